Background: an optimization exercise with open tools, aiming at small area. Do not read the settings as production practice.
Where RTL was checked, it was by simulation tests only, not by an equivalence proof against the original.
Runs are listed by start time; runs that overlapped did not see each other's results, and the first one shown may already differ from the original design.
Some runs may be left out. An edit can pass the tests and still lose a function that they never use.
No functional check of the RTL was part of runs 3, 4, 8, 10 to 16, 19 to 24, 26 to 28, 42 to 45, 54, 58, 63 and 64.
Power and IR drop assume default switching activity.

==> design/flow/design.v <==
package layer_pkg;
   typedef logic signed [16-1:0] data_t;
   typedef logic [$clog2(8)-1:0] vec_addr_t;
   typedef logic [$clog2(16 / 2)-1:0] row_t;
endpackage
package layer_coef_pkg;
   localparam int WEIGHT_ENTRIES = 4 * 8 * (16 / 4);
   localparam int BIAS_ENTRIES   = 4 * (16 / 4);
   localparam logic [WEIGHT_ENTRIES*16-1:0] weight_table = {
      {
         -16'sd38,  16'sd33,  16'sd109, 16'sd24,  -16'sd3,   -16'sd45,  -16'sd19,  16'sd48,
         16'sd103,  16'sd18,  16'sd82,  -16'sd28, 16'sd101,  -16'sd64,  -16'sd108, 16'sd3,
         -16'sd18,  16'sd107, 16'sd2,   -16'sd45, -16'sd85,  16'sd22,   16'sd86,   16'sd32,
         -16'sd1,   -16'sd105, 16'sd81, 16'sd42,  16'sd45,   16'sd39,   -16'sd54,  16'sd63
      },
      {
         16'sd29,   -16'sd75, -16'sd24, 16'sd89,  -16'sd12,  -16'sd72,  16'sd114,  -16'sd15,
         -16'sd11,  -16'sd4,  -16'sd36, 16'sd105, 16'sd53,   -16'sd50,  -16'sd37,  16'sd72,
         -16'sd110, -16'sd77, 16'sd9,   16'sd71,  16'sd1,    16'sd100,  16'sd15,   -16'sd72,
         16'sd90,   16'sd84,  16'sd7,   -16'sd36, 16'sd56,   -16'sd106, 16'sd20,   16'sd22
      },
      {
         -16'sd109, -16'sd24, 16'sd30,  16'sd68,  -16'sd123, -16'sd41,  16'sd119,  16'sd31,
         16'sd54,   16'sd121, 16'sd12,  16'sd60,  -16'sd48,  16'sd3,    -16'sd37,  16'sd78,
         16'sd93,   -16'sd101, 16'sd116, -16'sd83, 16'sd31,  -16'sd49,  16'sd124,  16'sd29,
         -16'sd78,  16'sd8,   16'sd67,  16'sd81,  16'sd87,   16'sd63,   -16'sd18,  -16'sd105
      },
      {
         -16'sd2,   -16'sd5,  16'sd22,  -16'sd23, 16'sd96,   -16'sd58,  16'sd36,   -16'sd70,
         16'sd126,  16'sd113, -16'sd73, 16'sd94,  -16'sd73,  16'sd92,   -16'sd104, -16'sd98,
         -16'sd64,  -16'sd77, -16'sd4,  -16'sd9,  -16'sd113, 16'sd20,   16'sd21,   -16'sd3,
         16'sd115,  16'sd106, 16'sd14,  -16'sd126, -16'sd1,  -16'sd93,  16'sd0,    16'sd126
      }
   };
   localparam logic [BIAS_ENTRIES*16-1:0] bias_table = {
      {-16'sd70, 16'sd120, 16'sd71,  -16'sd60},
      {-16'sd47, 16'sd115, -16'sd83, 16'sd67},
      {16'sd41,  16'sd38,  -16'sd81, -16'sd106},
      {16'sd103, 16'sd83,  16'sd0,   -16'sd10}
   };
endpackage
module layer_sequencer (
   input  logic                 clk,
   input  logic                 reset,
   input  logic                 s_valid,
   input  logic                 m_ready,
   output logic                 s_ready,
   output logic                 m_valid,
   output logic                 vec_wr_en,    
   output layer_pkg::vec_addr_t pos,          
   output logic                 active0,      
   output logic                 start0,       
   output layer_pkg::row_t      row0,
   output logic                 active1,
   output logic                 start1,
   output layer_pkg::row_t      row1,
   output logic                 out_sel       
);
   layer_pkg::vec_addr_t load_cnt;    
   logic vec_pending;    
   logic run0, done0;
   logic run1, done1;
   logic fire0, fire1;
   logic gap;            
   assign s_ready   = (pos == load_cnt)
                      && (load_cnt != '0 || (!vec_pending && !(row1 == 3'd7 && !run1)));
   assign vec_wr_en = s_ready & s_valid;
   assign gap       = (pos == load_cnt) && (load_cnt != '0) && !s_valid;
   assign m_valid = out_sel ? done1 : done0;
   assign fire0   = m_ready & done0 & !out_sel;
   assign fire1   = m_ready & done1 & out_sel;
   assign start0 = (pos == 3'd0) && !run0 && (!done0 || fire0)
                   && (row0 != '0 || vec_pending || vec_wr_en);
   assign start1 = (pos == 3'd1) && !run1 && (!done1 || fire1)
                   && (row1 != '0 || vec_pending || vec_wr_en);
   assign active0 = start0 | run0;
   assign active1 = start1 | run1;
   always_ff @(posedge clk) begin
      if (reset) begin
         pos         <= '0;
         load_cnt    <= '0;
         vec_pending <= 1'b0;
         out_sel     <= 1'b0;
         run0        <= 1'b0;
         done0       <= 1'b0;
         row0        <= '0;
         run1        <= 1'b0;
         done1       <= 1'b0;
         row1        <= '0;
      end else begin
         pos <= pos + 1'b1;
         if (vec_wr_en)
            load_cnt <= load_cnt + 1'b1;
         if (vec_wr_en && load_cnt == 3'd7)
            vec_pending <= 1'b1;
         else if (run1 && pos == 3'd0 && row1 == 3'd6)
            vec_pending <= 1'b0;
         if (fire0 | fire1)
            out_sel <= !out_sel;
         if (start0)
            run0 <= 1'b1;
         else if (run0 && (pos == 3'd7 || (gap && row0 == '0)))
            run0 <= 1'b0;
         if (run0 && pos == 3'd7 && !(gap && row0 == '0)) begin
            done0 <= 1'b1;
            row0  <= row0 + 1'b1;
         end else if (fire0)
            done0 <= 1'b0;
         if (start1)
            run1 <= 1'b1;
         else if (run1 && (pos == 3'd0 || (gap && row1 == '0)))
            run1 <= 1'b0;
         if (run1 && pos == 3'd0 && !(gap && row1 == '0)) begin
            done1 <= 1'b1;
            row1  <= row1 + 1'b1;
         end else if (fire1)
            done1 <= 1'b0;
      end
   end
endmodule
module mac_lane #(
   parameter int LANE = 0
) (
   input  logic                 clk,
   input  logic                 active,    
   input  logic                 start,     
   input  layer_pkg::row_t      row,
   input  layer_pkg::vec_addr_t pos,
   input  layer_pkg::data_t     x_word,
   output layer_pkg::data_t     acc
);
   localparam int ROWS = 16 / 2;
   logic [ROWS*8*8-1:0] w_rom;
   logic [ROWS*8-1:0]               b_rom;
   genvar i;
   generate
      for (i = 0; i < ROWS * 8; i++) begin : g_w
         localparam int J = 2 * (i / 8) + LANE;
         localparam int C = (i % 8 + 8 - LANE) % 8;
         localparam int E = (J % 4) * 8 * (16 / 4)
                            + (J / 4) * 8 + C;
         assign w_rom[i*8 +: 8] =
            layer_coef_pkg::weight_table[(layer_coef_pkg::WEIGHT_ENTRIES - 1 - E) * 16 +: 8];
      end
      for (i = 0; i < ROWS; i++) begin : g_b
         localparam int J = 2 * i + LANE;
         localparam int E = (J % 4) * (16 / 4) + J / 4;
         assign b_rom[i*8 +: 8] =
            layer_coef_pkg::bias_table[(layer_coef_pkg::BIAS_ENTRIES - 1 - E) * 16 +: 8];
      end
   endgenerate
   logic signed [7:0]  weight;
   logic signed [7:0]  bias;
   layer_pkg::data_t   addend;
   layer_pkg::data_t   product;
   assign weight  = active ? w_rom[{row, pos}*8 +: 8] : 8'sd0;
   assign bias    = b_rom[row*8 +: 8];
   assign addend  = start ? layer_pkg::data_t'(bias) : acc;
   assign product = layer_pkg::data_t'(x_word * weight);    
   always_ff @(posedge clk)
      acc <= addend + product;
endmodule
module mac_array (
   input  logic                 clk,
   input  logic                 vec_wr_en,
   input  layer_pkg::data_t     data_in,
   input  layer_pkg::vec_addr_t pos,
   input  logic                 active0,
   input  logic                 start0,
   input  layer_pkg::row_t      row0,
   input  logic                 active1,
   input  logic                 start1,
   input  layer_pkg::row_t      row1,
   output layer_pkg::data_t     acc0,
   output layer_pkg::data_t     acc1
);
   layer_pkg::data_t ring [0:8-1];
   layer_pkg::data_t x_in;    
   assign x_in = vec_wr_en ? data_in : ring[0];
   always_ff @(posedge clk) begin
      for (int k = 0; k < 8 - 1; k++)
         ring[k] <= ring[k+1];
      ring[8-1] <= x_in;
   end
   mac_lane #(.LANE(0)) u_lane0 (
      .clk    (clk),
      .active (active0),
      .start  (start0),
      .row    (row0),
      .pos    (pos),
      .x_word (x_in),
      .acc    (acc0)
   );
   mac_lane #(.LANE(1)) u_lane1 (
      .clk    (clk),
      .active (active1),
      .start  (start1),
      .row    (row1),
      .pos    (pos),
      .x_word (ring[8-1]),
      .acc    (acc1)
   );
endmodule
module result_buffer (
   input  logic             out_sel,
   input  layer_pkg::data_t acc0,
   input  layer_pkg::data_t acc1,
   output layer_pkg::data_t data_out
);
   layer_pkg::data_t result;
   assign result   = out_sel ? acc1 : acc0;
   assign data_out = result[16-1] ? '0 : result;
endmodule
module layer_top (
   input  logic             clk,
   input  logic             reset,
   input  logic             s_valid,
   input  logic             m_ready,
   input  layer_pkg::data_t data_in,
   output logic             s_ready,
   output logic             m_valid,
   output layer_pkg::data_t data_out
);
   logic                 vec_wr_en;
   layer_pkg::vec_addr_t pos;
   logic                 active0, start0, active1, start1;
   layer_pkg::row_t      row0, row1;
   logic                 out_sel;
   layer_pkg::data_t     acc0, acc1;
   layer_sequencer u_sequencer (
      .clk       (clk),
      .reset     (reset),
      .s_valid   (s_valid),
      .m_ready   (m_ready),
      .s_ready   (s_ready),
      .m_valid   (m_valid),
      .vec_wr_en (vec_wr_en),
      .pos       (pos),
      .active0   (active0),
      .start0    (start0),
      .row0      (row0),
      .active1   (active1),
      .start1    (start1),
      .row1      (row1),
      .out_sel   (out_sel)
   );
   mac_array u_mac_array (
      .clk       (clk),
      .vec_wr_en (vec_wr_en),
      .data_in   (data_in),
      .pos       (pos),
      .active0   (active0),
      .start0    (start0),
      .row0      (row0),
      .active1   (active1),
      .start1    (start1),
      .row1      (row1),
      .acc0      (acc0),
      .acc1      (acc1)
   );
   result_buffer u_result_buffer (
      .out_sel  (out_sel),
      .acc0     (acc0),
      .acc1     (acc1),
      .data_out (data_out)
   );
endmodule
==> design/flow/run.sh <==
#!/bin/bash
# synth_recipe.tcl (not shown) runs the flow's synth.tcl, then flattens the netlist and writes it again
# the make line also repeats each setting of config.mk as NAME=value (left out here)
make -C /OpenROAD-flow-scripts/flow DESIGN_CONFIG=/design/flow/config.mk WORK_HOME=/design/flow/orfs CLKGATE_MAP_FILE= SYNTH_SCRIPT=/design/flow/synth_recipe.tcl finish
==> design/flow/config.mk <==
export PLATFORM = sky130hd
export DESIGN_NAME = layer_top
export DESIGN_NICKNAME = layer_top
export VERILOG_FILES = /design/flow/design.v
export SDC_FILE = /design/flow/constraint.sdc
export NUM_CORES = 4
export LEC_CHECK = 0
export CAP_MARGIN = 20
export CORE_MARGIN = 2
export CORE_UTILIZATION = 40
export SLEW_MARGIN = 20
==> design/flow/constraint.sdc <==
create_clock -name core_clock -period 7.0 [get_ports {clk}]
set_input_delay 1.4000 -clock core_clock [delete_from_list [all_inputs] [get_ports {clk}]]
set_output_delay 1.4000 -clock core_clock [all_outputs]
set_load 0.01 [all_outputs]
==> results of run 1 <==
==> logic make-up after synthesis <==
logic type               share of synthesized area
buffers and inverters                       0.0665
other                                     0.000290
AND/OR/NAND/NOR                              0.151
XOR/XNOR                                    0.0398
AO/OA/AOI/OAI                               0.0945
multiplexers                                0.0493
flip-flops                                   0.275
adder cells (fa/ha/maj)                      0.323
==> metal layers <==
| layer | routed length, um | vias to the layer above | part of all wire | GRT usage |
|---|---|---|---|---|
| met2 | 17600 | 307 | 0.47 | 0.381 |
| met5 | 0 | - | 0 | 0 |
| met4 | 1310 | 0 | 0.035 | 0.0976 |
| li1 | - | 4613 | - | - |
| met1 | 16500 | 4950 | 0.44 | 0.314 |
| met3 | 2220 | 75 | 0.059 | 0.0442 |
==> through the flow <==
stage / hold WS, ps / power [W] / setup TNS, ps / setup slack, ps
after floorplan: 310 / 0.00372 / 0 / 107
after global placement: 310 / 0.00489 / -2340 / -381
after detailed placement: 312 / 0.00496 / -3150 / -493
after CTS: 327 / 0.00596 / 0 / 53.5
after global routing: 332 / 0.00649 / -76.6 / -68.6
final: 326 / 0.00599 / 0 / 204
==> cells in the mapped netlist, drive strengths merged (19+ instances only) <==
master,instances,area share
nor3,19,0.0082
nand2b,21,0.010
nand3,24,0.0097
inv,149,0.043
dfxtp,178,0.28
nor2,85,0.025
clkbuf,46,0.013
nand2,153,0.044
xnor2,37,0.025
mux2i,30,0.023
fa,150,0.23
and2,46,0.022
nor2b,24,0.012
o21ai,48,0.019
buf,24,0.0093
ha,94,0.091
a21oi,47,0.018
==> sequential cells by signal (all words and copies together), names as in the netlist, 3 cells and up <==
signal	cells
u_mac_array.ring	128
u_sequencer.load_cnt	3
u_mac_array.u_lane1.acc	16
u_sequencer.row0	3
u_sequencer.row1	3
u_sequencer.pos	3
u_mac_array.u_lane0.acc	16
==> power groups by stage <==
stage	Combinational [W]	Clock, W	Sequential (W)
after floorplan	0.00214	0	0.00158
after global placement	0.00313	0	0.00176
after detailed placement	0.00319	0	0.00177
after CTS	0.00323	0.000990	0.00175
after global routing	0.00368	0.00103	0.00179
final	0.00326	0.000969	0.00175
==> layout make-up <==
cell class | instances | share of cell area
inverter | 151 | 0.0375
tap | 402 | 0.0333
clock buffer | 17 | 0.0281
timing repair buffer | 160 | 0.0854
multi-input combinational | 948 | 0.569
clock inverter | 15 | 0.0114
sequential | 178 | 0.236
==> worst paths after layout <==
kind | from | endpoint | cells after the start
setup / recovery | m_ready | u_mac_array.u_lane0.acc[15] | 23
hold / removal | u_mac_array.ring[2][13] | u_mac_array.ring[1][13] | 0
setup reg to reg | u_sequencer.pos[1] | u_mac_array.u_lane0.acc[13] | 22
hold reg to reg | u_mac_array.ring[2][13] | u_mac_array.ring[1][13] | 0
==> repair_timing <==
item / CTS / global route
setup buffers: 0 / 2
pin swaps: 0 / 5
endpoints found under the setup margin: 2 / 8
gates resized for setup: 2 / 21
==> cells in the final DEF, fill, tap and decap left out, types with 10 or more instances in the layout <==
cell type,n
nor2_1,84
nand2_1,153
xnor2_1,37
clkdlybuf4s50_1,36
o21a_1,10
nand3_1,23
mux2i_1,30
o211ai_1,14
clkbuf_16,17
o21ai_0,46
and2_1,45
a21oi_1,35
inv_1,149
buf_4,124
ha_1,93
nor3_1,17
mux2_2,16
nand2b_1,21
a21oi_2,12
dfxtp_1,177
fa_1,150
nor2b_1,24
and3_1,14
==> results.ini, run 1 <==
[yosys]
synthDistinctLibCells = 71
synthesis.nets = 1611
synth_area_mm2 = 0.0129
synth-seq-cells = 178
ys_warn_count = 6
synth_cells = 1347
synth_edf_count = 0
async_flop_share = 0
synth_top_flop_cell = dfxtp_1
syn_avg_cell_area_um2 = 9.60
ys_seq_area_frac = 0.275

[worst_setup_path]
critPathBufInv = 5
cp-end-kind = register
cp-start-kind = input pin
reg2reg_slack_ps = 350
cp_slowest_cell = or4b_4
cpLargestDelayFamily = adder cells
crit_required_ps = 7340
arrival_ps = 7140
cp_cell_sequence = clkdlybuf4s50_1 > nand2b_1 > a21oi_2 > nor2_1 > a21o_1 > or4b_4 > buf_4 > or2_2 > fa_1 > inv_1 > fa_1 > inv_1 > fa_1 > inv_1 > fa_1 > ha_1 > xnor2_1 > xnor2_1 > xnor2_1 > xnor2_1 > xnor3_1 > xor3_1 > xor2_1
critPathKind = input pin to register
slowest_delay_ps = 580
cp_max_fo = 8

[clock_network]
root_buffer = clkbuf_16
clkTransAtPathRegs_ps = 80
cts_tree = built
cts-hold-fix-buffers = 0
cts_buffer_depth = 2
cts_sinks = 178
htreeDepth = 4
insertion_delay_ps = 470
cts-buffers-inserted = 17

[cells_and_area]
drive_above_1_share = 0.144
ff_latch_area_mm2 = 0.00356
utilization = 0.477
diodes = 0
fillers = 3013
multi_input_area_mm2 = 0.00860
layout.nets = 1720
instances_no_fill = 1871
postLayoutCellArea_mm2 = 0.0151
syn_to_final_growth_pct = 16.9

[power]
switchingPower_w = 0.00250
intPower_w = 0.00349
pwr-share-seq = 0.293
swShare = 0.418
comb_power_share = 0.545
clkPwrFrac = 0.162
ir_worst_vdd_mv = 0.254
p_leak_nw = 6.83
powerDensity_mw_per_mm2 = 396

[die]
fp.dieH_um = 184
rows = 65
dieArea_mm2 = 0.0338
ios = 38
fp.dieW_um = 184
core_mm2 = 0.0317
initial_core_util = 0.408

[sta]
slew_viol_final = 0
clock_skew_ps = 22.0
fin_crit_sh = 0.971
tightest_slew_ps = 945
setup_viol = 0
finalHoldViolations = 0
slew_headroom = 0.368
rsz0062_at_grt = yes
fin_crit_ps = 6800
fmax_ghz = 0.147

[outcome]
status = finished clean

[placement]
place_hpwl_um = 29400
placed_cells = 1837
port_buffers = 36
place_area_mm2 = 0.0144
place_congestion = 0.957

[global_route]
antenna_found_initial = 1
gr-total-overflow = 0
grt_max_degree = 45
grt.total_usage = 0.237
grt_first_pass_wirelength_um = 59400
grt_pass1_vias = 10400

[detailed_routing]
postRouteAntennaNets = 0
drc = 0
drtIter0Drc = 696
via_per_inst = 5.32
routed_wl_um = 37600
vias = 9945
drt-pass1-iter-count = 5
wl_per_cell_um = 20.1

[hold_path]
worst_hold_path_type = register to register

[flow_run]
drv_cap = 0

==> run 2, diff against run 1 <==
--- a/design/flow/config.mk
+++ b/design/flow/config.mk
@@ -6,6 +6,8 @@
 export NUM_CORES = 4
 export LEC_CHECK = 0
-export CAP_MARGIN = 20
+export CAP_MARGIN = 0
 export CORE_MARGIN = 2
 export CORE_UTILIZATION = 40
-export SLEW_MARGIN = 20
+export CTS_BUF_LIST = sky130_fd_sc_hd__clkbuf_4 sky130_fd_sc_hd__clkbuf_8
+export GPL_TIMING_DRIVEN = 0
+export SLEW_MARGIN = 0
==> results.ini, run 2 <==
[clock_network]
htreeDepth = 4  ; unchanged
cts_tree = built  ; unchanged
clkTransAtPathRegs_ps = 120  ; was 80 ps
insertion_delay_ps = 500  ; was 470 ps
cts-hold-fix-buffers = 0  ; unchanged
root_buffer = clkbuf_8  ; was clkbuf_16
cts-buffers-inserted = 17  ; unchanged

[yosys]
synth_edf_count = 0  ; unchanged
synth_commonest_cells = 178 x dfxtp_1, 153 x nand2_1, 150 x fa_1, 149 x inv_1, 94 x ha_1  ; unchanged
synth_area_leaders = dfxtp_1 28%, fa_1 23%, ha_1 9.1%  ; unchanged
ys_seq_area_frac = 0.275  ; unchanged
synth-seq-cells = 178  ; unchanged
synth_cells = 1347  ; unchanged
ys_warn_count = 6  ; unchanged
synth_area_leader_cell = dfxtp_1  ; unchanged
yosys.area.top_type_share = 0.275  ; unchanged
synth_area_mm2 = 0.0129  ; unchanged
syn_avg_cell_area_um2 = 9.60  ; unchanged
yosysMostFrequentCell = dfxtp_1  ; unchanged

[sta]
layout_setup_ws_ps = 149  ; was 204 ps
setup_tns_ps = 0  ; unchanged
slew_headroom = 0.301  ; was 0.368
fmax_ghz = 0.146  ; was 0.147 GHz
tightest_slew_ps = 1040  ; was 945 ps
clock_skew_ps = 27.4  ; was 22.0 ps
finalHoldViolations = 0  ; unchanged
slew_viol_final = 0  ; unchanged
fin_crit_sh = 0.979  ; was 0.971

[die]
rows = 65  ; unchanged
initial_core_util = 0.408  ; unchanged
ios = 38  ; unchanged
dieArea_mm2 = 0.0338  ; unchanged
fp.dieH_um = 184  ; unchanged

[cells_and_area]
regMostFlops = u_mac_array.ring  ; unchanged
instances_no_fill = 1831  ; was 1871
drive_above_1_share = 0.136  ; was 0.144
layout.nets = 1680  ; was 1720
largest_reg_flops = 128  ; unchanged
utilization = 0.467  ; was 0.477
syn_to_final_growth_pct = 14.4  ; was 16.9%
layout_commonest_cell = dfxtp_1  ; unchanged
largest_registers = u_mac_array.ring x128, u_mac_array.u_lane0.acc x16, u_mac_array.u_lane1.acc x16  ; unchanged
final_cell_mix = 175 x dfxtp_1, 150 x nand2_1, 150 x fa_1, 147 x inv_1, 88 x ha_1  ; was 177 x dfxtp_1, 153 x nand2_1, 150 x fa_1, 149 x inv_1, 124 x buf_4
postLayoutCellArea_mm2 = 0.0148  ; was 0.0151 mm2

[worst_setup_path]
cp-end-kind = register  ; unchanged
arrival_ps = 7260  ; was 7140 ps
cpLargestDelayFamily = adder cells  ; unchanged
critPathKind = register to register  ; was input pin to register
crit_required_ps = 7410  ; was 7340 ps

[power]
powerDensity_mw_per_mm2 = 374  ; was 396 mW/mm2
finalPower_w = 0.00554  ; was 0.00599 W
p_leak_nw = 6.50  ; was 6.83 nW
ir_worst_vdd_mv = 0.238  ; was 0.254 mV

[global_route]
antenna_found_initial = 1  ; unchanged
grt_first_pass_wirelength_um = 59300  ; was 59400 um
grt_max_degree = 20  ; was 45
gr-total-overflow = 0  ; unchanged
grt.total_usage = 0.236  ; was 0.237
grt_pass1_vias = 10200  ; was 10400

[detailed_routing]
wl_per_cell_um = 20.9  ; was 20.1 um
postRouteAntennaNets = 0  ; unchanged
drtIter0Drc = 667  ; was 696
drc = 0  ; unchanged

[flow_run]
drv_cap = 0  ; unchanged

[placement]
placed_cells = 1784  ; was 1837
place_congestion = 0.962  ; was 0.957
port_buffers = 35  ; was 36
place_ws_ps = -1850  ; was -493 ps
place_area_mm2 = 0.0138  ; was 0.0144 mm2

[hold_path]
worst_hold_path_type = register to register  ; unchanged

[outcome]
status = finished clean  ; unchanged

==> run 2: power breakdown <==
group,internal (W),switching [W]
clock,0.000280,0.000453
combinational,0.00140,0.00168
sequential,0.00144,0.000284
total,0.00313,0.00241
==> run 2: cell families after synthesis <==
logic type,count (synthesis),share of synthesized area
simple gates,411,0.151
fa+ha+maj,244,0.323
buf+inv,221,0.0665
compound gates,189,0.0945
flops,178,0.275
mux,53,0.0493
xor+xnor,50,0.0398
other cells,1,0.000290
==> run 2: metal layers <==
| layer | vias up | wire (um) | part of all wire | global-route usage |
|---|---|---|---|---|
| li1 | 4518 | - | - | - |
| met1 | 4981 | 17300 | 0.45 | 0.329 |
| met2 | 340 | 17700 | 0.46 | 0.376 |
| met3 | 60 | 2220 | 0.058 | 0.0331 |
| met4 | 0 | 996 | 0.026 | 0.0790 |
| met5 | - | 0 | 0 | 0 |
==> run 2: final cells by class <==
class	count	area, um2
Tap cell	402	503
Clock buffer	18	248
Timing Repair Buffer	57	522
Multi-Input combinational cell	949	8840
Sequential cell	178	3570
Clock inverter	14	163
Buffer	62	375
Inverter	151	577
Fill cell	3046	16900
==> run 2: final timing paths <==
kind	startpoint	to	slack (ps)	depth (start not counted)
worst max-delay path	u_sequencer.pos[0]	u_mac_array.u_lane0.acc[14]	150	29
worst min-delay path	u_mac_array.ring[4][12]	u_mac_array.ring[3][12]	320	0
worst max register to register	u_sequencer.pos[0]	u_mac_array.u_lane0.acc[14]	150	29
worst min register to register	u_mac_array.ring[4][12]	u_mac_array.ring[3][12]	320	0
==> run 2: repair_timing <==
item | in CTS | in global routing
cloned | 0 | 1
setup endpoints to repair | 17 | 7
setup buffers | 11 | 11
gates resized for setup | 99 | 62
pin swaps | 7 | 14
## Run 3: large edit since run 2, in outline
design/flow/design.v: 267 -> 245 lines; modules unchanged: 0
  layer_sequencer: edited, 79 -> 79 lines, shown in part
  mac_array: edited, 41 -> 43 lines, not shown
  result_buffer: edited, 10 -> 23 lines, not shown
  layer_top: edited, 54 -> 59 lines, not shown
  removed: mac_lane
==> module layer_sequencer, changes in run 3, first 27 of 65 lines <==
@@ -8,9 +8,9 @@
    output logic                 vec_wr_en,    
    output layer_pkg::vec_addr_t pos,          
-   output logic                 active0,      
-   output logic                 start0,       
+   output logic                 run0,         
+   output logic                 en0,          
    output layer_pkg::row_t      row0,
-   output logic                 active1,
-   output logic                 start1,
+   output logic                 run1,
+   output logic                 en1,
    output layer_pkg::row_t      row1,
    output logic                 out_sel       
@@ -18,6 +18,6 @@
    layer_pkg::vec_addr_t load_cnt;    
    logic vec_pending;    
-   logic run0, done0;
-   logic run1, done1;
+   logic start0, done0;
+   logic start1, done1;
    logic fire0, fire1;
    logic gap;            
@@ -29,10 +29,10 @@
    assign fire0   = m_ready & done0 & !out_sel;
    assign fire1   = m_ready & done1 & out_sel;
-   assign start0 = (pos == 3'd0) && !run0 && (!done0 || fire0)
==> design/flow/config.mk (replaced) <==
export PLATFORM = sky130hd
export DESIGN_NAME = layer_top
export DESIGN_NICKNAME = layer_top
export VERILOG_FILES = /design/flow/design.v
export SDC_FILE = /design/flow/constraint.sdc
export NUM_CORES = 4
export LEC_CHECK = 0
export CAP_MARGIN = 20
export CORE_MARGIN = 2
export CORE_UTILIZATION = 40
export SLEW_MARGIN = 20
==> results.ini, run 3 <==
[outcome]
error_message = ERROR: Module `\mac_lane' referenced in module `\mac_array' in cell `\u_lane1' is not part of the design.
status = aborted with a tool error  ; was finished clean
lastStage = Yosys front end

[yosys]
ys_warn_count = 0  ; was 6

## Run 4: large edit since run 3, in outline
design/flow/design.v: 245 -> 502 lines; modules unchanged: 1
  mac_lane: new, 257 lines, shown in part
  mac_array: edited, 43 -> 43 lines
  result_buffer: edited, 23 -> 23 lines, not shown
  layer_top: edited, 59 -> 59 lines
==> module mac_lane as of run 4, first 23 of 257 lines <==
module mac_lane #(
   parameter int LANE = 0
) (
   input  logic                 clk,
   input  logic                 run,       
   input  logic                 en,        
   input  layer_pkg::row_t      row,
   input  layer_pkg::vec_addr_t pos,
   input  layer_pkg::data_t     x_word,
   output layer_pkg::data_t     acc,
   output logic [16/8-1:1] acc_cy    
);
   localparam int ROWS = 16 / 2;
   localparam int ENTRIES = ROWS * 8;
   logic [ENTRIES*8-1:0] w_rom;
   logic [4*ENTRIES-1:0] d_one, d_two, d_neg;
   logic [ROWS*8-1:0]    b_rom;
   genvar i;
   generate
      for (i = 0; i < ENTRIES; i++) begin : g_w
         localparam int J = 2 * (i / 8) + LANE;
         localparam int C = (i % 8 + 2 * 8 - 1 - LANE) % 8;
         localparam int E = (J % 4) * 8 * (16 / 4)
==> module mac_array, changes in run 4 <==
@@ -11,7 +11,7 @@
    input  layer_pkg::row_t      row1,
    output layer_pkg::data_t     acc0,
-   output logic [16/4-1:1] acc0_cy,
+   output logic [16/8-1:1] acc0_cy,
    output layer_pkg::data_t     acc1,
-   output logic [16/4-1:1] acc1_cy
+   output logic [16/8-1:1] acc1_cy
 );
    layer_pkg::data_t ring [0:8-1];
==> module layer_top, changes in run 4 <==
@@ -15,5 +15,5 @@
    logic                 out_sel;
    layer_pkg::data_t     acc0, acc1;
-   logic [16/4-1:1] acc0_cy, acc1_cy;
+   logic [16/8-1:1] acc0_cy, acc1_cy;
    layer_sequencer u_sequencer (
       .clk       (clk),
==> results.ini, run 4 <==
[global_route]
grt_max_degree = 34
grt_first_pass_wirelength_um = 59100
grt.total_usage = 0.237
grt_pass1_vias = 9992
gr-total-overflow = 0
antenna_found_initial = 1

[yosys]
synthesis.nets = 1423
synth_area_mm2 = 0.0125
synth_area_leader_cell = dfxtp_1
async_flop_share = 0
synth_edf_count = 34
synthDistinctLibCells = 77
synth_area_leaders = dfxtp_1 23%, fa_1 15%, edfxtp_1 8.1%
syn_avg_cell_area_um2 = 10.0
yosysMostFrequentCell = dfxtp_1
ys_seq_area_frac = 0.314
synth_cells = 1252
synth_top_flop_cell = dfxtp_1
synth-seq-cells = 180
synth_commonest_cells = 146 x dfxtp_1, 120 x inv_1, 96 x a22oi_1, 92 x fa_1, 79 x xnor2_1
ys_warn_count = 7  ; was 0
yosys.area.top_type_share = 0.233

[die]
fp.dieH_um = 181
ios = 38
fp.dieW_um = 181
initial_core_util = 0.408
dieArea_mm2 = 0.0328
rows = 64
core_mm2 = 0.0307

[worst_setup_path]
crit_required_ps = 7200
crit_cells = 30
cp-start-kind = register
cp-end-kind = register
startpoint = u_sequencer.pos[1]
arrival_ps = 7320
critPathBufInv = 8
slowest_delay_ps = 540
crit_top_cell = fa_2
reg2reg_slack_ps = -120
worstSetupEndpoint = u_mac_array.u_lane0.acc[15]
ff2ff_path_depth = 30
r2r_end = u_mac_array.u_lane0.acc[15]
cp_max_fo = 5
cpLargestDelayFamily = adder cells
rr_startpoint = u_sequencer.pos[1]
cp_slowest_cell = mux4_2
critPathKind = register to register

[cells_and_area]
regMostFlops = u_mac_array.ring
final_cell_mix = 194 x buf_4, 143 x dfxtp_1, 112 x inv_1, 89 x a22oi_1, 76 x fa_1
largest_registers = u_mac_array.ring x128, u_mac_array.u_lane0.acc x16, u_mac_array.u_lane1.acc x16
largest_reg_flops = 128
layout.nets = 1584
layout_commonest_cell = buf_4
diodes = 0
syn_to_final_growth_pct = 23.1
drive_above_1_share = 0.259

[sta]
setup_viol = 2
layout_setup_ws_ps = -119
clock_skew_ps = 21.3
rsz0062_at_grt = yes
slew_viol_final = 0
tightest_slew_ps = 956
fmax_ghz = 0.140
finalHoldViolations = 0
fin_crit_ps = 7120
slew_headroom = 0.361
fin_crit_sh = 1.02

[detailed_routing]
via_per_inst = 5.42
drc = 0
wl_per_cell_um = 21.0
drtIter0Drc = 1001
drt-pass1-iter-count = 5
vias = 9870
postRouteAntennaNets = 0
routed_wl_um = 38200

[outcome]
so_faults = setup timing
status = complete, but fails checks  ; was aborted with a tool error

[clock_network]
cts-buffers-inserted = 17
cts-hold-fix-buffers = 0
cts_sinks = 180
cts_buffer_depth = 2
cts_resized = 32
cts_setup_buffers = 14
insertion_delay_ps = 450
root_buffer = clkbuf_16
cts_tree = built
htreeDepth = 4
clkTransAtPathRegs_ps = 90

[placement]
place_congestion = 0.971
place_hpwl_um = 29900
place_ws_ps = -237
port_buffers = 36

[flow_run]
drv_cap = 0

[hold_path]
worst_hold_path_type = register to register

[run 4: area by class of cell]
| type | count | area, um2 |
|---|---|---|
| repair buffers | 237 | 1930 |
| flip-flops and latches | 180 | 3950 |
| clock inverters | 15 | 196 |
| well taps | 396 | 495 |
| fillers | 2840 | 15300 |
| inverters | 126 | 480 |
| clock buffers | 17 | 425 |
| multi-input cells | 851 | 7970 |
[run 4: worst min path at each step]
stage | end | from | depth (start not counted)
6_report | u_mac_array.ring[3][14] | u_mac_array.ring[4][14] | 0
3_3_place_gp | u_mac_array.ring[1][5] | u_mac_array.ring[2][5] | 0
5_1_grt | u_mac_array.ring[3][9] | u_mac_array.ring[4][9] | 0
2_1_floorplan | u_mac_array.ring[0][0] | u_mac_array.ring[1][0] | 0
3_5_place_dp | u_mac_array.ring[0][11] | u_mac_array.ring[1][11] | 0
4_1_cts | u_mac_array.ring[3][14] | u_mac_array.ring[4][14] | 0
[run 4: cell families (layout without fill, tap and decap cells)]
family,count (synthesis),after routing,share of synthesized area
buf+inv,221,395,0.0768
simple gates,218,218,0.0816
compound gates,283,283,0.158
fa+ha+maj,151,151,0.206
mux,63,63,0.0667
other cells,1,1,0.000299
flops,180,180,0.314
xor+xnor,135,135,0.0965
[run 4: stage by stage]
step           utilization  setup TNS, ps  cells  instance area [um2]  hold WS (ps)
4_1_cts              0.500           -148   1822                15400           328
3_5_place_dp         0.472           -472   1776                14500           312
5_1_grt              0.502           -629   1822                15400           332
2_1_floorplan            -           -460   1252                12800           310
3_3_place_gp         0.472           -394   1776                14500           310
6_report             0.502           -169   1822                15400           326
[run 4: layer usage]
metal / up-vias / routed length, um / part of all wire / track usage
li1: 4592 / - / - / -
met5: - / 18 / 0.00047 / 0
met1: 4846 / 17100 / 0.45 / 0.325
met4: 2 / 1110 / 0.029 / 0.0761
met3: 62 / 2220 / 0.058 / 0.0329
met2: 368 / 17700 / 0.46 / 0.386
Power of run 4 is not shown: the default activity estimate is doubtful for this run.
==> run 5, diff against run 4 <==
--- a/design/flow/design.v
+++ b/design/flow/design.v
@@ -129,5 +129,5 @@
    input  layer_pkg::data_t     x_word,
    output layer_pkg::data_t     acc,
-   output logic [16/8-1:1] acc_cy    
+   output logic [16/4-1:1] acc_cy    
 );
    localparam int ROWS = 16 / 2;
@@ -336,5 +336,5 @@
    logic [15:0] cy;
    logic [15:0] sum;
-   logic [1:1] cy_out;
+   logic [3:1] cy_out;
    assign cy[0] = 1'b0;
    assign sum[0] = op_a[0] ^ op_b[0] ^ cy[0];
@@ -345,5 +345,6 @@
    assign cy[3] = (op_a[2] & op_b[2]) | (op_a[2] & cy[2]) | (op_b[2] & cy[2]);
    assign sum[3] = op_a[3] ^ op_b[3] ^ cy[3];
-   assign cy[4] = (op_a[3] & op_b[3]) | (op_a[3] & cy[3]) | (op_b[3] & cy[3]);
+   assign cy_out[1] = (op_a[3] & op_b[3]) | (op_a[3] & cy[3]) | (op_b[3] & cy[3]);
+   assign cy[4] = run & acc_cy[1];
    assign sum[4] = op_a[4] ^ op_b[4] ^ cy[4];
    assign cy[5] = (op_a[4] & op_b[4]) | (op_a[4] & cy[4]) | (op_b[4] & cy[4]);
@@ -353,6 +354,6 @@
    assign cy[7] = (op_a[6] & op_b[6]) | (op_a[6] & cy[6]) | (op_b[6] & cy[6]);
    assign sum[7] = op_a[7] ^ op_b[7] ^ cy[7];
-   assign cy_out[1] = (op_a[7] & op_b[7]) | (op_a[7] & cy[7]) | (op_b[7] & cy[7]);
-   assign cy[8] = run & acc_cy[1];
+   assign cy_out[2] = (op_a[7] & op_b[7]) | (op_a[7] & cy[7]) | (op_b[7] & cy[7]);
+   assign cy[8] = run & acc_cy[2];
    assign sum[8] = op_a[8] ^ op_b[8] ^ cy[8];
    assign cy[9] = (op_a[8] & op_b[8]) | (op_a[8] & cy[8]) | (op_b[8] & cy[8]);
@@ -362,5 +363,6 @@
    assign cy[11] = (op_a[10] & op_b[10]) | (op_a[10] & cy[10]) | (op_b[10] & cy[10]);
    assign sum[11] = op_a[11] ^ op_b[11] ^ cy[11];
-   assign cy[12] = (op_a[11] & op_b[11]) | (op_a[11] & cy[11]) | (op_b[11] & cy[11]);
+   assign cy_out[3] = (op_a[11] & op_b[11]) | (op_a[11] & cy[11]) | (op_b[11] & cy[11]);
+   assign cy[12] = run & acc_cy[3];
    assign sum[12] = op_a[12] ^ op_b[12] ^ cy[12];
    assign cy[13] = (op_a[12] & op_b[12]) | (op_a[12] & cy[12]) | (op_b[12] & cy[12]);
@@ -388,7 +390,7 @@
    input  layer_pkg::row_t      row1,
    output layer_pkg::data_t     acc0,
-   output logic [16/8-1:1] acc0_cy,
+   output logic [16/4-1:1] acc0_cy,
    output layer_pkg::data_t     acc1,
-   output logic [16/8-1:1] acc1_cy
+   output logic [16/4-1:1] acc1_cy
 );
    layer_pkg::data_t ring [0:8-1];
@@ -422,10 +424,10 @@
    input  logic             out_sel,
    input  layer_pkg::data_t acc0,
-   input  logic [16/8-1:1] acc0_cy,
+   input  logic [16/4-1:1] acc0_cy,
    input  layer_pkg::data_t acc1,
-   input  logic [16/8-1:1] acc1_cy,
+   input  logic [16/4-1:1] acc1_cy,
    output layer_pkg::data_t data_out
 );
-   localparam int NSEG = 16 / 8;
+   localparam int NSEG = 16 / 4;
    layer_pkg::data_t                 acc;
    logic [NSEG-1:1]                  acc_cy;
@@ -437,5 +439,5 @@
       carries = '0;
       for (int k = 1; k < NSEG; k++)
-         carries[k*8] = acc_cy[k];
+         carries[k*4] = acc_cy[k];
    end
    assign result   = acc + carries;
@@ -458,5 +460,5 @@
    logic                 out_sel;
    layer_pkg::data_t     acc0, acc1;
-   logic [16/8-1:1] acc0_cy, acc1_cy;
+   logic [16/4-1:1] acc0_cy, acc1_cy;
    layer_sequencer u_sequencer (
       .clk       (clk),
--- a/design/flow/config.mk
+++ b/design/flow/config.mk
@@ -6,6 +6,7 @@
 export NUM_CORES = 4
 export LEC_CHECK = 0
-export CAP_MARGIN = 20
+export CAP_MARGIN = 0
 export CORE_MARGIN = 2
 export CORE_UTILIZATION = 40
-export SLEW_MARGIN = 20
+export GPL_TIMING_DRIVEN = 0
+export SLEW_MARGIN = 0
==> results.ini, run 5 <==
[sta]
fin_crit_sh = 0.961  ; was 1.02
slew_headroom = 0.336  ; was 0.361
slew_viol_final = 0  ; unchanged
fin_crit_ps = 6730  ; was 7120 ps
hold_ws_ps = 323  ; was 326 ps
fmax_ghz = 0.149  ; was 0.140 GHz
setup_viol = 0  ; was 2

[detailed_routing]
drt-pass1-iter-count = 7  ; was 5
via_per_inst = 5.54  ; was 5.42
wl_per_cell_um = 21.7  ; was 21.0 um
postRouteAntennaNets = 0  ; unchanged
routed_wl_um = 39700  ; was 38200 um
drc = 0  ; unchanged
drtIter0Drc = 1015  ; was 1001

[worst_setup_path]
cp_slowest_cell = fa_1  ; was mux4_2
r2r_end = u_mac_array.u_lane1.acc[15]  ; was u_mac_array.u_lane0.acc[15]
crit_cells = 24  ; was 30
ff2ff_path_depth = 24  ; was 30
crit_required_ps = 7180  ; was 7200 ps
cp-end-kind = register  ; unchanged
critPathKind = register to register  ; unchanged
crit_top_cell = fa_1  ; was fa_2

[cells_and_area]
syn_to_final_growth_pct = 14.3  ; was 23.1%
ff_latch_area_mm2 = 0.00407  ; was 0.00395 mm2
seq_cell_count = 184  ; was 180
diodes = 0  ; unchanged
largest_reg_flops = 128  ; unchanged
n_clock_buffer = 17  ; unchanged
fillers = 2990  ; was 2840
inverters = 144  ; was 126
buffers = 147  ; was 237
largest_registers = u_mac_array.ring x128, u_mac_array.u_lane0.acc x16, u_mac_array.u_lane1.acc x16  ; unchanged
seq-cell-share = 0.276  ; was 0.256
final_cell_mix = 142 x dfxtp_1, 135 x inv_1, 109 x nand2_1, 96 x a22oi_1, 91 x fa_1  ; was 194 x buf_4, 143 x dfxtp_1, 112 x inv_1, 89 x a22oi_1, 76 x fa_1
drive_above_1_share = 0.128  ; was 0.259
area_dominant_class = multi-input gates  ; unchanged
layout.nets = 1583  ; was 1584
nMultiInputCombCells = 916  ; was 851

[yosys]
synth_top_flop_cell = dfxtp_1  ; unchanged
synthAdderAreaFrac = 0.202  ; was 0.206
synth_compound_area_frac = 0.162  ; was 0.158
synth_area_leader_cell = dfxtp_1  ; unchanged
synth_comb_area_leader = adder cells  ; unchanged
synthesis.nets = 1520  ; was 1423
synth-xor-area-share = 0.0962  ; was 0.0965
synth_cells = 1347  ; was 1252
synth_area_leaders = dfxtp_1 23%, fa_1 14%, edfxtp_1 8.8%  ; was dfxtp_1 23%, fa_1 15%, edfxtp_1 8.1%
ys_seq_area_frac = 0.315  ; was 0.314
yosys.area.top_type_share = 0.226  ; was 0.233
yosysMostFrequentCell = dfxtp_1  ; unchanged
synth-seq-cells = 184  ; was 180
synth_area_mm2 = 0.0129  ; was 0.0125 mm2
synthDistinctLibCells = 79  ; was 77

[die]
dieArea_mm2 = 0.0337  ; was 0.0328 mm2
fp.dieH_um = 184  ; was 181 um
rows = 65  ; was 64
fp.dieW_um = 184  ; was 181 um

[global_route]
grt_pass1_vias = 10100  ; was 9992
gr-total-overflow = 0  ; unchanged
antenna_found_initial = 0  ; was 1
grt_max_degree = 22  ; was 34

[clock_network]
insertion_delay_ps = 440  ; was 450 ps
root_buffer = clkbuf_16  ; unchanged
cts_tree = built  ; unchanged
cts-buffers-inserted = 17  ; unchanged
clkTransAtPathRegs_ps = 80  ; was 90 ps
htreeDepth = 4  ; unchanged
cts_sinks = 184  ; was 180

[placement]
port_buffers = 35  ; was 36

[outcome]
status = finished clean  ; was complete, but fails checks

[hold_path]
worst_hold_path_type = register to register  ; unchanged

## run 5: changes by cell type in the layout (fill, tap and decap cells not counted), sizes merged, moves of 9 or more
| cell | before | now |
|---|---|---|
| nor2 | 77 | 65 |
| inv | 133 | 148 |
| buf | 201 | 58 |
| nor2b | 13 | 24 |
| nand3 | 17 | 7 |
| nand2 | 55 | 110 |
| clkbuf | 17 | 71 |
| mux2 | 22 | 13 |
| o21ai | 37 | 51 |
## run 5: worst min-delay path by stage
| stage | start | to | slack [ps] | cells after the start |
|---|---|---|---|---|
| floorplan | u_mac_array.ring[1][0] | u_mac_array.ring[0][0] | 310 | 0 |
| global placement | u_mac_array.ring[1][15] | u_mac_array.ring[0][15] | 310 | 0 |
| detailed placement | u_mac_array.ring[3][2] | u_mac_array.ring[2][2] | 310 | 0 |
| global route | u_mac_array.ring[2][3] | u_mac_array.ring[1][3] | 330 | 0 |
| CTS | u_mac_array.ring[1][15] | u_mac_array.ring[0][15] | 320 | 0 |
| finish | u_mac_array.ring[1][9] | u_mac_array.ring[0][9] | 320 | 0 |
## run 5: routing by layer
layer	part of all wire	track usage	vias up
li1	-	-	4701
met1	0.43	0.332	4828
met2	0.45	0.383	486
met3	0.072	0.0343	99
met4	0.051	0.107	0
met5	0	0	-
## run 5: stage by stage
stage	setup slack (ps)	area (um2)	cells	TNS, ps	util
floorplan	257	12900	1347	0	-
global placement	-1510	13800	1784	-9780	0.435
detailed placement	-1480	13800	1784	-7400	0.435
CTS	-28.6	14600	1819	-28.6	0.460
global route	-7.99	14800	1825	-12.4	0.466
finish	272	14800	1825	0	0.466
## run 5: timing repair
| action | 4_1_cts | 5_1_grt |
|---|---|---|
| pin swaps | 0 | 6 |
| hold buffers | 0 | 0 |
| resized for setup | 49 | 58 |
| cloned | 0 | 0 |
| setup endpoints to repair | 18 | 2 |
| setup buffers | 6 | 10 |
Power of run 5 is not shown: the default activity estimate is doubtful for this run.
==> run 6, diff against run 5 <==
--- a/design/flow/config.mk
+++ b/design/flow/config.mk
@@ -6,7 +6,7 @@
 export NUM_CORES = 4
 export LEC_CHECK = 0
-export CAP_MARGIN = 0
+export CAP_MARGIN = 20
 export CORE_MARGIN = 2
 export CORE_UTILIZATION = 40
 export GPL_TIMING_DRIVEN = 0
-export SLEW_MARGIN = 0
+export SLEW_MARGIN = 20
==> results.ini, run 6 <==
[die]
rows = 65  ; unchanged
fp.dieW_um = 184  ; unchanged
ios = 38  ; unchanged
dieArea_mm2 = 0.0337  ; unchanged

[yosys]
synthMuxAreaShare = 0.0451  ; unchanged
synth_comb_area_leader = adder cells  ; unchanged
yosysMostFrequentCell = dfxtp_1  ; unchanged
synth-seq-cells = 184  ; unchanged
synth_area_leaders = dfxtp_1 23%, fa_1 14%, edfxtp_1 8.8%  ; unchanged
synth_edf_count = 38  ; unchanged
yosys.area_share.simple = 0.100  ; unchanged
yosys.area.top_type_share = 0.226  ; unchanged
synthAdderAreaFrac = 0.202  ; unchanged
async_flop_share = 0  ; unchanged
synth_area_leader_cell = dfxtp_1  ; unchanged
ys_seq_area_frac = 0.315  ; unchanged
synth_cells = 1347  ; unchanged
synthesis.nets = 1520  ; unchanged
synthDistinctLibCells = 79  ; unchanged
synth_top_flop_cell = dfxtp_1  ; unchanged
synth_area_mm2 = 0.0129  ; unchanged

[sta]
rsz0062_at_grt = yes
clock_skew_ps = 24.9  ; was 23.8 ps
tightest_slew_ps = 1090  ; was 996 ps
setup_viol = 0  ; unchanged
setup_tns_ps = 0  ; unchanged
fin_crit_ps = 6790  ; was 6730 ps
fmax_ghz = 0.147  ; was 0.149 GHz
finalHoldViolations = 0  ; unchanged
slew_viol_final = 0  ; unchanged

[global_route]
grtUsageMet3 = 0.0424  ; was 0.0343
gr-total-overflow = 0  ; unchanged
grt.total_usage = 0.243  ; about the same
top_usage_layer = met2  ; unchanged
grt_first_pass_wirelength_um = 61800  ; was 61700 um
grt_pass1_vias = 10300  ; was 10100
antenna_found_initial = 0  ; unchanged
gr-usage-met1 = 0.325  ; was 0.332
grtUsageMet2 = 0.377  ; was 0.383
grt_max_degree = 23  ; was 22

[placement]
place_area_mm2 = 0.0138  ; about the same
place_ws_ps = -1480  ; about the same
place_hpwl_um = 30400  ; about the same
port_buffers = 35  ; unchanged
place_congestion = 0.968  ; unchanged
placed_cells = 1784  ; unchanged

[worst_setup_path]
cp-end-kind = register  ; unchanged
critPathKind = register to register  ; unchanged
arrival_ps = 6980  ; was 6910 ps

[cells_and_area]
largest_reg_flops = 128  ; unchanged
largest_registers = u_mac_array.ring x128, u_mac_array.u_lane0.acc x16, u_mac_array.u_lane1.acc x16  ; unchanged
layout.nets = 1582  ; was 1583
multi_input_area_mm2 = 0.00800  ; was 0.00801 mm2
fillers = 3019  ; was 2990
syn_to_final_growth_pct = 14.4  ; was 14.3%
final_cell_mix = 142 x dfxtp_1, 135 x inv_1, 109 x nand2_1, 96 x a22oi_1, 91 x fa_1  ; unchanged
postLayoutCellArea_mm2 = 0.0148  ; about the same
drive_above_1_share = 0.126  ; was 0.128
layout_commonest_cell = dfxtp_1  ; unchanged

[detailed_routing]
drt-pass1-iter-count = 5  ; was 7
wl_met1_um = 17600  ; was 17100 um
wl_per_cell_um = 21.8  ; was 21.7 um
drtIter0Drc = 914  ; was 1015
drc = 0  ; unchanged
via_per_inst = 5.61  ; was 5.54

[clock_network]
cts_buffer_depth = 2  ; unchanged
root_buffer = clkbuf_16  ; unchanged
cts_sinks = 184  ; unchanged
cts_tree = built  ; unchanged

[hold_path]
worst_hold_path_type = register to register  ; unchanged

[outcome]
status = finished clean  ; unchanged

[run 6: cell counts after synthesis]
No cell type changed its count.
[run 6: layout make-up]
cell class                      instances  share of cell area
Timing Repair Buffer                   48              0.0303
Tap cell                              402              0.0340
Clock inverter                         14              0.0134
Inverter                              144              0.0371
Sequential cell                       184               0.276
Clock buffer                           18              0.0305
Buffer                                 98              0.0376
Multi-Input combinational cell        916               0.541
[run 6: what timing repair did]
action | 4_1_cts | 5_1_grt
setup endpoints to repair | 18 | 2
gates resized for setup | 53 | 57
setup buffers | 5 | 8
pin swaps | 1 | 7
hold buffers | 0 | 0
[run 6: worst max-delay path: stages (launching register included)]
cell,delay (ps)
dfxtp_4,360
clkbuf_8,180
clkinvlp_4,170
ha_4,290
nor2b_1,530
a2111oi_2,130
nor4_1,440
a31oi_2,140
clkbuf_4,250
a22oi_1,260
xnor2_1,130
fa_1,510
fa_1,540
inv_1,50
fa_1,430
inv_1,80
fa_1,170
inv_1,50
fa_1,380
fa_1,400
xnor2_1,190
xnor2_1,170
xnor2_1,160
xnor2_1,170
xnor3_1,340
[run 6: logic make-up (layout without fill, tap and decap cells)]
logic type | count (synthesis) | in the layout
xor+xnor | 134 | 134
other cells | 1 | 1
compound gates | 309 | 309
simple gates | 275 | 275
mux | 44 | 44
flops | 184 | 184
buf+inv | 247 | 322
fa+ha+maj | 153 | 153
[run 6: worst paths after layout]
check | from | slack (ps) | cells past startpoint | to
worst max-delay path | u_sequencer.pos[0] | 210 | 24 | u_mac_array.u_lane1.acc[15]
worst min-delay path | u_mac_array.ring[1][10] | 330 | 0 | u_mac_array.ring[0][10]
worst max register to register | u_sequencer.pos[0] | 210 | 24 | u_mac_array.u_lane1.acc[15]
worst min register to register | u_mac_array.ring[1][10] | 330 | 0 | u_mac_array.ring[0][10]
Power of run 6 is not shown: the default activity estimate is doubtful for this run.
==> run 7, diff against run 6 <==
--- a/design/flow/config.mk
+++ b/design/flow/config.mk
@@ -6,7 +6,9 @@
 export NUM_CORES = 4
 export LEC_CHECK = 0
-export CAP_MARGIN = 20
+export CAP_MARGIN = 0
 export CORE_MARGIN = 2
 export CORE_UTILIZATION = 40
+export CTS_CLUSTER_DIAMETER = 100
+export CTS_CLUSTER_SIZE = 30
 export GPL_TIMING_DRIVEN = 0
-export SLEW_MARGIN = 20
+export SLEW_MARGIN = 0
==> results.ini, run 7 <==
[global_route]
grtUsageMet3 = 0.0343  ; was 0.0424
grt_max_degree = 22  ; was 23
gr-total-overflow = 0  ; unchanged

[cells_and_area]
utilization = 0.466  ; was 0.467
drive_above_1_share = 0.128  ; was 0.126
postLayoutCellArea_mm2 = 0.0148  ; about the same
regMostFlops = u_mac_array.ring  ; unchanged
diodes = 0  ; unchanged
largest_reg_flops = 128  ; unchanged
largest_registers = u_mac_array.ring x128, u_mac_array.u_lane0.acc x16, u_mac_array.u_lane1.acc x16  ; unchanged
layout_commonest_cell = dfxtp_1  ; unchanged

[sta]
fin_crit_sh = 0.961  ; was 0.969
setup_viol = 0  ; unchanged
slew_viol_final = 0  ; unchanged
layout_setup_ws_ps = 272  ; was 214 ps
fin_crit_ps = 6730  ; was 6790 ps
clock_skew_ps = 23.8  ; was 24.9 ps

[worst_setup_path]
cp-end-kind = register  ; unchanged
cp_slowest_cell = fa_1  ; unchanged
startpoint = u_sequencer.pos[1]  ; was u_sequencer.pos[0]
arrival_ps = 6910  ; was 6980 ps
crit_required_ps = 7180  ; was 7190 ps
reg2reg_slack_ps = 270  ; was 210 ps
cp_max_fo = 10  ; unchanged

[placement]
place_ws_ps = -1480  ; about the same
place_congestion = 0.968  ; unchanged

[detailed_routing]
postRouteAntennaNets = 0  ; unchanged
drc = 0  ; unchanged
routed_wl_um = 39700  ; about the same
wl_per_cell_um = 21.7  ; was 21.8 um
wl_met2_um = 17700  ; was 17500 um
wl_met3_um = 2870  ; was 2420 um

[yosys]
synth_edf_count = 38  ; unchanged
async_flop_share = 0  ; unchanged
synth_area_mm2 = 0.0129  ; unchanged
ys_seq_area_frac = 0.315  ; unchanged
syn_avg_cell_area_um2 = 9.59  ; unchanged
synth_cells = 1347  ; unchanged
synth-seq-cells = 184  ; unchanged
ys_warn_count = 7  ; unchanged
yosysMostFrequentCell = dfxtp_1  ; unchanged
synth_area_leaders = dfxtp_1 23%, fa_1 14%, edfxtp_1 8.8%  ; unchanged

[hold_path]
min_from = u_mac_array.ring[1][9]  ; was u_mac_array.ring[1][10]
hold-path-cell-count = 0  ; unchanged

[flow_run]
drv_cap = 0  ; unchanged

[outcome]
status = finished clean  ; unchanged

[clock_network]
clkTransAtPathRegs_ps = 80  ; was 90 ps
htreeDepth = 4  ; unchanged

[die]
rows = 65  ; unchanged

==> run 7: critical path: cells and delay by family, from the launching register on <==
| family | cells | cell delay, ps |
|---|---|---|
| flops | 1 | 370 |
| simple gates | 2 | 450 |
| compound gates | 2 | 730 |
| fa+ha+maj | 7 | 2650 |
| xor+xnor | 6 | 1210 |
| buf+inv | 7 | 1080 |
==> run 7: cell type report <==
class / count / area, um2 / area share
plain buffers: 96 / 536 / 0.0363
well taps: 402 / 503 / 0.0341
clock inverters: 15 / 195 / 0.0132
multi-input cells: 916 / 8010 / 0.542
inverters: 144 / 548 / 0.0371
flip-flops and latches: 184 / 4070 / 0.276
repair buffers: 51 / 470 / 0.0319
clock buffers: 17 / 425 / 0.0288
==> run 7: timing repair <==
action,in CTS,in global routing
setup buffers,6,10
pin swaps,0,6
gates resized for setup,49,58
setup endpoints to repair,18,2
==> run 7: how the worst max path moves through the flow <==
stage	endpoint	slack, ps	cells past startpoint
floorplan	u_mac_array.u_lane0.acc[15]	260	25
finish	u_mac_array.u_lane1.acc[15]	270	24
global route	u_mac_array.u_lane0.acc[15]	-8	26
global placement	u_mac_array.u_lane0.acc[15]	-1510	25
detailed placement	u_mac_array.u_lane0.acc[15]	-1480	25
CTS	u_mac_array.u_lane0.acc[15]	-30	26
==> run 7: cells by family (layout without fill, tap and decap cells) <==
| logic type | after synthesis | after routing | share of synthesized area |
|---|---|---|---|
| AOI/OAI and AO/OA | 309 | 309 | 0.162 |
| and+or+nand+nor | 275 | 275 | 0.100 |
| buffers and inverters | 247 | 323 | 0.0794 |
| DFF | 184 | 184 | 0.315 |
| adders and majority gates | 153 | 153 | 0.202 |
| xor gates and xnor gates | 134 | 134 | 0.0962 |
| muxes | 44 | 44 | 0.0451 |
| other | 1 | 1 | 0.000290 |
Power of run 7 is not shown: the default activity estimate is doubtful for this run.
## Run 8: large edit since run 7, in outline
design/flow/design.v: 504 -> 626 lines; modules unchanged: 0
  layer_sequencer: edited, 79 -> 58 lines, not shown
  mac_lane: edited, 259 -> 432 lines, shown in part
  mac_array: edited, 43 -> 30 lines, not shown
  result_buffer: edited, 23 -> 16 lines
  layer_top: edited, 59 -> 49 lines, not shown
  code outside the modules changed too, not shown
==> module mac_lane, changes in run 8, first 20 of 584 lines <==
@@ -1,217 +1,390 @@
-module mac_lane #(
-   parameter int LANE = 0
-) (
+module mac_lane (
    input  logic                 clk,
-   input  logic                 run,       
-   input  logic                 en,        
-   input  layer_pkg::row_t      row,
+   input  logic                 run,        
+   input  logic                 en,         
+   input  layer_pkg::out_idx_t  out_idx,
    input  layer_pkg::vec_addr_t pos,
-   input  layer_pkg::data_t     x_word,
+   input  layer_pkg::data_t     x_a,
+   input  layer_pkg::data_t     x_b,
    output layer_pkg::data_t     acc,
    output logic [16/4-1:1] acc_cy    
 );
-   localparam int ROWS = 16 / 2;
==> module result_buffer as of run 8 <==
module result_buffer (
   input  layer_pkg::data_t acc,
   input  logic [16/4-1:1] acc_cy,
   output layer_pkg::data_t data_out
);
   localparam int NSEG = 16 / 4;
   logic [16-1:0] carries;
   layer_pkg::data_t         result;
   always_comb begin
      carries = '0;
      for (int k = 1; k < NSEG; k++)
         carries[k*4] = acc_cy[k];
   end
   assign result   = acc + carries;
   assign data_out = result[16-1] ? '0 : result;
endmodule
==> design/flow/config.mk (replaced) <==
export PLATFORM = sky130hd
export DESIGN_NAME = layer_top
export DESIGN_NICKNAME = layer_top
export VERILOG_FILES = /design/flow/design.v
export SDC_FILE = /design/flow/constraint.sdc
export NUM_CORES = 4
export LEC_CHECK = 0
export CAP_MARGIN = 20
export CORE_MARGIN = 2
export CORE_UTILIZATION = 40
export SLEW_MARGIN = 20
==> results.ini, run 8 <==
[worst_setup_path]
slowest_delay_ps = 560  ; was 540 ps
cp_max_fo = 7  ; was 10
cp_slowest_cell = fa_1  ; unchanged
cpLargestDelayFamily = adder cells  ; unchanged
cp-start-kind = input pin  ; was register
crit_required_ps = 7170  ; was 7180 ps
cp-end-kind = register  ; unchanged

[sta]
slew_headroom = 0.425  ; was 0.336
setup_viol = 4  ; was 0
setup_tns_ps = -1490  ; was 0 ps
fin_crit_sh = 1.14  ; was 0.961
layout_setup_ws_ps = -990  ; was 272 ps
clock_skew_ps = 22.6  ; was 23.8 ps
tightest_slew_ps = 848  ; was 996 ps
finalHoldViolations = 0  ; unchanged
fin_crit_ps = 7990  ; was 6730 ps
slew_viol_final = 0  ; unchanged
rsz0062_at_grt = yes

[yosys]
synthDistinctLibCells = 79  ; unchanged
synth_commonest_cells = 141 x dfxtp_1, 128 x inv_1, 93 x fa_1, 83 x xnor2_1, 57 x nand2_1  ; was 146 x dfxtp_1, 137 x inv_1, 110 x nand2_1, 97 x a22oi_1, 92 x fa_1
synthesis.nets = 1351  ; was 1520
syn_avg_cell_area_um2 = 9.75  ; was 9.59 um2
synth_area_leaders = dfxtp_1 24%, fa_1 16%, xnor2_1 6.2%  ; was dfxtp_1 23%, fa_1 14%, edfxtp_1 8.8%
synth_area_leader_cell = dfxtp_1  ; unchanged
synth_cells = 1196  ; was 1347
synth_top_flop_cell = dfxtp_1  ; unchanged
yosysMostFrequentCell = dfxtp_1  ; unchanged
ys_seq_area_frac = 0.291  ; was 0.315
synth_area_mm2 = 0.0117  ; was 0.0129 mm2
synth-seq-cells = 160  ; was 184
synth_edf_count = 19  ; was 38
ys_warn_count = 8  ; was 7

[die]
rows = 62  ; was 65
dieArea_mm2 = 0.0305  ; was 0.0337 mm2
ios = 38  ; unchanged
fp.dieH_um = 175  ; was 184 um

[cells_and_area]
layout_commonest_cell = buf_4  ; was dfxtp_1
final_cell_mix = 267 x buf_4, 138 x dfxtp_1, 124 x inv_1, 84 x fa_1, 81 x xnor2_1  ; was 142 x dfxtp_1, 135 x inv_1, 109 x nand2_1, 96 x a22oi_1, 91 x fa_1
fillers = 2593  ; was 2990
syn_to_final_growth_pct = 29.3  ; was 14.3%
diodes = 0  ; unchanged
largest_registers = u_mac_array.ring x128, u_mac_array.u_lane.acc x16, u_sequencer.out_idx x4  ; was u_mac_array.ring x128, u_mac_array.u_lane0.acc x16, u_mac_array.u_lane1.acc x16
largest_reg_flops = 128  ; unchanged
ff_latch_area_mm2 = 0.00340  ; was 0.00407 mm2
layout.nets = 1599  ; was 1583
regMostFlops = u_mac_array.ring  ; unchanged
drive_above_1_share = 0.276  ; was 0.128

[placement]
place_hpwl_um = 28100  ; was 30400 um
port_buffers = 36  ; was 35
place_ws_ps = -1800  ; was -1480 ps

[clock_network]
cts-hold-fix-buffers = 0  ; unchanged
cts_sinks = 160  ; was 184
cts_buffer_depth = 2  ; unchanged
cts-buffers-inserted = 17  ; unchanged
insertion_delay_ps = 430  ; was 440 ps
clkTransAtPathRegs_ps = 70  ; was 80 ps
htreeDepth = 4  ; unchanged

[detailed_routing]
vias = 9623  ; was 10100
routed_wl_um = 35600  ; was 39700 um
postRouteAntennaNets = 0  ; unchanged
drtIter0Drc = 858  ; was 1015
via_per_inst = 5.23  ; was 5.54
drt-pass1-iter-count = 5  ; was 7

[global_route]
grt_max_degree = 35  ; was 22
grt.total_usage = 0.241  ; was 0.243
grt_first_pass_wirelength_um = 56400  ; was 61700 um
antenna_found_initial = 0  ; unchanged

[flow_run]
drv_cap = 0  ; unchanged

[outcome]
so_faults = setup timing
status = complete, but fails checks  ; was finished clean

[hold_path]
worst_hold_path_type = register to register  ; unchanged

run 8: changes by cell type after synthesis, moves of 19 or more:
cell | previous run | this run
edfxtp_1 | 38 | 19
a21oi_1 | 71 | 46
nand2_1 | 110 | 57
o22ai_1 | 3 | 51
a22oi_1 | 97 | 49
ha_1 | 61 | 42
run 8: routing by layer:
metal	part of all wire	global-route usage	wire length [um]	up-vias
li1	-	-	-	4563
met1	0.46	0.341	16500	4644
met2	0.44	0.373	15700	344
met3	0.062	0.0372	2210	72
met4	0.036	0.0920	1280	0
met5	0	0	0	-
run 8: worst paths after layout:
path                                              from                         end  slack, ps  depth (start not counted)
worst max-delay path                           m_ready  u_mac_array.u_lane.acc[15]       -990                         30
worst min-delay path            u_mac_array.ring[6][2]      u_mac_array.ring[5][2]        320                          0
worst max register to register      u_sequencer.pos[0]  u_mac_array.u_lane.acc[15]       -620                         30
worst min register to register  u_mac_array.ring[6][2]      u_mac_array.ring[5][2]        320                          0
run 8: stage by stage:
step,utilization,area [um2],hold WS (ps),instances
after floorplan,-,11900,310,1196
after global placement,0.499,14300,310,1797
after detailed placement,0.499,14300,312,1797
after CTS,0.524,15100,320,1838
after global routing,0.526,15100,321,1841
final,0.526,15100,320,1841
run 8: final cells by class:
class | instances | area share
multi-input cells | 819 | 0.499
clock inverters | 15 | 0.0106
clock buffers | 17 | 0.0282
repair buffers | 317 | 0.173
flip-flops and latches | 160 | 0.225
inverters | 129 | 0.0321
well taps | 384 | 0.0319
run 8: cell families after synthesis:
kind of cell	synth area share
xor gates and xnor gates	0.106
buffers and inverters	0.0808
DFF	0.291
adders and majority gates	0.205
muxes	0.0661
and+or+nand+nor	0.0902
other	0.000322
AOI/OAI and AO/OA	0.160
run 8: timing repair:
action,in CTS,in global routing
gates resized for setup,15,8
setup endpoints to repair,9,10
setup buffers,9,3
pin swaps,6,19
Power of run 8 is left out: the tool's default activity adds up to more than one toggle a clock period on the data nets, which glitch-free logic cannot reach.
==> run 9, diff against run 8 <==
==> design/flow/design.v: back to that of run 5 <==
==> results.ini, run 9 <==
[yosys]
async_flop_share = 0  ; unchanged
ys_seq_area_frac = 0.315  ; was 0.291
synthesis.nets = 1520  ; was 1351
synth_commonest_cells = 146 x dfxtp_1, 137 x inv_1, 110 x nand2_1, 97 x a22oi_1, 92 x fa_1  ; was 141 x dfxtp_1, 128 x inv_1, 93 x fa_1, 83 x xnor2_1, 57 x nand2_1
yosysMostFrequentCell = dfxtp_1  ; unchanged
synth_cells = 1347  ; was 1196
yosys.area.top_type_share = 0.226  ; was 0.242
ys_warn_count = 7  ; was 8
synth_area_leader_cell = dfxtp_1  ; unchanged

[sta]
layout_setup_ws_ps = 278  ; was -990 ps
fin_crit_sh = 0.960  ; was 1.14
finalHoldViolations = 0  ; unchanged
hold_ws_ps = 324  ; was 320 ps
fin_crit_ps = 6720  ; was 7990 ps
slew_viol_final = 0  ; unchanged
setup_viol = 0  ; was 4
clock_skew_ps = 22.0  ; was 22.6 ps
tightest_slew_ps = 1030  ; was 848 ps
fmax_ghz = 0.149  ; was 0.125 GHz
setup_tns_ps = 0  ; was -1490 ps

[cells_and_area]
drive_above_1_share = 0.0975  ; was 0.276
largest_reg_flops = 128  ; unchanged
regMostFlops = u_mac_array.ring  ; unchanged
fillers = 3023  ; was 2593
layout_commonest_cell = dfxtp_1  ; was buf_4
layout.nets = 1535  ; was 1599
final_cell_mix = 145 x dfxtp_1, 137 x inv_1, 110 x nand2_1, 97 x a22oi_1, 92 x fa_1  ; was 267 x buf_4, 138 x dfxtp_1, 124 x inv_1, 84 x fa_1, 81 x xnor2_1
postLayoutCellArea_mm2 = 0.0143  ; was 0.0151 mm2
instances_no_fill = 1777  ; was 1841
diodes = 0  ; unchanged
largest_registers = u_mac_array.ring x128, u_mac_array.u_lane0.acc x16, u_mac_array.u_lane1.acc x16  ; was u_mac_array.ring x128, u_mac_array.u_lane.acc x16, u_sequencer.out_idx x4

[clock_network]
root_buffer = clkbuf_16  ; unchanged
cts-buffers-inserted = 17  ; unchanged
cts_setup_buffers = 0  ; was 9
cts_buffer_depth = 2  ; unchanged
cts_tree = built  ; unchanged
insertion_delay_ps = 460  ; was 430 ps
htreeDepth = 4  ; unchanged

[die]
initial_core_util = 0.408  ; was 0.406
fp.dieW_um = 184  ; was 175 um
rows = 65  ; was 62
dieArea_mm2 = 0.0337  ; was 0.0305 mm2
core_mm2 = 0.0316  ; was 0.0287 mm2

[detailed_routing]
via_per_inst = 5.53  ; was 5.23
drt-pass1-iter-count = 6  ; was 5
routed_wl_um = 38100  ; was 35600 um
wl_per_cell_um = 21.5  ; was 19.4 um
vias = 9834  ; was 9623
drtIter0Drc = 959  ; was 858

[worst_setup_path]
cp-end-kind = register  ; unchanged
cpLargestDelayFamily = adder cells  ; unchanged
critPathKind = register to register  ; was input pin to register
cp_slowest_cell = fa_1  ; unchanged
slowest_delay_ps = 550  ; was 560 ps
critPathBufInv = 5  ; was 4
cp_max_fo = 9  ; was 7
cp-start-kind = register  ; was input pin
cp_cell_sequence = inv_1 > ha_1 > buf_4 > nand2b_1 > o311ai_0 > o2111a_1 > a31oi_1 > a22oi_1 > xnor2_1 > fa_1 > fa_1 > inv_1 > fa_1 > inv_1 > fa_1 > inv_1 > fa_1 > fa_1 > xnor2_1 > xnor2_1 > xnor2_1 > xnor2_1 > xnor3_1
crit_top_cell = fa_1
arrival_ps = 6920  ; was 8160 ps

[placement]
port_buffers = 36  ; unchanged
placed_cells = 1745  ; was 1797
place_hpwl_um = 29100  ; was 28100 um
place_ws_ps = 333  ; was -1800 ps
place_congestion = 0.999  ; was 0.952

[global_route]
gr-total-overflow = 0  ; unchanged
antenna_found_initial = 0  ; unchanged
grt_first_pass_wirelength_um = 59500  ; was 56400 um
grt_pass1_vias = 9864  ; was 9738

[outcome]
status = finished clean  ; was complete, but fails checks

[flow_run]
drv_cap = 0  ; unchanged

-- run 9: per-layer routing --
metal,global-route usage,vias to the layer above,share of wire
met2,0.357,384,0.44
met1,0.323,4760,0.45
li1,-,4590,-
met5,0,-,0
met4,0.126,0,0.058
met3,0.0319,100,0.051
-- run 9: logic make-up (layout without fill, tap and decap cells) --
family	after synthesis	count (layout)	share of synthesized area
buf+inv	247	275	0.0794
fa+ha+maj	153	153	0.202
compound gates	309	309	0.162
xor+xnor	134	134	0.0962
flops	184	184	0.315
simple gates	275	275	0.100
mux	44	44	0.0451
other cells	1	1	0.000290
-- run 9: cell type report --
| type | count | area [um2] | area share |
|---|---|---|---|
| multi-input combinational | 916 | 7830 | 0.546 |
| sequential | 184 | 4070 | 0.283 |
| timing repair buffer | 99 | 833 | 0.0581 |
| inverter | 144 | 541 | 0.0377 |
| tap | 402 | 503 | 0.0351 |
| clock buffer | 23 | 499 | 0.0348 |
| clock inverter | 9 | 73.8 | 0.00514 |
-- run 9: repair_timing --
item	in CTS	in global routing
gates resized for setup	0	4
setup endpoints to repair	0	2
endpoints found under the hold margin	0	0
hold buffers	0	0
-- run 9: worst paths after layout --
check / slack, ps / start / cells past startpoint / end
max: 280 / u_sequencer.pos[1] / 23 / u_mac_array.u_lane0.acc[15]
min: 320 / u_mac_array.ring[3][1] / 0 / u_mac_array.ring[2][1]
min reg2reg: 320 / u_mac_array.ring[3][1] / 0 / u_mac_array.ring[2][1]
max reg2reg: 280 / u_sequencer.pos[1] / 23 / u_mac_array.u_lane0.acc[15]
Power of run 9 is not shown: the default activity estimate is doubtful for this run.
==> run 10: too many edits to list; what changed since run 9 <==
design/flow/design.v: 504 -> 651 lines; modules unchanged: 0
  layer_sequencer: edited, 79 -> 66 lines, not shown
  mac_lane: edited, 259 -> 444 lines, shown in part
  mac_array: edited, 43 -> 32 lines, not shown
  result_buffer: edited, 23 -> 16 lines
  layer_top: edited, 59 -> 52 lines, not shown
  code outside the modules changed too, not shown
==> module mac_lane, changes in run 10, first 26 of 596 lines <==
@@ -1,217 +1,402 @@
-module mac_lane #(
-   parameter int LANE = 0
-) (
+module mac_lane (
    input  logic                 clk,
-   input  logic                 run,       
-   input  logic                 en,        
-   input  layer_pkg::row_t      row,
+   input  logic                 run,        
+   input  logic                 en,         
+   input  layer_pkg::out_idx_t  out_idx,
    input  layer_pkg::vec_addr_t pos,
-   input  layer_pkg::data_t     x_word,
+   input  logic [5:0]           entry_next,    
+   input  layer_pkg::data_t     x_a,
+   input  layer_pkg::data_t     x_b,
    output layer_pkg::data_t     acc,
    output logic [16/4-1:1] acc_cy    
 );
-   localparam int ROWS = 16 / 2;
-   localparam int ENTRIES = ROWS * 8;
-   logic [ENTRIES*8-1:0] w_rom;
-   logic [4*ENTRIES-1:0] d_one, d_two, d_neg;
-   logic [ROWS*8-1:0]    b_rom;
+   localparam int ENTRIES = 16 * 4;
==> module result_buffer as of run 10 <==
module result_buffer (
   input  layer_pkg::data_t acc,
   input  logic [16/4-1:1] acc_cy,
   output layer_pkg::data_t data_out
);
   localparam int NSEG = 16 / 4;
   logic [16-1:0] carries;
   layer_pkg::data_t         result;
   always_comb begin
      carries = '0;
      for (int k = 1; k < NSEG; k++)
         carries[k*4] = acc_cy[k];
   end
   assign result   = acc + carries;
   assign data_out = result[16-1] ? '0 : result;
endmodule
==> results.ini, run 10 <==
[outcome]
status = finished clean  ; unchanged

[cells_and_area]
layout_commonest_cell = dfxtp_1  ; unchanged
instances_no_fill = 1650  ; was 1777
diodes = 0  ; unchanged
syn_to_final_growth_pct = 13.3  ; was 11.1%
fillers = 2776  ; was 3023
largest_reg_flops = 128  ; unchanged
layout.nets = 1415  ; was 1535

[global_route]
grt_max_degree = 48  ; was 38
grt.total_usage = 0.210  ; was 0.234

[placement]
place_area_mm2 = 0.0127  ; was 0.0138 mm2
port_buffers = 36  ; unchanged
place_congestion = 0.948  ; was 0.999

[sta]
fin_crit_ps = 6740  ; was 6720 ps
tightest_slew_ps = 840  ; was 1030 ps
setup_viol = 0  ; unchanged
layout_setup_ws_ps = 257  ; was 278 ps
fin_crit_sh = 0.963  ; was 0.960
hold_ws_ps = 320  ; was 324 ps
rsz0062_at_grt = no  ; unchanged

[yosys]
synth-seq-cells = 176  ; was 184
synth_edf_count = 19  ; was 38
async_flop_share = 0  ; unchanged
yosysMostFrequentCell = dfxtp_1  ; unchanged
synthesis.nets = 1387  ; was 1520
syn_avg_cell_area_um2 = 9.59  ; about the same
ys_seq_area_frac = 0.316  ; was 0.315
synth_area_leaders = dfxtp_1 27%, fa_1 16%, ha_1 5.2%  ; was dfxtp_1 23%, fa_1 14%, edfxtp_1 8.8%
synth_cells = 1225  ; was 1347

[die]
rows = 62  ; was 65
dieArea_mm2 = 0.0308  ; was 0.0337 mm2
core_mm2 = 0.0289  ; was 0.0316 mm2
fp.dieH_um = 175  ; was 184 um
fp.dieW_um = 175  ; was 184 um

[clock_network]
cts_buffer_depth = 2  ; unchanged
cts_tree = built  ; unchanged
cts_sinks = 176  ; was 184
clkTransAtPathRegs_ps = 80  ; was 90 ps

[worst_setup_path]
cp_slowest_cell = fa_1  ; unchanged
r2r_end = u_mac_array.u_lane.acc[15]  ; was u_mac_array.u_lane0.acc[15]
crit_top_cell = fa_1  ; unchanged
slowest_delay_ps = 550  ; about the same
startpoint = data_in[9]  ; was u_sequencer.pos[1]
cp-start-kind = input pin  ; was register
cp_cell_sequence = clkdlybuf4s50_1 > mux2_4 > a22oi_2 > xnor2_1 > ha_2 > inv_1 > fa_1 > fa_1 > fa_1 > inv_1 > fa_1 > inv_1 > fa_1 > fa_1 > inv_1 > fa_1 > xnor2_1 > xnor3_1 > xnor3_1 > xnor3_1 > xnor3_1  ; was inv_1 > ha_1 > buf_4 > nand2b_1 > o311ai_0 > o2111a_1 > a31oi_1 > a22oi_1 > xnor2_1 > fa_1 > fa_1 > inv_1 > fa_1 > inv_1 > fa_1 > inv_1 > fa_1 > fa_1 > xnor2_1 > xnor2_1 > xnor2_1 > xnor2_1 > xnor3_1

[detailed_routing]
drtIter0Drc = 816  ; was 959
wl_per_cell_um = 19.0  ; was 21.5 um

[hold_path]
min_from = u_mac_array.ring[3][7]  ; was u_mac_array.ring[3][1]
holdPathEnd = u_mac_array.ring[2][7]  ; was u_mac_array.ring[2][1]

[run 10: cell types whose count changed after synthesis, moves of 12 or more]
cell,delta
a21oi_1,-12
a22oi_1,-24
buf_2,-16
clkbuf_1,+17
edfxtp_1,-19
ha_1,-12
inv_1,-20
mux2_2,+17
nand2_1,-32
nand3_1,+15
xnor2_1,-26
[run 10: final cells by class]
class	count	area (um2)	area share
well taps	384	480	0.0361
flip-flops and latches	176	3710	0.279
repair buffers	96	822	0.0617
multi-input cells	843	7270	0.546
clock buffers	18	439	0.0330
clock inverters	14	146	0.0110
inverters	119	447	0.0335
[run 10: metal layers]
metal	vias to the layer above	wire length [um]	GRT usage
met1	4373	13900	0.277
met3	51	1870	0.0398
met2	331	14800	0.339
met4	0	873	0.0833
met5	-	0	0
li1	4230	-	-
[run 10: how the worst max path moves through the flow]
stage | end | slack, ps
after floorplan | u_mac_array.u_lane.acc[15] | 80
after global placement | u_mac_array.u_lane.acc[15] | -470
after detailed placement | u_mac_array.u_lane.acc[15] | -630
after CTS | u_mac_array.u_lane.acc[15] | 60
after global routing | u_mac_array.u_lane.acc[15] | 80
final | u_mac_array.u_lane.acc[15] | 260
[run 10: cell families after synthesis]
kind of cell / count (synthesis) / share of synthesized area
flip-flops: 176 / 0.316
multiplexers: 58 / 0.0533
other: 1 / 0.000319
AND/OR/NAND/NOR: 241 / 0.0997
buffers and inverters: 206 / 0.0671
AO/OA/AOI/OAI: 292 / 0.166
XOR/XNOR: 109 / 0.0871
adder cells (fa/ha/maj): 142 / 0.211
[run 10: timing repair]
action,in CTS,in global routing
setup buffers,2,0
pin swaps,5,4
gates resized for setup,5,0
endpoints found under the setup margin,1,1
Power of run 10 is not shown: default switching activity piles up to over one toggle a cycle in this logic, so the estimate is an artifact.
==> run 11: too many edits to list; what changed since run 10 <==
design/flow/design.v: 651 -> 649 lines; modules unchanged: 4
  mac_lane: edited, 444 -> 442 lines, shown in part
==> module mac_lane, changes in run 11, first 16 of 433 lines <==
@@ -182,221 +182,219 @@
    assign pp_b3[15] = ((one_b[3] & x_b[9]) | (two_b[3] & x_b[8])) ^ neg_b[3];
    logic s1, c2, s3, c4, s5, c6, s7, c8, s9, c10, s11, c12, s13, c14, s15, c16;
-   logic s17, c18, s19, s20, c21, s22, c23, s24, c25, s26, c27, s28, c29, s30, c31, s32;
-   logic c33, s34, c35, s36, c37, s38, c39, s40, c41, s42, c43, s44, c45, s46, c47, s48;
-   logic c49, s50, c51, s52, c53, s54, c55, s56, c57, s58, c59, s60, c61, s62, c63, s64;
-   logic c65, s66, c67, s68, c69, s70, c71, s72, c73, s74, c75, s76, c77, s78, c79, s80;
-   logic c81, s82, c83, s84, s85, s86, s87, c88, s89, c90, s91, c92, s93, c94, s95, c96;
+   logic s17, c18, s19, c20, s21, c22, s23, c24, s25, c26, s27, c28, s29, c30, s31, c32;
+   logic s33, c34, s35, c36, s37, c38, s39, c40, s41, c42, s43, c44, s45, c46, s47, c48;
+   logic s49, c50, s51, c52, s53, c54, s55, c56, s57, c58, s59, c60, s61, c62, s63, c64;
+   logic s65, c66, s67, c68, s69, c70, s71, c72, s73, c74, s75, c76, s77, c78, s79, c80;
+   logic s81, c82, s83, c84, s85, c86, s87, c88, s89, c90, s91, c92, s93, c94, s95, c96;
    logic s97, c98, s99, c100, s101, c102, s103, c104, s105, c106, s107, c108, s109, c110, s111, c112;
    logic s113, c114, s115, c116, s117, c118, s119, c120, s121, c122, s123, c124, s125, c126, s127, c128;
-   logic s129, c130, s131, c132, s133, c134, s135, c136, s137, c138, s139, s140, s141, c142, s143, c144;
==> results.ini, run 11 <==
[outcome]
status = complete, but fails checks  ; was finished clean
so_faults = setup timing

[yosys]
synthesis.nets = 1342  ; was 1387
synth_top_flop_cell = dfxtp_1  ; unchanged
syn_avg_cell_area_um2 = 9.42  ; was 9.59 um2
synth_area_leader_cell = dfxtp_1  ; unchanged
ys_warn_count = 8  ; unchanged
yosys.area.top_type_share = 0.279  ; was 0.267
synthDistinctLibCells = 63  ; was 68
synth-seq-cells = 173  ; was 176
ys_seq_area_frac = 0.321  ; was 0.316
synth_area_mm2 = 0.0113  ; was 0.0118 mm2
synth_area_leaders = dfxtp_1 28%, fa_1 17%, xnor2_1 6.4%  ; was dfxtp_1 27%, fa_1 16%, ha_1 5.2%
yosysMostFrequentCell = dfxtp_1  ; unchanged
async_flop_share = 0  ; unchanged
synth_commonest_cells = 157 x dfxtp_1, 118 x inv_1, 96 x fa_1, 82 x xnor2_1, 80 x a21oi_1  ; was 157 x dfxtp_1, 117 x inv_1, 93 x fa_1, 78 x nand2_1, 73 x a22oi_1

[global_route]
grt_first_pass_wirelength_um = 48900  ; was 49600 um
gr-total-overflow = 0  ; unchanged

[worst_setup_path]
critPathKind = register to register  ; was input pin to register
cp-start-kind = register  ; was input pin
slowest_delay_ps = 530  ; was 550 ps
arrival_ps = 8260  ; was 6920 ps
ff2ff_path_depth = 36  ; was 25
cp-end-kind = register  ; unchanged
cp_slowest_cell = fa_1  ; unchanged
startpoint = u_sequencer.out_idx[0]  ; was data_in[9]
cpLargestDelayFamily = adder cells  ; unchanged
crit_top_cell = fa_2  ; was fa_1
worstSetupEndpoint = u_mac_array.u_lane.acc[15]  ; unchanged

[sta]
setup_viol = 2  ; was 0
slew_viol_final = 0  ; unchanged
fin_crit_sh = 1.15  ; was 0.963
rsz0062_at_grt = yes  ; was no
fmax_ghz = 0.124  ; was 0.148 GHz
layout_setup_ws_ps = -1070  ; was 257 ps
fin_crit_ps = 8070  ; was 6740 ps

[placement]
place_congestion = 0.911  ; was 0.948
place_hpwl_um = 23100  ; about the same
place_ws_ps = -1530  ; was -630 ps
port_buffers = 36  ; unchanged

[clock_network]
cts_resized = 9  ; was 5
cts-hold-fix-buffers = 0  ; unchanged
cts_setup_buffers = 0  ; was 2
clkTransAtPathRegs_ps = 70  ; was 80 ps
cts-buffers-inserted = 17  ; unchanged
cts_buffer_depth = 2  ; unchanged
cts_tree = built  ; unchanged
insertion_delay_ps = 440  ; was 450 ps

[detailed_routing]
drc = 0  ; unchanged
drtIter0Drc = 875  ; was 816
wl_per_cell_um = 18.5  ; was 19.0 um
postRouteAntennaNets = 0  ; unchanged
routed_wl_um = 30900  ; was 31400 um
vias = 8872  ; was 8985

[hold_path]
hold-path-cell-count = 0  ; unchanged
holdPathEnd = u_mac_array.ring[5][3]  ; was u_mac_array.ring[2][7]
worst_hold_path_type = register to register  ; unchanged
min_from = u_mac_array.ring[6][3]  ; was u_mac_array.ring[3][7]

[cells_and_area]
diodes = 0  ; unchanged
layout_commonest_cell = dfxtp_1  ; unchanged
largest_reg_flops = 128  ; unchanged
largest_registers = u_mac_array.ring x128, u_mac_array.u_lane.acc x16  ; unchanged
regMostFlops = u_mac_array.ring  ; unchanged
final_cell_mix = 155 x dfxtp_1, 124 x buf_4, 108 x inv_1, 83 x fa_1, 82 x xnor2_1  ; was 157 x dfxtp_1, 117 x inv_1, 93 x fa_1, 78 x nand2_1, 71 x a22oi_1

[die]
dieArea_mm2 = 0.0296  ; was 0.0308 mm2
fp.dieW_um = 172  ; was 175 um
rows = 61  ; was 62
ios = 38  ; unchanged
core_mm2 = 0.0278  ; was 0.0289 mm2
initial_core_util = 0.406  ; was 0.407

[flow_run]
drv_cap = 0  ; unchanged

[run 11: changes by cell type after synthesis, sizes merged, moves of 8 or more]
cell   previous run  this run
xnor2            58        82
mux2i            27        15
o21ai            56        47
a22o             10         2
nor3              4        14
nor2             61        69
nand3            22        11
a21oi            59        80
ha               49        28
o31ai             6        14
[run 11: layer usage]
metal / GRT usage / share of wire / up-vias
met5: 0 / 0 / -
met4: 0.0771 / 0.027 / 0
met3: 0.0446 / 0.068 / 59
met2: 0.349 / 0.46 / 344
met1: 0.300 / 0.45 / 4296
li1: - / - / 4173
[run 11: cells by family (layout without fill, tap and decap cells)]
logic type      count (synthesis)  in the layout  synth area share
fa+ha+maj                     124            124             0.201
mux                            45             45            0.0443
xor+xnor                      128            128             0.102
flops                         173            173             0.321
compound gates                291            291             0.168
simple gates                  215            215            0.0870
buf+inv                       221            314            0.0758
other cells                     1              1          0.000332
[run 11: area by class of cell]
class / instances / area, um2 / area share
Multi-Input combinational cell: 804 / 6880 / 0.517
Sequential cell: 173 / 3630 / 0.272
Timing Repair Buffer: 161 / 1310 / 0.0984
Tap cell: 378 / 473 / 0.0355
Inverter: 121 / 457 / 0.0343
Clock buffer: 19 / 453 / 0.0340
Clock inverter: 13 / 116 / 0.00873
[run 11: metrics by stage]
| step | util | cell area, um2 | cells | setup TNS [ps] | hold WS (ps) |
|---|---|---|---|---|---|
| 6_report | 0.480 | 13300 | 1669 | -1110 | 322 |
| 3_3_place_gp | 0.457 | 12700 | 1636 | -2170 | 310 |
| 4_1_cts | 0.478 | 13300 | 1668 | -1140 | 323 |
| 3_5_place_dp | 0.457 | 12700 | 1636 | -2350 | 312 |
| 5_1_grt | 0.480 | 13300 | 1669 | -1790 | 323 |
| 2_1_floorplan | - | 11300 | 1198 | -985 | 310 |
Power of run 11 is left out for the same reason.
==> run 12, diff against run 11 <==
--- a/design/flow/config.mk
+++ b/design/flow/config.mk
@@ -9,3 +9,4 @@
 export CORE_MARGIN = 2
 export CORE_UTILIZATION = 40
+export GPL_TIMING_DRIVEN = 0
 export SLEW_MARGIN = 20
==> results.ini, run 12 <==
[outcome]
status = complete, but fails checks  ; unchanged
so_faults = setup timing  ; unchanged

[clock_network]
cts-hold-fix-buffers = 0  ; unchanged
cts-buffers-inserted = 17  ; unchanged
cts_resized = 38  ; was 9
cts_sinks = 173  ; unchanged
root_buffer = clkbuf_16  ; unchanged
cts_setup_buffers = 5  ; was 0
htreeDepth = 4  ; unchanged
cts_tree = built  ; unchanged
clkTransAtPathRegs_ps = 80  ; was 70 ps

[hold_path]
min_from = u_mac_array.ring[5][6]  ; was u_mac_array.ring[6][3]

[cells_and_area]
layout.nets = 1400  ; was 1422
final_cell_mix = 155 x dfxtp_1, 110 x inv_1, 83 x fa_1, 80 x xnor2_1, 78 x a21oi_1  ; was 155 x dfxtp_1, 124 x buf_4, 108 x inv_1, 83 x fa_1, 82 x xnor2_1
largest_registers = u_mac_array.ring x128, u_mac_array.u_lane.acc x16  ; unchanged
instances_no_fill = 1647  ; was 1669
regMostFlops = u_mac_array.ring  ; unchanged
diodes = 0  ; unchanged
fillers = 2717  ; was 2674
layout_commonest_cell = dfxtp_1  ; unchanged
largest_reg_flops = 128  ; unchanged
drive_above_1_share = 0.104  ; was 0.176

[global_route]
top_usage_layer = met2  ; unchanged
gr-usage-met1 = 0.322  ; was 0.300
grtUsageMet2 = 0.373  ; was 0.349
gr-total-overflow = 0  ; unchanged
antenna_found_initial = 0  ; unchanged
grt_pass1_vias = 8963  ; was 8778

[sta]
setup_viol = 3  ; was 2
layout_setup_ws_ps = -1370  ; was -1070 ps
clock_skew_ps = 10.8  ; was 12.7 ps
slew_viol_final = 0  ; unchanged
rsz0062_at_grt = yes  ; unchanged
tightest_slew_ps = 1050  ; was 823 ps
fmax_ghz = 0.119  ; was 0.124 GHz

[detailed_routing]
wl_per_cell_um = 20.3  ; was 18.5 um
drt-pass1-iter-count = 5  ; was 6
routed_wl_um = 33400  ; was 30900 um
top_layer = met4  ; unchanged
wl_met2_um = 15200  ; was 14200 um
wl_met1_um = 15100  ; was 13800 um
wl_met3_um = 2210  ; was 2100 um
drc = 0  ; unchanged
via_per_inst = 5.42  ; was 5.32

[yosys]
synth-seq-cells = 173  ; unchanged
async_flop_share = 0  ; unchanged
synth_commonest_cells = 157 x dfxtp_1, 118 x inv_1, 96 x fa_1, 82 x xnor2_1, 80 x a21oi_1  ; unchanged
synthesis.nets = 1342  ; unchanged
synth_edf_count = 16  ; unchanged
synth_area_leaders = dfxtp_1 28%, fa_1 17%, xnor2_1 6.4%  ; unchanged
ys_seq_area_frac = 0.321  ; unchanged
yosys.area.top_type_share = 0.279  ; unchanged
ys_warn_count = 8  ; unchanged
synth_area_leader_cell = dfxtp_1  ; unchanged
yosysMostFrequentCell = dfxtp_1  ; unchanged
synth_top_flop_cell = dfxtp_1  ; unchanged

[worst_setup_path]
cp_slowest_cell = clkdlybuf4s50_1  ; was fa_1
slowest_delay_ps = 510  ; was 530 ps
cp-end-kind = register  ; unchanged
critPathKind = input pin to register  ; was register to register
rr_startpoint = u_mac_array.u_lane.wb_q[1]  ; was u_sequencer.out_idx[0]
crit_required_ps = 7200  ; was 7190 ps
cp-start-kind = input pin  ; was register

[placement]
place_ws_ps = -1870  ; was -1530 ps
port_buffers = 36  ; unchanged
place_congestion = 0.932  ; was 0.911
place_hpwl_um = 24800  ; was 23100 um

[die]
rows = 61  ; unchanged
dieArea_mm2 = 0.0296  ; unchanged
initial_core_util = 0.406  ; unchanged
core_mm2 = 0.0278  ; unchanged

==> run 12: cell types whose count changed in the layout (fill, tap and decap cells not counted), sizes merged <==
cell / previous run / this run
clkbuf: 19 / 89
buf: 125 / 32
inv: 121 / 128
bufinv: 1 / 0
clkinvlp: 1 / 0
clkinv: 11 / 7
==> run 12: cell type report <==
class | instances | area (um2) | area share
Buffer | 98 | 467 | 0.0360
Timing Repair Buffer | 41 | 402 | 0.0310
Sequential cell | 173 | 3630 | 0.280
Tap cell | 378 | 473 | 0.0365
Inverter | 121 | 459 | 0.0354
Multi-Input combinational cell | 804 | 6930 | 0.534
Clock buffer | 18 | 439 | 0.0339
Clock inverter | 14 | 168 | 0.0129
==> run 12: critical path, delay by kind of cell <==
| kind | cells | cell delay (ps) |
|---|---|---|
| buffers and inverters | 8 | 920 |
| and+or+nand+nor | 1 | 90 |
| xor gates and xnor gates | 8 | 1430 |
| adders and majority gates | 15 | 4470 |
| muxes | 1 | 240 |
==> run 12: through the flow <==
stage | utilization | instance area (um2)
floorplan | - | 11300
global placement | 0.438 | 12200
detailed placement | 0.438 | 12200
CTS | 0.465 | 12900
global route | 0.467 | 13000
finish | 0.467 | 13000
==> run 12: cell families (layout without fill, tap and decap cells) <==
group	Yosys count	after routing	share of synthesized area
multiplexers	45	45	0.0443
buffers and inverters	221	292	0.0758
AO/OA/AOI/OAI	291	291	0.168
other	1	1	0.000332
adder cells (fa/ha/maj)	124	124	0.201
AND/OR/NAND/NOR	215	215	0.0870
XOR/XNOR	128	128	0.102
flip-flops	173	173	0.321
==> run 12: path summary, 6_finish.rpt <==
kind,to,slack [ps],depth (start not counted)
max,u_mac_array.u_lane.acc[15],-1370,33
min reg2reg,u_mac_array.ring[4][6],320,0
max reg2reg,u_mac_array.u_lane.acc[15],-1360,32
min,u_mac_array.ring[4][6],320,0
Power of run 12 is left out for the same reason.
==> run 13, diff against run 12 <==
==> design/flow/flow/run.sh (new file) <==
#!/bin/bash
# The standard layout, with the port buffers made of the platform's
# smallest plain buffer instead of the delay buffer buffer_ports picks.
# Each ORFS step keeps its own log under orfs/logs; make's output goes to
# flow_make.log here.
set -euo pipefail
bash standard.sh "BUFFER_PORTS_ARGS=-buffer_cell sky130_fd_sc_hd__buf_1" finish > flow_make.log 2>&1
==> design/flow/standard.sh (new file) <==
#!/bin/bash
# synth_recipe.tcl (not shown) runs the flow's synth.tcl, then flattens the netlist and writes it again
# the make line also repeats each setting of config.mk as NAME=value (left out here)
make -C /OpenROAD-flow-scripts/flow DESIGN_CONFIG=/design/flow/config.mk WORK_HOME=/design/flow/orfs CLKGATE_MAP_FILE= SYNTH_SCRIPT=/design/flow/synth_recipe.tcl "${@:-finish}"
--- a/design/flow/config.mk
+++ b/design/flow/config.mk
@@ -9,4 +9,3 @@
 export CORE_MARGIN = 2
 export CORE_UTILIZATION = 40
-export GPL_TIMING_DRIVEN = 0
 export SLEW_MARGIN = 20
removed: design/flow/run.sh
==> results.ini, run 13 <==
[sta]
slew_viol_final = 0  ; unchanged
hold_ws_ps = 319  ; was 323 ps
layout_setup_ws_ps = -1040  ; was -1370 ps
fin_crit_sh = 1.15  ; was 1.20
clock_skew_ps = 13.3  ; was 10.8 ps
slew_headroom = 0.348  ; was 0.298
finalHoldViolations = 0  ; unchanged
fin_crit_ps = 8040  ; was 8370 ps
setup_viol = 1  ; was 3
rsz0062_at_grt = yes  ; unchanged

[die]
fp.dieH_um = 172  ; unchanged
core_mm2 = 0.0278  ; unchanged
fp.dieW_um = 172  ; unchanged
initial_core_util = 0.406  ; unchanged
dieArea_mm2 = 0.0296  ; unchanged

[global_route]
antenna_found_initial = 0  ; unchanged
grt.total_usage = 0.221  ; was 0.236
grt_first_pass_wirelength_um = 48900  ; was 52000 um
gr-total-overflow = 0  ; unchanged

[worst_setup_path]
cp-start-kind = register  ; was input pin
crit_required_ps = 7180  ; was 7200 ps
crit_cells = 35  ; was 33
cp-end-kind = register  ; unchanged
critPathBufInv = 6  ; was 8
crit_top_cell = fa_2  ; unchanged
startpoint = u_sequencer.out_idx[1]  ; was data_in[0]
critPathKind = register to register  ; was input pin to register
reg2reg_slack_ps = -1040  ; was -1360 ps
slowest_delay_ps = 510  ; about the same
cp_slowest_cell = fa_1  ; was clkdlybuf4s50_1
ff2ff_path_depth = 35  ; was 32
worstSetupEndpoint = u_mac_array.u_lane.acc[15]  ; unchanged
r2r_end = u_mac_array.u_lane.acc[15]  ; unchanged
arrival_ps = 8220  ; was 8570 ps

[clock_network]
cts_sinks = 173  ; unchanged
cts_buffer_depth = 2  ; unchanged
insertion_delay_ps = 440  ; was 450 ps
cts-buffers-inserted = 17  ; unchanged
root_buffer = clkbuf_16  ; unchanged

[detailed_routing]
postRouteAntennaNets = 0  ; unchanged
drc = 0  ; unchanged
routed_wl_um = 31400  ; was 33400 um
drt-pass1-iter-count = 6  ; was 5
drtIter0Drc = 930  ; was 746
vias = 8964  ; was 8928

[yosys]
synth_cells = 1198  ; unchanged
synth_commonest_cells = 157 x dfxtp_1, 118 x inv_1, 96 x fa_1, 82 x xnor2_1, 80 x a21oi_1  ; unchanged
synth_edf_count = 16  ; unchanged
synth_area_leader_cell = dfxtp_1  ; unchanged
async_flop_share = 0  ; unchanged
yosysMostFrequentCell = dfxtp_1  ; unchanged
synth_top_flop_cell = dfxtp_1  ; unchanged
yosys.area.top_type_share = 0.279  ; unchanged
synth-seq-cells = 173  ; unchanged
synth_area_mm2 = 0.0113  ; unchanged
ys_warn_count = 8  ; unchanged

[hold_path]
min_from = u_mac_array.ring[3][7]  ; was u_mac_array.ring[5][6]
hold-path-cell-count = 0  ; unchanged

[placement]
place_hpwl_um = 23400  ; was 24800 um
place_ws_ps = -1220  ; was -1870 ps
place_congestion = 0.916  ; was 0.932
port_buffers = 36  ; unchanged

[cells_and_area]
layout_commonest_cell = dfxtp_1  ; unchanged
largest_reg_flops = 128  ; unchanged
largest_registers = u_mac_array.ring x128, u_mac_array.u_lane.acc x16  ; unchanged
fillers = 2679  ; was 2717
final_cell_mix = 155 x dfxtp_1, 123 x buf_4, 113 x inv_1, 84 x fa_1, 82 x xnor2_1  ; was 155 x dfxtp_1, 110 x inv_1, 83 x fa_1, 80 x xnor2_1, 78 x a21oi_1
regMostFlops = u_mac_array.ring  ; unchanged

[flow_run]
drv_cap = 0  ; unchanged

[outcome]
so_faults = setup timing  ; unchanged
status = complete, but fails checks  ; unchanged

-- run 13: cell counts after synthesis --
No cell type changed its count.
-- run 13: worst min path at each step --
stage / endpoint / slack [ps]
after floorplan: u_mac_array.ring[0][0] / 310
after global placement: u_mac_array.ring[4][9] / 310
after detailed placement: u_mac_array.ring[4][13] / 310
after CTS: u_mac_array.ring[2][7] / 320
after global routing: u_mac_array.ring[2][7] / 330
final: u_mac_array.ring[2][7] / 320
-- run 13: layer usage --
metal | global-route usage | share of wire
met1 | 0.306 | 0.45
met2 | 0.346 | 0.46
met4 | 0.0654 | 0.021
met5 | 0 | 0
met3 | 0.0490 | 0.077
-- run 13: repair_timing --
action | 4_1_cts | 5_1_grt
endpoints found under the hold margin | 0 | 0
hold buffers | 0 | 0
resized for setup | 7 | 3
pin swaps | 3 | 0
setup buffers | 0 | 2
setup endpoints to repair | 3 | 3
-- run 13: layout make-up --
cell class                      instances  area (um2)  share of cell area
Clock buffer                           17         425              0.0326
Clock inverter                         15         130             0.00997
Inverter                              121         457              0.0350
Multi-Input combinational cell        804        6860               0.525
Sequential cell                       173        3630               0.278
Tap cell                              378         473              0.0362
Timing Repair Buffer                  160        1080              0.0826
-- run 13: cell families after synthesis --
group	share of synthesized area
compound gates	0.168
buf+inv	0.0758
simple gates	0.0870
flops	0.321
xor+xnor	0.102
fa+ha+maj	0.201
mux	0.0443
other cells	0.000332
-- run 13: through the flow --
step | utilization | instances | instance area (um2)
global route | 0.470 | 1668 | 13100
CTS | 0.469 | 1666 | 13000
finish | 0.470 | 1668 | 13100
floorplan | - | 1198 | 11300
detailed placement | 0.449 | 1634 | 12500
global placement | 0.449 | 1634 | 12500
-- run 13: worst reg2reg max path: cells and delay by family (launching register included) --
family	cells	cell delay (ps)
fa+ha+maj	17	5400
xor+xnor	7	1190
flops	1	390
buf+inv	6	330
compound gates	3	250
simple gates	2	200
Power of run 13 is left out for the same reason.
==> run 14: too many edits to list; what changed since run 13 <==
design/flow/design.v: 649 -> 651 lines; modules unchanged: 4
  mac_lane: edited, 442 -> 444 lines, shown in part
==> module mac_lane, changes in run 14, first 13 of 433 lines <==
@@ -182,219 +182,221 @@
    assign pp_b3[15] = ((one_b[3] & x_b[9]) | (two_b[3] & x_b[8])) ^ neg_b[3];
    logic s1, c2, s3, c4, s5, c6, s7, c8, s9, c10, s11, c12, s13, c14, s15, c16;
-   logic s17, c18, s19, c20, s21, c22, s23, c24, s25, c26, s27, c28, s29, c30, s31, c32;
-   logic s33, c34, s35, c36, s37, c38, s39, c40, s41, c42, s43, c44, s45, c46, s47, c48;
-   logic s49, c50, s51, c52, s53, c54, s55, c56, s57, c58, s59, c60, s61, c62, s63, c64;
-   logic s65, c66, s67, c68, s69, c70, s71, c72, s73, c74, s75, c76, s77, c78, s79, c80;
-   logic s81, c82, s83, c84, s85, c86, s87, c88, s89, c90, s91, c92, s93, c94, s95, c96;
+   logic s17, c18, s19, s20, c21, s22, c23, s24, c25, s26, c27, s28, c29, s30, c31, s32;
+   logic c33, s34, c35, s36, c37, s38, c39, s40, c41, s42, c43, s44, c45, s46, c47, s48;
+   logic c49, s50, c51, s52, c53, s54, c55, s56, c57, s58, c59, s60, c61, s62, c63, s64;
+   logic c65, s66, c67, s68, c69, s70, c71, s72, c73, s74, c75, s76, c77, s78, c79, s80;
+   logic c81, s82, c83, s84, s85, s86, s87, c88, s89, c90, s91, c92, s93, c94, s95, c96;
removed: design/flow/flow/run.sh
removed: design/flow/standard.sh
==> design/flow/run.sh (new file) <==
#!/bin/bash
# synth_recipe.tcl (not shown) runs the flow's synth.tcl, then flattens the netlist and writes it again
# the make line also repeats each setting of config.mk as NAME=value (left out here)
make -C /OpenROAD-flow-scripts/flow DESIGN_CONFIG=/design/flow/config.mk WORK_HOME=/design/flow/orfs CLKGATE_MAP_FILE= SYNTH_SCRIPT=/design/flow/synth_recipe.tcl finish
==> results.ini, run 14 <==
[worst_setup_path]
crit_top_cell = fa_1  ; was fa_2
cp_max_fo = 3  ; was 5
cp-end-kind = register  ; unchanged
cp-start-kind = input pin  ; was register
cpLargestDelayFamily = adder cells  ; unchanged
slowest_delay_ps = 490  ; was 510 ps
critPathKind = input pin to register  ; was register to register
arrival_ps = 6880  ; was 8220 ps
cp_slowest_cell = fa_1  ; unchanged

[yosys]
synth_area_leaders = dfxtp_1 27%, fa_1 16%, xnor2_1 5.7%  ; was dfxtp_1 28%, fa_1 17%, xnor2_1 6.4%
synth-seq-cells = 176  ; was 173
synthDistinctLibCells = 64  ; was 63
ys_seq_area_frac = 0.314  ; was 0.321
synth_cells = 1251  ; was 1198
synth_comb_area_leader = adder cells  ; unchanged
synth_edf_count = 19  ; was 16
synth_top_flop_cell = dfxtp_1  ; unchanged
yosys.area.top_type_share = 0.266  ; was 0.279
syn_avg_cell_area_um2 = 9.45  ; was 9.42 um2
synth_area_leader_cell = dfxtp_1  ; unchanged
yosysMostFrequentCell = dfxtp_1  ; unchanged
ys_warn_count = 8  ; unchanged
synthesis.nets = 1415  ; was 1342
synth_commonest_cells = 157 x dfxtp_1, 136 x inv_1, 95 x fa_1, 78 x a21oi_1, 78 x nand2_1  ; was 157 x dfxtp_1, 118 x inv_1, 96 x fa_1, 82 x xnor2_1, 80 x a21oi_1
synth-xor-area-share = 0.0942  ; was 0.102
async_flop_share = 0  ; unchanged

[global_route]
grt.total_usage = 0.205  ; was 0.221
grt_pass1_vias = 8820  ; was 8707
grt_first_pass_wirelength_um = 49200  ; was 48900 um
antenna_found_initial = 0  ; unchanged
grt_max_degree = 46  ; was 53
gr-total-overflow = 0  ; unchanged

[placement]
place_congestion = 0.937  ; was 0.916
port_buffers = 36  ; unchanged

[detailed_routing]
routed_wl_um = 30900  ; was 31400 um
drt-pass1-iter-count = 5  ; was 6
drtIter0Drc = 800  ; was 930
wl_per_cell_um = 18.6  ; was 18.8 um
postRouteAntennaNets = 0  ; unchanged
vias = 9041  ; was 8964
drc = 0  ; unchanged

[clock_network]
cts-hold-fix-buffers = 0  ; unchanged
htreeDepth = 4  ; unchanged
cts-buffers-inserted = 17  ; unchanged
clkTransAtPathRegs_ps = 70  ; about the same
cts_resized = 0  ; was 7
cts_tree = built  ; unchanged
insertion_delay_ps = 440  ; about the same
root_buffer = clkbuf_16  ; unchanged
cts_setup_buffers = 0  ; unchanged

[sta]
setup_tns_ps = 0  ; was -1040 ps
fmax_ghz = 0.149  ; was 0.124 GHz
rsz0062_at_grt = no  ; was yes
setup_viol = 0  ; was 1
tightest_slew_ps = 919  ; was 954 ps
slew_viol_final = 0  ; unchanged
fin_crit_ps = 6710  ; was 8040 ps
fin_crit_sh = 0.958  ; was 1.15

[cells_and_area]
final_cell_mix = 157 x dfxtp_1, 136 x inv_1, 95 x fa_1, 78 x nand2_1, 78 x a21oi_1  ; was 155 x dfxtp_1, 123 x buf_4, 113 x inv_1, 84 x fa_1, 82 x xnor2_1
drive_above_1_share = 0.0954  ; was 0.167
largest_reg_flops = 128  ; unchanged
syn_to_final_growth_pct = 12.3  ; was 15.7%
layout.nets = 1430  ; was 1421
regMostFlops = u_mac_array.ring  ; unchanged

[die]
initial_core_util = 0.409  ; was 0.406
dieArea_mm2 = 0.0309  ; was 0.0296 mm2
core_mm2 = 0.0289  ; was 0.0278 mm2
fp.dieH_um = 176  ; was 172 um
ios = 38  ; unchanged

[flow_run]
drv_cap = 0  ; unchanged

[outcome]
status = finished clean  ; was complete, but fails checks

run 14: cell types whose count changed after synthesis, moves of 9 or more:
cell,delta
ha_1,+21
inv_1,+18
o21ai_0,+11
a22o_1,+9
o31ai_1,-9
run 14: stage by stage:
stage	hold WS [ps]	cells	setup slack (ps)	utilization	instance area, um2
finish	323	1663	294	0.459	13300
floorplan	310	1251	217	-	11800
global placement	310	1630	-185	0.439	12700
detailed placement	312	1630	-276	0.439	12700
CTS	325	1662	84.6	0.458	13300
global route	326	1663	35.8	0.459	13300
run 14: cell type report:
class                           count  area [um2]
Fill cell                        2791       15700
Multi-Input combinational cell    842        7220
Sequential cell                   176        3710
Timing Repair Buffer               90         778
Inverter                          139         522
Tap cell                          384         480
Clock buffer                       19         433
Clock inverter                     13         128
run 14: logic make-up after synthesis:
kind of cell,after synthesis
buf+inv,233
other cells,1
fa+ha+maj,144
simple gates,218
compound gates,303
mux,52
xor+xnor,124
flops,176
run 14: per-layer routing:
metal | up-vias | global-route usage | share of wire | routed length, um
li1 | 4237 | - | - | -
met1 | 4350 | 0.279 | 0.45 | 13800
met2 | 391 | 0.326 | 0.46 | 14100
met3 | 63 | 0.0294 | 0.066 | 2040
met4 | 0 | 0.0837 | 0.030 | 925
met5 | - | 0 | 0 | 0
run 14: final timing paths:
check                                             start                    endpoint  slack, ps  depth (start not counted)
worst max-delay path                         data_in[8]  u_mac_array.u_lane.acc[15]        290                         19
worst min-delay path            u_mac_array.ring[2][14]     u_mac_array.ring[1][14]        320                          0
worst max register to register   u_sequencer.out_idx[1]  u_mac_array.u_lane.acc[15]        400                         25
worst min register to register  u_mac_array.ring[2][14]     u_mac_array.ring[1][14]        320                          0
Power of run 14 is left out for the same reason.
==> run 15, diff against run 14 <==
==> design/flow/design.v: back to that of run 10 <==
==> design/flow/flow/run.sh (new file) <==
#!/bin/bash
# The standard layout, with the port buffers made of the platform's
# smallest plain buffer instead of the delay buffer buffer_ports picks.
# Each ORFS step keeps its own log under orfs/logs; make's output goes to
# flow_make.log here.
set -euo pipefail
bash standard.sh "BUFFER_PORTS_ARGS=-buffer_cell sky130_fd_sc_hd__buf_1" finish > flow_make.log 2>&1
==> design/flow/standard.sh (new file) <==
#!/bin/bash
# synth_recipe.tcl (not shown) runs the flow's synth.tcl, then flattens the netlist and writes it again
# the make line also repeats each setting of config.mk as NAME=value (left out here)
make -C /OpenROAD-flow-scripts/flow DESIGN_CONFIG=/design/flow/config.mk WORK_HOME=/design/flow/orfs CLKGATE_MAP_FILE= SYNTH_SCRIPT=/design/flow/synth_recipe.tcl "${@:-finish}"
removed: design/flow/run.sh
==> results.ini, run 15 <==
[yosys]
syn_avg_cell_area_um2 = 9.59  ; was 9.45 um2
synth_commonest_cells = 157 x dfxtp_1, 117 x inv_1, 93 x fa_1, 78 x nand2_1, 73 x a22oi_1  ; was 157 x dfxtp_1, 136 x inv_1, 95 x fa_1, 78 x a21oi_1, 78 x nand2_1
synth_cells = 1225  ; was 1251
async_flop_share = 0  ; unchanged
synth_edf_count = 19  ; unchanged
yosys.area.top_type_share = 0.267  ; was 0.266
synth-seq-cells = 176  ; unchanged
synthesis.nets = 1387  ; was 1415
yosysMostFrequentCell = dfxtp_1  ; unchanged
synthDistinctLibCells = 68  ; was 64

[flow_run]
drv_cap = 0  ; unchanged

[detailed_routing]
wl_met3_um = 1870  ; was 2040 um
top_layer = met5  ; was met4
wl_met1_um = 13800  ; about the same
wl_per_cell_um = 19.2  ; was 18.6 um
vias = 8940  ; was 9041
postRouteAntennaNets = 0  ; unchanged
drc = 0  ; unchanged
drt-pass1-iter-count = 6  ; was 5
via_per_inst = 5.43  ; was 5.44
routed_wl_um = 31600  ; was 30900 um

[die]
fp.dieH_um = 175  ; was 176 um
dieArea_mm2 = 0.0308  ; was 0.0309 mm2
ios = 38  ; unchanged
initial_core_util = 0.407  ; was 0.409
fp.dieW_um = 175  ; was 176 um
core_mm2 = 0.0289  ; about the same

[worst_setup_path]
critPathBufInv = 6  ; was 3
crit_required_ps = 7190  ; was 7170 ps
cp_slowest_cell = fa_1  ; unchanged
cpLargestDelayFamily = adder cells  ; unchanged
cp-start-kind = register  ; was input pin
arrival_ps = 6890  ; was 6880 ps
cp-end-kind = register  ; unchanged
cp_max_fo = 7  ; was 3
slowest_delay_ps = 550  ; was 490 ps

[clock_network]
cts-buffers-inserted = 17  ; unchanged
cts_buffer_depth = 2  ; unchanged
cts_sinks = 176  ; unchanged
root_buffer = clkbuf_16  ; unchanged
insertion_delay_ps = 450  ; was 440 ps
cts_tree = built  ; unchanged
clkTransAtPathRegs_ps = 70  ; about the same
cts-hold-fix-buffers = 0  ; unchanged

[sta]
setup_tns_ps = 0  ; unchanged
finalHoldViolations = 0  ; unchanged
slew_viol_final = 0  ; unchanged
rsz0062_at_grt = no  ; unchanged
fin_crit_sh = 0.957  ; was 0.958
slew_headroom = 0.450  ; was 0.385
setup_viol = 0  ; unchanged
fin_crit_ps = 6700  ; was 6710 ps
tightest_slew_ps = 824  ; was 919 ps

[cells_and_area]
layout.nets = 1412  ; was 1430
largest_reg_flops = 128  ; unchanged
layout_commonest_cell = dfxtp_1  ; unchanged
drive_above_1_share = 0.111  ; was 0.0954
diodes = 0  ; unchanged
largest_registers = u_mac_array.ring x128, u_mac_array.u_lane.acc x16  ; unchanged
syn_to_final_growth_pct = 11.4  ; was 12.3%
final_cell_mix = 157 x dfxtp_1, 115 x inv_1, 92 x fa_1, 78 x nand2_1, 70 x a22oi_1  ; was 157 x dfxtp_1, 136 x inv_1, 95 x fa_1, 78 x nand2_1, 78 x a21oi_1

[outcome]
status = finished clean  ; unchanged

[placement]
place_congestion = 0.943  ; was 0.937
port_buffers = 36  ; unchanged
place_hpwl_um = 23300  ; was 23000 um

[hold_path]
worst_hold_path_type = register to register  ; unchanged

[global_route]
grt_pass1_vias = 8714  ; was 8820
antenna_found_initial = 1  ; was 0
grt.total_usage = 0.208  ; was 0.205
grt_first_pass_wirelength_um = 49500  ; was 49200 um
gr-total-overflow = 0  ; unchanged

-- run 15: per-stage QoR --
stage	util	instances	worst slack (ps)	hold slack, ps	area [um2]
detailed placement	0.430	1609	-252	312	12400
global route	0.454	1647	57.4	329	13100
global placement	0.430	1609	-134	310	12400
CTS	0.450	1641	14.8	326	13000
finish	0.454	1647	303	325	13100
floorplan	-	1225	76.9	310	11800
-- run 15: worst paths after layout --
kind / end / depth (start not counted) / startpoint / slack, ps
worst max-delay path: u_mac_array.u_lane.acc[15] / 25 / u_sequencer.out_idx[1] / 300
worst min-delay path: u_mac_array.ring[2][6] / 0 / u_mac_array.ring[3][6] / 320
worst max register to register: u_mac_array.u_lane.acc[15] / 25 / u_sequencer.out_idx[1] / 300
worst min register to register: u_mac_array.ring[2][6] / 0 / u_mac_array.ring[3][6] / 320
-- run 15: layer usage --
metal,vias up,global-route usage
met5,-,0
met4,2,0.0809
met3,58,0.0275
met2,359,0.342
met1,4292,0.278
li1,4229,-
-- run 15: repair_timing --
item | in CTS | in global routing
setup buffers | 0 | 5
pin swaps | 0 | 4
endpoints found under the setup margin | 1 | 1
resized for setup | 1 | 10
cloned | 0 | 1
hold endpoints to repair | 0 | 0
-- run 15: cells by family (layout without fill, tap and decap cells) --
logic type,Yosys count,count (layout),synth area share
compound gates,292,292,0.166
buf+inv,206,244,0.0671
simple gates,241,241,0.0997
fa+ha+maj,142,142,0.211
other cells,1,1,0.000319
flops,176,176,0.316
mux,58,58,0.0533
xor+xnor,109,109,0.0871
-- run 15: layout make-up --
type / instances / area, um2
clock buffer: 18 / 439
clock inverter: 14 / 138
fill: 2760 / 15800
inverter: 119 / 447
multi-input combinational: 843 / 7280
sequential: 176 / 3710
tap: 384 / 480
timing repair buffer: 93 / 592
Power of run 15 is left out for the same reason.
==> run 16, diff against run 15 <==
==> design/flow/design.v: back to that of run 14 <==
==> results.ini, run 16 <==
[outcome]
status = finished clean  ; unchanged

[die]
rows = 62  ; unchanged
fp.dieW_um = 176  ; was 175 um
fp.dieH_um = 176  ; was 175 um
core_mm2 = 0.0289  ; about the same
initial_core_util = 0.409  ; was 0.407
ios = 38  ; unchanged

[detailed_routing]
drc = 0  ; unchanged
wl_per_cell_um = 18.4  ; was 19.2 um
routed_wl_um = 30500  ; was 31600 um
vias = 8892  ; was 8940
drt-pass1-iter-count = 6  ; unchanged

[sta]
slew_viol_final = 0  ; unchanged
fmax_ghz = 0.151  ; was 0.149 GHz
finalHoldViolations = 0  ; unchanged
clock_skew_ps = 13.0  ; was 13.9 ps
setup_tns_ps = 0  ; unchanged
slew_headroom = 0.383  ; was 0.450
fin_crit_sh = 0.948  ; was 0.957

[yosys]
yosysMostFrequentCell = dfxtp_1  ; unchanged
synth_commonest_cells = 157 x dfxtp_1, 136 x inv_1, 95 x fa_1, 78 x a21oi_1, 78 x nand2_1  ; was 157 x dfxtp_1, 117 x inv_1, 93 x fa_1, 78 x nand2_1, 73 x a22oi_1
yosys.area.top_type_share = 0.266  ; was 0.267
synth_top_flop_cell = dfxtp_1  ; unchanged
syn_avg_cell_area_um2 = 9.45  ; was 9.59 um2
synth_area_leader_cell = dfxtp_1  ; unchanged
synthesis.nets = 1415  ; was 1387
synth_area_leaders = dfxtp_1 27%, fa_1 16%, xnor2_1 5.7%  ; was dfxtp_1 27%, fa_1 16%, ha_1 5.2%
ys_warn_count = 8  ; unchanged
async_flop_share = 0  ; unchanged
synthDistinctLibCells = 64  ; was 68
synth-seq-cells = 176  ; unchanged

[cells_and_area]
layout.nets = 1420  ; was 1412
layout_commonest_cell = dfxtp_1  ; unchanged
drive_above_1_share = 0.0875  ; was 0.111
syn_to_final_growth_pct = 10.3  ; was 11.4%
largest_registers = u_mac_array.ring x128, u_mac_array.u_lane.acc x16  ; unchanged
largest_reg_flops = 128  ; unchanged
diodes = 0  ; unchanged
regMostFlops = u_mac_array.ring  ; unchanged
final_cell_mix = 157 x dfxtp_1, 136 x inv_1, 95 x fa_1, 78 x nand2_1, 78 x a21oi_1  ; was 157 x dfxtp_1, 115 x inv_1, 92 x fa_1, 78 x nand2_1, 70 x a22oi_1
instances_no_fill = 1653  ; was 1647

[global_route]
grt_max_degree = 46  ; was 47
gr-total-overflow = 0  ; unchanged
grt_pass1_vias = 8747  ; was 8714
grt.total_usage = 0.203  ; was 0.208
antenna_found_initial = 0  ; was 1

[worst_setup_path]
crit_top_cell = fa_1  ; unchanged
crit_required_ps = 7170  ; was 7190 ps
critPathKind = register to register  ; unchanged
arrival_ps = 6800  ; was 6890 ps
cp-start-kind = register  ; unchanged
cp_slowest_cell = fa_1  ; unchanged
slowest_delay_ps = 500  ; was 550 ps
cp-end-kind = register  ; unchanged
cpLargestDelayFamily = adder cells  ; unchanged
cp_max_fo = 13  ; was 7

[clock_network]
cts_sinks = 176  ; unchanged
root_buffer = clkbuf_16  ; unchanged
cts_tree = built  ; unchanged
clkTransAtPathRegs_ps = 70  ; about the same
htreeDepth = 4  ; unchanged
cts_buffer_depth = 2  ; unchanged
cts-buffers-inserted = 17  ; unchanged
insertion_delay_ps = 440  ; was 450 ps
cts_resized = 0  ; was 1

[hold_path]
worst_hold_path_type = register to register  ; unchanged

[placement]
place_congestion = 0.937  ; was 0.943
place_hpwl_um = 22700  ; was 23300 um
port_buffers = 36  ; unchanged
placed_cells = 1620  ; was 1609

[flow_run]
drv_cap = 0  ; unchanged

-- run 16: logic make-up after synthesis --
kind of cell	after synthesis	share of synthesized area
AO/OA/AOI/OAI	303	0.169
XOR/XNOR	124	0.0942
adder cells (fa/ha/maj)	144	0.213
buffers and inverters	233	0.0751
flip-flops	176	0.314
multiplexers	52	0.0486
other	1	0.000317
AND/OR/NAND/NOR	218	0.0860
-- run 16: timing repair --
item / CTS / global route
setup buffers: 0 / 1
setup endpoints to repair: 0 / 1
hold buffers: 0 / 0
-- run 16: metal layers --
metal	routed length, um	GRT usage
met1	13900	0.277
met2	14300	0.333
met3	1870	0.0290
met4	430	0.0613
met5	0	0
-- run 16: per-stage QoR --
stage	hold WS, ps	instance area, um2	setup slack [ps]	util
after detailed placement	312	12400	75.1	0.428
final	318	13000	366	0.451
after global placement	310	12400	147	0.428
after global routing	318	13000	33.3	0.451
after floorplan	310	11800	217	-
after CTS	320	13000	173	0.450
-- run 16: path summary, 6_finish.rpt --
| check | slack (ps) | startpoint | endpoint | cells after the start |
|---|---|---|---|---|
| setup reg to reg | 370 | u_sequencer.out_idx[1] | u_mac_array.u_lane.acc[15] | 25 |
| hold reg to reg | 320 | u_mac_array.ring[6][4] | u_mac_array.ring[5][4] | 0 |
| hold / removal | 320 | u_mac_array.ring[6][4] | u_mac_array.ring[5][4] | 0 |
| setup / recovery | 370 | u_sequencer.out_idx[1] | u_mac_array.u_lane.acc[15] | 25 |
-- run 16: cell type report --
cell class,count,area [um2]
Sequential cell,176,3710
Timing Repair Buffer,80,478
Clock inverter,11,178
Fill cell,2746,15900
Tap cell,384,480
Clock buffer,21,450
Inverter,139,522
Multi-Input combinational cell,842,7220
Power of run 16 is left out for the same reason.
==> run 17, diff against run 16 <==
--- a/design/flow/design.v
+++ b/design/flow/design.v
@@ -59,13 +59,15 @@
    logic done;           
    logic fire;
+   logic can_start;
    logic start;
+   logic last_start;     
    logic gap;            
    assign m_valid = done;
    assign fire    = done & m_ready;
-   assign start = (pos[1:0] == 2'd0) && (pos[2] != out_idx[0]) && !run && (!done || fire)
-                  && (out_idx != '0 || vec_pending || vec_wr_en);
-   assign en    = start | run;
-   assign s_ready   = (pos == load_cnt)
-                      && (load_cnt != '0 || !vec_pending || (start && out_idx == 4'd15));
+   assign can_start  = (pos[1:0] == 2'd0) && (pos[2] != out_idx[0]) && !run && (!done || fire);
+   assign start      = can_start && (out_idx != '0 || vec_pending || vec_wr_en);
+   assign last_start = can_start && out_idx == 4'd15;
+   assign en         = start | run;
+   assign s_ready   = (pos == load_cnt) && (load_cnt != '0 || !vec_pending || last_start);
    assign vec_wr_en = s_ready & s_valid;
    assign gap       = (pos == load_cnt) && (load_cnt != '0) && !s_valid;
==> design/flow/run.sh (new file) <==
#!/bin/bash
# synth_recipe.tcl (not shown) runs the flow's synth.tcl, then flattens the netlist and writes it again
# the make line also repeats each setting of config.mk as NAME=value (left out here)
make -C /OpenROAD-flow-scripts/flow DESIGN_CONFIG=/design/flow/config.mk WORK_HOME=/design/flow/orfs CLKGATE_MAP_FILE= SYNTH_SCRIPT=/design/flow/synth_recipe.tcl finish
removed: design/flow/flow/run.sh
removed: design/flow/standard.sh
==> results.ini, run 17 <==
[placement]
place_ws_ps = -203  ; was 75.1 ps
place_hpwl_um = 23000  ; was 22700 um
place_congestion = 0.907  ; was 0.937
placed_cells = 1630  ; was 1620

[sta]
fin_crit_ps = 6750  ; was 6630 ps
setup_viol = 0  ; unchanged
clock_skew_ps = 22.0  ; was 13.0 ps
fmax_ghz = 0.148  ; was 0.151 GHz
hold_ws_ps = 324  ; was 318 ps
slew_viol_final = 0  ; unchanged

[global_route]
gr-usage-met1 = 0.296  ; was 0.277
grt_max_degree = 52  ; was 46
antenna_found_initial = 0  ; unchanged
grt.total_usage = 0.211  ; was 0.203
top_usage_layer = met2  ; unchanged
gr-total-overflow = 0  ; unchanged

[worst_setup_path]
cp-start-kind = input pin  ; was register
rr_startpoint = u_sequencer.out_idx[1]  ; unchanged
reg2reg_slack_ps = 400  ; was 370 ps
critPathKind = input pin to register  ; was register to register
cp-end-kind = register  ; unchanged
ff2ff_path_depth = 23  ; was 25
crit_required_ps = 7200  ; was 7170 ps
cp_max_fo = 4  ; was 13

[die]
ios = 38  ; unchanged
rows = 62  ; unchanged
fp.dieH_um = 176  ; about the same
initial_core_util = 0.409  ; about the same
core_mm2 = 0.0289  ; about the same
dieArea_mm2 = 0.0309  ; about the same

[clock_network]
insertion_delay_ps = 450  ; was 440 ps
cts-buffers-inserted = 17  ; unchanged
cts_buffer_depth = 2  ; unchanged
htreeDepth = 4  ; unchanged
cts_sinks = 176  ; unchanged
cts-hold-fix-buffers = 0  ; unchanged
root_buffer = clkbuf_16  ; unchanged

[hold_path]
hold-path-cell-count = 0  ; unchanged
holdPathEnd = u_mac_array.ring[4][15]  ; was u_mac_array.ring[5][4]
min_from = u_mac_array.ring[5][15]  ; was u_mac_array.ring[6][4]

[cells_and_area]
syn_to_final_growth_pct = 12.4  ; was 10.3%
largest_reg_flops = 128  ; unchanged
ff_latch_area_mm2 = 0.00371  ; unchanged
layout.nets = 1429  ; was 1420
diodes = 0  ; unchanged
utilization = 0.460  ; was 0.451
final_cell_mix = 157 x dfxtp_1, 131 x inv_1, 95 x fa_1, 86 x nand2_1, 85 x xnor2_1  ; was 157 x dfxtp_1, 136 x inv_1, 95 x fa_1, 78 x nand2_1, 78 x a21oi_1
instances_no_fill = 1662  ; was 1653
regMostFlops = u_mac_array.ring  ; unchanged
fillers = 2804  ; was 2746
drive_above_1_share = 0.0955  ; was 0.0875

[yosys]
async_flop_share = 0  ; unchanged
synthesis.nets = 1418  ; was 1415
ys_seq_area_frac = 0.315  ; was 0.314
synthDistinctLibCells = 64  ; unchanged
synth_top_flop_cell = dfxtp_1  ; unchanged
ys_warn_count = 6  ; was 8
synth_area_leaders = dfxtp_1 27%, fa_1 16%, xnor2_1 6.3%  ; was dfxtp_1 27%, fa_1 16%, xnor2_1 5.7%
yosysMostFrequentCell = dfxtp_1  ; unchanged
synth-seq-cells = 176  ; unchanged
synth_edf_count = 19  ; unchanged
synth_area_mm2 = 0.0118  ; about the same
yosys.area.top_type_share = 0.266  ; about the same
synth_commonest_cells = 157 x dfxtp_1, 132 x inv_1, 95 x fa_1, 86 x nand2_1, 85 x xnor2_1  ; was 157 x dfxtp_1, 136 x inv_1, 95 x fa_1, 78 x a21oi_1, 78 x nand2_1

[detailed_routing]
drtIter0Drc = 828  ; was 1040
wl_met3_um = 1700  ; was 1870 um
wl_per_cell_um = 18.8  ; was 18.4 um
top_layer = met4  ; unchanged
drt-pass1-iter-count = 7  ; was 6

[flow_run]
drv_cap = 0  ; unchanged

[outcome]
status = finished clean  ; unchanged

==> run 17: layout make-up <==
cell class,instances,area share
Inverter,134,0.0379
Clock inverter,15,0.0148
Timing Repair Buffer,84,0.0543
Tap cell,384,0.0362
Clock buffer,17,0.0321
Sequential cell,176,0.280
Multi-Input combinational cell,852,0.545
==> run 17: critical path, stage by stage <==
cell and delay [ps]:
clkdlybuf4s50_1 420, mux2_2 330, a22oi_1 230, xor2_1 280, fa_1 450, fa_1 390
fa_1 500, inv_1 50, fa_1 470, inv_1 50, fa_1 420, fa_1 400
fa_1 390, xnor2_1 180, xnor2_1 160, xnor2_1 150, xnor2_1 160, xnor2_1 180
xnor3_1 340
==> run 17: how the worst max path moves through the flow <==
stage | from | end | slack (ps)
2_1_floorplan | u_sequencer.out_idx[0] | u_mac_array.u_lane.acc[15] | 260
3_3_place_gp | data_in[5] | u_mac_array.u_lane.acc[15] | -190
3_5_place_dp | data_in[5] | u_mac_array.u_lane.acc[15] | -200
4_1_cts | data_in[5] | u_mac_array.u_lane.acc[15] | 250
5_1_grt | data_in[5] | u_mac_array.u_lane.acc[15] | 2
6_report | data_in[5] | u_mac_array.u_lane.acc[15] | 250
==> run 17: cells by family (layout without fill, tap and decap cells) <==
| family | count (synthesis) | count (layout) | share of synthesized area |
|---|---|---|---|
| adder cells (fa/ha/maj) | 144 | 144 | 0.213 |
| buffers and inverters | 226 | 250 | 0.0742 |
| XOR/XNOR | 126 | 126 | 0.0959 |
| flip-flops | 176 | 176 | 0.315 |
| AO/OA/AOI/OAI | 292 | 292 | 0.161 |
| AND/OR/NAND/NOR | 239 | 239 | 0.0939 |
| other | 1 | 1 | 0.000318 |
| multiplexers | 50 | 50 | 0.0469 |
==> run 17: what timing repair did <==
action / CTS / global route
setup buffers: 0 / 0
endpoints found under the setup margin: 0 / 1
resized for setup: 0 / 2
Power of run 17 is left out for the same reason.
==> run 18, diff against run 17 <==
--- a/design/flow/design.v
+++ b/design/flow/design.v
@@ -118,5 +118,5 @@
    input  layer_pkg::data_t     x_b,
    output layer_pkg::data_t     acc,
-   output logic [16/4-1:1] acc_cy    
+   output logic [16-1:0] acc_cy    
 );
    localparam int ENTRIES = 16 * 4;
@@ -510,5 +510,5 @@
    logic [15:0] cy;
    logic [15:0] sum;
-   logic [3:1] cy_out;
+   logic [15:0] cy_out;
    assign cy[0] = 1'b0;
    assign sum[0] = op_a[0] ^ op_b[0] ^ cy[0];
@@ -519,8 +519,8 @@
    assign cy[3] = (op_a[2] & op_b[2]) | (op_a[2] & cy[2]) | (op_b[2] & cy[2]);
    assign sum[3] = op_a[3] ^ op_b[3] ^ cy[3];
-   assign cy_out[1] = (op_a[3] & op_b[3]) | (op_a[3] & cy[3]) | (op_b[3] & cy[3]);
-   assign cy[4] = run & acc_cy[1];
+   assign cy[4] = (op_a[3] & op_b[3]) | (op_a[3] & cy[3]) | (op_b[3] & cy[3]);
    assign sum[4] = op_a[4] ^ op_b[4] ^ cy[4];
-   assign cy[5] = (op_a[4] & op_b[4]) | (op_a[4] & cy[4]) | (op_b[4] & cy[4]);
+   assign cy_out[5] = (op_a[4] & op_b[4]) | (op_a[4] & cy[4]) | (op_b[4] & cy[4]);
+   assign cy[5] = run & acc_cy[5];
    assign sum[5] = op_a[5] ^ op_b[5] ^ cy[5];
    assign cy[6] = (op_a[5] & op_b[5]) | (op_a[5] & cy[5]) | (op_b[5] & cy[5]);
@@ -528,8 +528,8 @@
    assign cy[7] = (op_a[6] & op_b[6]) | (op_a[6] & cy[6]) | (op_b[6] & cy[6]);
    assign sum[7] = op_a[7] ^ op_b[7] ^ cy[7];
-   assign cy_out[2] = (op_a[7] & op_b[7]) | (op_a[7] & cy[7]) | (op_b[7] & cy[7]);
-   assign cy[8] = run & acc_cy[2];
+   assign cy[8] = (op_a[7] & op_b[7]) | (op_a[7] & cy[7]) | (op_b[7] & cy[7]);
    assign sum[8] = op_a[8] ^ op_b[8] ^ cy[8];
-   assign cy[9] = (op_a[8] & op_b[8]) | (op_a[8] & cy[8]) | (op_b[8] & cy[8]);
+   assign cy_out[9] = (op_a[8] & op_b[8]) | (op_a[8] & cy[8]) | (op_b[8] & cy[8]);
+   assign cy[9] = run & acc_cy[9];
    assign sum[9] = op_a[9] ^ op_b[9] ^ cy[9];
    assign cy[10] = (op_a[9] & op_b[9]) | (op_a[9] & cy[9]) | (op_b[9] & cy[9]);
@@ -537,8 +537,8 @@
    assign cy[11] = (op_a[10] & op_b[10]) | (op_a[10] & cy[10]) | (op_b[10] & cy[10]);
    assign sum[11] = op_a[11] ^ op_b[11] ^ cy[11];
-   assign cy_out[3] = (op_a[11] & op_b[11]) | (op_a[11] & cy[11]) | (op_b[11] & cy[11]);
-   assign cy[12] = run & acc_cy[3];
+   assign cy[12] = (op_a[11] & op_b[11]) | (op_a[11] & cy[11]) | (op_b[11] & cy[11]);
    assign sum[12] = op_a[12] ^ op_b[12] ^ cy[12];
-   assign cy[13] = (op_a[12] & op_b[12]) | (op_a[12] & cy[12]) | (op_b[12] & cy[12]);
+   assign cy_out[13] = (op_a[12] & op_b[12]) | (op_a[12] & cy[12]) | (op_b[12] & cy[12]);
+   assign cy[13] = run & acc_cy[13];
    assign sum[13] = op_a[13] ^ op_b[13] ^ cy[13];
    assign cy[14] = (op_a[13] & op_b[13]) | (op_a[13] & cy[13]) | (op_b[13] & cy[13]);
@@ -546,9 +546,24 @@
    assign cy[15] = (op_a[14] & op_b[14]) | (op_a[14] & cy[14]) | (op_b[14] & cy[14]);
    assign sum[15] = op_a[15] ^ op_b[15] ^ cy[15];
+   assign cy_out[0] = 1'b0;
+   assign cy_out[1] = 1'b0;
+   assign cy_out[2] = 1'b0;
+   assign cy_out[3] = 1'b0;
+   assign cy_out[4] = 1'b0;
+   assign cy_out[6] = 1'b0;
+   assign cy_out[7] = 1'b0;
+   assign cy_out[8] = 1'b0;
+   assign cy_out[10] = 1'b0;
+   assign cy_out[11] = 1'b0;
+   assign cy_out[12] = 1'b0;
+   assign cy_out[14] = 1'b0;
+   assign cy_out[15] = 1'b0;
+   logic [15:0] cy_q;    
    always_ff @(posedge clk)
       if (en) begin
-         acc    <= sum;
-         acc_cy <= cy_out;
+         acc  <= sum;
+         cy_q <= cy_out & 16'h2220;
       end
+   assign acc_cy = cy_q & 16'h2220;
 endmodule
 module mac_array (
@@ -563,5 +578,5 @@
    input  logic [5:0]           entry_next,
    output layer_pkg::data_t     acc,
-   output logic [16/4-1:1] acc_cy
+   output logic [16-1:0] acc_cy
 );
    layer_pkg::data_t ring [0:8-1];
@@ -586,16 +601,9 @@
 module result_buffer (
    input  layer_pkg::data_t acc,
-   input  logic [16/4-1:1] acc_cy,
+   input  logic [16-1:0] acc_cy,
    output layer_pkg::data_t data_out
 );
-   localparam int NSEG = 16 / 4;
-   logic [16-1:0] carries;
-   layer_pkg::data_t         result;
-   always_comb begin
-      carries = '0;
-      for (int k = 1; k < NSEG; k++)
-         carries[k*4] = acc_cy[k];
-   end
-   assign result   = acc + carries;
+   layer_pkg::data_t result;
+   assign result   = acc + acc_cy;
    assign data_out = result[16-1] ? '0 : result;
 endmodule
@@ -617,5 +625,5 @@
    logic [5:0]           entry_next;
    layer_pkg::data_t     acc;
-   logic [16/4-1:1] acc_cy;
+   logic [16-1:0] acc_cy;
    layer_sequencer u_sequencer (
       .clk       (clk),
==> design/flow/flow/run.sh (new file) <==
#!/bin/bash
# The standard layout, with the port buffers made of the platform's
# smallest plain buffer instead of the delay buffer buffer_ports picks.
# Each ORFS step keeps its own log under orfs/logs; make's output goes to
# flow_make.log here.
set -euo pipefail
bash standard.sh "BUFFER_PORTS_ARGS=-buffer_cell sky130_fd_sc_hd__buf_1" finish > flow_make.log 2>&1
==> design/flow/standard.sh (new file) <==
#!/bin/bash
# synth_recipe.tcl (not shown) runs the flow's synth.tcl, then flattens the netlist and writes it again
# the make line also repeats each setting of config.mk as NAME=value (left out here)
make -C /OpenROAD-flow-scripts/flow DESIGN_CONFIG=/design/flow/config.mk WORK_HOME=/design/flow/orfs CLKGATE_MAP_FILE= SYNTH_SCRIPT=/design/flow/synth_recipe.tcl "${@:-finish}"
removed: design/flow/run.sh
==> results.ini, run 18 <==
[die]
initial_core_util = 0.409  ; about the same
fp.dieW_um = 176  ; about the same
ios = 38  ; unchanged
dieArea_mm2 = 0.0309  ; about the same
rows = 62  ; unchanged

[yosys]
synth_edf_count = 19  ; unchanged
ys_warn_count = 5  ; was 6
synth-seq-cells = 176  ; unchanged
synth_area_leaders = dfxtp_1 27%, fa_1 16%, xnor2_1 6.9%  ; was dfxtp_1 27%, fa_1 16%, xnor2_1 6.3%
yosysMostFrequentCell = dfxtp_1  ; unchanged
synth_area_mm2 = 0.0118  ; about the same
synthesis.nets = 1421  ; was 1418
syn_avg_cell_area_um2 = 9.40  ; was 9.41 um2
synth_cells = 1256  ; was 1254
synth_area_leader_cell = dfxtp_1  ; unchanged
synth_commonest_cells = 157 x dfxtp_1, 136 x inv_1, 95 x fa_1, 93 x xnor2_1, 89 x nand2_1  ; was 157 x dfxtp_1, 132 x inv_1, 95 x fa_1, 86 x nand2_1, 85 x xnor2_1
ys_seq_area_frac = 0.315  ; about the same

[sta]
fin_crit_sh = 0.913  ; was 0.964
fmax_ghz = 0.157  ; was 0.148 GHz
clock_skew_ps = 20.5  ; was 22.0 ps
slew_headroom = 0.308  ; was 0.444
finalHoldViolations = 0  ; unchanged
fin_crit_ps = 6390  ; was 6750 ps
setup_tns_ps = 0  ; unchanged
slew_viol_final = 0  ; unchanged
setup_viol = 0  ; unchanged
hold_ws_ps = 321  ; was 324 ps
rsz0062_at_grt = no  ; unchanged

[worst_setup_path]
startpoint = u_sequencer.out_idx[0]  ; was data_in[5]
crit_required_ps = 7180  ; was 7200 ps
reg2reg_slack_ps = 610  ; was 400 ps
cp-start-kind = register  ; was input pin
ff2ff_path_depth = 22  ; was 23
critPathKind = register to register  ; was input pin to register
r2r_end = u_mac_array.u_lane.acc[15]  ; unchanged
cp_max_fo = 12  ; was 4
rr_startpoint = u_sequencer.out_idx[0]  ; was u_sequencer.out_idx[1]
arrival_ps = 6570  ; was 6950 ps

[detailed_routing]
via_per_inst = 5.43  ; was 5.38
drtIter0Drc = 874  ; was 828
drc = 0  ; unchanged
vias = 8929  ; was 8939
drt-pass1-iter-count = 6  ; was 7

[clock_network]
root_buffer = clkbuf_16  ; unchanged
cts_resized = 0  ; unchanged
cts-buffers-inserted = 17  ; unchanged
cts-hold-fix-buffers = 0  ; unchanged
cts_sinks = 176  ; unchanged
cts_buffer_depth = 2  ; unchanged

[global_route]
grt_max_degree = 43  ; was 52
grt_first_pass_wirelength_um = 48300  ; was 50600 um
grt_pass1_vias = 8531  ; was 8964
antenna_found_initial = 0  ; unchanged
gr-total-overflow = 0  ; unchanged
grt.total_usage = 0.205  ; was 0.211

[cells_and_area]
utilization = 0.446  ; was 0.460
fillers = 2815  ; was 2804
largest_reg_flops = 128  ; unchanged
final_cell_mix = 157 x dfxtp_1, 136 x inv_1, 95 x fa_1, 93 x xnor2_1, 89 x nand2_1  ; was 157 x dfxtp_1, 131 x inv_1, 95 x fa_1, 86 x nand2_1, 85 x xnor2_1
largest_registers = u_mac_array.ring x128, u_mac_array.u_lane.acc x16  ; unchanged
layout.nets = 1413  ; was 1429
diodes = 0  ; unchanged
syn_to_final_growth_pct = 9.05  ; was 12.4%
regMostFlops = u_mac_array.ring  ; unchanged
instances_no_fill = 1645  ; was 1662

[outcome]
status = finished clean  ; unchanged

[placement]
port_buffers = 36  ; unchanged
place_congestion = 0.930  ; was 0.907

[hold_path]
hold-path-cell-count = 0  ; unchanged
holdPathEnd = u_mac_array.ring[2][2]  ; was u_mac_array.ring[4][15]
worst_hold_path_type = register to register  ; unchanged

run 18: through the flow:
stage / cell area, um2 / worst slack [ps]
after floorplan: 11800 / 950
after global placement: 12300 / 741
after detailed placement: 12300 / 636
after CTS: 12900 / 612
after global routing: 12900 / 287
final: 12900 / 610
run 18: kinds of logic after synthesis:
family	synth area share
compound gates	0.164
buf+inv	0.0762
simple gates	0.0861
flops	0.315
fa+ha+maj	0.214
xor+xnor	0.0943
mux	0.0506
other cells	0.000318
run 18: worst max-delay path, cell delays in order (launching register included):
cell     delay (ps)
dfxtp_1         510
inv_1           180
ha_1            280
nor3b_2         170
nand4_1         110
buf_4           250
mux2_2          420
a22o_1          260
fa_1            380
fa_1            490
inv_1            50
fa_1            500
inv_1            50
fa_1            470
inv_1            50
fa_1            430
fa_1            380
xnor2_1         180
xnor2_1         160
xnor2_1         150
xnor2_1         150
xnor2_1         160
xnor3_1         330
run 18: worst max path at each step:
stage	endpoint	slack, ps	depth (start not counted)
global route	u_mac_array.u_lane.acc[15]	290	24
floorplan	u_mac_array.u_lane.acc[15]	950	23
finish	u_mac_array.u_lane.acc[15]	610	22
global placement	u_mac_array.u_lane.acc[15]	740	18
CTS	u_mac_array.u_lane.acc[15]	610	22
detailed placement	u_mac_array.u_lane.acc[15]	640	22
run 18: cell type report:
class                   instances  area, um2  share of cell area
clock buffers                  19        443              0.0344
repair buffers                 63        338              0.0262
multi-input cells             849       7200               0.559
well taps                     384        480              0.0373
inverters                     141        529              0.0411
flip-flops and latches        176       3710               0.288
clock inverters                13        169              0.0131
run 18: routing by layer:
layer	part of all wire	vias up	track usage
met5	0	-	0
met4	0.032	0	0.0806
met3	0.062	56	0.0364
met2	0.46	330	0.323
met1	0.45	4351	0.279
li1	-	4192	-
Power of run 18 is left out for the same reason.
==> run 19, diff against run 18 <==
--- a/design/flow/design.v
+++ b/design/flow/design.v
@@ -519,19 +519,20 @@
    assign cy[3] = (op_a[2] & op_b[2]) | (op_a[2] & cy[2]) | (op_b[2] & cy[2]);
    assign sum[3] = op_a[3] ^ op_b[3] ^ cy[3];
-   assign cy[4] = (op_a[3] & op_b[3]) | (op_a[3] & cy[3]) | (op_b[3] & cy[3]);
+   assign cy_out[4] = (op_a[3] & op_b[3]) | (op_a[3] & cy[3]) | (op_b[3] & cy[3]);
+   assign cy[4] = run & acc_cy[4];
    assign sum[4] = op_a[4] ^ op_b[4] ^ cy[4];
-   assign cy_out[5] = (op_a[4] & op_b[4]) | (op_a[4] & cy[4]) | (op_b[4] & cy[4]);
-   assign cy[5] = run & acc_cy[5];
+   assign cy[5] = (op_a[4] & op_b[4]) | (op_a[4] & cy[4]) | (op_b[4] & cy[4]);
    assign sum[5] = op_a[5] ^ op_b[5] ^ cy[5];
    assign cy[6] = (op_a[5] & op_b[5]) | (op_a[5] & cy[5]) | (op_b[5] & cy[5]);
    assign sum[6] = op_a[6] ^ op_b[6] ^ cy[6];
-   assign cy[7] = (op_a[6] & op_b[6]) | (op_a[6] & cy[6]) | (op_b[6] & cy[6]);
+   assign cy_out[7] = (op_a[6] & op_b[6]) | (op_a[6] & cy[6]) | (op_b[6] & cy[6]);
+   assign cy[7] = run & acc_cy[7];
    assign sum[7] = op_a[7] ^ op_b[7] ^ cy[7];
    assign cy[8] = (op_a[7] & op_b[7]) | (op_a[7] & cy[7]) | (op_b[7] & cy[7]);
    assign sum[8] = op_a[8] ^ op_b[8] ^ cy[8];
-   assign cy_out[9] = (op_a[8] & op_b[8]) | (op_a[8] & cy[8]) | (op_b[8] & cy[8]);
-   assign cy[9] = run & acc_cy[9];
+   assign cy[9] = (op_a[8] & op_b[8]) | (op_a[8] & cy[8]) | (op_b[8] & cy[8]);
    assign sum[9] = op_a[9] ^ op_b[9] ^ cy[9];
-   assign cy[10] = (op_a[9] & op_b[9]) | (op_a[9] & cy[9]) | (op_b[9] & cy[9]);
+   assign cy_out[10] = (op_a[9] & op_b[9]) | (op_a[9] & cy[9]) | (op_b[9] & cy[9]);
+   assign cy[10] = run & acc_cy[10];
    assign sum[10] = op_a[10] ^ op_b[10] ^ cy[10];
    assign cy[11] = (op_a[10] & op_b[10]) | (op_a[10] & cy[10]) | (op_b[10] & cy[10]);
@@ -550,9 +551,8 @@
    assign cy_out[2] = 1'b0;
    assign cy_out[3] = 1'b0;
-   assign cy_out[4] = 1'b0;
+   assign cy_out[5] = 1'b0;
    assign cy_out[6] = 1'b0;
-   assign cy_out[7] = 1'b0;
    assign cy_out[8] = 1'b0;
-   assign cy_out[10] = 1'b0;
+   assign cy_out[9] = 1'b0;
    assign cy_out[11] = 1'b0;
    assign cy_out[12] = 1'b0;
@@ -563,7 +563,7 @@
       if (en) begin
          acc  <= sum;
-         cy_q <= cy_out & 16'h2220;
+         cy_q <= cy_out & 16'h2490;
       end
-   assign acc_cy = cy_q & 16'h2220;
+   assign acc_cy = cy_q & 16'h2490;
 endmodule
 module mac_array (
==> results.ini, run 19 <==
[outcome]
status = finished clean  ; unchanged

[worst_setup_path]
cp-end-kind = register  ; unchanged
cp_max_fo = 13  ; was 12
crit_required_ps = 7200  ; was 7180 ps
arrival_ps = 6580  ; was 6570 ps
worstSetupEndpoint = u_mac_array.u_lane.acc[15]  ; unchanged
cp-start-kind = register  ; unchanged
r2r_end = u_mac_array.u_lane.acc[15]  ; unchanged
rr_startpoint = u_sequencer.out_idx[1]  ; was u_sequencer.out_idx[0]
ff2ff_path_depth = 24  ; was 22

[clock_network]
insertion_delay_ps = 450  ; about the same
cts-buffers-inserted = 17  ; unchanged
htreeDepth = 4  ; unchanged
root_buffer = clkbuf_16  ; unchanged
cts_resized = 0  ; unchanged
cts_buffer_depth = 2  ; unchanged
cts_setup_buffers = 0  ; unchanged
clkTransAtPathRegs_ps = 80  ; was 70 ps
cts_sinks = 177  ; was 176

[detailed_routing]
drt-pass1-iter-count = 6  ; unchanged
via_per_inst = 5.30  ; was 5.43
postRouteAntennaNets = 0  ; unchanged
routed_wl_um = 30200  ; was 31000 um
vias = 8815  ; was 8929
drtIter0Drc = 903  ; was 874

[placement]
place_congestion = 0.894  ; was 0.930
place_hpwl_um = 22100  ; was 23000 um
port_buffers = 36  ; unchanged

[yosys]
synthDistinctLibCells = 61  ; unchanged
ys_seq_area_frac = 0.315  ; about the same
synth_top_flop_cell = dfxtp_1  ; unchanged
synth_cells = 1260  ; was 1256
synth_area_leaders = dfxtp_1 26%, fa_1 16%, xnor2_1 6.7%  ; was dfxtp_1 27%, fa_1 16%, xnor2_1 6.9%
synth_edf_count = 20  ; was 19
synth-seq-cells = 177  ; was 176
syn_avg_cell_area_um2 = 9.44  ; was 9.40 um2
synth_area_mm2 = 0.0119  ; was 0.0118 mm2
synthesis.nets = 1425  ; was 1421

[sta]
finalHoldViolations = 0  ; unchanged
setup_tns_ps = 0  ; unchanged
fin_crit_ps = 6390  ; about the same
slew_viol_final = 0  ; unchanged
fmax_ghz = 0.157  ; about the same
slew_headroom = 0.431  ; was 0.308
clock_skew_ps = 12.7  ; was 20.5 ps

[hold_path]
worst_hold_path_type = register to register  ; unchanged
min_from = u_mac_array.ring[1][15]  ; was u_mac_array.ring[3][2]
holdPathEnd = u_mac_array.ring[0][15]  ; was u_mac_array.ring[2][2]
hold-path-cell-count = 0  ; unchanged

[die]
ios = 38  ; unchanged
core_mm2 = 0.0295  ; was 0.0289 mm2
fp.dieW_um = 176  ; about the same
initial_core_util = 0.403  ; was 0.409

[cells_and_area]
syn_to_final_growth_pct = 9.51  ; was 9.05%
regMostFlops = u_mac_array.ring  ; unchanged
fillers = 2899  ; was 2815
drive_above_1_share = 0.0849  ; was 0.0785
diodes = 0  ; unchanged
largest_reg_flops = 128  ; unchanged
layout_commonest_cell = dfxtp_1  ; unchanged
largest_registers = u_mac_array.ring x128, u_mac_array.u_lane.acc x16  ; unchanged
final_cell_mix = 157 x dfxtp_1, 130 x inv_1, 95 x fa_1, 92 x nand2_1, 91 x xnor2_1  ; was 157 x dfxtp_1, 136 x inv_1, 95 x fa_1, 93 x xnor2_1, 89 x nand2_1
layout.nets = 1424  ; was 1413

[global_route]
grtUsageMet2 = 0.315  ; was 0.323
antenna_found_initial = 1  ; was 0
gr-usage-met1 = 0.280  ; was 0.279
grt.total_usage = 0.202  ; was 0.205
grtUsageMet3 = 0.0357  ; was 0.0364
grt_max_degree = 48  ; was 43
grt_pass1_vias = 8684  ; was 8531

[flow_run]
drv_cap = 0  ; unchanged

run 19: cells by family after synthesis:
kind of cell,share of synthesized area
AOI/OAI and AO/OA,0.156
xor gates and xnor gates,0.107
adders and majority gates,0.212
buffers and inverters,0.0757
DFF,0.315
muxes,0.0418
other,0.000315
and+or+nand+nor,0.0921
run 19: per-stage QoR:
step	cells	area [um2]	setup slack (ps)	util	hold slack (ps)
4_1_cts	1662	13000	616	0.442	323
6_report	1662	13000	615	0.442	321
5_1_grt	1662	13000	244	0.442	326
3_3_place_gp	1630	12400	620	0.421	310
2_1_floorplan	1260	11900	823	-	310
3_5_place_dp	1630	12400	522	0.421	312
run 19: critical path: stages, from the launching register on:
cell	delay (ps)
dfxtp_1	440
inv_1	140
ha_1	210
nor3b_2	150
nand4_1	100
buf_4	270
mux2_2	450
a22oi_1	250
xor2_1	230
fa_1	460
inv_1	90
fa_1	150
inv_1	50
fa_1	480
inv_1	50
fa_1	470
inv_1	50
fa_1	420
fa_1	390
xnor2_1	170
xnor2_1	170
xnor2_1	170
xnor3_1	360
xnor2_1	190
xnor3_1	230
run 19: area by class of cell:
class                      count  area [um2]  area share
multi-input combinational    856        7260       0.557
sequential                   177        3740       0.287
inverter                     135         507      0.0389
tap                          390         488      0.0375
clock buffer                  17         425      0.0327
timing repair buffer          72         405      0.0311
clock inverter                15         195      0.0150
run 19: per-layer routing:
metal	vias to the layer above	wire length [um]
li1	4196	-
met1	4221	13800
met2	346	13700
met3	50	2020
met4	2	760
met5	-	13
Power of run 19 is left out for the same reason.
==> run 20, diff against run 19 <==
--- a/design/flow/design.v
+++ b/design/flow/design.v
@@ -526,20 +526,19 @@
    assign cy[6] = (op_a[5] & op_b[5]) | (op_a[5] & cy[5]) | (op_b[5] & cy[5]);
    assign sum[6] = op_a[6] ^ op_b[6] ^ cy[6];
-   assign cy_out[7] = (op_a[6] & op_b[6]) | (op_a[6] & cy[6]) | (op_b[6] & cy[6]);
-   assign cy[7] = run & acc_cy[7];
+   assign cy[7] = (op_a[6] & op_b[6]) | (op_a[6] & cy[6]) | (op_b[6] & cy[6]);
    assign sum[7] = op_a[7] ^ op_b[7] ^ cy[7];
-   assign cy[8] = (op_a[7] & op_b[7]) | (op_a[7] & cy[7]) | (op_b[7] & cy[7]);
+   assign cy_out[8] = (op_a[7] & op_b[7]) | (op_a[7] & cy[7]) | (op_b[7] & cy[7]);
+   assign cy[8] = run & acc_cy[8];
    assign sum[8] = op_a[8] ^ op_b[8] ^ cy[8];
    assign cy[9] = (op_a[8] & op_b[8]) | (op_a[8] & cy[8]) | (op_b[8] & cy[8]);
    assign sum[9] = op_a[9] ^ op_b[9] ^ cy[9];
-   assign cy_out[10] = (op_a[9] & op_b[9]) | (op_a[9] & cy[9]) | (op_b[9] & cy[9]);
-   assign cy[10] = run & acc_cy[10];
+   assign cy[10] = (op_a[9] & op_b[9]) | (op_a[9] & cy[9]) | (op_b[9] & cy[9]);
    assign sum[10] = op_a[10] ^ op_b[10] ^ cy[10];
    assign cy[11] = (op_a[10] & op_b[10]) | (op_a[10] & cy[10]) | (op_b[10] & cy[10]);
    assign sum[11] = op_a[11] ^ op_b[11] ^ cy[11];
-   assign cy[12] = (op_a[11] & op_b[11]) | (op_a[11] & cy[11]) | (op_b[11] & cy[11]);
+   assign cy_out[12] = (op_a[11] & op_b[11]) | (op_a[11] & cy[11]) | (op_b[11] & cy[11]);
+   assign cy[12] = run & acc_cy[12];
    assign sum[12] = op_a[12] ^ op_b[12] ^ cy[12];
-   assign cy_out[13] = (op_a[12] & op_b[12]) | (op_a[12] & cy[12]) | (op_b[12] & cy[12]);
-   assign cy[13] = run & acc_cy[13];
+   assign cy[13] = (op_a[12] & op_b[12]) | (op_a[12] & cy[12]) | (op_b[12] & cy[12]);
    assign sum[13] = op_a[13] ^ op_b[13] ^ cy[13];
    assign cy[14] = (op_a[13] & op_b[13]) | (op_a[13] & cy[13]) | (op_b[13] & cy[13]);
@@ -553,8 +552,9 @@
    assign cy_out[5] = 1'b0;
    assign cy_out[6] = 1'b0;
-   assign cy_out[8] = 1'b0;
+   assign cy_out[7] = 1'b0;
    assign cy_out[9] = 1'b0;
+   assign cy_out[10] = 1'b0;
    assign cy_out[11] = 1'b0;
-   assign cy_out[12] = 1'b0;
+   assign cy_out[13] = 1'b0;
    assign cy_out[14] = 1'b0;
    assign cy_out[15] = 1'b0;
@@ -563,7 +563,7 @@
       if (en) begin
          acc  <= sum;
-         cy_q <= cy_out & 16'h2490;
+         cy_q <= cy_out & 16'h1110;
       end
-   assign acc_cy = cy_q & 16'h2490;
+   assign acc_cy = cy_q & 16'h1110;
 endmodule
 module mac_array (
==> design/flow/flow/run.sh (replaced) <==
#!/bin/bash
# The standard layout (standard.sh) with extra ORFS make variables, one
# per line in flow/make_vars. Each ORFS step keeps its own log under
# orfs/logs; make's own output goes to flow_make.log here.
set -euo pipefail
args=()
while IFS= read -r line; do
   [[ -z "$line" || "$line" == \#* ]] && continue
   args+=("$line")
done < flow/make_vars
bash standard.sh "${args[@]}" finish > flow_make.log 2>&1
==> design/flow/flow/make_vars (new file) <==
BUFFER_PORTS_ARGS=-buffer_cell sky130_fd_sc_hd__buf_1
GLOBAL_PLACEMENT_ARGS=-timing_driven_repair_tns_end_percent 0
==> results.ini, run 20 <==
[sta]
setup_tns_ps = 0  ; unchanged
slew_viol_final = 0  ; unchanged
finalHoldViolations = 0  ; unchanged
setup_viol = 0  ; unchanged
clock_skew_ps = 13.1  ; was 12.7 ps
tightest_slew_ps = 975  ; was 848 ps
fin_crit_ps = 6660  ; was 6390 ps
rsz0062_at_grt = no  ; unchanged
slew_headroom = 0.350  ; was 0.431

[detailed_routing]
top_layer = met4  ; was met5
via_per_inst = 5.41  ; was 5.30
drtIter0Drc = 878  ; was 903
wl_met1_um = 14300  ; was 13800 um
drc = 0  ; unchanged
vias = 8917  ; was 8815
drt-pass1-iter-count = 6  ; unchanged
wl_per_cell_um = 19.0  ; was 18.2 um
postRouteAntennaNets = 0  ; unchanged

[worst_setup_path]
cp-end-kind = register  ; unchanged
crit_top_cell = fa_1  ; unchanged
crit_required_ps = 7180  ; was 7200 ps
cp-start-kind = register  ; unchanged
cp_cell_sequence = inv_1 > ha_1 > nor3b_2 > nand4_1 > buf_4 > mux2_4 > a22oi_1 > xor2_1 > fa_1 > fa_1 > fa_1 > inv_1 > fa_1 > inv_1 > fa_1 > fa_1 > fa_1 > xnor2_1 > xnor2_1 > xnor2_1 > xnor2_1 > xnor2_1 > xnor3_1  ; was inv_1 > ha_1 > nor3b_2 > nand4_1 > buf_4 > mux2_2 > a22oi_1 > xor2_1 > fa_1 > inv_1 > fa_1 > inv_1 > fa_1 > inv_1 > fa_1 > inv_1 > fa_1 > fa_1 > xnor2_1 > xnor2_1 > xnor2_1 > xnor3_1 > xnor2_1 > xnor3_1
slowest_delay_ps = 480  ; about the same
cp_slowest_cell = fa_1  ; unchanged
cp_max_fo = 10  ; was 13
cpLargestDelayFamily = adder cells  ; unchanged
critPathKind = register to register  ; unchanged

[clock_network]
clkTransAtPathRegs_ps = 70  ; was 80 ps
cts-hold-fix-buffers = 0  ; unchanged
htreeDepth = 4  ; unchanged
cts_tree = built  ; unchanged
cts-buffers-inserted = 17  ; unchanged
cts_setup_buffers = 0  ; unchanged
cts_resized = 0  ; unchanged
insertion_delay_ps = 440  ; was 450 ps

[global_route]
gr-total-overflow = 0  ; unchanged
antenna_found_initial = 0  ; was 1
grt_max_degree = 52  ; was 48
grtUsageMet3 = 0.0381  ; was 0.0357
top_usage_layer = met2  ; unchanged
grtUsageMet2 = 0.334  ; was 0.315

[die]
initial_core_util = 0.409  ; was 0.403
dieArea_mm2 = 0.0309  ; was 0.0311 mm2
core_mm2 = 0.0289  ; was 0.0295 mm2
fp.dieH_um = 176  ; about the same
fp.dieW_um = 176  ; about the same
rows = 62  ; was 63

[placement]
port_buffers = 36  ; unchanged
place_congestion = 0.935  ; was 0.894

[yosys]
synth-seq-cells = 176  ; was 177
synth_top_flop_cell = dfxtp_1  ; unchanged
synth_area_mm2 = 0.0118  ; was 0.0119 mm2
synthDistinctLibCells = 64  ; was 61
synth_area_leaders = dfxtp_1 27%, fa_1 16%, xnor2_1 6.3%  ; was dfxtp_1 26%, fa_1 16%, xnor2_1 6.7%
synth_cells = 1254  ; was 1260
synth_commonest_cells = 157 x dfxtp_1, 132 x inv_1, 95 x fa_1, 86 x nand2_1, 85 x xnor2_1  ; was 157 x dfxtp_1, 130 x inv_1, 95 x fa_1, 92 x nand2_1, 91 x xnor2_1
ys_warn_count = 5  ; unchanged
async_flop_share = 0  ; unchanged
yosysMostFrequentCell = dfxtp_1  ; unchanged
yosys.area.top_type_share = 0.266  ; was 0.264

[cells_and_area]
largest_registers = u_mac_array.ring x128, u_mac_array.u_lane.acc x16  ; unchanged
utilization = 0.447  ; was 0.442
drive_above_1_share = 0.0839  ; was 0.0849
layout.nets = 1416  ; was 1424
largest_reg_flops = 128  ; unchanged
fillers = 2816  ; was 2899
regMostFlops = u_mac_array.ring  ; unchanged

[outcome]
status = finished clean  ; unchanged

[hold_path]
worst_hold_path_type = register to register  ; unchanged

[flow_run]
drv_cap = 0  ; unchanged

==> run 20: path summary, 6_finish.rpt <==
check | startpoint | endpoint | slack (ps) | depth (start not counted)
worst max register to register | u_sequencer.out_idx[1] | u_mac_array.u_lane.acc[15] | 340 | 23
worst min register to register | u_mac_array.ring[6][9] | u_mac_array.ring[5][9] | 320 | 0
worst max-delay path | u_sequencer.out_idx[1] | u_mac_array.u_lane.acc[15] | 340 | 23
worst min-delay path | u_mac_array.ring[6][9] | u_mac_array.ring[5][9] | 320 | 0
==> run 20: cell type report <==
class / count / area [um2] / share of cell area
Timing Repair Buffer: 71 / 402 / 0.0311
Sequential cell: 176 / 3710 / 0.288
Multi-Input combinational cell: 852 / 7230 / 0.560
Clock buffer: 19 / 454 / 0.0352
Inverter: 134 / 503 / 0.0390
Clock inverter: 12 / 121 / 0.00941
Tap cell: 384 / 480 / 0.0372
==> run 20: worst reg2reg max path, delay by kind of cell, from the launching register on <==
family	cells	cell delay [ps]
buffers and inverters	4	490
AND/OR/NAND/NOR	2	330
multiplexers	1	380
flip-flops	1	310
AO/OA/AOI/OAI	1	240
adder cells (fa/ha/maj)	8	3250
XOR/XNOR	7	1410
==> run 20: through the flow <==
stage	std cells	setup slack [ps]	area [um2]	hold slack, ps
detailed placement	1616	126	12300	312
finish	1648	340	12900	317
CTS	1647	274	12900	316
floorplan	1254	264	11800	310
global placement	1616	206	12300	310
global route	1648	34.3	12900	317
==> run 20: cells by family after synthesis <==
family | share of synthesized area
compound gates | 0.161
fa+ha+maj | 0.213
xor+xnor | 0.0959
mux | 0.0469
flops | 0.315
buf+inv | 0.0742
simple gates | 0.0939
other cells | 0.000318
Power of run 20 is left out for the same reason.
==> run 21, diff against run 20 <==
==> design/flow/flow/make_vars (replaced) <==
BUFFER_PORTS_ARGS=-buffer_cell sky130_fd_sc_hd__buf_1
CTS_BUF_LIST=sky130_fd_sc_hd__clkbuf_8
==> results.ini, run 21 <==
[yosys]
synth_area_mm2 = 0.0118  ; unchanged
yosys.area.top_type_share = 0.266  ; unchanged
synth_area_leaders = dfxtp_1 27%, fa_1 16%, xnor2_1 6.3%  ; unchanged
ys_seq_area_frac = 0.315  ; unchanged
synthesis.nets = 1418  ; unchanged
ys_warn_count = 5  ; unchanged
synthDistinctLibCells = 64  ; unchanged
synth_top_flop_cell = dfxtp_1  ; unchanged
synth-seq-cells = 176  ; unchanged
synth_area_leader_cell = dfxtp_1  ; unchanged
synth_edf_count = 19  ; unchanged
syn_avg_cell_area_um2 = 9.41  ; unchanged
yosysMostFrequentCell = dfxtp_1  ; unchanged

[cells_and_area]
syn_to_final_growth_pct = 7.74  ; was 9.32%
layout_commonest_cell = dfxtp_1  ; unchanged
largest_reg_flops = 128  ; unchanged
drive_above_1_share = 0.0839  ; unchanged
ff_latch_area_mm2 = 0.00371  ; unchanged
layout.nets = 1416  ; unchanged
multi_input_area_mm2 = 0.00723  ; unchanged
diodes = 0  ; unchanged
final_cell_mix = 157 x dfxtp_1, 133 x inv_1, 95 x fa_1, 86 x nand2_1, 84 x xnor2_1  ; was 157 x dfxtp_1, 132 x inv_1, 95 x fa_1, 86 x nand2_1, 84 x xnor2_1
fillers = 2841  ; was 2816
largest_registers = u_mac_array.ring x128, u_mac_array.u_lane.acc x16  ; unchanged

[global_route]
grtUsageMet3 = 0.0407  ; was 0.0381
grt_pass1_vias = 8803  ; was 8861
grtUsageMet2 = 0.331  ; was 0.334
antenna_found_initial = 0  ; unchanged
top_usage_layer = met2  ; unchanged
grt_first_pass_wirelength_um = 49400  ; was 49600 um
gr-total-overflow = 0  ; unchanged
grt.total_usage = 0.207  ; was 0.208
grt_max_degree = 52  ; unchanged

[detailed_routing]
postRouteAntennaNets = 0  ; unchanged
via_per_inst = 5.38  ; was 5.41
routed_wl_um = 31100  ; was 31300 um
drt-pass1-iter-count = 5  ; was 6
wl_met3_um = 1990  ; was 1930 um
wl_met1_um = 14000  ; was 14300 um
wl_met2_um = 14300  ; about the same

[flow_run]
drv_cap = 0  ; unchanged

[clock_network]
cts_tree = built  ; unchanged
cts_sinks = 176  ; unchanged
cts_buffer_depth = 2  ; unchanged
cts_setup_buffers = 0  ; unchanged
clkTransAtPathRegs_ps = 100  ; was 70 ps
cts-hold-fix-buffers = 0  ; unchanged
insertion_delay_ps = 490  ; was 440 ps

[die]
dieArea_mm2 = 0.0309  ; unchanged
fp.dieW_um = 176  ; unchanged
initial_core_util = 0.409  ; unchanged
rows = 62  ; unchanged
ios = 38  ; unchanged
core_mm2 = 0.0289  ; unchanged

[sta]
slew_headroom = 0.350  ; about the same
rsz0062_at_grt = no  ; unchanged
finalHoldViolations = 0  ; unchanged
clock_skew_ps = 19.8  ; was 13.1 ps
fin_crit_sh = 0.952  ; was 0.951
slew_viol_final = 0  ; unchanged
tightest_slew_ps = 975  ; about the same
fmax_ghz = 0.150  ; about the same
setup_viol = 0  ; unchanged
setup_tns_ps = 0  ; unchanged

[outcome]
status = finished clean  ; unchanged

[placement]
place_ws_ps = 126  ; unchanged
port_buffers = 36  ; unchanged
place_hpwl_um = 22800  ; unchanged

[worst_setup_path]
cp_max_fo = 10  ; unchanged
critPathKind = register to register  ; unchanged
cp-end-kind = register  ; unchanged

==> run 21: cell counts after synthesis <==
Identical to the previous run, type by type.
==> run 21: final timing paths <==
kind,cells past startpoint,endpoint,start,slack (ps)
worst max-delay path,23,u_mac_array.u_lane.acc[15],u_sequencer.out_idx[1],330
worst min-delay path,0,u_mac_array.ring[5][9],u_mac_array.ring[6][9],320
worst max register to register,23,u_mac_array.u_lane.acc[15],u_sequencer.out_idx[1],330
worst min register to register,0,u_mac_array.ring[5][9],u_mac_array.ring[6][9],320
==> run 21: logic make-up after synthesis <==
family / Yosys count / share of synthesized area
DFF: 176 / 0.315
adders and majority gates: 144 / 0.213
other: 1 / 0.000318
xor gates and xnor gates: 126 / 0.0959
muxes: 50 / 0.0469
AOI/OAI and AO/OA: 292 / 0.161
and+or+nand+nor: 239 / 0.0939
buffers and inverters: 226 / 0.0742
==> run 21: stage by stage <==
step	util	instance area, um2	instances	hold slack (ps)
3_5_place_dp	0.426	12300	1616	312
6_report	0.441	12700	1648	316
4_1_cts	0.440	12700	1647	317
5_1_grt	0.441	12700	1648	314
3_3_place_gp	0.426	12300	1616	310
2_1_floorplan	-	11800	1254	310
==> run 21: final cells by class <==
class                           count  area share
Clock buffer                       17      0.0184
Clock inverter                     14      0.0122
Inverter                          134      0.0396
Multi-Input combinational cell    852       0.568
Sequential cell                   176       0.292
Tap cell                          384      0.0378
Timing Repair Buffer               71      0.0316
==> run 21: critical path, cell delays in order (launching register included) <==
cell and delay, ps:
dfxtp_1 320, inv_1 140, ha_1 230, nor3b_2 170
nand4_1 150, buf_4 250, mux2_4 370, a22oi_1 240
xor2_1 230, fa_1 450, fa_1 390, fa_1 480
inv_1 50, fa_1 470, inv_1 50, fa_1 440
fa_1 390, fa_1 390, xnor2_1 190, xnor2_1 160
xnor2_1 170, xnor2_1 100, xnor2_1 220, xnor3_1 340
Power of run 21 is left out for the same reason.
==> run 22, diff against run 21 <==
--- a/design/flow/design.v
+++ b/design/flow/design.v
@@ -160,20 +160,12 @@
    assign bias   = b_rom[out_idx*8 +: 8];
    assign addend = run ? acc : {{8{bias[7]}}, bias};
-   logic [7:0] wa_q, wb_q;
-   always_ff @(posedge clk) begin
-      wa_q <= wa_rom[entry_next*8 +: 8];
-      wb_q <= wb_rom[entry_next*8 +: 8];
-   end
-   logic [8:0] wxa, wxb;
-   assign wxa = {wa_q, 1'b0};
-   assign wxb = {wb_q, 1'b0};
    generate
       for (i = 0; i < 4; i++) begin : g_digit
-         assign one_a[i] = wxa[2*i+1] ^ wxa[2*i];
-         assign two_a[i] = (wxa[2*i+2] & ~wxa[2*i+1] & ~wxa[2*i]) | (~wxa[2*i+2] & wxa[2*i+1] & wxa[2*i]);
-         assign neg_a[i] = wxa[2*i+2] & ~(wxa[2*i+1] & wxa[2*i]);
-         assign one_b[i] = wxb[2*i+1] ^ wxb[2*i];
-         assign two_b[i] = (wxb[2*i+2] & ~wxb[2*i+1] & ~wxb[2*i]) | (~wxb[2*i+2] & wxb[2*i+1] & wxb[2*i]);
-         assign neg_b[i] = wxb[2*i+2] & ~(wxb[2*i+1] & wxb[2*i]);
+         assign one_a[i] = a_one[i*ENTRIES + entry];
+         assign two_a[i] = a_two[i*ENTRIES + entry];
+         assign neg_a[i] = a_neg[i*ENTRIES + entry];
+         assign one_b[i] = b_one[i*ENTRIES + entry];
+         assign two_b[i] = b_two[i*ENTRIES + entry];
+         assign neg_b[i] = b_neg[i*ENTRIES + entry];
       end
    endgenerate
==> design/flow/flow/make_vars (replaced) <==
BUFFER_PORTS_ARGS=-buffer_cell sky130_fd_sc_hd__buf_1
==> results.ini, run 22 <==
[cells_and_area]
diodes = 0  ; unchanged
final_cell_mix = 253 x buf_4, 135 x dfxtp_1, 128 x inv_1, 91 x xnor2_1, 91 x fa_1  ; was 157 x dfxtp_1, 133 x inv_1, 95 x fa_1, 86 x nand2_1, 84 x xnor2_1
largest_reg_flops = 128  ; unchanged
postLayoutCellArea_mm2 = 0.0150  ; was 0.0127 mm2
largest_registers = u_mac_array.ring x128, u_mac_array.u_lane.acc x16, u_sequencer.out_idx x4  ; was u_mac_array.ring x128, u_mac_array.u_lane.acc x16
layout.nets = 1622  ; was 1416
utilization = 0.507  ; was 0.441
instances_no_fill = 1862  ; was 1648
regMostFlops = u_mac_array.ring  ; unchanged

[global_route]
grt.total_usage = 0.265  ; was 0.207
grt_pass1_vias = 10200  ; was 8803

[worst_setup_path]
cp-end-kind = register  ; unchanged
critPathBufInv = 4  ; unchanged
crit_top_cell = xnor3_1  ; was fa_1
cp-start-kind = register  ; unchanged
critPathKind = register to register  ; unchanged
r2r_end = u_mac_array.u_lane.acc[15]  ; unchanged
cp_max_fo = 6  ; was 10
reg2reg_slack_ps = -300  ; was 330 ps
crit_required_ps = 7190  ; was 7230 ps
crit_cells = 27  ; was 23

[sta]
fin_crit_ps = 7300  ; was 6670 ps
finalHoldViolations = 0  ; unchanged
slew_viol_final = 0  ; unchanged
layout_setup_ws_ps = -303  ; was 333 ps
fmax_ghz = 0.137  ; was 0.150 GHz
hold_ws_ps = 311  ; was 316 ps
setup_viol = 1  ; was 0
slew_headroom = 0.364  ; was 0.350
setup_tns_ps = -303  ; was 0 ps

[flow_run]
drv_cap = 0  ; unchanged

[yosys]
yosys.area.top_type_share = 0.236  ; was 0.266
synth_area_leader_cell = dfxtp_1  ; unchanged
yosysMostFrequentCell = dfxtp_1  ; unchanged
ys_warn_count = 5  ; unchanged
synth_commonest_cells = 141 x dfxtp_1, 131 x inv_1, 95 x fa_1, 92 x xnor2_1, 62 x a22oi_1  ; was 157 x dfxtp_1, 132 x inv_1, 95 x fa_1, 86 x nand2_1, 85 x xnor2_1
synth_cells = 1231  ; was 1254
ys_seq_area_frac = 0.283  ; was 0.315
synth_area_mm2 = 0.0120  ; was 0.0118 mm2
synth_area_leaders = dfxtp_1 24%, fa_1 16%, xnor2_1 6.7%  ; was dfxtp_1 27%, fa_1 16%, xnor2_1 6.3%
syn_avg_cell_area_um2 = 9.73  ; was 9.41 um2
synthDistinctLibCells = 90  ; was 64
synth-seq-cells = 160  ; was 176
async_flop_share = 0  ; unchanged

[clock_network]
cts_tree = built  ; unchanged
htreeDepth = 4  ; unchanged
insertion_delay_ps = 440  ; was 490 ps
clkTransAtPathRegs_ps = 80  ; was 100 ps
cts-buffers-inserted = 17  ; unchanged
root_buffer = clkbuf_16  ; was clkbuf_8
cts_sinks = 160  ; was 176
cts_buffer_depth = 2  ; unchanged

[detailed_routing]
drt-pass1-iter-count = 5  ; unchanged
drtIter0Drc = 861  ; was 840
vias = 9996  ; was 8873
postRouteAntennaNets = 0  ; unchanged
wl_per_cell_um = 21.4  ; was 18.8 um
via_per_inst = 5.37  ; was 5.38

[placement]
place_congestion = 0.983  ; was 0.935
port_buffers = 36  ; unchanged
place_area_mm2 = 0.0142  ; was 0.0123 mm2
placed_cells = 1824  ; was 1616

[die]
fp.dieW_um = 177  ; was 176 um
ios = 38  ; unchanged
dieArea_mm2 = 0.0314  ; was 0.0309 mm2
fp.dieH_um = 177  ; was 176 um
core_mm2 = 0.0296  ; was 0.0289 mm2
rows = 63  ; was 62

[outcome]
status = complete, but fails checks  ; was finished clean
so_faults = setup timing

[hold_path]
worst_hold_path_type = register to register  ; unchanged

[run 22: routing by layer]
| layer | track usage | vias up | part of all wire |
|---|---|---|---|
| met4 | 0.0758 | 0 | 0.023 |
| met5 | 0 | - | 0 |
| li1 | - | 4644 | - |
| met3 | 0.0455 | 54 | 0.065 |
| met1 | 0.387 | 4908 | 0.48 |
| met2 | 0.400 | 390 | 0.43 |
[run 22: kinds of logic after synthesis]
| logic type | after synthesis | share of synthesized area |
|---|---|---|
| compound gates | 288 | 0.171 |
| buf+inv | 225 | 0.0822 |
| simple gates | 217 | 0.0909 |
| flops | 160 | 0.283 |
| fa+ha+maj | 143 | 0.209 |
| xor+xnor | 137 | 0.106 |
| mux | 60 | 0.0579 |
| other cells | 1 | 0.000313 |
[run 22: layout make-up]
type	instances	area, um2
clock buffers	17	425
clock inverters	15	139
fillers	2793	14600
inverters	135	514
multi-input cells	846	7770
flip-flops and latches	160	3410
well taps	390	488
repair buffers	299	2230
[run 22: worst min path at each step]
stage	from	endpoint	slack, ps	cells past startpoint
6_report	u_mac_array.ring[1][10]	u_mac_array.ring[0][10]	310	0
5_1_grt	u_mac_array.ring[7][11]	u_mac_array.ring[6][11]	320	0
4_1_cts	u_mac_array.ring[2][12]	u_mac_array.ring[1][12]	310	0
3_5_place_dp	u_mac_array.ring[3][14]	u_mac_array.ring[2][14]	310	0
3_3_place_gp	u_mac_array.ring[6][0]	u_mac_array.ring[5][0]	310	0
2_1_floorplan	u_mac_array.ring[1][0]	u_mac_array.ring[0][0]	310	0
[run 22: what timing repair did]
action	CTS	global route
setup endpoints to repair	1	1
resized for setup	21	4
pin swaps	15	1
setup buffers	5	1
Power of run 22 is not shown: the default activity estimate is doubtful for this run.
==> run 23, diff against run 22 <==
--- a/design/flow/design.v
+++ b/design/flow/design.v
@@ -511,8 +511,8 @@
    assign cy[3] = (op_a[2] & op_b[2]) | (op_a[2] & cy[2]) | (op_b[2] & cy[2]);
    assign sum[3] = op_a[3] ^ op_b[3] ^ cy[3];
-   assign cy_out[4] = (op_a[3] & op_b[3]) | (op_a[3] & cy[3]) | (op_b[3] & cy[3]);
-   assign cy[4] = run & acc_cy[4];
+   assign cy[4] = (op_a[3] & op_b[3]) | (op_a[3] & cy[3]) | (op_b[3] & cy[3]);
    assign sum[4] = op_a[4] ^ op_b[4] ^ cy[4];
-   assign cy[5] = (op_a[4] & op_b[4]) | (op_a[4] & cy[4]) | (op_b[4] & cy[4]);
+   assign cy_out[5] = (op_a[4] & op_b[4]) | (op_a[4] & cy[4]) | (op_b[4] & cy[4]);
+   assign cy[5] = run & acc_cy[5];
    assign sum[5] = op_a[5] ^ op_b[5] ^ cy[5];
    assign cy[6] = (op_a[5] & op_b[5]) | (op_a[5] & cy[5]) | (op_b[5] & cy[5]);
@@ -520,8 +520,8 @@
    assign cy[7] = (op_a[6] & op_b[6]) | (op_a[6] & cy[6]) | (op_b[6] & cy[6]);
    assign sum[7] = op_a[7] ^ op_b[7] ^ cy[7];
-   assign cy_out[8] = (op_a[7] & op_b[7]) | (op_a[7] & cy[7]) | (op_b[7] & cy[7]);
-   assign cy[8] = run & acc_cy[8];
+   assign cy[8] = (op_a[7] & op_b[7]) | (op_a[7] & cy[7]) | (op_b[7] & cy[7]);
    assign sum[8] = op_a[8] ^ op_b[8] ^ cy[8];
-   assign cy[9] = (op_a[8] & op_b[8]) | (op_a[8] & cy[8]) | (op_b[8] & cy[8]);
+   assign cy_out[9] = (op_a[8] & op_b[8]) | (op_a[8] & cy[8]) | (op_b[8] & cy[8]);
+   assign cy[9] = run & acc_cy[9];
    assign sum[9] = op_a[9] ^ op_b[9] ^ cy[9];
    assign cy[10] = (op_a[9] & op_b[9]) | (op_a[9] & cy[9]) | (op_b[9] & cy[9]);
@@ -529,8 +529,8 @@
    assign cy[11] = (op_a[10] & op_b[10]) | (op_a[10] & cy[10]) | (op_b[10] & cy[10]);
    assign sum[11] = op_a[11] ^ op_b[11] ^ cy[11];
-   assign cy_out[12] = (op_a[11] & op_b[11]) | (op_a[11] & cy[11]) | (op_b[11] & cy[11]);
-   assign cy[12] = run & acc_cy[12];
+   assign cy[12] = (op_a[11] & op_b[11]) | (op_a[11] & cy[11]) | (op_b[11] & cy[11]);
    assign sum[12] = op_a[12] ^ op_b[12] ^ cy[12];
-   assign cy[13] = (op_a[12] & op_b[12]) | (op_a[12] & cy[12]) | (op_b[12] & cy[12]);
+   assign cy_out[13] = (op_a[12] & op_b[12]) | (op_a[12] & cy[12]) | (op_b[12] & cy[12]);
+   assign cy[13] = run & acc_cy[13];
    assign sum[13] = op_a[13] ^ op_b[13] ^ cy[13];
    assign cy[14] = (op_a[13] & op_b[13]) | (op_a[13] & cy[13]) | (op_b[13] & cy[13]);
@@ -542,11 +542,11 @@
    assign cy_out[2] = 1'b0;
    assign cy_out[3] = 1'b0;
-   assign cy_out[5] = 1'b0;
+   assign cy_out[4] = 1'b0;
    assign cy_out[6] = 1'b0;
    assign cy_out[7] = 1'b0;
-   assign cy_out[9] = 1'b0;
+   assign cy_out[8] = 1'b0;
    assign cy_out[10] = 1'b0;
    assign cy_out[11] = 1'b0;
-   assign cy_out[13] = 1'b0;
+   assign cy_out[12] = 1'b0;
    assign cy_out[14] = 1'b0;
    assign cy_out[15] = 1'b0;
@@ -555,7 +555,7 @@
       if (en) begin
          acc  <= sum;
-         cy_q <= cy_out & 16'h1110;
+         cy_q <= cy_out & 16'h2220;
       end
-   assign acc_cy = cy_q & 16'h1110;
+   assign acc_cy = cy_q & 16'h2220;
 endmodule
 module mac_array (
==> results.ini, run 23 <==
[outcome]
status = finished clean  ; was complete, but fails checks

[sta]
fin_crit_sh = 0.947  ; was 1.04
tightest_slew_ps = 944  ; was 952 ps
fin_crit_ps = 6630  ; was 7300 ps
slew_viol_final = 0  ; unchanged
setup_tns_ps = 0  ; was -303 ps
clock_skew_ps = 39.7  ; was 14.8 ps
setup_viol = 0  ; was 1
rsz0062_at_grt = no  ; was yes

[cells_and_area]
regMostFlops = u_mac_array.ring  ; unchanged
final_cell_mix = 136 x dfxtp_1, 130 x buf_4, 116 x inv_1, 95 x xnor2_1, 92 x fa_1  ; was 253 x buf_4, 135 x dfxtp_1, 128 x inv_1, 91 x xnor2_1, 91 x fa_1
postLayoutCellArea_mm2 = 0.0137  ; was 0.0150 mm2
drive_above_1_share = 0.207  ; was 0.266
layout_commonest_cell = dfxtp_1  ; was buf_4
largest_reg_flops = 128  ; unchanged
diodes = 0  ; unchanged
largest_registers = u_mac_array.ring x128, u_mac_array.u_lane.acc x16, u_sequencer.out_idx x4  ; unchanged
layout.nets = 1453  ; was 1622

[detailed_routing]
drt-pass1-iter-count = 5  ; unchanged
routed_wl_um = 35300  ; was 39900 um
vias = 9172  ; was 9996
via_per_inst = 5.45  ; was 5.37
drc = 0  ; unchanged

[die]
core_mm2 = 0.0279  ; was 0.0296 mm2
rows = 61  ; was 63
dieArea_mm2 = 0.0299  ; was 0.0314 mm2
ios = 38  ; unchanged
fp.dieH_um = 173  ; was 177 um
fp.dieW_um = 173  ; was 177 um

[clock_network]
cts_resized = 0  ; was 21
cts-buffers-inserted = 17  ; unchanged
cts_sinks = 160  ; unchanged
root_buffer = clkbuf_16  ; unchanged
cts_setup_buffers = 0  ; was 5
clkTransAtPathRegs_ps = 70  ; was 80 ps
cts-hold-fix-buffers = 0  ; unchanged
htreeDepth = 4  ; unchanged
insertion_delay_ps = 460  ; was 440 ps
cts_buffer_depth = 2  ; unchanged

[yosys]
synthAdderAreaFrac = 0.218  ; was 0.209
synthMuxAreaShare = 0.0490  ; was 0.0579
synth_area_leader_cell = dfxtp_1  ; unchanged
yosys.area.top_type_share = 0.247  ; was 0.236
synth_edf_count = 19  ; unchanged
synth-xor-area-share = 0.109  ; was 0.106
synth_compound_area_frac = 0.164  ; was 0.171
ys_warn_count = 5  ; unchanged
synth_cells = 1178  ; was 1231
synth_area_leaders = dfxtp_1 25%, fa_1 17%, xnor2_1 7.4%  ; was dfxtp_1 24%, fa_1 16%, xnor2_1 6.7%
syn_avg_cell_area_um2 = 9.69  ; was 9.73 um2
synth-seq-cells = 160  ; unchanged
synth_top_flop_cell = dfxtp_1  ; unchanged
yosys.area_share.simple = 0.0886  ; was 0.0909

[global_route]
grt.total_usage = 0.241  ; was 0.265
grt_first_pass_wirelength_um = 55000  ; was 61400 um
grt_max_degree = 41  ; was 27
gr-total-overflow = 0  ; unchanged
antenna_found_initial = 0  ; was 1
grt_pass1_vias = 9391  ; was 10200

[worst_setup_path]
cp_max_fo = 7  ; was 6
crit_required_ps = 7190  ; about the same
crit_top_cell = xnor2_1  ; was xnor3_1
critPathKind = register to register  ; unchanged
cpLargestDelayFamily = adder cells  ; unchanged
arrival_ps = 6820  ; was 7490 ps
cp-start-kind = register  ; unchanged
cp-end-kind = register  ; unchanged

[flow_run]
drv_cap = 0  ; unchanged

[placement]
place_hpwl_um = 27600  ; was 32600 um
port_buffers = 36  ; unchanged

[hold_path]
worst_hold_path_type = register to register  ; unchanged

-- run 23: path summary, 6_finish.rpt --
path | start | to | slack [ps] | cells after the start
hold reg to reg | u_mac_array.ring[6][2] | u_mac_array.ring[5][2] | 320 | 0
setup / recovery | u_sequencer.pos[0] | u_mac_array.u_lane.acc[15] | 370 | 27
hold / removal | u_mac_array.ring[6][2] | u_mac_array.ring[5][2] | 320 | 0
setup reg to reg | u_sequencer.pos[0] | u_mac_array.u_lane.acc[15] | 370 | 27
-- run 23: worst reg2reg max path, cell delays in order, from the launching register on --
cell       delay (ps)
dfxtp_4           380
inv_6              60
ha_4              260
buf_4             150
and2b_4           260
nor2_1             60
a211oi_2          300
a21oi_2           110
a2bb2oi_4         190
xnor2_2           170
ha_1              320
fa_2              370
fa_1              480
inv_1              70
fa_1              500
inv_1              50
fa_1              470
inv_1              60
fa_2              380
fa_2              360
xnor2_2           180
xnor2_1           150
xnor2_1           160
xnor2_1           110
xnor2_1           240
xnor2_2           150
xnor3_1           240
xnor3_1           170
-- run 23: cell type report --
type	count	area, um2
clock buffer	17	425
timing repair buffer	177	1300
sequential	160	3410
multi-input combinational	808	7420
fill	2633	14300
tap	378	473
clock inverter	15	158
inverter	127	490
-- run 23: stage by stage --
stage	cells	hold slack, ps	setup slack (ps)
floorplan	1178	310	77.7
global placement	1640	310	79.1
detailed placement	1640	312	22.6
CTS	1672	327	2.90
global route	1682	329	66.4
finish	1682	320	371
-- run 23: logic make-up after synthesis --
kind of cell,Yosys count
flops,160
fa+ha+maj,142
mux,46
xor+xnor,135
other cells,1
compound gates,274
buf+inv,210
simple gates,210
-- run 23: routing by layer --
metal	share of wire	up-vias	track usage
met4	0.039	0	0.0971
met3	0.075	76	0.0528
met1	0.46	4476	0.341
met2	0.43	395	0.355
li1	-	4225	-
met5	0	-	0
Power of run 23 is not shown: the default activity estimate is doubtful for this run.
==> run 24, diff against run 23 <==
--- a/design/flow/design.v
+++ b/design/flow/design.v
@@ -160,12 +160,20 @@
    assign bias   = b_rom[out_idx*8 +: 8];
    assign addend = run ? acc : {{8{bias[7]}}, bias};
+   logic [7:0] wa_q, wb_q;
+   always_ff @(posedge clk) begin
+      wa_q <= wa_rom[entry_next*8 +: 8];
+      wb_q <= wb_rom[entry_next*8 +: 8];
+   end
+   logic [8:0] wxa, wxb;
+   assign wxa = {wa_q, 1'b0};
+   assign wxb = {wb_q, 1'b0};
    generate
       for (i = 0; i < 4; i++) begin : g_digit
-         assign one_a[i] = a_one[i*ENTRIES + entry];
-         assign two_a[i] = a_two[i*ENTRIES + entry];
-         assign neg_a[i] = a_neg[i*ENTRIES + entry];
-         assign one_b[i] = b_one[i*ENTRIES + entry];
-         assign two_b[i] = b_two[i*ENTRIES + entry];
-         assign neg_b[i] = b_neg[i*ENTRIES + entry];
+         assign one_a[i] = wxa[2*i+1] ^ wxa[2*i];
+         assign two_a[i] = (wxa[2*i+2] & ~wxa[2*i+1] & ~wxa[2*i]) | (~wxa[2*i+2] & wxa[2*i+1] & wxa[2*i]);
+         assign neg_a[i] = wxa[2*i+2] & ~(wxa[2*i+1] & wxa[2*i]);
+         assign one_b[i] = wxb[2*i+1] ^ wxb[2*i];
+         assign two_b[i] = (wxb[2*i+2] & ~wxb[2*i+1] & ~wxb[2*i]) | (~wxb[2*i+2] & wxb[2*i+1] & wxb[2*i]);
+         assign neg_b[i] = wxb[2*i+2] & ~(wxb[2*i+1] & wxb[2*i]);
       end
    endgenerate
@@ -513,8 +521,8 @@
    assign cy[4] = (op_a[3] & op_b[3]) | (op_a[3] & cy[3]) | (op_b[3] & cy[3]);
    assign sum[4] = op_a[4] ^ op_b[4] ^ cy[4];
-   assign cy_out[5] = (op_a[4] & op_b[4]) | (op_a[4] & cy[4]) | (op_b[4] & cy[4]);
-   assign cy[5] = run & acc_cy[5];
+   assign cy[5] = (op_a[4] & op_b[4]) | (op_a[4] & cy[4]) | (op_b[4] & cy[4]);
    assign sum[5] = op_a[5] ^ op_b[5] ^ cy[5];
-   assign cy[6] = (op_a[5] & op_b[5]) | (op_a[5] & cy[5]) | (op_b[5] & cy[5]);
+   assign cy_out[6] = (op_a[5] & op_b[5]) | (op_a[5] & cy[5]) | (op_b[5] & cy[5]);
+   assign cy[6] = run & acc_cy[6];
    assign sum[6] = op_a[6] ^ op_b[6] ^ cy[6];
    assign cy[7] = (op_a[6] & op_b[6]) | (op_a[6] & cy[6]) | (op_b[6] & cy[6]);
@@ -522,8 +530,8 @@
    assign cy[8] = (op_a[7] & op_b[7]) | (op_a[7] & cy[7]) | (op_b[7] & cy[7]);
    assign sum[8] = op_a[8] ^ op_b[8] ^ cy[8];
-   assign cy_out[9] = (op_a[8] & op_b[8]) | (op_a[8] & cy[8]) | (op_b[8] & cy[8]);
-   assign cy[9] = run & acc_cy[9];
+   assign cy[9] = (op_a[8] & op_b[8]) | (op_a[8] & cy[8]) | (op_b[8] & cy[8]);
    assign sum[9] = op_a[9] ^ op_b[9] ^ cy[9];
-   assign cy[10] = (op_a[9] & op_b[9]) | (op_a[9] & cy[9]) | (op_b[9] & cy[9]);
+   assign cy_out[10] = (op_a[9] & op_b[9]) | (op_a[9] & cy[9]) | (op_b[9] & cy[9]);
+   assign cy[10] = run & acc_cy[10];
    assign sum[10] = op_a[10] ^ op_b[10] ^ cy[10];
    assign cy[11] = (op_a[10] & op_b[10]) | (op_a[10] & cy[10]) | (op_b[10] & cy[10]);
@@ -531,8 +539,8 @@
    assign cy[12] = (op_a[11] & op_b[11]) | (op_a[11] & cy[11]) | (op_b[11] & cy[11]);
    assign sum[12] = op_a[12] ^ op_b[12] ^ cy[12];
-   assign cy_out[13] = (op_a[12] & op_b[12]) | (op_a[12] & cy[12]) | (op_b[12] & cy[12]);
-   assign cy[13] = run & acc_cy[13];
+   assign cy[13] = (op_a[12] & op_b[12]) | (op_a[12] & cy[12]) | (op_b[12] & cy[12]);
    assign sum[13] = op_a[13] ^ op_b[13] ^ cy[13];
-   assign cy[14] = (op_a[13] & op_b[13]) | (op_a[13] & cy[13]) | (op_b[13] & cy[13]);
+   assign cy_out[14] = (op_a[13] & op_b[13]) | (op_a[13] & cy[13]) | (op_b[13] & cy[13]);
+   assign cy[14] = run & acc_cy[14];
    assign sum[14] = op_a[14] ^ op_b[14] ^ cy[14];
    assign cy[15] = (op_a[14] & op_b[14]) | (op_a[14] & cy[14]) | (op_b[14] & cy[14]);
@@ -543,11 +551,11 @@
    assign cy_out[3] = 1'b0;
    assign cy_out[4] = 1'b0;
-   assign cy_out[6] = 1'b0;
+   assign cy_out[5] = 1'b0;
    assign cy_out[7] = 1'b0;
    assign cy_out[8] = 1'b0;
-   assign cy_out[10] = 1'b0;
+   assign cy_out[9] = 1'b0;
    assign cy_out[11] = 1'b0;
    assign cy_out[12] = 1'b0;
-   assign cy_out[14] = 1'b0;
+   assign cy_out[13] = 1'b0;
    assign cy_out[15] = 1'b0;
    logic [15:0] cy_q;    
@@ -555,7 +563,7 @@
       if (en) begin
          acc  <= sum;
-         cy_q <= cy_out & 16'h2220;
+         cy_q <= cy_out & 16'h4440;
       end
-   assign acc_cy = cy_q & 16'h2220;
+   assign acc_cy = cy_q & 16'h4440;
 endmodule
 module mac_array (
==> results.ini, run 24 <==
[clock_network]
cts-buffers-inserted = 17  ; unchanged
htreeDepth = 4  ; unchanged
insertion_delay_ps = 440  ; was 460 ps
cts_tree = built  ; unchanged
cts_sinks = 176  ; was 160
cts-hold-fix-buffers = 0  ; unchanged
root_buffer = clkbuf_16  ; unchanged
cts_buffer_depth = 2  ; unchanged
cts_setup_buffers = 0  ; unchanged

[global_route]
grtUsageMet3 = 0.0325  ; was 0.0528
grtUsageMet2 = 0.318  ; was 0.355
grt_first_pass_wirelength_um = 47900  ; was 55000 um
top_usage_layer = met2  ; unchanged
gr-usage-met1 = 0.270  ; was 0.341
grt_max_degree = 49  ; was 41

[yosys]
synth_area_leader_cell = dfxtp_1  ; unchanged
synth_area_leaders = dfxtp_1 27%, fa_1 16%, xnor2_1 5.8%  ; was dfxtp_1 25%, fa_1 17%, xnor2_1 7.4%
synth_cells = 1246  ; was 1178
synthDistinctLibCells = 65  ; was 69
synth_edf_count = 19  ; unchanged
async_flop_share = 0  ; unchanged
ys_warn_count = 5  ; unchanged
yosysMostFrequentCell = dfxtp_1  ; unchanged
synth_top_flop_cell = dfxtp_1  ; unchanged
synth_commonest_cells = 157 x dfxtp_1, 127 x inv_1, 95 x fa_1, 92 x nand2_1, 78 x xnor2_1  ; was 141 x dfxtp_1, 119 x inv_1, 97 x xnor2_1, 95 x fa_1, 59 x nor2_1

[cells_and_area]
drive_above_1_share = 0.0737  ; was 0.207
syn_to_final_growth_pct = 8.72  ; was 19.9%
final_cell_mix = 157 x dfxtp_1, 127 x inv_1, 95 x fa_1, 92 x nand2_1, 78 x xnor2_1  ; was 136 x dfxtp_1, 130 x buf_4, 116 x inv_1, 95 x xnor2_1, 92 x fa_1
largest_reg_flops = 128  ; unchanged
largest_registers = u_mac_array.ring x128, u_mac_array.u_lane.acc x16  ; was u_mac_array.ring x128, u_mac_array.u_lane.acc x16, u_sequencer.out_idx x4
layout_commonest_cell = dfxtp_1  ; unchanged
regMostFlops = u_mac_array.ring  ; unchanged
fillers = 2789  ; was 2633
layout.nets = 1399  ; was 1453

[sta]
finalHoldViolations = 0  ; unchanged
rsz0062_at_grt = no  ; unchanged
tightest_slew_ps = 899  ; was 944 ps
slew_viol_final = 0  ; unchanged
setup_tns_ps = 0  ; unchanged
fin_crit_sh = 0.886  ; was 0.947

[worst_setup_path]
arrival_ps = 6380  ; was 6820 ps
slowest_delay_ps = 560  ; was 500 ps
cp-start-kind = register  ; unchanged
critPathBufInv = 8  ; was 5
cpLargestDelayFamily = adder cells  ; unchanged
rr_startpoint = u_sequencer.out_idx[0]  ; was u_sequencer.pos[0]
ff2ff_path_depth = 22  ; was 27
critPathKind = register to register  ; unchanged
cp_max_fo = 19  ; was 7
crit_top_cell = fa_1  ; was xnor2_1
reg2reg_slack_ps = 800  ; was 370 ps
r2r_end = u_mac_array.u_lane.acc[13]  ; was u_mac_array.u_lane.acc[15]
crit_required_ps = 7170  ; was 7190 ps

[die]
core_mm2 = 0.0289  ; was 0.0279 mm2
fp.dieW_um = 176  ; was 173 um
initial_core_util = 0.409  ; about the same
fp.dieH_um = 176  ; was 173 um
ios = 38  ; unchanged

[detailed_routing]
wl_per_cell_um = 18.2  ; was 21.0 um
drtIter0Drc = 889  ; was 774
wl_met3_um = 1640  ; was 2660 um
wl_met1_um = 13400  ; was 16100 um
drt-pass1-iter-count = 6  ; was 5
top_layer = met4  ; unchanged
wl_met2_um = 13800  ; was 15100 um

[hold_path]
min_from = u_mac_array.ring[6][4]  ; was u_mac_array.ring[6][2]
holdPathEnd = u_mac_array.ring[5][4]  ; was u_mac_array.ring[5][2]
hold-path-cell-count = 0  ; unchanged

[placement]
place_hpwl_um = 21600  ; was 27600 um
port_buffers = 36  ; unchanged

[outcome]
status = finished clean  ; unchanged

## run 24: final cells by class
type	instances	area, um2	area share
inverter	131	492	0.0382
multi-input combinational	846	7250	0.563
clock inverter	14	140	0.0109
timing repair buffer	63	338	0.0263
sequential	176	3710	0.289
clock buffer	18	450	0.0350
tap	384	480	0.0374
## run 24: through the flow
| stage | util | hold slack, ps | area [um2] | cells | worst slack, ps |
|---|---|---|---|---|---|
| 4_1_cts | 0.444 | 325 | 12900 | 1632 | 772 |
| 3_5_place_dp | 0.424 | 312 | 12300 | 1600 | 803 |
| 2_1_floorplan | - | 310 | 11800 | 1246 | 1180 |
| 3_3_place_gp | 0.424 | 309 | 12300 | 1600 | 940 |
| 5_1_grt | 0.444 | 329 | 12900 | 1632 | 435 |
| 6_report | 0.444 | 324 | 12900 | 1632 | 796 |
## run 24: logic make-up after synthesis
logic type,Yosys count,share of synthesized area
other,1,0.000317
multiplexers,57,0.0527
XOR/XNOR,124,0.0954
buffers and inverters,224,0.0747
flip-flops,176,0.314
AND/OR/NAND/NOR,244,0.0967
adder cells (fa/ha/maj),144,0.213
AO/OA/AOI/OAI,276,0.154
## run 24: worst max-delay path by stage
stage / to / slack, ps / from / depth (start not counted)
floorplan: u_mac_array.u_lane.acc[13] / 1180 / u_sequencer.out_idx[0] / 24
global placement: u_mac_array.u_lane.acc[13] / 940 / u_sequencer.out_idx[0] / 22
detailed placement: u_mac_array.u_lane.acc[13] / 800 / u_sequencer.out_idx[0] / 22
CTS: u_mac_array.u_lane.acc[13] / 770 / u_sequencer.out_idx[0] / 22
global route: u_mac_array.u_lane.acc[13] / 430 / u_sequencer.out_idx[0] / 22
finish: u_mac_array.u_lane.acc[13] / 800 / u_sequencer.out_idx[0] / 22
Power of run 24 is not shown: default switching activity piles up to over one toggle a cycle in this logic, so the estimate is an artifact.
==> run 25, diff against run 24 <==
==> design/flow/design.v: back to that of run 18 <==
==> design/flow/flow/make_vars (replaced) <==
BUFFER_PORTS_ARGS=-buffer_cell sky130_fd_sc_hd__buf_1
CTS_BUF_LIST=sky130_fd_sc_hd__clkbuf_8
GPL_TIMING_DRIVEN=0
==> results.ini, run 25 <==
[clock_network]
cts_sinks = 176  ; unchanged
clkTransAtPathRegs_ps = 110  ; was 80 ps
cts-hold-fix-buffers = 0  ; unchanged
cts-buffers-inserted = 17  ; unchanged
cts_setup_buffers = 0  ; unchanged
insertion_delay_ps = 470  ; was 440 ps
cts_buffer_depth = 2  ; unchanged

[sta]
slew_viol_final = 0  ; unchanged
fmax_ghz = 0.150  ; was 0.161 GHz
fin_crit_sh = 0.952  ; was 0.886
slew_headroom = 0.290  ; was 0.397
layout_setup_ws_ps = 338  ; was 796 ps

[yosys]
ys_warn_count = 5  ; unchanged
synth_area_mm2 = 0.0118  ; about the same
synth_area_leader_cell = dfxtp_1  ; unchanged
synth_cells = 1256  ; was 1246
synth_area_leaders = dfxtp_1 27%, fa_1 16%, xnor2_1 6.9%  ; was dfxtp_1 27%, fa_1 16%, xnor2_1 5.8%
async_flop_share = 0  ; unchanged
yosysMostFrequentCell = dfxtp_1  ; unchanged
syn_avg_cell_area_um2 = 9.40  ; was 9.49 um2
ys_seq_area_frac = 0.315  ; was 0.314
synth_edf_count = 19  ; unchanged
synth_top_flop_cell = dfxtp_1  ; unchanged
synth_commonest_cells = 157 x dfxtp_1, 136 x inv_1, 95 x fa_1, 93 x xnor2_1, 89 x nand2_1  ; was 157 x dfxtp_1, 127 x inv_1, 95 x fa_1, 92 x nand2_1, 78 x xnor2_1
yosys.area.top_type_share = 0.266  ; about the same
synth-seq-cells = 176  ; unchanged
synthDistinctLibCells = 61  ; was 65

[die]
fp.dieH_um = 176  ; about the same
dieArea_mm2 = 0.0309  ; was 0.0310 mm2
rows = 62  ; unchanged
ios = 38  ; unchanged

[detailed_routing]
top_layer = met4  ; unchanged
wl_met1_um = 15100  ; was 13400 um
drc = 0  ; unchanged
drtIter0Drc = 1080  ; was 889
vias = 9402  ; was 8871
wl_per_cell_um = 20.1  ; was 18.2 um
wl_met2_um = 15900  ; was 13800 um
postRouteAntennaNets = 0  ; unchanged

[hold_path]
min_from = u_mac_array.ring[5][11]  ; was u_mac_array.ring[6][4]
worst_hold_path_type = register to register  ; unchanged

[cells_and_area]
diodes = 0  ; unchanged
largest_reg_flops = 128  ; unchanged
drive_above_1_share = 0.0650  ; was 0.0737
instances_no_fill = 1707  ; was 1632
syn_to_final_growth_pct = 8.88  ; was 8.72%
largest_registers = u_mac_array.ring x128, u_mac_array.u_lane.acc x16  ; unchanged
postLayoutCellArea_mm2 = 0.0129  ; about the same

[global_route]
gr-usage-met1 = 0.315  ; was 0.270
antenna_found_initial = 0  ; unchanged
gr-total-overflow = 0  ; unchanged
grt.total_usage = 0.230  ; was 0.197
grt_max_degree = 20  ; was 49
grt_pass1_vias = 9133  ; was 8752
grtUsageMet2 = 0.371  ; was 0.318

[worst_setup_path]
cp_max_fo = 10  ; was 19
crit_cells = 20  ; was 22
critPathBufInv = 5  ; was 8
ff2ff_path_depth = 20  ; was 22
cp_slowest_cell = buf_1  ; was fa_1
critPathKind = register to register  ; unchanged
crit_required_ps = 7220  ; was 7170 ps
slowest_delay_ps = 620  ; was 560 ps
cp-end-kind = register  ; unchanged
arrival_ps = 6890  ; was 6380 ps
cpLargestDelayFamily = adder cells  ; unchanged

[placement]
placed_cells = 1676  ; was 1600
place_ws_ps = -3.70  ; was 803 ps
place_congestion = 0.943  ; was 0.930

[outcome]
status = finished clean  ; unchanged

[flow_run]
drv_cap = 0  ; unchanged

==> run 25: changes by cell type after synthesis, sizes merged, moves of 5 or more <==
| cell | delta |
|---|---|
| inv | +9 |
| xnor2 | +13 |
| o22ai | +9 |
| nor2b | -10 |
| xor2 | -13 |
| or2 | -6 |
| o211ai | +8 |
| nand2b | -5 |
| and2 | +10 |
| a211oi | -6 |
| a21oi | +25 |
==> run 25: logic make-up (layout without fill, tap and decap cells) <==
family / after synthesis / count (layout) / share of synthesized area
AND/OR/NAND/NOR: 223 / 223 / 0.0861
other: 1 / 1 / 0.000318
buffers and inverters: 231 / 298 / 0.0762
flip-flops: 176 / 176 / 0.315
AO/OA/AOI/OAI: 301 / 301 / 0.164
XOR/XNOR: 124 / 124 / 0.0943
multiplexers: 55 / 55 / 0.0506
adder cells (fa/ha/maj): 145 / 145 / 0.214
==> run 25: worst reg2reg max path, stage by stage, from the launching register on <==
cell and delay (ps):
dfxtp_1 500, buf_1 570, buf_1 620, xnor2_1 190
a21oi_1 100, ha_1 330, fa_1 410, fa_1 490
inv_1 50, fa_1 490, inv_1 50, fa_1 480
inv_1 60, fa_1 440, fa_1 440, xnor2_1 200
xnor2_1 160, xnor2_1 150, xnor2_1 170, xnor2_1 180
xnor3_1 350
==> run 25: what timing repair did <==
action / in CTS / in global routing
gates cloned: 0 / 0
endpoints found under the setup margin: 1 / 1
resized for setup: 1 / 2
==> run 25: layout make-up <==
| cell class | instances | area (um2) |
|---|---|---|
| multi-input combinational | 849 | 7200 |
| inverter | 141 | 529 |
| buffer | 89 | 365 |
| clock inverter | 13 | 168 |
| clock buffer | 19 | 262 |
| tap | 384 | 480 |
| timing repair buffer | 36 | 135 |
| sequential | 176 | 3720 |
| fill | 2856 | 16000 |
Power of run 25 is left out for the same reason.
==> run 26, diff against run 25 <==
--- a/design/flow/design.v
+++ b/design/flow/design.v
@@ -521,8 +521,8 @@
    assign cy[4] = (op_a[3] & op_b[3]) | (op_a[3] & cy[3]) | (op_b[3] & cy[3]);
    assign sum[4] = op_a[4] ^ op_b[4] ^ cy[4];
-   assign cy_out[5] = (op_a[4] & op_b[4]) | (op_a[4] & cy[4]) | (op_b[4] & cy[4]);
-   assign cy[5] = run & acc_cy[5];
+   assign cy[5] = (op_a[4] & op_b[4]) | (op_a[4] & cy[4]) | (op_b[4] & cy[4]);
    assign sum[5] = op_a[5] ^ op_b[5] ^ cy[5];
-   assign cy[6] = (op_a[5] & op_b[5]) | (op_a[5] & cy[5]) | (op_b[5] & cy[5]);
+   assign cy_out[6] = (op_a[5] & op_b[5]) | (op_a[5] & cy[5]) | (op_b[5] & cy[5]);
+   assign cy[6] = run & acc_cy[6];
    assign sum[6] = op_a[6] ^ op_b[6] ^ cy[6];
    assign cy[7] = (op_a[6] & op_b[6]) | (op_a[6] & cy[6]) | (op_b[6] & cy[6]);
@@ -530,15 +530,14 @@
    assign cy[8] = (op_a[7] & op_b[7]) | (op_a[7] & cy[7]) | (op_b[7] & cy[7]);
    assign sum[8] = op_a[8] ^ op_b[8] ^ cy[8];
-   assign cy_out[9] = (op_a[8] & op_b[8]) | (op_a[8] & cy[8]) | (op_b[8] & cy[8]);
-   assign cy[9] = run & acc_cy[9];
+   assign cy[9] = (op_a[8] & op_b[8]) | (op_a[8] & cy[8]) | (op_b[8] & cy[8]);
    assign sum[9] = op_a[9] ^ op_b[9] ^ cy[9];
    assign cy[10] = (op_a[9] & op_b[9]) | (op_a[9] & cy[9]) | (op_b[9] & cy[9]);
    assign sum[10] = op_a[10] ^ op_b[10] ^ cy[10];
-   assign cy[11] = (op_a[10] & op_b[10]) | (op_a[10] & cy[10]) | (op_b[10] & cy[10]);
+   assign cy_out[11] = (op_a[10] & op_b[10]) | (op_a[10] & cy[10]) | (op_b[10] & cy[10]);
+   assign cy[11] = run & acc_cy[11];
    assign sum[11] = op_a[11] ^ op_b[11] ^ cy[11];
    assign cy[12] = (op_a[11] & op_b[11]) | (op_a[11] & cy[11]) | (op_b[11] & cy[11]);
    assign sum[12] = op_a[12] ^ op_b[12] ^ cy[12];
-   assign cy_out[13] = (op_a[12] & op_b[12]) | (op_a[12] & cy[12]) | (op_b[12] & cy[12]);
-   assign cy[13] = run & acc_cy[13];
+   assign cy[13] = (op_a[12] & op_b[12]) | (op_a[12] & cy[12]) | (op_b[12] & cy[12]);
    assign sum[13] = op_a[13] ^ op_b[13] ^ cy[13];
    assign cy[14] = (op_a[13] & op_b[13]) | (op_a[13] & cy[13]) | (op_b[13] & cy[13]);
@@ -551,10 +550,11 @@
    assign cy_out[3] = 1'b0;
    assign cy_out[4] = 1'b0;
-   assign cy_out[6] = 1'b0;
+   assign cy_out[5] = 1'b0;
    assign cy_out[7] = 1'b0;
    assign cy_out[8] = 1'b0;
+   assign cy_out[9] = 1'b0;
    assign cy_out[10] = 1'b0;
-   assign cy_out[11] = 1'b0;
    assign cy_out[12] = 1'b0;
+   assign cy_out[13] = 1'b0;
    assign cy_out[14] = 1'b0;
    assign cy_out[15] = 1'b0;
@@ -563,7 +563,7 @@
       if (en) begin
          acc  <= sum;
-         cy_q <= cy_out & 16'h2220;
+         cy_q <= cy_out & 16'h0840;
       end
-   assign acc_cy = cy_q & 16'h2220;
+   assign acc_cy = cy_q & 16'h0840;
 endmodule
 module mac_array (
==> design/flow/flow/make_vars (replaced) <==
BUFFER_PORTS_ARGS=-buffer_cell sky130_fd_sc_hd__buf_1
CTS_BUF_LIST=sky130_fd_sc_hd__clkbuf_8
==> results.ini, run 26 <==
[die]
dieArea_mm2 = 0.0307  ; was 0.0309 mm2
fp.dieH_um = 175  ; was 176 um
core_mm2 = 0.0288  ; was 0.0289 mm2
initial_core_util = 0.408  ; was 0.409
rows = 62  ; unchanged
fp.dieW_um = 175  ; was 176 um
tapCellCount = 384  ; unchanged

[clock_network]
cts_sinks = 175  ; was 176
cts_buffer_depth = 2  ; unchanged
htreeDepth = 4  ; unchanged
cts-buffers-inserted = 17  ; unchanged
cts_tree = built  ; unchanged
root_buffer = clkbuf_8  ; unchanged

[cells_and_area]
inverters = 132  ; was 141
layout_commonest_cell = dfxtp_1  ; unchanged
layout.nonclk_buf_frac = 0.0459  ; was 0.0389
largest_registers = u_mac_array.ring x128, u_mac_array.u_lane.acc x16  ; unchanged
postLayoutCellArea_mm2 = 0.0130  ; was 0.0129 mm2
seq_cell_count = 175  ; was 176
drive_above_1_share = 0.111  ; was 0.0650
multi_input_area_mm2 = 0.00728  ; was 0.00720 mm2
final_cell_mix = 157 x dfxtp_1, 129 x inv_1, 94 x xnor2_1, 92 x fa_1, 74 x nand2_1  ; was 155 x dfxtp_1, 137 x inv_1, 95 x fa_1, 93 x xnor2_1, 89 x nand2_1
multi_input_area_share = 0.562  ; was 0.560
regMostFlops = u_mac_array.ring  ; unchanged
buffers = 95  ; was 125
seq-cell-share = 0.284  ; was 0.289
clock_cell_area_share = 0.0329  ; was 0.0334
n_clock_buffer = 18  ; was 19
ff_latch_area_mm2 = 0.00368  ; was 0.00372 mm2

[worst_setup_path]
cp-start-kind = register  ; unchanged
cp_max_fo = 9  ; was 10
crit_required_ps = 7220  ; about the same

[yosys]
synthesis.nets = 1397  ; was 1421
syn_avg_cell_area_um2 = 9.51  ; was 9.40 um2
synthDistinctLibCells = 59  ; was 61
yosys.area.top_type_share = 0.268  ; was 0.266
yosysMostFrequentCell = dfxtp_1  ; unchanged
synth_area_leader_cell = dfxtp_1  ; unchanged
synth_cells = 1234  ; was 1256
synth_area_leaders = dfxtp_1 27%, fa_1 16%, xnor2_1 7.2%  ; was dfxtp_1 27%, fa_1 16%, xnor2_1 6.9%
synth_area_mm2 = 0.0117  ; was 0.0118 mm2
ys_warn_count = 5  ; unchanged
async_flop_share = 0  ; unchanged
synth_commonest_cells = 157 x dfxtp_1, 129 x inv_1, 96 x xnor2_1, 95 x fa_1, 75 x a22oi_1  ; was 157 x dfxtp_1, 136 x inv_1, 95 x fa_1, 93 x xnor2_1, 89 x nand2_1

[detailed_routing]
drtIter0Drc = 851  ; was 1080
via_per_inst = 5.31  ; was 5.51
wl_met1_um = 13700  ; was 15100 um
wl_met3_um = 1590  ; was 2500 um
drc = 0  ; unchanged
vias = 8799  ; was 9402
wl_per_cell_um = 18.1  ; was 20.1 um

[sta]
fin_crit_sh = 0.959  ; was 0.952
setup_tns_ps = 0  ; unchanged
tightest_slew_ps = 1020  ; was 1070 ps
clock_skew_ps = 17.0  ; was 24.3 ps
fmax_ghz = 0.149  ; was 0.150 GHz
fin_crit_ps = 6710  ; was 6660 ps
setup_viol = 0  ; unchanged

[outcome]
status = finished clean  ; unchanged

[global_route]
grt_max_degree = 50  ; was 20
grtUsageMet3 = 0.0272  ; was 0.0364
grt_first_pass_wirelength_um = 47900  ; was 54100 um
grtUsageMet2 = 0.324  ; was 0.371
top_usage_layer = met2  ; unchanged
antenna_found_initial = 0  ; unchanged
gr-usage-met1 = 0.274  ; was 0.315
gr-total-overflow = 0  ; unchanged

[placement]
place_hpwl_um = 22600  ; was 26300 um
place_area_mm2 = 0.0124  ; about the same
port_buffers = 36  ; unchanged

[flow_run]
drv_cap = 0  ; unchanged

run 26: cell types whose count changed after synthesis, sizes merged, moves of 8 or more:
cell / change
a21oi: -24
nand2: -15
buf: -9
inv: -9
a211oi: +8
a21o: +8
clkbuf: +8
o211ai: -8
run 26: timing repair:
item / 4_1_cts / 5_1_grt
setup buffers: 3 / 0
setup endpoints to repair: 1 / 1
resized for setup: 1 / 15
pin swaps: 0 / 7
run 26: path summary, 6_finish.rpt:
| path | from | to | slack (ps) | depth (start not counted) |
|---|---|---|---|---|
| setup / recovery | u_sequencer.out_idx[0] | u_mac_array.u_lane.acc[15] | 290 | 24 |
| hold / removal | u_mac_array.ring[3][15] | u_mac_array.ring[2][15] | 320 | 0 |
| setup reg to reg | u_sequencer.out_idx[0] | u_mac_array.u_lane.acc[15] | 290 | 24 |
| hold reg to reg | u_mac_array.ring[3][15] | u_mac_array.ring[2][15] | 320 | 0 |
run 26: per-stage QoR:
step | setup WS (ps) | std cells
floorplan | 97.7 | 1234
global placement | -131 | 1621
detailed placement | -207 | 1621
CTS | 7.56 | 1656
global route | -10.5 | 1656
finish | 286 | 1656
run 26: kinds of logic after synthesis:
family / after synthesis / share of synthesized area
compound gates: 294 / 0.165
simple gates: 222 / 0.0894
buf+inv: 221 / 0.0721
flops: 175 / 0.314
fa+ha+maj: 143 / 0.213
xor+xnor: 123 / 0.0942
mux: 55 / 0.0519
other cells: 1 / 0.000320
run 26: critical path, cell delays in order (launching register included):
cell     delay [ps]
dfxtp_1         320
inv_1           130
ha_4            170
nor3b_4         210
nand4_4         130
buf_12          180
mux2_2          330
a22oi_2         210
xnor2_1         170
fa_1            480
fa_1            400
fa_1            490
inv_1            50
fa_1            470
inv_1            50
fa_1            440
fa_1            400
fa_1            400
fa_2            380
xnor2_2         160
xnor2_1         190
xnor2_1         150
xnor2_1         160
xnor2_1         150
xnor3_1         230
Power of run 26 is left out for the same reason.
==> run 27, diff against run 26 <==
--- a/design/flow/design.v
+++ b/design/flow/design.v
@@ -541,5 +541,6 @@
    assign cy[13] = (op_a[12] & op_b[12]) | (op_a[12] & cy[12]) | (op_b[12] & cy[12]);
    assign sum[13] = op_a[13] ^ op_b[13] ^ cy[13];
-   assign cy[14] = (op_a[13] & op_b[13]) | (op_a[13] & cy[13]) | (op_b[13] & cy[13]);
+   assign cy_out[14] = (op_a[13] & op_b[13]) | (op_a[13] & cy[13]) | (op_b[13] & cy[13]);
+   assign cy[14] = run & acc_cy[14];
    assign sum[14] = op_a[14] ^ op_b[14] ^ cy[14];
    assign cy[15] = (op_a[14] & op_b[14]) | (op_a[14] & cy[14]) | (op_b[14] & cy[14]);
@@ -557,5 +558,4 @@
    assign cy_out[12] = 1'b0;
    assign cy_out[13] = 1'b0;
-   assign cy_out[14] = 1'b0;
    assign cy_out[15] = 1'b0;
    logic [15:0] cy_q;    
@@ -563,7 +563,7 @@
       if (en) begin
          acc  <= sum;
-         cy_q <= cy_out & 16'h0840;
+         cy_q <= cy_out & 16'h4840;
       end
-   assign acc_cy = cy_q & 16'h0840;
+   assign acc_cy = cy_q & 16'h4840;
 endmodule
 module mac_array (
==> design/flow/flow/run.sh (replaced) <==
#!/bin/bash
# The standard synthesis, then its combinational logic mapped again by
# ABC with an area-oriented script (flow/abc_resyn.script): the standard
# synthesis's registers and adder cells stay exactly as they are, with their
# names. Then the standard layout of that netlist, with extra ORFS make
# variables from flow/make_vars (one per line).
# Logs: flow_synth.log and flow_make.log (make's output), flow_resyn.log
# (Yosys); each ORFS step also keeps its own log under orfs/logs.
set -euo pipefail
args=()
while IFS= read -r line; do
   [[ -z "$line" || "$line" == \#* ]] && continue
   args+=("$line")
done < flow/make_vars

bash standard.sh "${args[@]}" synth > flow_synth.log 2>&1

RES=orfs/results/$FLOW_PLATFORM/layer_top/base
LIB=$FLOW_HOME/platforms/$FLOW_PLATFORM/lib/sky130_fd_sc_hd__tt_025C_1v80.lib
YOSYS=$FLOW_HOME/../tools/install/yosys/bin/yosys
DONT_USE=$(grep -o 'sky130_fd_sc_hd__[a-z0-9_]*' $FLOW_HOME/platforms/$FLOW_PLATFORM/config.mk | sort -u | sed 's/^/-dont_use /' | tr '\n' ' ')
cp $RES/1_2_yosys.v 1_2_yosys_standard.v
cat > resyn.ys <<EOT
read_liberty -ignore_miss_func $LIB
read_verilog 1_2_yosys_standard.v
hierarchy -top $FLOW_TOP
blackbox sky130_fd_sc_hd__dfxtp_1 sky130_fd_sc_hd__edfxtp_1 sky130_fd_sc_hd__fa_1 sky130_fd_sc_hd__ha_1 sky130_fd_sc_hd__conb_1
tee -o resyn_stat_before.txt stat -liberty $LIB
flatten
opt -purge
abc -script $PWD/flow/abc_resyn.script -liberty $LIB $DONT_USE -constr $PWD/orfs/objects/$FLOW_PLATFORM/layer_top/base/abc.constr
splitnets
opt_clean -purge
hilomap -singleton -hicell sky130_fd_sc_hd__conb_1 HI -locell sky130_fd_sc_hd__conb_1 LO
insbuf -buf sky130_fd_sc_hd__buf_4 A X
tee -o resyn_stat_after.txt stat -liberty $LIB
write_verilog -noattr -nohex -nodec 1_2_yosys_resyn.v
EOT
$YOSYS -s resyn.ys > flow_resyn.log 2>&1
# The new netlist must be fully mapped and hold the same registers
cat > resyn_check.ys <<EOT
read_liberty -lib $LIB
read_verilog 1_2_yosys_resyn.v
hierarchy -check -top $FLOW_TOP
check -assert -mapped
EOT
$YOSYS -s resyn_check.ys > flow_resyn_check.log 2>&1
regs() { grep -oE 'sky130_fd_sc_hd__e?dfxtp_[0-9]+ +\\?[^ ]+' "$1" | sort; }
if ! diff <(regs 1_2_yosys_standard.v) <(regs 1_2_yosys_resyn.v) > flow_resyn_regs.diff; then
   echo "registers differ from the standard synthesis" >&2
   exit 1
fi
cp 1_2_yosys_resyn.v $RES/1_2_yosys.v
rm -f $RES/1_synth.odb
bash standard.sh "${args[@]}" finish > flow_make.log 2>&1
==> design/flow/flow/abc_resyn.script (new file) <==
&get -n
&st
&syn2
&dch -f
&nf -a -R 1000
&put
topo
stime -c
dnsize -c
==> results.ini, run 27 <==
[worst_setup_path]
critPathKind = register to register  ; unchanged
startpoint = u_sequencer.out_idx[0]  ; unchanged
rr_startpoint = u_sequencer.out_idx[0]  ; unchanged
reg2reg_slack_ps = 600  ; was 290 ps
cp_max_fo = 21  ; was 9
ff2ff_path_depth = 17  ; was 24
r2r_end = u_mac_array.u_lane.acc[10]  ; was u_mac_array.u_lane.acc[15]
crit_required_ps = 7220  ; about the same
cp-start-kind = register  ; unchanged

[detailed_routing]
via_per_inst = 5.42  ; was 5.31
wl_met2_um = 12500  ; was 14000 um
vias = 8832  ; was 8799
drtIter0Drc = 930  ; was 851
wl_met1_um = 13900  ; was 13700 um
wl_met3_um = 2530  ; was 1590 um
routed_wl_um = 29500  ; was 29900 um
drc = 0  ; unchanged
drt-pass1-iter-count = 5  ; unchanged

[yosys]
synth_area_mm2 = 0.0112  ; was 0.0117 mm2
ys_warn_count = 5  ; unchanged
synthesis.nets = 1310  ; was 1397

[sta]
hold_ws_ps = 323  ; was 319 ps
setup_viol = 0  ; unchanged
finalHoldViolations = 0  ; unchanged
clock_skew_ps = 35.7  ; was 17.0 ps
slew_viol_final = 0  ; unchanged
fin_crit_ps = 6400  ; was 6710 ps
fin_crit_sh = 0.914  ; was 0.959
setup_tns_ps = 0  ; unchanged
tightest_slew_ps = 966  ; was 1020 ps
rsz0062_at_grt = no
slew_headroom = 0.356  ; was 0.322
layout_setup_ws_ps = 603  ; was 286 ps
fmax_ghz = 0.156  ; was 0.149 GHz

[placement]
place_congestion = 0.936  ; was 0.925
place_ws_ps = 608  ; was -207 ps
place_hpwl_um = 21900  ; was 22600 um
port_buffers = 36  ; unchanged

[cells_and_area]
multi_input_area_mm2 = 0.00701  ; was 0.00728 mm2
final_cell_mix = 157 x dfxtp_1, 115 x clkinv_1, 95 x fa_1, 94 x nand2_1, 88 x xnor2_1  ; was 157 x dfxtp_1, 129 x inv_1, 94 x xnor2_1, 92 x fa_1, 74 x nand2_1
regMostFlops = u_mac_array.ring  ; unchanged
diodes = 0  ; unchanged
fillers = 2728  ; was 2762
layout_commonest_cell = dfxtp_1  ; unchanged
largest_registers = u_mac_array.ring x128, u_mac_array.u_lane.acc x16  ; unchanged
syn_to_final_growth_pct = 11.5  ; was 10.5%
ff_latch_area_mm2 = 0.00371  ; was 0.00368 mm2

[die]
rows = 61  ; was 62
ios = 38  ; unchanged
dieArea_mm2 = 0.0293  ; was 0.0307 mm2
fp.dieH_um = 171  ; was 175 um
fp.dieW_um = 171  ; was 175 um

[clock_network]
cts_tree = built  ; unchanged
cts_resized = 0  ; was 1
cts_buffer_depth = 2  ; unchanged
cts_setup_buffers = 0  ; was 3
root_buffer = clkbuf_8  ; unchanged
insertion_delay_ps = 490  ; was 480 ps
cts-buffers-inserted = 17  ; unchanged
htreeDepth = 4  ; unchanged
cts-hold-fix-buffers = 0  ; unchanged
cts_sinks = 176  ; was 175

[hold_path]
min_from = u_mac_array.ring[6][13]  ; was u_mac_array.ring[3][15]
hold-path-cell-count = 0  ; unchanged
holdPathEnd = u_mac_array.ring[5][13]  ; was u_mac_array.ring[2][15]

[global_route]
grt_first_pass_wirelength_um = 47400  ; was 47900 um
grt.total_usage = 0.211  ; was 0.200
antenna_found_initial = 0  ; unchanged
gr-total-overflow = 0  ; unchanged

[flow_run]
drv_cap = 0  ; unchanged

[outcome]
status = finished clean  ; unchanged

run 27: per-stage QoR:
| step | instance area (um2) | util | instances |
|---|---|---|---|
| 6_report | 12400 | 0.451 | 1630 |
| 5_1_grt | 12400 | 0.451 | 1630 |
| 4_1_cts | 12400 | 0.451 | 1630 |
| 3_5_place_dp | 12100 | 0.437 | 1598 |
| 3_3_place_gp | 12100 | 0.437 | 1598 |
| 2_1_floorplan | 11200 | - | 1146 |
run 27: area by class of cell:
class / count / area share
timing repair buffer: 75 / 0.0354
inverter: 115 / 0.0347
multi-input combinational: 854 / 0.563
sequential: 176 / 0.298
clock buffer: 17 / 0.0188
clock inverter: 15 / 0.0119
tap: 378 / 0.0380
run 27: routing by layer:
| metal | global-route usage | up-vias |
|---|---|---|
| li1 | - | 4168 |
| met3 | 0.0472 | 47 |
| met1 | 0.310 | 4224 |
| met4 | 0.0711 | 0 |
| met2 | 0.303 | 393 |
| met5 | 0 | - |
run 27: how the worst max path moves through the flow:
stage	to	slack, ps	cells past startpoint
after floorplan	u_mac_array.u_lane.acc[15]	540	21
after global placement	u_mac_array.u_lane.acc[10]	700	14
after detailed placement	u_mac_array.u_lane.acc[10]	610	17
after CTS	u_mac_array.u_lane.acc[10]	580	17
after global routing	u_mac_array.u_lane.acc[10]	180	17
final	u_mac_array.u_lane.acc[10]	600	17
run 27: worst max-delay path: stages (launching register included):
cell and delay (ps):
dfxtp_1 540, clkinv_1 240, ha_1 290, nand3_1 200, buf_12 220, mux2i_1 780
o22ai_1 180, xor2_1 180, ha_1 290, clkinv_1 80, fa_1 520, clkinv_1 80
fa_1 480, fa_1 450, fa_1 390, fa_1 380, fa_1 390, fa_1 430
Power of run 27 is left out for the same reason.
==> run 28, diff against run 27 <==
==> design/flow/flow/abc_resyn.script (replaced) <==
strash
dch -f
amap
topo
stime -c
==> results.ini, run 28 <==
[outcome]
status = finished clean  ; unchanged

[placement]
place_hpwl_um = 26400  ; was 21900 um
port_buffers = 36  ; unchanged
place_congestion = 1.02  ; was 0.936

[detailed_routing]
routed_wl_um = 34700  ; was 29500 um
via_per_inst = 5.71  ; was 5.42
drtIter0Drc = 1028  ; was 930
vias = 9792  ; was 8832
drt-pass1-iter-count = 6  ; was 5
postRouteAntennaNets = 0  ; unchanged
wl_per_cell_um = 20.2  ; was 18.1 um
drc = 0  ; unchanged

[worst_setup_path]
cp_max_fo = 17  ; was 21
critPathBufInv = 4  ; unchanged
arrival_ps = 6810  ; was 6620 ps
cpLargestDelayFamily = adder cells  ; unchanged
slowest_delay_ps = 700  ; was 780 ps
cp-end-kind = register  ; unchanged
ff2ff_path_depth = 18  ; was 17
reg2reg_slack_ps = 420  ; was 600 ps
cp_slowest_cell = o22ai_1  ; was mux2i_1
crit_required_ps = 7230  ; was 7220 ps
critPathKind = register to register  ; unchanged
cp-start-kind = register  ; unchanged
crit_top_cell = fa_1  ; unchanged
r2r_end = u_mac_array.u_lane.acc[10]  ; unchanged

[die]
rows = 60  ; was 61
fp.dieH_um = 170  ; was 171 um
fp.dieW_um = 170  ; was 171 um
initial_core_util = 0.407  ; was 0.404
core_mm2 = 0.0270  ; was 0.0276 mm2
ios = 38  ; unchanged
dieArea_mm2 = 0.0288  ; was 0.0293 mm2

[sta]
slew_viol_final = 0  ; unchanged
finalHoldViolations = 0  ; unchanged
rsz0062_at_grt = no  ; unchanged
fin_crit_ps = 6580  ; was 6400 ps
clock_skew_ps = 21.0  ; was 35.7 ps
fin_crit_sh = 0.940  ; was 0.914
hold_ws_ps = 328  ; was 323 ps
setup_viol = 0  ; unchanged
setup_tns_ps = 0  ; unchanged

[hold_path]
min_from = u_mac_array.ring[1][14]  ; was u_mac_array.ring[6][13]
worst_hold_path_type = register to register  ; unchanged
holdPathEnd = u_mac_array.ring[0][14]  ; was u_mac_array.ring[5][13]
hold-path-cell-count = 0  ; unchanged

[clock_network]
cts_sinks = 176  ; unchanged
htreeDepth = 4  ; unchanged
cts_setup_buffers = 0  ; unchanged
insertion_delay_ps = 470  ; was 490 ps
cts-buffers-inserted = 17  ; unchanged
cts_buffer_depth = 2  ; unchanged
clkTransAtPathRegs_ps = 120  ; was 110 ps

[cells_and_area]
diodes = 0  ; unchanged
drive_above_1_share = 0.0582  ; was 0.0551
layout_commonest_cell = clkinv_1  ; was dfxtp_1
syn_to_final_growth_pct = 12.1  ; was 11.5%
multi_input_area_mm2 = 0.00658  ; was 0.00701 mm2
largest_registers = u_mac_array.ring x128, u_mac_array.u_lane.acc x16  ; unchanged
layout.nets = 1525  ; was 1403
largest_reg_flops = 128  ; unchanged

[global_route]
grt_first_pass_wirelength_um = 54100  ; was 47400 um
gr-total-overflow = 0  ; unchanged
grt.total_usage = 0.246  ; was 0.211
grt_max_degree = 37  ; was 35
grt_pass1_vias = 9536  ; was 8518
antenna_found_initial = 1  ; was 0

[yosys]
ys_warn_count = 5  ; unchanged
syn_avg_cell_area_um2 = 8.66  ; was 9.74 um2
synth_area_mm2 = 0.0110  ; was 0.0112 mm2

[flow_run]
drv_cap = 0  ; unchanged

## run 28: how the worst max path moves through the flow
stage,startpoint,to,depth (start not counted)
after floorplan,u_sequencer.out_idx[0],u_mac_array.u_lane.acc[15],28
after global placement,u_sequencer.out_idx[0],u_mac_array.u_lane.acc[15],28
after detailed placement,u_sequencer.out_idx[0],u_mac_array.u_lane.acc[15],28
after CTS,u_sequencer.out_idx[0],u_mac_array.u_lane.acc[15],28
after global routing,u_sequencer.out_idx[0],u_mac_array.u_lane.acc[15],28
final,u_sequencer.out_idx[0],u_mac_array.u_lane.acc[10],18
## run 28: area by class of cell
cell class	count	share of cell area
tap	341	0.0347
clock buffer	18	0.0202
multi-input combinational	902	0.535
sequential	176	0.302
inverter	187	0.0574
clock inverter	14	0.0149
timing repair buffer	77	0.0360
## run 28: timing repair
item | CTS | global route
gates resized for setup | 0 | 6
endpoints found under the setup margin | 0 | 2
hold buffers | 0 | 0
## run 28: layer usage
| layer | wire length (um) | share of wire | global-route usage |
|---|---|---|---|
| met5 | 0 | 0 | 0 |
| met4 | 1630 | 0.047 | 0.118 |
| met3 | 2480 | 0.071 | 0.0394 |
| met2 | 16300 | 0.47 | 0.409 |
| met1 | 14300 | 0.41 | 0.314 |
## run 28: per-stage QoR
step | worst slack [ps] | util | cells | instance area [um2]
detailed placement | 358 | 0.439 | 1683 | 11800
CTS | 325 | 0.455 | 1715 | 12300
global route | 90.3 | 0.456 | 1715 | 12300
finish | 417 | 0.456 | 1715 | 12300
global placement | 442 | 0.439 | 1683 | 11800
floorplan | 640 | - | 1266 | 11000
Power of run 28 is not shown: the default activity estimate is doubtful for this run.
==> run 29, diff against run 28 <==
==> design/flow/design.v: back to that of run 18 <==
==> design/flow/flow/run.sh (replaced) <==
#!/bin/bash
# The standard layout (standard.sh) with extra ORFS make variables, one
# per line in flow/make_vars. Each ORFS step keeps its own log under
# orfs/logs; make's own output goes to flow_make.log here.
set -euo pipefail
args=()
while IFS= read -r line; do
   [[ -z "$line" || "$line" == \#* ]] && continue
   args+=("$line")
done < flow/make_vars
bash standard.sh "${args[@]}" finish > flow_make.log 2>&1
==> design/flow/flow/make_vars (replaced) <==
BUFFER_PORTS_ARGS=-buffer_cell sky130_fd_sc_hd__buf_1
CTS_BUF_LIST=sky130_fd_sc_hd__clkbuf_8 sky130_fd_sc_hd__clkbuf_16
removed: design/flow/flow/abc_resyn.script
==> results.ini, run 29 <==
[yosys]
yosys.area.top_type_share = 0.266
synthDistinctLibCells = 61
ys_seq_area_frac = 0.315
synth_cells = 1256  ; was 1266
synth_edf_count = 19
synth_top_flop_cell = dfxtp_1
ys_warn_count = 5  ; unchanged
synth-seq-cells = 176
synth_area_mm2 = 0.0118  ; was 0.0110 mm2
synth_area_leaders = dfxtp_1 27%, fa_1 16%, xnor2_1 6.9%
synth_area_leader_cell = dfxtp_1
yosysMostFrequentCell = dfxtp_1

[detailed_routing]
wl_met2_um = 14200  ; was 16300 um
wl_met1_um = 13800  ; was 14300 um
wl_per_cell_um = 18.8  ; was 20.2 um
drc = 0  ; unchanged
postRouteAntennaNets = 0  ; unchanged
wl_met3_um = 1880  ; was 2480 um
routed_wl_um = 31000  ; was 34700 um
via_per_inst = 5.42  ; was 5.71
vias = 8923  ; was 9792
top_layer = met4  ; unchanged

[cells_and_area]
layout.nets = 1413  ; was 1525
drive_above_1_share = 0.0785  ; was 0.0582
final_cell_mix = 157 x dfxtp_1, 137 x inv_1, 95 x fa_1, 93 x xnor2_1, 89 x nand2_1  ; was 186 x clkinv_1, 175 x nor2_1, 157 x dfxtp_1, 119 x o21ai_0, 110 x o22ai_1
syn_to_final_growth_pct = 9.05  ; was 12.1%
diodes = 0  ; unchanged
regMostFlops = u_mac_array.ring  ; unchanged
layout_commonest_cell = dfxtp_1  ; was clkinv_1
instances_no_fill = 1645  ; was 1715
largest_registers = u_mac_array.ring x128, u_mac_array.u_lane.acc x16  ; unchanged

[flow_run]
drv_cap = 0  ; unchanged

[global_route]
grtUsageMet2 = 0.323  ; was 0.409
grt_pass1_vias = 8531  ; was 9536
top_usage_layer = met2  ; unchanged
grt.total_usage = 0.205  ; was 0.246
antenna_found_initial = 0  ; was 1
gr-total-overflow = 0  ; unchanged
grt_max_degree = 43  ; was 37

[die]
dieArea_mm2 = 0.0309  ; was 0.0288 mm2
fp.dieW_um = 176  ; was 170 um
ios = 38  ; unchanged
core_mm2 = 0.0289  ; was 0.0270 mm2
rows = 62  ; was 60

[placement]
port_buffers = 36  ; unchanged
placed_cells = 1613  ; was 1683
place_congestion = 0.930  ; was 1.02

[worst_setup_path]
cp-start-kind = register  ; unchanged
cp_max_fo = 12  ; was 17
crit_required_ps = 7180  ; was 7230 ps
arrival_ps = 6570  ; was 6810 ps
critPathKind = register to register  ; unchanged

[clock_network]
clkTransAtPathRegs_ps = 70  ; was 120 ps
cts_tree = built  ; unchanged
cts_setup_buffers = 0  ; unchanged
htreeDepth = 4  ; unchanged
cts_resized = 0  ; unchanged
cts_sinks = 176  ; unchanged
cts-hold-fix-buffers = 0  ; unchanged
cts_buffer_depth = 2  ; unchanged
root_buffer = clkbuf_16  ; was clkbuf_8

[sta]
setup_viol = 0  ; unchanged
hold_ws_ps = 321  ; was 328 ps
clock_skew_ps = 20.5  ; was 21.0 ps
fin_crit_ps = 6390  ; was 6580 ps
slew_headroom = 0.362  ; was 0.432
rsz0062_at_grt = no  ; unchanged
tightest_slew_ps = 957  ; was 850 ps
finalHoldViolations = 0  ; unchanged
fmax_ghz = 0.157  ; was 0.152 GHz

[outcome]
status = finished clean  ; unchanged

==> run 29: worst paths after layout <==
kind                            slack [ps]  depth (start not counted)              startpoint                    endpoint
worst max-delay path                   610                         22  u_sequencer.out_idx[0]  u_mac_array.u_lane.acc[15]
worst max register to register         610                         22  u_sequencer.out_idx[0]  u_mac_array.u_lane.acc[15]
worst min register to register         320                          0  u_mac_array.ring[3][2]      u_mac_array.ring[2][2]
worst min-delay path                   320                          0  u_mac_array.ring[3][2]      u_mac_array.ring[2][2]
==> run 29: through the flow <==
stage | worst slack (ps) | area [um2]
after floorplan | 950 | 11800
after global placement | 741 | 12300
after detailed placement | 636 | 12300
after CTS | 612 | 12900
after global routing | 287 | 12900
final | 612 | 12900
==> run 29: worst max-delay path: stages (launching register included) <==
cell and delay, ps:
dfxtp_1 510, inv_1 180, ha_1 280, nor3b_2 160
nand4_1 110, buf_4 250, mux2_2 420, a22o_1 260
fa_1 380, fa_1 490, inv_1 50, fa_1 500
inv_1 50, fa_1 470, inv_1 50, fa_1 430
fa_1 380, xnor2_1 180, xnor2_1 160, xnor2_1 150
xnor2_1 150, xnor2_1 160, xnor3_1 330
==> run 29: kinds of logic after synthesis <==
kind of cell             share of synthesized area
AND/OR/NAND/NOR                             0.0861
multiplexers                                0.0506
other                                     0.000318
XOR/XNOR                                    0.0943
AO/OA/AOI/OAI                                0.164
buffers and inverters                       0.0762
adder cells (fa/ha/maj)                      0.214
flip-flops                                   0.315
==> run 29: area by class of cell <==
type                    instances  area (um2)
clock inverters                14         173
inverters                     141         529
clock buffers                  18         439
fillers                      2815       16000
flip-flops and latches        176        3710
repair buffers                 63         338
well taps                     384         480
multi-input cells             849        7200
Power of run 29 is not shown: default switching activity piles up to over one toggle a cycle in this logic, so the estimate is an artifact.
==> run 30, diff against run 29 <==
==> design/flow/flow/make_vars (replaced) <==
BUFFER_PORTS_ARGS=-buffer_cell sky130_fd_sc_hd__buf_1
CTS_BUF_LIST=sky130_fd_sc_hd__clkbuf_8
CTS_CLUSTER_SIZE=10
==> results.ini, run 30 <==
[global_route]
grt_pass1_vias = 8518  ; was 8531
grt.total_usage = 0.204  ; was 0.205
grt_first_pass_wirelength_um = 48300  ; about the same
grt_max_degree = 43  ; unchanged
gr-total-overflow = 0  ; unchanged

[yosys]
synth_top_flop_cell = dfxtp_1  ; unchanged
async_flop_share = 0  ; unchanged
synth_cells = 1256  ; unchanged
synth_area_leader_cell = dfxtp_1  ; unchanged
synth_commonest_cells = 157 x dfxtp_1, 136 x inv_1, 95 x fa_1, 93 x xnor2_1, 89 x nand2_1  ; unchanged
syn_avg_cell_area_um2 = 9.40  ; unchanged
synthesis.nets = 1421  ; unchanged
synth_edf_count = 19  ; unchanged
yosys.area.top_type_share = 0.266  ; unchanged
synth-seq-cells = 176  ; unchanged
yosysMostFrequentCell = dfxtp_1  ; unchanged
synth_area_leaders = dfxtp_1 27%, fa_1 16%, xnor2_1 6.9%  ; unchanged
synth_area_mm2 = 0.0118  ; unchanged
ys_warn_count = 5  ; unchanged

[worst_setup_path]
crit_required_ps = 7220  ; was 7180 ps
slowest_delay_ps = 530  ; was 510 ps
critPathBufInv = 4  ; was 5
cp_slowest_cell = dfxtp_1  ; unchanged
cp_cell_sequence = inv_1 > ha_1 > nor3b_2 > nand4_1 > buf_4 > mux2_2 > a22oi_1 > xnor2_1 > fa_1 > inv_1 > fa_1 > inv_1 > fa_1 > fa_1 > fa_1 > fa_1 > xnor2_1 > xnor2_1 > xnor2_1 > xnor2_1 > xnor2_1 > xnor3_1  ; was inv_1 > ha_1 > nor3b_2 > nand4_1 > buf_4 > mux2_2 > a22o_1 > fa_1 > fa_1 > inv_1 > fa_1 > inv_1 > fa_1 > inv_1 > fa_1 > fa_1 > xnor2_1 > xnor2_1 > xnor2_1 > xnor2_1 > xnor2_1 > xnor3_1
cp-start-kind = register  ; unchanged
crit_cells = 22  ; unchanged
cp_max_fo = 12  ; unchanged
critPathKind = register to register  ; unchanged
ff2ff_path_depth = 22  ; unchanged
cp-end-kind = register  ; unchanged
cpLargestDelayFamily = adder cells  ; unchanged

[clock_network]
cts-hold-fix-buffers = 0  ; unchanged
cts_sinks = 176  ; unchanged
cts_buffer_depth = 2  ; unchanged
insertion_delay_ps = 470  ; was 450 ps
cts_setup_buffers = 0  ; unchanged
root_buffer = clkbuf_8  ; was clkbuf_16
htreeDepth = 4  ; unchanged
clkTransAtPathRegs_ps = 100  ; was 70 ps
cts_resized = 0  ; unchanged

[detailed_routing]
vias = 8945  ; was 8923
wl_per_cell_um = 18.9  ; was 18.8 um
drc = 0  ; unchanged
routed_wl_um = 31000  ; about the same
drt-pass1-iter-count = 5  ; was 6
postRouteAntennaNets = 0  ; unchanged
drtIter0Drc = 892  ; was 874

[flow_run]
drv_cap = 0  ; unchanged

[die]
core_mm2 = 0.0289  ; unchanged
rows = 62  ; unchanged
dieArea_mm2 = 0.0309  ; unchanged
fp.dieW_um = 176  ; unchanged
initial_core_util = 0.409  ; unchanged

[cells_and_area]
syn_to_final_growth_pct = 7.43  ; was 9.05%
diodes = 0  ; unchanged
regMostFlops = u_mac_array.ring  ; unchanged
drive_above_1_share = 0.0785  ; unchanged
layout.nets = 1413  ; unchanged
largest_reg_flops = 128  ; unchanged
layout_commonest_cell = dfxtp_1  ; unchanged

[sta]
fin_crit_ps = 6390  ; about the same
setup_viol = 0  ; unchanged
fmax_ghz = 0.157  ; about the same
rsz0062_at_grt = no  ; unchanged
tightest_slew_ps = 1000  ; was 957 ps
fin_crit_sh = 0.913  ; about the same
clock_skew_ps = 20.8  ; was 20.5 ps

[outcome]
status = finished clean  ; unchanged

[placement]
place_hpwl_um = 23000  ; unchanged
port_buffers = 36  ; unchanged

[hold_path]
worst_hold_path_type = register to register  ; unchanged

[run 30: cell counts after synthesis]
No cell type changed its count.
[run 30: metal layers]
metal / wire (um) / up-vias / GRT usage
li1: - / 4195 / -
met1: 14000 / 4357 / 0.277
met2: 14300 / 335 / 0.325
met3: 1770 / 58 / 0.0335
met4: 993 / 0 / 0.0826
met5: 0 / - / 0
[run 30: per-stage QoR]
stage | std cells | instance area [um2] | utilization | hold slack (ps) | setup slack [ps]
floorplan | 1256 | 11800 | - | 310 | 950
global placement | 1613 | 12300 | 0.425 | 310 | 741
detailed placement | 1613 | 12300 | 0.425 | 312 | 636
CTS | 1645 | 12700 | 0.439 | 319 | 604
global route | 1645 | 12700 | 0.439 | 328 | 280
finish | 1645 | 12700 | 0.439 | 322 | 612
[run 30: path summary, 6_finish.rpt]
path	startpoint	end	slack, ps
min reg2reg	u_mac_array.ring[3][2]	u_mac_array.ring[2][2]	320
min	u_mac_array.ring[3][2]	u_mac_array.ring[2][2]	320
max	u_sequencer.out_idx[0]	u_mac_array.u_lane.acc[15]	610
max reg2reg	u_sequencer.out_idx[0]	u_mac_array.u_lane.acc[15]	610
[run 30: cells by family after synthesis]
| family | count (synthesis) | share of synthesized area |
|---|---|---|
| AO/OA/AOI/OAI | 301 | 0.164 |
| buffers and inverters | 231 | 0.0762 |
| AND/OR/NAND/NOR | 223 | 0.0861 |
| flip-flops | 176 | 0.315 |
| adder cells (fa/ha/maj) | 145 | 0.214 |
| XOR/XNOR | 124 | 0.0943 |
| multiplexers | 55 | 0.0506 |
| other | 1 | 0.000318 |
[run 30: area by class of cell]
class / instances / area [um2]
clock inverter: 14 / 173
clock buffer: 18 / 248
fill: 2847 / 16200
timing repair buffer: 63 / 338
multi-input combinational: 849 / 7200
inverter: 141 / 529
tap: 384 / 480
sequential: 176 / 3710
Power of run 30 is left out for the same reason.
==> run 31, diff against run 30 <==
==> design/flow/flow/make_vars (replaced) <==
BUFFER_PORTS_ARGS=-buffer_cell sky130_fd_sc_hd__buf_1
CTS_BUF_LIST=sky130_fd_sc_hd__clkbuf_8
==> results.ini, run 31 <==
[outcome]
status = finished clean  ; unchanged

[die]
fp.dieW_um = 176  ; unchanged
ios = 38  ; unchanged
rows = 62  ; unchanged
fp.dieH_um = 176  ; unchanged
initial_core_util = 0.409  ; unchanged

[global_route]
grt_first_pass_wirelength_um = 48300  ; unchanged
grt_max_degree = 43  ; unchanged
gr-total-overflow = 0  ; unchanged
grt.total_usage = 0.204  ; unchanged
antenna_found_initial = 0  ; unchanged
grt_pass1_vias = 8518  ; unchanged

[yosys]
yosysMostFrequentCell = dfxtp_1  ; unchanged
ys_seq_area_frac = 0.315  ; unchanged
synth_area_leaders = dfxtp_1 27%, fa_1 16%, xnor2_1 6.9%  ; unchanged
yosys.area.top_type_share = 0.266  ; unchanged
synth-seq-cells = 176  ; unchanged
synth_commonest_cells = 157 x dfxtp_1, 136 x inv_1, 95 x fa_1, 93 x xnor2_1, 89 x nand2_1  ; unchanged
synth_cells = 1256  ; unchanged
ys_warn_count = 5  ; unchanged
synth_area_leader_cell = dfxtp_1  ; unchanged
synth_top_flop_cell = dfxtp_1  ; unchanged
synthesis.nets = 1421  ; unchanged
synthDistinctLibCells = 61  ; unchanged
synth_area_mm2 = 0.0118  ; unchanged

[detailed_routing]
drt-pass1-iter-count = 5  ; unchanged
drtIter0Drc = 892  ; unchanged
postRouteAntennaNets = 0  ; unchanged
via_per_inst = 5.44  ; unchanged
routed_wl_um = 31000  ; unchanged
wl_per_cell_um = 18.9  ; unchanged

[clock_network]
htreeDepth = 4  ; unchanged
cts_sinks = 176  ; unchanged
cts_tree = built  ; unchanged
insertion_delay_ps = 470  ; about the same
cts-hold-fix-buffers = 0  ; unchanged
root_buffer = clkbuf_8  ; unchanged
cts_setup_buffers = 0  ; unchanged
cts-buffers-inserted = 17  ; unchanged
cts_buffer_depth = 2  ; unchanged
clkTransAtPathRegs_ps = 100  ; about the same

[cells_and_area]
multi_input_area_mm2 = 0.00720  ; unchanged
diodes = 0  ; unchanged
ff_latch_area_mm2 = 0.00371  ; unchanged
final_cell_mix = 157 x dfxtp_1, 137 x inv_1, 95 x fa_1, 93 x xnor2_1, 89 x nand2_1  ; unchanged
layout_commonest_cell = dfxtp_1  ; unchanged
regMostFlops = u_mac_array.ring  ; unchanged
largest_reg_flops = 128  ; unchanged
layout.nets = 1413  ; unchanged
largest_registers = u_mac_array.ring x128, u_mac_array.u_lane.acc x16  ; unchanged
fillers = 2847  ; unchanged

[hold_path]
worst_hold_path_type = register to register  ; unchanged
hold-path-cell-count = 0  ; unchanged

[sta]
setup_viol = 0  ; unchanged
slew_viol_final = 0  ; unchanged
slew_headroom = 0.331  ; unchanged
finalHoldViolations = 0  ; unchanged
setup_tns_ps = 0  ; unchanged
tightest_slew_ps = 1000  ; unchanged
fmax_ghz = 0.157  ; unchanged
clock_skew_ps = 20.8  ; unchanged
fin_crit_sh = 0.913  ; unchanged

[worst_setup_path]
crit_required_ps = 7220  ; about the same
cp_slowest_cell = dfxtp_1  ; unchanged
cp-end-kind = register  ; unchanged
cp_max_fo = 12  ; unchanged
critPathKind = register to register  ; unchanged
arrival_ps = 6610  ; about the same

[placement]
place_congestion = 0.930  ; unchanged
port_buffers = 36  ; unchanged
place_hpwl_um = 23000  ; unchanged

-- run 31: cell counts in the layout (fill, tap and decap cells not counted) --
Identical to the previous run, type by type.
-- run 31: per-stage QoR --
step                setup WS [ps]   util  hold slack (ps)  std cells  cell area [um2]
floorplan                     950      -              310       1256            11800
global placement              741  0.425              310       1613            12300
detailed placement            636  0.425              312       1613            12300
CTS                           604  0.439              319       1645            12700
global route                  280  0.439              328       1645            12700
finish                        612  0.439              322       1645            12700
-- run 31: worst paths after layout --
check,start,end,slack (ps)
setup / recovery,u_sequencer.out_idx[0],u_mac_array.u_lane.acc[15],610
setup reg to reg,u_sequencer.out_idx[0],u_mac_array.u_lane.acc[15],610
hold / removal,u_mac_array.ring[3][2],u_mac_array.ring[2][2],320
hold reg to reg,u_mac_array.ring[3][2],u_mac_array.ring[2][2],320
-- run 31: layout make-up --
cell class / count / area share
Clock inverter: 14 / 0.0136
Multi-Input combinational cell: 849 / 0.568
Sequential cell: 176 / 0.293
Timing Repair Buffer: 63 / 0.0266
Inverter: 141 / 0.0417
Clock buffer: 18 / 0.0195
Tap cell: 384 / 0.0379
-- run 31: kinds of logic after synthesis --
logic type	share of synthesized area
flops	0.315
compound gates	0.164
xor+xnor	0.0943
fa+ha+maj	0.214
mux	0.0506
buf+inv	0.0762
other cells	0.000318
simple gates	0.0861
-- run 31: critical path, delay by kind of cell (launching register included) --
family                   cells  cell delay (ps)
flip-flops                   1              530
AO/OA/AOI/OAI                1              270
XOR/XNOR                     7             1270
buffers and inverters        4              560
AND/OR/NAND/NOR              2              270
adder cells (fa/ha/maj)      7             2800
multiplexers                 1              450
-- run 31: metal layers --
layer / up-vias / share of wire / track usage
met5: - / 0 / 0
met4: 0 / 0.032 / 0.0826
met3: 58 / 0.057 / 0.0335
met2: 335 / 0.46 / 0.325
met1: 4357 / 0.45 / 0.277
li1: 4195 / - / -
Power of run 31 is left out for the same reason.
==> run 32, diff against run 31 <==
==> design/flow/flow/make_vars (replaced) <==
BUFFER_PORTS_ARGS=-buffer_cell sky130_fd_sc_hd__buf_1
GPL_KEEP_OVERFLOW=0
==> results.ini, run 32 <==
[yosys]
synth_compound_area_frac = 0.164  ; unchanged
synthAdderAreaFrac = 0.214  ; unchanged
synth_edf_count = 19  ; unchanged
synth_area_leaders = dfxtp_1 27%, fa_1 16%, xnor2_1 6.9%  ; unchanged
yosysMostFrequentCell = dfxtp_1  ; unchanged
async_flop_share = 0  ; unchanged
synth_comb_area_leader = adder cells  ; unchanged
syn_avg_cell_area_um2 = 9.40  ; unchanged
synth-seq-cells = 176  ; unchanged
synth-xor-area-share = 0.0943  ; unchanged
synth_area_mm2 = 0.0118  ; unchanged
synth_cells = 1256  ; unchanged
ys_seq_area_frac = 0.315  ; unchanged

[sta]
fin_crit_sh = 0.932  ; was 0.913
tightest_slew_ps = 1170  ; was 1000 ps
fmax_ghz = 0.153  ; was 0.157 GHz
setup_viol = 0  ; unchanged
fin_crit_ps = 6520  ; was 6390 ps
hold_ws_ps = 324  ; was 322 ps
clock_skew_ps = 20.7  ; was 20.8 ps

[cells_and_area]
syn_to_final_growth_pct = 8.06  ; was 7.43%
postLayoutCellArea_mm2 = 0.0128  ; was 0.0127 mm2
final_cell_mix = 154 x dfxtp_1, 136 x inv_1, 95 x fa_1, 93 x xnor2_1, 89 x nand2_1  ; was 157 x dfxtp_1, 137 x inv_1, 95 x fa_1, 93 x xnor2_1, 89 x nand2_1
regMostFlops = u_mac_array.ring  ; unchanged
diodes = 0  ; unchanged
largest_reg_flops = 128  ; unchanged
layout.nets = 1391  ; was 1413
drive_above_1_share = 0.0702  ; was 0.0785

[detailed_routing]
drt-pass1-iter-count = 5  ; unchanged
postRouteAntennaNets = 0  ; unchanged

[worst_setup_path]
cp_slowest_cell = dfxtp_1  ; unchanged
critPathKind = register to register  ; unchanged
cp-end-kind = register  ; unchanged
cp_cell_sequence = inv_1 > ha_1 > nand2_1 > o21ai_0 > o21ai_2 > nand2_1 > ha_1 > fa_1 > fa_1 > inv_1 > fa_1 > inv_1 > fa_1 > inv_1 > fa_1 > fa_1 > xnor2_1 > xnor2_1 > xnor2_1 > xnor2_1 > xnor2_1 > xnor3_1  ; was inv_1 > ha_1 > nor3b_2 > nand4_1 > buf_4 > mux2_2 > a22oi_1 > xnor2_1 > fa_1 > inv_1 > fa_1 > inv_1 > fa_1 > fa_1 > fa_1 > fa_1 > xnor2_1 > xnor2_1 > xnor2_1 > xnor2_1 > xnor2_1 > xnor3_1

[clock_network]
htreeDepth = 4  ; unchanged
cts_tree = built  ; unchanged
cts-hold-fix-buffers = 0  ; unchanged
clkTransAtPathRegs_ps = 90  ; was 100 ps

[die]
initial_core_util = 0.409  ; unchanged
rows = 62  ; unchanged
core_mm2 = 0.0289  ; unchanged

[placement]
placed_cells = 1590  ; was 1613
place_congestion = 0.916  ; was 0.930
place_hpwl_um = 22200  ; was 23000 um

[global_route]
grt_first_pass_wirelength_um = 48200  ; was 48300 um
grt_max_degree = 43  ; unchanged
antenna_found_initial = 0  ; unchanged
gr-total-overflow = 0  ; unchanged

[outcome]
status = finished clean  ; unchanged

==> run 32: changes by cell type in the layout (fill, tap and decap cells not counted), sizes merged <==
cell      delta
buf         -22
bufinv       -1
clkbuf       -1
clkinv       +1
clkinvlp     -1
inv          +2
==> run 32: worst paths after layout <==
check	startpoint	end	slack, ps	depth (start not counted)
setup / recovery	u_sequencer.out_idx[0]	u_mac_array.u_lane.acc[15]	480	22
hold / removal	u_mac_array.ring[2][11]	u_mac_array.ring[1][11]	320	0
setup reg to reg	u_sequencer.out_idx[0]	u_mac_array.u_lane.acc[15]	480	22
hold reg to reg	u_mac_array.ring[2][11]	u_mac_array.ring[1][11]	320	0
==> run 32: cell type report <==
class | instances | area, um2 | share of cell area
clock inverter | 15 | 183 | 0.0143
clock buffer | 17 | 425 | 0.0333
inverter | 141 | 529 | 0.0415
timing repair buffer | 41 | 201 | 0.0158
sequential | 176 | 3720 | 0.291
multi-input combinational | 849 | 7220 | 0.566
tap | 384 | 480 | 0.0377
==> run 32: worst max-delay path, delay by kind of cell, from the launching register on <==
| family | cells | cell delay (ps) |
|---|---|---|
| AO/OA/AOI/OAI | 2 | 560 |
| XOR/XNOR | 6 | 1140 |
| adder cells (fa/ha/maj) | 8 | 3430 |
| buffers and inverters | 4 | 320 |
| flip-flops | 1 | 520 |
| AND/OR/NAND/NOR | 2 | 280 |
==> run 32: through the flow <==
step           TNS [ps]  utilization  setup slack (ps)
2_1_floorplan         0            -               950
3_3_place_gp       -262        0.418              -262
3_5_place_dp          0        0.420               247
4_1_cts               0        0.441               221
5_1_grt               0        0.442               122
6_report              0        0.442               475
==> run 32: per-layer routing <==
metal	track usage	part of all wire
met1	0.289	0.47
met2	0.321	0.46
met3	0.0245	0.056
met4	0.0627	0.020
met5	0	0
==> run 32: what timing repair did <==
action	in CTS	in global routing
gates resized for setup	0	1
setup buffers	0	1
setup endpoints to repair	0	1
Power of run 32 is left out for the same reason.
==> run 33, diff against run 32 <==
==> design/flow/flow/make_vars (replaced) <==
BUFFER_PORTS_ARGS=-buffer_cell sky130_fd_sc_hd__buf_1
GLOBAL_PLACEMENT_ARGS=-timing_driven_nets_percentage 0
==> results.ini, run 33 <==
[outcome]
status = finished clean  ; unchanged

[cells_and_area]
instances_no_fill = 1648  ; was 1623
final_cell_mix = 155 x dfxtp_1, 136 x inv_1, 95 x fa_1, 93 x xnor2_1, 89 x nand2_1  ; was 154 x dfxtp_1, 136 x inv_1, 95 x fa_1, 93 x xnor2_1, 89 x nand2_1
postLayoutCellArea_mm2 = 0.0129  ; was 0.0128 mm2
utilization = 0.446  ; was 0.442
largest_reg_flops = 128  ; unchanged
diodes = 0  ; unchanged
fillers = 2830  ; was 2852
regMostFlops = u_mac_array.ring  ; unchanged

[worst_setup_path]
crit_required_ps = 7170  ; was 7200 ps
cp_max_fo = 10  ; was 9
cp_cell_sequence = inv_1 > ha_1 > nand2_1 > o21ai_0 > o21ai_1 > buf_4 > nand2_1 > ha_1 > fa_1 > fa_1 > inv_1 > fa_1 > inv_1 > fa_1 > inv_1 > fa_1 > fa_1 > xnor2_1 > xnor2_1 > xnor2_1 > xnor2_1 > xnor2_1 > xnor3_1  ; was inv_1 > ha_1 > nand2_1 > o21ai_0 > o21ai_2 > nand2_1 > ha_1 > fa_1 > fa_1 > inv_1 > fa_1 > inv_1 > fa_1 > inv_1 > fa_1 > fa_1 > xnor2_1 > xnor2_1 > xnor2_1 > xnor2_1 > xnor2_1 > xnor3_1
critPathKind = register to register  ; unchanged

[yosys]
synthDistinctLibCells = 61  ; unchanged
syn_avg_cell_area_um2 = 9.40  ; unchanged
ys_seq_area_frac = 0.315  ; unchanged
synth_area_leaders = dfxtp_1 27%, fa_1 16%, xnor2_1 6.9%  ; unchanged
synthesis.nets = 1421  ; unchanged
async_flop_share = 0  ; unchanged
synth_cells = 1256  ; unchanged
synth_area_mm2 = 0.0118  ; unchanged
synth_commonest_cells = 157 x dfxtp_1, 136 x inv_1, 95 x fa_1, 93 x xnor2_1, 89 x nand2_1  ; unchanged
ys_warn_count = 5  ; unchanged

[die]
initial_core_util = 0.409  ; unchanged
fp.dieW_um = 176  ; unchanged
core_mm2 = 0.0289  ; unchanged
ios = 38  ; unchanged
fp.dieH_um = 176  ; unchanged
dieArea_mm2 = 0.0309  ; unchanged

[sta]
setup_tns_ps = 0  ; unchanged
hold_ws_ps = 321  ; was 324 ps
fmax_ghz = 0.150  ; was 0.153 GHz
setup_viol = 0  ; unchanged
slew_viol_final = 0  ; unchanged
fin_crit_ps = 6660  ; was 6520 ps
layout_setup_ws_ps = 342  ; was 475 ps
slew_headroom = 0.209  ; was 0.223

[flow_run]
drv_cap = 0  ; unchanged

[detailed_routing]
routed_wl_um = 30500  ; was 30400 um
via_per_inst = 5.31  ; was 5.42

[placement]
port_buffers = 36  ; unchanged
place_congestion = 0.925  ; was 0.916

[clock_network]
cts_tree = built  ; unchanged
root_buffer = clkbuf_16  ; unchanged
cts-hold-fix-buffers = 0  ; unchanged
clkTransAtPathRegs_ps = 80  ; was 90 ps
htreeDepth = 4  ; unchanged

[global_route]
grt_pass1_vias = 8616  ; was 8527
antenna_found_initial = 0  ; unchanged

==> run 33: timing repair <==
| action | CTS | global route |
|---|---|---|
| resized for setup | 0 | 1 |
| setup endpoints to repair | 0 | 1 |
| setup buffers | 0 | 0 |
==> run 33: final cells by class <==
type                            count  area share
Timing Repair Buffer               66      0.0284
Clock buffer                       17      0.0330
Sequential cell                   176       0.288
Multi-Input combinational cell    849       0.559
Tap cell                          384      0.0373
Clock inverter                     15      0.0127
Inverter                          141      0.0411
==> run 33: critical path: cells and delay by family, from the launching register on <==
kind                       cells  cell delay, ps
and+or+nand+nor                2             250
DFF                            1             550
xor gates and xnor gates       6            1240
buffers and inverters          5             550
adders and majority gates      8            3430
AOI/OAI and AO/OA              2             370
==> run 33: cells by family after synthesis <==
| kind of cell | after synthesis | synth area share |
|---|---|---|
| other | 1 | 0.000318 |
| multiplexers | 55 | 0.0506 |
| flip-flops | 176 | 0.315 |
| adder cells (fa/ha/maj) | 145 | 0.214 |
| XOR/XNOR | 124 | 0.0943 |
| buffers and inverters | 231 | 0.0762 |
| AND/OR/NAND/NOR | 223 | 0.0861 |
| AO/OA/AOI/OAI | 301 | 0.164 |
==> run 33: final timing paths <==
kind / from / to / cells after the start
worst max-delay path: u_sequencer.out_idx[1] / u_mac_array.u_lane.acc[15] / 23
worst min-delay path: u_mac_array.ring[7][7] / u_mac_array.ring[6][7] / 0
worst max register to register: u_sequencer.out_idx[1] / u_mac_array.u_lane.acc[15] / 23
worst min register to register: u_mac_array.ring[7][7] / u_mac_array.ring[6][7] / 0
==> run 33: per-layer routing <==
layer	part of all wire	track usage	up-vias
met5	0	0	-
met4	0.029	0.0730	0
met3	0.062	0.0431	62
met2	0.45	0.322	302
met1	0.46	0.277	4190
li1	-	-	4204
Power of run 33 is left out for the same reason.
==> run 34, diff against run 33 <==
==> design/flow/flow/make_vars (replaced) <==
BUFFER_PORTS_ARGS=-buffer_cell sky130_fd_sc_hd__buf_1
CTS_ARGS=-sink_clustering_enable -repair_clock_nets -buf_list sky130_fd_sc_hd__clkbuf_8 -sink_buffer_max_cap_derate 0.5
==> results.ini, run 34 <==
[outcome]
status = finished clean  ; unchanged

[clock_network]
cts_sinks = 176  ; unchanged
htreeDepth = 4  ; unchanged
clkTransAtPathRegs_ps = 100  ; was 80 ps
insertion_delay_ps = 470  ; was 440 ps
cts_tree = built  ; unchanged
root_buffer = clkbuf_8  ; was clkbuf_16
cts-buffers-inserted = 17  ; unchanged
cts_resized = 0  ; unchanged

[sta]
fin_crit_sh = 0.913  ; was 0.951
clock_skew_ps = 20.8  ; was 14.5 ps
tightest_slew_ps = 1000  ; was 1180 ps
setup_viol = 0  ; unchanged
fmax_ghz = 0.157  ; was 0.150 GHz
fin_crit_ps = 6390  ; was 6660 ps
slew_headroom = 0.331  ; was 0.209
finalHoldViolations = 0  ; unchanged

[placement]
place_congestion = 0.930  ; was 0.925
placed_cells = 1613  ; was 1616
place_hpwl_um = 23000  ; was 22200 um

[worst_setup_path]
critPathBufInv = 4  ; was 5
arrival_ps = 6610  ; was 6820 ps
cp_max_fo = 12  ; was 10
slowest_delay_ps = 530  ; was 550 ps
crit_required_ps = 7220  ; was 7170 ps
cp_slowest_cell = dfxtp_1  ; unchanged
cpLargestDelayFamily = adder cells  ; unchanged

[detailed_routing]
drt-pass1-iter-count = 5  ; unchanged
vias = 8945  ; was 8758
routed_wl_um = 31000  ; was 30500 um
drc = 0  ; unchanged
via_per_inst = 5.44  ; was 5.31
wl_per_cell_um = 18.9  ; was 18.5 um
wl_met1_um = 14000  ; about the same
top_layer = met4  ; unchanged
wl_met3_um = 1770  ; was 1880 um

[die]
ios = 38  ; unchanged
dieArea_mm2 = 0.0309  ; unchanged
fp.dieW_um = 176  ; unchanged

[cells_and_area]
utilization = 0.439  ; was 0.446
postLayoutCellArea_mm2 = 0.0127  ; was 0.0129 mm2
drive_above_1_share = 0.0785  ; was 0.0847
final_cell_mix = 157 x dfxtp_1, 137 x inv_1, 95 x fa_1, 93 x xnor2_1, 89 x nand2_1  ; was 155 x dfxtp_1, 136 x inv_1, 95 x fa_1, 93 x xnor2_1, 89 x nand2_1

[yosys]
synth_top_flop_cell = dfxtp_1  ; unchanged
syn_avg_cell_area_um2 = 9.40  ; unchanged
synth_area_leader_cell = dfxtp_1  ; unchanged
yosys.area.top_type_share = 0.266  ; unchanged

[flow_run]
drv_cap = 0  ; unchanged

[hold_path]
hold-path-cell-count = 0  ; unchanged

==> run 34: cell counts after synthesis <==
No cell type changed its count.
==> run 34: final cells by class <==
cell class,instances,area [um2]
clock buffer,18,248
clock inverter,14,173
fill,2847,16200
inverter,141,529
multi-input combinational,849,7200
sequential,176,3710
tap,384,480
timing repair buffer,63,338
==> run 34: cells by family (layout without fill, tap and decap cells) <==
group / after synthesis / count (layout) / share of synthesized area
compound gates: 301 / 301 / 0.164
buf+inv: 231 / 236 / 0.0762
simple gates: 223 / 223 / 0.0861
flops: 176 / 176 / 0.315
fa+ha+maj: 145 / 145 / 0.214
xor+xnor: 124 / 124 / 0.0943
mux: 55 / 55 / 0.0506
other cells: 1 / 1 / 0.000318
==> run 34: final timing paths <==
check | start | endpoint | slack [ps]
setup / recovery | u_sequencer.out_idx[0] | u_mac_array.u_lane.acc[15] | 610
hold / removal | u_mac_array.ring[3][2] | u_mac_array.ring[2][2] | 320
setup reg to reg | u_sequencer.out_idx[0] | u_mac_array.u_lane.acc[15] | 610
hold reg to reg | u_mac_array.ring[3][2] | u_mac_array.ring[2][2] | 320
==> run 34: worst reg2reg max path, stage by stage, from the launching register on <==
cell and delay, ps:
dfxtp_1 530, inv_1 180, ha_1 280, nor3b_2 160
nand4_1 110, buf_4 250, mux2_2 460, a22oi_1 270
xnor2_1 130, fa_1 530, inv_1 50, fa_1 360
inv_1 80, fa_1 420, fa_1 400, fa_1 420
fa_1 390, xnor2_1 190, xnor2_1 160, xnor2_1 160
xnor2_1 150, xnor2_1 160, xnor3_1 330
==> run 34: per-layer routing <==
metal | vias to the layer above | track usage
li1 | 4195 | -
met1 | 4357 | 0.277
met2 | 335 | 0.325
met3 | 58 | 0.0335
met4 | 0 | 0.0826
met5 | - | 0
Power of run 34 is left out for the same reason.
==> run 35, diff against run 34 <==
==> design/flow/flow/run.sh (replaced) <==
#!/bin/bash
# The standard synthesis, then its combinational logic mapped again by
# ABC with an area-oriented script (flow/abc_resyn.script): the standard
# synthesis's registers and adder cells stay exactly as they are, with their
# names. Then the standard layout of that netlist, with extra ORFS make
# variables from flow/make_vars (one per line).
# Logs: flow_synth.log and flow_make.log (make's output), flow_resyn.log
# (Yosys); each ORFS step also keeps its own log under orfs/logs.
set -euo pipefail
args=()
while IFS= read -r line; do
   [[ -z "$line" || "$line" == \#* ]] && continue
   args+=("$line")
done < flow/make_vars

bash standard.sh "${args[@]}" synth > flow_synth.log 2>&1

RES=orfs/results/$FLOW_PLATFORM/layer_top/base
LIB=$FLOW_HOME/platforms/$FLOW_PLATFORM/lib/sky130_fd_sc_hd__tt_025C_1v80.lib
YOSYS=$FLOW_HOME/../tools/install/yosys/bin/yosys
DONT_USE=$(grep -o 'sky130_fd_sc_hd__[a-z0-9_]*' $FLOW_HOME/platforms/$FLOW_PLATFORM/config.mk | sort -u | sed 's/^/-dont_use /' | tr '\n' ' ')
cp $RES/1_2_yosys.v 1_2_yosys_standard.v
cat > resyn.ys <<EOT
read_liberty -ignore_miss_func $LIB
read_verilog 1_2_yosys_standard.v
hierarchy -top $FLOW_TOP
blackbox sky130_fd_sc_hd__dfxtp_1 sky130_fd_sc_hd__edfxtp_1 sky130_fd_sc_hd__fa_1 sky130_fd_sc_hd__ha_1 sky130_fd_sc_hd__conb_1
tee -o resyn_stat_before.txt stat -liberty $LIB
flatten
opt -purge
abc -script $PWD/flow/abc_resyn.script -liberty $LIB $DONT_USE -constr $PWD/orfs/objects/$FLOW_PLATFORM/layer_top/base/abc.constr
splitnets
opt_clean -purge
hilomap -singleton -hicell sky130_fd_sc_hd__conb_1 HI -locell sky130_fd_sc_hd__conb_1 LO
insbuf -buf sky130_fd_sc_hd__buf_4 A X
tee -o resyn_stat_after.txt stat -liberty $LIB
write_verilog -noattr -nohex -nodec 1_2_yosys_resyn.v
EOT
$YOSYS -s resyn.ys > flow_resyn.log 2>&1
# The new netlist must be fully mapped and hold the same registers
cat > resyn_check.ys <<EOT
read_liberty -lib $LIB
read_verilog 1_2_yosys_resyn.v
hierarchy -check -top $FLOW_TOP
check -assert -mapped
EOT
$YOSYS -s resyn_check.ys > flow_resyn_check.log 2>&1
regs() { grep -oE 'sky130_fd_sc_hd__e?dfxtp_[0-9]+ +\\?[^ ]+' "$1" | sort; }
if ! diff <(regs 1_2_yosys_standard.v) <(regs 1_2_yosys_resyn.v) > flow_resyn_regs.diff; then
   echo "registers differ from the standard synthesis" >&2
   exit 1
fi
cp 1_2_yosys_resyn.v $RES/1_2_yosys.v
rm -f $RES/1_synth.odb
bash standard.sh "${args[@]}" finish > flow_make.log 2>&1
==> design/flow/flow/abc_resyn.script (new file) <==
strash
dch -f
amap
topo
stime -c
==> design/flow/flow/make_vars (replaced) <==
BUFFER_PORTS_ARGS=-buffer_cell sky130_fd_sc_hd__buf_1
CTS_BUF_LIST=sky130_fd_sc_hd__clkbuf_8
GPL_KEEP_OVERFLOW=0
==> results.ini, run 35 <==
[outcome]
status = finished clean  ; unchanged

[sta]
fin_crit_sh = 0.936  ; was 0.913
layout_setup_ws_ps = 446  ; was 612 ps
rsz0062_at_grt = no  ; unchanged
fin_crit_ps = 6550  ; was 6390 ps
slew_viol_final = 0  ; unchanged
finalHoldViolations = 0  ; unchanged
clock_skew_ps = 28.9  ; was 20.8 ps
fmax_ghz = 0.153  ; was 0.157 GHz
setup_viol = 0  ; unchanged
setup_tns_ps = 0  ; unchanged

[global_route]
grt_pass1_vias = 8953  ; was 8518
grt.total_usage = 0.233  ; was 0.204
antenna_found_initial = 0  ; unchanged
gr-total-overflow = 0  ; unchanged
grt_first_pass_wirelength_um = 51800  ; was 48300 um
grt_max_degree = 32  ; was 43

[die]
fp.dieH_um = 169  ; was 176 um
initial_core_util = 0.407  ; was 0.409
rows = 60  ; was 62
ios = 38  ; unchanged
core_mm2 = 0.0269  ; was 0.0289 mm2
dieArea_mm2 = 0.0287  ; was 0.0309 mm2

[cells_and_area]
postLayoutCellArea_mm2 = 0.0123  ; was 0.0127 mm2
diodes = 0  ; unchanged
instances_no_fill = 1665  ; was 1645
largest_reg_flops = 128  ; unchanged
regMostFlops = u_mac_array.ring  ; unchanged
layout.nets = 1476  ; was 1413
final_cell_mix = 190 x clkinv_1, 149 x dfxtp_1, 138 x nor2_1, 117 x o21ai_0, 107 x nand2_1  ; was 157 x dfxtp_1, 137 x inv_1, 95 x fa_1, 93 x xnor2_1, 89 x nand2_1
drive_above_1_share = 0.0695  ; was 0.0785

[detailed_routing]
drc = 0  ; unchanged
drt-pass1-iter-count = 6  ; was 5
postRouteAntennaNets = 0  ; unchanged
wl_per_cell_um = 19.8  ; was 18.9 um
drtIter0Drc = 1082  ; was 892
routed_wl_um = 33000  ; was 31000 um
via_per_inst = 5.79  ; was 5.44
vias = 9643  ; was 8945

[worst_setup_path]
cp-end-kind = register  ; unchanged
critPathKind = register to register  ; unchanged
crit_required_ps = 7240  ; was 7220 ps
cp_max_fo = 14  ; was 12
crit_top_cell = fa_1
cpLargestDelayFamily = adder cells  ; unchanged
cp_slowest_cell = dfxtp_1  ; unchanged
arrival_ps = 6790  ; was 6610 ps
critPathBufInv = 4  ; unchanged
slowest_delay_ps = 750  ; was 530 ps
cp-start-kind = register  ; unchanged

[clock_network]
cts_tree = built  ; unchanged
htreeDepth = 4  ; unchanged
root_buffer = clkbuf_8  ; unchanged
cts_buffer_depth = 2  ; unchanged
insertion_delay_ps = 480  ; was 470 ps
cts-buffers-inserted = 17  ; unchanged
clkTransAtPathRegs_ps = 110  ; was 100 ps
cts_sinks = 176  ; unchanged
cts-hold-fix-buffers = 0  ; unchanged

[flow_run]
drv_cap = 0  ; unchanged

[placement]
place_congestion = 0.948  ; was 0.930
place_ws_ps = -971  ; was 636 ps
place_hpwl_um = 25300  ; was 23000 um
placed_cells = 1624  ; was 1613
port_buffers = 36  ; unchanged
place_area_mm2 = 0.0115  ; was 0.0123 mm2

[yosys]
ys_warn_count = 5  ; unchanged
synthesis.nets = 1409  ; was 1421
synth_area_mm2 = 0.0109  ; was 0.0118 mm2
syn_avg_cell_area_um2 = 8.79  ; was 9.40 um2
synth_cells = 1244  ; was 1256

run 35: area by class of cell:
type	count	area, um2	share of cell area
timing repair buffer	49	241	0.0196
tap	341	427	0.0347
clock inverter	15	213	0.0173
inverter	200	790	0.0642
sequential	176	3730	0.303
multi-input combinational	867	6670	0.542
clock buffer	17	234	0.0190
run 35: worst paths after layout:
path | from | to | slack (ps) | cells after the start
worst max-delay path | u_mac_array.u_lane.wa_q[1] | u_mac_array.u_lane.acc[15] | 450 | 23
worst min-delay path | u_mac_array.ring[2][11] | u_mac_array.ring[1][11] | 330 | 0
worst max register to register | u_mac_array.u_lane.wa_q[1] | u_mac_array.u_lane.acc[15] | 450 | 23
worst min register to register | u_mac_array.ring[2][11] | u_mac_array.ring[1][11] | 330 | 0
run 35: worst register-to-register path, cell delays in order (launching register included):
cell and delay (ps):
dfxtp_1 750, clkinvlp_4 520, nand2_1 560, o22ai_1 210
fa_1 410, fa_1 490, clkinv_1 80, fa_1 510
clkinv_1 80, fa_1 490, clkinv_1 80, fa_1 440
fa_1 410, a21oi_2 150, nor2_1 60, a21oi_1 160
nor2_1 60, a21oi_1 170, nor2_1 70, a21oi_1 170
nor2_1 60, a21oi_1 150, xor2_1 180, o21ai_0 90
run 35: timing repair:
item	CTS	global route
setup buffers	4	5
gates resized for setup	13	42
setup endpoints to repair	22	18
pin swaps	1	1
run 35: through the flow:
stage / utilization / hold slack, ps
after floorplan: - / 310
after global placement: 0.427 / 310
after detailed placement: 0.430 / 312
after CTS: 0.450 / 329
after global routing: 0.458 / 332
final: 0.458 / 326
run 35: metal layers:
| metal | GRT usage | up-vias | routed length [um] |
|---|---|---|---|
| li1 | - | 4555 | - |
| met3 | 0.0450 | 43 | 2980 |
| met4 | 0.0494 | 0 | 494 |
| met5 | 0 | - | 0 |
| met2 | 0.337 | 471 | 13700 |
| met1 | 0.360 | 4574 | 15800 |
Power of run 35 is not shown: the default activity estimate is doubtful for this run.
==> run 36, diff against run 35 <==
==> design/flow/flow/abc_resyn.script (replaced) <==
&get -n
&st
&syn2
&dch -f
&nf -a -R 1000
&put
topo
stime -c
dnsize -c
==> results.ini, run 36 <==
[outcome]
status = finished clean  ; unchanged

[cells_and_area]
multi_input_area_share = 0.575  ; was 0.542
multi_input_area_mm2 = 0.00713  ; was 0.00667 mm2
clock_cell_area_share = 0.0341  ; was 0.0363
fillers = 2749  ; was 2634
postLayoutCellArea_mm2 = 0.0124  ; was 0.0123 mm2
instances_no_fill = 1618  ; was 1665
buffers = 38  ; was 49
seq-cell-share = 0.300  ; was 0.303
largest_registers = u_mac_array.ring x128, u_mac_array.u_lane.acc x16  ; unchanged
layout.nets = 1392  ; was 1476

[sta]
slew_viol_final = 0  ; unchanged
setup_viol = 0  ; unchanged
finalHoldViolations = 0  ; unchanged
clock_skew_ps = 23.2  ; was 28.9 ps

[global_route]
grt.total_usage = 0.213  ; was 0.233
gr-usage-met1 = 0.320  ; was 0.360
antenna_found_initial = 0  ; unchanged
top_usage_layer = met1  ; unchanged
grtUsageMet2 = 0.307  ; was 0.337
grtUsageMet3 = 0.0437  ; was 0.0450
grt_max_degree = 45  ; was 32

[clock_network]
cts-buffers-inserted = 17  ; unchanged
insertion_delay_ps = 470  ; was 480 ps
cts_sinks = 176  ; unchanged
htreeDepth = 4  ; unchanged
root_buffer = clkbuf_8  ; unchanged

[detailed_routing]
wl_per_cell_um = 18.6  ; was 19.8 um
postRouteAntennaNets = 0  ; unchanged
drtIter0Drc = 1029  ; was 1082
vias = 8899  ; was 9643

[die]
ios = 38  ; unchanged
fp.dieW_um = 172  ; was 169 um
initial_core_util = 0.406  ; was 0.407

[worst_setup_path]
rr_startpoint = u_mac_array.u_lane.wb_q[1]  ; was u_mac_array.u_lane.wa_q[1]
cp-end-kind = register  ; unchanged
crit_required_ps = 7230  ; was 7240 ps
cp_cell_sequence = ha_1 > nand2b_1 > clkinv_1 > xnor2_1 > fa_1 > fa_1 > clkinv_1 > fa_1 > clkinv_1 > fa_1 > clkinv_1 > fa_1 > fa_1 > xnor2_1 > xnor2_1 > xnor2_1 > xnor2_1 > xnor2_1 > xnor2_1 > xnor2_1  ; was clkinvlp_4 > nand2_1 > o22ai_1 > fa_1 > fa_1 > clkinv_1 > fa_1 > clkinv_1 > fa_1 > clkinv_1 > fa_1 > fa_1 > a21oi_2 > nor2_1 > a21oi_1 > nor2_1 > a21oi_1 > nor2_1 > a21oi_1 > nor2_1 > a21oi_1 > xor2_1 > o21ai_0
crit_cells = 20  ; was 23
slowest_delay_ps = 620  ; was 750 ps
critPathKind = register to register  ; unchanged
cpLargestDelayFamily = adder cells  ; unchanged
arrival_ps = 6790  ; about the same
ff2ff_path_depth = 20  ; was 23

[yosys]
synthesis.nets = 1336  ; was 1409
synth_cells = 1171  ; was 1244

[hold_path]
worst_hold_path_type = register to register  ; unchanged

[flow_run]
drv_cap = 0  ; unchanged

[placement]
place_hpwl_um = 22000  ; was 25300 um

[run 36: cell types whose count changed in the layout (fill, tap and decap cells not counted), sizes merged, moves of 15 or more]
cell	change
nand2b	+26
nand2	-37
clkinv	-58
mux2	+20
o22a	-23
a21oi	+34
xnor2	+82
nand3	+15
mux2i	+20
o21ai	-46
xor2	+32
o22ai	-74
nor2	-74
a22oi	+32
[run 36: how the worst min path moves through the flow]
stage                            start                 endpoint  slack [ps]  cells past startpoint
6_report        u_mac_array.ring[1][4]   u_mac_array.ring[0][4]         320                      0
3_3_place_gp   u_mac_array.ring[6][12]  u_mac_array.ring[5][12]         310                      0
3_5_place_dp    u_mac_array.ring[3][7]   u_mac_array.ring[2][7]         310                      0
5_1_grt        u_mac_array.ring[7][13]  u_mac_array.ring[6][13]         320                      0
4_1_cts        u_mac_array.ring[7][13]  u_mac_array.ring[6][13]         320                      0
2_1_floorplan   u_mac_array.ring[1][0]   u_mac_array.ring[0][0]         310                      0
[run 36: routing by layer]
layer  vias up  share of wire
met5         -              0
met4         0          0.019
met3        47          0.085
met2       436           0.42
met1      4243           0.48
li1       4173              -
[run 36: worst reg2reg max path: stages (launching register included)]
cell and delay, ps:
dfxtp_4 620, ha_1 220, nand2b_1 440, clkinv_1 560
xnor2_1 320, fa_1 500, fa_1 560, clkinv_1 80
fa_1 510, clkinv_1 70, fa_1 480, clkinv_1 80
fa_1 440, fa_1 400, xnor2_1 200, xnor2_1 160
xnor2_1 150, xnor2_1 150, xnor2_1 160, xnor2_1 160
xnor2_1 80
[run 36: timing repair]
action,in CTS,in global routing
endpoints found under the setup margin,1,2
pin swaps,0,0
hold buffers,0,0
resized for setup,3,13
[run 36: through the flow]
stage	hold WS (ps)	setup WS [ps]
2_1_floorplan	310	351
3_3_place_gp	310	-1250
3_5_place_dp	312	-79.3
4_1_cts	321	32.5
5_1_grt	321	38.2
6_report	321	441
Power of run 36 is not shown: default switching activity piles up to over one toggle a cycle in this logic, so the estimate is an artifact.
==> run 37, diff against run 36 <==
==> design/flow/flow/run.sh (replaced) <==
#!/bin/bash
# The standard layout (standard.sh) with extra ORFS make variables, one
# per line in flow/make_vars. Each ORFS step keeps its own log under
# orfs/logs; make's own output goes to flow_make.log here.
set -euo pipefail
args=()
while IFS= read -r line; do
   [[ -z "$line" || "$line" == \#* ]] && continue
   args+=("$line")
done < flow/make_vars
bash standard.sh "${args[@]}" finish > flow_make.log 2>&1
removed: design/flow/flow/abc_resyn.script
==> results.ini, run 37 <==
[die]
dieArea_mm2 = 0.0309  ; was 0.0295 mm2
core_mm2 = 0.0289  ; was 0.0278 mm2
fp.dieW_um = 176  ; was 172 um
fp.dieH_um = 176  ; was 172 um
rows = 62  ; was 61

[cells_and_area]
utilization = 0.435  ; was 0.447
regMostFlops = u_mac_array.ring  ; unchanged
largest_registers = u_mac_array.ring x128, u_mac_array.u_lane.acc x16  ; unchanged
drive_above_1_share = 0.0702  ; was 0.0452
largest_reg_flops = 128  ; unchanged
layout.nets = 1391  ; was 1392
final_cell_mix = 154 x dfxtp_1, 136 x inv_1, 95 x fa_1, 93 x xnor2_1, 89 x nand2_1  ; was 152 x dfxtp_1, 130 x clkinv_1, 95 x fa_1, 82 x xnor2_1, 80 x a21oi_1
syn_to_final_growth_pct = 6.43  ; was 10.2%
diodes = 0  ; unchanged
layout_commonest_cell = dfxtp_1  ; unchanged
postLayoutCellArea_mm2 = 0.0126  ; was 0.0124 mm2

[yosys]
synth_compound_area_frac = 0.164
synthAdderAreaFrac = 0.214
ys_seq_area_frac = 0.315
synth-xor-area-share = 0.0943
syn_avg_cell_area_um2 = 9.40  ; was 9.62 um2
synth_top_flop_cell = dfxtp_1
synthesis.nets = 1421  ; was 1336
synthDistinctLibCells = 61
synth_comb_area_leader = adder cells
yosysMostFrequentCell = dfxtp_1
synth_area_mm2 = 0.0118  ; was 0.0113 mm2
synth-seq-cells = 176
yosys.area_share.simple = 0.0861

[hold_path]
hold-path-cell-count = 0  ; unchanged
worst_hold_path_type = register to register  ; unchanged

[worst_setup_path]
reg2reg_slack_ps = 500  ; was 440 ps
cp-start-kind = register  ; unchanged
cp_max_fo = 9  ; was 35
crit_required_ps = 7250  ; was 7230 ps
cp_slowest_cell = dfxtp_1  ; was dfxtp_4
critPathKind = register to register  ; unchanged
ff2ff_path_depth = 22  ; was 20
arrival_ps = 6750  ; was 6790 ps
cpLargestDelayFamily = adder cells  ; unchanged
r2r_end = u_mac_array.u_lane.acc[15]  ; unchanged
rr_startpoint = u_sequencer.out_idx[0]  ; was u_mac_array.u_lane.wb_q[1]
slowest_delay_ps = 530  ; was 620 ps

[detailed_routing]
postRouteAntennaNets = 0  ; unchanged
drtIter0Drc = 828  ; was 1029
routed_wl_um = 30300  ; was 30200 um
drc = 0  ; unchanged
drt-pass1-iter-count = 5  ; was 6

[placement]
place_ws_ps = 247  ; was -79.3 ps
place_hpwl_um = 22200  ; was 22000 um
place_congestion = 0.916  ; was 0.951

[sta]
slew_headroom = 0.226  ; was 0.328
rsz0062_at_grt = no  ; unchanged
finalHoldViolations = 0  ; unchanged
tightest_slew_ps = 1160  ; was 1000 ps
slew_viol_final = 0  ; unchanged
fin_crit_sh = 0.928  ; was 0.937
clock_skew_ps = 29.6  ; was 23.2 ps
fmax_ghz = 0.154  ; was 0.152 GHz
hold_ws_ps = 326  ; was 321 ps

[global_route]
grt_max_degree = 43  ; was 45
grt_pass1_vias = 8556  ; was 8557
antenna_found_initial = 0  ; unchanged
grt_first_pass_wirelength_um = 48000  ; was 48400 um

[clock_network]
cts_buffer_depth = 2  ; unchanged
root_buffer = clkbuf_8  ; unchanged
cts-buffers-inserted = 17  ; unchanged
htreeDepth = 4  ; unchanged
cts_tree = built  ; unchanged
insertion_delay_ps = 490  ; was 470 ps

[outcome]
status = finished clean  ; unchanged

## run 37: what timing repair did
action | 4_1_cts | 5_1_grt
resized for setup | 0 | 1
hold buffers | 0 | 0
endpoints found under the setup margin | 0 | 1
setup buffers | 0 | 1
## run 37: per-stage QoR
stage | TNS [ps] | instances
finish | 0 | 1623
global route | 0 | 1623
CTS | 0 | 1622
detailed placement | 0 | 1590
global placement | -262 | 1586
floorplan | 0 | 1256
## run 37: cells by family (layout without fill, tap and decap cells)
group / after synthesis / count (layout)
AO/OA/AOI/OAI: 301 / 301
buffers and inverters: 231 / 214
AND/OR/NAND/NOR: 223 / 223
flip-flops: 176 / 176
adder cells (fa/ha/maj): 145 / 145
XOR/XNOR: 124 / 124
multiplexers: 55 / 55
other: 1 / 1
## run 37: how the worst max path moves through the flow
stage | start | end | slack [ps]
floorplan | u_sequencer.out_idx[0] | u_mac_array.u_lane.acc[15] | 950
detailed placement | u_sequencer.out_idx[0] | u_mac_array.u_lane.acc[15] | 250
global placement | u_mac_array.u_lane.wb_q[1] | u_mac_array.u_lane.acc[15] | -260
CTS | u_sequencer.out_idx[0] | u_mac_array.u_lane.acc[15] | 230
global route | u_sequencer.out_idx[0] | u_mac_array.u_lane.acc[15] | 100
finish | u_sequencer.out_idx[0] | u_mac_array.u_lane.acc[15] | 500
## run 37: routing by layer
metal / vias up / global-route usage / wire length [um]
met2: 312 / 0.318 / 13900
met4: 0 / 0.0627 / 701
met3: 50 / 0.0344 / 1860
met5: - / 0 / 0
met1: 4320 / 0.283 / 13900
li1: 4147 / - / -
## run 37: final cells by class
type | count | area [um2]
fillers | 2867 | 16300
multi-input cells | 849 | 7220
flip-flops and latches | 176 | 3720
inverters | 141 | 529
well taps | 384 | 480
clock buffers | 17 | 234
repair buffers | 41 | 201
clock inverters | 15 | 183
Power of run 37 is left out for the same reason.
==> run 38, diff against run 37 <==
==> design/flow/flow/run.sh (replaced) <==
#!/bin/bash
# The standard synthesis, then its combinational logic mapped again by
# ABC with an area-oriented script (flow/abc_resyn.script): the standard
# synthesis's registers and adder cells stay exactly as they are, with their
# names. Then the standard layout of that netlist, with extra ORFS make
# variables from flow/make_vars (one per line).
# Logs: flow_synth.log and flow_make.log (make's output), flow_resyn.log
# (Yosys); each ORFS step also keeps its own log under orfs/logs.
set -euo pipefail
args=()
while IFS= read -r line; do
   [[ -z "$line" || "$line" == \#* ]] && continue
   args+=("$line")
done < flow/make_vars

bash standard.sh "${args[@]}" synth > flow_synth.log 2>&1

RES=orfs/results/$FLOW_PLATFORM/layer_top/base
LIB=$FLOW_HOME/platforms/$FLOW_PLATFORM/lib/sky130_fd_sc_hd__tt_025C_1v80.lib
YOSYS=$FLOW_HOME/../tools/install/yosys/bin/yosys
DONT_USE=$(grep -o 'sky130_fd_sc_hd__[a-z0-9_]*' $FLOW_HOME/platforms/$FLOW_PLATFORM/config.mk | sort -u | sed 's/^/-dont_use /' | tr '\n' ' ')
cp $RES/1_2_yosys.v 1_2_yosys_standard.v
cat > resyn.ys <<EOT
read_liberty -ignore_miss_func $LIB
read_verilog 1_2_yosys_standard.v
hierarchy -top $FLOW_TOP
blackbox sky130_fd_sc_hd__dfxtp_1 sky130_fd_sc_hd__edfxtp_1 sky130_fd_sc_hd__fa_1 sky130_fd_sc_hd__ha_1 sky130_fd_sc_hd__conb_1
tee -o resyn_stat_before.txt stat -liberty $LIB
flatten
opt -purge
abc -script $PWD/flow/abc_resyn.script -liberty $LIB $DONT_USE -constr $PWD/orfs/objects/$FLOW_PLATFORM/layer_top/base/abc.constr
splitnets
opt_clean -purge
hilomap -singleton -hicell sky130_fd_sc_hd__conb_1 HI -locell sky130_fd_sc_hd__conb_1 LO
insbuf -buf sky130_fd_sc_hd__buf_4 A X
tee -o resyn_stat_after.txt stat -liberty $LIB
write_verilog -noattr -nohex -nodec 1_2_yosys_resyn.v
EOT
$YOSYS -s resyn.ys > flow_resyn.log 2>&1
# The new netlist must be fully mapped and hold the same registers
cat > resyn_check.ys <<EOT
read_liberty -lib $LIB
read_verilog 1_2_yosys_resyn.v
hierarchy -check -top $FLOW_TOP
check -assert -mapped
EOT
$YOSYS -s resyn_check.ys > flow_resyn_check.log 2>&1
regs() { grep -oE 'sky130_fd_sc_hd__e?dfxtp_[0-9]+ +\\?[^ ]+' "$1" | sort; }
if ! diff <(regs 1_2_yosys_standard.v) <(regs 1_2_yosys_resyn.v) > flow_resyn_regs.diff; then
   echo "registers differ from the standard synthesis" >&2
   exit 1
fi
cp 1_2_yosys_resyn.v $RES/1_2_yosys.v
rm -f $RES/1_synth.odb
bash standard.sh "${args[@]}" finish > flow_make.log 2>&1
==> design/flow/flow/abc_resyn.script (new file) <==
strash
dch -f
amap
topo
stime -c
==> design/flow/flow/make_vars (replaced) <==
BUFFER_PORTS_ARGS=-buffer_cell sky130_fd_sc_hd__buf_1
CTS_BUF_LIST=sky130_fd_sc_hd__clkbuf_8
GPL_KEEP_OVERFLOW=0
PLACE_DENSITY=0.8
==> results.ini, run 38 <==
[outcome]
status = finished clean  ; unchanged

[yosys]
synth_cells = 1244  ; was 1256
synthesis.nets = 1409  ; was 1421
synth_area_mm2 = 0.0109  ; was 0.0118 mm2

[sta]
fmax_ghz = 0.149  ; was 0.154 GHz
fin_crit_ps = 6720  ; was 6500 ps
clock_skew_ps = 17.6  ; was 29.6 ps
fin_crit_sh = 0.960  ; was 0.928
slew_headroom = 0.222  ; was 0.226
setup_viol = 0  ; unchanged
finalHoldViolations = 0  ; unchanged
tightest_slew_ps = 1170  ; was 1160 ps

[detailed_routing]
drt-pass1-iter-count = 6  ; was 5
vias = 9828  ; was 8829
routed_wl_um = 32200  ; was 30300 um
drc = 0  ; unchanged
via_per_inst = 5.90  ; was 5.44
drtIter0Drc = 1244  ; was 828

[global_route]
antenna_found_initial = 0  ; unchanged
grt_max_degree = 32  ; was 43
grt.total_usage = 0.225  ; was 0.202
grtUsageMet2 = 0.332  ; was 0.318
top_usage_layer = met2  ; unchanged
grt_first_pass_wirelength_um = 50600  ; was 48000 um
gr-usage-met1 = 0.331  ; was 0.283
gr-total-overflow = 0  ; unchanged
grt_pass1_vias = 9184  ; was 8556

[clock_network]
cts-hold-fix-buffers = 0  ; unchanged
insertion_delay_ps = 460  ; was 490 ps
root_buffer = clkbuf_8  ; unchanged
cts_buffer_depth = 2  ; unchanged
cts-buffers-inserted = 17  ; unchanged
cts_tree = built  ; unchanged
cts_sinks = 176  ; unchanged
clkTransAtPathRegs_ps = 100  ; was 120 ps

[worst_setup_path]
crit_required_ps = 7220  ; was 7250 ps
rr_startpoint = u_sequencer.out_idx[1]  ; was u_sequencer.out_idx[0]
startpoint = u_sequencer.out_idx[1]  ; was u_sequencer.out_idx[0]
slowest_delay_ps = 510  ; was 530 ps
critPathBufInv = 6  ; was 4
ff2ff_path_depth = 28  ; was 22
cp_slowest_cell = fa_1  ; was dfxtp_1
cp-end-kind = register  ; unchanged
cp-start-kind = register  ; unchanged
crit_top_cell = fa_1  ; unchanged
worstSetupEndpoint = u_mac_array.u_lane.acc[15]  ; unchanged
arrival_ps = 6940  ; was 6750 ps
crit_cells = 28  ; was 22
reg2reg_slack_ps = 280  ; was 500 ps

[die]
rows = 60  ; was 62
initial_core_util = 0.407  ; was 0.409
dieArea_mm2 = 0.0287  ; was 0.0309 mm2
fp.dieW_um = 169  ; was 176 um
fp.dieH_um = 169  ; was 176 um
core_mm2 = 0.0269  ; was 0.0289 mm2
ios = 38  ; unchanged

[cells_and_area]
fillers = 2567  ; was 2867
drive_above_1_share = 0.0665  ; was 0.0702
syn_to_final_growth_pct = 11.7  ; was 6.43%
layout.nets = 1476  ; was 1391
diodes = 0  ; unchanged
final_cell_mix = 191 x clkinv_1, 151 x dfxtp_1, 137 x nor2_1, 117 x o21ai_0, 107 x nand2_1  ; was 154 x dfxtp_1, 136 x inv_1, 95 x fa_1, 93 x xnor2_1, 89 x nand2_1
largest_reg_flops = 128  ; unchanged
layout_commonest_cell = clkinv_1  ; was dfxtp_1
largest_registers = u_mac_array.ring x128, u_mac_array.u_lane.acc x16  ; unchanged

[placement]
port_buffers = 36  ; unchanged
placed_cells = 1622  ; was 1590
place_congestion = 0.990  ; was 0.916
place_hpwl_um = 24200  ; was 22200 um

[hold_path]
worst_hold_path_type = register to register  ; unchanged

[flow_run]
drv_cap = 0  ; unchanged

==> run 38: layout make-up <==
| class | count | area [um2] | share of cell area |
|---|---|---|---|
| clock buffer | 17 | 234 | 0.0192 |
| sequential | 176 | 3720 | 0.305 |
| multi-input combinational | 867 | 6670 | 0.546 |
| timing repair buffer | 49 | 253 | 0.0207 |
| inverter | 200 | 783 | 0.0641 |
| tap | 341 | 427 | 0.0349 |
| clock inverter | 15 | 128 | 0.0105 |
==> run 38: worst min path at each step <==
stage | cells past startpoint | slack (ps) | endpoint | start
finish | 0 | 320 | u_mac_array.ring[5][9] | u_mac_array.ring[6][9]
global route | 0 | 330 | u_mac_array.ring[4][15] | u_mac_array.ring[5][15]
CTS | 0 | 330 | u_mac_array.ring[5][9] | u_mac_array.ring[6][9]
global placement | 0 | 310 | u_mac_array.ring[4][6] | u_mac_array.ring[5][6]
detailed placement | 0 | 310 | u_mac_array.ring[5][14] | u_mac_array.ring[6][14]
floorplan | 0 | 310 | u_mac_array.ring[0][0] | u_mac_array.ring[1][0]
==> run 38: through the flow <==
step | setup slack [ps] | TNS (ps) | util | hold slack, ps | area (um2)
floorplan | 234 | 0 | - | 310 | 10900
global placement | -1190 | -14360 | 0.427 | 310 | 11500
detailed placement | -977 | -9950 | 0.429 | 312 | 11500
CTS | 4.28 | 0 | 0.446 | 329 | 12000
global route | -34.6 | -34.6 | 0.454 | 332 | 12200
finish | 281 | 0 | 0.454 | 324 | 12200
==> run 38: routing by layer <==
layer	share of wire	vias to the layer above
met5	0	-
met4	0.024	0
met3	0.12	74
met2	0.42	607
met1	0.44	4586
li1	-	4561
==> run 38: timing repair <==
action,4_1_cts,5_1_grt
gates resized for setup,15,37
pin swaps,1,1
hold endpoints to repair,0,0
setup buffers,3,7
endpoints found under the setup margin,22,17
Power of run 38 is left out for the same reason.
==> run 39, diff against run 38 <==
==> design/flow/flow/make_vars (replaced) <==
BUFFER_PORTS_ARGS=-buffer_cell sky130_fd_sc_hd__buf_1
GPL_KEEP_OVERFLOW=0
CTS_ARGS=-sink_clustering_enable -repair_clock_nets -buf_list sky130_fd_sc_hd__clkbuf_8 -dont_use_dummy_load
==> results.ini, run 39 <==
[worst_setup_path]
crit_top_cell = fa_1  ; unchanged
ff2ff_path_depth = 23  ; was 28
cp-start-kind = register  ; unchanged
critPathKind = register to register  ; unchanged
crit_required_ps = 7190  ; was 7220 ps
cp_slowest_cell = dfxtp_1  ; was fa_1
cp_cell_sequence = clkinvlp_4 > nand2_1 > o22ai_1 > fa_1 > fa_1 > clkinv_1 > fa_1 > clkinv_1 > fa_1 > clkinv_1 > fa_1 > fa_1 > a21oi_2 > nor2_1 > a21oi_1 > nor2_1 > a21oi_1 > nor2_1 > a21oi_1 > nor2_1 > a21oi_1 > xor2_1 > o21ai_0
cp_max_fo = 14  ; was 8
arrival_ps = 6760  ; was 6940 ps
slowest_delay_ps = 760  ; was 510 ps
reg2reg_slack_ps = 430  ; was 280 ps
cp-end-kind = register  ; unchanged

[clock_network]
cts-hold-fix-buffers = 0  ; unchanged
cts_sinks = 176  ; unchanged
root_buffer = clkbuf_8  ; unchanged
cts_buffer_depth = 2  ; unchanged
clkTransAtPathRegs_ps = 120  ; was 100 ps
cts-buffers-inserted = 17  ; unchanged
cts_tree = built  ; unchanged
htreeDepth = 4  ; unchanged
insertion_delay_ps = 480  ; was 460 ps

[yosys]
synthesis.nets = 1409  ; unchanged
synth_cells = 1244  ; unchanged
syn_avg_cell_area_um2 = 8.79  ; unchanged
ys_warn_count = 5  ; unchanged
synth_area_mm2 = 0.0109  ; unchanged

[die]
ios = 38  ; unchanged
core_mm2 = 0.0269  ; unchanged
dieArea_mm2 = 0.0287  ; unchanged
rows = 60  ; unchanged
fp.dieH_um = 169  ; unchanged
fp.dieW_um = 169  ; unchanged
initial_core_util = 0.407  ; unchanged

[hold_path]
hold-path-cell-count = 0  ; unchanged
worst_hold_path_type = register to register  ; unchanged

[global_route]
grt_first_pass_wirelength_um = 51500  ; was 50600 um
gr-total-overflow = 0  ; unchanged
grt.total_usage = 0.233  ; was 0.225
antenna_found_initial = 0  ; unchanged
grt_max_degree = 32  ; unchanged
grt_pass1_vias = 8966  ; was 9184

[sta]
fmax_ghz = 0.152  ; was 0.149 GHz
layout_setup_ws_ps = 427  ; was 281 ps
slew_viol_final = 0  ; unchanged
setup_viol = 0  ; unchanged
fin_crit_sh = 0.939  ; was 0.960
fin_crit_ps = 6570  ; was 6720 ps
finalHoldViolations = 0  ; unchanged
clock_skew_ps = 58.4  ; was 17.6 ps
slew_headroom = 0.172  ; was 0.222
tightest_slew_ps = 1240  ; was 1170 ps

[flow_run]
drv_cap = 0  ; unchanged

[outcome]
status = finished clean  ; unchanged

[placement]
place_congestion = 0.948  ; was 0.990
place_ws_ps = -971  ; was -977 ps
place_hpwl_um = 25300  ; was 24200 um
place_area_mm2 = 0.0115  ; about the same
port_buffers = 36  ; unchanged
placed_cells = 1624  ; was 1622

[cells_and_area]
layout.nets = 1473  ; was 1476
utilization = 0.449  ; was 0.454
layout_commonest_cell = clkinv_1  ; unchanged
final_cell_mix = 189 x clkinv_1, 149 x dfxtp_1, 138 x nor2_1, 117 x o21ai_0, 107 x nand2_1  ; was 191 x clkinv_1, 151 x dfxtp_1, 137 x nor2_1, 117 x o21ai_0, 107 x nand2_1
postLayoutCellArea_mm2 = 0.0121  ; was 0.0122 mm2
instances_no_fill = 1647  ; was 1665
largest_registers = u_mac_array.ring x128, u_mac_array.u_lane.acc x16  ; unchanged
diodes = 0  ; unchanged
largest_reg_flops = 128  ; unchanged
drive_above_1_share = 0.0574  ; was 0.0665
regMostFlops = u_mac_array.ring  ; unchanged
syn_to_final_growth_pct = 10.4  ; was 11.7%

[detailed_routing]
postRouteAntennaNets = 0  ; unchanged
routed_wl_um = 32800  ; was 32200 um
wl_per_cell_um = 19.9  ; was 19.3 um
vias = 9607  ; was 9828
via_per_inst = 5.83  ; was 5.90
drt-pass1-iter-count = 5  ; was 6
drc = 0  ; unchanged
drtIter0Drc = 1086  ; was 1244

==> run 39: area by class of cell <==
type                       instances  area [um2]
timing repair buffer              46         219
inverter                         200         790
tap                              341         427
clock buffer                      17         234
multi-input combinational        867        6670
sequential                       176        3730
fill                            2655       14800
==> run 39: final timing paths <==
path | startpoint | to
min reg2reg | u_mac_array.ring[6][10] | u_mac_array.ring[5][10]
min | u_mac_array.ring[6][10] | u_mac_array.ring[5][10]
max reg2reg | u_mac_array.u_lane.wa_q[1] | u_mac_array.u_lane.acc[15]
max | u_mac_array.u_lane.wa_q[1] | u_mac_array.u_lane.acc[15]
==> run 39: layer usage <==
metal | global-route usage | vias up | wire, um
met2 | 0.335 | 484 | 13600
met4 | 0.0524 | 0 | 455
met3 | 0.0501 | 43 | 3050
met5 | 0 | - | 0
li1 | - | 4532 | -
met1 | 0.357 | 4548 | 15700
==> run 39: critical path: cells and delay by family (launching register included) <==
kind / cells / cell delay [ps]
simple gates: 5 / 790
xor+xnor: 1 / 180
flops: 1 / 760
compound gates: 7 / 1090
buf+inv: 4 / 760
fa+ha+maj: 6 / 2740
==> run 39: through the flow <==
| stage | setup TNS, ps | hold WS, ps |
|---|---|---|
| final | 0 | 299 |
| after global routing | -2.02 | 289 |
| after CTS | 0 | 300 |
| after detailed placement | -11570 | 312 |
| after global placement | -14850 | 310 |
| after floorplan | 0 | 310 |
==> run 39: what timing repair did <==
item                                   CTS  global route
setup endpoints to repair               22            18
endpoints found under the hold margin    0             0
setup buffers                            4             2
pin swaps                                1             1
gates resized for setup                 13            42
Power of run 39 is not shown: the default activity estimate is doubtful for this run.
## Run 40: large edit since run 39, in outline
design/flow/design.v: 661 -> 643 lines; modules unchanged: 4
  mac_lane: edited, 459 -> 441 lines, shown in part
==> module mac_lane, changes in run 40, first 31 of 446 lines <==
@@ -12,6 +12,24 @@
 );
    localparam int ENTRIES = 16 * 4;
+   localparam int BW = 16;    
+   function automatic logic [15:0] negsum(input logic [7:0] w);
+      logic [8:0] wx;
+      wx     = {w, 1'b0};
+      negsum = '0;
+      for (int k = 0; k < 4; k++)
+         if (wx[2*k+2] && !(wx[2*k+1] && wx[2*k]))
+            negsum = negsum + (16'd1 << (2 * k));
+   endfunction
+   function automatic logic [15:0] row_negsum(input int j);
+      int e;
+      row_negsum = '0;
+      for (int c = 0; c < 8; c++) begin
+         e = (j % 4) * 8 * (16 / 4) + (j / 4) * 8 + c;
+         row_negsum = row_negsum
+                      + negsum(layer_coef_pkg::weight_table[(layer_coef_pkg::WEIGHT_ENTRIES - 1 - e) * 16 +: 8]);
+      end
+   endfunction
    logic [4*ENTRIES-1:0] a_one, a_two, a_neg, b_one, b_two, b_neg;
-   logic [16*8-1:0] b_rom;
+   logic [16*BW-1:0] b_rom;
    logic [ENTRIES*8-1:0]        wa_rom, wb_rom;
    genvar i;
@@ -40,15 +58,16 @@
       for (i = 0; i < 16; i++) begin : g_b
          localparam int E = (i % 4) * (16 / 4) + i / 4;
-         assign b_rom[i*8 +: 8] =
+         localparam logic [7:0] B8 =
==> design/flow/flow/make_vars (replaced) <==
BUFFER_PORTS_ARGS=-buffer_cell sky130_fd_sc_hd__buf_1
GPL_KEEP_OVERFLOW=0
PLACE_DENSITY=0.8
CTS_ARGS=-sink_clustering_enable -repair_clock_nets -buf_list sky130_fd_sc_hd__clkbuf_16 -dont_use_dummy_load
==> results.ini, run 40 <==
[outcome]
status = finished clean  ; unchanged

[worst_setup_path]
cp_max_fo = 16  ; was 14
worstSetupEndpoint = u_mac_array.u_lane.acc[15]  ; unchanged
cp_slowest_cell = fa_1  ; was dfxtp_1
critPathKind = register to register  ; unchanged
crit_required_ps = 7150  ; was 7190 ps
cp-end-kind = register  ; unchanged
rr_startpoint = u_sequencer.pos[0]  ; was u_mac_array.u_lane.wa_q[1]
r2r_end = u_mac_array.u_lane.acc[15]  ; unchanged
reg2reg_slack_ps = 330  ; was 430 ps
slowest_delay_ps = 510  ; was 760 ps
startpoint = u_sequencer.pos[0]  ; was u_mac_array.u_lane.wa_q[1]
ff2ff_path_depth = 30  ; was 23
arrival_ps = 6830  ; was 6760 ps
cp-start-kind = register  ; unchanged

[sta]
fin_crit_ps = 6670  ; was 6570 ps
fin_crit_sh = 0.953  ; was 0.939
setup_viol = 0  ; unchanged
fmax_ghz = 0.150  ; was 0.152 GHz
slew_headroom = 0.278  ; was 0.172
tightest_slew_ps = 1080  ; was 1240 ps
clock_skew_ps = 24.7  ; was 58.4 ps
finalHoldViolations = 0  ; unchanged
slew_viol_final = 0  ; unchanged
rsz0062_at_grt = no

[detailed_routing]
via_per_inst = 5.91  ; was 5.83
drt-pass1-iter-count = 5  ; unchanged
drtIter0Drc = 1348  ; was 1086
drc = 0  ; unchanged
routed_wl_um = 32300  ; was 32800 um
postRouteAntennaNets = 0  ; unchanged
wl_per_cell_um = 19.4  ; was 19.9 um
vias = 9804  ; was 9607

[clock_network]
cts_sinks = 176  ; unchanged
cts-buffers-inserted = 17  ; unchanged
root_buffer = clkbuf_16  ; was clkbuf_8
insertion_delay_ps = 430  ; was 480 ps
cts_buffer_depth = 2  ; unchanged
htreeDepth = 4  ; unchanged
cts_tree = built  ; unchanged
cts-hold-fix-buffers = 0  ; unchanged
clkTransAtPathRegs_ps = 70  ; was 120 ps

[global_route]
grt_pass1_vias = 9143  ; was 8966
gr-total-overflow = 0  ; unchanged
antenna_found_initial = 1  ; was 0
grt.total_usage = 0.231  ; was 0.233
grt_max_degree = 37  ; was 32
grt_first_pass_wirelength_um = 50700  ; was 51500 um

[placement]
place_hpwl_um = 24900  ; was 25300 um
port_buffers = 36  ; unchanged
place_congestion = 0.997  ; was 0.948

[cells_and_area]
largest_registers = u_mac_array.ring x128, u_mac_array.u_lane.acc x16  ; unchanged
syn_to_final_growth_pct = 11.6  ; was 10.4%
largest_reg_flops = 128  ; unchanged
diodes = 0  ; unchanged
layout.nets = 1476  ; was 1473
multi_input_area_mm2 = 0.00642  ; was 0.00667 mm2
utilization = 0.457  ; was 0.449
final_cell_mix = 195 x clkinv_1, 181 x nor2_1, 153 x dfxtp_1, 120 x nand2_1, 111 x o21ai_0  ; was 189 x clkinv_1, 149 x dfxtp_1, 138 x nor2_1, 117 x o21ai_0, 107 x nand2_1
fillers = 2453  ; was 2655
ff_latch_area_mm2 = 0.00372  ; was 0.00373 mm2
layout_commonest_cell = clkinv_1  ; unchanged
regMostFlops = u_mac_array.ring  ; unchanged
drive_above_1_share = 0.0430  ; was 0.0574

[yosys]
synth_area_mm2 = 0.0107  ; was 0.0109 mm2
synthesis.nets = 1414  ; was 1409
syn_avg_cell_area_um2 = 8.49  ; was 8.79 um2
ys_warn_count = 5  ; unchanged
synth_cells = 1265  ; was 1244

[hold_path]
min_from = u_mac_array.ring[3][15]  ; was u_mac_array.ring[6][10]
hold-path-cell-count = 0  ; unchanged
worst_hold_path_type = register to register  ; unchanged

[die]
ios = 38  ; unchanged
dieArea_mm2 = 0.0282  ; was 0.0287 mm2
fp.dieW_um = 168  ; was 169 um
initial_core_util = 0.410  ; was 0.407
core_mm2 = 0.0262  ; was 0.0269 mm2
rows = 59  ; was 60
fp.dieH_um = 168  ; was 169 um

[flow_run]
drv_cap = 0  ; unchanged

[run 40: final cells by class]
type	instances	area share
clock buffer	17	0.0355
timing repair inverter	1	0.000418
inverter	201	0.0646
multi-input combinational	887	0.536
sequential	176	0.311
tap	335	0.0350
timing repair buffer	43	0.0175
[run 40: what timing repair did]
action,CTS,global route
cloned,0,1
setup endpoints to repair,23,14
resized for setup,11,23
pin swaps,1,1
setup buffers,1,1
hold endpoints to repair,0,0
[run 40: worst max-delay path: cells and delay by family, from the launching register on]
kind            cells  cell delay (ps)
fa+ha+maj           6             2500
xor+xnor            1              200
buf+inv             7              900
compound gates     10             1870
simple gates        6              430
flops               1              460
[run 40: how the worst min path moves through the flow]
stage,to,slack (ps)
floorplan,u_mac_array.ring[0][0],310
global placement,u_mac_array.ring[5][10],310
detailed placement,u_mac_array.ring[0][10],310
CTS,u_mac_array.ring[2][15],310
global route,u_mac_array.ring[2][11],320
finish,u_mac_array.ring[2][15],310
[run 40: per-layer routing]
metal  vias up  routed length, um  GRT usage  part of all wire
li1       4551                  -          -                 -
met5         -                 13          0           0.00040
met3        64               3340     0.0578              0.10
met2       578              13300      0.326              0.41
met1      4609              14700      0.342              0.46
met4         2                872     0.0802             0.027
[run 40: stage by stage]
stage | worst slack [ps] | cells | hold slack [ps] | cell area (um2) | TNS [ps]
final | 327 | 1660 | 308 | 12000 | 0
after global routing | 46.2 | 1660 | 315 | 12000 | 0
after CTS | 48.7 | 1657 | 311 | 11800 | 0
after detailed placement | -1180 | 1639 | 312 | 11400 | -11930
after global placement | -3060 | 1635 | 310 | 11300 | -52340
after floorplan | 159 | 1265 | 310 | 10700 | 0
Power of run 40 is not shown: the default activity estimate is doubtful for this run.
==> run 41, diff against run 40 <==
==> design/flow/flow/make_vars (replaced) <==
BUFFER_PORTS_ARGS=-buffer_cell sky130_fd_sc_hd__buf_1
GPL_KEEP_OVERFLOW=0
PLACE_DENSITY=0.8
CTS_ARGS=-sink_clustering_enable -repair_clock_nets -buf_list sky130_fd_sc_hd__clkbuf_8 -dont_use_dummy_load
==> results.ini, run 41 <==
[outcome]
status = finished clean  ; unchanged

[die]
ios = 38  ; unchanged
initial_core_util = 0.410  ; unchanged
dieArea_mm2 = 0.0282  ; unchanged
rows = 59  ; unchanged
fp.dieH_um = 168  ; unchanged
core_mm2 = 0.0262  ; unchanged
fp.dieW_um = 168  ; unchanged

[worst_setup_path]
cp_max_fo = 16  ; unchanged
critPathKind = register to register  ; unchanged
arrival_ps = 6870  ; was 6830 ps
slowest_delay_ps = 510  ; about the same
cp-end-kind = register  ; unchanged
cp-start-kind = register  ; unchanged
crit_required_ps = 7190  ; was 7150 ps
cp_slowest_cell = fa_1  ; unchanged

[flow_run]
drv_cap = 0  ; unchanged

[sta]
fin_crit_sh = 0.955  ; was 0.953
layout_setup_ws_ps = 317  ; was 327 ps
setup_tns_ps = 0  ; unchanged
slew_viol_final = 0  ; unchanged
finalHoldViolations = 0  ; unchanged
fin_crit_ps = 6680  ; was 6670 ps
tightest_slew_ps = 1060  ; was 1080 ps
setup_viol = 0  ; unchanged
clock_skew_ps = 33.9  ; was 24.7 ps
rsz0062_at_grt = no  ; unchanged
fmax_ghz = 0.150  ; about the same
slew_headroom = 0.291  ; was 0.278

[yosys]
synth_area_mm2 = 0.0107  ; unchanged
synth_cells = 1265  ; unchanged
synthesis.nets = 1414  ; unchanged
ys_warn_count = 5  ; unchanged
syn_avg_cell_area_um2 = 8.49  ; unchanged

[placement]
placed_cells = 1639  ; unchanged
port_buffers = 36  ; unchanged
place_hpwl_um = 24900  ; unchanged
place_ws_ps = -1180  ; unchanged
place_congestion = 0.997  ; unchanged

[cells_and_area]
drive_above_1_share = 0.0430  ; unchanged
largest_reg_flops = 128  ; unchanged
final_cell_mix = 195 x clkinv_1, 181 x nor2_1, 153 x dfxtp_1, 120 x nand2_1, 111 x o21ai_0  ; unchanged
syn_to_final_growth_pct = 9.78  ; was 11.6%
utilization = 0.450  ; was 0.457
layout.nets = 1476  ; unchanged
largest_registers = u_mac_array.ring x128, u_mac_array.u_lane.acc x16  ; unchanged
regMostFlops = u_mac_array.ring  ; unchanged
layout_commonest_cell = clkinv_1  ; unchanged
instances_no_fill = 1660  ; unchanged
fillers = 2470  ; was 2453
diodes = 0  ; unchanged

[clock_network]
htreeDepth = 4  ; unchanged
root_buffer = clkbuf_8  ; was clkbuf_16
cts_sinks = 176  ; unchanged
cts_tree = built  ; unchanged
cts_buffer_depth = 2  ; unchanged
clkTransAtPathRegs_ps = 90  ; was 70 ps
cts-buffers-inserted = 17  ; unchanged
insertion_delay_ps = 460  ; was 430 ps

[detailed_routing]
postRouteAntennaNets = 0  ; unchanged
routed_wl_um = 32100  ; was 32300 um
via_per_inst = 5.87  ; was 5.91
drtIter0Drc = 1271  ; was 1348
drt-pass1-iter-count = 5  ; unchanged
drc = 0  ; unchanged
vias = 9744  ; was 9804
wl_per_cell_um = 19.3  ; was 19.4 um

[global_route]
grt_first_pass_wirelength_um = 50100  ; was 50700 um
gr-total-overflow = 0  ; unchanged
antenna_found_initial = 0  ; was 1
grt_max_degree = 37  ; unchanged
grt_pass1_vias = 9090  ; was 9143
grt.total_usage = 0.229  ; was 0.231

[hold_path]
worst_hold_path_type = register to register  ; unchanged

## run 41: stage by stage
step | hold WS (ps) | instance area (um2)
floorplan | 310 | 10700
global placement | 310 | 11300
detailed placement | 312 | 11400
CTS | 302 | 11700
global route | 308 | 11800
finish | 301 | 11800
## run 41: cell type report
cell class | instances | area (um2) | area share
flip-flops and latches | 176 | 3720 | 0.316
well taps | 335 | 419 | 0.0356
clock buffers | 17 | 234 | 0.0198
repair buffers | 43 | 210 | 0.0178
repair inverters | 1 | 5.00 | 0.000425
multi-input cells | 887 | 6420 | 0.545
inverters | 201 | 774 | 0.0657
## run 41: repair_timing
| action | in CTS | in global routing |
|---|---|---|
| hold buffers | 0 | 0 |
| setup endpoints to repair | 23 | 14 |
| pin swaps | 1 | 1 |
| cloned | 0 | 1 |
| resized for setup | 11 | 22 |
| setup buffers | 1 | 1 |
## run 41: path summary, 6_finish.rpt
check | start | end | slack (ps) | cells past startpoint
worst max-delay path | u_sequencer.pos[0] | u_mac_array.u_lane.acc[15] | 320 | 30
worst min-delay path | u_mac_array.ring[3][15] | u_mac_array.ring[2][15] | 300 | 0
worst max register to register | u_sequencer.pos[0] | u_mac_array.u_lane.acc[15] | 320 | 30
worst min register to register | u_mac_array.ring[3][15] | u_mac_array.ring[2][15] | 300 | 0
## run 41: metal layers
layer,wire (um),track usage
met4,931,0.0813
met5,0,0
met3,3780,0.0689
met2,13100,0.323
met1,14300,0.332
## run 41: worst max-delay path, delay by kind of cell (launching register included)
family          cells  cell delay [ps]
buf+inv             7              900
fa+ha+maj           6             2490
compound gates     10             1870
simple gates        6              430
xor+xnor            1              200
flops               1              470
Power of run 41 is not shown: the default activity estimate is doubtful for this run.
==> run 42, diff against run 41 <==
--- a/design/flow/design.v
+++ b/design/flow/design.v
@@ -503,8 +503,8 @@
    assign cy[4] = (op_a[3] & op_b[3]) | (op_a[3] & cy[3]) | (op_b[3] & cy[3]);
    assign sum[4] = op_a[4] ^ op_b[4] ^ cy[4];
-   assign cy_out[5] = (op_a[4] & op_b[4]) | (op_a[4] & cy[4]) | (op_b[4] & cy[4]);
-   assign cy[5] = run & acc_cy[5];
+   assign cy[5] = (op_a[4] & op_b[4]) | (op_a[4] & cy[4]) | (op_b[4] & cy[4]);
    assign sum[5] = op_a[5] ^ op_b[5] ^ cy[5];
-   assign cy[6] = (op_a[5] & op_b[5]) | (op_a[5] & cy[5]) | (op_b[5] & cy[5]);
+   assign cy_out[6] = (op_a[5] & op_b[5]) | (op_a[5] & cy[5]) | (op_b[5] & cy[5]);
+   assign cy[6] = run & acc_cy[6];
    assign sum[6] = op_a[6] ^ op_b[6] ^ cy[6];
    assign cy[7] = (op_a[6] & op_b[6]) | (op_a[6] & cy[6]) | (op_b[6] & cy[6]);
@@ -512,17 +512,17 @@
    assign cy[8] = (op_a[7] & op_b[7]) | (op_a[7] & cy[7]) | (op_b[7] & cy[7]);
    assign sum[8] = op_a[8] ^ op_b[8] ^ cy[8];
-   assign cy_out[9] = (op_a[8] & op_b[8]) | (op_a[8] & cy[8]) | (op_b[8] & cy[8]);
-   assign cy[9] = run & acc_cy[9];
+   assign cy[9] = (op_a[8] & op_b[8]) | (op_a[8] & cy[8]) | (op_b[8] & cy[8]);
    assign sum[9] = op_a[9] ^ op_b[9] ^ cy[9];
    assign cy[10] = (op_a[9] & op_b[9]) | (op_a[9] & cy[9]) | (op_b[9] & cy[9]);
    assign sum[10] = op_a[10] ^ op_b[10] ^ cy[10];
-   assign cy[11] = (op_a[10] & op_b[10]) | (op_a[10] & cy[10]) | (op_b[10] & cy[10]);
+   assign cy_out[11] = (op_a[10] & op_b[10]) | (op_a[10] & cy[10]) | (op_b[10] & cy[10]);
+   assign cy[11] = run & acc_cy[11];
    assign sum[11] = op_a[11] ^ op_b[11] ^ cy[11];
    assign cy[12] = (op_a[11] & op_b[11]) | (op_a[11] & cy[11]) | (op_b[11] & cy[11]);
    assign sum[12] = op_a[12] ^ op_b[12] ^ cy[12];
-   assign cy_out[13] = (op_a[12] & op_b[12]) | (op_a[12] & cy[12]) | (op_b[12] & cy[12]);
-   assign cy[13] = run & acc_cy[13];
+   assign cy[13] = (op_a[12] & op_b[12]) | (op_a[12] & cy[12]) | (op_b[12] & cy[12]);
    assign sum[13] = op_a[13] ^ op_b[13] ^ cy[13];
-   assign cy[14] = (op_a[13] & op_b[13]) | (op_a[13] & cy[13]) | (op_b[13] & cy[13]);
+   assign cy_out[14] = (op_a[13] & op_b[13]) | (op_a[13] & cy[13]) | (op_b[13] & cy[13]);
+   assign cy[14] = run & acc_cy[14];
    assign sum[14] = op_a[14] ^ op_b[14] ^ cy[14];
    assign cy[15] = (op_a[14] & op_b[14]) | (op_a[14] & cy[14]) | (op_b[14] & cy[14]);
@@ -533,11 +533,11 @@
    assign cy_out[3] = 1'b0;
    assign cy_out[4] = 1'b0;
-   assign cy_out[6] = 1'b0;
+   assign cy_out[5] = 1'b0;
    assign cy_out[7] = 1'b0;
    assign cy_out[8] = 1'b0;
+   assign cy_out[9] = 1'b0;
    assign cy_out[10] = 1'b0;
-   assign cy_out[11] = 1'b0;
    assign cy_out[12] = 1'b0;
-   assign cy_out[14] = 1'b0;
+   assign cy_out[13] = 1'b0;
    assign cy_out[15] = 1'b0;
    logic [15:0] cy_q;    
@@ -545,7 +545,7 @@
       if (en) begin
          acc  <= sum;
-         cy_q <= cy_out & 16'h2220;
+         cy_q <= cy_out & 16'h4840;
       end
-   assign acc_cy = cy_q & 16'h2220;
+   assign acc_cy = cy_q & 16'h4840;
 endmodule
 module mac_array (
==> results.ini, run 42 <==
[cells_and_area]
layout.nets = 1448  ; was 1476
largest_reg_flops = 128  ; unchanged
drive_above_1_share = 0.0332  ; was 0.0430
syn_to_final_growth_pct = 8.74  ; was 9.78%
largest_registers = u_mac_array.ring x128, u_mac_array.u_lane.acc x16  ; unchanged
layout_commonest_cell = clkinv_1  ; unchanged
regMostFlops = u_mac_array.ring  ; unchanged
fillers = 2577  ; was 2470
postLayoutCellArea_mm2 = 0.0116  ; was 0.0118 mm2

[clock_network]
cts_buffer_depth = 2  ; unchanged
cts_tree = built  ; unchanged
insertion_delay_ps = 460  ; about the same
htreeDepth = 4  ; unchanged
cts-buffers-inserted = 17  ; unchanged
cts-hold-fix-buffers = 0  ; unchanged
root_buffer = clkbuf_8  ; unchanged
cts_sinks = 176  ; unchanged

[sta]
setup_viol = 0  ; unchanged
rsz0062_at_grt = no  ; unchanged
slew_headroom = 0.202  ; was 0.291
tightest_slew_ps = 1190  ; was 1060 ps
clock_skew_ps = 36.9  ; was 33.9 ps
fin_crit_ps = 6590  ; was 6680 ps
fmax_ghz = 0.152  ; was 0.150 GHz
slew_viol_final = 0  ; unchanged
fin_crit_sh = 0.942  ; was 0.955
finalHoldViolations = 0  ; unchanged

[detailed_routing]
via_per_inst = 5.89  ; was 5.87
drc = 0  ; unchanged
postRouteAntennaNets = 0  ; unchanged
routed_wl_um = 32400  ; was 32100 um
vias = 9614  ; was 9744
drt-pass1-iter-count = 17  ; was 5
drtIter0Drc = 1187  ; was 1271
wl_per_cell_um = 19.9  ; was 19.3 um

[yosys]
synth_area_mm2 = 0.0107  ; about the same
syn_avg_cell_area_um2 = 8.62  ; was 8.49 um2
synthesis.nets = 1388  ; was 1414
synth_cells = 1238  ; was 1265

[die]
fp.dieH_um = 167  ; was 168 um
core_mm2 = 0.0261  ; was 0.0262 mm2
initial_core_util = 0.409  ; was 0.410
dieArea_mm2 = 0.0280  ; was 0.0282 mm2
fp.dieW_um = 167  ; was 168 um
ios = 38  ; unchanged
rows = 59  ; unchanged

[worst_setup_path]
crit_required_ps = 7200  ; was 7190 ps
cp_max_fo = 21  ; was 16
cp-end-kind = register  ; unchanged
cpLargestDelayFamily = adder cells  ; unchanged
arrival_ps = 6800  ; was 6870 ps
critPathBufInv = 5  ; was 7
cp-start-kind = register  ; unchanged
slowest_delay_ps = 590  ; was 510 ps
reg2reg_slack_ps = 410  ; was 320 ps
cp_slowest_cell = dfxtp_1  ; was fa_1
cp_cell_sequence = ha_1 > nor2_2 > clkinv_1 > o21ai_0 > fa_1 > fa_1 > clkinv_1 > fa_1 > clkinv_1 > fa_1 > fa_1 > fa_1 > fa_1 > clkinv_1 > fa_1 > clkinv_1 > fa_1
startpoint = u_mac_array.u_lane.wb_q[1]  ; was u_sequencer.pos[0]
crit_top_cell = fa_1

[placement]
port_buffers = 36  ; unchanged
place_congestion = 1.01  ; was 0.997
place_hpwl_um = 24700  ; was 24900 um
place_area_mm2 = 0.0113  ; was 0.0114 mm2

[global_route]
antenna_found_initial = 4  ; was 0
grt_first_pass_wirelength_um = 50900  ; was 50100 um
grt.total_usage = 0.235  ; was 0.229
grt_pass1_vias = 9112  ; was 9090
grt_max_degree = 34  ; was 37

[outcome]
status = finished clean  ; unchanged

[hold_path]
worst_hold_path_type = register to register  ; unchanged

[flow_run]
drv_cap = 0  ; unchanged

==> run 42: changes by cell type in the layout (fill, tap and decap cells not counted), sizes merged, moves of 4 or more <==
cell      change
o22a          +9
o21a          -4
nor3          +7
a21oi        -20
clkinv       -13
a211oi        +5
o32ai        -11
o21ai        -11
clkinvlp      -4
o311ai        -4
nor2          -6
o32a          +4
nor2b         +8
==> run 42: path summary, 6_finish.rpt <==
check | endpoint | cells after the start
max | u_mac_array.u_lane.acc[10] | 17
min | u_mac_array.ring[6][11] | 0
max reg2reg | u_mac_array.u_lane.acc[10] | 17
min reg2reg | u_mac_array.ring[6][11] | 0
==> run 42: area by class of cell <==
type	instances	area (um2)	share of cell area
well taps	335	419	0.0361
diodes	1	2.50	0.000216
inverters	183	692	0.0596
flip-flops and latches	176	3720	0.320
repair buffers	42	188	0.0162
multi-input cells	878	6360	0.548
clock buffers	17	234	0.0202
==> run 42: timing repair <==
item                       in CTS  in global routing
resized for setup               7                  8
setup endpoints to repair       8                 11
pin swaps                       1                  0
setup buffers                   1                  0
==> run 42: through the flow <==
stage | utilization | setup TNS, ps | setup WS [ps] | std cells | hold WS (ps)
finish | 0.444 | 0 | 408 | 1632 | 282
global route | 0.444 | 0 | 81.0 | 1631 | 292
CTS | 0.442 | 0 | 54.4 | 1631 | 287
detailed placement | 0.432 | -2420 | -697 | 1613 | 312
global placement | 0.429 | -28220 | -1970 | 1608 | 310
floorplan | - | 0 | 383 | 1238 | 310
==> run 42: routing by layer <==
| metal | routed length [um] | up-vias | global-route usage |
|---|---|---|---|
| li1 | - | 4468 | - |
| met1 | 13700 | 4509 | 0.326 |
| met2 | 14000 | 554 | 0.354 |
| met4 | 921 | 4 | 0.0817 |
| met5 | 25 | - | 0 |
| met3 | 3760 | 79 | 0.0636 |
Power of run 42 is not shown: the default activity estimate is doubtful for this run.
==> run 43, diff against run 42 <==
--- a/design/flow/design.v
+++ b/design/flow/design.v
@@ -72,5 +72,6 @@
    assign vec_wr_en = s_ready & s_valid;
    assign gap       = (pos == load_cnt) && (load_cnt != '0) && !s_valid;
-   assign x_bypass  = (pos == load_cnt) && out_idx == '0;
+   layer_pkg::vec_addr_t load_cnt_d;
+   assign load_cnt_d = reset ? '0 : load_cnt + vec_wr_en;
    layer_pkg::vec_addr_t pos_d;
    layer_pkg::out_idx_t  out_idx_d;
@@ -81,16 +82,15 @@
    assign entry_next = {out_idx_d, pos_d[1:0]};
    always_ff @(posedge clk) begin
-      pos     <= pos_d;
-      out_idx <= out_idx_d;
+      pos      <= pos_d;
+      out_idx  <= out_idx_d;
+      load_cnt <= load_cnt_d;
+      x_bypass <= (pos_d == load_cnt_d) && out_idx_d == '0;
    end
    always_ff @(posedge clk) begin
       if (reset) begin
-         load_cnt    <= '0;
          vec_pending <= 1'b0;
          run         <= 1'b0;
          done        <= 1'b0;
       end else begin
-         if (vec_wr_en)
-            load_cnt <= load_cnt + 1'b1;
          if (vec_wr_en && load_cnt == 3'd7)
             vec_pending <= 1'b1;
@@ -503,8 +503,8 @@
    assign cy[4] = (op_a[3] & op_b[3]) | (op_a[3] & cy[3]) | (op_b[3] & cy[3]);
    assign sum[4] = op_a[4] ^ op_b[4] ^ cy[4];
-   assign cy[5] = (op_a[4] & op_b[4]) | (op_a[4] & cy[4]) | (op_b[4] & cy[4]);
+   assign cy_out[5] = (op_a[4] & op_b[4]) | (op_a[4] & cy[4]) | (op_b[4] & cy[4]);
+   assign cy[5] = run & acc_cy[5];
    assign sum[5] = op_a[5] ^ op_b[5] ^ cy[5];
-   assign cy_out[6] = (op_a[5] & op_b[5]) | (op_a[5] & cy[5]) | (op_b[5] & cy[5]);
-   assign cy[6] = run & acc_cy[6];
+   assign cy[6] = (op_a[5] & op_b[5]) | (op_a[5] & cy[5]) | (op_b[5] & cy[5]);
    assign sum[6] = op_a[6] ^ op_b[6] ^ cy[6];
    assign cy[7] = (op_a[6] & op_b[6]) | (op_a[6] & cy[6]) | (op_b[6] & cy[6]);
@@ -512,17 +512,17 @@
    assign cy[8] = (op_a[7] & op_b[7]) | (op_a[7] & cy[7]) | (op_b[7] & cy[7]);
    assign sum[8] = op_a[8] ^ op_b[8] ^ cy[8];
-   assign cy[9] = (op_a[8] & op_b[8]) | (op_a[8] & cy[8]) | (op_b[8] & cy[8]);
+   assign cy_out[9] = (op_a[8] & op_b[8]) | (op_a[8] & cy[8]) | (op_b[8] & cy[8]);
+   assign cy[9] = run & acc_cy[9];
    assign sum[9] = op_a[9] ^ op_b[9] ^ cy[9];
    assign cy[10] = (op_a[9] & op_b[9]) | (op_a[9] & cy[9]) | (op_b[9] & cy[9]);
    assign sum[10] = op_a[10] ^ op_b[10] ^ cy[10];
-   assign cy_out[11] = (op_a[10] & op_b[10]) | (op_a[10] & cy[10]) | (op_b[10] & cy[10]);
-   assign cy[11] = run & acc_cy[11];
+   assign cy[11] = (op_a[10] & op_b[10]) | (op_a[10] & cy[10]) | (op_b[10] & cy[10]);
    assign sum[11] = op_a[11] ^ op_b[11] ^ cy[11];
    assign cy[12] = (op_a[11] & op_b[11]) | (op_a[11] & cy[11]) | (op_b[11] & cy[11]);
    assign sum[12] = op_a[12] ^ op_b[12] ^ cy[12];
-   assign cy[13] = (op_a[12] & op_b[12]) | (op_a[12] & cy[12]) | (op_b[12] & cy[12]);
+   assign cy_out[13] = (op_a[12] & op_b[12]) | (op_a[12] & cy[12]) | (op_b[12] & cy[12]);
+   assign cy[13] = run & acc_cy[13];
    assign sum[13] = op_a[13] ^ op_b[13] ^ cy[13];
-   assign cy_out[14] = (op_a[13] & op_b[13]) | (op_a[13] & cy[13]) | (op_b[13] & cy[13]);
-   assign cy[14] = run & acc_cy[14];
+   assign cy[14] = (op_a[13] & op_b[13]) | (op_a[13] & cy[13]) | (op_b[13] & cy[13]);
    assign sum[14] = op_a[14] ^ op_b[14] ^ cy[14];
    assign cy[15] = (op_a[14] & op_b[14]) | (op_a[14] & cy[14]) | (op_b[14] & cy[14]);
@@ -533,11 +533,11 @@
    assign cy_out[3] = 1'b0;
    assign cy_out[4] = 1'b0;
-   assign cy_out[5] = 1'b0;
+   assign cy_out[6] = 1'b0;
    assign cy_out[7] = 1'b0;
    assign cy_out[8] = 1'b0;
-   assign cy_out[9] = 1'b0;
    assign cy_out[10] = 1'b0;
+   assign cy_out[11] = 1'b0;
    assign cy_out[12] = 1'b0;
-   assign cy_out[13] = 1'b0;
+   assign cy_out[14] = 1'b0;
    assign cy_out[15] = 1'b0;
    logic [15:0] cy_q;    
@@ -545,7 +545,7 @@
       if (en) begin
          acc  <= sum;
-         cy_q <= cy_out & 16'h4840;
+         cy_q <= cy_out & 16'h2220;
       end
-   assign acc_cy = cy_q & 16'h4840;
+   assign acc_cy = cy_q & 16'h2220;
 endmodule
 module mac_array (
==> results.ini, run 43 <==
[detailed_routing]
wl_per_cell_um = 19.4  ; was 19.9 um
drc = 0  ; unchanged
routed_wl_um = 32000  ; was 32400 um
drt-pass1-iter-count = 8  ; was 17
postRouteAntennaNets = 0  ; unchanged
via_per_inst = 5.96  ; was 5.89
drtIter0Drc = 1426  ; was 1187
vias = 9822  ; was 9614

[sta]
finalHoldViolations = 0  ; unchanged
layout_setup_ws_ps = 337  ; was 408 ps
slew_viol_final = 0  ; unchanged
tightest_slew_ps = 1140  ; was 1190 ps
fmax_ghz = 0.150  ; was 0.152 GHz
fin_crit_ps = 6660  ; was 6590 ps
fin_crit_sh = 0.952  ; was 0.942
clock_skew_ps = 50.8  ; was 36.9 ps
rsz0062_at_grt = yes  ; was no
slew_headroom = 0.241  ; was 0.202
setup_viol = 0  ; unchanged

[hold_path]
worst_hold_path_type = register to register  ; unchanged

[clock_network]
insertion_delay_ps = 470  ; was 460 ps
cts_setup_buffers = 0  ; was 1
clkTransAtPathRegs_ps = 110  ; was 90 ps
cts-buffers-inserted = 17  ; unchanged
cts_buffer_depth = 2  ; unchanged
htreeDepth = 4  ; unchanged
cts_tree = built  ; unchanged
cts_sinks = 177  ; was 176
root_buffer = clkbuf_8  ; unchanged

[die]
fp.dieH_um = 168  ; was 167 um
rows = 60  ; was 59
core_mm2 = 0.0267  ; was 0.0261 mm2
fp.dieW_um = 168  ; was 167 um
initial_core_util = 0.404  ; was 0.409
ios = 38  ; unchanged
dieArea_mm2 = 0.0283  ; was 0.0280 mm2

[cells_and_area]
largest_reg_flops = 128  ; unchanged
diodes = 0  ; was 1
instances_no_fill = 1649  ; was 1632
largest_registers = u_mac_array.ring x128, u_mac_array.u_lane.acc x16  ; unchanged
layout.nets = 1459  ; was 1448
final_cell_mix = 193 x clkinv_1, 158 x nor2_1, 157 x dfxtp_1, 111 x nand2_1, 109 x o21ai_0  ; was 181 x clkinv_1, 176 x nor2_1, 155 x dfxtp_1, 122 x nand2_1, 99 x o21ai_0
drive_above_1_share = 0.0275  ; was 0.0332
regMostFlops = u_mac_array.ring  ; unchanged
postLayoutCellArea_mm2 = 0.0117  ; was 0.0116 mm2
syn_to_final_growth_pct = 8.38  ; was 8.74%
layout_commonest_cell = clkinv_1  ; unchanged

[placement]
place_ws_ps = -252  ; was -697 ps
place_congestion = 1.00  ; was 1.01
place_hpwl_um = 24700  ; about the same
port_buffers = 36  ; unchanged
placed_cells = 1632  ; was 1613
place_area_mm2 = 0.0114  ; was 0.0113 mm2

[worst_setup_path]
critPathKind = register to register  ; unchanged
cp-end-kind = register  ; unchanged
cp-start-kind = register  ; unchanged
arrival_ps = 6850  ; was 6800 ps
crit_required_ps = 7190  ; was 7200 ps
cp_max_fo = 17  ; was 21

[global_route]
antenna_found_initial = 1  ; was 4
grt.total_usage = 0.229  ; was 0.235
grt_pass1_vias = 9032  ; was 9112
grt_first_pass_wirelength_um = 50800  ; was 50900 um
gr-total-overflow = 0  ; unchanged
grt_max_degree = 28  ; was 34

[yosys]
synth_cells = 1254  ; was 1238
ys_warn_count = 5  ; unchanged
syn_avg_cell_area_um2 = 8.60  ; was 8.62 um2
synth_area_mm2 = 0.0108  ; was 0.0107 mm2
synthesis.nets = 1403  ; was 1388

[flow_run]
drv_cap = 0  ; unchanged

[outcome]
status = finished clean  ; unchanged

-- run 43: layer usage --
| metal | global-route usage | share of wire | vias up |
|---|---|---|---|
| met2 | 0.328 | 0.41 | 607 |
| li1 | - | - | 4538 |
| met5 | 0 | 0 | - |
| met3 | 0.0510 | 0.11 | 81 |
| met4 | 0.0716 | 0.028 | 0 |
| met1 | 0.342 | 0.44 | 4596 |
-- run 43: stage by stage --
step                TNS [ps]  utilization  hold slack (ps)
floorplan                  0            -              310
global placement       -2970        0.424              310
detailed placement      -262        0.426              312
CTS                        0        0.435              299
global route            -193        0.437              299
finish                     0        0.437              290
-- run 43: path summary, 6_finish.rpt --
kind,from,to,slack [ps],cells past startpoint
hold reg to reg,u_mac_array.ring[2][13],u_mac_array.ring[1][13],290,0
hold / removal,u_mac_array.ring[2][13],u_mac_array.ring[1][13],290,0
setup reg to reg,u_sequencer.x_bypass,u_mac_array.u_lane.acc[15],340,23
setup / recovery,u_sequencer.x_bypass,u_mac_array.u_lane.acc[15],340,23
-- run 43: cell type report --
type / count / area, um2
clock buffers: 17 / 234
fillers: 2623 / 15000
inverters: 197 / 752
multi-input cells: 879 / 6380
flip-flops and latches: 177 / 3730
well taps: 341 / 427
repair buffers: 38 / 165
-- run 43: critical path, stage by stage, from the launching register on --
cell	delay, ps
dfxtp_1	820
clkinvlp_4	570
o22ai_1	650
o22ai_1	200
o21ai_0	290
fa_1	470
clkinv_1	70
fa_1	170
clkinv_1	80
fa_1	480
clkinv_1	70
fa_1	480
clkinv_1	80
fa_1	440
fa_1	390
a21oi_1	190
nor2_1	70
a21oi_1	160
nor2_1	60
a21oi_1	160
nor2_1	60
a21oi_1	150
xor2_1	190
o21ai_0	90
-- run 43: what timing repair did --
action / CTS / global route
resized for setup: 2 / 11
pin swaps: 0 / 0
endpoints found under the setup margin: 1 / 7
hold buffers: 0 / 0
endpoints found under the hold margin: 0 / 0
Power of run 43 is not shown: the default activity estimate is doubtful for this run.
==> run 44, diff against run 43 <==
==> design/flow/flow/abc_resyn.script (replaced) <==
strash
dch -f
amap
strash
dch -f
amap
topo
stime -c
==> results.ini, run 44 <==
[yosys]
synthesis.nets = 1433  ; was 1403
synth_area_mm2 = 0.0108  ; about the same
synth_cells = 1284  ; was 1254
ys_warn_count = 5  ; unchanged

[global_route]
gr-total-overflow = 0  ; unchanged
grt.total_usage = 0.232  ; was 0.229
grt_max_degree = 28  ; unchanged
grt_first_pass_wirelength_um = 51300  ; was 50800 um
grt_pass1_vias = 9446  ; was 9032

[die]
core_mm2 = 0.0267  ; unchanged
ios = 38  ; unchanged
dieArea_mm2 = 0.0284  ; was 0.0283 mm2
initial_core_util = 0.404  ; about the same
fp.dieW_um = 168  ; about the same
rows = 60  ; unchanged
fp.dieH_um = 168  ; about the same

[clock_network]
cts_sinks = 177  ; unchanged
root_buffer = clkbuf_8  ; unchanged
cts_tree = built  ; unchanged
clkTransAtPathRegs_ps = 100  ; was 110 ps
cts_setup_buffers = 0  ; unchanged
cts_buffer_depth = 2  ; unchanged
htreeDepth = 4  ; unchanged
cts-buffers-inserted = 17  ; unchanged
insertion_delay_ps = 470  ; about the same

[placement]
placed_cells = 1663  ; was 1632
place_hpwl_um = 25200  ; was 24700 um
port_buffers = 36  ; unchanged
place_congestion = 0.979  ; was 1.00

[cells_and_area]
drive_above_1_share = 0.0254  ; was 0.0275
largest_reg_flops = 128  ; unchanged
syn_to_final_growth_pct = 8.18  ; was 8.38%
largest_registers = u_mac_array.ring x128, u_mac_array.u_lane.acc x16  ; unchanged
utilization = 0.438  ; was 0.437
fillers = 2673  ; was 2623
regMostFlops = u_mac_array.ring  ; unchanged
diodes = 0  ; unchanged
instances_no_fill = 1681  ; was 1649

[sta]
rsz0062_at_grt = no  ; was yes
fmax_ghz = 0.151  ; was 0.150 GHz
fin_crit_ps = 6610  ; was 6660 ps
clock_skew_ps = 33.5  ; was 50.8 ps
hold_ws_ps = 303  ; was 290 ps
setup_viol = 0  ; unchanged
tightest_slew_ps = 1090  ; was 1140 ps
fin_crit_sh = 0.945  ; was 0.952
slew_headroom = 0.272  ; was 0.241
slew_viol_final = 0  ; unchanged
setup_tns_ps = 0  ; unchanged

[detailed_routing]
postRouteAntennaNets = 0  ; unchanged
wl_met1_um = 13200  ; was 14300 um
routed_wl_um = 32400  ; was 32000 um
wl_met2_um = 15100  ; was 13200 um
top_layer = met4  ; unchanged
wl_met3_um = 2650  ; was 3660 um
vias = 9923  ; was 9822
drc = 0  ; unchanged
drt-pass1-iter-count = 8  ; unchanged
via_per_inst = 5.90  ; was 5.96

[worst_setup_path]
slowest_delay_ps = 690  ; was 820 ps
cp_max_fo = 13  ; was 17
cp-end-kind = register  ; unchanged
critPathBufInv = 5  ; unchanged
critPathKind = register to register  ; unchanged
arrival_ps = 6800  ; was 6850 ps
crit_required_ps = 7180  ; was 7190 ps
crit_top_cell = fa_1  ; unchanged
cp_slowest_cell = dfxtp_1  ; unchanged

[flow_run]
drv_cap = 0  ; unchanged

[outcome]
status = finished clean  ; unchanged

[hold_path]
worst_hold_path_type = register to register  ; unchanged

-- run 44: repair_timing --
action,CTS,global route
setup endpoints to repair,1,5
pin swaps,0,0
hold buffers,0,0
cloned,0,1
gates resized for setup,1,6
-- run 44: final timing paths --
check / startpoint / end / slack [ps] / cells after the start
setup reg to reg: u_mac_array.u_lane.wa_q[1] / u_mac_array.u_lane.acc[15] / 390 / 23
hold / removal: u_mac_array.ring[2][10] / u_mac_array.ring[1][10] / 300 / 0
hold reg to reg: u_mac_array.ring[2][10] / u_mac_array.ring[1][10] / 300 / 0
setup / recovery: u_mac_array.u_lane.wa_q[1] / u_mac_array.u_lane.acc[15] / 390 / 23
-- run 44: worst register-to-register path: stages, from the launching register on --
cell and delay (ps):
dfxtp_1 690, clkinv_1 560, nor2_1 550, clkinv_1 380, o22ai_1 390, fa_1 500, fa_1 400, clkinv_1 60
fa_1 160, clkinv_1 80, fa_1 510, clkinv_1 80, fa_1 440, fa_1 380, a21oi_1 190, nor2_1 70
a21oi_1 160, nand2_1 70, o21ai_0 110, nor2_1 80, a21oi_1 170, nor2_1 70, a21oi_1 150, o21ai_0 90
-- run 44: cell type report --
type,count,area (um2),share of cell area
Clock buffer,17,234,0.0200
Inverter,225,853,0.0730
Multi-Input combinational cell,881,6250,0.535
Sequential cell,177,3740,0.319
Tap cell,341,427,0.0365
Timing Repair Buffer,39,185,0.0158
Timing Repair inverter,1,5.00,0.000428
-- run 44: stage by stage --
stage	cell area (um2)	setup WS [ps]
after floorplan	10800	853
after global placement	11400	-648
after detailed placement	11400	-40.4
after CTS	11700	89.1
after global routing	11700	60.8
final	11700	386
-- run 44: per-layer routing --
layer / global-route usage / vias up
li1: - / 4587
met1: 0.294 / 4654
met2: 0.391 / 564
met3: 0.0371 / 118
met4: 0.0993 / 0
met5: 0 / -
Power of run 44 is not shown: the default activity estimate is doubtful for this run.
==> run 45, diff against run 44 <==
==> design/flow/flow/abc_resyn.script (replaced) <==
strash
dch -f
amap
topo
stime -c
==> design/flow/flow/make_vars (replaced) <==
BUFFER_PORTS_ARGS=-buffer_cell sky130_fd_sc_hd__buf_1
GPL_KEEP_OVERFLOW=0
PLACE_DENSITY=0.85
CTS_ARGS=-sink_clustering_enable -repair_clock_nets -buf_list sky130_fd_sc_hd__clkbuf_8 -dont_use_dummy_load
==> results.ini, run 45 <==
[outcome]
status = finished clean  ; unchanged

[sta]
fmax_ghz = 0.149  ; was 0.151 GHz
setup_viol = 0  ; unchanged
tightest_slew_ps = 1150  ; was 1090 ps
slew_headroom = 0.237  ; was 0.272
slew_viol_final = 0  ; unchanged
fin_crit_sh = 0.961  ; was 0.945
finalHoldViolations = 0  ; unchanged
layout_setup_ws_ps = 273  ; was 386 ps
fin_crit_ps = 6730  ; was 6610 ps
clock_skew_ps = 45.2  ; was 33.5 ps
rsz0062_at_grt = no  ; unchanged

[global_route]
grt_max_degree = 28  ; unchanged
grt_first_pass_wirelength_um = 50600  ; was 51300 um
antenna_found_initial = 1  ; was 0
grt.total_usage = 0.228  ; was 0.232
gr-total-overflow = 0  ; unchanged
grt_pass1_vias = 9182  ; was 9446

[hold_path]
min_from = u_mac_array.ring[7][2]  ; was u_mac_array.ring[2][10]
worst_hold_path_type = register to register  ; unchanged

[detailed_routing]
drtIter0Drc = 1732  ; was 1363
drt-pass1-iter-count = 8  ; unchanged
drc = 0  ; unchanged
postRouteAntennaNets = 0  ; unchanged
via_per_inst = 5.96  ; was 5.90
wl_per_cell_um = 19.4  ; was 19.3 um
routed_wl_um = 32000  ; was 32400 um
vias = 9816  ; was 9923

[placement]
port_buffers = 36  ; unchanged
place_congestion = 1.04  ; was 0.979
place_ws_ps = -342  ; was -40.4 ps
place_hpwl_um = 24600  ; was 25200 um
place_area_mm2 = 0.0113  ; was 0.0114 mm2

[yosys]
syn_avg_cell_area_um2 = 8.60  ; was 8.42 um2
ys_warn_count = 5  ; unchanged
synthesis.nets = 1403  ; was 1433
synth_area_mm2 = 0.0108  ; about the same
synth_cells = 1254  ; was 1284

[worst_setup_path]
cp_cell_sequence = clkinv_1 > a22oi_1 > or3_1 > o41ai_1 > nor2_1 > ha_1 > ha_1 > clkinv_1 > nor2_2 > clkinv_1 > nor2_1 > a21oi_1 > nand2_1 > nor3_1 > o21ai_0  ; was clkinv_1 > nor2_1 > clkinv_1 > o22ai_1 > fa_1 > fa_1 > clkinv_1 > fa_1 > clkinv_1 > fa_1 > clkinv_1 > fa_1 > fa_1 > a21oi_1 > nor2_1 > a21oi_1 > nand2_1 > o21ai_0 > nor2_1 > a21oi_1 > nor2_1 > a21oi_1 > o21ai_0
cp_slowest_cell = ha_1  ; was dfxtp_1
cp_max_fo = 23  ; was 13
arrival_ps = 7030  ; was 6800 ps
reg2reg_slack_ps = 270  ; was 390 ps
crit_top_cell = clkinv_1  ; was fa_1
critPathKind = register to register  ; unchanged
crit_required_ps = 7300  ; was 7180 ps
rr_startpoint = u_sequencer.pos[0]  ; was u_mac_array.u_lane.wa_q[1]
cp-end-kind = register  ; unchanged
cpLargestDelayFamily = simple AND/OR/NAND/NOR gates  ; was adder cells
slowest_delay_ps = 880  ; was 690 ps
cp-start-kind = register  ; unchanged
critPathBufInv = 3  ; was 5
startpoint = u_sequencer.pos[0]  ; was u_mac_array.u_lane.wa_q[1]

[clock_network]
root_buffer = clkbuf_8  ; unchanged
cts_buffer_depth = 2  ; unchanged
cts_tree = built  ; unchanged
cts_sinks = 177  ; unchanged
cts_setup_buffers = 0  ; unchanged
insertion_delay_ps = 470  ; about the same
clkTransAtPathRegs_ps = 100  ; about the same
cts-hold-fix-buffers = 0  ; unchanged
htreeDepth = 4  ; unchanged
cts-buffers-inserted = 17  ; unchanged

[cells_and_area]
layout.nets = 1457  ; was 1491
regMostFlops = u_mac_array.ring  ; unchanged
largest_reg_flops = 128  ; unchanged
final_cell_mix = 193 x clkinv_1, 158 x nor2_1, 155 x dfxtp_1, 111 x nand2_1, 109 x o21ai_0  ; was 222 x clkinv_1, 173 x nor2_1, 156 x dfxtp_1, 132 x o22ai_1, 120 x o21ai_0
diodes = 0  ; unchanged
largest_registers = u_mac_array.ring x128, u_mac_array.u_lane.acc x16  ; unchanged
drive_above_1_share = 0.0268  ; was 0.0254
syn_to_final_growth_pct = 8.06  ; was 8.18%
postLayoutCellArea_mm2 = 0.0117  ; about the same
layout_commonest_cell = clkinv_1  ; unchanged

[die]
ios = 38  ; unchanged
fp.dieH_um = 168  ; about the same
dieArea_mm2 = 0.0283  ; was 0.0284 mm2
core_mm2 = 0.0267  ; unchanged
rows = 60  ; unchanged
initial_core_util = 0.404  ; about the same
fp.dieW_um = 168  ; about the same

[flow_run]
drv_cap = 0  ; unchanged

run 45: final timing paths:
path / to / depth (start not counted)
worst max-delay path: u_mac_array.u_lane.wa_q[5] / 15
worst max register to register: u_mac_array.u_lane.wa_q[5] / 15
worst min-delay path: u_mac_array.ring[6][2] / 0
worst min register to register: u_mac_array.ring[6][2] / 0
run 45: metrics by stage:
stage / std cells / utilization / hold slack [ps] / setup TNS, ps
3_3_place_gp: 1630 / 0.424 / 310 / -1510
6_report: 1647 / 0.436 / 297 / 0
4_1_cts: 1647 / 0.434 / 301 / 0
2_1_floorplan: 1254 / - / 310 / 0
5_1_grt: 1647 / 0.436 / 294 / 0
3_5_place_dp: 1630 / 0.425 / 312 / -342
run 45: layout make-up:
type                            count  area, um2
Sequential cell                   177       3740
Fill cell                        2596      15100
Inverter                          197        752
Tap cell                          341        427
Clock buffer                       17        234
Multi-Input combinational cell    879       6370
Timing Repair Buffer               36        135
run 45: per-layer routing:
layer,track usage,vias up,routed length [um]
met5,0,-,0
met1,0.321,4543,13400
met3,0.0646,128,3900
met2,0.339,613,13600
li1,-,4532,-
met4,0.0735,0,1060
run 45: repair_timing:
item                       CTS  global route
gates resized for setup      3            12
setup endpoints to repair    1             7
cloned                       0             0
Power of run 45 is not shown: the default activity estimate is doubtful for this run.
==> run 46, diff against run 45 <==
--- a/design/flow/design.v
+++ b/design/flow/design.v
@@ -503,8 +503,8 @@
    assign cy[4] = (op_a[3] & op_b[3]) | (op_a[3] & cy[3]) | (op_b[3] & cy[3]);
    assign sum[4] = op_a[4] ^ op_b[4] ^ cy[4];
-   assign cy_out[5] = (op_a[4] & op_b[4]) | (op_a[4] & cy[4]) | (op_b[4] & cy[4]);
-   assign cy[5] = run & acc_cy[5];
+   assign cy[5] = (op_a[4] & op_b[4]) | (op_a[4] & cy[4]) | (op_b[4] & cy[4]);
    assign sum[5] = op_a[5] ^ op_b[5] ^ cy[5];
-   assign cy[6] = (op_a[5] & op_b[5]) | (op_a[5] & cy[5]) | (op_b[5] & cy[5]);
+   assign cy_out[6] = (op_a[5] & op_b[5]) | (op_a[5] & cy[5]) | (op_b[5] & cy[5]);
+   assign cy[6] = run & acc_cy[6];
    assign sum[6] = op_a[6] ^ op_b[6] ^ cy[6];
    assign cy[7] = (op_a[6] & op_b[6]) | (op_a[6] & cy[6]) | (op_b[6] & cy[6]);
@@ -512,17 +512,17 @@
    assign cy[8] = (op_a[7] & op_b[7]) | (op_a[7] & cy[7]) | (op_b[7] & cy[7]);
    assign sum[8] = op_a[8] ^ op_b[8] ^ cy[8];
-   assign cy_out[9] = (op_a[8] & op_b[8]) | (op_a[8] & cy[8]) | (op_b[8] & cy[8]);
-   assign cy[9] = run & acc_cy[9];
+   assign cy[9] = (op_a[8] & op_b[8]) | (op_a[8] & cy[8]) | (op_b[8] & cy[8]);
    assign sum[9] = op_a[9] ^ op_b[9] ^ cy[9];
    assign cy[10] = (op_a[9] & op_b[9]) | (op_a[9] & cy[9]) | (op_b[9] & cy[9]);
    assign sum[10] = op_a[10] ^ op_b[10] ^ cy[10];
-   assign cy[11] = (op_a[10] & op_b[10]) | (op_a[10] & cy[10]) | (op_b[10] & cy[10]);
+   assign cy_out[11] = (op_a[10] & op_b[10]) | (op_a[10] & cy[10]) | (op_b[10] & cy[10]);
+   assign cy[11] = run & acc_cy[11];
    assign sum[11] = op_a[11] ^ op_b[11] ^ cy[11];
    assign cy[12] = (op_a[11] & op_b[11]) | (op_a[11] & cy[11]) | (op_b[11] & cy[11]);
    assign sum[12] = op_a[12] ^ op_b[12] ^ cy[12];
-   assign cy_out[13] = (op_a[12] & op_b[12]) | (op_a[12] & cy[12]) | (op_b[12] & cy[12]);
-   assign cy[13] = run & acc_cy[13];
+   assign cy[13] = (op_a[12] & op_b[12]) | (op_a[12] & cy[12]) | (op_b[12] & cy[12]);
    assign sum[13] = op_a[13] ^ op_b[13] ^ cy[13];
-   assign cy[14] = (op_a[13] & op_b[13]) | (op_a[13] & cy[13]) | (op_b[13] & cy[13]);
+   assign cy_out[14] = (op_a[13] & op_b[13]) | (op_a[13] & cy[13]) | (op_b[13] & cy[13]);
+   assign cy[14] = run & acc_cy[14];
    assign sum[14] = op_a[14] ^ op_b[14] ^ cy[14];
    assign cy[15] = (op_a[14] & op_b[14]) | (op_a[14] & cy[14]) | (op_b[14] & cy[14]);
@@ -533,11 +533,11 @@
    assign cy_out[3] = 1'b0;
    assign cy_out[4] = 1'b0;
-   assign cy_out[6] = 1'b0;
+   assign cy_out[5] = 1'b0;
    assign cy_out[7] = 1'b0;
    assign cy_out[8] = 1'b0;
+   assign cy_out[9] = 1'b0;
    assign cy_out[10] = 1'b0;
-   assign cy_out[11] = 1'b0;
    assign cy_out[12] = 1'b0;
-   assign cy_out[14] = 1'b0;
+   assign cy_out[13] = 1'b0;
    assign cy_out[15] = 1'b0;
    logic [15:0] cy_q;    
@@ -545,7 +545,7 @@
       if (en) begin
          acc  <= sum;
-         cy_q <= cy_out & 16'h2220;
+         cy_q <= cy_out & 16'h4840;
       end
-   assign acc_cy = cy_q & 16'h2220;
+   assign acc_cy = cy_q & 16'h4840;
 endmodule
 module mac_array (
==> design/flow/flow/make_vars (replaced) <==
BUFFER_PORTS_ARGS=-buffer_cell sky130_fd_sc_hd__buf_1
GPL_KEEP_OVERFLOW=0
PLACE_DENSITY=0.8
CTS_ARGS=-sink_clustering_enable -repair_clock_nets -buf_list sky130_fd_sc_hd__clkbuf_8 -dont_use_dummy_load
==> results.ini, run 46 <==
[outcome]
status = finished clean  ; unchanged

[sta]
slew_viol_final = 0  ; unchanged
fin_crit_ps = 6740  ; was 6730 ps
slew_headroom = 0.198  ; was 0.237
clock_skew_ps = 57.6  ; was 45.2 ps
finalHoldViolations = 0  ; unchanged
tightest_slew_ps = 1200  ; was 1150 ps
fin_crit_sh = 0.963  ; was 0.961
layout_setup_ws_ps = 260  ; was 273 ps
rsz0062_at_grt = no  ; unchanged
fmax_ghz = 0.148  ; was 0.149 GHz
setup_viol = 0  ; unchanged

[cells_and_area]
drive_above_1_share = 0.0202  ; was 0.0268
instances_no_fill = 1624  ; was 1647
syn_to_final_growth_pct = 7.69  ; was 8.06%
ff_latch_area_mm2 = 0.00373  ; was 0.00374 mm2
layout.nets = 1441  ; was 1457
layout_commonest_cell = nor2_1  ; was clkinv_1
diodes = 0  ; unchanged
regMostFlops = u_mac_array.ring  ; unchanged
postLayoutCellArea_mm2 = 0.0115  ; was 0.0117 mm2
final_cell_mix = 180 x nor2_1, 163 x clkinv_1, 157 x dfxtp_1, 110 x nand2_1, 108 x o21ai_0  ; was 193 x clkinv_1, 158 x nor2_1, 155 x dfxtp_1, 111 x nand2_1, 109 x o21ai_0
utilization = 0.441  ; was 0.436
largest_registers = u_mac_array.ring x128, u_mac_array.u_lane.acc x16  ; unchanged
multi_input_area_mm2 = 0.00636  ; was 0.00637 mm2
largest_reg_flops = 128  ; unchanged
fillers = 2593  ; was 2596

[die]
fp.dieH_um = 167  ; was 168 um
ios = 38  ; unchanged
rows = 59  ; was 60
initial_core_util = 0.409  ; was 0.404
dieArea_mm2 = 0.0280  ; was 0.0283 mm2
core_mm2 = 0.0261  ; was 0.0267 mm2
fp.dieW_um = 167  ; was 168 um

[yosys]
ys_warn_count = 5  ; unchanged
syn_avg_cell_area_um2 = 8.66  ; was 8.60 um2
synth_area_mm2 = 0.0107  ; was 0.0108 mm2
synthesis.nets = 1385  ; was 1403
synth_cells = 1235  ; was 1254

[detailed_routing]
vias = 9770  ; was 9816
drtIter0Drc = 1838  ; was 1732
wl_per_cell_um = 20.6  ; was 19.4 um
drc = 0  ; unchanged
routed_wl_um = 33400  ; was 32000 um
drt-pass1-iter-count = 17  ; was 8
via_per_inst = 6.02  ; was 5.96
postRouteAntennaNets = 0  ; unchanged

[clock_network]
cts_tree = built  ; unchanged
cts_buffer_depth = 2  ; unchanged
clkTransAtPathRegs_ps = 90  ; was 100 ps
insertion_delay_ps = 490  ; was 470 ps
cts-buffers-inserted = 17  ; unchanged
htreeDepth = 4  ; unchanged
root_buffer = clkbuf_8  ; unchanged
cts_sinks = 177  ; unchanged

[worst_setup_path]
crit_required_ps = 7310  ; was 7300 ps
cp_slowest_cell = nor2_1  ; was ha_1
slowest_delay_ps = 1060  ; was 880 ps
cp_cell_sequence = a21oi_1 > or3_1 > o41ai_1 > nor2_1 > ha_1 > clkinv_1 > nor2_1 > clkinv_1 > nor2_1 > nor2_1 > nor2_1 > nor2_1 > o32ai_1  ; was clkinv_1 > a22oi_1 > or3_1 > o41ai_1 > nor2_1 > ha_1 > ha_1 > clkinv_1 > nor2_2 > clkinv_1 > nor2_1 > a21oi_1 > nand2_1 > nor3_1 > o21ai_0
startpoint = u_sequencer.pos[0]  ; unchanged
cp-start-kind = register  ; unchanged
cp-end-kind = register  ; unchanged
cpLargestDelayFamily = simple AND/OR/NAND/NOR gates  ; unchanged
arrival_ps = 7050  ; was 7030 ps
cp_max_fo = 23  ; unchanged
crit_top_cell = nor2_1  ; was clkinv_1
critPathBufInv = 2  ; was 3
rr_startpoint = u_sequencer.pos[0]  ; unchanged
critPathKind = register to register  ; unchanged

[global_route]
antenna_found_initial = 0  ; was 1
grt_first_pass_wirelength_um = 52800  ; was 50600 um
grt.total_usage = 0.242  ; was 0.228
gr-total-overflow = 0  ; unchanged
grt_max_degree = 41  ; was 28
grt_pass1_vias = 9111  ; was 9182

[placement]
place_congestion = 0.983  ; was 1.04
place_area_mm2 = 0.0113  ; about the same
place_ws_ps = -89.8  ; was -342 ps
place_hpwl_um = 25700  ; was 24600 um
port_buffers = 36  ; unchanged
placed_cells = 1607  ; was 1630

[flow_run]
drv_cap = 0  ; unchanged

[hold_path]
min_from = u_mac_array.ring[2][7]  ; was u_mac_array.ring[7][2]
worst_hold_path_type = register to register  ; unchanged

[run 46: routing by layer]
layer	vias to the layer above	GRT usage	part of all wire
li1	4497	-	-
met1	4623	0.371	0.47
met2	606	0.350	0.41
met3	44	0.0501	0.11
met4	0	0.0544	0.015
met5	-	0	0
[run 46: timing repair]
item	4_1_cts	5_1_grt
setup buffers	0	0
endpoints found under the hold margin	0	0
hold buffers	0	0
setup endpoints to repair	2	0
resized for setup	1	0
[run 46: layout make-up]
class	instances	area share
Clock buffer	17	0.0203
Timing Repair Buffer	38	0.0135
Sequential cell	177	0.324
Tap cell	335	0.0364
Multi-Input combinational cell	894	0.552
Inverter	163	0.0531
[run 46: worst paths after layout]
kind | endpoint | slack, ps | cells after the start
worst max-delay path | u_mac_array.u_lane.wb_q[3] | 260 | 13
worst min register to register | u_mac_array.ring[1][7] | 300 | 0
worst min-delay path | u_mac_array.ring[1][7] | 300 | 0
worst max register to register | u_mac_array.u_lane.wb_q[3] | 260 | 13
[run 46: per-stage QoR]
step	hold slack (ps)	setup TNS [ps]
2_1_floorplan	310	0
3_3_place_gp	310	-12530
3_5_place_dp	312	-89.8
4_1_cts	308	0
5_1_grt	316	0
6_report	304	0
Power of run 46 is not shown: the default activity estimate is doubtful for this run.
==> run 47, diff against run 46 <==
--- a/design/flow/flow/run.sh
+++ b/design/flow/flow/run.sh
@@ -3,8 +3,9 @@
 # ABC with an area-oriented script (flow/abc_resyn.script): the standard
 # synthesis's registers and adder cells stay exactly as they are, with their
-# names. Then the standard layout of that netlist, with extra ORFS make
+# names; full adders may work on complemented signals (flow/fa_polarity.py).
+# Then the standard layout of that netlist, with extra ORFS make
 # variables from flow/make_vars (one per line).
-# Logs: flow_synth.log and flow_make.log (make's output), flow_resyn.log
-# (Yosys); each ORFS step also keeps its own log under orfs/logs.
+# Logs: flow_synth.log and flow_make.log (make's output), flow_fa_polarity.log,
+# flow_resyn.log and flow_resyn_check.log (Yosys); each ORFS step also keeps its own log under orfs/logs.
 set -euo pipefail
 args=()
@@ -21,7 +22,9 @@
 DONT_USE=$(grep -o 'sky130_fd_sc_hd__[a-z0-9_]*' $FLOW_HOME/platforms/$FLOW_PLATFORM/config.mk | sort -u | sed 's/^/-dont_use /' | tr '\n' ' ')
 cp $RES/1_2_yosys.v 1_2_yosys_standard.v
+# Full adders on complemented signals where that saves inverters
+python3 flow/fa_polarity.py 1_2_yosys_standard.v 1_2_yosys_fapol.v > flow_fa_polarity.log 2>&1
 cat > resyn.ys <<EOT
 read_liberty -ignore_miss_func $LIB
-read_verilog 1_2_yosys_standard.v
+read_verilog 1_2_yosys_fapol.v
 hierarchy -top $FLOW_TOP
 blackbox sky130_fd_sc_hd__dfxtp_1 sky130_fd_sc_hd__edfxtp_1 sky130_fd_sc_hd__fa_1 sky130_fd_sc_hd__ha_1 sky130_fd_sc_hd__conb_1
==> design/flow/flow/fa_polarity.py (new file) <==
#!/usr/bin/env python3
"""Removes inverters between full-adder cells of a mapped netlist.

A full adder is self-dual: FA(~a, ~b, ~c) = (~sum, ~cout). This script picks,
for each full-adder cell, whether it works on complemented signals, so that
as few inverters as possible are needed between the adders and the logic
around them, then rewrites the netlist. The function is unchanged; no
register, port or other cell changes.

usage: fa_polarity.py in.v out.v
"""
import re, sys

src = open(sys.argv[1]).read()
m = re.search(r'^module .*?^endmodule', src, re.S | re.M)
assert m and src.count('\nmodule ') + src.startswith('module ') == 1, 'one module expected'
mod = m.group(0)

cell_re = re.compile(r'^(\s*)(sky130_fd_sc_hd__\w+)\s+(\S+)\s*\((.*?)\);\n', re.S | re.M)
pin_re = re.compile(r'\.(\w+)\(\s*(.*?)\s*\)\s*(?:,|$)', re.S)

cells = []   # [type, name, {pin: net}, span]
for cm in cell_re.finditer(mod):
    pins = dict((p, n.strip()) for p, n in pin_re.findall(cm.group(4)))
    cells.append([cm.group(2), cm.group(3), pins, cm.span()])

OUTS = {'X', 'Y', 'Q', 'Q_N', 'SUM', 'COUT', 'HI', 'LO'}
def v(net):
    # An escaped identifier ends at white space
    return net + ' ' if net.startswith('\\') else net

def is_fa(t): return re.match(r'sky130_fd_sc_hd__fa_\d+$', t) is not None
def is_inv(t): return re.match(r'sky130_fd_sc_hd__(clk)?inv_\d+$', t) is not None

driver = {}
for i, (t, n, pins, _) in enumerate(cells):
    for p, net in pins.items():
        if p in OUTS:
            driver[net] = (i, p)

# Logical source of a net: (base net, inverted?) following inverter cells
def source(net):
    inv = False
    seen = 0
    while net in driver and is_inv(cells[driver[net][0]][0]) and seen < 4:
        net = cells[driver[net][0]][2]['A']
        inv = not inv
        seen += 1
    return net, inv

fa = [i for i, c in enumerate(cells) if is_fa(c[0])]
fa_out = {}   # net -> fa index, for SUM/COUT nets
for i in fa:
    for p in ('SUM', 'COUT'):
        if p in cells[i][2]:
            fa_out[cells[i][2][p]] = i

# Every use of a signal: (cell index, pin, base net, wanted inversion)
uses = []
for i, (t, n, pins, _) in enumerate(cells):
    if is_inv(t):
        continue
    for p, net in pins.items():
        if p in OUTS:
            continue
        b, inv = source(net)
        uses.append((i, p, b, inv))
# Inverter outputs also used by ports (assign) or nothing else: keep them as uses
port_nets = set(re.findall(r'^\s*output\s+(?:\[[^\]]*\]\s*)?(\S+);', mod, re.M))

flip = {i: False for i in fa}

def cost():
    need = set()
    for (i, p, b, inv) in uses:
        pb = flip.get(fa_out.get(b), False)          # physical polarity of b
        want = inv ^ (flip[i] if i in flip else False)
        if want != pb:
            need.add(b)
    return len(need)

best = cost()
start = best
improved = True
while improved:
    improved = False
    for i in fa:
        flip[i] = not flip[i]
        c = cost()
        if c < best:
            best = c
            improved = True
        else:
            flip[i] = not flip[i]

if best >= start:
    open(sys.argv[2], 'w').write(src)
    print(f'fa_polarity: no gain ({start} inverted signals)')
    sys.exit(0)

# Rewrite: each use connects to b (physical polarity pb) or to a new inverter of b
new_cells = []
inv_of = {}
cnt = [0]
def inverted(b):
    if b not in inv_of:
        cnt[0] += 1
        w = f'fapol_n{cnt[0]}'
        inv_of[b] = w
        new_cells.append(f'  wire {w};\n  sky130_fd_sc_hd__inv_1 fapol_i{cnt[0]} (\n    .A({v(b)}),\n    .Y({w})\n  );\n')
    return inv_of[b]

newpins = {}
for (i, p, b, inv) in uses:
    pb = flip.get(fa_out.get(b), False)
    want = inv ^ (flip[i] if i in flip else False)
    newpins[(i, p)] = b if want == pb else inverted(b)

# Output ports driven through an assign or directly by a flipped adder are not
# expected: refuse rather than change a port's value
for net in fa_out:
    base = net.split('[')[0]
    if flip[fa_out[net]] and (base in port_nets or net in port_nets):
        sys.exit('fa_polarity: a flipped adder drives a port')

def drives_port(net):
    return net in port_nets or net.split('[')[0].strip() in port_nets

out = []
pos = 0
used_inv_outputs = set()
for (i, p, b, inv) in uses:
    pass
for i, (t, n, pins, span) in enumerate(cells):
    out.append(mod[pos:span[0]])
    pos = span[1]
    if is_inv(t) and not drives_port(pins['Y']):
        continue   # dropped; the needed inverters are made again below
    if is_inv(t):
        out.append(mod[span[0]:span[1]])
        continue
    body = ',\n'.join(f'    .{p}({v(newpins.get((i, p), net))})' for p, net in pins.items())
    out.append(f'  {t} {n} (\n{body}\n  );\n')
out.append(mod[pos:])
text = ''.join(out)
text = text.replace('\nendmodule', '\n' + ''.join(new_cells) + 'endmodule', 1)
text = src[:m.start()] + text + src[m.end():]
open(sys.argv[2], 'w').write(text)
print(f'fa_polarity: {start} -> {best} inverted signals, {sum(flip.values())} of {len(fa)} adders flipped')
==> results.ini, run 47 <==
[outcome]
status = finished clean  ; unchanged

[detailed_routing]
vias = 9855  ; was 9770
via_per_inst = 6.14  ; was 6.02
drtIter0Drc = 1460  ; was 1838
wl_per_cell_um = 20.6  ; about the same
postRouteAntennaNets = 0  ; unchanged
top_layer = met4  ; unchanged
drc = 0  ; unchanged
wl_met1_um = 14400  ; was 15600 um
routed_wl_um = 33100  ; was 33400 um
wl_met3_um = 3840  ; was 3590 um
drt-pass1-iter-count = 8  ; was 17
wl_met2_um = 13900  ; was 13700 um

[sta]
fmax_ghz = 0.150  ; was 0.148 GHz
tightest_slew_ps = 1200  ; about the same
finalHoldViolations = 0  ; unchanged
fin_crit_sh = 0.950  ; was 0.963
slew_viol_final = 0  ; unchanged
fin_crit_ps = 6650  ; was 6740 ps
rsz0062_at_grt = no  ; unchanged
clock_skew_ps = 46.8  ; was 57.6 ps
setup_viol = 0  ; unchanged
slew_headroom = 0.194  ; was 0.198

[clock_network]
insertion_delay_ps = 490  ; about the same
htreeDepth = 4  ; unchanged
cts-buffers-inserted = 17  ; unchanged
clkTransAtPathRegs_ps = 120  ; was 90 ps
cts_resized = 0  ; was 1
root_buffer = clkbuf_8  ; unchanged
cts_buffer_depth = 2  ; unchanged
cts_setup_buffers = 0  ; unchanged
cts_tree = built  ; unchanged
cts-hold-fix-buffers = 0  ; unchanged
cts_sinks = 177  ; unchanged

[hold_path]
hold-path-cell-count = 0  ; unchanged
worst_hold_path_type = register to register  ; unchanged

[die]
fp.dieH_um = 167  ; about the same
fp.dieW_um = 167  ; about the same
ios = 38  ; unchanged
core_mm2 = 0.0261  ; about the same
initial_core_util = 0.408  ; was 0.409
rows = 59  ; unchanged
dieArea_mm2 = 0.0279  ; was 0.0280 mm2

[cells_and_area]
diodes = 0  ; unchanged
drive_above_1_share = 0.0221  ; was 0.0202
syn_to_final_growth_pct = 7.94  ; was 7.69%
layout_commonest_cell = nor2_1  ; unchanged
largest_reg_flops = 128  ; unchanged
largest_registers = u_mac_array.ring x128, u_mac_array.u_lane.acc x16  ; unchanged
layout.nets = 1421  ; was 1441
final_cell_mix = 176 x nor2_1, 158 x dfxtp_1, 146 x clkinv_1, 116 x o22ai_1, 110 x nand2_1  ; was 180 x nor2_1, 163 x clkinv_1, 157 x dfxtp_1, 110 x nand2_1, 108 x o21ai_0
instances_no_fill = 1604  ; was 1624
regMostFlops = u_mac_array.ring  ; unchanged

[worst_setup_path]
critPathKind = register to register  ; unchanged
cp-start-kind = register  ; unchanged
cp_max_fo = 18  ; was 23
r2r_end = u_mac_array.u_lane.acc[10]  ; was u_mac_array.u_lane.wb_q[3]
startpoint = u_mac_array.u_lane.wb_q[1]  ; was u_sequencer.pos[0]
arrival_ps = 6840  ; was 7050 ps
crit_required_ps = 7190  ; was 7310 ps
ff2ff_path_depth = 13  ; unchanged
worstSetupEndpoint = u_mac_array.u_lane.acc[10]  ; was u_mac_array.u_lane.wb_q[3]
rr_startpoint = u_mac_array.u_lane.wb_q[1]  ; was u_sequencer.pos[0]
cp-end-kind = register  ; unchanged
reg2reg_slack_ps = 350  ; was 260 ps

[placement]
port_buffers = 36  ; unchanged
place_hpwl_um = 24900  ; was 25700 um
place_congestion = 0.973  ; was 0.983
placed_cells = 1587  ; was 1607

[global_route]
antenna_found_initial = 0  ; unchanged
grt_first_pass_wirelength_um = 51400  ; was 52800 um
gr-total-overflow = 0  ; unchanged
grt.total_usage = 0.235  ; was 0.242
grt_max_degree = 37  ; was 41
grt_pass1_vias = 9031  ; was 9111

[yosys]
ys_warn_count = 5  ; unchanged
synth_area_mm2 = 0.0106  ; was 0.0107 mm2
synthesis.nets = 1365  ; was 1385
syn_avg_cell_area_um2 = 8.74  ; was 8.66 um2
synth_cells = 1215  ; was 1235

[flow_run]
drv_cap = 0  ; unchanged

==> run 47: final cells by class <==
class	count	area [um2]
Fill cell	2520	14600
Multi-Input combinational cell	890	6360
Sequential cell	177	3730
Inverter	147	556
Tap cell	335	419
Clock buffer	17	234
Timing Repair Buffer	38	159
==> run 47: worst min path at each step <==
| stage | startpoint | end |
|---|---|---|
| floorplan | u_mac_array.ring[1][0] | u_mac_array.ring[0][0] |
| global placement | u_mac_array.ring[2][0] | u_mac_array.ring[1][0] |
| detailed placement | u_mac_array.ring[3][14] | u_mac_array.ring[2][14] |
| global route | u_mac_array.ring[5][8] | u_mac_array.ring[4][8] |
| finish | u_mac_array.ring[5][8] | u_mac_array.ring[4][8] |
| CTS | u_mac_array.ring[5][8] | u_mac_array.ring[4][8] |
==> run 47: per-layer routing <==
metal  GRT usage  vias up
met5           0        -
met3      0.0606       99
met2       0.343      712
met4      0.0675        0
met1       0.344     4587
li1            -     4457
==> run 47: critical path: stages (launching register included) <==
cell and delay, ps:
dfxtp_1 540, ha_1 340, nor2_2 550, clkinv_1 580
o21ai_0 360, fa_1 500, fa_1 470, fa_1 440
fa_1 520, fa_1 440, fa_1 400, fa_1 420
fa_1 390, fa_1 430
==> run 47: metrics by stage <==
step | instance area (um2) | hold WS [ps] | TNS [ps] | utilization | setup WS, ps
after floorplan | 10600 | 310 | 0 | - | 1050
after global placement | 11200 | 310 | -13520 | 0.429 | -1320
after detailed placement | 11200 | 312 | 0 | 0.430 | 72.2
after CTS | 11400 | 293 | 0 | 0.439 | 43.9
after global routing | 11500 | 291 | 0 | 0.440 | 118
final | 11500 | 288 | 0 | 0.440 | 349
Power of run 47 is not shown: the default activity estimate is doubtful for this run.
==> run 48, diff against run 47 <==
--- a/design/flow/design.v
+++ b/design/flow/design.v
@@ -514,8 +514,8 @@
    assign cy[9] = (op_a[8] & op_b[8]) | (op_a[8] & cy[8]) | (op_b[8] & cy[8]);
    assign sum[9] = op_a[9] ^ op_b[9] ^ cy[9];
-   assign cy[10] = (op_a[9] & op_b[9]) | (op_a[9] & cy[9]) | (op_b[9] & cy[9]);
+   assign cy_out[10] = (op_a[9] & op_b[9]) | (op_a[9] & cy[9]) | (op_b[9] & cy[9]);
+   assign cy[10] = run & acc_cy[10];
    assign sum[10] = op_a[10] ^ op_b[10] ^ cy[10];
-   assign cy_out[11] = (op_a[10] & op_b[10]) | (op_a[10] & cy[10]) | (op_b[10] & cy[10]);
-   assign cy[11] = run & acc_cy[11];
+   assign cy[11] = (op_a[10] & op_b[10]) | (op_a[10] & cy[10]) | (op_b[10] & cy[10]);
    assign sum[11] = op_a[11] ^ op_b[11] ^ cy[11];
    assign cy[12] = (op_a[11] & op_b[11]) | (op_a[11] & cy[11]) | (op_b[11] & cy[11]);
@@ -537,5 +537,5 @@
    assign cy_out[8] = 1'b0;
    assign cy_out[9] = 1'b0;
-   assign cy_out[10] = 1'b0;
+   assign cy_out[11] = 1'b0;
    assign cy_out[12] = 1'b0;
    assign cy_out[13] = 1'b0;
@@ -545,7 +545,7 @@
       if (en) begin
          acc  <= sum;
-         cy_q <= cy_out & 16'h4840;
+         cy_q <= cy_out & 16'h4440;
       end
-   assign acc_cy = cy_q & 16'h4840;
+   assign acc_cy = cy_q & 16'h4440;
 endmodule
 module mac_array (
--- a/design/flow/flow/run.sh
+++ b/design/flow/flow/run.sh
@@ -3,9 +3,8 @@
 # ABC with an area-oriented script (flow/abc_resyn.script): the standard
 # synthesis's registers and adder cells stay exactly as they are, with their
-# names; full adders may work on complemented signals (flow/fa_polarity.py).
-# Then the standard layout of that netlist, with extra ORFS make
+# names. Then the standard layout of that netlist, with extra ORFS make
 # variables from flow/make_vars (one per line).
-# Logs: flow_synth.log and flow_make.log (make's output), flow_fa_polarity.log,
-# flow_resyn.log and flow_resyn_check.log (Yosys); each ORFS step also keeps its own log under orfs/logs.
+# Logs: flow_synth.log and flow_make.log (make's output), flow_resyn.log
+# (Yosys); each ORFS step also keeps its own log under orfs/logs.
 set -euo pipefail
 args=()
@@ -22,9 +21,7 @@
 DONT_USE=$(grep -o 'sky130_fd_sc_hd__[a-z0-9_]*' $FLOW_HOME/platforms/$FLOW_PLATFORM/config.mk | sort -u | sed 's/^/-dont_use /' | tr '\n' ' ')
 cp $RES/1_2_yosys.v 1_2_yosys_standard.v
-# Full adders on complemented signals where that saves inverters
-python3 flow/fa_polarity.py 1_2_yosys_standard.v 1_2_yosys_fapol.v > flow_fa_polarity.log 2>&1
 cat > resyn.ys <<EOT
 read_liberty -ignore_miss_func $LIB
-read_verilog 1_2_yosys_fapol.v
+read_verilog 1_2_yosys_standard.v
 hierarchy -top $FLOW_TOP
 blackbox sky130_fd_sc_hd__dfxtp_1 sky130_fd_sc_hd__edfxtp_1 sky130_fd_sc_hd__fa_1 sky130_fd_sc_hd__ha_1 sky130_fd_sc_hd__conb_1
removed: design/flow/flow/fa_polarity.py
==> results.ini, run 48 <==
[flow_run]
drv_cap = 0  ; unchanged

[die]
fp.dieH_um = 168  ; was 167 um
core_mm2 = 0.0261  ; about the same
fp.dieW_um = 168  ; was 167 um
rows = 59  ; unchanged
dieArea_mm2 = 0.0281  ; was 0.0279 mm2
initial_core_util = 0.409  ; was 0.408
ios = 38  ; unchanged

[worst_setup_path]
slowest_delay_ps = 770  ; was 580 ps
startpoint = u_mac_array.u_lane.wb_q[1]  ; unchanged
critPathBufInv = 3  ; was 1
reg2reg_slack_ps = 520  ; was 350 ps
r2r_end = u_mac_array.u_lane.acc[9]  ; was u_mac_array.u_lane.acc[10]
crit_top_cell = fa_1  ; unchanged
cp_cell_sequence = clkinvlp_4 > a31oi_2 > o22ai_1 > nand2_1 > o21ai_0 > fa_1 > clkinv_1 > fa_1 > fa_1 > fa_1 > clkinv_1 > fa_1 > fa_1 > fa_1 > fa_1  ; was ha_1 > nor2_2 > clkinv_1 > o21ai_0 > fa_1 > fa_1 > fa_1 > fa_1 > fa_1 > fa_1 > fa_1 > fa_1 > fa_1
critPathKind = register to register  ; unchanged
cpLargestDelayFamily = adder cells  ; unchanged
crit_required_ps = 7180  ; was 7190 ps
cp_slowest_cell = dfxtp_1  ; was clkinv_1
rr_startpoint = u_mac_array.u_lane.wb_q[1]  ; unchanged
ff2ff_path_depth = 15  ; was 13
cp-end-kind = register  ; unchanged
cp-start-kind = register  ; unchanged

[cells_and_area]
layout.nets = 1442  ; was 1421
utilization = 0.442  ; was 0.440
largest_reg_flops = 128  ; unchanged
largest_registers = u_mac_array.ring x128, u_mac_array.u_lane.acc x16  ; unchanged
final_cell_mix = 176 x clkinv_1, 167 x nor2_1, 157 x dfxtp_1, 123 x nand2_1, 108 x o22ai_1  ; was 176 x nor2_1, 158 x dfxtp_1, 146 x clkinv_1, 116 x o22ai_1, 110 x nand2_1
regMostFlops = u_mac_array.ring  ; unchanged
layout_commonest_cell = clkinv_1  ; was nor2_1
diodes = 0  ; unchanged
syn_to_final_growth_pct = 7.85  ; was 7.94%

[clock_network]
cts_setup_buffers = 0  ; unchanged
cts_buffer_depth = 2  ; unchanged
insertion_delay_ps = 490  ; about the same
cts_sinks = 177  ; unchanged
htreeDepth = 4  ; unchanged
cts_tree = built  ; unchanged
root_buffer = clkbuf_8  ; unchanged
clkTransAtPathRegs_ps = 120  ; about the same

[detailed_routing]
drc = 0  ; unchanged
via_per_inst = 5.91  ; was 6.14
vias = 9615  ; was 9855
drtIter0Drc = 1503  ; was 1460
postRouteAntennaNets = 0  ; unchanged
drt-pass1-iter-count = 17  ; was 8
wl_per_cell_um = 18.8  ; was 20.6 um

[sta]
slew_headroom = 0.260  ; was 0.194
clock_skew_ps = 49.5  ; was 46.8 ps
setup_viol = 0  ; unchanged
fin_crit_sh = 0.925  ; was 0.950
rsz0062_at_grt = no  ; unchanged
tightest_slew_ps = 1110  ; was 1200 ps
slew_viol_final = 0  ; unchanged
fmax_ghz = 0.154  ; was 0.150 GHz
fin_crit_ps = 6480  ; was 6650 ps

[placement]
place_hpwl_um = 23100  ; was 24900 um
port_buffers = 36  ; unchanged
place_congestion = 0.998  ; was 0.973

[global_route]
grt.total_usage = 0.220  ; was 0.235
antenna_found_initial = 0  ; unchanged
gr-total-overflow = 0  ; unchanged
grt_pass1_vias = 8905  ; was 9031

[outcome]
status = finished clean  ; unchanged

[yosys]
synthesis.nets = 1385  ; was 1365
synth_area_mm2 = 0.0107  ; was 0.0106 mm2
ys_warn_count = 5  ; unchanged
syn_avg_cell_area_um2 = 8.66  ; was 8.74 um2

[hold_path]
hold-path-cell-count = 0  ; unchanged
worst_hold_path_type = register to register  ; unchanged
holdPathEnd = u_mac_array.ring[2][15]  ; was u_mac_array.ring[4][8]

run 48: layout make-up:
| type | instances | area (um2) | area share |
|---|---|---|---|
| timing repair buffer | 39 | 166 | 0.0144 |
| sequential | 177 | 3730 | 0.324 |
| multi-input combinational | 881 | 6320 | 0.547 |
| inverter | 177 | 668 | 0.0579 |
| tap | 335 | 419 | 0.0363 |
| clock buffer | 17 | 234 | 0.0203 |
run 48: how the worst max path moves through the flow:
| stage | endpoint | depth (start not counted) |
|---|---|---|
| 2_1_floorplan | u_mac_array.u_lane.acc[9] | 15 |
| 3_3_place_gp | u_mac_array.u_lane.wa_q[2] | 12 |
| 3_5_place_dp | u_mac_array.u_lane.wa_q[4] | 13 |
| 4_1_cts | u_mac_array.u_lane.acc[15] | 22 |
| 5_1_grt | u_mac_array.u_lane.acc[15] | 21 |
| 6_report | u_mac_array.u_lane.acc[9] | 15 |
run 48: stage by stage:
stage / instance area [um2] / setup slack [ps] / cells / setup TNS (ps) / hold WS (ps)
4_1_cts: 11500 / 56.0 / 1626 / 0 / 293
2_1_floorplan: 10700 / 1100 / 1236 / 0 / 310
5_1_grt: 11500 / 118 / 1626 / 0 / 297
3_3_place_gp: 11200 / -891 / 1606 / -8290 / 310
3_5_place_dp: 11300 / 123 / 1609 / 0 / 312
6_report: 11500 / 524 / 1626 / 0 / 303
run 48: metal layers:
metal  routed length, um  track usage  share of wire  up-vias
met3                3320       0.0643           0.11       91
met1               13700        0.314           0.45     4458
li1                    -            -              -     4482
met4                 782       0.0650          0.026        0
met5                   0            0              0        -
met2               12800        0.323           0.42      584
run 48: what timing repair did:
item,in CTS,in global routing
hold buffers,0,0
resized for setup,0,3
setup endpoints to repair,0,2
Power of run 48 is not shown: the default activity estimate is doubtful for this run.
==> run 49, diff against run 48 <==
--- a/design/flow/flow/run.sh
+++ b/design/flow/flow/run.sh
@@ -3,8 +3,9 @@
 # ABC with an area-oriented script (flow/abc_resyn.script): the standard
 # synthesis's registers and adder cells stay exactly as they are, with their
-# names. Then the standard layout of that netlist, with extra ORFS make
+# names; full adders may work on complemented signals (flow/fa_polarity.py).
+# Then the standard layout of that netlist, with extra ORFS make
 # variables from flow/make_vars (one per line).
-# Logs: flow_synth.log and flow_make.log (make's output), flow_resyn.log
-# (Yosys); each ORFS step also keeps its own log under orfs/logs.
+# Logs: flow_synth.log and flow_make.log (make's output), flow_fa_polarity.log,
+# flow_resyn.log and flow_resyn_check.log (Yosys); each ORFS step also keeps its own log under orfs/logs.
 set -euo pipefail
 args=()
@@ -21,7 +22,9 @@
 DONT_USE=$(grep -o 'sky130_fd_sc_hd__[a-z0-9_]*' $FLOW_HOME/platforms/$FLOW_PLATFORM/config.mk | sort -u | sed 's/^/-dont_use /' | tr '\n' ' ')
 cp $RES/1_2_yosys.v 1_2_yosys_standard.v
+# Full adders on complemented signals where that saves inverters
+python3 flow/fa_polarity.py 1_2_yosys_standard.v 1_2_yosys_fapol.v > flow_fa_polarity.log 2>&1
 cat > resyn.ys <<EOT
 read_liberty -ignore_miss_func $LIB
-read_verilog 1_2_yosys_standard.v
+read_verilog 1_2_yosys_fapol.v
 hierarchy -top $FLOW_TOP
 blackbox sky130_fd_sc_hd__dfxtp_1 sky130_fd_sc_hd__edfxtp_1 sky130_fd_sc_hd__fa_1 sky130_fd_sc_hd__ha_1 sky130_fd_sc_hd__conb_1
==> design/flow/flow/fa_polarity.py: back to that of run 47 <==
==> results.ini, run 49 <==
[outcome]
status = finished clean  ; unchanged

[die]
dieArea_mm2 = 0.0277  ; was 0.0281 mm2
ios = 38  ; unchanged
fp.dieW_um = 166  ; was 168 um
fp.dieH_um = 166  ; was 168 um
rows = 59  ; unchanged
core_mm2 = 0.0260  ; was 0.0261 mm2
initial_core_util = 0.406  ; was 0.409

[clock_network]
clkTransAtPathRegs_ps = 90  ; was 120 ps
cts-buffers-inserted = 17  ; unchanged
cts_buffer_depth = 2  ; unchanged
insertion_delay_ps = 480  ; was 490 ps
root_buffer = clkbuf_8  ; unchanged
htreeDepth = 4  ; unchanged
cts_tree = built  ; unchanged
cts_sinks = 177  ; unchanged
cts_setup_buffers = 0  ; unchanged

[sta]
clock_skew_ps = 40.9  ; was 49.5 ps
finalHoldViolations = 0  ; unchanged
rsz0062_at_grt = no  ; unchanged
layout_setup_ws_ps = 374  ; was 524 ps
slew_viol_final = 0  ; unchanged
slew_headroom = 0.237  ; was 0.260
tightest_slew_ps = 1140  ; was 1110 ps
fin_crit_sh = 0.947  ; was 0.925
fin_crit_ps = 6630  ; was 6480 ps
setup_viol = 0  ; unchanged
fmax_ghz = 0.151  ; was 0.154 GHz

[placement]
port_buffers = 36  ; unchanged
place_ws_ps = 92.7  ; was 123 ps
place_hpwl_um = 24800  ; was 23100 um
place_congestion = 1.01  ; was 0.998

[cells_and_area]
largest_reg_flops = 128  ; unchanged
drive_above_1_share = 0.0245  ; was 0.0225
diodes = 0  ; unchanged
layout_commonest_cell = nor2_1  ; was clkinv_1
fillers = 2538  ; was 2551
syn_to_final_growth_pct = 8.09  ; was 7.85%
final_cell_mix = 188 x nor2_1, 157 x dfxtp_1, 135 x clkinv_1, 112 x o21ai_0, 111 x nand2_1  ; was 176 x clkinv_1, 167 x nor2_1, 157 x dfxtp_1, 123 x nand2_1, 108 x o22ai_1
layout.nets = 1414  ; was 1442
regMostFlops = u_mac_array.ring  ; unchanged
largest_registers = u_mac_array.ring x128, u_mac_array.u_lane.acc x16  ; unchanged

[detailed_routing]
wl_per_cell_um = 20.4  ; was 18.8 um
drc = 0  ; unchanged
drt-pass1-iter-count = 6  ; was 17
vias = 9634  ; was 9615
postRouteAntennaNets = 0  ; unchanged
drtIter0Drc = 1184  ; was 1503
routed_wl_um = 32600  ; was 30600 um
via_per_inst = 6.03  ; was 5.91

[hold_path]
worst_hold_path_type = register to register  ; unchanged

[yosys]
synthesis.nets = 1357  ; was 1385
synth_cells = 1208  ; was 1236
ys_warn_count = 5  ; unchanged
synth_area_mm2 = 0.0106  ; was 0.0107 mm2
syn_avg_cell_area_um2 = 8.74  ; was 8.66 um2

[global_route]
grt_first_pass_wirelength_um = 51300  ; was 48800 um
grt_pass1_vias = 9197  ; was 8905
grt.total_usage = 0.235  ; was 0.220
gr-total-overflow = 0  ; unchanged
antenna_found_initial = 0  ; unchanged
grt_max_degree = 36  ; was 34

[worst_setup_path]
cp-start-kind = register  ; unchanged
arrival_ps = 6810  ; was 6660 ps
critPathKind = register to register  ; unchanged
crit_required_ps = 7180  ; about the same
cp-end-kind = register  ; unchanged
cp_max_fo = 22  ; was 23

[flow_run]
drv_cap = 0  ; unchanged

-- run 49: through the flow --
| stage | hold WS [ps] | TNS, ps | util | instances | cell area, um2 |
|---|---|---|---|---|---|
| global placement | 310 | -19820 | 0.427 | 1578 | 11100 |
| detailed placement | 312 | 0 | 0.429 | 1581 | 11200 |
| finish | 300 | 0 | 0.439 | 1598 | 11400 |
| CTS | 303 | 0 | 0.438 | 1598 | 11400 |
| floorplan | 310 | 0 | - | 1208 | 10600 |
| global route | 294 | 0 | 0.439 | 1598 | 11400 |
-- run 49: routing by layer --
metal,vias to the layer above,global-route usage,share of wire
met2,569,0.381,0.47
met1,4546,0.311,0.40
met5,-,0,0
met3,91,0.0430,0.092
li1,4428,-,-
met4,0,0.102,0.043
-- run 49: path summary, 6_finish.rpt --
path / from / to / slack [ps] / depth (start not counted)
setup / recovery: u_mac_array.u_lane.wb_q[1] / u_mac_array.u_lane.acc[13] / 370 / 13
setup reg to reg: u_mac_array.u_lane.wb_q[1] / u_mac_array.u_lane.acc[13] / 370 / 13
hold / removal: u_mac_array.ring[3][5] / u_mac_array.ring[2][5] / 300 / 0
hold reg to reg: u_mac_array.ring[3][5] / u_mac_array.ring[2][5] / 300 / 0
-- run 49: area by class of cell --
class                   instances  area (um2)  area share
well taps                     335         419      0.0367
repair buffers                 39         159      0.0139
flip-flops and latches        177        3730       0.327
multi-input cells             894        6350       0.557
clock buffers                  17         234      0.0205
inverters                     136         514      0.0450
-- run 49: what timing repair did --
item,CTS,global route
hold buffers,0,0
hold endpoints to repair,0,0
resized for setup,0,2
endpoints found under the setup margin,0,6
-- run 49: worst max-delay path, stage by stage, from the launching register on --
cell,delay (ps)
dfxtp_1,820
clkinvlp_4,630
a31oi_2,740
o22ai_1,180
o21ai_0,250
fa_1,500
fa_1,520
clkinv_1,80
fa_1,520
fa_1,430
fa_1,440
fa_1,400
fa_1,400
fa_1,430
Power of run 49 is not shown: the default activity estimate is doubtful for this run.
==> run 50, diff against run 49 <==
--- a/design/flow/flow/run.sh
+++ b/design/flow/flow/run.sh
@@ -2,5 +2,5 @@
 # The standard synthesis, then its combinational logic mapped again by
 # ABC with an area-oriented script (flow/abc_resyn.script): the standard
-# synthesis's registers and adder cells stay exactly as they are, with their
+# synthesis's registers and full-adder cells stay exactly as they are, with their
 # names; full adders may work on complemented signals (flow/fa_polarity.py).
 # Then the standard layout of that netlist, with extra ORFS make
@@ -28,5 +28,5 @@
 read_verilog 1_2_yosys_fapol.v
 hierarchy -top $FLOW_TOP
-blackbox sky130_fd_sc_hd__dfxtp_1 sky130_fd_sc_hd__edfxtp_1 sky130_fd_sc_hd__fa_1 sky130_fd_sc_hd__ha_1 sky130_fd_sc_hd__conb_1
+blackbox sky130_fd_sc_hd__dfxtp_1 sky130_fd_sc_hd__edfxtp_1 sky130_fd_sc_hd__fa_1 sky130_fd_sc_hd__conb_1
 tee -o resyn_stat_before.txt stat -liberty $LIB
 flatten
==> results.ini, run 50 <==
[placement]
place_congestion = 0.974  ; was 1.01
port_buffers = 36  ; unchanged
place_area_mm2 = 0.0108  ; was 0.0112 mm2

[sta]
setup_viol = 0  ; unchanged
tightest_slew_ps = 1100  ; was 1140 ps
rsz0062_at_grt = no  ; unchanged
fin_crit_ps = 6620  ; was 6630 ps
fin_crit_sh = 0.945  ; was 0.947
slew_headroom = 0.257  ; was 0.237
finalHoldViolations = 0  ; unchanged
fmax_ghz = 0.151  ; about the same
setup_tns_ps = 0  ; unchanged

[clock_network]
cts_sinks = 177  ; unchanged
root_buffer = clkbuf_8  ; unchanged
cts_setup_buffers = 0  ; unchanged
cts_buffer_depth = 2  ; unchanged
insertion_delay_ps = 480  ; about the same
htreeDepth = 4  ; unchanged
clkTransAtPathRegs_ps = 110  ; was 90 ps

[cells_and_area]
drive_above_1_share = 0.0271  ; was 0.0245
layout_commonest_cell = nor2_1  ; unchanged
largest_reg_flops = 128  ; unchanged
multi_input_area_mm2 = 0.00593  ; was 0.00635 mm2
utilization = 0.441  ; was 0.439
postLayoutCellArea_mm2 = 0.0110  ; was 0.0114 mm2
fillers = 2473  ; was 2538
ff_latch_area_mm2 = 0.00373  ; about the same
final_cell_mix = 205 x nor2_1, 158 x dfxtp_1, 134 x clkinv_1, 117 x nand2_1, 114 x o22ai_1  ; was 188 x nor2_1, 157 x dfxtp_1, 135 x clkinv_1, 112 x o21ai_0, 111 x nand2_1

[detailed_routing]
routed_wl_um = 31200  ; was 32600 um
postRouteAntennaNets = 0  ; unchanged
via_per_inst = 5.91  ; was 6.03
wl_met1_um = 13900  ; was 12900 um
top_layer = met4  ; unchanged
vias = 9359  ; was 9634
wl_per_cell_um = 19.7  ; was 20.4 um

[power]
ir_worst_vdd_mv = 0.589
powerDensity_mw_per_mm2 = 552
p_leak_nw = 3.88
swShare = 0.437
switchingPower_w = 0.00266
pwr-share-seq = 0.289
comb_power_share = 0.625
clkPwrFrac = 0.086

[global_route]
gr-total-overflow = 0  ; unchanged
grtUsageMet2 = 0.344  ; was 0.381
gr-usage-met1 = 0.352  ; was 0.311
top_usage_layer = met1  ; was met2
grt_first_pass_wirelength_um = 48700  ; was 51300 um
antenna_found_initial = 0  ; unchanged
grt.total_usage = 0.240  ; was 0.235
grt_pass1_vias = 8490  ; was 9197
grt_max_degree = 30  ; was 36

[die]
ios = 38  ; unchanged
core_mm2 = 0.0250  ; was 0.0260 mm2
fp.dieH_um = 163  ; was 166 um
fp.dieW_um = 163  ; was 166 um
rows = 58  ; was 59
initial_core_util = 0.405  ; was 0.406

[yosys]
ys_warn_count = 5  ; unchanged
synthesis.nets = 1304  ; was 1357
synth_area_mm2 = 0.0101  ; was 0.0106 mm2

[worst_setup_path]
cp_slowest_cell = nor3_1  ; was dfxtp_1
cp_max_fo = 20  ; was 22
critPathKind = register to register  ; unchanged
cp-start-kind = register  ; unchanged
arrival_ps = 6900  ; was 6810 ps
cp-end-kind = register  ; unchanged
cp_cell_sequence = clkinv_1 > nor2_1 > nor2_2 > clkinv_1 > nor2_2 > clkinv_1 > nor3_1 > nand2_1 > a21oi_2 > clkinv_2 > nor2_4 > clkinv_1 > nor2_1 > clkinv_1 > nor2_1 > o311ai_0 > o311ai_0  ; was clkinvlp_4 > a31oi_2 > o22ai_1 > o21ai_0 > fa_1 > fa_1 > clkinv_1 > fa_1 > fa_1 > fa_1 > fa_1 > fa_1 > fa_1

[hold_path]
worst_hold_path_type = register to register  ; unchanged

[outcome]
status = finished clean  ; unchanged

[flow_run]
drv_cap = 0  ; unchanged

## run 50: cell type report
class | count | share of cell area
timing repair buffer | 42 | 0.0193
sequential | 177 | 0.338
inverter | 136 | 0.0467
tap | 330 | 0.0374
clock buffer | 17 | 0.0212
multi-input combinational | 882 | 0.537
## run 50: per-stage QoR
step           worst slack, ps  power [W]  std cells
3_5_place_dp              -759    0.00551       1567
5_1_grt                   91.5    0.00666       1584
6_report                   382    0.00609       1584
2_1_floorplan             1130    0.00434       1196
4_1_cts                    156    0.00603       1584
3_3_place_gp             -2540    0.00524       1561
## run 50: path summary, 6_finish.rpt
check        depth (start not counted)               startpoint  slack (ps)                         end
max                                 17       u_sequencer.pos[0]         380  u_mac_array.u_lane.wb_q[6]
min                                  0  u_mac_array.ring[7][15]         290     u_mac_array.ring[6][15]
max reg2reg                         17       u_sequencer.pos[0]         380  u_mac_array.u_lane.wb_q[6]
min reg2reg                          0  u_mac_array.ring[7][15]         290     u_mac_array.ring[6][15]
## run 50: power by group through the flow
stage / clock (W) / sequential (W) / combinational (W)
2_1_floorplan: 0 / 0.00171 / 0.00262
3_3_place_gp: 0 / 0.00176 / 0.00348
3_5_place_dp: 0 / 0.00178 / 0.00373
4_1_cts: 0.000533 / 0.00176 / 0.00374
5_1_grt: 0.000565 / 0.00179 / 0.00431
6_report: 0.000523 / 0.00176 / 0.00381
## run 50: timing repair
action | 4_1_cts | 5_1_grt
pin swaps | 0 | 0
endpoints found under the setup margin | 14 | 12
gates resized for setup | 4 | 3
## run 50: critical path, delay by kind of cell, from the launching register on
family | cells | cell delay [ps]
and+or+nand+nor | 8 | 2970
buffers and inverters | 6 | 2050
AOI/OAI and AO/OA | 3 | 900
DFF | 1 | 480
==> run 51, diff against run 50 <==
--- a/design/flow/design.v
+++ b/design/flow/design.v
@@ -514,8 +514,8 @@
    assign cy[9] = (op_a[8] & op_b[8]) | (op_a[8] & cy[8]) | (op_b[8] & cy[8]);
    assign sum[9] = op_a[9] ^ op_b[9] ^ cy[9];
-   assign cy_out[10] = (op_a[9] & op_b[9]) | (op_a[9] & cy[9]) | (op_b[9] & cy[9]);
-   assign cy[10] = run & acc_cy[10];
+   assign cy[10] = (op_a[9] & op_b[9]) | (op_a[9] & cy[9]) | (op_b[9] & cy[9]);
    assign sum[10] = op_a[10] ^ op_b[10] ^ cy[10];
-   assign cy[11] = (op_a[10] & op_b[10]) | (op_a[10] & cy[10]) | (op_b[10] & cy[10]);
+   assign cy_out[11] = (op_a[10] & op_b[10]) | (op_a[10] & cy[10]) | (op_b[10] & cy[10]);
+   assign cy[11] = run & acc_cy[11];
    assign sum[11] = op_a[11] ^ op_b[11] ^ cy[11];
    assign cy[12] = (op_a[11] & op_b[11]) | (op_a[11] & cy[11]) | (op_b[11] & cy[11]);
@@ -537,5 +537,5 @@
    assign cy_out[8] = 1'b0;
    assign cy_out[9] = 1'b0;
-   assign cy_out[11] = 1'b0;
+   assign cy_out[10] = 1'b0;
    assign cy_out[12] = 1'b0;
    assign cy_out[13] = 1'b0;
@@ -545,7 +545,7 @@
       if (en) begin
          acc  <= sum;
-         cy_q <= cy_out & 16'h4440;
+         cy_q <= cy_out & 16'h4840;
       end
-   assign acc_cy = cy_q & 16'h4440;
+   assign acc_cy = cy_q & 16'h4840;
 endmodule
 module mac_array (
==> design/flow/flow/abc_resyn.script (replaced) <==
strash
dch -f
amap
strash
dch -f
amap
topo
stime -c
==> results.ini, run 51 <==
[global_route]
grt.total_usage = 0.249  ; was 0.240
gr-total-overflow = 0  ; unchanged
grt_pass1_vias = 9016  ; was 8490

[cells_and_area]
syn_to_final_growth_pct = 8.50  ; was 8.86%
fillers = 2476  ; was 2473

[worst_setup_path]
ff2ff_path_depth = 14  ; was 17
cp-end-kind = register  ; unchanged
cp_max_fo = 19  ; was 20
cp-start-kind = register  ; unchanged
cpLargestDelayFamily = adder cells  ; was simple AND/OR/NAND/NOR gates
rr_startpoint = u_mac_array.u_lane.wb_q[1]  ; was u_sequencer.pos[0]
crit_top_cell = fa_1  ; was clkinv_1

[die]
ios = 38  ; unchanged
core_mm2 = 0.0250  ; unchanged
rows = 58  ; unchanged
fp.dieH_um = 163  ; about the same
fp.dieW_um = 163  ; about the same
initial_core_util = 0.405  ; about the same
dieArea_mm2 = 0.0267  ; was 0.0266 mm2

[sta]
layout_setup_ws_ps = 213  ; was 382 ps
clock_skew_ps = 45.6  ; was 39.9 ps
rsz0062_at_grt = no  ; unchanged
fmax_ghz = 0.147  ; was 0.151 GHz
fin_crit_sh = 0.970  ; was 0.945
setup_viol = 0  ; unchanged
tightest_slew_ps = 1190  ; was 1100 ps

[clock_network]
insertion_delay_ps = 490  ; was 480 ps
clkTransAtPathRegs_ps = 120  ; was 110 ps
cts-hold-fix-buffers = 0  ; unchanged
cts_tree = built  ; unchanged
cts_sinks = 177  ; unchanged
cts_buffer_depth = 2  ; unchanged

[flow_run]
drv_cap = 0  ; unchanged

[placement]
port_buffers = 36  ; unchanged
place_ws_ps = 246  ; was -759 ps
place_hpwl_um = 24700  ; was 24000 um
place_congestion = 1.00  ; was 0.974

[detailed_routing]
drc = 0  ; unchanged
vias = 9358  ; was 9359
postRouteAntennaNets = 0  ; unchanged
routed_wl_um = 32300  ; was 31200 um

[power]
swShare = 0.429  ; was 0.437
ir_worst_vdd_mv = 0.319  ; was 0.589 mV
p_leak_nw = 3.84  ; was 3.88 nW

[hold_path]
holdPathEnd = u_mac_array.ring[4][15]  ; was u_mac_array.ring[6][15]
min_from = u_mac_array.ring[5][15]  ; was u_mac_array.ring[7][15]

[yosys]
synthesis.nets = 1319  ; was 1304
synth_area_mm2 = 0.0101  ; about the same

[outcome]
status = finished clean  ; unchanged

## run 51: worst max-delay path by stage
stage / start / end / slack (ps)
2_1_floorplan: data_in[2] / u_mac_array.u_lane.acc[10] / 1090
3_3_place_gp: s_valid / u_mac_array.u_lane.wa_q[7] / -1080
3_5_place_dp: u_sequencer.run / u_mac_array.u_lane.wa_q[7] / 250
4_1_cts: u_sequencer.run / u_mac_array.u_lane.wa_q[7] / 240
5_1_grt: u_mac_array.u_lane.wb_q[1] / u_mac_array.u_lane.acc[10] / 20
6_report: u_mac_array.u_lane.wb_q[1] / u_mac_array.u_lane.acc[10] / 210
## run 51: power by group through the flow
stage	clock (W)	sequential, W	combinational [W]
finish	0.000539	0.00165	0.00335
global route	0.000586	0.00167	0.00380
CTS	0.000550	0.00165	0.00337
detailed placement	0	0.00167	0.00335
global placement	0	0.00166	0.00314
floorplan	0	0.00161	0.00239
## run 51: layout make-up
cell class,instances,area [um2],share of cell area
Inverter,140,526,0.0477
Clock buffer,17,234,0.0213
Sequential cell,177,3730,0.339
Multi-Input combinational cell,893,5900,0.536
Timing Repair Buffer,41,200,0.0182
Tap cell,330,413,0.0375
## run 51: through the flow
stage          hold slack (ps)  TNS [ps]  total power, W  std cells  instance area [um2]
2_1_floorplan              310         0         0.00399       1211                10100
3_3_place_gp               310    -12100         0.00480       1576                10700
3_5_place_dp               312         0         0.00502       1581                10800
4_1_cts                    285         0         0.00557       1598                11000
5_1_grt                    286         0         0.00605       1598                11000
6_report                   282         0         0.00553       1598                11000
## run 51: timing repair
| item | in CTS | in global routing |
|---|---|---|
| resized for setup | 0 | 2 |
| setup buffers | 0 | 0 |
| endpoints found under the setup margin | 0 | 7 |
## run 51: metal layers
layer,track usage,part of all wire
met5,0,0
met3,0.0447,0.073
met4,0.131,0.062
met2,0.420,0.47
met1,0.303,0.39
==> run 52, diff against run 51 <==
--- a/design/flow/design.v
+++ b/design/flow/design.v
@@ -514,8 +514,8 @@
    assign cy[9] = (op_a[8] & op_b[8]) | (op_a[8] & cy[8]) | (op_b[8] & cy[8]);
    assign sum[9] = op_a[9] ^ op_b[9] ^ cy[9];
-   assign cy[10] = (op_a[9] & op_b[9]) | (op_a[9] & cy[9]) | (op_b[9] & cy[9]);
+   assign cy_out[10] = (op_a[9] & op_b[9]) | (op_a[9] & cy[9]) | (op_b[9] & cy[9]);
+   assign cy[10] = run & acc_cy[10];
    assign sum[10] = op_a[10] ^ op_b[10] ^ cy[10];
-   assign cy_out[11] = (op_a[10] & op_b[10]) | (op_a[10] & cy[10]) | (op_b[10] & cy[10]);
-   assign cy[11] = run & acc_cy[11];
+   assign cy[11] = (op_a[10] & op_b[10]) | (op_a[10] & cy[10]) | (op_b[10] & cy[10]);
    assign sum[11] = op_a[11] ^ op_b[11] ^ cy[11];
    assign cy[12] = (op_a[11] & op_b[11]) | (op_a[11] & cy[11]) | (op_b[11] & cy[11]);
@@ -537,5 +537,5 @@
    assign cy_out[8] = 1'b0;
    assign cy_out[9] = 1'b0;
-   assign cy_out[10] = 1'b0;
+   assign cy_out[11] = 1'b0;
    assign cy_out[12] = 1'b0;
    assign cy_out[13] = 1'b0;
@@ -545,7 +545,7 @@
       if (en) begin
          acc  <= sum;
-         cy_q <= cy_out & 16'h4840;
+         cy_q <= cy_out & 16'h4440;
       end
-   assign acc_cy = cy_q & 16'h4840;
+   assign acc_cy = cy_q & 16'h4440;
 endmodule
 module mac_array (
==> results.ini, run 52 <==
[outcome]
status = finished clean  ; unchanged

[detailed_routing]
drc = 0  ; unchanged
top_layer = met4  ; unchanged
wl_met3_um = 3180  ; was 2370 um
wl_met2_um = 14800  ; was 15300 um
via_per_inst = 6.02  ; was 5.86
drtIter0Drc = 1537  ; was 1037
drt-pass1-iter-count = 6  ; unchanged

[global_route]
grt_pass1_vias = 9339  ; was 9016
gr-usage-met1 = 0.309  ; was 0.303
grtUsageMet3 = 0.0537  ; was 0.0447
grt_max_degree = 34  ; unchanged
top_usage_layer = met2  ; unchanged
gr-total-overflow = 0  ; unchanged
grt_first_pass_wirelength_um = 50700  ; was 50400 um

[placement]
place_hpwl_um = 24800  ; was 24700 um
placed_cells = 1560  ; was 1581

[die]
initial_core_util = 0.405  ; about the same
core_mm2 = 0.0250  ; about the same
ios = 38  ; unchanged
fp.dieW_um = 163  ; about the same

[worst_setup_path]
rr_startpoint = u_sequencer.x_bypass  ; was u_mac_array.u_lane.wb_q[1]
ff2ff_path_depth = 12  ; was 14
cp_max_fo = 17  ; was 19
cp-start-kind = register  ; unchanged
reg2reg_slack_ps = 300  ; was 210 ps
critPathKind = register to register  ; unchanged
cp-end-kind = register  ; unchanged
crit_required_ps = 7200  ; was 7220 ps

[sta]
tightest_slew_ps = 1110  ; was 1190 ps
setup_viol = 0  ; unchanged
slew_viol_final = 0  ; unchanged
finalHoldViolations = 0  ; unchanged
fin_crit_ps = 6700  ; was 6790 ps
rsz0062_at_grt = no  ; unchanged
hold_ws_ps = 300  ; was 282 ps
slew_headroom = 0.261  ; was 0.210
fin_crit_sh = 0.957  ; was 0.970

[cells_and_area]
regMostFlops = u_mac_array.ring  ; unchanged
ff_latch_area_mm2 = 0.00373  ; about the same
layout_commonest_cell = nor2_1  ; unchanged
largest_reg_flops = 128  ; unchanged
instances_no_fill = 1578  ; was 1598
final_cell_mix = 207 x nor2_1, 158 x dfxtp_1, 142 x clkinv_1, 117 x o22ai_1, 106 x nand2_1  ; was 235 x nor2_1, 157 x dfxtp_1, 140 x clkinv_1, 125 x nand2_1, 112 x o22ai_1
drive_above_1_share = 0.0321  ; was 0.0237
largest_registers = u_mac_array.ring x128, u_mac_array.u_lane.acc x16  ; unchanged
layout.nets = 1358  ; was 1378
diodes = 0  ; unchanged

[hold_path]
min_from = u_mac_array.ring[1][15]  ; was u_mac_array.ring[5][15]
holdPathEnd = u_mac_array.ring[0][15]  ; was u_mac_array.ring[4][15]
worst_hold_path_type = register to register  ; unchanged
hold-path-cell-count = 0  ; unchanged

[yosys]
synthesis.nets = 1297  ; was 1319
ys_warn_count = 5  ; unchanged
synth_area_mm2 = 0.0101  ; about the same
synth_cells = 1189  ; was 1211
syn_avg_cell_area_um2 = 8.50  ; was 8.38 um2

[clock_network]
insertion_delay_ps = 460  ; was 490 ps
cts_tree = built  ; unchanged
clkTransAtPathRegs_ps = 90  ; was 120 ps
cts_setup_buffers = 0  ; unchanged
cts_buffer_depth = 2  ; unchanged
cts_sinks = 177  ; unchanged

[power]
ir_worst_vdd_mv = 0.332  ; was 0.319 mV
comb_power_share = 0.601  ; was 0.605
pwr-share-seq = 0.307  ; was 0.297
intPower_w = 0.00326  ; was 0.00316 W
swShare = 0.425  ; was 0.429
p_leak_nw = 3.86  ; was 3.84 nW
powerDensity_mw_per_mm2 = 514  ; was 503 mW/mm2

[flow_run]
drv_cap = 0  ; unchanged

## run 52: cell type report
class,instances,share of cell area
sequential,177,0.338
timing repair buffer,43,0.0206
clock buffer,17,0.0212
inverter,143,0.0490
multi-input combinational,868,0.534
tap,330,0.0374
## run 52: worst max-delay path, stage by stage, from the launching register on
cell and delay, ps:
dfxtp_1 820, clkinv_1 780, o22ai_1 910, o221ai_1 270, fa_1 460, fa_1 500, clkinv_1 80, fa_1 530
fa_1 440, fa_1 450, fa_1 390, fa_1 400, fa_1 430
## run 52: power groups by stage
stage / clock network [W] / registers [W] / logic [W]
after floorplan: 0 / 0.00169 / 0.00256
final: 0.000517 / 0.00174 / 0.00341
after detailed placement: 0 / 0.00176 / 0.00351
after global routing: 0.000570 / 0.00177 / 0.00400
after CTS: 0.000528 / 0.00174 / 0.00345
after global placement: 0 / 0.00175 / 0.00322
## run 52: worst max path at each step
stage / startpoint / end / slack [ps] / depth (start not counted)
after floorplan: data_in[6] / u_mac_array.u_lane.acc[13] / 1080 / 14
after global placement: u_sequencer.pos[0] / u_mac_array.u_lane.wa_q[4] / -1770 / 17
after detailed placement: u_sequencer.pos[0] / u_mac_array.u_lane.wa_q[4] / -160 / 18
after CTS: u_sequencer.pos[0] / u_mac_array.u_lane.wb_q[1] / 70 / 18
after global routing: u_sequencer.x_bypass / u_mac_array.u_lane.acc[13] / 9 / 14
final: u_sequencer.x_bypass / u_mac_array.u_lane.acc[13] / 300 / 12
## run 52: timing repair
item	4_1_cts	5_1_grt
hold buffers	0	0
resized for setup	1	5
setup endpoints to repair	5	14
## run 52: stage by stage
stage	util	setup WS, ps	cell area [um2]
floorplan	-	1080	10100
global placement	0.427	-1770	10600
detailed placement	0.431	-162	10800
CTS	0.441	74.2	11000
global route	0.442	9.10	11000
finish	0.442	301	11000
==> run 53, diff against run 52 <==
--- a/design/flow/design.v
+++ b/design/flow/design.v
@@ -514,8 +514,8 @@
    assign cy[9] = (op_a[8] & op_b[8]) | (op_a[8] & cy[8]) | (op_b[8] & cy[8]);
    assign sum[9] = op_a[9] ^ op_b[9] ^ cy[9];
-   assign cy_out[10] = (op_a[9] & op_b[9]) | (op_a[9] & cy[9]) | (op_b[9] & cy[9]);
-   assign cy[10] = run & acc_cy[10];
+   assign cy[10] = (op_a[9] & op_b[9]) | (op_a[9] & cy[9]) | (op_b[9] & cy[9]);
    assign sum[10] = op_a[10] ^ op_b[10] ^ cy[10];
-   assign cy[11] = (op_a[10] & op_b[10]) | (op_a[10] & cy[10]) | (op_b[10] & cy[10]);
+   assign cy_out[11] = (op_a[10] & op_b[10]) | (op_a[10] & cy[10]) | (op_b[10] & cy[10]);
+   assign cy[11] = run & acc_cy[11];
    assign sum[11] = op_a[11] ^ op_b[11] ^ cy[11];
    assign cy[12] = (op_a[11] & op_b[11]) | (op_a[11] & cy[11]) | (op_b[11] & cy[11]);
@@ -537,5 +537,5 @@
    assign cy_out[8] = 1'b0;
    assign cy_out[9] = 1'b0;
-   assign cy_out[11] = 1'b0;
+   assign cy_out[10] = 1'b0;
    assign cy_out[12] = 1'b0;
    assign cy_out[13] = 1'b0;
@@ -545,7 +545,7 @@
       if (en) begin
          acc  <= sum;
-         cy_q <= cy_out & 16'h4440;
+         cy_q <= cy_out & 16'h4840;
       end
-   assign acc_cy = cy_q & 16'h4440;
+   assign acc_cy = cy_q & 16'h4840;
 endmodule
 module mac_array (
==> design/flow/flow/abc_resyn.script (replaced) <==
strash
dch -f
amap
topo
stime -c
==> results.ini, run 53 <==
[outcome]
status = finished clean  ; unchanged

[yosys]
synth_cells = 1181  ; was 1189
ys_warn_count = 5  ; unchanged
synthesis.nets = 1289  ; was 1297
syn_avg_cell_area_um2 = 8.54  ; was 8.50 um2

[power]
swShare = 0.422  ; was 0.425
p_leak_nw = 3.84  ; was 3.86 nW
powerComb_w = 0.00329  ; was 0.00341 W
intPower_w = 0.00317  ; was 0.00326 W
ir_worst_vdd_mv = 0.317  ; was 0.332 mV
powerDensity_mw_per_mm2 = 503  ; was 514 mW/mm2
comb_power_share = 0.598  ; was 0.601
pwr-share-seq = 0.306  ; was 0.307
clkPwrFrac = 0.096  ; was 0.091
clk-power_w = 0.000530  ; was 0.000517 W
sequentialPower_w = 0.00168  ; was 0.00174 W

[sta]
rsz0062_at_grt = no  ; unchanged
setup_tns_ps = 0  ; unchanged
hold_ws_ps = 300  ; about the same
tightest_slew_ps = 1140  ; was 1110 ps
slew_viol_final = 0  ; unchanged
fmax_ghz = 0.150  ; was 0.149 GHz
fin_crit_ps = 6670  ; was 6700 ps
finalHoldViolations = 0  ; unchanged
layout_setup_ws_ps = 330  ; was 301 ps
fin_crit_sh = 0.953  ; was 0.957

[cells_and_area]
largest_reg_flops = 128  ; unchanged
fillers = 2464  ; was 2452
multi_input_area_mm2 = 0.00594  ; was 0.00589 mm2
final_cell_mix = 202 x nor2_1, 157 x dfxtp_1, 133 x nand2_1, 115 x clkinv_1, 108 x o21ai_0  ; was 207 x nor2_1, 158 x dfxtp_1, 142 x clkinv_1, 117 x o22ai_1, 106 x nand2_1
largest_registers = u_mac_array.ring x128, u_mac_array.u_lane.acc x16  ; unchanged
utilization = 0.438  ; was 0.442
layout_commonest_cell = nor2_1  ; unchanged
ff_latch_area_mm2 = 0.00373  ; about the same
instances_no_fill = 1566  ; was 1578
drive_above_1_share = 0.0235  ; was 0.0321
layout.nets = 1346  ; was 1358

[global_route]
grt.total_usage = 0.238  ; was 0.248
grt_pass1_vias = 8756  ; was 9339
antenna_found_initial = 1  ; was 0
grt_first_pass_wirelength_um = 48700  ; was 50700 um
gr-total-overflow = 0  ; unchanged

[die]
fp.dieH_um = 163  ; about the same
core_mm2 = 0.0250  ; unchanged
ios = 38  ; unchanged
fp.dieW_um = 163  ; about the same

[worst_setup_path]
cp_slowest_cell = dfxtp_1  ; was o22ai_1
slowest_delay_ps = 600  ; was 910 ps
cp-start-kind = register  ; unchanged
rr_startpoint = u_mac_array.u_lane.wb_q[1]  ; was u_sequencer.x_bypass
ff2ff_path_depth = 14  ; was 12
cp_max_fo = 22  ; was 17
cpLargestDelayFamily = adder cells  ; unchanged
reg2reg_slack_ps = 330  ; was 300 ps

[detailed_routing]
wl_per_cell_um = 19.4  ; was 20.5 um
via_per_inst = 5.96  ; was 6.02
vias = 9333  ; was 9507
postRouteAntennaNets = 0  ; unchanged
drc = 0  ; unchanged

[flow_run]
drv_cap = 0  ; unchanged

[hold_path]
holdPathEnd = u_mac_array.ring[0][1]  ; was u_mac_array.ring[0][15]
hold-path-cell-count = 0  ; unchanged
worst_hold_path_type = register to register  ; unchanged

[placement]
place_congestion = 0.987  ; was 1.03
place_area_mm2 = 0.0107  ; was 0.0108 mm2
place_ws_ps = 58.9  ; was -162 ps
place_hpwl_um = 23500  ; was 24800 um

[clock_network]
cts_tree = built  ; unchanged
cts_sinks = 177  ; unchanged
insertion_delay_ps = 480  ; was 460 ps
htreeDepth = 4  ; unchanged

==> run 53: how the worst max path moves through the flow <==
| stage | startpoint | to | slack, ps | cells past startpoint |
|---|---|---|---|---|
| after floorplan | u_mac_array.u_lane.wb_q[1] | u_mac_array.u_lane.acc[10] | 1050 | 14 |
| final | u_mac_array.u_lane.wb_q[1] | u_mac_array.u_lane.acc[10] | 330 | 14 |
| after CTS | u_mac_array.u_lane.wb_q[1] | u_mac_array.u_lane.acc[10] | 40 | 14 |
| after global placement | s_valid | u_mac_array.u_lane.wa_q[4] | -1590 | 14 |
| after global routing | u_sequencer.x_bypass | u_mac_array.u_lane.acc[10] | 30 | 13 |
| after detailed placement | u_mac_array.u_lane.wb_q[1] | u_mac_array.u_lane.acc[10] | 60 | 14 |
==> run 53: routing by layer <==
layer	share of wire	global-route usage	routed length, um
met1	0.45	0.350	13700
met2	0.41	0.339	12600
met3	0.11	0.0647	3380
met4	0.022	0.0708	654
met5	0	0	0
==> run 53: what timing repair did <==
| action | 4_1_cts | 5_1_grt |
|---|---|---|
| setup buffers | 0 | 0 |
| hold buffers | 0 | 0 |
| resized for setup | 0 | 4 |
| setup endpoints to repair | 0 | 4 |
==> run 53: area by class of cell <==
cell class,count,area share
multi-input combinational,886,0.543
sequential,177,0.342
inverter,117,0.0409
tap,330,0.0378
clock buffer,17,0.0214
timing repair buffer,39,0.0145
==> run 53: worst reg2reg max path, stage by stage, from the launching register on <==
cell and delay, ps:
dfxtp_1 600, nand2_1 230, clkinv_1 120, nor2_2 530, clkinv_1 560, o21ai_0 350
fa_1 470, fa_1 470, fa_1 430, fa_1 550, fa_1 470, fa_1 400
fa_1 390, fa_1 390, fa_1 430
==> run 54, diff against run 53 <==
--- a/design/flow/design.v
+++ b/design/flow/design.v
@@ -49,6 +49,6 @@
    output logic                 vec_wr_en,    
    output layer_pkg::vec_addr_t pos,          
-   output logic                 run,          
-   output logic                 en,           
+   output logic                 lane_keep,    
+   output logic                 lane_on,      
    output layer_pkg::out_idx_t  out_idx,      
    output logic [5:0]           entry_next,   
@@ -57,4 +57,5 @@
    layer_pkg::vec_addr_t load_cnt;    
    logic vec_pending;    
+   logic run;            
    logic done;           
    logic fire;
@@ -68,5 +69,6 @@
    assign start      = can_start && (out_idx != '0 || vec_pending || vec_wr_en);
    assign last_start = can_start && out_idx == 4'd15;
-   assign en         = start | run;
+   assign lane_keep  = !start;
+   assign lane_on    = !done || m_ready;
    assign s_ready   = (pos == load_cnt) && (load_cnt != '0 || !vec_pending || last_start);
    assign vec_wr_en = s_ready & s_valid;
@@ -110,6 +112,6 @@
 module mac_lane (
    input  logic                 clk,
-   input  logic                 run,        
-   input  logic                 en,         
+   input  logic                 keep,       
+   input  logic                 on,         
    input  layer_pkg::out_idx_t  out_idx,
    input  layer_pkg::vec_addr_t pos,
@@ -178,5 +180,5 @@
    assign entry  = {out_idx, pos[1:0]};
    assign bias   = b_rom[out_idx*16 +: 16];
-   assign addend = run ? acc : bias;
+   assign addend = keep ? acc : bias;
    logic [7:0] wa_q, wb_q;
    always_ff @(posedge clk) begin
@@ -189,10 +191,10 @@
    generate
       for (i = 0; i < 4; i++) begin : g_digit
-         assign one_a[i] = wxa[2*i+1] ^ wxa[2*i];
-         assign two_a[i] = (wxa[2*i+2] & ~wxa[2*i+1] & ~wxa[2*i]) | (~wxa[2*i+2] & wxa[2*i+1] & wxa[2*i]);
-         assign neg_a[i] = wxa[2*i+2] & ~(wxa[2*i+1] & wxa[2*i]);
-         assign one_b[i] = wxb[2*i+1] ^ wxb[2*i];
-         assign two_b[i] = (wxb[2*i+2] & ~wxb[2*i+1] & ~wxb[2*i]) | (~wxb[2*i+2] & wxb[2*i+1] & wxb[2*i]);
-         assign neg_b[i] = wxb[2*i+2] & ~(wxb[2*i+1] & wxb[2*i]);
+         assign one_a[i] = on & (wxa[2*i+1] ^ wxa[2*i]);
+         assign two_a[i] = on & ((wxa[2*i+2] & ~wxa[2*i+1] & ~wxa[2*i]) | (~wxa[2*i+2] & wxa[2*i+1] & wxa[2*i]));
+         assign neg_a[i] = on & wxa[2*i+2] & ~(wxa[2*i+1] & wxa[2*i]);
+         assign one_b[i] = on & (wxb[2*i+1] ^ wxb[2*i]);
+         assign two_b[i] = on & ((wxb[2*i+2] & ~wxb[2*i+1] & ~wxb[2*i]) | (~wxb[2*i+2] & wxb[2*i+1] & wxb[2*i]));
+         assign neg_b[i] = on & wxb[2*i+2] & ~(wxb[2*i+1] & wxb[2*i]);
       end
    endgenerate
@@ -506,5 +508,5 @@
    assign sum[5] = op_a[5] ^ op_b[5] ^ cy[5];
    assign cy_out[6] = (op_a[5] & op_b[5]) | (op_a[5] & cy[5]) | (op_b[5] & cy[5]);
-   assign cy[6] = run & acc_cy[6];
+   assign cy[6] = keep & acc_cy[6];
    assign sum[6] = op_a[6] ^ op_b[6] ^ cy[6];
    assign cy[7] = (op_a[6] & op_b[6]) | (op_a[6] & cy[6]) | (op_b[6] & cy[6]);
@@ -517,5 +519,5 @@
    assign sum[10] = op_a[10] ^ op_b[10] ^ cy[10];
    assign cy_out[11] = (op_a[10] & op_b[10]) | (op_a[10] & cy[10]) | (op_b[10] & cy[10]);
-   assign cy[11] = run & acc_cy[11];
+   assign cy[11] = keep & acc_cy[11];
    assign sum[11] = op_a[11] ^ op_b[11] ^ cy[11];
    assign cy[12] = (op_a[11] & op_b[11]) | (op_a[11] & cy[11]) | (op_b[11] & cy[11]);
@@ -524,5 +526,5 @@
    assign sum[13] = op_a[13] ^ op_b[13] ^ cy[13];
    assign cy_out[14] = (op_a[13] & op_b[13]) | (op_a[13] & cy[13]) | (op_b[13] & cy[13]);
-   assign cy[14] = run & acc_cy[14];
+   assign cy[14] = keep & acc_cy[14];
    assign sum[14] = op_a[14] ^ op_b[14] ^ cy[14];
    assign cy[15] = (op_a[14] & op_b[14]) | (op_a[14] & cy[14]) | (op_b[14] & cy[14]);
@@ -542,9 +544,8 @@
    assign cy_out[15] = 1'b0;
    logic [15:0] cy_q;    
-   always_ff @(posedge clk)
-      if (en) begin
-         acc  <= sum;
-         cy_q <= cy_out & 16'h4840;
-      end
+   always_ff @(posedge clk) begin
+      acc  <= sum;
+      cy_q <= cy_out & 16'h4840;
+   end
    assign acc_cy = cy_q & 16'h4840;
 endmodule
@@ -555,6 +556,6 @@
    input  layer_pkg::data_t     data_in,
    input  layer_pkg::vec_addr_t pos,
-   input  logic                 run,
-   input  logic                 en,
+   input  logic                 lane_keep,
+   input  logic                 lane_on,
    input  layer_pkg::out_idx_t  out_idx,
    input  logic [5:0]           entry_next,
@@ -570,6 +571,6 @@
    mac_lane u_lane (
       .clk     (clk),
-      .run     (run),
-      .en      (en),
+      .keep    (lane_keep),
+      .on      (lane_on),
       .out_idx (out_idx),
       .pos     (pos),
@@ -603,5 +604,5 @@
    logic                 x_bypass;
    layer_pkg::vec_addr_t pos;
-   logic                 run, en;
+   logic                 lane_keep, lane_on;
    layer_pkg::out_idx_t  out_idx;
    logic [5:0]           entry_next;
@@ -617,6 +618,6 @@
       .vec_wr_en (vec_wr_en),
       .pos       (pos),
-      .run       (run),
-      .en        (en),
+      .lane_keep (lane_keep),
+      .lane_on   (lane_on),
       .out_idx   (out_idx),
       .entry_next(entry_next),
@@ -629,6 +630,6 @@
       .data_in   (data_in),
       .pos       (pos),
-      .run       (run),
-      .en        (en),
+      .lane_keep (lane_keep),
+      .lane_on   (lane_on),
       .out_idx   (out_idx),
       .entry_next(entry_next),
==> results.ini, run 54 <==
[outcome]
status = finished clean  ; unchanged

[sta]
rsz0062_at_grt = no  ; unchanged
finalHoldViolations = 0  ; unchanged
hold_ws_ps = 296  ; was 300 ps
slew_headroom = 0.172  ; was 0.220
fin_crit_sh = 0.959  ; was 0.953
slew_viol_final = 0  ; unchanged
setup_viol = 0  ; unchanged
clock_skew_ps = 40.5  ; was 45.3 ps
fin_crit_ps = 6710  ; was 6670 ps
tightest_slew_ps = 1210  ; was 1140 ps
fmax_ghz = 0.149  ; was 0.150 GHz
setup_tns_ps = 0  ; unchanged

[detailed_routing]
wl_met1_um = 14000  ; was 13700 um
wl_met2_um = 14500  ; was 12600 um
top_layer = met5  ; was met4
wl_met3_um = 3000  ; was 3380 um
drt-pass1-iter-count = 6  ; unchanged
drc = 0  ; unchanged
wl_per_cell_um = 19.8  ; was 19.4 um
via_per_inst = 5.90  ; was 5.96
routed_wl_um = 32300  ; was 30400 um
drtIter0Drc = 1207  ; was 1278
vias = 9619  ; was 9333
postRouteAntennaNets = 0  ; unchanged

[clock_network]
cts-hold-fix-buffers = 0  ; unchanged
htreeDepth = 4  ; unchanged
cts_tree = built  ; unchanged
cts_sinks = 177  ; unchanged
root_buffer = clkbuf_8  ; unchanged
cts-buffers-inserted = 17  ; unchanged
cts_buffer_depth = 2  ; unchanged
clkTransAtPathRegs_ps = 100  ; about the same
insertion_delay_ps = 480  ; about the same

[cells_and_area]
diodes = 0  ; unchanged
layout.nets = 1409  ; was 1346
layout_commonest_cell = nor2_1  ; unchanged
final_cell_mix = 236 x nor2_1, 175 x dfxtp_1, 122 x clkinv_1, 116 x nand2_1, 105 x o21ai_0  ; was 202 x nor2_1, 157 x dfxtp_1, 133 x nand2_1, 115 x clkinv_1, 108 x o21ai_0
largest_reg_flops = 128  ; unchanged
largest_registers = u_mac_array.ring x128, u_mac_array.u_lane.acc x16  ; unchanged
utilization = 0.444  ; was 0.438
drive_above_1_share = 0.0362  ; was 0.0235
syn_to_final_growth_pct = 9.70  ; was 8.30%
instances_no_fill = 1629  ; was 1566
regMostFlops = u_mac_array.ring  ; unchanged

[die]
initial_core_util = 0.405  ; was 0.404
fp.dieW_um = 163  ; about the same
ios = 38  ; unchanged
dieArea_mm2 = 0.0266  ; was 0.0265 mm2
fp.dieH_um = 163  ; about the same
core_mm2 = 0.0250  ; about the same
rows = 58  ; unchanged

[placement]
place_hpwl_um = 24300  ; was 23500 um
place_congestion = 0.973  ; was 0.987
placed_cells = 1609  ; was 1549
port_buffers = 36  ; unchanged

[global_route]
grt.total_usage = 0.242  ; was 0.238
grt_pass1_vias = 8893  ; was 8756
gr-total-overflow = 0  ; unchanged
antenna_found_initial = 2  ; was 1
grt_first_pass_wirelength_um = 49300  ; was 48700 um
grt_max_degree = 27  ; was 40

[worst_setup_path]
cp-start-kind = input pin  ; was register
slowest_delay_ps = 490  ; was 600 ps
cp_cell_sequence = clkbuf_2 > nor2b_4 > clkinv_4 > o221ai_1 > nor4_4 > o31ai_4 > buf_4 > nor2_1 > a21oi_1 > fa_1 > fa_1 > fa_1 > clkinv_1 > fa_1 > fa_1 > fa_1 > fa_1 > fa_1 > fa_1  ; was nand2_1 > clkinv_1 > nor2_2 > clkinv_1 > o21ai_0 > fa_1 > fa_1 > fa_1 > fa_1 > fa_1 > fa_1 > fa_1 > fa_1 > fa_1
critPathBufInv = 4  ; was 2
cp_slowest_cell = fa_1  ; was dfxtp_1
cp_max_fo = 17  ; was 22
arrival_ps = 7080  ; was 6850 ps
crit_required_ps = 7360  ; was 7180 ps
cp-end-kind = register  ; unchanged
critPathKind = input pin to register  ; was register to register
cpLargestDelayFamily = adder cells  ; unchanged
crit_top_cell = fa_1  ; unchanged

[yosys]
synth_cells = 1239  ; was 1181
synth_area_mm2 = 0.0101  ; about the same
synthesis.nets = 1347  ; was 1289
ys_warn_count = 5  ; unchanged
syn_avg_cell_area_um2 = 8.18  ; was 8.54 um2

[flow_run]
drv_cap = 0  ; unchanged

[hold_path]
worst_hold_path_type = register to register  ; unchanged

[run 54: cell types whose count changed in the layout (fill, tap and decap cells not counted), moves of 6 or more]
cell      previous run  this run
clkinv_1           115       122
dfxtp_1            157       175
edfxtp_1            19         0
nand2_1            133       116
nor2_1             202       236
nor2b_1             10        16
nor3_1              25        48
o32a_1              12         4
or2_0                1         9
[run 54: path summary, 6_finish.rpt]
check	start	endpoint	slack, ps	cells past startpoint
max	m_ready	u_mac_array.u_lane.acc[10]	290	19
min	u_mac_array.ring[6][6]	u_mac_array.ring[5][6]	300	0
max reg2reg	u_sequencer.pos[0]	u_mac_array.u_lane.acc[10]	410	19
min reg2reg	u_mac_array.ring[6][6]	u_mac_array.ring[5][6]	300	0
[run 54: layer usage]
layer,track usage,vias to the layer above
li1,-,4505
met1,0.337,4510
met2,0.376,534
met3,0.0470,68
met4,0.0857,2
met5,0,-
[run 54: layout make-up]
class                      count  area [um2]
fill                        2473       13900
sequential                   177        3550
timing repair buffer          42         209
multi-input combinational    934        6210
tap                          330         413
clock buffer                  17         234
inverter                     129         504
[run 54: what timing repair did]
action	in CTS	in global routing
endpoints found under the setup margin	4	15
resized for setup	3	12
setup buffers	1	0
pin swaps	1	1
cloned	2	0
[run 54: stage by stage]
stage / setup slack (ps) / instance area (um2)
5_1_grt: 40.9 / 11100
2_1_floorplan: 41.8 / 10200
6_report: 286 / 11100
3_5_place_dp: -975 / 10800
4_1_cts: 208 / 11100
3_3_place_gp: -2750 / 10700
Power of run 54 is not shown: the default activity estimate is doubtful for this run.
==> run 55, diff against run 54 <==
==> design/flow/design.v: back to that of run 46 <==
==> design/flow/flow/make_vars (replaced) <==
BUFFER_PORTS_ARGS=-buffer_cell sky130_fd_sc_hd__buf_1
GPL_KEEP_OVERFLOW=0
PLACE_DENSITY=0.85
CTS_ARGS=-sink_clustering_enable -repair_clock_nets -buf_list sky130_fd_sc_hd__clkbuf_8 -dont_use_dummy_load
==> results.ini, run 55 <==
[detailed_routing]
via_per_inst = 6.00  ; was 5.90
drt-pass1-iter-count = 6  ; unchanged
vias = 9407  ; was 9619
routed_wl_um = 30500  ; was 32300 um
postRouteAntennaNets = 0  ; unchanged
wl_per_cell_um = 19.4  ; was 19.8 um

[power]
swShare = 0.420
intPower_w = 0.00314
clkPwrFrac = 0.097
comb_power_share = 0.592
switchingPower_w = 0.00227
pwr-share-seq = 0.311
ir_worst_vdd_mv = 0.302

[die]
fp.dieW_um = 163  ; about the same
rows = 58  ; unchanged
core_mm2 = 0.0250  ; about the same
dieArea_mm2 = 0.0265  ; was 0.0266 mm2
initial_core_util = 0.404  ; was 0.405
fp.dieH_um = 163  ; about the same

[global_route]
grt_pass1_vias = 8589  ; was 8893
antenna_found_initial = 0  ; was 2
grt.total_usage = 0.232  ; was 0.242

[worst_setup_path]
crit_required_ps = 7380  ; was 7360 ps
cp-start-kind = register  ; was input pin
cpLargestDelayFamily = buffers and inverters  ; was adder cells
arrival_ps = 7020  ; was 7080 ps
crit_top_cell = clkinv_1  ; was fa_1
cp_slowest_cell = clkinv_1  ; was fa_1
slowest_delay_ps = 870  ; was 490 ps
critPathBufInv = 4  ; unchanged

[clock_network]
root_buffer = clkbuf_8  ; unchanged
htreeDepth = 4  ; unchanged
cts-buffers-inserted = 17  ; unchanged
cts_sinks = 177  ; unchanged
insertion_delay_ps = 480  ; about the same
cts_setup_buffers = 0  ; was 1
cts_resized = 0  ; was 3
cts_tree = built  ; unchanged
clkTransAtPathRegs_ps = 90  ; was 100 ps
cts_buffer_depth = 2  ; unchanged

[cells_and_area]
fillers = 2461  ; was 2473
layout_commonest_cell = nor2_1  ; unchanged
instances_no_fill = 1567  ; was 1629
layout.nets = 1347  ; was 1409
drive_above_1_share = 0.0251  ; was 0.0362
syn_to_final_growth_pct = 8.48  ; was 9.70%
regMostFlops = u_mac_array.ring  ; unchanged
utilization = 0.438  ; was 0.444
largest_registers = u_mac_array.ring x128, u_mac_array.u_lane.acc x16  ; unchanged
largest_reg_flops = 128  ; unchanged
final_cell_mix = 202 x nor2_1, 157 x dfxtp_1, 133 x nand2_1, 116 x clkinv_1, 108 x o21ai_0  ; was 236 x nor2_1, 175 x dfxtp_1, 122 x clkinv_1, 116 x nand2_1, 105 x o21ai_0

[placement]
place_area_mm2 = 0.0107  ; was 0.0108 mm2
placed_cells = 1550  ; was 1609
port_buffers = 36  ; unchanged
place_congestion = 1.03  ; was 0.973

[sta]
rsz0062_at_grt = no  ; unchanged
slew_headroom = 0.231  ; was 0.172
setup_tns_ps = 0  ; unchanged
fin_crit_ps = 6640  ; was 6710 ps
setup_viol = 0  ; unchanged
hold_ws_ps = 311  ; was 296 ps
tightest_slew_ps = 1150  ; was 1210 ps
clock_skew_ps = 35.7  ; was 40.5 ps
fmax_ghz = 0.151  ; was 0.149 GHz
slew_viol_final = 0  ; unchanged

[yosys]
synth_area_mm2 = 0.0101  ; about the same
syn_avg_cell_area_um2 = 8.54  ; was 8.18 um2
ys_warn_count = 5  ; unchanged
synthesis.nets = 1289  ; was 1347

[hold_path]
worst_hold_path_type = register to register  ; unchanged

[outcome]
status = finished clean  ; unchanged

==> run 55: layout make-up <==
class                      count  area, um2  area share
inverter                     117        443      0.0405
multi-input combinational    886       5950       0.544
tap                          330        413      0.0377
clock buffer                  17        234      0.0214
sequential                   177       3730       0.341
timing repair buffer          40        166      0.0152
==> run 55: worst register-to-register path, stage by stage, from the launching register on <==
cell and delay (ps):
dfxtp_1 530, clkinv_1 400, nor2_1 500, clkinv_1 390, nor3_1 480, nand2_1 230
a21oi_4 650, clkinv_1 880, nor2_4 650, clkinv_1 750, o32ai_1 640, o221ai_1 210
a31oi_1 250
==> run 55: final timing paths <==
kind / start / end / slack (ps) / cells past startpoint
worst max-delay path: u_sequencer.pos[0] / u_mac_array.u_lane.wa_q[4] / 360 / 12
worst max register to register: u_sequencer.pos[0] / u_mac_array.u_lane.wa_q[4] / 360 / 12
worst min-delay path: u_mac_array.ring[1][2] / u_mac_array.ring[0][2] / 310 / 0
worst min register to register: u_mac_array.ring[1][2] / u_mac_array.ring[0][2] / 310 / 0
==> run 55: power by group through the flow <==
stage / logic, W / registers, W / clock network [W]
finish: 0.00320 / 0.00168 / 0.000526
global route: 0.00373 / 0.00171 / 0.000571
CTS: 0.00322 / 0.00168 / 0.000537
detailed placement: 0.00321 / 0.00170 / 0
global placement: 0.00301 / 0.00169 / 0
floorplan: 0.00249 / 0.00165 / 0
==> run 55: through the flow <==
stage / power (W) / setup slack, ps
2_1_floorplan: 0.00413 / 1050
3_3_place_gp: 0.00470 / -1670
3_5_place_dp: 0.00491 / 138
4_1_cts: 0.00543 / 109
5_1_grt: 0.00601 / 96.5
6_report: 0.00541 / 360
==> run 55: layer usage <==
metal  track usage  vias to the layer above  wire length, um
li1              -                     4353                -
met1         0.338                     4400            13600
met2         0.342                      577            12900
met3        0.0558                       77             3240
met4        0.0700                        0              714
met5             0                        -                0
==> run 56, diff against run 55 <==
==> design/flow/flow/abc_resyn.script (replaced) <==
strash
dch -f
amap
strash
dch -f
amap
strash
dch -f
amap
strash
dch -f
amap
topo
stime -c
==> design/flow/flow/make_vars (replaced) <==
BUFFER_PORTS_ARGS=-buffer_cell sky130_fd_sc_hd__buf_1
GPL_KEEP_OVERFLOW=0
PLACE_DENSITY=0.8
CTS_ARGS=-sink_clustering_enable -repair_clock_nets -buf_list sky130_fd_sc_hd__clkbuf_8 -dont_use_dummy_load
==> results.ini, run 56 <==
[outcome]
status = finished clean  ; unchanged

[global_route]
grt_first_pass_wirelength_um = 48100  ; was 47500 um
grtUsageMet2 = 0.376  ; was 0.342
grt_pass1_vias = 8671  ; was 8589
antenna_found_initial = 0  ; unchanged
gr-usage-met1 = 0.317  ; was 0.338
gr-total-overflow = 0  ; unchanged
grtUsageMet3 = 0.0495  ; was 0.0558
top_usage_layer = met2  ; unchanged

[detailed_routing]
drt-pass1-iter-count = 10  ; was 6
drc = 0  ; unchanged
wl_per_cell_um = 19.6  ; was 19.4 um
vias = 9354  ; was 9407
wl_met1_um = 13300  ; was 13600 um
via_per_inst = 5.89  ; was 6.00
routed_wl_um = 31100  ; was 30500 um
wl_met2_um = 14100  ; was 12900 um
drtIter0Drc = 1232  ; was 1110
postRouteAntennaNets = 0  ; unchanged
top_layer = met4  ; unchanged

[placement]
place_congestion = 0.948  ; was 1.03
place_ws_ps = 73.5  ; was 138 ps
port_buffers = 36  ; unchanged

[die]
fp.dieH_um = 163  ; about the same
initial_core_util = 0.404  ; about the same
dieArea_mm2 = 0.0266  ; was 0.0265 mm2
ios = 38  ; unchanged
fp.dieW_um = 163  ; about the same
core_mm2 = 0.0250  ; about the same

[cells_and_area]
largest_reg_flops = 128  ; unchanged
final_cell_mix = 210 x nor2_1, 156 x dfxtp_1, 142 x clkinv_1, 127 x nand2_1  ; was 202 x nor2_1, 157 x dfxtp_1, 133 x nand2_1, 116 x clkinv_1, 108 x o21ai_0
largest_registers = u_mac_array.ring x128, u_mac_array.u_lane.acc x16  ; unchanged
regMostFlops = u_mac_array.ring  ; unchanged
syn_to_final_growth_pct = 8.67  ; was 8.48%
drive_above_1_share = 0.0262  ; was 0.0251
layout.nets = 1368  ; was 1347

[sta]
rsz0062_at_grt = no  ; unchanged
finalHoldViolations = 0  ; unchanged
fmax_ghz = 0.151  ; about the same
tightest_slew_ps = 1030  ; was 1150 ps
fin_crit_ps = 6610  ; was 6640 ps
fin_crit_sh = 0.944  ; was 0.949

[worst_setup_path]
cp_cell_sequence = clkinv_1 > nor2_1 > clkinv_1 > nor3_1 > nand2_1 > nor2_1 > clkinv_1 > a21oi_1 > clkinv_1 > nor2_2 > buf_6 > clkinv_1 > a2111oi_0 > o32ai_1  ; was clkinv_1 > nor2_1 > clkinv_1 > nor3_1 > nand2_1 > a21oi_4 > clkinv_1 > nor2_4 > clkinv_1 > o32ai_1 > o221ai_1 > a31oi_1
reg2reg_slack_ps = 390  ; was 360 ps
startpoint = u_sequencer.pos[0]  ; unchanged
cp-end-kind = register  ; unchanged
ff2ff_path_depth = 14  ; was 12
crit_top_cell = clkinv_1  ; unchanged
worstSetupEndpoint = u_mac_array.u_lane.wb_q[2]  ; was u_mac_array.u_lane.wa_q[4]
crit_required_ps = 7300  ; was 7380 ps
arrival_ps = 6910  ; was 7020 ps
crit_cells = 14  ; was 12
slowest_delay_ps = 920  ; was 870 ps
cpLargestDelayFamily = buffers and inverters  ; unchanged
critPathKind = register to register  ; unchanged
r2r_end = u_mac_array.u_lane.wb_q[2]  ; was u_mac_array.u_lane.wa_q[4]
cp_max_fo = 25  ; was 26

[clock_network]
clkTransAtPathRegs_ps = 100  ; was 90 ps
cts_buffer_depth = 2  ; unchanged
cts_sinks = 177  ; unchanged
insertion_delay_ps = 470  ; was 480 ps
cts_tree = built  ; unchanged

[power]
p_leak_nw = 3.81  ; was 3.85 nW
powerDensity_mw_per_mm2 = 509  ; was 495 mW/mm2

[yosys]
syn_avg_cell_area_um2 = 8.43  ; was 8.54 um2
synth_cells = 1200  ; was 1181
ys_warn_count = 5  ; unchanged
synthesis.nets = 1308  ; was 1289
synth_area_mm2 = 0.0101  ; about the same

[flow_run]
drv_cap = 0  ; unchanged

[hold_path]
worst_hold_path_type = register to register  ; unchanged

-- run 56: worst register-to-register path: cells and delay by family (launching register included) --
kind | cells | cell delay (ps)
and+or+nand+nor | 5 | 2080
AOI/OAI and AO/OA | 3 | 1730
buffers and inverters | 6 | 2130
DFF | 1 | 490
-- run 56: worst min-delay path by stage --
stage,start,to,slack (ps),cells past startpoint
after floorplan,u_mac_array.ring[1][0],u_mac_array.ring[0][0],310,0
after global placement,u_mac_array.ring[1][8],u_mac_array.ring[0][8],310,0
after detailed placement,u_mac_array.ring[3][10],u_mac_array.ring[2][10],310,0
after CTS,u_mac_array.ring[1][15],u_mac_array.ring[0][15],290,0
after global routing,u_mac_array.ring[1][15],u_mac_array.ring[0][15],290,0
final,u_mac_array.ring[1][15],u_mac_array.ring[0][15],290,0
-- run 56: report_power, final --
group	switching [W]	internal, W	leakage [nW]
clock network	0.000316	0.000215	0.122
registers	0.000125	0.00153	1.50
logic	0.00196	0.00146	2.19
total	0.00240	0.00320	3.81
-- run 56: timing repair --
item,in CTS,in global routing
hold endpoints to repair,0,0
resized for setup,0,5
setup buffers,0,0
setup endpoints to repair,0,14
-- run 56: stage by stage --
step / instance area [um2] / hold slack, ps / setup TNS, ps
2_1_floorplan: 10100 / 310 / 0
3_3_place_gp: 10700 / 310 / -27270
3_5_place_dp: 10700 / 312 / 0
4_1_cts: 11000 / 294 / 0
5_1_grt: 11000 / 289 / 0
6_report: 11000 / 288 / 0
-- run 56: area by class of cell --
cell class | instances | area (um2)
Clock buffer | 17 | 234
Inverter | 143 | 541
Sequential cell | 177 | 3740
Tap cell | 330 | 413
Fill cell | 2448 | 14000
Multi-Input combinational cell | 879 | 5880
Timing Repair Buffer | 42 | 196
==> run 57, diff against run 56 <==
--- a/design/flow/design.v
+++ b/design/flow/design.v
@@ -514,8 +514,8 @@
    assign cy[9] = (op_a[8] & op_b[8]) | (op_a[8] & cy[8]) | (op_b[8] & cy[8]);
    assign sum[9] = op_a[9] ^ op_b[9] ^ cy[9];
-   assign cy[10] = (op_a[9] & op_b[9]) | (op_a[9] & cy[9]) | (op_b[9] & cy[9]);
+   assign cy_out[10] = (op_a[9] & op_b[9]) | (op_a[9] & cy[9]) | (op_b[9] & cy[9]);
+   assign cy[10] = run & acc_cy[10];
    assign sum[10] = op_a[10] ^ op_b[10] ^ cy[10];
-   assign cy_out[11] = (op_a[10] & op_b[10]) | (op_a[10] & cy[10]) | (op_b[10] & cy[10]);
-   assign cy[11] = run & acc_cy[11];
+   assign cy[11] = (op_a[10] & op_b[10]) | (op_a[10] & cy[10]) | (op_b[10] & cy[10]);
    assign sum[11] = op_a[11] ^ op_b[11] ^ cy[11];
    assign cy[12] = (op_a[11] & op_b[11]) | (op_a[11] & cy[11]) | (op_b[11] & cy[11]);
@@ -537,5 +537,5 @@
    assign cy_out[8] = 1'b0;
    assign cy_out[9] = 1'b0;
-   assign cy_out[10] = 1'b0;
+   assign cy_out[11] = 1'b0;
    assign cy_out[12] = 1'b0;
    assign cy_out[13] = 1'b0;
@@ -545,7 +545,7 @@
       if (en) begin
          acc  <= sum;
-         cy_q <= cy_out & 16'h4840;
+         cy_q <= cy_out & 16'h4440;
       end
-   assign acc_cy = cy_q & 16'h4840;
+   assign acc_cy = cy_q & 16'h4440;
 endmodule
 module mac_array (
==> results.ini, run 57 <==
[outcome]
status = finished clean  ; unchanged

[die]
initial_core_util = 0.403  ; was 0.404
fp.dieW_um = 163  ; about the same
core_mm2 = 0.0250  ; about the same
ios = 38  ; unchanged
dieArea_mm2 = 0.0265  ; was 0.0266 mm2
fp.dieH_um = 163  ; about the same

[cells_and_area]
layout_commonest_cell = nor2_1  ; unchanged
fillers = 2476  ; was 2448
diodes = 0  ; unchanged
regMostFlops = u_mac_array.ring  ; unchanged
drive_above_1_share = 0.0312  ; was 0.0262
multi_input_area_mm2 = 0.00581  ; was 0.00588 mm2
utilization = 0.441  ; was 0.439
postLayoutCellArea_mm2 = 0.0110  ; about the same
ff_latch_area_mm2 = 0.00373  ; was 0.00374 mm2
syn_to_final_growth_pct = 9.26  ; was 8.67%
largest_registers = u_mac_array.ring x128, u_mac_array.u_lane.acc x16  ; unchanged
instances_no_fill = 1579  ; was 1588

[clock_network]
htreeDepth = 4  ; unchanged
insertion_delay_ps = 460  ; was 470 ps
cts_setup_buffers = 0  ; unchanged
cts_tree = built  ; unchanged
cts_sinks = 177  ; unchanged
root_buffer = clkbuf_8  ; unchanged
cts_buffer_depth = 2  ; unchanged
clkTransAtPathRegs_ps = 100  ; about the same
cts-buffers-inserted = 17  ; unchanged

[power]
ir_worst_vdd_mv = 0.324  ; was 0.447 mV
clkPwrFrac = 0.090  ; was 0.095
intPower_w = 0.00332  ; was 0.00320 W
comb_power_share = 0.608  ; was 0.610
powerDensity_mw_per_mm2 = 530  ; was 509 mW/mm2
finalPower_w = 0.00583  ; was 0.00560 W

[detailed_routing]
vias = 9449  ; was 9354
wl_per_cell_um = 21.5  ; was 19.6 um
drt-pass1-iter-count = 6  ; was 10
drc = 0  ; unchanged
routed_wl_um = 33900  ; was 31100 um
via_per_inst = 5.98  ; was 5.89
drtIter0Drc = 1093  ; was 1232

[hold_path]
holdPathEnd = u_mac_array.ring[1][7]  ; was u_mac_array.ring[0][15]
min_from = u_mac_array.ring[2][7]  ; was u_mac_array.ring[1][15]
worst_hold_path_type = register to register  ; unchanged

[sta]
fmax_ghz = 0.149  ; was 0.151 GHz
setup_tns_ps = 0  ; unchanged
clock_skew_ps = 43.6  ; was 36.5 ps
rsz0062_at_grt = no  ; unchanged
finalHoldViolations = 0  ; unchanged
slew_headroom = 0.255  ; was 0.315
slew_viol_final = 0  ; unchanged

[placement]
place_ws_ps = 57.2  ; was 73.5 ps
placed_cells = 1562  ; was 1570
place_hpwl_um = 26200  ; was 23600 um
port_buffers = 36  ; unchanged
place_congestion = 1.02  ; was 0.948

[worst_setup_path]
arrival_ps = 6900  ; was 6910 ps
cp-start-kind = register  ; unchanged
cp_max_fo = 17  ; was 25
critPathKind = register to register  ; unchanged
cp-end-kind = register  ; unchanged
crit_required_ps = 7190  ; was 7300 ps
reg2reg_slack_ps = 290  ; was 390 ps

[flow_run]
drv_cap = 0  ; unchanged

[yosys]
synth_area_mm2 = 0.0101  ; about the same
synth_cells = 1188  ; was 1200
syn_avg_cell_area_um2 = 8.48  ; was 8.43 um2
ys_warn_count = 5  ; unchanged

[global_route]
grt_pass1_vias = 9136  ; was 8671
grt_max_degree = 31  ; was 29
gr-total-overflow = 0  ; unchanged

## run 57: power groups by stage
stage	combinational (W)	sequential [W]	clock [W]
after floorplan	0.00260	0.00170	0
after global placement	0.00329	0.00176	0
after detailed placement	0.00356	0.00178	0
after CTS	0.00355	0.00176	0.000535
after global routing	0.00410	0.00178	0.000576
final	0.00354	0.00176	0.000524
## run 57: critical path, cell delays in order (launching register included)
cell      delay [ps]
dfxtp_1          860
clkinv_1         740
o22ai_1          820
o221ai_1         290
fa_1             440
fa_1             500
clkinv_1         100
fa_1             560
fa_1             460
fa_1             460
fa_1             390
fa_1             380
fa_1             450
## run 57: per-layer routing
layer,vias up,global-route usage,share of wire
met1,4414,0.318,0.39
met4,0,0.131,0.052
met2,576,0.440,0.48
met3,123,0.0410,0.084
li1,4336,-,-
met5,-,0,0
## run 57: cell type report
type,instances,area share
Clock buffer,17,0.0213
Inverter,151,0.0519
Tap cell,330,0.0375
Sequential cell,177,0.339
Multi-Input combinational cell,859,0.528
Timing Repair Buffer,45,0.0215
## run 57: repair_timing
action | in CTS | in global routing
setup endpoints to repair | 0 | 11
resized for setup | 0 | 4
hold buffers | 0 | 0
## run 57: worst max path at each step
stage                         startpoint                    endpoint  slack (ps)  depth (start not counted)
detailed placement    u_sequencer.pos[0]  u_mac_array.u_lane.wa_q[4]          60                         17
floorplan                     data_in[5]  u_mac_array.u_lane.acc[13]        1080                         14
global route        u_sequencer.x_bypass  u_mac_array.u_lane.acc[13]          60                         14
finish              u_sequencer.x_bypass  u_mac_array.u_lane.acc[13]         290                         12
global placement      u_sequencer.pos[0]  u_mac_array.u_lane.wa_q[2]       -1960                         12
CTS                   u_sequencer.pos[0]  u_mac_array.u_lane.wa_q[4]          10                         17
==> run 58, diff against run 57 <==
--- a/design/flow/design.v
+++ b/design/flow/design.v
@@ -179,20 +179,14 @@
    assign bias   = b_rom[out_idx*16 +: 16];
    assign addend = run ? acc : bias;
-   logic [7:0] wa_q, wb_q;
-   always_ff @(posedge clk) begin
-      wa_q <= wa_rom[entry_next*8 +: 8];
-      wb_q <= wb_rom[entry_next*8 +: 8];
-   end
-   logic [8:0] wxa, wxb;
-   assign wxa = {wa_q, 1'b0};
-   assign wxb = {wb_q, 1'b0};
    generate
       for (i = 0; i < 4; i++) begin : g_digit
-         assign one_a[i] = wxa[2*i+1] ^ wxa[2*i];
-         assign two_a[i] = (wxa[2*i+2] & ~wxa[2*i+1] & ~wxa[2*i]) | (~wxa[2*i+2] & wxa[2*i+1] & wxa[2*i]);
-         assign neg_a[i] = wxa[2*i+2] & ~(wxa[2*i+1] & wxa[2*i]);
-         assign one_b[i] = wxb[2*i+1] ^ wxb[2*i];
-         assign two_b[i] = (wxb[2*i+2] & ~wxb[2*i+1] & ~wxb[2*i]) | (~wxb[2*i+2] & wxb[2*i+1] & wxb[2*i]);
-         assign neg_b[i] = wxb[2*i+2] & ~(wxb[2*i+1] & wxb[2*i]);
+         always_ff @(posedge clk) begin
+            one_a[i] <= a_one[i*ENTRIES + entry_next];
+            two_a[i] <= a_two[i*ENTRIES + entry_next];
+            neg_a[i] <= a_neg[i*ENTRIES + entry_next];
+            one_b[i] <= b_one[i*ENTRIES + entry_next];
+            two_b[i] <= b_two[i*ENTRIES + entry_next];
+            neg_b[i] <= b_neg[i*ENTRIES + entry_next];
+         end
       end
    endgenerate
@@ -514,8 +508,8 @@
    assign cy[9] = (op_a[8] & op_b[8]) | (op_a[8] & cy[8]) | (op_b[8] & cy[8]);
    assign sum[9] = op_a[9] ^ op_b[9] ^ cy[9];
-   assign cy_out[10] = (op_a[9] & op_b[9]) | (op_a[9] & cy[9]) | (op_b[9] & cy[9]);
-   assign cy[10] = run & acc_cy[10];
+   assign cy[10] = (op_a[9] & op_b[9]) | (op_a[9] & cy[9]) | (op_b[9] & cy[9]);
    assign sum[10] = op_a[10] ^ op_b[10] ^ cy[10];
-   assign cy[11] = (op_a[10] & op_b[10]) | (op_a[10] & cy[10]) | (op_b[10] & cy[10]);
+   assign cy_out[11] = (op_a[10] & op_b[10]) | (op_a[10] & cy[10]) | (op_b[10] & cy[10]);
+   assign cy[11] = run & acc_cy[11];
    assign sum[11] = op_a[11] ^ op_b[11] ^ cy[11];
    assign cy[12] = (op_a[11] & op_b[11]) | (op_a[11] & cy[11]) | (op_b[11] & cy[11]);
@@ -537,5 +531,5 @@
    assign cy_out[8] = 1'b0;
    assign cy_out[9] = 1'b0;
-   assign cy_out[11] = 1'b0;
+   assign cy_out[10] = 1'b0;
    assign cy_out[12] = 1'b0;
    assign cy_out[13] = 1'b0;
@@ -545,7 +539,7 @@
       if (en) begin
          acc  <= sum;
-         cy_q <= cy_out & 16'h4440;
+         cy_q <= cy_out & 16'h4840;
       end
-   assign acc_cy = cy_q & 16'h4440;
+   assign acc_cy = cy_q & 16'h4840;
 endmodule
 module mac_array (
==> design/flow/flow/abc_resyn.script (replaced) <==
strash
dch -f
amap
topo
stime -c
==> results.ini, run 58 <==
[outcome]
status = finished clean  ; unchanged

[clock_network]
cts_tree = built  ; unchanged
cts-hold-fix-buffers = 0  ; unchanged
clkTransAtPathRegs_ps = 100  ; about the same
cts_resized = 0  ; unchanged
insertion_delay_ps = 480  ; was 460 ps
cts_buffer_depth = 2  ; unchanged
root_buffer = clkbuf_8  ; unchanged
cts-buffers-inserted = 17  ; unchanged
htreeDepth = 4  ; unchanged
cts_sinks = 185  ; was 177
cts_setup_buffers = 0  ; unchanged

[sta]
slew_headroom = 0.281  ; was 0.255
setup_viol = 0  ; unchanged
rsz0062_at_grt = no  ; unchanged
clock_skew_ps = 41.1  ; was 43.6 ps
fmax_ghz = 0.149  ; about the same
fin_crit_ps = 6700  ; was 6710 ps
finalHoldViolations = 0  ; unchanged
slew_viol_final = 0  ; unchanged
tightest_slew_ps = 1080  ; was 1120 ps
setup_tns_ps = 0  ; unchanged
layout_setup_ws_ps = 296  ; was 291 ps
fin_crit_sh = 0.958  ; about the same
hold_ws_ps = 302  ; was 297 ps

[yosys]
synth_area_mm2 = 0.0105  ; was 0.0101 mm2
ys_warn_count = 5  ; unchanged
synthesis.nets = 1352  ; was 1296
syn_avg_cell_area_um2 = 8.43  ; was 8.48 um2
synth_cells = 1244  ; was 1188

[placement]
place_ws_ps = 98.7  ; was 57.2 ps
placed_cells = 1620  ; was 1562
place_congestion = 1.00  ; was 1.02
port_buffers = 36  ; unchanged
place_hpwl_um = 26600  ; was 26200 um
place_area_mm2 = 0.0112  ; was 0.0107 mm2

[detailed_routing]
postRouteAntennaNets = 0  ; unchanged
via_per_inst = 6.10  ; was 5.98
vias = 9980  ; was 9449
routed_wl_um = 35400  ; was 33900 um
drt-pass1-iter-count = 6  ; unchanged
drtIter0Drc = 1223  ; was 1093
wl_per_cell_um = 21.6  ; was 21.5 um
drc = 0  ; unchanged

[worst_setup_path]
cp-end-kind = register  ; unchanged
arrival_ps = 6890  ; was 6900 ps
critPathKind = register to register  ; unchanged
crit_required_ps = 7180  ; was 7190 ps
cp_max_fo = 17  ; unchanged
cp-start-kind = register  ; unchanged

[global_route]
grt_pass1_vias = 9694  ; was 9136
gr-total-overflow = 0  ; unchanged
antenna_found_initial = 0  ; unchanged
grt.total_usage = 0.255  ; was 0.258
grt_max_degree = 35  ; was 31
grt_first_pass_wirelength_um = 54600  ; was 51500 um

[power]
p_leak_nw = 3.98  ; was 3.88 nW
finalPower_w = 0.00564  ; was 0.00583 W
ir_worst_vdd_mv = 0.415  ; was 0.324 mV
powerDensity_mw_per_mm2 = 494  ; was 530 mW/mm2

[die]
fp.dieW_um = 166  ; was 163 um
initial_core_util = 0.405  ; was 0.403
dieArea_mm2 = 0.0275  ; was 0.0265 mm2
fp.dieH_um = 166  ; was 163 um
ios = 38  ; unchanged
core_mm2 = 0.0259  ; was 0.0250 mm2
rows = 59  ; was 58

[cells_and_area]
diodes = 0  ; unchanged
syn_to_final_growth_pct = 8.93  ; was 9.26%
postLayoutCellArea_mm2 = 0.0114  ; was 0.0110 mm2
utilization = 0.441  ; about the same
final_cell_mix = 204 x nor2_1, 166 x dfxtp_1, 139 x clkinv_1, 130 x nand2_1, 126 x o21ai_0  ; was 191 x nor2_1, 158 x dfxtp_1, 150 x clkinv_1, 125 x nand2_1, 114 x o22ai_1
drive_above_1_share = 0.0269  ; was 0.0312
layout.nets = 1412  ; was 1359
largest_reg_flops = 128  ; unchanged
layout_commonest_cell = nor2_1  ; unchanged
largest_registers = u_mac_array.ring x128, u_mac_array.u_lane.acc x16  ; unchanged
regMostFlops = u_mac_array.ring  ; unchanged
fillers = 2553  ; was 2476
instances_no_fill = 1637  ; was 1579

[flow_run]
drv_cap = 0  ; unchanged

[hold_path]
worst_hold_path_type = register to register  ; unchanged

-- run 58: cell count changes in the layout (fill, tap and decap cells not counted), moves of 6 or more --
| cell | delta |
|---|---|
| nor4_1 | +7 |
| o21ai_0 | +17 |
| a21oi_1 | +14 |
| clkinv_1 | -11 |
| o22ai_1 | +8 |
| o22a_1 | +12 |
| a2111oi_0 | +6 |
| nor2_1 | +13 |
| dfxtp_1 | +8 |
-- run 58: area by class of cell --
class                      instances  area [um2]  share of cell area
tap                              335         419              0.0367
sequential                       185        3890               0.341
inverter                         143         552              0.0483
multi-input combinational        915        6090               0.534
timing repair buffer              42         228              0.0199
clock buffer                      17         234              0.0205
-- run 58: report_power, final --
group          total (W)  internal, W  switching (W)
Combinational    0.00333      0.00143        0.00190
Clock           0.000539     0.000215       0.000324
Sequential       0.00177      0.00163       0.000142
-- run 58: worst paths after layout --
path | slack, ps | to | startpoint | cells past startpoint
hold / removal | 300 | u_mac_array.ring[6][4] | u_mac_array.ring[7][4] | 0
hold reg to reg | 300 | u_mac_array.ring[6][4] | u_mac_array.ring[7][4] | 0
setup / recovery | 300 | u_mac_array.u_lane.acc[10] | u_sequencer.x_bypass | 13
setup reg to reg | 300 | u_mac_array.u_lane.acc[10] | u_sequencer.x_bypass | 13
-- run 58: critical path: stages (launching register included) --
cell	delay, ps
dfxtp_1	910
clkinvlp_4	630
o22ai_1	730
o22ai_1	180
o21ai_0	290
fa_1	510
fa_1	520
clkinv_1	100
fa_1	500
fa_1	450
fa_1	390
fa_1	380
fa_1	390
fa_1	430
-- run 58: layer usage --
layer / global-route usage / up-vias / wire length (um)
li1: - / 4542 / -
met1: 0.330 / 4646 / 14300
met2: 0.397 / 636 / 15600
met3: 0.0570 / 156 / 3330
met4: 0.144 / 0 / 2150
met5: 0 / - / 0
==> run 59, diff against run 58 <==
--- a/design/flow/design.v
+++ b/design/flow/design.v
@@ -179,14 +179,20 @@
    assign bias   = b_rom[out_idx*16 +: 16];
    assign addend = run ? acc : bias;
+   logic [7:0] wa_q, wb_q;
+   always_ff @(posedge clk) begin
+      wa_q <= wa_rom[entry_next*8 +: 8];
+      wb_q <= wb_rom[entry_next*8 +: 8];
+   end
+   logic [8:0] wxa, wxb;
+   assign wxa = {wa_q, 1'b0};
+   assign wxb = {wb_q, 1'b0};
    generate
       for (i = 0; i < 4; i++) begin : g_digit
-         always_ff @(posedge clk) begin
-            one_a[i] <= a_one[i*ENTRIES + entry_next];
-            two_a[i] <= a_two[i*ENTRIES + entry_next];
-            neg_a[i] <= a_neg[i*ENTRIES + entry_next];
-            one_b[i] <= b_one[i*ENTRIES + entry_next];
-            two_b[i] <= b_two[i*ENTRIES + entry_next];
-            neg_b[i] <= b_neg[i*ENTRIES + entry_next];
-         end
+         assign one_a[i] = wxa[2*i+1] ^ wxa[2*i];
+         assign two_a[i] = (wxa[2*i+2] & ~wxa[2*i+1] & ~wxa[2*i]) | (~wxa[2*i+2] & wxa[2*i+1] & wxa[2*i]);
+         assign neg_a[i] = wxa[2*i+2] & ~(wxa[2*i+1] & wxa[2*i]);
+         assign one_b[i] = wxb[2*i+1] ^ wxb[2*i];
+         assign two_b[i] = (wxb[2*i+2] & ~wxb[2*i+1] & ~wxb[2*i]) | (~wxb[2*i+2] & wxb[2*i+1] & wxb[2*i]);
+         assign neg_b[i] = wxb[2*i+2] & ~(wxb[2*i+1] & wxb[2*i]);
       end
    endgenerate
==> design/flow/flow/abc_resyn.script (replaced) <==
strash
&get -n
&deepsyn -I 1 -J 5
&put
dch -f
amap
topo
stime -c
==> results.ini, run 59 <==
[detailed_routing]
via_per_inst = 5.86  ; was 6.10
wl_per_cell_um = 19.7  ; was 21.6 um
routed_wl_um = 30100  ; was 35400 um
drtIter0Drc = 1137  ; was 1223
drt-pass1-iter-count = 6  ; unchanged
drc = 0  ; unchanged
postRouteAntennaNets = 0  ; unchanged

[power]
intPower_w = 0.00324  ; was 0.00327 W
powerComb_w = 0.00340  ; was 0.00333 W
clkPwrFrac = 0.093  ; was 0.096
swShare = 0.423  ; was 0.420
switchingPower_w = 0.00237  ; about the same
clk-power_w = 0.000520  ; was 0.000539 W
sequentialPower_w = 0.00169  ; was 0.00177 W
comb_power_share = 0.606  ; was 0.591
powerDensity_mw_per_mm2 = 519  ; was 494 mW/mm2
maxPowerGroup = combinational logic  ; unchanged

[die]
fp.dieW_um = 161  ; was 166 um
rows = 57  ; was 59
fp.dieH_um = 161  ; was 166 um
initial_core_util = 0.407  ; was 0.405
core_mm2 = 0.0243  ; was 0.0259 mm2
dieArea_mm2 = 0.0260  ; was 0.0275 mm2

[clock_network]
clkTransAtPathRegs_ps = 90  ; was 100 ps
cts_tree = built  ; unchanged
cts_sinks = 177  ; was 185
htreeDepth = 4  ; unchanged
cts-buffers-inserted = 17  ; unchanged

[worst_setup_path]
cp-start-kind = register  ; unchanged
cp-end-kind = register  ; unchanged
cpLargestDelayFamily = adder cells  ; unchanged
cp_slowest_cell = dfxtp_2  ; was dfxtp_1
critPathKind = register to register  ; unchanged
crit_top_cell = fa_1  ; unchanged
arrival_ps = 6860  ; was 6890 ps
slowest_delay_ps = 610  ; was 910 ps
cp_max_fo = 18  ; was 17

[cells_and_area]
postLayoutCellArea_mm2 = 0.0108  ; was 0.0114 mm2
largest_registers = u_mac_array.ring x128, u_mac_array.u_lane.acc x16  ; unchanged
diodes = 0  ; unchanged
fillers = 2368  ; was 2553
regMostFlops = u_mac_array.ring  ; unchanged
drive_above_1_share = 0.0348  ; was 0.0269
layout_commonest_cell = nor2_1  ; unchanged
layout.nets = 1318  ; was 1412
largest_reg_flops = 128  ; unchanged
utilization = 0.444  ; was 0.441

[placement]
place_area_mm2 = 0.0105  ; was 0.0112 mm2
place_hpwl_um = 22300  ; was 26600 um
placed_cells = 1515  ; was 1620

[global_route]
grt.total_usage = 0.234  ; was 0.255
grt_pass1_vias = 8641  ; was 9694
gr-total-overflow = 0  ; unchanged
antenna_found_initial = 2  ; was 0
grt_max_degree = 28  ; was 35
grt_first_pass_wirelength_um = 47000  ; was 54600 um

[yosys]
synthesis.nets = 1258  ; was 1352
synth_area_mm2 = 0.00990  ; was 0.0105 mm2
ys_warn_count = 5  ; unchanged
synth_cells = 1150  ; was 1244
syn_avg_cell_area_um2 = 8.61  ; was 8.43 um2

[flow_run]
drv_cap = 0  ; unchanged

[sta]
tightest_slew_ps = 1070  ; was 1080 ps
rsz0062_at_grt = no  ; unchanged
clock_skew_ps = 40.0  ; was 41.1 ps
fin_crit_sh = 0.952  ; was 0.958
layout_setup_ws_ps = 336  ; was 296 ps
setup_viol = 0  ; unchanged
fmax_ghz = 0.150  ; was 0.149 GHz

[outcome]
status = finished clean  ; unchanged

[hold_path]
worst_hold_path_type = register to register  ; unchanged

[run 59: worst reg2reg max path, cell delays in order, from the launching register on]
cell and delay [ps]:
dfxtp_2 610, clkinv_2 450, nor2b_1 350, or2_1 530, o22ai_1 170, o21ai_0 240, fa_1 470, fa_1 490
fa_1 500, clkinv_1 70, fa_1 460, fa_1 460, fa_1 390, fa_1 390, fa_1 390, fa_1 430
[run 59: final cells by class]
| type | instances | area [um2] | area share |
|---|---|---|---|
| Sequential cell | 177 | 3740 | 0.346 |
| Tap cell | 324 | 405 | 0.0375 |
| Clock buffer | 17 | 234 | 0.0217 |
| Timing Repair Buffer | 42 | 206 | 0.0191 |
| Multi-Input combinational cell | 855 | 5770 | 0.535 |
| Inverter | 117 | 442 | 0.0409 |
[run 59: final timing paths]
| check | from | to | slack (ps) | cells past startpoint |
|---|---|---|---|---|
| setup / recovery | u_mac_array.u_lane.wb_q[1] | u_mac_array.u_lane.acc[10] | 340 | 15 |
| hold / removal | u_mac_array.ring[5][10] | u_mac_array.ring[4][10] | 300 | 0 |
| setup reg to reg | u_mac_array.u_lane.wb_q[1] | u_mac_array.u_lane.acc[10] | 340 | 15 |
| hold reg to reg | u_mac_array.ring[5][10] | u_mac_array.ring[4][10] | 300 | 0 |
[run 59: repair_timing]
| action | CTS | global route |
|---|---|---|
| cloned | 0 | 0 |
| setup buffers | 0 | 0 |
| gates resized for setup | 3 | 3 |
| hold buffers | 0 | 0 |
| setup endpoints to repair | 4 | 3 |
[run 59: per-layer routing]
layer / GRT usage / wire length [um] / up-vias
met5: 0 / 27 / -
met4: 0.101 / 1220 / 4
met3: 0.0524 / 2600 / 95
met2: 0.374 / 13700 / 507
met1: 0.304 / 12600 / 4168
li1: - / - / 4206
==> run 60, diff against run 59 <==
--- a/design/flow/design.v
+++ b/design/flow/design.v
@@ -514,8 +514,8 @@
    assign cy[9] = (op_a[8] & op_b[8]) | (op_a[8] & cy[8]) | (op_b[8] & cy[8]);
    assign sum[9] = op_a[9] ^ op_b[9] ^ cy[9];
-   assign cy[10] = (op_a[9] & op_b[9]) | (op_a[9] & cy[9]) | (op_b[9] & cy[9]);
+   assign cy_out[10] = (op_a[9] & op_b[9]) | (op_a[9] & cy[9]) | (op_b[9] & cy[9]);
+   assign cy[10] = run & acc_cy[10];
    assign sum[10] = op_a[10] ^ op_b[10] ^ cy[10];
-   assign cy_out[11] = (op_a[10] & op_b[10]) | (op_a[10] & cy[10]) | (op_b[10] & cy[10]);
-   assign cy[11] = run & acc_cy[11];
+   assign cy[11] = (op_a[10] & op_b[10]) | (op_a[10] & cy[10]) | (op_b[10] & cy[10]);
    assign sum[11] = op_a[11] ^ op_b[11] ^ cy[11];
    assign cy[12] = (op_a[11] & op_b[11]) | (op_a[11] & cy[11]) | (op_b[11] & cy[11]);
@@ -537,5 +537,5 @@
    assign cy_out[8] = 1'b0;
    assign cy_out[9] = 1'b0;
-   assign cy_out[10] = 1'b0;
+   assign cy_out[11] = 1'b0;
    assign cy_out[12] = 1'b0;
    assign cy_out[13] = 1'b0;
@@ -545,7 +545,7 @@
       if (en) begin
          acc  <= sum;
-         cy_q <= cy_out & 16'h4840;
+         cy_q <= cy_out & 16'h4440;
       end
-   assign acc_cy = cy_q & 16'h4840;
+   assign acc_cy = cy_q & 16'h4440;
 endmodule
 module mac_array (
==> results.ini, run 60 <==
[cells_and_area]
syn_to_final_growth_pct = 8.39  ; was 9.08%
drive_above_1_share = 0.0248  ; was 0.0348
regMostFlops = u_mac_array.ring  ; unchanged
utilization = 0.442  ; was 0.444
largest_registers = u_mac_array.ring x128, u_mac_array.u_lane.acc x16  ; unchanged
diodes = 0  ; unchanged
layout.nets = 1321  ; was 1318
fillers = 2353  ; was 2368
ff_latch_area_mm2 = 0.00373  ; was 0.00374 mm2
postLayoutCellArea_mm2 = 0.0107  ; was 0.0108 mm2
multi_input_area_mm2 = 0.00572  ; was 0.00577 mm2
largest_reg_flops = 128  ; unchanged
layout_commonest_cell = nor2_1  ; unchanged

[global_route]
grt.total_usage = 0.237  ; was 0.234
grt_pass1_vias = 8440  ; was 8641
gr-total-overflow = 0  ; unchanged
grt_max_degree = 28  ; unchanged

[yosys]
ys_warn_count = 5  ; unchanged
synthesis.nets = 1263  ; was 1258
synth_cells = 1155  ; was 1150
syn_avg_cell_area_um2 = 8.58  ; was 8.61 um2

[clock_network]
root_buffer = clkbuf_8  ; unchanged
cts-hold-fix-buffers = 0  ; unchanged
cts_tree = built  ; unchanged
cts_sinks = 177  ; unchanged
insertion_delay_ps = 470  ; was 460 ps
clkTransAtPathRegs_ps = 90  ; about the same
cts_setup_buffers = 0  ; unchanged
htreeDepth = 4  ; unchanged
cts-buffers-inserted = 17  ; unchanged

[sta]
fmax_ghz = 0.153  ; was 0.150 GHz
clock_skew_ps = 40.4  ; was 40.0 ps
fin_crit_sh = 0.937  ; was 0.952
setup_tns_ps = 0  ; unchanged
hold_ws_ps = 307  ; was 303 ps
rsz0062_at_grt = no  ; unchanged
finalHoldViolations = 0  ; unchanged
setup_viol = 0  ; unchanged

[die]
dieArea_mm2 = 0.0260  ; about the same
initial_core_util = 0.407  ; about the same
fp.dieH_um = 161  ; about the same
ios = 38  ; unchanged
rows = 57  ; unchanged
fp.dieW_um = 161  ; about the same

[hold_path]
hold-path-cell-count = 0  ; unchanged
worst_hold_path_type = register to register  ; unchanged

[worst_setup_path]
cp-start-kind = register  ; unchanged
cp_cell_sequence = clkinv_1 > nor2b_1 > or2_1 > o22ai_1 > nand2_1 > o21ai_0 > fa_1 > clkinv_1 > fa_1 > fa_1 > fa_1 > fa_1 > fa_1 > fa_1 > fa_1  ; was clkinv_2 > nor2b_1 > or2_1 > o22ai_1 > o21ai_0 > fa_1 > fa_1 > fa_1 > clkinv_1 > fa_1 > fa_1 > fa_1 > fa_1 > fa_1 > fa_1
cp_max_fo = 20  ; was 18
critPathBufInv = 2  ; unchanged
crit_cells = 15  ; unchanged
cpLargestDelayFamily = adder cells  ; unchanged
cp-end-kind = register  ; unchanged
cp_slowest_cell = dfxtp_1  ; was dfxtp_2
critPathKind = register to register  ; unchanged
ff2ff_path_depth = 15  ; unchanged
arrival_ps = 6740  ; was 6860 ps
crit_required_ps = 7180  ; was 7190 ps

[detailed_routing]
via_per_inst = 5.90  ; was 5.86
routed_wl_um = 30300  ; was 30100 um
drt-pass1-iter-count = 6  ; unchanged
vias = 9061  ; was 8980

[placement]
place_area_mm2 = 0.0105  ; about the same
place_hpwl_um = 23800  ; was 22300 um
port_buffers = 36  ; unchanged

[power]
intPower_w = 0.00323  ; was 0.00324 W
pwr-share-seq = 0.300  ; was 0.301
switchingPower_w = 0.00241  ; was 0.00237 W
clkPwrFrac = 0.092  ; was 0.093
ir_worst_vdd_mv = 0.329  ; was 0.396 mV

[outcome]
status = finished clean  ; unchanged

## run 60: path summary, 6_finish.rpt
kind | from | endpoint | slack [ps]
max reg2reg | u_mac_array.u_lane.wa_q[1] | u_mac_array.u_lane.acc[13] | 440
max | u_mac_array.u_lane.wa_q[1] | u_mac_array.u_lane.acc[13] | 440
min reg2reg | u_mac_array.ring[3][5] | u_mac_array.ring[2][5] | 310
min | u_mac_array.ring[3][5] | u_mac_array.ring[2][5] | 310
## run 60: layout make-up
cell class              count  share of cell area
inverters                 127              0.0444
clock buffers              17              0.0218
multi-input cells         850               0.532
flip-flops and latches    177               0.348
well taps                 324              0.0378
repair buffers             40              0.0161
## run 60: power by group through the flow
stage,Sequential [W],Combinational [W],Clock (W)
finish,0.00169,0.00343,0.000517
global route,0.00171,0.00385,0.000564
CTS,0.00169,0.00338,0.000530
detailed placement,0.00171,0.00337,0
global placement,0.00169,0.00314,0
floorplan,0.00165,0.00245,0
## run 60: per-stage QoR
stage                     setup slack [ps]  instances
final                                  444       1535
after global routing                   142       1535
after CTS                              299       1535
after detailed placement               391       1518
after global placement                -453       1514
after floorplan                       1080       1155
## run 60: routing by layer
layer,up-vias,part of all wire,wire [um],track usage
li1,4188,-,-,-
met2,549,0.42,12800,0.348
met3,60,0.12,3520,0.0578
met5,-,0,0,0
met1,4264,0.44,13500,0.349
met4,0,0.017,525,0.0609
## run 60: worst reg2reg max path: cells and delay by family (launching register included)
kind                     cells  cell delay [ps]
flip-flops                   1              790
adder cells (fa/ha/maj)      8             3550
AND/OR/NAND/NOR              3              960
buffers and inverters        2              650
AO/OA/AOI/OAI                2              310
==> run 61, diff against run 60 <==
--- a/design/flow/design.v
+++ b/design/flow/design.v
@@ -514,8 +514,8 @@
    assign cy[9] = (op_a[8] & op_b[8]) | (op_a[8] & cy[8]) | (op_b[8] & cy[8]);
    assign sum[9] = op_a[9] ^ op_b[9] ^ cy[9];
-   assign cy_out[10] = (op_a[9] & op_b[9]) | (op_a[9] & cy[9]) | (op_b[9] & cy[9]);
-   assign cy[10] = run & acc_cy[10];
+   assign cy[10] = (op_a[9] & op_b[9]) | (op_a[9] & cy[9]) | (op_b[9] & cy[9]);
    assign sum[10] = op_a[10] ^ op_b[10] ^ cy[10];
-   assign cy[11] = (op_a[10] & op_b[10]) | (op_a[10] & cy[10]) | (op_b[10] & cy[10]);
+   assign cy_out[11] = (op_a[10] & op_b[10]) | (op_a[10] & cy[10]) | (op_b[10] & cy[10]);
+   assign cy[11] = run & acc_cy[11];
    assign sum[11] = op_a[11] ^ op_b[11] ^ cy[11];
    assign cy[12] = (op_a[11] & op_b[11]) | (op_a[11] & cy[11]) | (op_b[11] & cy[11]);
@@ -537,5 +537,5 @@
    assign cy_out[8] = 1'b0;
    assign cy_out[9] = 1'b0;
-   assign cy_out[11] = 1'b0;
+   assign cy_out[10] = 1'b0;
    assign cy_out[12] = 1'b0;
    assign cy_out[13] = 1'b0;
@@ -545,7 +545,7 @@
       if (en) begin
          acc  <= sum;
-         cy_q <= cy_out & 16'h4440;
+         cy_q <= cy_out & 16'h4840;
       end
-   assign acc_cy = cy_q & 16'h4440;
+   assign acc_cy = cy_q & 16'h4840;
 endmodule
 module mac_array (
==> design/flow/flow/abc_resyn.script (replaced) <==
strash
&get -n
&deepsyn -I 1 -J 5
&put
dch -f
amap
strash
dch -f
amap
topo
stime -c
==> results.ini, run 61 <==
[power]
switchingPower_w = 0.00229  ; was 0.00241 W
powerDensity_mw_per_mm2 = 506  ; was 525 mW/mm2
swShare = 0.424  ; was 0.427
ir_worst_vdd_mv = 0.329  ; about the same
finalPower_w = 0.00541  ; was 0.00564 W
pwr-share-seq = 0.299  ; was 0.300
p_leak_nw = 3.77  ; was 3.75 nW
intPower_w = 0.00312  ; was 0.00323 W

[sta]
fin_crit_ps = 6760  ; was 6560 ps
clock_skew_ps = 27.7  ; was 40.4 ps
setup_viol = 0  ; unchanged
fin_crit_sh = 0.965  ; was 0.937
slew_viol_final = 0  ; unchanged
tightest_slew_ps = 1160  ; was 1120 ps
layout_setup_ws_ps = 245  ; was 444 ps
finalHoldViolations = 0  ; unchanged
setup_tns_ps = 0  ; unchanged
slew_headroom = 0.220  ; was 0.248

[placement]
placed_cells = 1506  ; was 1518
place_ws_ps = 8.93  ; was 391 ps
place_hpwl_um = 22800  ; was 23800 um
port_buffers = 36  ; unchanged
place_congestion = 0.960  ; was 1.02

[flow_run]
drv_cap = 0  ; unchanged

[detailed_routing]
drtIter0Drc = 1364  ; was 1432
postRouteAntennaNets = 0  ; unchanged
wl_per_cell_um = 19.7  ; was 19.8 um
drt-pass1-iter-count = 6  ; unchanged
routed_wl_um = 30000  ; was 30300 um

[worst_setup_path]
crit_required_ps = 7190  ; was 7180 ps
cp_slowest_cell = dfxtp_1  ; unchanged
startpoint = u_mac_array.u_lane.wb_q[1]  ; was u_mac_array.u_lane.wa_q[1]
slowest_delay_ps = 910  ; was 790 ps
critPathKind = register to register  ; unchanged
cp_cell_sequence = nand2_1 > nand2_1 > clkinv_1 > o21ai_0 > fa_1 > fa_1 > fa_1 > clkinv_1 > fa_1 > fa_1 > fa_1 > fa_1 > fa_1 > fa_1  ; was clkinv_1 > nor2b_1 > or2_1 > o22ai_1 > nand2_1 > o21ai_0 > fa_1 > clkinv_1 > fa_1 > fa_1 > fa_1 > fa_1 > fa_1 > fa_1 > fa_1
rr_startpoint = u_mac_array.u_lane.wb_q[1]  ; was u_mac_array.u_lane.wa_q[1]
cpLargestDelayFamily = adder cells  ; unchanged
arrival_ps = 6950  ; was 6740 ps
worstSetupEndpoint = u_mac_array.u_lane.acc[10]  ; was u_mac_array.u_lane.acc[13]
ff2ff_path_depth = 14  ; was 15
cp_max_fo = 24  ; was 20
critPathBufInv = 2  ; unchanged
crit_top_cell = fa_1  ; unchanged
crit_cells = 14  ; was 15
cp-start-kind = register  ; unchanged
cp-end-kind = register  ; unchanged

[global_route]
grt_max_degree = 31  ; was 28
antenna_found_initial = 1  ; was 0
grt_pass1_vias = 8482  ; was 8440
grt_first_pass_wirelength_um = 47200  ; was 47500 um

[die]
fp.dieH_um = 161  ; about the same
ios = 38  ; unchanged
initial_core_util = 0.407  ; about the same

[clock_network]
cts_tree = built  ; unchanged
cts_setup_buffers = 0  ; unchanged
cts_sinks = 177  ; unchanged
htreeDepth = 4  ; unchanged
cts_buffer_depth = 2  ; unchanged
clkTransAtPathRegs_ps = 90  ; about the same

[yosys]
synthesis.nets = 1252  ; was 1263
synth_cells = 1144  ; was 1155
syn_avg_cell_area_um2 = 8.63  ; was 8.58 um2
ys_warn_count = 5  ; unchanged

[cells_and_area]
diodes = 0  ; unchanged
largest_registers = u_mac_array.ring x128, u_mac_array.u_lane.acc x16  ; unchanged
regMostFlops = u_mac_array.ring  ; unchanged
utilization = 0.441  ; was 0.442
layout_commonest_cell = nor2_1  ; unchanged
layout.nets = 1309  ; was 1321

[hold_path]
worst_hold_path_type = register to register  ; unchanged

[outcome]
status = finished clean  ; unchanged

[run 61: what timing repair did]
action,4_1_cts,5_1_grt
gates resized for setup,1,4
endpoints found under the setup margin,3,12
hold buffers,0,0
[run 61: how the worst min path moves through the flow]
stage / startpoint / endpoint
after floorplan: u_mac_array.ring[1][0] / u_mac_array.ring[0][0]
after CTS: u_mac_array.ring[1][11] / u_mac_array.ring[0][11]
after detailed placement: u_mac_array.ring[6][1] / u_mac_array.ring[5][1]
after global placement: u_mac_array.ring[5][1] / u_mac_array.ring[4][1]
final: u_mac_array.ring[1][7] / u_mac_array.ring[0][7]
after global routing: u_mac_array.ring[1][7] / u_mac_array.ring[0][7]
[run 61: per-layer routing]
layer,track usage,share of wire,vias to the layer above
met5,0,0,-
met4,0.0881,0.036,0
met3,0.0485,0.10,81
met2,0.359,0.43,598
li1,-,-,4163
met1,0.326,0.43,4146
[run 61: cell type report]
| cell class | instances | area [um2] |
|---|---|---|
| repair buffers | 39 | 158 |
| flip-flops and latches | 177 | 3730 |
| clock buffers | 17 | 234 |
| inverters | 121 | 455 |
| well taps | 324 | 405 |
| multi-input cells | 845 | 5710 |
| fillers | 2381 | 13500 |
[run 61: power groups by stage]
stage | logic [W] | clock network, W | registers, W
global route | 0.00373 | 0.000588 | 0.00164
CTS | 0.00325 | 0.000556 | 0.00162
floorplan | 0.00241 | 0 | 0.00159
global placement | 0.00310 | 0 | 0.00163
finish | 0.00325 | 0.000542 | 0.00162
detailed placement | 0.00322 | 0 | 0.00164
[run 61: metrics by stage]
stage | hold WS [ps] | instance area, um2
detailed placement | 312 | 10400
finish | 308 | 10700
global route | 307 | 10700
CTS | 314 | 10700
floorplan | 310 | 9880
global placement | 310 | 10400
==> run 62, diff against run 61 <==
--- a/design/flow/design.v
+++ b/design/flow/design.v
@@ -514,8 +514,8 @@
    assign cy[9] = (op_a[8] & op_b[8]) | (op_a[8] & cy[8]) | (op_b[8] & cy[8]);
    assign sum[9] = op_a[9] ^ op_b[9] ^ cy[9];
-   assign cy[10] = (op_a[9] & op_b[9]) | (op_a[9] & cy[9]) | (op_b[9] & cy[9]);
+   assign cy_out[10] = (op_a[9] & op_b[9]) | (op_a[9] & cy[9]) | (op_b[9] & cy[9]);
+   assign cy[10] = run & acc_cy[10];
    assign sum[10] = op_a[10] ^ op_b[10] ^ cy[10];
-   assign cy_out[11] = (op_a[10] & op_b[10]) | (op_a[10] & cy[10]) | (op_b[10] & cy[10]);
-   assign cy[11] = run & acc_cy[11];
+   assign cy[11] = (op_a[10] & op_b[10]) | (op_a[10] & cy[10]) | (op_b[10] & cy[10]);
    assign sum[11] = op_a[11] ^ op_b[11] ^ cy[11];
    assign cy[12] = (op_a[11] & op_b[11]) | (op_a[11] & cy[11]) | (op_b[11] & cy[11]);
@@ -537,5 +537,5 @@
    assign cy_out[8] = 1'b0;
    assign cy_out[9] = 1'b0;
-   assign cy_out[10] = 1'b0;
+   assign cy_out[11] = 1'b0;
    assign cy_out[12] = 1'b0;
    assign cy_out[13] = 1'b0;
@@ -545,7 +545,7 @@
       if (en) begin
          acc  <= sum;
-         cy_q <= cy_out & 16'h4840;
+         cy_q <= cy_out & 16'h4440;
       end
-   assign acc_cy = cy_q & 16'h4840;
+   assign acc_cy = cy_q & 16'h4440;
 endmodule
 module mac_array (
==> results.ini, run 62 <==
[worst_setup_path]
crit_top_cell = fa_1  ; unchanged
startpoint = u_sequencer.x_bypass  ; was u_mac_array.u_lane.wb_q[1]
slowest_delay_ps = 820  ; was 910 ps
cp-end-kind = register  ; unchanged
cp_max_fo = 17  ; was 24
critPathKind = register to register  ; unchanged
cp-start-kind = register  ; unchanged
cpLargestDelayFamily = adder cells  ; unchanged
rr_startpoint = u_sequencer.x_bypass  ; was u_mac_array.u_lane.wb_q[1]
crit_required_ps = 7200  ; was 7190 ps
arrival_ps = 6890  ; was 6950 ps
cp_cell_sequence = clkinv_1 > o22ai_1 > o221ai_1 > fa_1 > fa_1 > clkinv_1 > fa_1 > fa_1 > fa_1 > fa_1 > fa_1 > fa_1  ; was nand2_1 > nand2_1 > clkinv_1 > o21ai_0 > fa_1 > fa_1 > fa_1 > clkinv_1 > fa_1 > fa_1 > fa_1 > fa_1 > fa_1 > fa_1

[global_route]
grt_max_degree = 26  ; was 31
grt_pass1_vias = 8937  ; was 8482
antenna_found_initial = 0  ; was 1
grt.total_usage = 0.242  ; was 0.234
grt_first_pass_wirelength_um = 48700  ; was 47200 um

[die]
rows = 57  ; unchanged
ios = 38  ; unchanged
fp.dieW_um = 162  ; was 161 um
dieArea_mm2 = 0.0261  ; was 0.0260 mm2
fp.dieH_um = 162  ; was 161 um
initial_core_util = 0.408  ; was 0.407
core_mm2 = 0.0243  ; was 0.0242 mm2

[clock_network]
cts_setup_buffers = 0  ; unchanged
cts_resized = 0  ; was 1
cts-hold-fix-buffers = 0  ; unchanged
htreeDepth = 4  ; unchanged
cts_buffer_depth = 2  ; unchanged
clkTransAtPathRegs_ps = 110  ; was 90 ps
cts_sinks = 177  ; unchanged
cts-buffers-inserted = 17  ; unchanged
insertion_delay_ps = 480  ; was 470 ps

[sta]
clock_skew_ps = 43.9  ; was 27.7 ps
tightest_slew_ps = 1090  ; was 1160 ps
fin_crit_ps = 6690  ; was 6760 ps
setup_viol = 0  ; unchanged
fin_crit_sh = 0.956  ; was 0.965
setup_tns_ps = 0  ; unchanged

[power]
swShare = 0.426  ; was 0.424
p_leak_nw = 3.78  ; was 3.77 nW
pwr-share-seq = 0.298  ; was 0.299
ir_worst_vdd_mv = 0.447  ; was 0.329 mV
clkPwrFrac = 0.096  ; was 0.100
powerDensity_mw_per_mm2 = 520  ; was 506 mW/mm2
intPower_w = 0.00320  ; was 0.00312 W
comb_power_share = 0.607  ; was 0.601

[yosys]
synth_cells = 1167  ; was 1144
syn_avg_cell_area_um2 = 8.51  ; was 8.63 um2
synth_area_mm2 = 0.00993  ; was 0.00988 mm2

[detailed_routing]
drt-pass1-iter-count = 7  ; was 6
routed_wl_um = 30900  ; was 30000 um
postRouteAntennaNets = 0  ; unchanged
drc = 0  ; unchanged
vias = 9115  ; was 8988
wl_per_cell_um = 20.0  ; was 19.7 um
drtIter0Drc = 1349  ; was 1364

[hold_path]
min_from = u_mac_array.ring[3][14]  ; was u_mac_array.ring[1][7]
worst_hold_path_type = register to register  ; unchanged

[cells_and_area]
final_cell_mix = 225 x nor2_1, 158 x dfxtp_1, 143 x clkinv_1, 111 x o22ai_1, 93 x nand2_1  ; was 229 x nor2_1, 157 x dfxtp_1, 120 x clkinv_1, 112 x o22ai_1, 89 x nand2_1
fillers = 2380  ; was 2381
largest_registers = u_mac_array.ring x128, u_mac_array.u_lane.acc x16  ; unchanged
drive_above_1_share = 0.0197  ; was 0.0259
regMostFlops = u_mac_array.ring  ; unchanged
syn_to_final_growth_pct = 8.13  ; was 8.31%
diodes = 0  ; unchanged
largest_reg_flops = 128  ; unchanged

[placement]
port_buffers = 36  ; unchanged
place_area_mm2 = 0.0105  ; was 0.0104 mm2

[flow_run]
drv_cap = 0  ; unchanged

[outcome]
status = finished clean  ; unchanged

==> run 62: per-layer routing <==
layer	track usage	vias up	wire length, um
li1	-	4219	-
met5	0	-	0
met2	0.391	496	14200
met1	0.299	4266	12300
met4	0.152	0	2110
met3	0.0442	134	2320
==> run 62: worst paths after layout <==
kind	to	slack, ps	cells past startpoint
max	u_mac_array.u_lane.acc[13]	310	12
min	u_mac_array.ring[2][14]	300	0
min reg2reg	u_mac_array.ring[2][14]	300	0
max reg2reg	u_mac_array.u_lane.acc[13]	310	12
==> run 62: area by class of cell <==
type | instances | area [um2] | area share
multi-input cells | 846 | 5670 | 0.528
inverters | 143 | 537 | 0.0500
repair buffers | 38 | 158 | 0.0147
clock buffers | 17 | 234 | 0.0218
flip-flops and latches | 177 | 3730 | 0.348
well taps | 324 | 405 | 0.0378
==> run 62: per-stage QoR <==
stage	total power (W)	worst slack, ps	instances	hold slack, ps	util
2_1_floorplan	0.00402	1080	1167	310	-
3_3_place_gp	0.00489	-694	1526	310	0.430
3_5_place_dp	0.00505	432	1528	312	0.432
4_1_cts	0.00558	428	1545	305	0.441
5_1_grt	0.00611	1.55	1545	301	0.441
6_report	0.00558	309	1545	303	0.441
==> run 62: power groups by stage <==
stage / combinational [W] / clock, W / sequential, W
6_report: 0.00339 / 0.000533 / 0.00166
5_1_grt: 0.00385 / 0.000580 / 0.00168
4_1_cts: 0.00338 / 0.000541 / 0.00166
3_5_place_dp: 0.00337 / 0 / 0.00168
3_3_place_gp: 0.00322 / 0 / 0.00167
2_1_floorplan: 0.00239 / 0 / 0.00163
==> run 62: worst reg2reg max path, delay by kind of cell (launching register included) <==
| family | cells | cell delay [ps] |
|---|---|---|
| fa+ha+maj | 8 | 3740 |
| compound gates | 2 | 1110 |
| flops | 1 | 820 |
| buf+inv | 2 | 780 |
==> run 63, diff against run 62 <==
--- a/design/flow/design.v
+++ b/design/flow/design.v
@@ -514,8 +514,8 @@
    assign cy[9] = (op_a[8] & op_b[8]) | (op_a[8] & cy[8]) | (op_b[8] & cy[8]);
    assign sum[9] = op_a[9] ^ op_b[9] ^ cy[9];
-   assign cy_out[10] = (op_a[9] & op_b[9]) | (op_a[9] & cy[9]) | (op_b[9] & cy[9]);
-   assign cy[10] = run & acc_cy[10];
+   assign cy[10] = (op_a[9] & op_b[9]) | (op_a[9] & cy[9]) | (op_b[9] & cy[9]);
    assign sum[10] = op_a[10] ^ op_b[10] ^ cy[10];
-   assign cy[11] = (op_a[10] & op_b[10]) | (op_a[10] & cy[10]) | (op_b[10] & cy[10]);
+   assign cy_out[11] = (op_a[10] & op_b[10]) | (op_a[10] & cy[10]) | (op_b[10] & cy[10]);
+   assign cy[11] = run & acc_cy[11];
    assign sum[11] = op_a[11] ^ op_b[11] ^ cy[11];
    assign cy[12] = (op_a[11] & op_b[11]) | (op_a[11] & cy[11]) | (op_b[11] & cy[11]);
@@ -523,6 +523,5 @@
    assign cy[13] = (op_a[12] & op_b[12]) | (op_a[12] & cy[12]) | (op_b[12] & cy[12]);
    assign sum[13] = op_a[13] ^ op_b[13] ^ cy[13];
-   assign cy_out[14] = (op_a[13] & op_b[13]) | (op_a[13] & cy[13]) | (op_b[13] & cy[13]);
-   assign cy[14] = run & acc_cy[14];
+   assign cy[14] = (op_a[13] & op_b[13]) | (op_a[13] & cy[13]) | (op_b[13] & cy[13]);
    assign sum[14] = op_a[14] ^ op_b[14] ^ cy[14];
    assign cy[15] = (op_a[14] & op_b[14]) | (op_a[14] & cy[14]) | (op_b[14] & cy[14]);
@@ -537,7 +536,8 @@
    assign cy_out[8] = 1'b0;
    assign cy_out[9] = 1'b0;
-   assign cy_out[11] = 1'b0;
+   assign cy_out[10] = 1'b0;
    assign cy_out[12] = 1'b0;
    assign cy_out[13] = 1'b0;
+   assign cy_out[14] = 1'b0;
    assign cy_out[15] = 1'b0;
    logic [15:0] cy_q;    
@@ -545,7 +545,7 @@
       if (en) begin
          acc  <= sum;
-         cy_q <= cy_out & 16'h4440;
+         cy_q <= cy_out & 16'h0840;
       end
-   assign acc_cy = cy_q & 16'h4440;
+   assign acc_cy = cy_q & 16'h0840;
 endmodule
 module mac_array (
==> design/flow/flow/abc_resyn.script (replaced) <==
strash
&get -n
&deepsyn -I 1 -J 5
&put
dch -f
amap
topo
stime -c
==> results.ini, run 63 <==
[detailed_routing]
drtIter0Drc = 1338  ; was 1349
vias = 9110  ; was 9115
via_per_inst = 5.99  ; was 5.90
drc = 0  ; unchanged
postRouteAntennaNets = 0  ; unchanged
routed_wl_um = 31200  ; was 30900 um

[cells_and_area]
utilization = 0.445  ; was 0.441
largest_registers = u_mac_array.ring x128, u_mac_array.u_lane.acc x16  ; unchanged
layout_commonest_cell = nor2_1  ; unchanged
drive_above_1_share = 0.0476  ; was 0.0197
layout.nets = 1307  ; was 1331
fillers = 2341  ; was 2380
largest_reg_flops = 128  ; unchanged
syn_to_final_growth_pct = 9.35  ; was 8.13%

[die]
dieArea_mm2 = 0.0260  ; was 0.0261 mm2
fp.dieH_um = 161  ; was 162 um
core_mm2 = 0.0243  ; unchanged
ios = 38  ; unchanged
initial_core_util = 0.406  ; was 0.408
fp.dieW_um = 161  ; was 162 um

[global_route]
top_usage_layer = met2  ; unchanged
grt.total_usage = 0.240  ; was 0.242
grt_max_degree = 28  ; was 26
gr-total-overflow = 0  ; unchanged
grtUsageMet3 = 0.0586  ; was 0.0442
grt_pass1_vias = 8413  ; was 8937
grtUsageMet2 = 0.354  ; was 0.391
antenna_found_initial = 0  ; unchanged
gr-usage-met1 = 0.335  ; was 0.299
grt_first_pass_wirelength_um = 47700  ; was 48700 um

[worst_setup_path]
cp_max_fo = 15  ; was 17
arrival_ps = 6910  ; was 6890 ps
rr_startpoint = u_sequencer.pos[0]  ; was u_sequencer.x_bypass
crit_cells = 15  ; was 12
crit_required_ps = 7290  ; was 7200 ps
reg2reg_slack_ps = 380  ; was 310 ps
r2r_end = u_mac_array.u_lane.wa_q[6]  ; was u_mac_array.u_lane.acc[13]
ff2ff_path_depth = 15  ; was 12
cp-start-kind = register  ; unchanged
cp_slowest_cell = nor3_1  ; was dfxtp_1
startpoint = u_sequencer.pos[0]  ; was u_sequencer.x_bypass
cp_cell_sequence = clkinvlp_4 > nor2_1 > clkinv_1 > nor2_1 > clkinv_1 > o22ai_2 > clkinv_2 > nor2_1 > nor2_1 > nor2_4 > clkinvlp_4 > nor3_1 > nor2_1 > o311ai_0 > o41ai_1  ; was clkinv_1 > o22ai_1 > o221ai_1 > fa_1 > fa_1 > clkinv_1 > fa_1 > fa_1 > fa_1 > fa_1 > fa_1 > fa_1

[yosys]
synth_cells = 1143  ; was 1167
synthesis.nets = 1251  ; was 1275
synth_area_mm2 = 0.00989  ; was 0.00993 mm2
ys_warn_count = 5  ; unchanged
syn_avg_cell_area_um2 = 8.65  ; was 8.51 um2

[sta]
clock_skew_ps = 33.5  ; was 43.9 ps
fin_crit_sh = 0.946  ; was 0.956
setup_viol = 0  ; unchanged
slew_headroom = 0.200  ; was 0.272
fmax_ghz = 0.151  ; was 0.149 GHz
tightest_slew_ps = 1200  ; was 1090 ps
fin_crit_ps = 6620  ; was 6690 ps
setup_tns_ps = 0  ; unchanged
slew_viol_final = 0  ; unchanged
hold_ws_ps = 303  ; about the same
rsz0062_at_grt = yes  ; was no

[clock_network]
htreeDepth = 4  ; unchanged
cts-hold-fix-buffers = 0  ; unchanged
cts_setup_buffers = 0  ; unchanged
cts_sinks = 176  ; was 177
cts_buffer_depth = 2  ; unchanged

[hold_path]
min_from = u_mac_array.ring[1][11]  ; was u_mac_array.ring[3][14]
worst_hold_path_type = register to register  ; unchanged

[placement]
port_buffers = 36  ; unchanged
place_congestion = 1.02  ; was 0.975

[power]
powerDensity_mw_per_mm2 = 539  ; was 520 mW/mm2
finalPower_w = 0.00582  ; was 0.00558 W

[flow_run]
drv_cap = 0  ; unchanged

[outcome]
status = finished clean  ; unchanged

-- run 63: repair_timing --
item	4_1_cts	5_1_grt
endpoints found under the setup margin	16	15
resized for setup	8	27
pin swaps	0	0
-- run 63: cell type report --
type	count	area, um2	area share
sequential	176	3710	0.343
inverter	129	503	0.0465
tap	324	405	0.0375
multi-input combinational	837	5800	0.536
timing repair buffer	38	163	0.0150
clock buffer	17	234	0.0216
-- run 63: worst register-to-register path, cell delays in order (launching register included) --
cell	delay, ps
dfxtp_1	730
clkinvlp_4	480
nor2_1	530
clkinv_1	330
nor2_1	330
clkinv_1	170
o22ai_2	520
clkinv_2	420
nor2_1	470
nor2_1	290
nor2_4	360
clkinvlp_4	380
nor3_1	750
nor2_1	80
o311ai_0	430
o41ai_1	200
-- run 63: where the power goes --
group	total, W	leakage (nW)	internal [W]	switching [W]
Combinational	0.00362	2.15	0.00155	0.00206
Clock	0.000528	0.122	0.000215	0.000313
Sequential	0.00168	1.49	0.00156	0.000123
Total	0.00582	3.76	0.00332	0.00250
-- run 63: worst min path at each step --
stage	end	slack (ps)	cells past startpoint
floorplan	u_mac_array.ring[0][0]	310	0
global placement	u_mac_array.ring[6][4]	310	0
detailed placement	u_mac_array.ring[0][14]	310	0
CTS	u_mac_array.ring[0][11]	300	0
global route	u_mac_array.ring[0][11]	310	0
finish	u_mac_array.ring[0][11]	300	0
-- run 63: routing by layer --
layer / wire, um / vias to the layer above
li1: - / 4168
met4: 1300 / 0
met5: 0 / -
met3: 3410 / 97
met2: 13400 / 594
met1: 13100 / 4251
-- run 63: through the flow --
stage / worst slack, ps / cells / cell area (um2)
finish: 375 / 1521 / 10800
global route: -78.3 / 1521 / 10800
CTS: 72.8 / 1521 / 10700
detailed placement: -823 / 1504 / 10500
global placement: -1270 / 1502 / 10400
floorplan: 377 / 1143 / 9890
==> run 64, diff against run 63 <==
--- a/design/flow/design.v
+++ b/design/flow/design.v
@@ -514,8 +514,8 @@
    assign cy[9] = (op_a[8] & op_b[8]) | (op_a[8] & cy[8]) | (op_b[8] & cy[8]);
    assign sum[9] = op_a[9] ^ op_b[9] ^ cy[9];
-   assign cy[10] = (op_a[9] & op_b[9]) | (op_a[9] & cy[9]) | (op_b[9] & cy[9]);
+   assign cy_out[10] = (op_a[9] & op_b[9]) | (op_a[9] & cy[9]) | (op_b[9] & cy[9]);
+   assign cy[10] = run & acc_cy[10];
    assign sum[10] = op_a[10] ^ op_b[10] ^ cy[10];
-   assign cy_out[11] = (op_a[10] & op_b[10]) | (op_a[10] & cy[10]) | (op_b[10] & cy[10]);
-   assign cy[11] = run & acc_cy[11];
+   assign cy[11] = (op_a[10] & op_b[10]) | (op_a[10] & cy[10]) | (op_b[10] & cy[10]);
    assign sum[11] = op_a[11] ^ op_b[11] ^ cy[11];
    assign cy[12] = (op_a[11] & op_b[11]) | (op_a[11] & cy[11]) | (op_b[11] & cy[11]);
@@ -536,5 +536,5 @@
    assign cy_out[8] = 1'b0;
    assign cy_out[9] = 1'b0;
-   assign cy_out[10] = 1'b0;
+   assign cy_out[11] = 1'b0;
    assign cy_out[12] = 1'b0;
    assign cy_out[13] = 1'b0;
@@ -545,7 +545,7 @@
       if (en) begin
          acc  <= sum;
-         cy_q <= cy_out & 16'h0840;
+         cy_q <= cy_out & 16'h0440;
       end
-   assign acc_cy = cy_q & 16'h0840;
+   assign acc_cy = cy_q & 16'h0440;
 endmodule
 module mac_array (
==> results.ini, run 64 <==
[clock_network]
htreeDepth = 4  ; unchanged
clkTransAtPathRegs_ps = 100  ; about the same
cts_tree = built  ; unchanged
cts_sinks = 176  ; unchanged
cts_buffer_depth = 2  ; unchanged
root_buffer = clkbuf_8  ; unchanged
insertion_delay_ps = 470  ; was 460 ps
cts-buffers-inserted = 17  ; unchanged

[cells_and_area]
final_cell_mix = 209 x nor2_1, 153 x dfxtp_1, 105 x clkinv_1, 98 x nand2_1, 94 x o22ai_1  ; was 182 x nor2_1, 155 x dfxtp_1, 119 x clkinv_1, 109 x nand2_1, 103 x o21ai_0
layout_commonest_cell = nor2_1  ; unchanged
drive_above_1_share = 0.0562  ; was 0.0476
largest_registers = u_mac_array.ring x128, u_mac_array.u_lane.acc x16  ; unchanged
diodes = 0  ; unchanged
layout.nets = 1303  ; was 1307
regMostFlops = u_mac_array.ring  ; unchanged
fillers = 2352  ; was 2341
largest_reg_flops = 128  ; unchanged
syn_to_final_growth_pct = 10.9  ; was 9.35%

[outcome]
status = finished clean  ; unchanged

[sta]
clock_skew_ps = 49.0  ; was 33.5 ps
setup_viol = 0  ; unchanged
fin_crit_sh = 0.965  ; was 0.946
fin_crit_ps = 6750  ; was 6620 ps
layout_setup_ws_ps = 246  ; was 375 ps
rsz0062_at_grt = no  ; was yes
tightest_slew_ps = 1040  ; was 1200 ps
slew_headroom = 0.307  ; was 0.200
fmax_ghz = 0.148  ; was 0.151 GHz
setup_tns_ps = 0  ; unchanged
finalHoldViolations = 0  ; unchanged
hold_ws_ps = 291  ; was 303 ps
slew_viol_final = 0  ; unchanged

[die]
ios = 38  ; unchanged
fp.dieW_um = 161  ; about the same
core_mm2 = 0.0242  ; was 0.0243 mm2
initial_core_util = 0.405  ; was 0.406
fp.dieH_um = 161  ; about the same
dieArea_mm2 = 0.0258  ; was 0.0260 mm2
rows = 57  ; unchanged

[yosys]
synthesis.nets = 1241  ; was 1251
ys_warn_count = 5  ; unchanged
synth_cells = 1133  ; was 1143
syn_avg_cell_area_um2 = 8.68  ; was 8.65 um2
synth_area_mm2 = 0.00983  ; was 0.00989 mm2

[detailed_routing]
via_per_inst = 5.92  ; was 5.99
routed_wl_um = 30600  ; was 31200 um
wl_per_cell_um = 20.2  ; was 20.5 um
postRouteAntennaNets = 0  ; unchanged
vias = 8981  ; was 9110
drtIter0Drc = 1292  ; was 1338
drt-pass1-iter-count = 6  ; was 9
drc = 0  ; unchanged

[placement]
place_congestion = 1.01  ; was 1.02
place_hpwl_um = 23600  ; was 23300 um
port_buffers = 36  ; unchanged
place_ws_ps = -914  ; was -823 ps

[worst_setup_path]
arrival_ps = 6940  ; was 6910 ps
cp-start-kind = input pin  ; was register
cp_max_fo = 7  ; was 15
cp-end-kind = register  ; unchanged
crit_required_ps = 7190  ; was 7290 ps
critPathKind = input pin to register  ; was register to register

[global_route]
grt_first_pass_wirelength_um = 47800  ; was 47700 um
top_usage_layer = met1  ; was met2
grt_pass1_vias = 8297  ; was 8413
antenna_found_initial = 0  ; unchanged
gr-usage-met1 = 0.358  ; was 0.335
grtUsageMet2 = 0.331  ; was 0.354
grtUsageMet3 = 0.0850  ; was 0.0586
gr-total-overflow = 0  ; unchanged
grt_max_degree = 28  ; unchanged
grt.total_usage = 0.240  ; about the same

[flow_run]
drv_cap = 0  ; unchanged

[hold_path]
worst_hold_path_type = register to register  ; unchanged

==> run 64: path summary, 6_finish.rpt <==
kind | from | end | slack, ps | cells after the start
worst max register to register | u_sequencer.pos[0] | u_mac_array.u_lane.wa_q[4] | 250 | 19
worst min-delay path | u_mac_array.ring[5][6] | u_mac_array.ring[4][6] | 290 | 0
worst min register to register | u_mac_array.ring[5][6] | u_mac_array.ring[4][6] | 290 | 0
worst max-delay path | data_in[4] | u_mac_array.u_lane.acc[15] | 250 | 23
==> run 64: through the flow <==
step           utilization  std cells  instance area [um2]
2_1_floorplan            -       1133                 9840
3_3_place_gp         0.428       1492                10400
3_5_place_dp         0.430       1496                10400
4_1_cts              0.440       1513                10700
5_1_grt              0.449       1517                10900
6_report             0.449       1517                10900
==> run 64: repair_timing <==
action,in CTS,in global routing
setup endpoints to repair,2,3
setup buffers,0,4
hold buffers,0,0
pin swaps,0,6
gates resized for setup,10,44
==> run 64: critical path, stage by stage <==
cell and delay, ps:
buf_1 140, o22ai_4 260, o22ai_1 130, nand2_1 110
o21ai_0 120, fa_1 570, clkinv_1 70, fa_1 400
fa_1 380, clkinv_1 70, fa_1 440, fa_1 460
fa_1 410, fa_1 390, fa_1 400, fa_2 360
nor2_1 120, a21oi_2 50, nor2_1 90, a21oi_1 60
xor2_1 180, o21ai_0 200, o21ai_0 120
==> run 64: area by class of cell <==
type	instances	area (um2)	share of cell area
tap	324	405	0.0372
clock buffer	17	234	0.0215
timing repair buffer	44	204	0.0187
inverter	112	442	0.0405
sequential	176	3720	0.341
multi-input combinational	844	5900	0.541
==> run 64: layer usage <==
layer / vias up / wire length [um]
li1: 4146 / -
met1: 4230 / 13700
met2: 550 / 12600
met3: 55 / 3880
met4: 0 / 535
met5: - / 0
Power of run 64 is not shown: the default activity estimate is doubtful for this run.

-- re-timing with driven ports --
No port has a modelled driver above. Below, the same layouts with a new extraction and two added sets of constraints.
Step 1 assumes that a clkbuf_16 drives the clock port and a buf_2 every other input.
Step 2 times the ports against the registers' clock, not the clock port: input delays grow and output delays shrink by t, the midpoint of the rising clock arrivals with the driver on.
a / b / c = ideal ports / drivers / drivers and shift; a / b = the first two.
run | t (ns) | setup slack, ns | hold WS [ns]
run 1 | 0.505 | 0.204 / 0.229 / -0.276 | 0.326 / 0.326 / 0.326
run 2 | 0.532 | 0.149 / 0.149 / -0.341 | 0.325 / 0.325 / 0.325
run 4 | 0.491 | -0.119 / -0.119 / -0.119 | 0.326 / 0.326 / 0.326
run 5 | 0.478 | 0.272 / 0.272 / 0.272 | 0.323 / 0.323 / 0.323
run 6 | 0.489 | 0.214 / 0.214 / 0.214 | 0.326 / 0.326 / 0.326
run 7 | 0.478 | 0.272 / 0.272 / 0.272 | 0.323 / 0.323 / 0.323
run 8 | 0.465 | -0.990 / -0.983 / -1.448 | 0.320 / 0.320 / 0.320
run 9 | 0.497 | 0.278 / 0.278 / 0.278 | 0.324 / 0.324 / 0.324
run 10 | 0.489 | 0.257 / 0.283 / -0.206 | 0.320 / 0.320 / 0.320
run 11 | 0.481 | -1.071 / -1.071 / -1.498 | 0.322 / 0.322 / 0.322
run 12 | 0.493 | -1.371 / -1.363 / -1.840 | 0.323 / 0.323 / 0.323
run 13 | 0.479 | -1.042 / -1.042 / -1.127 | 0.319 / 0.319 / 0.319
run 14 | 0.478 | 0.294 / 0.317 / -0.161 | 0.323 / 0.323 / 0.323
run 15 | 0.488 | 0.303 / 0.303 / -0.088 | 0.325 / 0.325 / 0.325
run 16 | 0.477 | 0.366 / 0.366 / 0.093 | 0.318 / 0.318 / 0.318
run 17 | 0.489 | 0.252 / 0.274 / -0.215 | 0.324 / 0.324 / 0.324
run 18 | 0.484 | 0.610 / 0.610 / 0.610 | 0.321 / 0.321 / 0.321
run 19 | 0.490 | 0.615 / 0.615 / 0.522 | 0.321 / 0.321 / 0.321
run 20 | 0.488 | 0.340 / 0.340 / 0.115 | 0.317 / 0.317 / 0.317
run 21 | 0.524 | 0.333 / 0.333 / 0.116 | 0.316 / 0.316 / 0.316
run 22 | 0.485 | -0.303 / -0.303 / -0.303 | 0.311 / 0.311 / 0.311
run 23 | 0.488 | 0.371 / 0.371 / 0.371 | 0.320 / 0.320 / 0.320
run 24 | 0.478 | 0.796 / 0.796 / 0.796 | 0.324 / 0.324 / 0.324
run 25 | 0.504 | 0.338 / 0.338 / 0.338 | 0.310 / 0.310 / 0.310
run 26 | 0.516 | 0.286 / 0.286 / -0.068 | 0.319 / 0.319 / 0.319
run 27 | 0.512 | 0.603 / 0.603 / 0.603 | 0.323 / 0.323 / 0.323
run 28 | 0.502 | 0.417 / 0.417 / 0.417 | 0.328 / 0.328 / 0.328
run 29 | 0.483 | 0.612 / 0.612 / 0.612 | 0.321 / 0.321 / 0.321
run 30 | 0.510 | 0.612 / 0.612 / 0.612 | 0.322 / 0.322 / 0.322
run 31 | 0.510 | 0.612 / 0.612 / 0.612 | 0.322 / 0.322 / 0.322
run 32 | 0.484 | 0.475 / 0.475 / 0.475 | 0.324 / 0.324 / 0.324
run 33 | 0.479 | 0.342 / 0.342 / 0.342 | 0.321 / 0.321 / 0.321
run 34 | 0.510 | 0.612 / 0.612 / 0.612 | 0.322 / 0.322 / 0.322
run 35 | 0.512 | 0.446 / 0.446 / 0.310 | 0.326 / 0.326 / 0.326
run 36 | 0.504 | 0.441 / 0.441 / 0.441 | 0.321 / 0.321 / 0.321
run 37 | 0.519 | 0.504 / 0.504 / 0.504 | 0.326 / 0.326 / 0.326
run 38 | 0.494 | 0.281 / 0.281 / 0.281 | 0.324 / 0.324 / 0.324
run 39 | 0.497 | 0.427 / 0.427 / 0.261 | 0.299 / 0.299 / 0.299
run 40 | 0.460 | 0.327 / 0.327 / 0.287 | 0.308 / 0.308 / 0.308
run 41 | 0.490 | 0.317 / 0.317 / 0.272 | 0.301 / 0.301 / 0.301
run 42 | 0.483 | 0.408 / 0.408 / 0.326 | 0.282 / 0.282 / 0.282
run 43 | 0.488 | 0.337 / 0.337 / 0.072 | 0.290 / 0.290 / 0.290
run 44 | 0.486 | 0.386 / 0.386 / 0.089 | 0.303 / 0.303 / 0.303
run 45 | 0.482 | 0.273 / 0.273 / 0.079 | 0.297 / 0.297 / 0.297
run 46 | 0.495 | 0.260 / 0.260 / -0.203 | 0.304 / 0.304 / 0.304
run 47 | 0.501 | 0.349 / 0.349 / 0.113 | 0.288 / 0.288 / 0.288
run 48 | 0.491 | 0.524 / 0.524 / 0.100 | 0.303 / 0.303 / 0.303
run 49 | 0.490 | 0.374 / 0.374 / 0.055 | 0.300 / 0.300 / 0.300
run 50 | 0.500 | 0.382 / 0.382 / 0.382 | 0.287 / 0.287 / 0.287
run 51 | 0.508 | 0.213 / 0.213 / 0.213 | 0.282 / 0.282 / 0.282
run 52 | 0.478 | 0.301 / 0.301 / 0.301 | 0.300 / 0.300 / 0.300
run 53 | 0.493 | 0.330 / 0.330 / 0.330 | 0.300 / 0.300 / 0.300
run 54 | 0.499 | 0.286 / 0.307 / -0.192 | 0.296 / 0.296 / 0.296
run 55 | 0.505 | 0.360 / 0.360 / 0.360 | 0.311 / 0.311 / 0.311
run 56 | 0.489 | 0.395 / 0.395 / 0.395 | 0.288 / 0.288 / 0.288
run 57 | 0.479 | 0.291 / 0.291 / 0.291 | 0.297 / 0.297 / 0.297
run 58 | 0.497 | 0.296 / 0.296 / 0.296 | 0.302 / 0.302 / 0.302
run 59 | 0.480 | 0.336 / 0.336 / 0.336 | 0.303 / 0.303 / 0.303
run 60 | 0.487 | 0.444 / 0.444 / 0.444 | 0.307 / 0.307 / 0.307
run 61 | 0.509 | 0.245 / 0.245 / 0.245 | 0.308 / 0.308 / 0.308
run 62 | 0.504 | 0.309 / 0.309 / 0.309 | 0.303 / 0.303 / 0.303
run 63 | 0.486 | 0.375 / 0.375 / -0.022 | 0.303 / 0.303 / 0.303
run 64 | 0.483 | 0.246 / 0.251 / -0.229 | 0.291 / 0.291 / 0.291
With both steps, setup timing fails in 11 of these runs, where it was met with ideal ports. For run 2, which loses most, drivers alone change the setup slack by 0.000 ns; drivers and shift together by -0.490 ns.
